Background: an optimization exercise with open tools, aiming at small area, a short achievable clock period and few clock cycles. Do not read the settings as production practice.
Where RTL was checked, it was by simulation tests only, not by an equivalence proof against the original.
The runs stand in the order in which they began. Some may have run side by side, so a run need not build on the results above it, and the first need not be the original design.
Some runs may be left out. An edit can pass the tests and still lose a function that they never use.
Only the layout flow was run in runs 3, 4, 7 to 13, 16, 17, 23 and 24; the RTL was not checked for function there.
Power and IR drop assume default switching activity.

--- run.sh ---
#!/bin/bash
# synth_recipe.tcl (not shown) runs the flow's synth.tcl, then flattens the netlist and writes it again
# the make line also repeats each setting of config.mk as NAME=value (left out here)
make -C /OpenROAD-flow-scripts/flow DESIGN_CONFIG=/design/flow/config.mk WORK_HOME=/design/flow/orfs CLKGATE_MAP_FILE= SYNTH_SCRIPT=/design/flow/synth_recipe.tcl finish
--- config.mk ---
export PLATFORM = sky130hd
export DESIGN_NAME = ps2_keyboard_to_hid_report
export DESIGN_NICKNAME = ps2_keyboard_to_hid_report
export VERILOG_FILES = /design/flow/design.v
export SDC_FILE = /design/flow/constraint.sdc
export NUM_CORES = 4
export LEC_CHECK = 0
export CAP_MARGIN = 20
export CORE_MARGIN = 2
export CORE_UTILIZATION = 40
export PLACE_DENSITY = 0.6
export SLEW_MARGIN = 20
--- constraint.sdc ---
create_clock -name core_clock -period 8.0 [get_ports {clock}]
set_input_delay 1.6000 -clock core_clock [delete_from_list [all_inputs] [get_ports {clock}]]
set_output_delay 1.6000 -clock core_clock [all_outputs]
set_load 0.01 [all_outputs]
--- design.v ---
`default_nettype none
package ps2kb_pkg;
   localparam int KEY_MAP_BITS_DEF = 256;
   localparam int REPORT_SLOTS_DEF = 6;
   localparam int MAX_SLOTS        = 6;
   localparam int FIFO_DEPTH       = 2;
   localparam int RSP_DATA_W       = 64;
   localparam int RSP_ROLL_BIT     = 8 + 8 * MAX_SLOTS;
   localparam logic MODE_BYTE = 1'b0;
   localparam logic MODE_TICK = 1'b1;
   localparam logic [7:0] PRE_EXT    = 8'hE0;
   localparam logic [7:0] PRE_PAUSE  = 8'hE1;
   localparam logic [7:0] PRE_BREAK  = 8'hF0;
   localparam logic [7:0] PAUSE_HOLD = 8'h14;
   localparam logic [9:0] CODE_PAUSE    = 10'h277;
   localparam logic [9:0] CODE_APP      = 10'd303;
   localparam logic [9:0] CODE_KP_DIV   = 10'd330;
   localparam logic [9:0] CODE_KP_ENTER = 10'd346;
   localparam logic [9:0] EXT_BASE      = 10'd361;
   localparam int         NORMAL_LEN    = 132;
   localparam int         EXT_LEN       = 21;
   localparam logic [7:0] KEY_PAUSE    = 8'd72;
   localparam logic [7:0] KEY_APP      = 8'd101;
   localparam logic [7:0] KEY_KP_DIV   = 8'd84;
   localparam logic [7:0] KEY_KP_ENTER = 8'd88;
   localparam logic [9:0] TICK_MAX = 10'd1023;
   function automatic logic [7:0] normal_code(input logic [7:0] idx);
      logic [7:0] val;
      case (idx)
         8'd0: val = 8'd1;
         8'd1: val = 8'd66;
         8'd3: val = 8'd62;
         8'd4: val = 8'd60;
         8'd5: val = 8'd58;
         8'd6: val = 8'd59;
         8'd7: val = 8'd69;
         8'd9: val = 8'd67;
         8'd10: val = 8'd65;
         8'd11: val = 8'd63;
         8'd12: val = 8'd61;
         8'd13: val = 8'd43;
         8'd14: val = 8'd53;
         8'd21: val = 8'd20;
         8'd22: val = 8'd30;
         8'd26: val = 8'd29;
         8'd27: val = 8'd22;
         8'd28: val = 8'd4;
         8'd29: val = 8'd26;
         8'd30: val = 8'd31;
         8'd33: val = 8'd6;
         8'd34: val = 8'd27;
         8'd35: val = 8'd7;
         8'd36: val = 8'd8;
         8'd37: val = 8'd33;
         8'd38: val = 8'd32;
         8'd41: val = 8'd44;
         8'd42: val = 8'd25;
         8'd43: val = 8'd9;
         8'd44: val = 8'd23;
         8'd45: val = 8'd21;
         8'd46: val = 8'd34;
         8'd49: val = 8'd17;
         8'd50: val = 8'd5;
         8'd51: val = 8'd11;
         8'd52: val = 8'd10;
         8'd53: val = 8'd28;
         8'd54: val = 8'd35;
         8'd58: val = 8'd16;
         8'd59: val = 8'd13;
         8'd60: val = 8'd24;
         8'd61: val = 8'd36;
         8'd62: val = 8'd37;
         8'd65: val = 8'd54;
         8'd66: val = 8'd14;
         8'd67: val = 8'd12;
         8'd68: val = 8'd18;
         8'd69: val = 8'd39;
         8'd70: val = 8'd38;
         8'd73: val = 8'd55;
         8'd74: val = 8'd56;
         8'd75: val = 8'd15;
         8'd76: val = 8'd51;
         8'd77: val = 8'd19;
         8'd78: val = 8'd45;
         8'd82: val = 8'd52;
         8'd84: val = 8'd47;
         8'd85: val = 8'd46;
         8'd88: val = 8'd57;
         8'd90: val = 8'd40;
         8'd91: val = 8'd48;
         8'd93: val = 8'd49;
         8'd97: val = 8'd100;
         8'd102: val = 8'd42;
         8'd105: val = 8'd89;
         8'd107: val = 8'd92;
         8'd108: val = 8'd95;
         8'd112: val = 8'd98;
         8'd113: val = 8'd99;
         8'd114: val = 8'd90;
         8'd115: val = 8'd93;
         8'd116: val = 8'd94;
         8'd117: val = 8'd96;
         8'd118: val = 8'd41;
         8'd119: val = 8'd83;
         8'd120: val = 8'd68;
         8'd121: val = 8'd87;
         8'd122: val = 8'd91;
         8'd123: val = 8'd86;
         8'd124: val = 8'd85;
         8'd125: val = 8'd97;
         8'd126: val = 8'd71;
         8'd131: val = 8'd64;
         default: val = 8'd0;
      endcase
      normal_code = val;
   endfunction
   function automatic logic [7:0] ext_code(input logic [4:0] idx);
      logic [7:0] val;
      case (idx)
         5'd0: val = 8'd77;
         5'd2: val = 8'd80;
         5'd3: val = 8'd74;
         5'd7: val = 8'd73;
         5'd8: val = 8'd76;
         5'd9: val = 8'd81;
         5'd11: val = 8'd79;
         5'd12: val = 8'd82;
         5'd17: val = 8'd78;
         5'd19: val = 8'd70;
         5'd20: val = 8'd75;
         default: val = 8'd0;
      endcase
      ext_code = val;
   endfunction
   typedef struct packed {
      logic       tick;
      logic       key_make;
      logic [7:0] key;
      logic [7:0] mods;
   } cmd_type;
   function automatic logic [7:0] lookup_key(input logic [9:0] code);
      logic [7:0] key;
      logic [9:0] ext_off;
      key     = 8'd0;
      ext_off = code - EXT_BASE;
      if (code < 10'(NORMAL_LEN)) begin
         key = normal_code(code[7:0]);
      end else if (code == CODE_PAUSE) begin
         key = KEY_PAUSE;
      end else if (code == CODE_APP) begin
         key = KEY_APP;
      end else if (code == CODE_KP_DIV) begin
         key = KEY_KP_DIV;
      end else if (code == CODE_KP_ENTER) begin
         key = KEY_KP_ENTER;
      end else if (code >= EXT_BASE && code < EXT_BASE + 10'(EXT_LEN)) begin
         key = ext_code(ext_off[4:0]);
      end
      lookup_key = key;
   endfunction
   function automatic logic [7:0] modifier_mask(input logic [9:0] code);
      logic [7:0] mask;
      unique case (code)
         10'h014: mask = 8'b0000_0001;
         10'h012: mask = 8'b0000_0010;
         10'h011: mask = 8'b0000_0100;
         10'h11F: mask = 8'b0000_1000;
         10'h114: mask = 8'b0001_0000;
         10'h059: mask = 8'b0010_0000;
         10'h111: mask = 8'b0100_0000;
         10'h127: mask = 8'b1000_0000;
         default: mask = 8'b0000_0000;
      endcase
      modifier_mask = mask;
   endfunction
endpackage
`default_nettype wire
`default_nettype none
module ps2kb_front (
   input  wire logic              clock,
   input  wire logic              reset,
   input  wire logic              req_tvalid,
   output logic                   req_tready,
   input  wire logic              req_tuser,    
   input  wire logic [7:0]        req_tdata,    
   input  wire logic              fifo_full,
   output logic                   cmd_valid,
   output ps2kb_pkg::cmd_type     cmd
);
   logic       e0_ff, e0_in;
   logic       e1_ff, e1_in;
   logic       rel_ff, rel_in;
   logic [7:0] mods_ff, mods_in;
   logic       accept;
   logic [9:0] code;
   logic [7:0] mask;
   logic [7:0] key;
   assign req_tready = !fifo_full;
   assign accept     = req_tvalid && !fifo_full;
   assign code       = {e1_ff, e0_ff, req_tdata};
   assign mask       = ps2kb_pkg::modifier_mask(code);
   assign key        = ps2kb_pkg::lookup_key(code);
   always_comb begin
      e0_in        = e0_ff;
      e1_in        = e1_ff;
      rel_in       = rel_ff;
      mods_in      = mods_ff;
      cmd_valid    = 1'b0;
      cmd.tick     = 1'b0;
      cmd.key_make = !rel_ff;
      cmd.key      = 8'd0;
      if (accept) begin
         if (req_tuser == ps2kb_pkg::MODE_TICK) begin
            cmd_valid = 1'b1;
            cmd.tick  = 1'b1;
         end else if (!e1_ff && req_tdata == ps2kb_pkg::PRE_EXT) begin
            e0_in = 1'b1;
         end else if (!e1_ff && req_tdata == ps2kb_pkg::PRE_PAUSE) begin
            e1_in = 1'b1;
         end else if (e1_ff && req_tdata == ps2kb_pkg::PAUSE_HOLD) begin
         end else if (req_tdata == ps2kb_pkg::PRE_BREAK) begin
            rel_in = 1'b1;
         end else begin
            if (mask != 8'd0) begin
               mods_in = rel_ff ? (mods_ff & ~mask) : (mods_ff | mask);
            end else begin
               cmd.key = key;
            end
            e0_in     = 1'b0;
            e1_in     = 1'b0;
            rel_in    = 1'b0;
            cmd_valid = 1'b1;
         end
      end
      cmd.mods = mods_in;
   end
   always_ff @(posedge clock) begin
      if (reset) begin
         e0_ff   <= 1'b0;
         e1_ff   <= 1'b0;
         rel_ff  <= 1'b0;
         mods_ff <= 8'd0;
      end else begin
         e0_ff   <= e0_in;
         e1_ff   <= e1_in;
         rel_ff  <= rel_in;
         mods_ff <= mods_in;
      end
   end
endmodule
`default_nettype wire
`default_nettype none
module ps2kb_cmd_fifo #(
   parameter int DEPTH = ps2kb_pkg::FIFO_DEPTH
) (
   input  wire logic               clock,
   input  wire logic               reset,
   input  wire logic               push,
   input  wire ps2kb_pkg::cmd_type push_data,
   output logic                    full,
   input  wire logic               pop,
   output ps2kb_pkg::cmd_type      pop_data,
   output logic                    empty
);
   localparam int PTR_W = (DEPTH > 1) ? $clog2(DEPTH) : 1;
   localparam int CNT_W = $clog2(DEPTH + 1);
   localparam int ENTRY_W = 18;   
   logic [DEPTH*ENTRY_W-1:0] entry_ff;
   logic [PTR_W-1:0]   wr_ptr_ff, wr_ptr_in;
   logic [PTR_W-1:0]   rd_ptr_ff, rd_ptr_in;
   logic [CNT_W-1:0]   count_ff, count_in;
   assign full     = (count_ff == CNT_W'(DEPTH));
   assign empty    = (count_ff == '0);
   assign pop_data = entry_ff[rd_ptr_ff * ENTRY_W +: ENTRY_W];
   always_comb begin
      wr_ptr_in = wr_ptr_ff;
      rd_ptr_in = rd_ptr_ff;
      count_in  = count_ff;
      if (push) begin
         wr_ptr_in = (wr_ptr_ff == PTR_W'(DEPTH - 1)) ? '0 : wr_ptr_ff + 1'b1;
      end
      if (pop) begin
         rd_ptr_in = (rd_ptr_ff == PTR_W'(DEPTH - 1)) ? '0 : rd_ptr_ff + 1'b1;
      end
      if (push && !pop) begin
         count_in = count_ff + 1'b1;
      end else if (pop && !push) begin
         count_in = count_ff - 1'b1;
      end
   end
   always_ff @(posedge clock) begin
      if (reset) begin
         wr_ptr_ff <= '0;
         rd_ptr_ff <= '0;
         count_ff  <= '0;
      end else begin
         wr_ptr_ff <= wr_ptr_in;
         rd_ptr_ff <= rd_ptr_in;
         count_ff  <= count_in;
      end
   end
   always_ff @(posedge clock) begin
      if (push) begin
         entry_ff[wr_ptr_ff * ENTRY_W +: ENTRY_W] <= push_data;
      end
   end
endmodule
`default_nettype wire
`default_nettype none
module ps2kb_back #(
   parameter int KEY_MAP_BITS = ps2kb_pkg::KEY_MAP_BITS_DEF,
   parameter int REPORT_SLOTS = ps2kb_pkg::REPORT_SLOTS_DEF
) (
   input  wire logic                             clock,
   input  wire logic                             reset,
   input  wire logic                             csr_valid,
   input  wire logic [9:0]                       csr_data,
   input  wire logic                             cmd_empty,
   input  wire ps2kb_pkg::cmd_type               cmd,
   output logic                                  cmd_pop,
   output logic                                  rsp_tvalid,
   input  wire logic                             rsp_tready,
   output logic [ps2kb_pkg::RSP_DATA_W-1:0]      rsp_tdata
);
   localparam int CHUNKS = (KEY_MAP_BITS + 7) / 8;
   localparam int MAP_W  = CHUNKS * 8;
   localparam int CIDX_W = $clog2(CHUNKS);
   localparam int CNT_W  = $clog2(REPORT_SLOTS + 1);
   localparam logic [1:0] ST_IDLE = 2'd0;
   localparam logic [1:0] ST_SCAN = 2'd1;
   localparam logic [1:0] ST_SEND = 2'd2;
   logic [1:0]                          state_ff, state_in;
   logic [MAP_W-1:0]                    map_ff, map_in;
   logic [7:0]                          mods_ff, mods_in;
   logic [9:0]                          ticks_ff, ticks_in;
   logic [9:0]                          idle_ff;
   logic [CIDX_W-1:0]                   chunk_ff, chunk_in;
   logic [CNT_W-1:0]                    cnt_ff, cnt_in;
   logic                                over_ff, over_in;
   logic [REPORT_SLOTS-1:0][7:0]        slots_ff;
   logic [REPORT_SLOTS-1:0][7:0]        slots_in;
   logic                                rsp_valid_ff, rsp_valid_in;
   logic [ps2kb_pkg::RSP_DATA_W-1:0]    rsp_data_ff, rsp_data_in;
   logic [9:0]                          tick_next;
   logic [7:0]                          chunk_bits;
   logic                                start;
   assign cmd_pop    = (state_ff == ST_IDLE) && !cmd_empty;
   assign tick_next  = (ticks_ff != ps2kb_pkg::TICK_MAX) ? ticks_ff + 10'd1 : ticks_ff;
   assign chunk_bits = map_ff[{chunk_ff, 3'b000} +: 8];
   assign rsp_tvalid = rsp_valid_ff;
   assign rsp_tdata  = rsp_data_ff;
   always_comb begin
      state_in     = state_ff;
      map_in       = map_ff;
      mods_in      = mods_ff;
      ticks_in     = ticks_ff;
      chunk_in     = chunk_ff;
      cnt_in       = cnt_ff;
      over_in      = over_ff;
      slots_in     = slots_ff;
      rsp_valid_in = rsp_valid_ff;
      rsp_data_in  = rsp_data_ff;
      start        = 1'b0;
      if (rsp_valid_ff && rsp_tready) begin
         rsp_valid_in = 1'b0;
      end
      unique case (state_ff)
         ST_IDLE: begin
            if (cmd_pop) begin
               mods_in = cmd.mods;
               if (cmd.tick) begin
                  ticks_in = tick_next;
                  start    = (idle_ff != 10'd0) && (tick_next >= idle_ff);
               end else begin
                  for (int i = 1; i < KEY_MAP_BITS; i++) begin
                     if (cmd.key == 8'(i)) begin
                        map_in[i] = cmd.key_make;
                     end
                  end
                  start = 1'b1;
               end
            end
            if (start) begin
               ticks_in = 10'd0;
               chunk_in = '0;
               cnt_in   = '0;
               over_in  = 1'b0;
               for (int s = 0; s < REPORT_SLOTS; s++) begin
                  slots_in[s] = 8'd0;
               end
               state_in = ST_SCAN;
            end
         end
         ST_SCAN: begin
            for (int b = 0; b < 8; b++) begin
               if (chunk_bits[b]) begin
                  if (cnt_in < CNT_W'(REPORT_SLOTS)) begin
                     for (int s = 0; s < REPORT_SLOTS; s++) begin
                        if (cnt_in == CNT_W'(s)) begin
                           slots_in[s] = 8'({chunk_ff, 3'(b)});
                        end
                     end
                     cnt_in = cnt_in + 1'b1;
                  end else begin
                     over_in = 1'b1;
                  end
               end
            end
            chunk_in = chunk_ff + 1'b1;
            if (chunk_ff == CIDX_W'(CHUNKS - 1)) begin
               state_in = ST_SEND;
            end
         end
         ST_SEND: begin
            if (!rsp_valid_ff || rsp_tready) begin
               rsp_data_in        = '0;
               rsp_data_in[7:0]   = mods_ff;
               for (int s = 0; s < REPORT_SLOTS; s++) begin
                  rsp_data_in[8 + 8 * s +: 8] = over_ff ? 8'd1 : slots_ff[s];
               end
               rsp_data_in[ps2kb_pkg::RSP_ROLL_BIT] = over_ff;
               rsp_valid_in = 1'b1;
               state_in     = ST_IDLE;
            end
         end
         default: begin
            state_in = ST_IDLE;
         end
      endcase
   end
   always_ff @(posedge clock) begin
      if (reset) begin
         state_ff     <= ST_IDLE;
         map_ff       <= '0;
         mods_ff      <= 8'd0;
         ticks_ff     <= 10'd0;
         idle_ff      <= 10'd0;
         chunk_ff     <= '0;
         cnt_ff       <= '0;
         over_ff      <= 1'b0;
         rsp_valid_ff <= 1'b0;
      end else begin
         state_ff     <= state_in;
         map_ff       <= map_in;
         mods_ff      <= mods_in;
         ticks_ff     <= ticks_in;
         chunk_ff     <= chunk_in;
         cnt_ff       <= cnt_in;
         over_ff      <= over_in;
         rsp_valid_ff <= rsp_valid_in;
         if (csr_valid) begin
            idle_ff <= csr_data;
         end
      end
   end
   always_ff @(posedge clock) begin
      slots_ff    <= slots_in;
      rsp_data_ff <= rsp_data_in;
   end
endmodule
`default_nettype wire
`default_nettype none
module ps2_keyboard_to_hid_report #(
   parameter int KEY_MAP_BITS = ps2kb_pkg::KEY_MAP_BITS_DEF,
   parameter int REPORT_SLOTS = ps2kb_pkg::REPORT_SLOTS_DEF
) (
   input  wire logic                          clock,
   input  wire logic                          reset,
   input  wire logic                          req_tvalid,
   output logic                               req_tready,
   input  wire logic                          req_tuser,   
   input  wire logic [7:0]                    req_tdata,   
   output logic                               rsp_tvalid,
   input  wire logic                          rsp_tready,
   output logic [ps2kb_pkg::RSP_DATA_W-1:0]   rsp_tdata,
   input  wire logic                          csr_valid,
   output logic                               csr_ready,
   input  wire logic [9:0]                    csr_data     
);
   logic               cmd_push;
   ps2kb_pkg::cmd_type cmd_in;
   logic               fifo_full;
   logic               fifo_empty;
   logic               cmd_pop;
   ps2kb_pkg::cmd_type cmd_out;
   assign csr_ready = 1'b1;
   ps2kb_front u_front (
      .clock      (clock),
      .reset      (reset),
      .req_tvalid (req_tvalid),
      .req_tready (req_tready),
      .req_tuser  (req_tuser),
      .req_tdata  (req_tdata),
      .fifo_full  (fifo_full),
      .cmd_valid  (cmd_push),
      .cmd        (cmd_in)
   );
   ps2kb_cmd_fifo #(
      .DEPTH (ps2kb_pkg::FIFO_DEPTH)
   ) u_fifo (
      .clock     (clock),
      .reset     (reset),
      .push      (cmd_push),
      .push_data (cmd_in),
      .full      (fifo_full),
      .pop       (cmd_pop),
      .pop_data  (cmd_out),
      .empty     (fifo_empty)
   );
   ps2kb_back #(
      .KEY_MAP_BITS (KEY_MAP_BITS),
      .REPORT_SLOTS (REPORT_SLOTS)
   ) u_back (
      .clock      (clock),
      .reset      (reset),
      .csr_valid  (csr_valid),
      .csr_data   (csr_data),
      .cmd_empty  (fifo_empty),
      .cmd        (cmd_out),
      .cmd_pop    (cmd_pop),
      .rsp_tvalid (rsp_tvalid),
      .rsp_tready (rsp_tready),
      .rsp_tdata  (rsp_tdata)
   );
endmodule
`default_nettype wire
==> results.cfg, run 1 <==
[synthesis]
syn_area_per_cell_um2 = 9.04
synth_area_um2 = 24500
yosysMostFrequentCell = nor2_1
synth_top_area_share_pct = 25.4
synth.top_cells.by_area = dfxtp_1 (25%), edfxtp_1 (17%), nor2_1 (8.6%)
seq_area_frac_synth_pct = 42.7
synth_edf_count = 141
synth_common_cells = nor2_1 (562), dfxtp_1 (310), a211oi_1 (200)
synth_flop_cell = dfxtp_1
synth_cell_type_count = 98
yosysTopAreaCell = dfxtp_1
syn_inst = 2705
async_flop_share_pct = 0
synth_warnings = 3
synth.ff_latch_count = 451

[route]
drc = 0
viasPerCell = 5.79
wl_per_cell_um = 20.3
ant_nets = 0
drt_iter0_drc = 1833
first_pass_iters = 5
dr_total_vias = 20300
wl_um = 71100

[place]
numPortBuffers = 82
hpwlAfterDp_um = 48000
placedInstanceArea_um2 = 25700
dp.cells = 3408
place_ws_ns = 0.225
finalWeightedCongestion = 0.964

[floorplan]
coreArea_um2 = 60400
num_io_pins = 91
rows = 90
floorplan.initialDensity_pct = 40.5
die_h_um = 251
dieWidth_um = 251
die_area_um2 = 63100

[finish]
syn2layout_area_growth_pct = 12.0
antennaDiodeCount = 0
fin_util_pct = 45.4
final_area_um2 = 27400
drive_gt1_share_pct = 9.30
nets = 2766
final_cells = 3503

[setup_path]
rr_worst_depth = 35
critPathMaxStageDelay_ns = 0.55
ff2ff_setup_slack_ns = 0.51
critPathBufInv = 5
start_kind = flop
crit_start = u_back.chunk_ff[1]$_SDFFE_PP0P_
r2r-start = u_back.chunk_ff[1]$_SDFFE_PP0P_
r2r-end = u_back.slots_ff[35]$_SDFFCE_PN0P_
cp.required_ns = 8.44
cp_common_cell = ha_1
setup.worst_path.end = u_back.slots_ff[35]$_SDFFCE_PN0P_
crit_path_end_kind = flop
cp_top_family = simple AND/OR/NAND/NOR gates
setup.worst_path.class = reg2reg
worst_ep_arrival_time_ns = 7.93
slowest_stage = dfxtp_4
crit_fanout = 17
cp.depth = 35

[power_and_ir_drop]
power_mw = 7.26
leakagePower_nw = 9.05
p_int_mw = 4.70
power_frac_seq_pct = 39.7
vdd.ir_drop.worst_mv = 0.171
p_per_area_nw_per_um2 = 265
clock_power_share_pct = 29.4
power.switching_mw = 2.56
sw_frac_of_total_pct = 35.3
combPwrFrac_pct = 30.9

[grt]
grt.overflow.total = 0
grt_pass1_wl_um = 112000
grt_usage_pct = 22.0
antenna_found_initial = 1
grt_pass1_vias = 19400
grt_max_degree = 256

[hold_path]
hold_path.class = reg2reg

[clocking]
numCtsBuffers = 49
cts.sinks = 451
clock_latency_ns = 0.60
cts.clk_slew.worst_paths_ns = 0.06
cts_root_buffer = clkbuf_16
cts_tree = built
htreeDepth = 2
clockBufferDepth = 3

[timing]
setup_viol = 0
tightestPinTransition_ns = 1.09
finalSetupTns_ns = 0
skew_ns = 0.0262
layout_setup_ws_ns = 0.507
min_period_ns = 7.49
finalHoldViolCount = 0
max_freq_mhz = 133
slew_violations = 0
max-slew-margin-rel_pct = 27.0
period_share_pct = 93.7
fin_hold_ws_ns = 0.431

[status]
status = finished clean

[flow_run]
max_cap_violations = 0
worst register-to-register path: cells and delay by family, from the launching register on:
| family | cells | cell delay [ns] |
|---|---|---|
| xor+xnor | 1 | 0.14 |
| mux | 4 | 0.91 |
| fa+ha+maj | 6 | 1.75 |
| flops | 1 | 0.55 |
| buf+inv | 5 | 0.69 |
| simple gates | 12 | 2.05 |
| compound gates | 7 | 1.24 |
cell families after synthesis:
logic type                 Yosys count  share of synthesized area, %
adders and majority gates           59                          3.02
AOI/OAI and AO/OA                  683                          19.5
other                                2                        0.0307
and+or+nand+nor                   1035                          18.7
xor gates and xnor gates            24                         0.998
DFF                                451                          42.7
muxes                              173                          10.1
buffers and inverters              278                          4.94
cells in the final DEF (no fill, tap or decap), types with 51 or more instances in the layout:
cell type	count
a21oi_1	171
nor2_1	561
mux2i_1	105
dfxtp_1	306
clkbuf_16	51
inv_1	54
clkdlybuf4s50_1	80
a211oi_1	200
ha_1	59
a311oi_1	74
mux4_2	54
nor2b_1	62
nand2_1	198
edfxtp_1	141
buf_4	54
metal layers:
layer / vias to the layer above / part of all wire, % / global-route usage, %
li1: 9799 / - / -
met1: 9777 / 46 / 30.5
met2: 585 / 47 / 36.0
met3: 116 / 5.1 / 3.14
met4: 2 / 2.3 / 6.07
met5: - / 0.018 / 0
state kept, by name, summed over array words and instances (netlist names), 2 cells and up, named ones only:
name / flops
u_back.map_ff: 255
u_back.rsp_data_ff: 57
u_back.slots_ff: 48
u_back.idle_ff: 10
u_back.ticks_ff: 10
u_back.mods_ff: 8
u_front.mods_ff: 8
u_back.chunk_ff: 5
u_back.cnt_ff: 3
u_back.state_ff: 2
u_fifo.count_ff: 2
u_fifo.entry_ff: 2
worst min path at each step:
stage | startpoint | end | slack [ns] | cells after the start
2_1_floorplan | u_back.mods_ff[0]$_SDFFE_PP0P_ | u_back.rsp_data_ff[0]$_DFFE_PP_ | 0.41 | 0
4_1_cts | u_back.mods_ff[3]$_SDFFE_PP0P_ | u_back.rsp_data_ff[3]$_DFFE_PP_ | 0.43 | 0
3_3_place_gp | u_back.mods_ff[7]$_SDFFE_PP0P_ | u_back.rsp_data_ff[7]$_DFFE_PP_ | 0.41 | 0
5_1_grt | u_back.mods_ff[3]$_SDFFE_PP0P_ | u_back.rsp_data_ff[3]$_DFFE_PP_ | 0.44 | 0
3_5_place_dp | u_back.mods_ff[7]$_SDFFE_PP0P_ | u_back.rsp_data_ff[7]$_DFFE_PP_ | 0.42 | 0
6_report | u_back.mods_ff[7]$_SDFFE_PP0P_ | u_back.rsp_data_ff[7]$_DFFE_PP_ | 0.43 | 0
what timing repair did:
action / in CTS / in global routing
resized for setup: 0 / 21
hold buffers: 0 / 0
endpoints found under the hold margin: 0 / 0
setup buffers: 0 / 5
setup endpoints to repair: 0 / 48
power groups by stage:
stage	sequential, mW	clock [mW]	combinational (mW)
2_1_floorplan	2.82	0	1.62
3_3_place_gp	2.92	0	2.13
3_5_place_dp	2.93	0	2.16
4_1_cts	2.88	2.18	2.17
5_1_grt	2.91	2.28	2.45
6_report	2.88	2.14	2.24
area by class of cell:
class,instances,area [um2]
Clock buffer,76,1420
Fill cell,5730,33000
Inverter,59,221
Clock inverter,13,70.1
Tap cell,782,978
Timing Repair Buffer,140,1320
Sequential cell,451,10500
Multi-Input combinational cell,1982,12900
Testbench counts, summed over its fixed seeds: cycles 90,947.
==> run 2, diff against run 1 <==
==> design.v (replaced) <==
`default_nettype none
package ps2kb_pkg;
   localparam int KEY_MAP_BITS_DEF = 256;
   localparam int REPORT_SLOTS_DEF = 6;
   localparam int MAX_SLOTS        = 6;
   localparam int FIFO_DEPTH       = 2;
   localparam int RSP_DATA_W       = 64;
   localparam int RSP_ROLL_BIT     = 8 + 8 * MAX_SLOTS;
   localparam logic MODE_BYTE = 1'b0;
   localparam logic MODE_TICK = 1'b1;
   localparam logic [7:0] PRE_EXT    = 8'hE0;
   localparam logic [7:0] PRE_PAUSE  = 8'hE1;
   localparam logic [7:0] PRE_BREAK  = 8'hF0;
   localparam logic [7:0] PAUSE_HOLD = 8'h14;
   localparam logic [9:0] CODE_PAUSE    = 10'h277;
   localparam logic [9:0] CODE_APP      = 10'd303;
   localparam logic [9:0] CODE_KP_DIV   = 10'd330;
   localparam logic [9:0] CODE_KP_ENTER = 10'd346;
   localparam logic [9:0] EXT_BASE      = 10'd361;
   localparam int         NORMAL_LEN    = 132;
   localparam int         EXT_LEN       = 21;
   localparam logic [7:0] KEY_PAUSE    = 8'd72;
   localparam logic [7:0] KEY_APP      = 8'd101;
   localparam logic [7:0] KEY_KP_DIV   = 8'd84;
   localparam logic [7:0] KEY_KP_ENTER = 8'd88;
   localparam logic [9:0] TICK_MAX = 10'd1023;
   function automatic logic [7:0] normal_code(input logic [7:0] idx);
      logic [7:0] val;
      case (idx)
         8'd0: val = 8'd1;
         8'd1: val = 8'd66;
         8'd3: val = 8'd62;
         8'd4: val = 8'd60;
         8'd5: val = 8'd58;
         8'd6: val = 8'd59;
         8'd7: val = 8'd69;
         8'd9: val = 8'd67;
         8'd10: val = 8'd65;
         8'd11: val = 8'd63;
         8'd12: val = 8'd61;
         8'd13: val = 8'd43;
         8'd14: val = 8'd53;
         8'd21: val = 8'd20;
         8'd22: val = 8'd30;
         8'd26: val = 8'd29;
         8'd27: val = 8'd22;
         8'd28: val = 8'd4;
         8'd29: val = 8'd26;
         8'd30: val = 8'd31;
         8'd33: val = 8'd6;
         8'd34: val = 8'd27;
         8'd35: val = 8'd7;
         8'd36: val = 8'd8;
         8'd37: val = 8'd33;
         8'd38: val = 8'd32;
         8'd41: val = 8'd44;
         8'd42: val = 8'd25;
         8'd43: val = 8'd9;
         8'd44: val = 8'd23;
         8'd45: val = 8'd21;
         8'd46: val = 8'd34;
         8'd49: val = 8'd17;
         8'd50: val = 8'd5;
         8'd51: val = 8'd11;
         8'd52: val = 8'd10;
         8'd53: val = 8'd28;
         8'd54: val = 8'd35;
         8'd58: val = 8'd16;
         8'd59: val = 8'd13;
         8'd60: val = 8'd24;
         8'd61: val = 8'd36;
         8'd62: val = 8'd37;
         8'd65: val = 8'd54;
         8'd66: val = 8'd14;
         8'd67: val = 8'd12;
         8'd68: val = 8'd18;
         8'd69: val = 8'd39;
         8'd70: val = 8'd38;
         8'd73: val = 8'd55;
         8'd74: val = 8'd56;
         8'd75: val = 8'd15;
         8'd76: val = 8'd51;
         8'd77: val = 8'd19;
         8'd78: val = 8'd45;
         8'd82: val = 8'd52;
         8'd84: val = 8'd47;
         8'd85: val = 8'd46;
         8'd88: val = 8'd57;
         8'd90: val = 8'd40;
         8'd91: val = 8'd48;
         8'd93: val = 8'd49;
         8'd97: val = 8'd100;
         8'd102: val = 8'd42;
         8'd105: val = 8'd89;
         8'd107: val = 8'd92;
         8'd108: val = 8'd95;
         8'd112: val = 8'd98;
         8'd113: val = 8'd99;
         8'd114: val = 8'd90;
         8'd115: val = 8'd93;
         8'd116: val = 8'd94;
         8'd117: val = 8'd96;
         8'd118: val = 8'd41;
         8'd119: val = 8'd83;
         8'd120: val = 8'd68;
         8'd121: val = 8'd87;
         8'd122: val = 8'd91;
         8'd123: val = 8'd86;
         8'd124: val = 8'd85;
         8'd125: val = 8'd97;
         8'd126: val = 8'd71;
         8'd131: val = 8'd64;
         default: val = 8'd0;
      endcase
      normal_code = val;
   endfunction
   function automatic logic [7:0] ext_code(input logic [4:0] idx);
      logic [7:0] val;
      case (idx)
         5'd0: val = 8'd77;
         5'd2: val = 8'd80;
         5'd3: val = 8'd74;
         5'd7: val = 8'd73;
         5'd8: val = 8'd76;
         5'd9: val = 8'd81;
         5'd11: val = 8'd79;
         5'd12: val = 8'd82;
         5'd17: val = 8'd78;
         5'd19: val = 8'd70;
         5'd20: val = 8'd75;
         default: val = 8'd0;
      endcase
      ext_code = val;
   endfunction
   typedef struct packed {
      logic       tick;
      logic       key_make;
      logic [7:0] key;
      logic [7:0] mods;
   } cmd_type;
   function automatic logic [7:0] lookup_key(input logic [9:0] code);
      logic [7:0] key;
      logic [9:0] ext_off;
      key     = 8'd0;
      ext_off = code - EXT_BASE;
      if (code < 10'(NORMAL_LEN)) begin
         key = normal_code(code[7:0]);
      end else if (code == CODE_PAUSE) begin
         key = KEY_PAUSE;
      end else if (code == CODE_APP) begin
         key = KEY_APP;
      end else if (code == CODE_KP_DIV) begin
         key = KEY_KP_DIV;
      end else if (code == CODE_KP_ENTER) begin
         key = KEY_KP_ENTER;
      end else if (code >= EXT_BASE && code < EXT_BASE + 10'(EXT_LEN)) begin
         key = ext_code(ext_off[4:0]);
      end
      lookup_key = key;
   endfunction
   function automatic logic [7:0] modifier_mask(input logic [9:0] code);
      logic [7:0] mask;
      unique case (code)
         10'h014: mask = 8'b0000_0001;
         10'h012: mask = 8'b0000_0010;
         10'h011: mask = 8'b0000_0100;
         10'h11F: mask = 8'b0000_1000;
         10'h114: mask = 8'b0001_0000;
         10'h059: mask = 8'b0010_0000;
         10'h111: mask = 8'b0100_0000;
         10'h127: mask = 8'b1000_0000;
         default: mask = 8'b0000_0000;
      endcase
      modifier_mask = mask;
   endfunction
endpackage
`default_nettype wire
`default_nettype none
module ps2_keyboard_to_hid_report #(
   parameter int KEY_MAP_BITS = ps2kb_pkg::KEY_MAP_BITS_DEF,
   parameter int REPORT_SLOTS = ps2kb_pkg::REPORT_SLOTS_DEF
) (
   input  wire logic                          clock,
   input  wire logic                          reset,
   input  wire logic                          req_tvalid,
   output logic                               req_tready,
   input  wire logic                          req_tuser,   
   input  wire logic [7:0]                    req_tdata,   
   output logic                               rsp_tvalid,
   input  wire logic                          rsp_tready,
   output logic [ps2kb_pkg::RSP_DATA_W-1:0]   rsp_tdata,
   input  wire logic                          csr_valid,
   output logic                               csr_ready,
   input  wire logic [9:0]                    csr_data     
);
   localparam int NS = 6;   
   localparam logic [127:0] KEYS = 128'h0000003ffffffffffffbfffffffffff2;
   localparam logic [6:0]   KEY_TOP = 7'd101;   
   assign csr_ready = 1'b1;
   logic       a_valid_ff, s_valid_ff, rdy_ff;
   logic [8:0] a_item_ff, s_item_ff;    
   logic       a_take;                  
   logic       acc;
   assign req_tready = rdy_ff;
   assign acc        = req_tvalid && rdy_ff;
   always_ff @(posedge clock) begin
      if (reset) begin
         a_valid_ff <= 1'b0;
         s_valid_ff <= 1'b0;
         rdy_ff     <= 1'b0;
      end else begin
         if (!a_valid_ff || a_take) begin
            a_valid_ff <= s_valid_ff || acc;
            s_valid_ff <= 1'b0;
            rdy_ff     <= 1'b1;
         end else if (acc) begin
            s_valid_ff <= 1'b1;
            rdy_ff     <= 1'b0;
         end else begin
            rdy_ff     <= !s_valid_ff;
         end
      end
   end
   always_ff @(posedge clock) begin
      if (!a_valid_ff || a_take) begin
         a_item_ff <= s_valid_ff ? s_item_ff : {req_tuser, req_tdata};
      end
      if (!s_valid_ff) begin
         s_item_ff <= {req_tuser, req_tdata};
      end
   end
   logic       e0_ff, e1_ff, rel_ff;
   logic       b_valid_ff, b_tick_ff, b_brk_ff;
   logic [6:0] b_key_ff;
   logic       b_free;                  
   logic [7:0] d_byte;
   logic [9:0] d_code;
   logic [7:0] d_mask;
   logic [7:0] d_lut;
   logic [6:0] d_key;
   logic       d_pre_e0, d_pre_e1, d_drop, d_pre_f0, d_done;
   assign a_take   = a_valid_ff && b_free;
   assign d_byte   = a_item_ff[7:0];
   assign d_code   = {e1_ff, e0_ff, d_byte};
   assign d_mask   = ps2kb_pkg::modifier_mask(d_code);
   assign d_lut    = ps2kb_pkg::lookup_key(d_code);
   assign d_pre_e0 = !e1_ff && d_byte == ps2kb_pkg::PRE_EXT;
   assign d_pre_e1 = !e1_ff && d_byte == ps2kb_pkg::PRE_PAUSE;
   assign d_drop   = e1_ff && d_byte == ps2kb_pkg::PAUSE_HOLD;
   assign d_pre_f0 = d_byte == ps2kb_pkg::PRE_BREAK;
   assign d_done   = !(d_pre_e0 || d_pre_e1 || d_drop || d_pre_f0);
   always_comb begin
      d_key = d_lut[6:0];
      for (int m = 0; m < 8; m++) begin
         if (d_mask[m]) d_key = 7'(104 + m);
      end
   end
   always_ff @(posedge clock) begin
      if (reset) begin
         e0_ff      <= 1'b0;
         e1_ff      <= 1'b0;
         rel_ff     <= 1'b0;
         b_valid_ff <= 1'b0;
      end else if (b_free) begin
         b_valid_ff <= a_valid_ff && (a_item_ff[8] || d_done);
         if (a_valid_ff && !a_item_ff[8]) begin
            if (d_pre_e0) begin
               e0_ff <= 1'b1;
            end else if (d_pre_e1) begin
               e1_ff <= 1'b1;
            end else if (d_drop) begin
            end else if (d_pre_f0) begin
               rel_ff <= 1'b1;
            end else begin
               e0_ff  <= 1'b0;
               e1_ff  <= 1'b0;
               rel_ff <= 1'b0;
            end
         end
      end
   end
   always_ff @(posedge clock) begin
      if (b_free) begin
         b_tick_ff <= a_item_ff[8];
         b_brk_ff  <= rel_ff;
         b_key_ff  <= d_key;
      end
   end
   logic [7:0]      mods_ff;
   logic [NS-1:0][6:0] slot_ff;
   logic            over_ff;            
   logic [6:0]      cnt_ff;             
   logic [127:0]    map_ff;
   logic [9:0]      idle_ff;
   logic [9:0]      rem_ff;             
   logic            busy_ff;            
   logic            rsp_valid_ff;
   logic            e_go;
   logic [6:0]      k;
   logic            member;
   logic [NS-1:0]   lt, eq, nz;
   logic            is_mod, is_key, chg;
   logic            do_ins, do_del, do_roll, do_scan, do_rep;
   logic [NS-1:0][6:0] ins_v, del_v;
   assign rsp_tvalid = rsp_valid_ff;
   always_comb begin
      rsp_tdata        = '0;
      rsp_tdata[7:0]   = mods_ff;
      for (int s = 0; s < NS; s++) begin
         rsp_tdata[8 + 8 * s +: 7] = slot_ff[s];
      end
      rsp_tdata[ps2kb_pkg::RSP_ROLL_BIT] = over_ff;
   end
   assign b_free = !b_valid_ff || e_go;
   assign e_go   = b_valid_ff && !busy_ff && (!rsp_valid_ff || rsp_tready);
   assign k      = busy_ff ? rem_ff[6:0] : b_key_ff;
   assign member = map_ff[k];
   assign is_mod = !b_tick_ff && b_key_ff[6:3] == 4'b1101;
   assign is_key = !b_tick_ff && !is_mod && b_key_ff != 7'd0;
   assign chg    = member == b_brk_ff;     
   always_comb begin
      for (int s = 0; s < NS; s++) begin
         nz[s] = slot_ff[s] != 7'd0;
         lt[s] = nz[s] && slot_ff[s] < k;
         eq[s] = slot_ff[s] == k;
      end
      for (int s = 0; s < NS; s++) begin
         if (lt[s] || eq[s]) begin
            ins_v[s] = slot_ff[s];
         end else if (s > 0 && !(lt[s-1] || eq[s-1])) begin
            ins_v[s] = slot_ff[s-1];
         end else begin
            ins_v[s] = k;
         end
      end
      for (int s = 0; s < NS; s++) begin
         if (lt[s]) begin
            del_v[s] = slot_ff[s];
         end else if (s < NS - 1) begin
            del_v[s] = slot_ff[s+1];
         end else begin
            del_v[s] = 7'd0;
         end
      end
   end
   always_comb begin
      do_ins  = 1'b0;
      do_del  = 1'b0;
      do_roll = 1'b0;
      do_scan = 1'b0;
      do_rep  = 1'b0;
      if (busy_ff) begin
         do_ins = member;
         do_rep = rem_ff[6:0] == 7'd1;
      end else if (e_go) begin
         if (b_tick_ff) begin
            do_rep = idle_ff != 10'd0 && rem_ff == 10'd1;
         end else begin
            if (is_key && chg) begin
               if (!b_brk_ff) begin
                  do_roll = over_ff ? 1'b0 : cnt_ff == 7'd6;
                  do_ins  = !over_ff && cnt_ff != 7'd6;
               end else begin
                  do_scan = over_ff && cnt_ff == 7'd7;
                  do_del  = !over_ff;
               end
            end
            do_rep = !do_scan;
         end
      end
   end
   for (genvar i = 0; i < 128; i++) begin : g_map
      if (KEYS[i]) begin : g_bit
         always_ff @(posedge clock) begin
            if (reset) begin
               map_ff[i] <= 1'b0;
            end else if (e_go && is_key && b_key_ff == 7'(i)) begin
               map_ff[i] <= !b_brk_ff;
            end
         end
      end else begin : g_none
         assign map_ff[i] = 1'b0;
      end
   end
   always_ff @(posedge clock) begin
      if (reset) begin
         mods_ff      <= 8'd0;
         slot_ff      <= '0;
         over_ff      <= 1'b0;
         cnt_ff       <= 7'd0;
         idle_ff      <= 10'd0;
         rem_ff       <= 10'd0;
         busy_ff      <= 1'b0;
         rsp_valid_ff <= 1'b0;
      end else begin
         if (csr_valid) begin
            idle_ff <= csr_data;
         end
         if (rsp_tready) begin
            rsp_valid_ff <= 1'b0;
         end
         if (do_rep) begin
            rsp_valid_ff <= 1'b1;
         end
         if (e_go && is_mod) begin
            mods_ff[b_key_ff[2:0]] <= !b_brk_ff;
         end
         if (e_go && is_key) begin
            if (chg) begin
               cnt_ff <= b_brk_ff ? cnt_ff - 7'd1 : cnt_ff + 7'd1;
            end
         end
         if (do_ins) slot_ff <= ins_v;
         if (do_del) slot_ff <= del_v;
         if (do_roll) begin
            over_ff <= 1'b1;
            for (int s = 0; s < NS; s++) slot_ff[s] <= 7'd1;
         end
         if (do_rep) begin
            busy_ff <= 1'b0;
         end
         if (do_scan) begin
            over_ff <= 1'b0;
            busy_ff <= 1'b1;
            slot_ff <= '0;
         end
         if (csr_valid) begin
            rem_ff <= csr_data;
         end else if (do_scan) begin
            rem_ff <= {3'b000, KEY_TOP};
         end else if (do_rep) begin
            rem_ff <= idle_ff;
         end else if (busy_ff || (e_go && b_tick_ff)) begin
            rem_ff <= rem_ff - 10'd1;
         end
      end
   end
endmodule
`default_nettype wire
==> results.cfg, run 2 <==
[route]
drc = 0
wl_per_cell_um = 19.8
wl_um = 43200
ant_nets = 0
dr_total_vias = 13200
viasPerCell = 6.07
first_pass_iters = 5
drt_iter0_drc = 984

[power_and_ir_drop]
power_frac_seq_pct = 41.5
sw_frac_of_total_pct = 27.5
leakagePower_nw = 5.49
vdd.ir_drop.worst_mv = 0.131
power.switching_mw = 0.766
combPwrFrac_pct = 14.9
p_per_area_nw_per_um2 = 175
p_int_mw = 2.02
clock_power_share_pct = 43.6

[hold_path]
worstHoldStart = rel_ff$_SDFFE_PP0P_
hold_depth = 0
hold_path.class = reg2reg
min_to = b_brk_ff$_DFFE_PP_

[setup_path]
critPathMaxStageDelay_ns = 0.94
r2r-end = slot_ff[34]$_SDFFE_PP0P_
rr_worst_depth = 12
crit_fanout = 32
path_cells = mux2i_4 -> buf_4 -> clkinv_2 -> mux4_2 -> nand2_1 -> and3_1 -> a2111oi_4 -> o32a_2 -> mux2i_4 -> buf_4 -> and2_1 -> a211oi_1
crit_path_end_kind = flop
r2r-start = busy_ff$_SDFFE_PP0P_
worst_ep_arrival_time_ns = 6.00
cp.required_ns = 8.37
setup.worst_path.class = reg2reg
ff2ff_setup_slack_ns = 2.37
start_kind = flop
slowest_stage = mux2i_4

[timing]
tightestPinTransition_ns = 1.12
setup_viol = 0
finalHoldViolCount = 0
max_freq_mhz = 178
period_share_pct = 70.4
slew_violations = 0
rsz0062_at_grt = false
skew_ns = 0.0126
finalSetupTns_ns = 0
max-slew-margin-rel_pct = 25.5
min_period_ns = 5.63

[place]
numPortBuffers = 76
hpwlAfterDp_um = 29000
finalWeightedCongestion = 0.856

[finish]
drive_gt1_share_pct = 9.16
nets = 1795
syn2layout_area_growth_pct = 12.7
regMostFlops = map_ff
largestRegisters = map_ff x98, slot_ff x42
antennaDiodeCount = 0
layout_common_cells = nor2_1 (272), dfxtp_1 (201), o21ai_0 (126), a211oi_1 (126), a21oi_1 (122)
fin_util_pct = 45.8
final_common_cell = nor2_1
largest_register_ffs = 98

[synthesis]
yosysTopAreaCell = dfxtp_1
synth_common_cells = nor2_1 (272), dfxtp_1 (201), a211oi_1 (126), o21ai_0 (126), a21oi_1 (122)
syn_inst = 1715
syn_area_per_cell_um2 = 8.21
synth_area_um2 = 14100
synth_flop_cell = dfxtp_1
synth_edf_count = 18
synth_top_area_share_pct = 28.6
async_flop_share_pct = 0
seq_area_frac_synth_pct = 32.4
yosysMostFrequentCell = nor2_1
synth.top_cells.by_area = dfxtp_1 (29%), nor2_1 (7.3%), a211oi_1 (6.7%)
synth.ff_latch_count = 219
synth_warnings = 33
synth_cell_type_count = 86

[grt]
antenna_found_initial = 0
busiest_layer = met2
grt_max_degree = 103
use_met1_pct = 31.7
grt.overflow.total = 0
grtUsageMet3_pct = 2.56
grt_pass1_wl_um = 69200
grt.met2_usage_pct = 38.7
grt_pass1_vias = 12500
grt_usage_pct = 23.3

[clocking]
post_cts_buffers = 0
cts.clk_slew.worst_paths_ns = 0.07
cts_hold_buf = 0
cts_resized = 0
cts.sinks = 219
clock_latency_ns = 0.53
numCtsBuffers = 25
cts_root_buffer = clkbuf_16
htreeDepth = 1
clockBufferDepth = 3
cts_tree = built

[floorplan]
num_io_pins = 91
dieWidth_um = 192
die_area_um2 = 36700
rows = 68
die_h_um = 192
coreArea_um2 = 34600
floorplan.initialDensity_pct = 40.6

[flow_run]
max_cap_violations = 0

[status]
status = finished clean
-- run 2: cell count changes after synthesis, moves of 37 or more --
| cell | before | now |
|---|---|---|
| a211oi_1 | 200 | 126 |
| nor2_1 | 562 | 272 |
| edfxtp_1 | 141 | 18 |
| o21ai_0 | 51 | 126 |
| nand2_1 | 198 | 94 |
| nor2b_1 | 66 | 12 |
| dfxtp_1 | 310 | 201 |
| a21oi_1 | 173 | 122 |
| mux4_2 | 54 | 17 |
| clkbuf_1 | 164 | 92 |
| a311oi_1 | 74 | 9 |
| mux2i_1 | 106 | 69 |
-- run 2: power by group through the flow --
stage | clock network [mW] | logic, mW | registers, mW
after floorplan | 0 | 0.322 | 1.16
after detailed placement | 0 | 0.406 | 1.18
after CTS | 1.23 | 0.408 | 1.15
final | 1.21 | 0.414 | 1.16
after global placement | 0 | 0.406 | 1.18
after global routing | 1.28 | 0.453 | 1.16
-- run 2: metal layers --
metal  wire length (um)  vias up
met5                  0        -
met4               1230        0
met3               2540       85
met2              20300      438
met1              19200     6364
li1                   -     6348
-- run 2: logic make-up after synthesis --
group / count (synthesis) / synth area share (%)
and+or+nand+nor: 557 / 18.1
AOI/OAI and AO/OA: 556 / 26.8
DFF: 219 / 32.4
buffers and inverters: 189 / 5.98
muxes: 110 / 9.66
adders and majority gates: 64 / 5.74
xor gates and xnor gates: 18 / 1.23
other: 2 / 0.0534
-- run 2: worst max path at each step --
stage                               from                  endpoint  slack (ns)  depth (start not counted)
floorplan                     rsp_tready                      flop        3.48                         12
global route        busy_ff$_SDFFE_PP0P_  slot_ff[34]$_SDFFE_PP0P_        2.06                         12
CTS                 busy_ff$_SDFFE_PP0P_  slot_ff[34]$_SDFFE_PP0P_        2.40                         12
global placement    busy_ff$_SDFFE_PP0P_  slot_ff[34]$_SDFFE_PP0P_        2.51                         12
detailed placement  busy_ff$_SDFFE_PP0P_  slot_ff[34]$_SDFFE_PP0P_        2.42                         12
finish              busy_ff$_SDFFE_PP0P_  slot_ff[34]$_SDFFE_PP0P_        2.37                         12
-- run 2: per-stage QoR --
stage	power, mW	cell area [um2]	setup slack, ns	hold slack (ns)	cells
6_report	2.78	15900	2.37	0.430	2180
5_1_grt	2.89	15900	2.06	0.462	2180
4_1_cts	2.80	15900	2.40	0.432	2179
3_5_place_dp	1.58	15000	2.42	0.417	2134
3_3_place_gp	1.58	15000	2.51	0.420	2134
2_1_floorplan	1.48	14100	3.48	0.408	1727
-- run 2: area by class of cell --
class                   count  area, um2
inverters                  44        166
clock buffers              36        781
multi-input cells        1319       8760
clock inverters             9        100
well taps                 455        569
repair buffers             98        921
flip-flops and latches    219       4560
fillers                  3426      18800
-- run 2: worst max-delay path, delay by kind of cell (launching register included) --
kind,cells,cell delay [ns]
mux,3,1.73
buf+inv,3,1.21
flops,1,0.65
compound gates,3,1.25
simple gates,3,0.61
Testbench counts for the RTL of run 2, summed over its fixed seeds: cycles 7,014.
==> run 3, diff against run 2 <==
--- a/design.v
+++ b/design.v
@@ -173,6 +173,119 @@
       endcase
       modifier_mask = mask;
    endfunction
+   function automatic logic [6:0] code_token(input logic [9:0] code);
+      logic [6:0] t;
+      case (code)
+         10'h000: t = 7'd1;
+         10'h001: t = 7'd66;
+         10'h003: t = 7'd62;
+         10'h004: t = 7'd60;
+         10'h005: t = 7'd58;
+         10'h006: t = 7'd59;
+         10'h007: t = 7'd69;
+         10'h009: t = 7'd67;
+         10'h00a: t = 7'd65;
+         10'h00b: t = 7'd63;
+         10'h00c: t = 7'd61;
+         10'h00d: t = 7'd43;
+         10'h00e: t = 7'd53;
+         10'h011: t = 7'd106;
+         10'h012: t = 7'd105;
+         10'h014: t = 7'd104;
+         10'h015: t = 7'd20;
+         10'h016: t = 7'd30;
+         10'h01a: t = 7'd29;
+         10'h01b: t = 7'd22;
+         10'h01c: t = 7'd4;
+         10'h01d: t = 7'd26;
+         10'h01e: t = 7'd31;
+         10'h021: t = 7'd6;
+         10'h022: t = 7'd27;
+         10'h023: t = 7'd7;
+         10'h024: t = 7'd8;
+         10'h025: t = 7'd33;
+         10'h026: t = 7'd32;
+         10'h029: t = 7'd44;
+         10'h02a: t = 7'd25;
+         10'h02b: t = 7'd9;
+         10'h02c: t = 7'd23;
+         10'h02d: t = 7'd21;
+         10'h02e: t = 7'd34;
+         10'h031: t = 7'd17;
+         10'h032: t = 7'd5;
+         10'h033: t = 7'd11;
+         10'h034: t = 7'd10;
+         10'h035: t = 7'd28;
+         10'h036: t = 7'd35;
+         10'h03a: t = 7'd16;
+         10'h03b: t = 7'd13;
+         10'h03c: t = 7'd24;
+         10'h03d: t = 7'd36;
+         10'h03e: t = 7'd37;
+         10'h041: t = 7'd54;
+         10'h042: t = 7'd14;
+         10'h043: t = 7'd12;
+         10'h044: t = 7'd18;
+         10'h045: t = 7'd39;
+         10'h046: t = 7'd38;
+         10'h049: t = 7'd55;
+         10'h04a: t = 7'd56;
+         10'h04b: t = 7'd15;
+         10'h04c: t = 7'd51;
+         10'h04d: t = 7'd19;
+         10'h04e: t = 7'd45;
+         10'h052: t = 7'd52;
+         10'h054: t = 7'd47;
+         10'h055: t = 7'd46;
+         10'h058: t = 7'd57;
+         10'h059: t = 7'd109;
+         10'h05a: t = 7'd40;
+         10'h05b: t = 7'd48;
+         10'h05d: t = 7'd49;
+         10'h061: t = 7'd100;
+         10'h066: t = 7'd42;
+         10'h069: t = 7'd89;
+         10'h06b: t = 7'd92;
+         10'h06c: t = 7'd95;
+         10'h070: t = 7'd98;
+         10'h071: t = 7'd99;
+         10'h072: t = 7'd90;
+         10'h073: t = 7'd93;
+         10'h074: t = 7'd94;
+         10'h075: t = 7'd96;
+         10'h076: t = 7'd41;
+         10'h077: t = 7'd83;
+         10'h078: t = 7'd68;
+         10'h079: t = 7'd87;
+         10'h07a: t = 7'd91;
+         10'h07b: t = 7'd86;
+         10'h07c: t = 7'd85;
+         10'h07d: t = 7'd97;
+         10'h07e: t = 7'd71;
+         10'h083: t = 7'd64;
+         10'h111: t = 7'd110;
+         10'h114: t = 7'd108;
+         10'h11f: t = 7'd107;
+         10'h127: t = 7'd111;
+         10'h12f: t = 7'd101;
+         10'h14a: t = 7'd84;
+         10'h15a: t = 7'd88;
+         10'h169: t = 7'd77;
+         10'h16b: t = 7'd80;
+         10'h16c: t = 7'd74;
+         10'h170: t = 7'd73;
+         10'h171: t = 7'd76;
+         10'h172: t = 7'd81;
+         10'h174: t = 7'd79;
+         10'h175: t = 7'd82;
+         10'h17a: t = 7'd78;
+         10'h17c: t = 7'd70;
+         10'h17d: t = 7'd75;
+         10'h277: t = 7'd72;
+         default: t = 7'd0;
+      endcase
+      code_token = t;
+   endfunction
 endpackage
 `default_nettype wire
 `default_nettype none
@@ -231,77 +344,54 @@
    end
    logic       e0_ff, e1_ff, rel_ff;
    logic       b_valid_ff, b_tick_ff, b_brk_ff;
-   logic [6:0] b_key_ff;
+   logic [6:0] b_key_ff;                
    logic       b_free;                  
    logic [7:0] d_byte;
-   logic [9:0] d_code;
-   logic [7:0] d_mask;
-   logic [7:0] d_lut;
    logic [6:0] d_key;
    logic       d_pre_e0, d_pre_e1, d_drop, d_pre_f0, d_done;
    assign a_take   = a_valid_ff && b_free;
    assign d_byte   = a_item_ff[7:0];
-   assign d_code   = {e1_ff, e0_ff, d_byte};
-   assign d_mask   = ps2kb_pkg::modifier_mask(d_code);
-   assign d_lut    = ps2kb_pkg::lookup_key(d_code);
+   assign d_key    = ps2kb_pkg::code_token({e1_ff, e0_ff, d_byte});
    assign d_pre_e0 = !e1_ff && d_byte == ps2kb_pkg::PRE_EXT;
    assign d_pre_e1 = !e1_ff && d_byte == ps2kb_pkg::PRE_PAUSE;
    assign d_drop   = e1_ff && d_byte == ps2kb_pkg::PAUSE_HOLD;
    assign d_pre_f0 = d_byte == ps2kb_pkg::PRE_BREAK;
    assign d_done   = !(d_pre_e0 || d_pre_e1 || d_drop || d_pre_f0);
-   always_comb begin
-      d_key = d_lut[6:0];
-      for (int m = 0; m < 8; m++) begin
-         if (d_mask[m]) d_key = 7'(104 + m);
-      end
-   end
    always_ff @(posedge clock) begin
       if (reset) begin
-         e0_ff      <= 1'b0;
-         e1_ff      <= 1'b0;
-         rel_ff     <= 1'b0;
-         b_valid_ff <= 1'b0;
-      end else if (b_free) begin
-         b_valid_ff <= a_valid_ff && (a_item_ff[8] || d_done);
-         if (a_valid_ff && !a_item_ff[8]) begin
-            if (d_pre_e0) begin
-               e0_ff <= 1'b1;
-            end else if (d_pre_e1) begin
-               e1_ff <= 1'b1;
-            end else if (d_drop) begin
-            end else if (d_pre_f0) begin
-               rel_ff <= 1'b1;
-            end else begin
-               e0_ff  <= 1'b0;
-               e1_ff  <= 1'b0;
-               rel_ff <= 1'b0;
-            end
+         e0_ff  <= 1'b0;
+         e1_ff  <= 1'b0;
+         rel_ff <= 1'b0;
+      end else if (a_take && !a_item_ff[8]) begin
+         if (d_pre_e0) begin
+            e0_ff <= 1'b1;
+         end else if (d_pre_e1) begin
+            e1_ff <= 1'b1;
+         end else if (d_drop) begin
+         end else if (d_pre_f0) begin
+            rel_ff <= 1'b1;
+         end else begin
+            e0_ff  <= 1'b0;
+            e1_ff  <= 1'b0;
+            rel_ff <= 1'b0;
          end
       end
    end
-   always_ff @(posedge clock) begin
-      if (b_free) begin
-         b_tick_ff <= a_item_ff[8];
-         b_brk_ff  <= rel_ff;
-         b_key_ff  <= d_key;
-      end
-   end
-   logic [7:0]      mods_ff;
+   logic [7:0]         mods_ff;
    logic [NS-1:0][6:0] slot_ff;
-   logic            over_ff;            
-   logic [6:0]      cnt_ff;             
-   logic [127:0]    map_ff;
-   logic [9:0]      idle_ff;
-   logic [9:0]      rem_ff;             
-   logic            busy_ff;            
-   logic            rsp_valid_ff;
-   logic            e_go;
-   logic [6:0]      k;
-   logic            member;
-   logic [NS-1:0]   lt, eq, nz;
-   logic            is_mod, is_key, chg;
-   logic            do_ins, do_del, do_roll, do_scan, do_rep;
-   logic [NS-1:0][6:0] ins_v, del_v;
+   logic               over_ff;         
+   logic [6:0]         cnt_ff;          
+   logic [127:0]       map_ff;
+   logic [9:0]         idle_ff;
+   logic [9:0]         rem_ff;          
+   logic               busy_ff;         
+   logic               rsp_valid_ff;
+   logic               e_go;
+   logic [6:0]         k;
+   logic               member;
+   logic [NS-1:0]      lt;
+   logic               is_mod, is_key, chg, scan_end;
+   logic               do_ins, do_del, do_roll, do_scan, do_rep;
    assign rsp_tvalid = rsp_valid_ff;
    always_comb begin
       rsp_tdata        = '0;
@@ -311,36 +401,17 @@
       end
       rsp_tdata[ps2kb_pkg::RSP_ROLL_BIT] = over_ff;
    end
-   assign b_free = !b_valid_ff || e_go;
-   assign e_go   = b_valid_ff && !busy_ff && (!rsp_valid_ff || rsp_tready);
-   assign k      = busy_ff ? rem_ff[6:0] : b_key_ff;
-   assign member = map_ff[k];
-   assign is_mod = !b_tick_ff && b_key_ff[6:3] == 4'b1101;
-   assign is_key = !b_tick_ff && !is_mod && b_key_ff != 7'd0;
-   assign chg    = member == b_brk_ff;     
+   assign e_go     = b_valid_ff && !busy_ff && (!rsp_valid_ff || rsp_tready);
+   assign b_free   = !b_valid_ff || (e_go && !do_scan);
+   assign k        = b_key_ff;
+   assign member   = map_ff[k];
+   assign is_mod   = !b_tick_ff && k[6:3] == 4'b1101;
+   assign is_key   = !b_tick_ff && k[6:3] != 4'b1101 && k != 7'd0;
+   assign chg      = member == b_brk_ff;     
+   assign scan_end = busy_ff && k == 7'd1;
    always_comb begin
       for (int s = 0; s < NS; s++) begin
-         nz[s] = slot_ff[s] != 7'd0;
-         lt[s] = nz[s] && slot_ff[s] < k;
-         eq[s] = slot_ff[s] == k;
-      end
-      for (int s = 0; s < NS; s++) begin
-         if (lt[s] || eq[s]) begin
-            ins_v[s] = slot_ff[s];
-         end else if (s > 0 && !(lt[s-1] || eq[s-1])) begin
-            ins_v[s] = slot_ff[s-1];
-         end else begin
-            ins_v[s] = k;
-         end
-      end
-      for (int s = 0; s < NS; s++) begin
-         if (lt[s]) begin
-            del_v[s] = slot_ff[s];
-         end else if (s < NS - 1) begin
-            del_v[s] = slot_ff[s+1];
-         end else begin
-            del_v[s] = 7'd0;
-         end
+         lt[s] = slot_ff[s] != 7'd0 && slot_ff[s] < k;
       end
    end
    always_comb begin
@@ -351,14 +422,14 @@
       do_rep  = 1'b0;
       if (busy_ff) begin
          do_ins = member;
-         do_rep = rem_ff[6:0] == 7'd1;
+         do_rep = scan_end;
       end else if (e_go) begin
          if (b_tick_ff) begin
             do_rep = idle_ff != 10'd0 && rem_ff == 10'd1;
          end else begin
             if (is_key && chg) begin
                if (!b_brk_ff) begin
-                  do_roll = over_ff ? 1'b0 : cnt_ff == 7'd6;
+                  do_roll = !over_ff && cnt_ff == 7'd6;
                   do_ins  = !over_ff && cnt_ff != 7'd6;
                end else begin
                   do_scan = over_ff && cnt_ff == 7'd7;
@@ -369,12 +440,32 @@
          end
       end
    end
+   always_ff @(posedge clock) begin
+      if (reset) begin
+         b_valid_ff <= 1'b0;
+      end else if (scan_end) begin
+         b_valid_ff <= 1'b0;
+      end else if (b_free) begin
+         b_valid_ff <= a_valid_ff && (a_item_ff[8] || d_done);
+      end
+   end
+   always_ff @(posedge clock) begin
+      if (busy_ff) begin
+         b_key_ff <= k - 7'd1;
+      end else if (do_scan) begin
+         b_key_ff <= KEY_TOP;
+      end else if (b_free) begin
+         b_tick_ff <= a_item_ff[8];
+         b_brk_ff  <= rel_ff;
+         b_key_ff  <= d_key;
+      end
+   end
    for (genvar i = 0; i < 128; i++) begin : g_map
       if (KEYS[i]) begin : g_bit
          always_ff @(posedge clock) begin
             if (reset) begin
                map_ff[i] <= 1'b0;
-            end else if (e_go && is_key && b_key_ff == 7'(i)) begin
+            end else if (e_go && is_key && k == 7'(i)) begin
                map_ff[i] <= !b_brk_ff;
             end
          end
@@ -382,10 +473,30 @@
          assign map_ff[i] = 1'b0;
       end
    end
+   for (genvar s = 0; s < NS; s++) begin : g_slot
+      always_ff @(posedge clock) begin
+         if (reset || do_scan) begin
+            slot_ff[s] <= 7'd0;
+         end else if (do_roll) begin
+            slot_ff[s] <= 7'd1;
+         end else if (do_ins && !lt[s]) begin
+            if (s == 0) begin
+               slot_ff[s] <= k;
+            end else begin
+               slot_ff[s] <= lt[s-1] ? k : slot_ff[s-1];
+            end
+         end else if (do_del && !lt[s]) begin
+            if (s == NS - 1) begin
+               slot_ff[s] <= 7'd0;
+            end else begin
+               slot_ff[s] <= slot_ff[s+1];
+            end
+         end
+      end
+   end
    always_ff @(posedge clock) begin
       if (reset) begin
          mods_ff      <= 8'd0;
-         slot_ff      <= '0;
          over_ff      <= 1'b0;
          cnt_ff       <= 7'd0;
          idle_ff      <= 10'd0;
@@ -396,41 +507,32 @@
          if (csr_valid) begin
             idle_ff <= csr_data;
          end
-         if (rsp_tready) begin
-            rsp_valid_ff <= 1'b0;
-         end
          if (do_rep) begin
             rsp_valid_ff <= 1'b1;
+         end else if (rsp_tready) begin
+            rsp_valid_ff <= 1'b0;
          end
          if (e_go && is_mod) begin
-            mods_ff[b_key_ff[2:0]] <= !b_brk_ff;
+            mods_ff[k[2:0]] <= !b_brk_ff;
          end
-         if (e_go && is_key) begin
-            if (chg) begin
-               cnt_ff <= b_brk_ff ? cnt_ff - 7'd1 : cnt_ff + 7'd1;
-            end
+         if (e_go && is_key && chg) begin
+            cnt_ff <= b_brk_ff ? cnt_ff - 7'd1 : cnt_ff + 7'd1;
          end
-         if (do_ins) slot_ff <= ins_v;
-         if (do_del) slot_ff <= del_v;
          if (do_roll) begin
             over_ff <= 1'b1;
-            for (int s = 0; s < NS; s++) slot_ff[s] <= 7'd1;
-         end
-         if (do_rep) begin
-            busy_ff <= 1'b0;
          end
          if (do_scan) begin
             over_ff <= 1'b0;
             busy_ff <= 1'b1;
-            slot_ff <= '0;
+         end
+         if (scan_end) begin
+            busy_ff <= 1'b0;
          end
          if (csr_valid) begin
             rem_ff <= csr_data;
-         end else if (do_scan) begin
-            rem_ff <= {3'b000, KEY_TOP};
          end else if (do_rep) begin
             rem_ff <= idle_ff;
-         end else if (busy_ff || (e_go && b_tick_ff)) begin
+         end else if (e_go && b_tick_ff) begin
             rem_ff <= rem_ff - 10'd1;
          end
       end
--- a/config.mk
+++ b/config.mk
@@ -5,8 +5,10 @@
 export SDC_FILE = /design/flow/constraint.sdc
 export NUM_CORES = 4
 export LEC_CHECK = 0
+export ABC_CLOCK_PERIOD_IN_PS = 3000
 export CAP_MARGIN = 20
 export CORE_MARGIN = 2
 export CORE_UTILIZATION = 40
 export PLACE_DENSITY = 0.6
+export SETUP_SLACK_MARGIN = 4.5
 export SLEW_MARGIN = 20
==> results.cfg, run 3 <==
[status]
status = finished clean

[clocking]
cts_root_buffer = clkbuf_16
cts.clk_slew.worst_paths_ns = 0.06
clockBufferDepth = 3
htreeDepth = 1
clock_latency_ns = 0.55
cts_tree = built
numCtsBuffers = 25
cts_hold_buf = 0
cts.sinks = 212

[timing]
setup_viol = 0
finalHoldViolCount = 0
max_freq_mhz = 291
skew_ns = 0.0335
layout_setup_ws_ns = 4.57
tightestPinTransition_ns = 0.947
rsz0062_at_grt = true
slew_violations = 0
finalSetupTns_ns = 0
period_share_pct = 42.9
min_period_ns = 3.43
max-slew-margin-rel_pct = 36.9

[power_and_ir_drop]
sw_frac_of_total_pct = 28.2
p_per_area_nw_per_um2 = 175
p_int_mw = 2.00
power_frac_seq_pct = 39.7
power.switching_mw = 0.785
power_mw = 2.79
combPwrFrac_pct = 16.7
vdd.ir_drop.worst_mv = 0.186
clock_power_share_pct = 43.6
leakagePower_nw = 5.57

[grt]
grt.overflow.total = 0
grt_max_degree = 85
grt_pass1_wl_um = 71000
antenna_found_initial = 0
grt_pass1_vias = 12400
grt_usage_pct = 25.0

[finish]
layout_common_cells = nor2_1 (275), dfxtp_1 (194), nand2_1 (130), a21oi_1 (102), a211oi_1 (89)
regMostFlops = map_ff
antennaDiodeCount = 0
fin_util_pct = 47.9
num-fill-cells = 3244
final_common_cell = nor2_1
final_cells = 2183
largestRegisters = map_ff x98, slot_ff x42
syn2layout_area_growth_pct = 18.9
drive_gt1_share_pct = 14.4
nets = 1789
largest_register_ffs = 98

[synthesis]
yosysMostFrequentCell = nor2_1
synth_area_um2 = 13400
synth_top_area_share_pct = 28.9
synth.ff_latch_count = 212
synth_flop_cell = dfxtp_1
synth_edf_count = 18
seq_area_frac_synth_pct = 33.0
synth_warnings = 30
synth.top_cells.by_area = dfxtp_1 (29%), nor2_1 (7.9%), a211oi_1 (5.0%)
yosysTopAreaCell = dfxtp_1
synth_common_cells = nor2_1 (282), dfxtp_1 (194), nand2_1 (141)
syn_inst = 1655
syn_area_per_cell_um2 = 8.11
async_flop_share_pct = 0
synth_cell_type_count = 92

[floorplan]
floorplan.initialDensity_pct = 40.3
die_h_um = 187
rows = 67
die_area_um2 = 35000
coreArea_um2 = 33300
num_io_pins = 91
dieWidth_um = 187

[flow_run]
max_cap_violations = 0

[setup_path]
rr_worst_depth = 12
cp.required_ns = 8.45
start_kind = flop
r2r-start = b_key_ff[0]$_DFFE_PP_
crit_path_end_kind = flop
worst_ep_arrival_time_ns = 3.88
ff2ff_setup_slack_ns = 4.57
setup.worst_path.class = reg2reg
crit_fanout = 8
r2r-end = rem_ff[3]$_SDFFE_PP0P_

[place]
finalWeightedCongestion = 0.977
place_ws_ns = 3.07
hpwlAfterDp_um = 29300
dp.cells = 2076
numPortBuffers = 76

[route]
dr_total_vias = 13400
ant_nets = 0
viasPerCell = 6.13
wl_per_cell_um = 21.0
drc = 0
drt_iter0_drc = 1425
first_pass_iters = 6
wl_um = 45700

[hold_path]
hold_depth = 0
hold_path.class = reg2reg
worstHoldStart = rel_ff$_SDFFE_PP0P_
min_to = b_brk_ff$_DFFE_PP_
run 3: changes by cell type after synthesis, sizes merged, moves of 18 or more:
cell / change
o21ai: -76
mux2i: -30
a211oi: -53
a21oi: -18
o22ai: +28
nand2: +45
run 3: worst max-delay path by stage:
stage | startpoint | to | cells after the start | slack [ns]
global placement | rsp_tready | slot_ff[8]$_SDFFE_PP0P_ | 10 | 3.18
finish | b_key_ff[0]$_DFFE_PP_ | rem_ff[3]$_SDFFE_PP0P_ | 12 | 4.57
global route | a_item_ff[0]$_DFFE_PP_ | b_key_ff[1]$_DFFE_PP_ | 10 | 4.49
detailed placement | rsp_tready | slot_ff[9]$_SDFFE_PP0P_ | 10 | 3.07
CTS | rsp_tready | slot_ff[9]$_SDFFE_PP0P_ | 10 | 4.50
floorplan | b_key_ff[1]$_DFFE_PP_ | slot_ff[8]$_SDFFE_PP0P_ | 14 | 4.51
run 3: repair_timing:
action | 4_1_cts | 5_1_grt
cloned | 5 | 0
endpoints found under the setup margin | 96 | 110
resized for setup | 46 | 29
setup buffers | 38 | 19
pin swaps | 11 | 9
run 3: cell families (layout without fill, tap and decap cells):
| group | count (synthesis) | count (layout) | synth area share, % |
|---|---|---|---|
| AO/OA/AOI/OAI | 488 | 488 | 25.4 |
| multiplexers | 80 | 83 | 7.63 |
| buffers and inverters | 166 | 231 | 6.26 |
| adder cells (fa/ha/maj) | 48 | 48 | 4.53 |
| XOR/XNOR | 19 | 19 | 1.24 |
| other | 2 | 14 | 0.0560 |
| flip-flops | 212 | 212 | 33.0 |
| AND/OR/NAND/NOR | 640 | 640 | 21.9 |
run 3: layer usage:
metal	vias up	part of all wire [%]	global-route usage, %
li1	6254	-	-
met1	6342	44	35.1
met2	664	44	39.2
met3	117	8.6	3.81
met4	0	3.3	8.58
met5	-	0	0
run 3: through the flow:
stage                     cell area [um2]  hold WS, ns
after global placement              14200        0.415
after floorplan                     13500        0.408
after detailed placement            14200        0.419
after CTS                           15700        0.433
final                               15900        0.434
after global routing                15900        0.443
run 3: area by class of cell:
class                      instances  area (um2)  area share, %
multi-input combinational       1292        8440           52.9
tap                              448         561           3.51
sequential                       212        4420           27.7
timing repair buffer             157        1520           9.55
clock buffer                      31         689           4.32
clock inverter                    14         183           1.15
inverter                          29         124          0.777
run 3: power groups by stage:
stage	combinational, mW	clock, mW	sequential, mW
CTS	0.432	1.23	1.11
finish	0.465	1.22	1.11
global route	0.493	1.27	1.11
global placement	0.382	0	1.13
floorplan	0.290	0	1.12
detailed placement	0.384	0	1.13
run 3: critical path, stage by stage, from the launching register on:
cell      delay, ns
edfxtp_1       0.45
buf_12         0.17
mux4_2         0.54
a22o_1         0.22
a311o_1        0.31
nor4_4         0.22
buf_4          0.18
a21oi_4        0.03
buf_12         0.15
a311oi_4       0.32
nor2_4         0.11
mux2_1         0.35
a311oi_2       0.26
==> run 4, diff against run 3 <==
--- a/config.mk
+++ b/config.mk
@@ -5,10 +5,8 @@
 export SDC_FILE = /design/flow/constraint.sdc
 export NUM_CORES = 4
 export LEC_CHECK = 0
-export ABC_CLOCK_PERIOD_IN_PS = 3000
 export CAP_MARGIN = 20
 export CORE_MARGIN = 2
 export CORE_UTILIZATION = 40
 export PLACE_DENSITY = 0.6
-export SETUP_SLACK_MARGIN = 4.5
 export SLEW_MARGIN = 20
==> results.cfg, run 4 <==
[power_and_ir_drop]
p_per_area_nw_per_um2 = 174
power_mw = 2.61
vdd.ir_drop.worst_mv = 0.162
leakagePower_nw = 5.13

[setup_path]
setup.worst_path.class = in2reg
slowest_stage = mux2_4
start_kind = primary input
cp.required_ns = 8.44
r2r-start = b_key_ff[1]$_DFFE_PP_
worst_ep_arrival_time_ns = 4.77
path_cells = clkdlybuf4s50_1 -> or2b_2 -> nand2_1 -> a211oi_2 -> and2_1 -> nor3b_1 -> mux2_4 -> and2_1 -> mux2_2 -> a22o_1
crit_fanout = 49
cp_common_cell = and2_1
critPathMaxStageDelay_ns = 0.56
crit_path_end_kind = flop
crit_start = rsp_tready

[synthesis]
synth_edf_count = 18
synth-xor-area-share_pct = 1.24
synth_comb_area_leader = compound AO/OA/AOI/OAI gates
synth_area_um2 = 13400
async_flop_share_pct = 0
synth_flop_cell = dfxtp_1
syn_inst = 1655
synth_warnings = 30
synth_cell_type_count = 92
yosysTopAreaCell = dfxtp_1
seq_area_frac_synth_pct = 33.0
synth_common_cells = nor2_1 (282), dfxtp_1 (194), nand2_1 (141)
synth_top_area_share_pct = 28.9
synth.ff_latch_count = 212
syn_area_per_cell_um2 = 8.11
yosysMostFrequentCell = nor2_1
synth_compound_area_share_pct = 25.4
synth-simple-area-share_pct = 21.9
synthAdderAreaFrac_pct = 4.53
synth.top_cells.by_area = dfxtp_1 (29%), nor2_1 (7.9%), a211oi_1 (5.0%)
muxShareOfSynthArea_pct = 7.63

[route]
drc = 0
dr_total_vias = 13000
wl_per_cell_um = 20.6
wl_um = 43700
viasPerCell = 6.12
first_pass_iters = 5
drt_iter0_drc = 1224
ant_nets = 0

[timing]
min_period_ns = 4.33
rsz0062_at_grt = false
finalSetupTns_ns = 0
slew_violations = 0
tightestPinTransition_ns = 1.04
setup_viol = 0
skew_ns = 0.0320
finalHoldViolCount = 0
period_share_pct = 54.1
max-slew-margin-rel_pct = 30.3
max_freq_mhz = 231

[place]
hpwlAfterDp_um = 29300
finalWeightedCongestion = 0.983
placedInstanceArea_um2 = 14200
numPortBuffers = 76

[floorplan]
die_area_um2 = 35000
num_io_pins = 91
rows = 67
die_h_um = 187
floorplan.initialDensity_pct = 40.3
dieWidth_um = 187
coreArea_um2 = 33300

[grt]
antenna_found_initial = 1
grt_pass1_wl_um = 68500
grt_usage_pct = 24.0
grt_pass1_vias = 12000
grt_max_degree = 65
grt.overflow.total = 0

[finish]
ff_latch_area_um2 = 4420
num-fill-cells = 3354
largest_register_ffs = 98
nets = 1727
largestRegisters = map_ff x98, slot_ff x42
layout_common_cells = nor2_1 (282), dfxtp_1 (194), nand2_1 (141), a21oi_1 (103), a211oi_1 (89)
multi_input_area_um2 = 8200
final_area_um2 = 15000
final_common_cell = nor2_1
syn2layout_area_growth_pct = 11.8
regMostFlops = map_ff
drive_gt1_share_pct = 8.20

[clocking]
numCtsBuffers = 25
cts.sinks = 212
clockBufferDepth = 3
cts_tree = built
clock_latency_ns = 0.55
post_cts_buffers = 0
cts_hold_buf = 0
cts_resized = 0
cts.clk_slew.worst_paths_ns = 0.06
cts_root_buffer = clkbuf_16
htreeDepth = 1

[status]
status = finished clean

[hold_path]
worstHoldStart = rel_ff$_SDFFE_PP0P_
hold_path.class = reg2reg

[flow_run]
max_cap_violations = 0
-- run 4: cell count changes in the layout (fill, tap and decap cells not counted), moves of 7 or more --
| cell | before | now |
|---|---|---|
| buf_4 | 65 | 23 |
| buf_6 | 9 | 0 |
| nand2_1 | 130 | 141 |
| nand2_2 | 9 | 0 |
| nor2_1 | 275 | 282 |
-- run 4: area by class of cell --
class / count / area share, %
sequential: 212 / 29.5
timing repair buffer: 98 / 6.15
antenna: 1 / 0.0167
tap: 448 / 3.74
clock inverter: 9 / 0.750
clock buffer: 33 / 4.50
inverter: 29 / 0.725
multi-input combinational: 1289 / 54.6
-- run 4: logic make-up (layout without fill, tap and decap cells) --
group           Yosys count  after routing
simple gates            640            640
flops                   212            212
compound gates          488            488
buf+inv                 166            169
xor+xnor                 19             19
fa+ha+maj                48             48
mux                      80             80
other cells               2             15
-- run 4: path summary, 6_finish.rpt --
check | to | slack [ns] | depth (start not counted)
setup / recovery | slot_ff[8]$_SDFFE_PP0P_ | 3.67 | 10
hold / removal | b_brk_ff$_DFFE_PP_ | 0.44 | 0
hold reg to reg | b_brk_ff$_DFFE_PP_ | 0.44 | 0
setup reg to reg | slot_ff[8]$_SDFFE_PP0P_ | 3.87 | 10
-- run 4: per-stage QoR --
step           util (%)  worst slack (ns)  hold WS (ns)  instances
2_1_floorplan         -              4.18         0.408       1667
3_3_place_gp       42.7              3.22         0.419       2076
3_5_place_dp       42.7              3.12         0.426       2076
4_1_cts            45.1              3.70         0.439       2118
5_1_grt            45.1              3.48         0.475       2118
6_report           45.1              3.67         0.444       2119
-- run 4: critical path, delay by kind of cell --
kind	cells	cell delay, ns
muxes	2	0.91
AOI/OAI and AO/OA	2	0.54
buffers and inverters	1	0.49
and+or+nand+nor	5	1.22
-- run 4: layer usage --
layer  global-route usage, %  routed length (um)  up-vias
met4                    10.0                1720        0
li1                        -                   -     6123
met1                    33.9               19700     6150
met3                    3.34                3200      112
met2                    36.8               19100      593
met5                       0                   0        -
-- run 4: report_power, final --
group / leakage (nW) / internal [mW] / total (mW) / switching [mW]
combinational: 2.97 / 0.127 / 0.390 / 0.264
clock: 0.389 / 0.658 / 1.11 / 0.457
sequential: 1.77 / 1.09 / 1.11 / 0.0191
total: 5.13 / 1.87 / 2.61 / 0.739
==> run 5, diff against run 4 <==
--- a/design.v
+++ b/design.v
@@ -310,6 +310,9 @@
    localparam logic [127:0] KEYS = 128'h0000003ffffffffffffbfffffffffff2;
    localparam logic [6:0]   KEY_TOP = 7'd101;   
    assign csr_ready = 1'b1;
+   logic busy_ff;                       
+   logic e_go;                          
+   logic do_scan;                       
    logic       a_valid_ff, s_valid_ff, rdy_ff;
    logic [8:0] a_item_ff, s_item_ff;    
    logic       a_take;                  
@@ -344,12 +347,13 @@
    end
    logic       e0_ff, e1_ff, rel_ff;
    logic       b_valid_ff, b_tick_ff, b_brk_ff;
-   logic [6:0] b_key_ff;                
-   logic       b_free;                  
+   logic [6:0] b_key_ff;
+   logic       b_load;                  
+   logic       m_load;                  
    logic [7:0] d_byte;
    logic [6:0] d_key;
    logic       d_pre_e0, d_pre_e1, d_drop, d_pre_f0, d_done;
-   assign a_take   = a_valid_ff && b_free;
+   assign a_take   = a_valid_ff && b_load;
    assign d_byte   = a_item_ff[7:0];
    assign d_key    = ps2kb_pkg::code_token({e1_ff, e0_ff, d_byte});
    assign d_pre_e0 = !e1_ff && d_byte == ps2kb_pkg::PRE_EXT;
@@ -377,21 +381,60 @@
          end
       end
    end
+   assign b_load = !b_valid_ff || m_load;
+   always_ff @(posedge clock) begin
+      if (reset) begin
+         b_valid_ff <= 1'b0;
+      end else if (b_load) begin
+         b_valid_ff <= a_valid_ff && (a_item_ff[8] || d_done);
+      end
+   end
+   always_ff @(posedge clock) begin
+      if (b_load) begin
+         b_tick_ff <= a_item_ff[8];
+         b_brk_ff  <= rel_ff;
+         b_key_ff  <= d_key;
+      end
+   end
+   logic [127:0] map_ff;
+   logic [9:0]   rem_ff;                
+   logic         m_valid_ff, m_tick_ff, m_brk_ff, m_member_ff;
+   logic [6:0]   m_key_ff;
+   logic [6:0]   km;                    
+   logic         e_wr;                  
+   logic         m_member;
+   assign m_load   = !busy_ff && (!m_valid_ff || e_go) && !do_scan;
+   assign km       = busy_ff ? rem_ff[6:0] : b_key_ff;
+   assign m_member = (e_wr && m_key_ff == km) ? !m_brk_ff : map_ff[km];
+   always_ff @(posedge clock) begin
+      if (reset) begin
+         m_valid_ff <= 1'b0;
+      end else if (busy_ff) begin
+         m_valid_ff <= rem_ff[6:0] != 7'd0;
+      end else if (m_load) begin
+         m_valid_ff <= b_valid_ff;
+      end else if (e_go) begin
+         m_valid_ff <= 1'b0;
+      end
+   end
+   always_ff @(posedge clock) begin
+      if (busy_ff || m_load) begin
+         m_tick_ff   <= !busy_ff && b_tick_ff;
+         m_brk_ff    <= b_brk_ff;
+         m_key_ff    <= km;
+         m_member_ff <= m_member;
+      end
+   end
    logic [7:0]         mods_ff;
    logic [NS-1:0][6:0] slot_ff;
    logic               over_ff;         
    logic [6:0]         cnt_ff;          
-   logic [127:0]       map_ff;
    logic [9:0]         idle_ff;
-   logic [9:0]         rem_ff;          
-   logic               busy_ff;         
    logic               rsp_valid_ff;
-   logic               e_go;
    logic [6:0]         k;
-   logic               member;
    logic [NS-1:0]      lt;
    logic               is_mod, is_key, chg, scan_end;
-   logic               do_ins, do_del, do_roll, do_scan, do_rep;
+   logic               do_ins, do_del, do_roll, do_rep;
    assign rsp_tvalid = rsp_valid_ff;
    always_comb begin
       rsp_tdata        = '0;
@@ -401,17 +444,24 @@
       end
       rsp_tdata[ps2kb_pkg::RSP_ROLL_BIT] = over_ff;
    end
-   assign e_go     = b_valid_ff && !busy_ff && (!rsp_valid_ff || rsp_tready);
-   assign b_free   = !b_valid_ff || (e_go && !do_scan);
-   assign k        = b_key_ff;
-   assign member   = map_ff[k];
-   assign is_mod   = !b_tick_ff && k[6:3] == 4'b1101;
-   assign is_key   = !b_tick_ff && k[6:3] != 4'b1101 && k != 7'd0;
-   assign chg      = member == b_brk_ff;     
-   assign scan_end = busy_ff && k == 7'd1;
+   assign e_go     = m_valid_ff && !busy_ff && (!rsp_valid_ff || rsp_tready);
+   assign k        = m_key_ff;
+   assign is_mod   = !m_tick_ff && k[6:3] == 4'b1101;
+   assign is_key   = !m_tick_ff && k[6:3] != 4'b1101 && k != 7'd0;
+   assign e_wr     = e_go && is_key;
+   assign chg      = m_member_ff == m_brk_ff;   
+   assign scan_end = busy_ff && m_valid_ff && k == 7'd1;
+   function automatic logic less(input logic [6:0] a, input logic [6:0] b);
+      logic r;
+      r = 1'b0;
+      for (int i = 0; i < 7; i++) begin
+         r = (!a[i] && b[i]) || (!(a[i] ^ b[i]) && r);
+      end
+      less = r;
+   endfunction
    always_comb begin
       for (int s = 0; s < NS; s++) begin
-         lt[s] = slot_ff[s] != 7'd0 && slot_ff[s] < k;
+         lt[s] = slot_ff[s] != 7'd0 && less(slot_ff[s], k);
       end
    end
    always_comb begin
@@ -421,14 +471,14 @@
       do_scan = 1'b0;
       do_rep  = 1'b0;
       if (busy_ff) begin
-         do_ins = member;
+         do_ins = m_valid_ff && m_member_ff;
          do_rep = scan_end;
       end else if (e_go) begin
-         if (b_tick_ff) begin
+         if (m_tick_ff) begin
             do_rep = idle_ff != 10'd0 && rem_ff == 10'd1;
          end else begin
             if (is_key && chg) begin
-               if (!b_brk_ff) begin
+               if (!m_brk_ff) begin
                   do_roll = !over_ff && cnt_ff == 7'd6;
                   do_ins  = !over_ff && cnt_ff != 7'd6;
                end else begin
@@ -440,33 +490,19 @@
          end
       end
    end
-   always_ff @(posedge clock) begin
-      if (reset) begin
-         b_valid_ff <= 1'b0;
-      end else if (scan_end) begin
-         b_valid_ff <= 1'b0;
-      end else if (b_free) begin
-         b_valid_ff <= a_valid_ff && (a_item_ff[8] || d_done);
-      end
-   end
-   always_ff @(posedge clock) begin
-      if (busy_ff) begin
-         b_key_ff <= k - 7'd1;
-      end else if (do_scan) begin
-         b_key_ff <= KEY_TOP;
-      end else if (b_free) begin
-         b_tick_ff <= a_item_ff[8];
-         b_brk_ff  <= rel_ff;
-         b_key_ff  <= d_key;
-      end
+   logic [7:0]  map_row;
+   logic [15:0] map_col;
+   logic        map_v;
+   assign map_v  = !m_brk_ff && !reset;
+   always_comb begin
+      for (int j = 0; j < 8; j++) map_row[j] = reset || (e_wr && k[6:4] == 3'(j));
+      for (int m = 0; m < 16; m++) map_col[m] = reset || k[3:0] == 4'(m);
    end
    for (genvar i = 0; i < 128; i++) begin : g_map
       if (KEYS[i]) begin : g_bit
          always_ff @(posedge clock) begin
-            if (reset) begin
-               map_ff[i] <= 1'b0;
-            end else if (e_go && is_key && k == 7'(i)) begin
-               map_ff[i] <= !b_brk_ff;
+            if (map_row[i / 16] && map_col[i % 16]) begin
+               map_ff[i] <= map_v;
             end
          end
       end else begin : g_none
@@ -513,10 +549,10 @@
             rsp_valid_ff <= 1'b0;
          end
          if (e_go && is_mod) begin
-            mods_ff[k[2:0]] <= !b_brk_ff;
+            mods_ff[k[2:0]] <= !m_brk_ff;
          end
-         if (e_go && is_key && chg) begin
-            cnt_ff <= b_brk_ff ? cnt_ff - 7'd1 : cnt_ff + 7'd1;
+         if (e_wr && chg) begin
+            cnt_ff <= m_brk_ff ? cnt_ff - 7'd1 : cnt_ff + 7'd1;
          end
          if (do_roll) begin
             over_ff <= 1'b1;
@@ -530,9 +566,11 @@
          end
          if (csr_valid) begin
             rem_ff <= csr_data;
+         end else if (do_scan) begin
+            rem_ff <= {3'b000, KEY_TOP};
          end else if (do_rep) begin
             rem_ff <= idle_ff;
-         end else if (e_go && b_tick_ff) begin
+         end else if (busy_ff || (e_go && m_tick_ff)) begin
             rem_ff <= rem_ff - 10'd1;
          end
       end
--- a/config.mk
+++ b/config.mk
@@ -5,8 +5,10 @@
 export SDC_FILE = /design/flow/constraint.sdc
 export NUM_CORES = 4
 export LEC_CHECK = 0
+export ABC_CLOCK_PERIOD_IN_PS = 3000
 export CAP_MARGIN = 20
 export CORE_MARGIN = 2
 export CORE_UTILIZATION = 40
 export PLACE_DENSITY = 0.6
+export SETUP_SLACK_MARGIN = 4.5
 export SLEW_MARGIN = 20
==> results.cfg, run 5 <==
[power_and_ir_drop]
vdd.ir_drop.worst_mv = 0.164
p_per_area_nw_per_um2 = 189
power_mw = 3.00
leakagePower_nw = 5.79

[clocking]
clockBufferDepth = 3
numCtsBuffers = 25
cts_root_buffer = clkbuf_16
htreeDepth = 1
cts.clk_slew.worst_paths_ns = 0.06
clock_latency_ns = 0.55
cts.sinks = 223
cts_tree = built

[setup_path]
setup.worst_path.class = in2reg
crit_path_end_kind = flop
start_kind = primary input
worst_ep_arrival_time_ns = 3.86
crit_fanout = 8
cp.required_ns = 8.48
rr_worst_depth = 9

[timing]
finalSetupTns_ns = 0
tightestPinTransition_ns = 1.03
skew_ns = 0.0342
period_share_pct = 42.3
finalHoldViolCount = 0
max-slew-margin-rel_pct = 31.3
min_period_ns = 3.39
slew_violations = 0
setup_viol = 0
rsz0062_at_grt = false
max_freq_mhz = 295

[finish]
num-fill-cells = 3214
final_common_cell = nor2_1
syn2layout_area_growth_pct = 15.5
layout_common_cells = nor2_1 (243), nand2_1 (144), edfxtp_1 (126), a21oi_1 (119), dfxtp_1 (96)
largestRegisters = map_ff x98, slot_ff x42
drive_gt1_share_pct = 10.7
antennaDiodeCount = 0
largest_register_ffs = 98
regMostFlops = map_ff
nets = 1668

[route]
drc = 0
first_pass_iters = 5
viasPerCell = 5.92
wl_per_cell_um = 20.6
drt_iter0_drc = 1092
dr_total_vias = 12200
wl_um = 42500
ant_nets = 0

[synthesis]
synth.top_cells.by_area = edfxtp_1 (28%), dfxtp_1 (14%), nor2_1 (6.7%)
synth_edf_count = 126
async_flop_share_pct = 0
syn_area_per_cell_um2 = 8.83
yosysTopAreaCell = edfxtp_1
yosysMostFrequentCell = nor2_1
synth_cell_type_count = 90
synth_warnings = 30
syn_inst = 1550
synth.ff_latch_count = 223
seq_area_frac_synth_pct = 41.8
synth_common_cells = nor2_1 (246), nand2_1 (147), edfxtp_1 (126)
synth_flop_cell = edfxtp_1
synth_area_um2 = 13700
synth_top_area_share_pct = 27.6

[grt]
antenna_found_initial = 0
grt_max_degree = 99
grt.overflow.total = 0
grt_pass1_vias = 11600
grt_usage_pct = 23.2
grt_pass1_wl_um = 66000

[floorplan]
die_area_um2 = 35700
rows = 67
num_io_pins = 91
dieWidth_um = 189
die_h_um = 189
floorplan.initialDensity_pct = 40.7
coreArea_um2 = 33600

[place]
hpwlAfterDp_um = 28300
finalWeightedCongestion = 0.962
numPortBuffers = 76

[hold_path]
hold_path.class = reg2reg
hold_depth = 0

[status]
status = finished clean

[flow_run]
max_cap_violations = 0
-- run 5: area by class of cell --
| class | count | area [um2] | share of cell area (%) |
|---|---|---|---|
| Clock inverter | 14 | 139 | 0.878 |
| Tap cell | 448 | 561 | 3.55 |
| Timing Repair inverter | 1 | 5.00 | 0.0317 |
| Inverter | 71 | 278 | 1.76 |
| Clock buffer | 32 | 692 | 4.38 |
| Sequential cell | 223 | 5730 | 36.2 |
| Timing Repair Buffer | 120 | 1120 | 7.06 |
| Multi-Input combinational cell | 1152 | 7290 | 46.1 |
-- run 5: path summary, 6_finish.rpt --
| path | startpoint | end | slack (ns) |
|---|---|---|---|
| max | rsp_tready | slot_ff[7]$_SDFFE_PP0P_ | 4.61 |
| min | b_brk_ff$_DFFE_PP_ | m_brk_ff$_DFFE_PP_ | 0.42 |
| max reg2reg | a_item_ff[1]$_DFFE_PP_ | b_key_ff[1]$_DFFE_PP_ | 4.64 |
| min reg2reg | b_brk_ff$_DFFE_PP_ | m_brk_ff$_DFFE_PP_ | 0.42 |
-- run 5: worst max-delay path, cell delays in order --
cell and delay, ns:
clkdlybuf4s50_1 0.51, nand2b_4 0.17, nand3b_4 0.12, a21o_4 0.24, o41ai_4 0.35, buf_6 0.18
and2_4 0.20, nor2_1 0.05, a211o_1 0.27, a31oi_1 0.16
-- run 5: metal layers --
layer | global-route usage, % | wire length (um)
met2 | 37.7 | 19800
met1 | 31.8 | 18500
met4 | 8.35 | 1420
met5 | 0 | 0
met3 | 2.69 | 2860
-- run 5: power breakdown --
group | switching, mW | total (mW) | internal [mW]
clock network | 0.482 | 1.16 | 0.680
registers | 0.0382 | 1.31 | 1.27
logic | 0.339 | 0.526 | 0.187
-- run 5: logic make-up (layout without fill, tap and decap cells) --
kind of cell    Yosys count  in the layout  synth area share [%]
other cells               2             14                0.0549
fa+ha+maj                50             50                  4.63
compound gates          386            386                  19.4
xor+xnor                 19             19                  1.22
flops                   223            223                  41.8
buf+inv                 188            238                  6.44
simple gates            606            607                  20.4
mux                      76             76                  6.10
-- run 5: stage by stage --
stage          worst slack, ns  hold slack, ns  util, %  instance area, um2  cells
2_1_floorplan             4.57           0.400        -               13700   1562
3_3_place_gp              3.35           0.408     43.7               14700   2003
3_5_place_dp              3.25           0.410     43.7               14700   2003
4_1_cts                   4.47           0.424     46.5               15600   2054
5_1_grt                   4.50           0.424     47.0               15800   2061
6_report                  4.61           0.423     47.0               15800   2061
-- run 5: repair_timing --
action | in CTS | in global routing
hold buffers | 0 | 0
setup endpoints to repair | 68 | 81
setup buffers | 4 | 6
gates resized for setup | 16 | 27
hold endpoints to repair | 0 | 0
cloned | 1 | 1
pin swaps | 1 | 1
Testbench counts for the RTL of run 5, summed over its fixed seeds: cycles 7,029.
==> run 6, diff against run 5 <==
--- a/config.mk
+++ b/config.mk
@@ -5,10 +5,10 @@
 export SDC_FILE = /design/flow/constraint.sdc
 export NUM_CORES = 4
 export LEC_CHECK = 0
-export ABC_CLOCK_PERIOD_IN_PS = 3000
+export ABC_CLOCK_PERIOD_IN_PS = 2500
 export CAP_MARGIN = 20
 export CORE_MARGIN = 2
 export CORE_UTILIZATION = 40
 export PLACE_DENSITY = 0.6
-export SETUP_SLACK_MARGIN = 4.5
+export SETUP_SLACK_MARGIN = 5.0
 export SLEW_MARGIN = 20
==> results.cfg, run 6 <==
[synthesis]
yosysMostFrequentCell = nor2_1
yosysTopAreaCell = edfxtp_1
synth.ff_latch_count = 223
seq_area_frac_synth_pct = 41.8
async_flop_share_pct = 0
synth.top_cells.by_area = edfxtp_1 (28%), dfxtp_1 (14%), nor2_1 (6.7%)
synth_top_area_share_pct = 27.6
syn_inst = 1550
synth_warnings = 30
syn_area_per_cell_um2 = 8.83
synth_area_um2 = 13700
synth_cell_type_count = 90
synth_edf_count = 126
synth_flop_cell = edfxtp_1
synth_common_cells = nor2_1 (246), nand2_1 (147), edfxtp_1 (126)

[floorplan]
num_io_pins = 91
die_h_um = 189
rows = 67
dieWidth_um = 189
coreArea_um2 = 33600
die_area_um2 = 35700
floorplan.initialDensity_pct = 40.7

[timing]
min_period_ns = 2.98
max_freq_mhz = 336
tightestPinTransition_ns = 0.884
skew_ns = 0.0276
period_share_pct = 37.2
finalHoldViolCount = 0
setup_viol = 0
max-slew-margin-rel_pct = 39.4
finalSetupTns_ns = 0
rsz0062_at_grt = true
slew_violations = 0

[flow_run]
max_cap_violations = 0

[grt]
grt_pass1_wl_um = 68400
antenna_found_initial = 0
grt_max_degree = 99
grt_usage_pct = 23.9
grt_pass1_vias = 11800
grt.overflow.total = 0

[clocking]
clockBufferDepth = 3
htreeDepth = 1
cts_root_buffer = clkbuf_16
cts.clk_slew.worst_paths_ns = 0.06
cts_tree = built
numCtsBuffers = 25
clock_latency_ns = 0.55
cts.sinks = 223

[route]
wl_um = 43600
first_pass_iters = 6
viasPerCell = 5.90
dr_total_vias = 12400
drc = 0
wl_per_cell_um = 20.7
ant_nets = 0
drt_iter0_drc = 1245

[power_and_ir_drop]
p_per_area_nw_per_um2 = 185
clock_power_share_pct = 38.6
vdd.ir_drop.worst_mv = 0.166
p_int_mw = 2.16
combPwrFrac_pct = 18.5
power_frac_seq_pct = 42.9
leakagePower_nw = 6.37
power.switching_mw = 0.872
sw_frac_of_total_pct = 28.7

[finish]
largestRegisters = map_ff x98, slot_ff x42
nets = 1709
syn2layout_area_growth_pct = 20.0
largest_register_ffs = 98
drive_gt1_share_pct = 18.6
regMostFlops = map_ff
fin_util_pct = 48.9
final_common_cell = nor2_1
antennaDiodeCount = 0
layout_common_cells = nor2_1 (234), nand2_1 (142), edfxtp_1 (126), a21oi_1 (100), buf_4 (72)

[setup_path]
worst_ep_arrival_time_ns = 3.23
setup.worst_path.class = reg2reg
crit_fanout = 11
rr_worst_depth = 8
start_kind = flop
r2r-start = a_item_ff[6]$_DFFE_PP_
critPathMaxStageDelay_ns = 0.56
cp.required_ns = 8.25
cp.depth = 8
cp_top_family = simple AND/OR/NAND/NOR gates
crit_path_end_kind = flop
path_cells = nor2b_2 -> and3_1 -> nand2_1 -> nor2_1 -> o21ai_0 -> o211ai_1 -> nor4b_1 -> nand4b_1
critPathBufInv = 0
crit_start = a_item_ff[6]$_DFFE_PP_
slowest_stage = edfxtp_1

[place]
finalWeightedCongestion = 0.938
numPortBuffers = 76
hpwlAfterDp_um = 28700

[hold_path]
hold_path.class = reg2reg
hold_depth = 0
worstHoldStart = rel_ff$_SDFFE_PP0P_

[status]
status = finished clean
[run 6: changes by cell type in the layout (fill, tap and decap cells not counted), sizes merged]
cell           change
clkdlybuf4s50     -55
dlygate4sd2       +54
buf               +40
clkbuf             -3
clkinv             +3
inv                -3
clkinvlp           +2
bufinv             +1
nand2b             -1
nand3              +1
nor2               +1
o41a               +1
[run 6: worst reg2reg max path: stages (launching register included)]
cell and delay, ns:
edfxtp_1 0.56, nor2b_2 0.33, and3_1 0.39, nand2_1 0.16, nor2_1 0.05, o21ai_0 0.47
o211ai_1 0.21, nor4b_1 0.37, nand4b_1 0.17
[run 6: final timing paths]
path	end	slack (ns)
hold reg to reg	b_brk_ff$_DFFE_PP_	0.45
setup / recovery	b_key_ff[2]$_DFFE_PP_	5.02
hold / removal	b_brk_ff$_DFFE_PP_	0.45
setup reg to reg	b_key_ff[2]$_DFFE_PP_	5.02
[run 6: area by class of cell]
cell class,instances,area [um2]
clock buffer,29,661
clock inverter,17,171
fill,3201,17200
inverter,71,287
multi-input combinational,1154,7560
sequential,223,5800
tap,448,561
timing repair buffer,159,1390
timing repair inverter,1,7.51
[run 6: per-layer routing]
| layer | track usage (%) | routed length (um) | share of wire (%) | up-vias |
|---|---|---|---|---|
| met1 | 33.8 | 19500 | 45 | 5996 |
| met2 | 38.5 | 20100 | 46 | 486 |
| met3 | 2.35 | 2610 | 6.0 | 116 |
| li1 | - | - | - | 5812 |
| met4 | 7.78 | 1450 | 3.3 | 0 |
| met5 | 0 | 0 | 0 | - |
[run 6: through the flow]
step	power (mW)	cells	worst slack (ns)	hold WS (ns)	area, um2
global route	3.15	2102	4.96	0.466	16400
CTS	3.02	2071	4.83	0.446	16100
finish	3.03	2102	5.02	0.446	16400
floorplan	1.68	1562	4.79	0.400	14100
global placement	1.83	1997	3.57	0.417	14900
detailed placement	1.84	1997	3.76	0.432	14900
[run 6: logic make-up after synthesis]
| family | count (synthesis) | share of synthesized area (%) |
|---|---|---|
| AOI/OAI and AO/OA | 386 | 19.4 |
| xor gates and xnor gates | 19 | 1.22 |
| other | 2 | 0.0549 |
| and+or+nand+nor | 606 | 20.4 |
| DFF | 223 | 41.8 |
| adders and majority gates | 50 | 4.63 |
| buffers and inverters | 188 | 6.44 |
| muxes | 76 | 6.10 |
[run 6: timing repair]
action                                  CTS  global route
setup buffers                            25            30
hold buffers                              0             0
gates resized for setup                 139            28
pin swaps                                 6             8
gates cloned                              3             1
endpoints found under the setup margin  253            62
[run 6: power by group through the flow]
stage               sequential (mW)  clock [mW]  combinational [mW]
finish                         1.30        1.17               0.561
global route                   1.31        1.24               0.611
CTS                            1.31        1.19               0.528
detailed placement             1.34           0               0.498
global placement               1.34           0               0.491
floorplan                      1.32           0               0.364
==> run 7, diff against run 6 <==
--- a/design.v
+++ b/design.v
@@ -509,24 +509,26 @@
          assign map_ff[i] = 1'b0;
       end
    end
+   logic [NS-1:0] s_k, s_lo, s_hi, s_en;
+   logic [NS-1:0][6:0] s_d;
+   logic          s_clr;
+   assign s_clr = reset || do_scan;
+   always_comb begin
+      for (int s = 0; s < NS; s++) begin
+         s_k[s]  = !reset && do_ins && !lt[s] && (s == 0 || lt[s == 0 ? 0 : s-1]);
+         s_lo[s] = !reset && do_ins && !lt[s] && s != 0 && !lt[s == 0 ? 0 : s-1];
+         s_hi[s] = !reset && do_del && !lt[s];
+         s_en[s] = s_clr || do_roll || ((do_ins || do_del) && !lt[s]);
+         s_d[s]  = ({7{s_k[s]}} & k)
+                 | ({7{s_lo[s]}} & (s == 0 ? 7'd0 : slot_ff[s == 0 ? 0 : s-1]))
+                 | ({7{s_hi[s]}} & (s == NS - 1 ? 7'd0 : slot_ff[s == NS - 1 ? 0 : s+1]))
+                 | {6'd0, do_roll && !reset};
+      end
+   end
    for (genvar s = 0; s < NS; s++) begin : g_slot
       always_ff @(posedge clock) begin
-         if (reset || do_scan) begin
-            slot_ff[s] <= 7'd0;
-         end else if (do_roll) begin
-            slot_ff[s] <= 7'd1;
-         end else if (do_ins && !lt[s]) begin
-            if (s == 0) begin
-               slot_ff[s] <= k;
-            end else begin
-               slot_ff[s] <= lt[s-1] ? k : slot_ff[s-1];
-            end
-         end else if (do_del && !lt[s]) begin
-            if (s == NS - 1) begin
-               slot_ff[s] <= 7'd0;
-            end else begin
-               slot_ff[s] <= slot_ff[s+1];
-            end
+         if (s_en[s]) begin
+            slot_ff[s] <= s_d[s];
          end
       end
    end
--- a/config.mk
+++ b/config.mk
@@ -9,6 +9,8 @@
 export CAP_MARGIN = 20
 export CORE_MARGIN = 2
 export CORE_UTILIZATION = 40
+export CTS_BUF_LIST = sky130_fd_sc_hd__clkbuf_8
+export CTS_CLUSTER_SIZE = 30
 export PLACE_DENSITY = 0.6
 export SETUP_SLACK_MARGIN = 5.0
 export SLEW_MARGIN = 20
==> results.cfg, run 7 <==
[status]
status = finished clean

[finish]
largest_register_ffs = 98
nets = 1605
multi_input_area_um2 = 7000
layout_common_cells = nor2_1 (194), edfxtp_1 (168), nand2_1 (105), buf_4 (88), a21oi_1 (75)
drive_gt1_share_pct = 15.8
syn2layout_area_growth_pct = 20.6
regMostFlops = map_ff
antennaDiodeCount = 0
ff_latch_area_um2 = 6150
final_common_cell = nor2_1
num-fill-cells = 3200
largestRegisters = map_ff x98, slot_ff x42

[synthesis]
synth.top_cells.by_area = edfxtp_1 (38%), dfxtp_1 (8.2%), nor2_1 (5.6%)
seq_area_frac_synth_pct = 45.7
synth_flop_cell = edfxtp_1
yosysTopAreaCell = edfxtp_1
syn_inst = 1396
synth_edf_count = 168
syn_area_per_cell_um2 = 9.63
async_flop_share_pct = 0
synth_area_um2 = 13400
synth_warnings = 30
yosysMostFrequentCell = nor2_1
synth_top_area_share_pct = 37.5
synth.ff_latch_count = 223
synth_cell_type_count = 89
synth_common_cells = nor2_1 (200), edfxtp_1 (168), nand2_1 (109)

[power_and_ir_drop]
vdd.ir_drop.worst_mv = 0.151
clock_power_share_pct = 34.7
leakagePower_nw = 6.35
sw_frac_of_total_pct = 30.3
power.switching_mw = 0.895
combPwrFrac_pct = 19.7
power_frac_seq_pct = 45.7
p_int_mw = 2.06
p_per_area_nw_per_um2 = 182

[route]
dr_total_vias = 11800
wl_um = 41900
drc = 0
wl_per_cell_um = 20.8
viasPerCell = 5.86
drt_iter0_drc = 1333
first_pass_iters = 7
ant_nets = 0

[floorplan]
rows = 67
die_h_um = 187
die_area_um2 = 35100
coreArea_um2 = 33300
dieWidth_um = 187
num_io_pins = 91
floorplan.initialDensity_pct = 40.4

[setup_path]
cp.required_ns = 8.48
worst_ep_arrival_time_ns = 3.47
r2r-start = e1_ff$_SDFFE_PP0P_
crit_path_end_kind = flop
setup.worst_path.class = in2reg
start_kind = primary input
crit_start = rsp_tready
crit_fanout = 4

[timing]
slew_violations = 0
max-slew-margin-rel_pct = 41.9
skew_ns = 0.0615
fin_hold_ws_ns = 0.420
min_period_ns = 2.99
period_share_pct = 37.4
max_freq_mhz = 335
rsz0062_at_grt = true
finalHoldViolCount = 0
setup_viol = 0
tightestPinTransition_ns = 0.855
finalSetupTns_ns = 0

[clocking]
numCtsBuffers = 41
cts_root_buffer = clkbuf_8
clock_latency_ns = 0.56
htreeDepth = 2
cts.sinks = 223
cts.clk_slew.worst_paths_ns = 0.06
clockBufferDepth = 3
cts_tree = built

[flow_run]
max_cap_violations = 0

[hold_path]
worstHoldStart = b_brk_ff$_DFFE_PP_
hold_path.class = reg2reg

[place]
hpwlAfterDp_um = 27900
numPortBuffers = 76
finalWeightedCongestion = 0.970

[grt]
grt_max_degree = 99
grt_pass1_wl_um = 65000
antenna_found_initial = 0
grt.overflow.total = 0
grt_pass1_vias = 11600
grt_usage_pct = 23.3
==> run 7: cell types whose count changed after synthesis, sizes merged, moves of 10 or more <==
cell	before	now
nor2	248	200
a21oi	119	81
dfxtp	97	55
edfxtp	126	168
a31oi	29	18
mux2i	54	64
a211oi	29	11
buf	72	46
nand2	147	109
==> run 7: area by class of cell <==
| cell class | instances | area share, % |
|---|---|---|
| Multi-Input combinational cell | 1021 | 43.2 |
| Sequential cell | 223 | 37.9 |
| Timing Repair Buffer | 174 | 9.10 |
| Clock buffer | 43 | 3.65 |
| Tap cell | 448 | 3.46 |
| Inverter | 70 | 1.64 |
| Clock inverter | 32 | 1.08 |
==> run 7: cells by family (layout without fill, tap and decap cells) <==
logic type / count (synthesis) / after routing / share of synthesized area (%)
muxes: 83 / 83 / 7.13
xor gates and xnor gates: 21 / 21 / 1.37
buffers and inverters: 165 / 319 / 5.47
DFF: 223 / 223 / 45.7
adders and majority gates: 50 / 50 / 4.71
AOI/OAI and AO/OA: 314 / 315 / 15.9
and+or+nand+nor: 538 / 538 / 19.7
other: 2 / 14 / 0.0559
==> run 7: routing by layer <==
metal / up-vias / wire length [um] / track usage, %
met2: 512 / 20100 / 39.2
met3: 120 / 2700 / 3.62
met4: 0 / 1620 / 10.3
met5: - / 0 / 0
li1: 5467 / - / -
met1: 5694 / 17400 / 29.7
==> run 7: final timing paths <==
kind	cells after the start	end	slack (ns)
hold / removal	0	m_brk_ff$_DFFE_PP_	0.42
setup reg to reg	8	b_key_ff[2]$_DFFE_PP_	5.10
setup / recovery	9	e0_ff$_SDFFE_PP0P_	5.01
hold reg to reg	0	m_brk_ff$_DFFE_PP_	0.42
==> run 7: power by group through the flow <==
stage / Clock [mW] / Sequential [mW] / Combinational [mW]
2_1_floorplan: 0 / 1.37 / 0.373
3_3_place_gp: 0 / 1.39 / 0.518
3_5_place_dp: 0 / 1.39 / 0.526
4_1_cts: 1.05 / 1.36 / 0.555
5_1_grt: 1.10 / 1.36 / 0.635
6_report: 1.03 / 1.35 / 0.583
==> run 7: repair_timing <==
item	4_1_cts	5_1_grt
hold buffers	0	0
setup endpoints to repair	210	112
cloned	0	1
resized for setup	81	36
pin swaps	3	6
setup buffers	52	20
==> run 7: critical path, stage by stage <==
cell and delay (ns):
buf_2 0.12, nor2b_4 0.15, nor4_4 0.07, buf_4 0.16, and3_4 0.18, o31ai_4 0.30
or3b_4 0.42, or3_4 0.33, a21oi_2 0.13
==> run 7: stage by stage <==
| stage | std cells | setup slack (ns) | utilization [%] | total power, mW | cell area [um2] |
|---|---|---|---|---|---|
| final | 2011 | 5.01 | 48.7 | 2.96 | 16200 |
| after global placement | 1863 | 3.73 | 44.2 | 1.91 | 14700 |
| after floorplan | 1408 | 4.63 | - | 1.74 | 13700 |
| after detailed placement | 1863 | 3.66 | 44.2 | 1.92 | 14700 |
| after global routing | 2011 | 4.95 | 48.7 | 3.09 | 16200 |
| after CTS | 1990 | 4.96 | 47.8 | 2.96 | 15900 |
==> run 8, diff against run 7 <==
--- a/config.mk
+++ b/config.mk
@@ -9,8 +9,6 @@
 export CAP_MARGIN = 20
 export CORE_MARGIN = 2
 export CORE_UTILIZATION = 40
-export CTS_BUF_LIST = sky130_fd_sc_hd__clkbuf_8
-export CTS_CLUSTER_SIZE = 30
 export PLACE_DENSITY = 0.6
 export SETUP_SLACK_MARGIN = 5.0
 export SLEW_MARGIN = 20
==> results.cfg, run 8 <==
[floorplan]
die_area_um2 = 35100
floorplan.initialDensity_pct = 40.4
rows = 67
num_io_pins = 91
die_h_um = 187
dieWidth_um = 187
coreArea_um2 = 33300

[route]
dr_total_vias = 11700
wl_um = 41700
viasPerCell = 5.90
drc = 0
first_pass_iters = 6
drt_iter0_drc = 1166
ant_nets = 0
wl_per_cell_um = 21.0

[timing]
max_freq_mhz = 342
period_share_pct = 36.6
min_period_ns = 2.93
skew_ns = 0.0326
finalHoldViolCount = 0
layout_setup_ws_ns = 5.07
max-slew-margin-rel_pct = 35.8
tightestPinTransition_ns = 0.936
setup_viol = 0
fin_hold_ws_ns = 0.418
rsz0062_at_grt = true
finalSetupTns_ns = 0
slew_violations = 0

[power_and_ir_drop]
sw_frac_of_total_pct = 28.3
power.switching_mw = 0.866
combPwrFrac_pct = 18.9
vdd.ir_drop.worst_mv = 0.140
power_frac_seq_pct = 44.1
clock_power_share_pct = 37.0
leakagePower_nw = 6.33
p_int_mw = 2.20
p_per_area_nw_per_um2 = 189
power_mw = 3.06

[clocking]
cts_tree = built
htreeDepth = 1
clock_latency_ns = 0.55
cts_hold_buf = 0
cts.sinks = 223
cts.clk_slew.worst_paths_ns = 0.06
cts_root_buffer = clkbuf_16
numCtsBuffers = 26
clockBufferDepth = 3

[finish]
drive_gt1_share_pct = 14.5
regMostFlops = map_ff
antennaDiodeCount = 0
layout_common_cells = nor2_1 (194), edfxtp_1 (168), nand2_1 (106), buf_4 (90), a21oi_1 (77)
nets = 1590
multi_input_area_um2 = 6970
syn2layout_area_growth_pct = 20.7
final_common_cell = nor2_1
fin_util_pct = 48.8
final_area_um2 = 16200
largestRegisters = map_ff x98, slot_ff x42
largest_register_ffs = 98
ff_latch_area_um2 = 6150
num-fill-cells = 3166
final_cells = 1984

[setup_path]
crit_path_end_kind = flop
cp.required_ns = 8.25
rr_worst_depth = 8
r2r-start = busy_ff$_SDFFE_PP0P_
r2r-end = m_member_ff$_DFFE_PP_
setup.worst_path.class = in2reg
crit_fanout = 5
ff2ff_setup_slack_ns = 5.08
worst_ep_arrival_time_ns = 3.18
start_kind = primary input

[place]
hpwlAfterDp_um = 27900
dp.cells = 1863
finalWeightedCongestion = 0.970
numPortBuffers = 76
placedInstanceArea_um2 = 14700
place_ws_ns = 3.66

[grt]
grt_max_degree = 99
grt_pass1_vias = 11500
grt_pass1_wl_um = 64900
grt.overflow.total = 0
antenna_found_initial = 0
grt_usage_pct = 23.2

[synthesis]
synth_area_um2 = 13400
synth_edf_count = 168
synth_common_cells = nor2_1 (200), edfxtp_1 (168), nand2_1 (109)
synth_warnings = 30
synth_top_area_share_pct = 37.5
yosysMostFrequentCell = nor2_1
synth_flop_cell = edfxtp_1
async_flop_share_pct = 0
synth_cell_type_count = 89
synth.top_cells.by_area = edfxtp_1 (38%), dfxtp_1 (8.2%), nor2_1 (5.6%)
synth.ff_latch_count = 223
syn_area_per_cell_um2 = 9.63
yosysTopAreaCell = edfxtp_1
seq_area_frac_synth_pct = 45.7
syn_inst = 1396

[status]
status = finished clean

[hold_path]
hold_depth = 0
worstHoldStart = b_brk_ff$_DFFE_PP_
hold_path.class = reg2reg
min_to = m_brk_ff$_DFFE_PP_

[flow_run]
max_cap_violations = 0
==> run 8: changes by cell type in the layout (fill, tap and decap cells not counted), moves of 2 or more <==
cell | previous run | this run
clkbuf_1 | 0 | 10
clkinv_2 | 6 | 3
inv_1 | 72 | 67
nor4_2 | 2 | 0
a21oi_1 | 75 | 77
clkbuf_8 | 43 | 4
clkinv_1 | 18 | 3
buf_4 | 88 | 90
nor4_1 | 14 | 16
a21oi_2 | 5 | 3
clkbuf_16 | 0 | 26
==> run 8: worst max path at each step <==
stage                         start                     to  slack [ns]  cells after the start
2_1_floorplan                 reset  map_ff[100]$_DFFE_PP_        4.63                      5
6_report                 rsp_tready  m_member_ff$_DFFE_PP_        5.07                     10
3_3_place_gp             rsp_tready  slot_ff[11]$_DFFE_PP_        3.73                      8
4_1_cts        busy_ff$_SDFFE_PP0P_  m_member_ff$_DFFE_PP_        4.93                      9
5_1_grt        busy_ff$_SDFFE_PP0P_  m_member_ff$_DFFE_PP_        4.94                      8
3_5_place_dp             rsp_tready   slot_ff[8]$_DFFE_PP_        3.66                      8
==> run 8: layer usage <==
metal / share of wire, % / track usage [%] / up-vias
li1: - / - / 5415
met1: 42 / 30.0 / 5663
met2: 48 / 39.3 / 515
met3: 6.7 / 2.83 / 118
met4: 3.8 / 9.71 / 0
met5: 0 / 0 / -
==> run 8: area by class of cell <==
type,count,share of cell area (%)
tap,448,3.45
inverter,70,1.63
sequential,223,37.9
clock inverter,8,0.463
multi-input combinational,1021,43.0
timing repair buffer,174,9.00
clock buffer,40,4.58
==> run 8: repair_timing <==
action	CTS	global route
setup endpoints to repair	232	52
endpoints found under the hold margin	0	0
resized for setup	85	24
cloned	0	1
setup buffers	54	18
pin swaps	5	5
==> run 8: cell families after synthesis <==
group,synth area share [%]
AOI/OAI and AO/OA,15.9
xor gates and xnor gates,1.37
adders and majority gates,4.71
buffers and inverters,5.47
DFF,45.7
muxes,7.13
other,0.0559
and+or+nand+nor,19.7
==> run 8: critical path, cell delays in order <==
cell	delay, ns
buf_2	0.12
nor2b_4	0.15
nor4_4	0.07
and2_4	0.22
buf_4	0.15
buf_4	0.13
buf_4	0.13
and3_2	0.21
nor4_1	0.32
a221oi_1	0.08
==> run 8: power by group through the flow <==
stage / Combinational (mW) / Clock (mW) / Sequential (mW)
global placement: 0.518 / 0 / 1.39
CTS: 0.555 / 1.15 / 1.35
detailed placement: 0.526 / 0 / 1.39
finish: 0.579 / 1.13 / 1.35
global route: 0.629 / 1.20 / 1.36
floorplan: 0.373 / 0 / 1.37
==> run 9, diff against run 8 <==
--- a/config.mk
+++ b/config.mk
@@ -5,10 +5,11 @@
 export SDC_FILE = /design/flow/constraint.sdc
 export NUM_CORES = 4
 export LEC_CHECK = 0
-export ABC_CLOCK_PERIOD_IN_PS = 2500
 export CAP_MARGIN = 20
 export CORE_MARGIN = 2
 export CORE_UTILIZATION = 40
+export CTS_BUF_LIST = sky130_fd_sc_hd__clkbuf_8
+export CTS_CLUSTER_SIZE = 30
 export PLACE_DENSITY = 0.6
 export SETUP_SLACK_MARGIN = 5.0
 export SLEW_MARGIN = 20
==> results.cfg, run 9 <==
[setup_path]
start_kind = primary input
crit_path_end_kind = flop
rr_worst_depth = 8
worst_ep_arrival_time_ns = 3.47
crit_fanout = 4
setup.worst_path.class = in2reg
cp.required_ns = 8.48

[hold_path]
hold_depth = 0
hold_path.class = reg2reg

[timing]
finalSetupTns_ns = 0
fin_hold_ws_ns = 0.420
skew_ns = 0.0615
tightestPinTransition_ns = 0.855
slew_violations = 0
min_period_ns = 2.99
period_share_pct = 37.4
finalHoldViolCount = 0
rsz0062_at_grt = true
setup_viol = 0
max_freq_mhz = 335
max-slew-margin-rel_pct = 41.9

[finish]
num-fill-cells = 3200
regMostFlops = map_ff
largest_register_ffs = 98
fin_util_pct = 48.7
final_area_um2 = 16200
antennaDiodeCount = 0
nets = 1605
largestRegisters = map_ff x98, slot_ff x42
drive_gt1_share_pct = 15.8
syn2layout_area_growth_pct = 20.6
final_common_cell = nor2_1
layout_common_cells = nor2_1 (194), edfxtp_1 (168), nand2_1 (105), buf_4 (88), a21oi_1 (75)

[power_and_ir_drop]
combPwrFrac_pct = 19.7
power_mw = 2.96
p_per_area_nw_per_um2 = 182
power.switching_mw = 0.895
vdd.ir_drop.worst_mv = 0.151
power_frac_seq_pct = 45.7
leakagePower_nw = 6.35
clock_power_share_pct = 34.7
p_int_mw = 2.06
sw_frac_of_total_pct = 30.3

[route]
first_pass_iters = 7
dr_total_vias = 11800
drc = 0
ant_nets = 0
wl_um = 41900
viasPerCell = 5.86
drt_iter0_drc = 1333
wl_per_cell_um = 20.8

[synthesis]
synth_area_um2 = 13400
synth.ff_latch_count = 223
yosysTopAreaCell = edfxtp_1
seq_area_frac_synth_pct = 45.7
syn_area_per_cell_um2 = 9.63
synth_top_area_share_pct = 37.5
synth_warnings = 30
synth_common_cells = nor2_1 (200), edfxtp_1 (168), nand2_1 (109)
synth_cell_type_count = 89
yosysMostFrequentCell = nor2_1
synth_flop_cell = edfxtp_1
async_flop_share_pct = 0
synth.top_cells.by_area = edfxtp_1 (38%), dfxtp_1 (8.2%), nor2_1 (5.6%)
synth_edf_count = 168
syn_inst = 1396

[clocking]
numCtsBuffers = 41
cts_tree = built
clockBufferDepth = 3
cts.sinks = 223
cts.clk_slew.worst_paths_ns = 0.06
cts_root_buffer = clkbuf_8
htreeDepth = 2
clock_latency_ns = 0.56

[place]
placedInstanceArea_um2 = 14700
numPortBuffers = 76
finalWeightedCongestion = 0.970
hpwlAfterDp_um = 27900

[grt]
grt_max_degree = 99
grt_pass1_wl_um = 65000
antenna_found_initial = 0
grt_pass1_vias = 11600
grt.overflow.total = 0
grt_usage_pct = 23.3

[flow_run]
max_cap_violations = 0

[floorplan]
die_h_um = 187
num_io_pins = 91
coreArea_um2 = 33300
rows = 67
floorplan.initialDensity_pct = 40.4
dieWidth_um = 187
die_area_um2 = 35100

[status]
status = finished clean
==> run 9: timing repair <==
item / 4_1_cts / 5_1_grt
resized for setup: 81 / 36
setup endpoints to repair: 210 / 112
setup buffers: 52 / 20
hold buffers: 0 / 0
pin swaps: 3 / 6
gates cloned: 0 / 1
endpoints found under the hold margin: 0 / 0
==> run 9: path summary, 6_finish.rpt <==
kind                       from                     to  slack [ns]
max                  rsp_tready     e0_ff$_SDFFE_PP0P_        5.01
max reg2reg  e1_ff$_SDFFE_PP0P_  b_key_ff[2]$_DFFE_PP_        5.10
min          b_brk_ff$_DFFE_PP_     m_brk_ff$_DFFE_PP_        0.42
min reg2reg  b_brk_ff$_DFFE_PP_     m_brk_ff$_DFFE_PP_        0.42
==> run 9: metrics by stage <==
step / worst slack [ns] / std cells
after floorplan: 4.63 / 1408
after global placement: 3.73 / 1863
after detailed placement: 3.66 / 1863
after CTS: 4.96 / 1990
after global routing: 4.95 / 2011
final: 5.01 / 2011
==> run 9: critical path, stage by stage <==
cell and delay (ns):
buf_2 0.12, nor2b_4 0.15, nor4_4 0.07, buf_4 0.16, and3_4 0.18, o31ai_4 0.30
or3b_4 0.42, or3_4 0.33, a21oi_2 0.13
==> run 9: routing by layer <==
layer / share of wire (%) / GRT usage [%] / vias to the layer above
met5: 0 / 0 / -
met3: 6.4 / 3.62 / 120
li1: - / - / 5467
met1: 42 / 29.7 / 5694
met4: 3.9 / 10.3 / 0
met2: 48 / 39.2 / 512
==> run 9: logic make-up after synthesis <==
| family | Yosys count | share of synthesized area, % |
|---|---|---|
| xor gates and xnor gates | 21 | 1.37 |
| other | 2 | 0.0559 |
| adders and majority gates | 50 | 4.71 |
| and+or+nand+nor | 538 | 19.7 |
| muxes | 83 | 7.13 |
| AOI/OAI and AO/OA | 314 | 15.9 |
| buffers and inverters | 165 | 5.47 |
| DFF | 223 | 45.7 |
==> run 9: area by class of cell <==
| type | count | area (um2) | area share [%] |
|---|---|---|---|
| tap | 448 | 561 | 3.46 |
| clock buffer | 43 | 592 | 3.65 |
| multi-input combinational | 1021 | 7000 | 43.2 |
| clock inverter | 32 | 175 | 1.08 |
| sequential | 223 | 6150 | 37.9 |
| timing repair buffer | 174 | 1480 | 9.10 |
| inverter | 70 | 265 | 1.64 |
==> run 9: power groups by stage <==
stage	clock (mW)	combinational, mW	sequential [mW]
floorplan	0	0.373	1.37
global placement	0	0.518	1.39
detailed placement	0	0.526	1.39
CTS	1.05	0.555	1.36
global route	1.10	0.635	1.36
finish	1.03	0.583	1.35
==> run 10, diff against run 9 <==
==> config.mk (replaced) <==
export PLATFORM = sky130hd
export DESIGN_NAME = ps2_keyboard_to_hid_report
export DESIGN_NICKNAME = ps2_keyboard_to_hid_report
export VERILOG_FILES = /design/flow/design.v
export SDC_FILE = /design/flow/constraint.sdc
export NUM_CORES = 4
export LEC_CHECK = 0
export ABC_CLOCK_PERIOD_IN_PS = 2500
export CAP_MARGIN = 20
export CORE_MARGIN = 2
export CORE_UTILIZATION = 60
export PLACE_DENSITY = 0.75
export SETUP_SLACK_MARGIN = 5.0
export SLEW_MARGIN = 20
==> results.cfg, run 10 <==
[synthesis]
yosysTopAreaCell = edfxtp_1
async_flop_share_pct = 0
synth_edf_count = 168
synth_top_area_share_pct = 37.5
synth.top_cells.by_area = edfxtp_1 (38%), dfxtp_1 (8.2%), nor2_1 (5.6%)
syn_inst = 1396
synth_common_cells = nor2_1 (200), edfxtp_1 (168), nand2_1 (109)
seq_area_frac_synth_pct = 45.7
syn_area_per_cell_um2 = 9.63
synth_warnings = 30
synth.ff_latch_count = 223
yosysMostFrequentCell = nor2_1
synth_flop_cell = edfxtp_1
synth_area_um2 = 13400
synth_cell_type_count = 89

[setup_path]
cp.depth = 7
start_kind = flop
cp.required_ns = 8.25
cp_common_cell = o21ai_0
cp_top_family = simple AND/OR/NAND/NOR gates
crit_fanout = 45
worst_ep_arrival_time_ns = 3.26
path_cells = buf_4 -> nor2_1 -> nand2_1 -> o21ai_0 -> a2111oi_1 -> o21ai_0 -> or4_1
crit_path_end_kind = flop
critPathBufInv = 1
crit_start = a_item_ff[0]$_DFFE_PP_
r2r-start = a_item_ff[0]$_DFFE_PP_
setup.worst_path.end = b_key_ff[2]$_DFFE_PP_
slowest_stage = or4_1
ff2ff_setup_slack_ns = 4.99
critPathMaxStageDelay_ns = 0.59
rr_worst_depth = 7
setup.worst_path.class = reg2reg
r2r-end = b_key_ff[2]$_DFFE_PP_

[floorplan]
num_io_pins = 91
floorplan.initialDensity_pct = 61.4
dieWidth_um = 154
rows = 54
die_area_um2 = 23600
die_h_um = 154
coreArea_um2 = 21900

[finish]
largestRegisters = map_ff x98, slot_ff x42
nets = 1576
num-fill-cells = 1587
final_common_cell = nor2_1
syn2layout_area_growth_pct = 18.3
layout_common_cells = nor2_1 (194), edfxtp_1 (168), nand2_1 (106), buf_4 (82), a21oi_1 (76)
antennaDiodeCount = 0
largest_register_ffs = 98
regMostFlops = map_ff
drive_gt1_share_pct = 13.7

[route]
wl_um = 40800
ant_nets = 0
drc = 0
dr_total_vias = 12000
viasPerCell = 6.67
first_pass_iters = 8
drt_iter0_drc = 1320
wl_per_cell_um = 22.7

[place]
hpwlAfterDp_um = 26700
place_ws_ns = 3.45
finalWeightedCongestion = 0.957
numPortBuffers = 76

[timing]
slew_violations = 0
tightestPinTransition_ns = 0.997
period_share_pct = 37.6
rsz0062_at_grt = true
max_freq_mhz = 332
skew_ns = 0.0267
min_period_ns = 3.01
layout_setup_ws_ns = 4.99
finalHoldViolCount = 0
finalSetupTns_ns = 0
max-slew-margin-rel_pct = 31.6
setup_viol = 0

[hold_path]
hold_path.class = reg2reg

[clocking]
cts_root_buffer = clkbuf_16
htreeDepth = 1
cts_hold_buf = 0
cts_tree = built
clock_latency_ns = 0.53
clockBufferDepth = 3
numCtsBuffers = 24
cts.sinks = 223
cts.clk_slew.worst_paths_ns = 0.06

[flow_run]
max_cap_violations = 0

[grt]
grt.overflow.total = 0
grt_pass1_vias = 11400
grt_usage_pct = 33.1
grt_max_degree = 99
grt_pass1_wl_um = 62200
antenna_found_initial = 0

[power_and_ir_drop]
leakagePower_nw = 6.28
vdd.ir_drop.worst_mv = 0.157
p_per_area_nw_per_um2 = 189

[status]
status = finished clean
-- run 10: stage by stage --
step / util (%) / instance area [um2] / power, mW / hold WS, ns / cells
floorplan: - / 13700 / 1.74 / 0.400 / 1408
global route: 72.6 / 15900 / 3.10 / 0.438 / 1799
global placement: 66.1 / 14500 / 1.90 / 0.402 / 1694
detailed placement: 66.1 / 14500 / 1.91 / 0.408 / 1694
CTS: 71.7 / 15700 / 2.98 / 0.422 / 1785
finish: 72.6 / 15900 / 3.01 / 0.421 / 1799
-- run 10: how the worst min path moves through the flow --
stage                             from                 end  cells after the start
floorplan           b_brk_ff$_DFFE_PP_  m_brk_ff$_DFFE_PP_                      0
global placement    b_brk_ff$_DFFE_PP_  m_brk_ff$_DFFE_PP_                      0
global route        b_brk_ff$_DFFE_PP_  m_brk_ff$_DFFE_PP_                      0
detailed placement  b_brk_ff$_DFFE_PP_  m_brk_ff$_DFFE_PP_                      0
CTS                 b_brk_ff$_DFFE_PP_  m_brk_ff$_DFFE_PP_                      0
finish              b_brk_ff$_DFFE_PP_  m_brk_ff$_DFFE_PP_                      0
-- run 10: cells by family (layout without fill, tap and decap cells) --
family                   Yosys count  count (layout)  share of synthesized area (%)
multiplexers                      83              83                           7.13
AO/OA/AOI/OAI                    314             315                           15.9
XOR/XNOR                          21              21                           1.37
flip-flops                       223             223                           45.7
AND/OR/NAND/NOR                  538             538                           19.7
adder cells (fa/ha/maj)           50              50                           4.71
buffers and inverters            165             275                           5.47
other                              2              14                         0.0559
-- run 10: cell type report --
class / instances / area (um2) / share of cell area, %
repair buffers: 162 / 1380 / 8.65
clock buffers: 31 / 658 / 4.14
well taps: 280 / 350 / 2.20
flip-flops and latches: 223 / 6150 / 38.7
inverters: 70 / 274 / 1.72
multi-input cells: 1021 / 6990 / 44.0
clock inverters: 12 / 104 / 0.653
-- run 10: timing repair --
| action | 4_1_cts | 5_1_grt |
|---|---|---|
| gates resized for setup | 88 | 20 |
| pin swaps | 6 | 5 |
| setup buffers | 48 | 12 |
| cloned | 0 | 1 |
| setup endpoints to repair | 248 | 70 |
-- run 10: metal layers --
metal  vias to the layer above  global-route usage (%)  wire length (um)
li1                       5384                       -                 -
met1                      5695                    43.5             15800
met2                       770                    54.2             19100
met3                       156                    5.55              4040
met4                         0                    14.9              1880
met5                         -                       0                 0
-- run 10: report_power, final --
| group | internal [mW] | switching (mW) |
|---|---|---|
| clock | 0.616 | 0.453 |
| combinational | 0.214 | 0.371 |
| sequential | 1.31 | 0.0432 |
| total | 2.14 | 0.867 |
==> run 11, diff against run 10 <==
--- a/design.v
+++ b/design.v
@@ -410,7 +410,7 @@
       if (reset) begin
          m_valid_ff <= 1'b0;
       end else if (busy_ff) begin
-         m_valid_ff <= rem_ff[6:0] != 7'd0;
+         m_valid_ff <= rem_ff[6:0] != 7'd0 && !scan_end;
       end else if (m_load) begin
          m_valid_ff <= b_valid_ff;
       end else if (e_go) begin
@@ -450,7 +450,7 @@
    assign is_key   = !m_tick_ff && k[6:3] != 4'b1101 && k != 7'd0;
    assign e_wr     = e_go && is_key;
    assign chg      = m_member_ff == m_brk_ff;   
-   assign scan_end = busy_ff && m_valid_ff && k == 7'd1;
+   assign scan_end = busy_ff && m_valid_ff && m_member_ff && slot_ff[NS-2] != 7'd0;
    function automatic logic less(input logic [6:0] a, input logic [6:0] b);
       logic r;
       r = 1'b0;
--- a/config.mk
+++ b/config.mk
@@ -5,10 +5,9 @@
 export SDC_FILE = /design/flow/constraint.sdc
 export NUM_CORES = 4
 export LEC_CHECK = 0
-export ABC_CLOCK_PERIOD_IN_PS = 2500
 export CAP_MARGIN = 20
 export CORE_MARGIN = 2
-export CORE_UTILIZATION = 60
-export PLACE_DENSITY = 0.75
+export CORE_UTILIZATION = 40
+export PLACE_DENSITY = 0.6
 export SETUP_SLACK_MARGIN = 5.0
 export SLEW_MARGIN = 20
==> results.cfg, run 11 <==
[synthesis]
synth-simple-area-share_pct = 19.6
syn_inst = 1401
syn_area_per_cell_um2 = 9.64
synth_comb_area_leader = simple AND/OR/NAND/NOR gates
yosysTopAreaCell = edfxtp_1
async_flop_share_pct = 0
synth_warnings = 30
synthAdderAreaFrac_pct = 4.78
synth_edf_count = 168
synth.ff_latch_count = 223
synth_compound_area_share_pct = 15.6
synth_cell_type_count = 90
synth_area_um2 = 13500
synth-xor-area-share_pct = 1.30
synth_top_area_share_pct = 37.4
synth.top_cells.by_area = edfxtp_1 (37%), dfxtp_1 (8.2%), nor2_1 (5.6%)
seq_area_frac_synth_pct = 45.5
muxShareOfSynthArea_pct = 7.45
synth_common_cells = nor2_1 (202), edfxtp_1 (168), nand2_1 (108)
synth_flop_cell = edfxtp_1
yosysMostFrequentCell = nor2_1

[timing]
slew_violations = 0
finalHoldViolCount = 0
finalSetupTns_ns = 0
rsz0062_at_grt = true
max-slew-margin-rel_pct = 26.4
tightestPinTransition_ns = 1.10
setup_viol = 0
fin_hold_ws_ns = 0.442
max_freq_mhz = 340
layout_setup_ws_ns = 5.06
min_period_ns = 2.94
period_share_pct = 36.8
skew_ns = 0.0211

[route]
viasPerCell = 5.90
wl_um = 41900
wl_per_cell_um = 21.1
dr_total_vias = 11700
first_pass_iters = 5
ant_nets = 0
drc = 0
drt_iter0_drc = 1149

[status]
status = finished clean

[grt]
grt_pass1_wl_um = 65700
grt.overflow.total = 0
grt_max_degree = 99
antenna_found_initial = 0
grt_usage_pct = 23.3
grt_pass1_vias = 11400

[finish]
largest_register_ffs = 98
nets = 1592
drive_gt1_share_pct = 15.5
fin_util_pct = 48.6
final_area_um2 = 16200
syn2layout_area_growth_pct = 20.2
regMostFlops = map_ff
final_cells = 1985
num-fill-cells = 3178
antennaDiodeCount = 0
layout_common_cells = nor2_1 (198), edfxtp_1 (168), nand2_1 (105), buf_4 (96), a21oi_1 (75)
final_common_cell = nor2_1
largestRegisters = map_ff x98, slot_ff x42

[clocking]
clockBufferDepth = 3
htreeDepth = 1
numCtsBuffers = 26
clock_latency_ns = 0.54
cts.clk_slew.worst_paths_ns = 0.06
cts_tree = built
cts_root_buffer = clkbuf_16
cts.sinks = 223

[floorplan]
die_h_um = 188
rows = 67
die_area_um2 = 35300
coreArea_um2 = 33400
floorplan.initialDensity_pct = 40.5
num_io_pins = 91
dieWidth_um = 188

[setup_path]
worst_ep_arrival_time_ns = 3.22
path_cells = mux2i_2 -> buf_4 -> inv_4 -> mux4_2 -> nand3_1 -> nand4_1 -> o32a_1 -> a21oi_1 -> nor3_1
critPathMaxStageDelay_ns = 0.55
setup.worst_path.class = reg2reg
crit_fanout = 21
slowest_stage = mux4_2
crit_start = rem_ff[0]$_SDFFE_PP0P_
start_kind = flop
crit_path_end_kind = flop
r2r-start = rem_ff[0]$_SDFFE_PP0P_
cp.required_ns = 8.28

[power_and_ir_drop]
power_mw = 3.00
vdd.ir_drop.worst_mv = 0.162
leakagePower_nw = 6.22
p_per_area_nw_per_um2 = 185

[hold_path]
hold_path.class = reg2reg
worstHoldStart = rel_ff$_SDFFE_PP0P_

[place]
place_ws_ns = 3.48
numPortBuffers = 76
hpwlAfterDp_um = 27600
placedInstanceArea_um2 = 14700
finalWeightedCongestion = 0.972
dp.cells = 1857

[flow_run]
max_cap_violations = 0
==> run 11: cell count changes after synthesis, sizes merged, moves of 6 or more <==
cell and change:
o21ai -14, or3 -11, nor3 +9, nand4 +7, a222oi -7, buf +7
a22oi +7, a22o +8, nand3 -7, mux2i -6
==> run 11: worst max-delay path: cells and delay by family (launching register included) <==
kind                   cells  cell delay, ns
multiplexers               2            0.65
AO/OA/AOI/OAI              2            0.62
buffers and inverters      2            0.53
flip-flops                 1            0.47
AND/OR/NAND/NOR            3            0.37
==> run 11: logic make-up after synthesis <==
logic type | count (synthesis)
compound gates | 306
xor+xnor | 20
fa+ha+maj | 51
buf+inv | 173
flops | 223
mux | 84
other cells | 2
simple gates | 542
==> run 11: path summary, 6_finish.rpt <==
kind	cells past startpoint	to	slack, ns
worst max-delay path	9	m_member_ff$_DFFE_PP_	5.06
worst min-delay path	0	b_brk_ff$_DFFE_PP_	0.44
worst max register to register	9	m_member_ff$_DFFE_PP_	5.06
worst min register to register	0	b_brk_ff$_DFFE_PP_	0.44
==> run 11: cell type report <==
| type | count | area [um2] | share of cell area [%] |
|---|---|---|---|
| multi-input cells | 1018 | 6950 | 42.8 |
| flip-flops and latches | 223 | 6150 | 37.9 |
| repair buffers | 181 | 1530 | 9.41 |
| clock buffers | 39 | 728 | 4.49 |
| well taps | 448 | 561 | 3.45 |
| inverters | 67 | 267 | 1.64 |
| clock inverters | 9 | 46.3 | 0.285 |
==> run 11: timing repair <==
action,CTS,global route
endpoints found under the setup margin,245,62
pin swaps,12,8
gates cloned,1,0
resized for setup,96,22
hold buffers,0,0
hold endpoints to repair,0,0
setup buffers,56,23
==> run 11: metal layers <==
metal | share of wire [%] | track usage (%) | wire [um]
met4 | 3.6 | 8.30 | 1490
met2 | 49 | 40.2 | 20400
met5 | 0 | 0 | 0
met1 | 41 | 30.0 | 17200
met3 | 7.0 | 3.24 | 2940
==> run 11: report_power, final <==
part / leakage [nW] / switching (mW) / internal [mW] / total, mW
Combinational: 3.72 / 0.344 / 0.206 / 0.550
Sequential: 2.13 / 0.0428 / 1.31 / 1.35
Clock: 0.379 / 0.466 / 0.627 / 1.09
==> run 12, diff against run 11 <==
--- a/config.mk
+++ b/config.mk
@@ -5,9 +5,9 @@
 export SDC_FILE = /design/flow/constraint.sdc
 export NUM_CORES = 4
 export LEC_CHECK = 0
-export CAP_MARGIN = 20
+export CAP_MARGIN = 5
 export CORE_MARGIN = 2
 export CORE_UTILIZATION = 40
 export PLACE_DENSITY = 0.6
 export SETUP_SLACK_MARGIN = 5.0
-export SLEW_MARGIN = 20
+export SLEW_MARGIN = 5
==> results.cfg, run 12 <==
[status]
status = finished clean

[synthesis]
synth.ff_latch_count = 223
synth_top_area_share_pct = 37.4
synth_common_cells = nor2_1 (202), edfxtp_1 (168), nand2_1 (108)
syn_inst = 1401
synth_cell_type_count = 90
synth-simple-area-share_pct = 19.6
synth-xor-area-share_pct = 1.30
yosysMostFrequentCell = nor2_1
synth_warnings = 30
synth_compound_area_share_pct = 15.6
synth_flop_cell = edfxtp_1
synthAdderAreaFrac_pct = 4.78
yosysTopAreaCell = edfxtp_1
seq_area_frac_synth_pct = 45.5
synth_comb_area_leader = simple AND/OR/NAND/NOR gates
synth_edf_count = 168
syn_area_per_cell_um2 = 9.64
muxShareOfSynthArea_pct = 7.45
synth.top_cells.by_area = edfxtp_1 (37%), dfxtp_1 (8.2%), nor2_1 (5.6%)
synth_area_um2 = 13500
async_flop_share_pct = 0

[timing]
rsz0062_at_grt = true
finalHoldViolCount = 0
tightestPinTransition_ns = 1.10
period_share_pct = 36.8
finalSetupTns_ns = 0
max-slew-margin-rel_pct = 26.4
setup_viol = 0
slew_violations = 0
skew_ns = 0.0211
max_freq_mhz = 340
min_period_ns = 2.94

[grt]
grt_pass1_vias = 11400
antenna_found_initial = 0
grt_pass1_wl_um = 65700
grt_usage_pct = 23.3
grt_max_degree = 99
grt.overflow.total = 0

[setup_path]
start_kind = flop
slowest_stage = mux4_2
setup.worst_path.end = m_member_ff$_DFFE_PP_
crit_start = rem_ff[0]$_SDFFE_PP0P_
crit_fanout = 21
path_cells = mux2i_2 -> buf_4 -> inv_4 -> mux4_2 -> nand3_1 -> nand4_1 -> o32a_1 -> a21oi_1 -> nor3_1
critPathMaxStageDelay_ns = 0.55
rr_worst_depth = 9
worst_ep_arrival_time_ns = 3.22
r2r-start = rem_ff[0]$_SDFFE_PP0P_
ff2ff_setup_slack_ns = 5.06
setup.worst_path.class = reg2reg
crit_path_end_kind = flop
cp.required_ns = 8.28
r2r-end = m_member_ff$_DFFE_PP_

[power_and_ir_drop]
p_per_area_nw_per_um2 = 185
power_mw = 3.00
vdd.ir_drop.worst_mv = 0.162
leakagePower_nw = 6.22

[finish]
largest_register_ffs = 98
syn2layout_area_growth_pct = 20.2
antennaDiodeCount = 0
drive_gt1_share_pct = 15.5
largestRegisters = map_ff x98, slot_ff x42
final_common_cell = nor2_1
layout_common_cells = nor2_1 (198), edfxtp_1 (168), nand2_1 (105), buf_4 (96), a21oi_1 (75)
regMostFlops = map_ff
nets = 1592

[clocking]
numCtsBuffers = 26
clockBufferDepth = 3
htreeDepth = 1
cts_root_buffer = clkbuf_16
cts_hold_buf = 0
cts.sinks = 223
clock_latency_ns = 0.54
cts_tree = built
cts.clk_slew.worst_paths_ns = 0.06

[route]
dr_total_vias = 11700
wl_um = 41900
wl_per_cell_um = 21.1
ant_nets = 0
drt_iter0_drc = 1149
drc = 0
viasPerCell = 5.90
first_pass_iters = 5

[place]
hpwlAfterDp_um = 27600
finalWeightedCongestion = 0.972
numPortBuffers = 76

[floorplan]
num_io_pins = 91
coreArea_um2 = 33400
die_area_um2 = 35300
die_h_um = 188
floorplan.initialDensity_pct = 40.5
rows = 67
dieWidth_um = 188

[flow_run]
max_cap_violations = 0

[hold_path]
hold_path.class = reg2reg
[run 12: cell counts in the layout (fill, tap and decap cells not counted)]
No cell type changed its count.
[run 12: critical path: cells and delay by family, from the launching register on]
family,cells,cell delay [ns]
compound gates,2,0.62
mux,2,0.65
buf+inv,2,0.53
simple gates,3,0.37
flops,1,0.47
[run 12: routing by layer]
layer	global-route usage, %	part of all wire [%]	vias to the layer above
li1	-	-	5416
met4	8.30	3.6	0
met3	3.24	7.0	104
met2	40.2	49	475
met5	0	0	-
met1	30.0	41	5721
[run 12: logic make-up after synthesis]
| logic type | after synthesis |
|---|---|
| and+or+nand+nor | 542 |
| DFF | 223 |
| AOI/OAI and AO/OA | 306 |
| buffers and inverters | 173 |
| other | 2 |
| muxes | 84 |
| xor gates and xnor gates | 20 |
| adders and majority gates | 51 |
[run 12: layout make-up]
class / count / area [um2]
clock buffers: 39 / 728
clock inverters: 9 / 46.3
fillers: 3178 / 17100
inverters: 67 / 267
multi-input cells: 1018 / 6950
flip-flops and latches: 223 / 6150
well taps: 448 / 561
repair buffers: 181 / 1530
[run 12: worst min path at each step]
stage,start,end,cells past startpoint
3_3_place_gp,rel_ff$_SDFFE_PP0P_,b_brk_ff$_DFFE_PP_,0
4_1_cts,b_brk_ff$_DFFE_PP_,m_brk_ff$_DFFE_PP_,0
5_1_grt,b_brk_ff$_DFFE_PP_,m_brk_ff$_DFFE_PP_,0
2_1_floorplan,b_brk_ff$_DFFE_PP_,m_brk_ff$_DFFE_PP_,0
3_5_place_dp,b_brk_ff$_DFFE_PP_,m_brk_ff$_DFFE_PP_,0
6_report,rel_ff$_SDFFE_PP0P_,b_brk_ff$_DFFE_PP_,0
[run 12: stage by stage]
step | instance area (um2) | instances | setup WS (ns) | hold slack, ns | util (%)
5_1_grt | 16200 | 1985 | 4.97 | 0.455 | 48.6
4_1_cts | 16000 | 1962 | 5.00 | 0.451 | 47.9
3_3_place_gp | 14700 | 1857 | 3.52 | 0.425 | 44.0
2_1_floorplan | 13700 | 1413 | 4.64 | 0.400 | -
3_5_place_dp | 14700 | 1857 | 3.48 | 0.435 | 44.0
6_report | 16200 | 1985 | 5.06 | 0.442 | 48.6
[run 12: where the power goes]
part	total [mW]	internal [mW]	switching [mW]
logic	0.550	0.206	0.344
registers	1.35	1.31	0.0428
clock network	1.09	0.627	0.466
[run 12: what timing repair did]
action | CTS | global route
pin swaps | 12 | 8
cloned | 1 | 0
setup buffers | 56 | 23
setup endpoints to repair | 245 | 62
gates resized for setup | 96 | 22
==> run 13, diff against run 12 <==
--- a/config.mk
+++ b/config.mk
@@ -5,9 +5,9 @@
 export SDC_FILE = /design/flow/constraint.sdc
 export NUM_CORES = 4
 export LEC_CHECK = 0
-export CAP_MARGIN = 5
+export CAP_MARGIN = 20
 export CORE_MARGIN = 2
-export CORE_UTILIZATION = 40
-export PLACE_DENSITY = 0.6
+export CORE_UTILIZATION = 30
+export PLACE_DENSITY = 0.5
 export SETUP_SLACK_MARGIN = 5.0
-export SLEW_MARGIN = 5
+export SLEW_MARGIN = 20
==> results.cfg, run 13 <==
[timing]
finalSetupTns_ns = 0
period_share_pct = 37.2
skew_ns = 0.0267
slew_violations = 0
finalHoldViolCount = 0
max-slew-margin-rel_pct = 23.9
tightestPinTransition_ns = 1.14
max_freq_mhz = 336
setup_viol = 0
min_period_ns = 2.97
rsz0062_at_grt = true

[synthesis]
synth_warnings = 30
syn_inst = 1401
syn_area_per_cell_um2 = 9.64
synth.ff_latch_count = 223
synth_area_um2 = 13500
synthAdderAreaFrac_pct = 4.78
synth_edf_count = 168
synth_flop_cell = edfxtp_1
synth_common_cells = nor2_1 (202), edfxtp_1 (168), nand2_1 (108)
yosysMostFrequentCell = nor2_1
muxShareOfSynthArea_pct = 7.45
yosysTopAreaCell = edfxtp_1
synth_comb_area_leader = simple AND/OR/NAND/NOR gates
synth_cell_type_count = 90
async_flop_share_pct = 0
synth-xor-area-share_pct = 1.30
synth_top_area_share_pct = 37.4
seq_area_frac_synth_pct = 45.5
synth.top_cells.by_area = edfxtp_1 (37%), dfxtp_1 (8.2%), nor2_1 (5.6%)
synth-simple-area-share_pct = 19.6
synth_compound_area_share_pct = 15.6

[setup_path]
crit_fanout = 2
slowest_stage = edfxtp_1
r2r-end = m_member_ff$_DFFE_PP_
cp.required_ns = 6.40
crit_path_end_kind = output pin
start_kind = flop
ff2ff_setup_slack_ns = 5.09
cp.depth = 1
cp_top_family = flip-flops
path_cells = dlygate4sd2_1
r2r-start = busy_ff$_SDFFE_PP0P_
critPathBufInv = 1
worst_ep_arrival_time_ns = 1.37
setup.worst_path.class = reg2out
rr_worst_depth = 9
critPathMaxStageDelay_ns = 0.47

[place]
numPortBuffers = 76
finalWeightedCongestion = 0.949
hpwlAfterDp_um = 28700
placedInstanceArea_um2 = 14900

[power_and_ir_drop]
sw_frac_of_total_pct = 28.8
power.switching_mw = 0.901
p_int_mw = 2.23
combPwrFrac_pct = 17.9
vdd.ir_drop.worst_mv = 0.174
p_per_area_nw_per_um2 = 190
leakagePower_nw = 6.25
clock_power_share_pct = 38.9
power_frac_seq_pct = 43.2

[floorplan]
floorplan.initialDensity_pct = 30.5
dieWidth_um = 216
die_h_um = 216
coreArea_um2 = 44300
num_io_pins = 91
rows = 77
die_area_um2 = 46700

[clocking]
cts_tree = built
clockBufferDepth = 3
cts_hold_buf = 0
htreeDepth = 1
cts_root_buffer = clkbuf_16
cts.clk_slew.worst_paths_ns = 0.06
cts.sinks = 223
clock_latency_ns = 0.58
numCtsBuffers = 28

[status]
status = finished clean

[route]
viasPerCell = 5.47
wl_per_cell_um = 20.4
drt_iter0_drc = 1085
wl_um = 43400
first_pass_iters = 8
drc = 0
ant_nets = 0
dr_total_vias = 11600

[finish]
nets = 1591
antennaDiodeCount = 0
regMostFlops = map_ff
final_area_um2 = 16500
largestRegisters = map_ff x98, slot_ff x42
syn2layout_area_growth_pct = 22.1
final_common_cell = nor2_1
largest_register_ffs = 98
drive_gt1_share_pct = 14.9
layout_common_cells = nor2_1 (198), edfxtp_1 (168), nand2_1 (106), buf_4 (92), a21oi_1 (77)

[grt]
grt_pass1_vias = 11300
grt_max_degree = 99
grt_pass1_wl_um = 67400
antenna_found_initial = 0
grt.overflow.total = 0
grt_usage_pct = 18.2

[hold_path]
hold_depth = 0
hold_path.class = reg2reg
worstHoldStart = b_brk_ff$_DFFE_PP_
min_to = m_brk_ff$_DFFE_PP_

[flow_run]
max_cap_violations = 0
run 13: how the worst max path moves through the flow:
stage / from / endpoint / slack, ns
2_1_floorplan: reset / map_ff[100]$_DFFE_PP_ / 4.64
3_3_place_gp: csr_valid / rem_ff[6]$_SDFFE_PP0P_ / 3.53
3_5_place_dp: csr_valid / rem_ff[6]$_SDFFE_PP0P_ / 3.53
4_1_cts: rsp_tready / slot_ff[10]$_DFFE_PP_ / 5.01
5_1_grt: m_key_ff[3]$_DFFE_PP_ / rem_ff[6]$_SDFFE_PP0P_ / 4.94
6_report: slot_ff[41]$_DFFE_PP_ / rsp_tdata[54] / 5.03
run 13: kinds of logic (layout without fill, tap and decap cells):
group	Yosys count	in the layout
other	2	14
multiplexers	84	84
buffers and inverters	173	296
AO/OA/AOI/OAI	306	306
XOR/XNOR	20	20
flip-flops	223	223
adder cells (fa/ha/maj)	51	51
AND/OR/NAND/NOR	542	544
run 13: power by group through the flow:
stage | clock [mW] | combinational, mW | sequential (mW)
3_3_place_gp | 0 | 0.505 | 1.38
6_report | 1.22 | 0.560 | 1.35
2_1_floorplan | 0 | 0.352 | 1.37
5_1_grt | 1.29 | 0.609 | 1.36
3_5_place_dp | 0 | 0.508 | 1.39
4_1_cts | 1.25 | 0.544 | 1.35
run 13: area by class of cell:
| type | count | area (um2) |
|---|---|---|
| inverter | 67 | 267 |
| clock buffer | 39 | 773 |
| timing repair buffer | 177 | 1480 |
| multi-input combinational | 1019 | 6960 |
| sequential | 223 | 6150 |
| clock inverter | 13 | 113 |
| tap | 592 | 741 |
| fill | 4518 | 27800 |
run 13: through the flow:
stage / power, mW / setup WS, ns / cells / hold slack (ns) / utilization (%)
floorplan: 1.72 / 4.64 / 1413 / 0.400 / -
global placement: 1.89 / 3.53 / 2010 / 0.403 / 33.6
finish: 3.13 / 5.03 / 2130 / 0.447 / 37.2
global route: 3.25 / 4.94 / 2130 / 0.462 / 37.2
detailed placement: 1.89 / 3.53 / 2010 / 0.435 / 33.6
CTS: 3.14 / 5.01 / 2115 / 0.450 / 36.7
run 13: layer usage:
| layer | wire length, um | GRT usage [%] | vias to the layer above |
|---|---|---|---|
| li1 | - | - | 5409 |
| met1 | 19100 | 24.4 | 5753 |
| met2 | 20800 | 31.2 | 406 |
| met3 | 2530 | 2.47 | 73 |
| met4 | 952 | 4.20 | 0 |
| met5 | 0 | 0 | - |
run 13: repair_timing:
item,CTS,global route
pin swaps,4,5
setup buffers,50,15
setup endpoints to repair,179,199
resized for setup,88,30
cloned,3,0
==> run 14, diff against run 13 <==
--- a/design.v
+++ b/design.v
@@ -289,6 +289,649 @@
 endpackage
 `default_nettype wire
 `default_nettype none
+module ps2kb_code_token(code, token);
+  input [9:0] code;
+  wire [9:0] code;
+  output [6:0] token;
+  wire [6:0] token;
+  wire n0;
+  wire n1;
+  wire n10;
+  wire n100;
+  wire n101;
+  wire n102;
+  wire n103;
+  wire n104;
+  wire n105;
+  wire n106;
+  wire n107;
+  wire n108;
+  wire n109;
+  wire n11;
+  wire n110;
+  wire n111;
+  wire n112;
+  wire n113;
+  wire n114;
+  wire n115;
+  wire n116;
+  wire n117;
+  wire n118;
+  wire n119;
+  wire n12;
+  wire n120;
+  wire n121;
+  wire n122;
+  wire n123;
+  wire n124;
+  wire n125;
+  wire n126;
+  wire n127;
+  wire n128;
+  wire n129;
+  wire n13;
+  wire n130;
+  wire n131;
+  wire n132;
+  wire n133;
+  wire n134;
+  wire n135;
+  wire n136;
+  wire n137;
+  wire n138;
+  wire n139;
+  wire n14;
+  wire n140;
+  wire n141;
+  wire n142;
+  wire n143;
+  wire n144;
+  wire n145;
+  wire n146;
+  wire n147;
+  wire n148;
+  wire n149;
+  wire n15;
+  wire n150;
+  wire n151;
+  wire n152;
+  wire n153;
+  wire n154;
+  wire n155;
+  wire n156;
+  wire n157;
+  wire n158;
+  wire n159;
+  wire n16;
+  wire n160;
+  wire n161;
+  wire n162;
+  wire n163;
+  wire n164;
+  wire n165;
+  wire n166;
+  wire n167;
+  wire n168;
+  wire n169;
+  wire n17;
+  wire n170;
+  wire n171;
+  wire n172;
+  wire n173;
+  wire n174;
+  wire n175;
+  wire n176;
+  wire n177;
+  wire n178;
+  wire n179;
+  wire n18;
+  wire n180;
+  wire n181;
+  wire n182;
+  wire n183;
+  wire n184;
+  wire n185;
+  wire n186;
+  wire n187;
+  wire n188;
+  wire n189;
+  wire n19;
+  wire n190;
+  wire n191;
+  wire n192;
+  wire n193;
+  wire n194;
+  wire n195;
+  wire n196;
+  wire n197;
+  wire n198;
+  wire n199;
+  wire n2;
+  wire n20;
+  wire n200;
+  wire n201;
+  wire n202;
+  wire n203;
+  wire n204;
+  wire n205;
+  wire n206;
+  wire n207;
+  wire n208;
+  wire n209;
+  wire n21;
+  wire n210;
+  wire n211;
+  wire n212;
+  wire n213;
+  wire n214;
+  wire n215;
+  wire n216;
+  wire n217;
+  wire n218;
+  wire n219;
+  wire n22;
+  wire n220;
+  wire n221;
+  wire n222;
+  wire n223;
+  wire n224;
+  wire n225;
+  wire n226;
+  wire n227;
+  wire n228;
+  wire n229;
+  wire n23;
+  wire n230;
+  wire n231;
+  wire n232;
+  wire n233;
+  wire n234;
+  wire n235;
+  wire n236;
+  wire n237;
+  wire n238;
+  wire n239;
+  wire n24;
+  wire n240;
+  wire n241;
+  wire n242;
+  wire n243;
+  wire n244;
+  wire n245;
+  wire n246;
+  wire n247;
+  wire n248;
+  wire n249;
+  wire n25;
+  wire n250;
+  wire n251;
+  wire n252;
+  wire n253;
+  wire n254;
+  wire n255;
+  wire n256;
+  wire n257;
+  wire n258;
+  wire n259;
+  wire n26;
+  wire n260;
+  wire n261;
+  wire n262;
+  wire n263;
+  wire n264;
+  wire n265;
+  wire n266;
+  wire n267;
+  wire n268;
+  wire n269;
+  wire n27;
+  wire n270;
+  wire n271;
+  wire n272;
+  wire n273;
+  wire n274;
+  wire n275;
+  wire n276;
+  wire n277;
+  wire n278;
+  wire n279;
+  wire n28;
+  wire n280;
+  wire n281;
+  wire n282;
+  wire n283;
+  wire n284;
+  wire n285;
+  wire n286;
+  wire n287;
+  wire n288;
+  wire n289;
+  wire n29;
+  wire n290;
+  wire n291;
+  wire n292;
+  wire n293;
+  wire n294;
+  wire n295;
+  wire n296;
+  wire n297;
+  wire n298;
+  wire n299;
+  wire n3;
+  wire n30;
+  wire n300;
+  wire n301;
+  wire n302;
+  wire n303;
+  wire n304;
+  wire n305;
+  wire n306;
+  wire n307;
+  wire n308;
+  wire n309;
+  wire n31;
+  wire n310;
+  wire n311;
+  wire n312;
+  wire n313;
+  wire n32;
+  wire n33;
+  wire n34;
+  wire n35;
+  wire n36;
+  wire n37;
+  wire n38;
+  wire n39;
+  wire n4;
+  wire n40;
+  wire n41;
+  wire n42;
+  wire n43;
+  wire n44;
+  wire n45;
+  wire n46;
+  wire n47;
+  wire n48;
+  wire n49;
+  wire n5;
+  wire n50;
+  wire n51;
+  wire n52;
+  wire n53;
+  wire n54;
+  wire n55;
+  wire n56;
+  wire n57;
+  wire n58;
+  wire n59;
+  wire n6;
+  wire n60;
+  wire n61;
+  wire n62;
+  wire n63;
+  wire n64;
+  wire n65;
+  wire n66;
+  wire n67;
+  wire n68;
+  wire n69;
+  wire n7;
+  wire n70;
+  wire n71;
+  wire n72;
+  wire n73;
+  wire n74;
+  wire n75;
+  wire n76;
+  wire n77;
+  wire n78;
+  wire n79;
+  wire n8;
+  wire n80;
+  wire n81;
+  wire n82;
+  wire n83;
+  wire n84;
+  wire n85;
+  wire n86;
+  wire n87;
+  wire n88;
+  wire n89;
+  wire n9;
+  wire n90;
+  wire n91;
+  wire n92;
+  wire n93;
+  wire n94;
+  wire n95;
+  wire n96;
+  wire n97;
+  wire n98;
+  wire n99;
+  assign n296 = ~code[4];
+  assign n295 = code[9] | code[7];
+  assign n294 = code[5] & ~(n295);
+  assign n293 = code[2] & code[1];
+  assign n292 = n294 ? n296 : n293;
+  assign n291 = code[1] | ~(code[2]);
+  assign n290 = ~(code[6] & code[3]);
+  assign n289 = ~(n290 | n291);
+  assign n288 = n289 & ~(code[0]);
+  assign n287 = code[3] & code[1];
+  assign n286 = ~n287;
+  assign n285 = code[1] & ~(code[0]);
+  assign n284 = n285 | code[8];
+  assign n283 = n286 & ~(n284);
+  assign n282 = code[7] | ~(code[5]);
+  assign n281 = ~(code[6] & code[4]);
+  assign n280 = n281 | n282;
+  assign n279 = code[1] & ~(code[2]);
+  assign n278 = code[6] | code[4];
+  assign n277 = n279 & ~(n278);
+  assign n276 = code[5] | ~(code[7]);
+  assign n275 = n277 & ~(n276);
+  assign n274 = n280 & ~(n275);
+  assign n273 = n283 & ~(n274);
+  assign n272 = ~(n273 | n288);
+  assign n271 = n292 & ~(n272);
+  assign n270 = ~code[8];
+  assign n269 = n281 | n270;
+  assign n268 = n294 & ~(n269);
+  assign n267 = n268 | n271;
+  assign n266 = n294 & ~(code[8]);
+  assign n265 = code[0] & code[1];
+  assign n264 = code[3] & code[2];
+  assign n263 = ~(n264 | n265);
+  assign n262 = code[3] & ~(code[1]);
+  assign n261 = n263 & ~(n262);
+  assign n260 = ~(code[2] | code[0]);
+  assign n259 = n260 & n287;
+  assign n258 = n291 & ~(n259);
+  assign n257 = n266 ? n261 : n258;
+  assign n256 = n267 & ~(n257);
+  assign n255 = n295 | code[5];
+  assign n254 = n270 & ~(n255);
+  assign n253 = n254 & ~(code[6]);
+  assign n252 = n253 & ~(n296);
+  assign n251 = n252 & n285;
+  assign n250 = n281 | ~(n254);
+  assign n249 = ~(n250 | n264);
+  assign n248 = n249 | n251;
+  assign n247 = ~code[2];
+  assign n246 = code[1] & ~(n253);
+  assign n245 = n246 | n247;
+  assign n244 = n248 & ~(n245);
+  assign n243 = code[8] & ~(code[6]);
+  assign n242 = ~n243;
+  assign n241 = code[4] & ~(n255);
+  assign n240 = n241 & ~(n242);
+  assign n239 = n278 | ~(n266);
+  assign n238 = code[6] & ~(code[4]);
+  assign n237 = n238 & n254;
+  assign n236 = n237 | ~(n239);
+  assign n235 = n236 | n240;
+  assign n234 = ~code[6];
+  assign n233 = code[0] & ~(code[2]);
+  assign n232 = n233 & ~(code[3]);
+  assign n231 = n234 & ~(n232);
+  assign n230 = ~n233;
+  assign n229 = code[0] & ~(code[1]);
+  assign n228 = ~(n229 | n285);
+  assign n227 = code[3] ? n230 : n228;
+  assign n226 = n227 | n231;
+  assign n225 = n235 & ~(n226);
+  assign n224 = n225 | n244;
+  assign n223 = n224 | n256;
+  assign n222 = ~code[0];
+  assign n221 = n264 & ~(n239);
+  assign n220 = code[2] & ~(code[3]);
+  assign n219 = code[6] | ~(code[4]);
+  assign n218 = n266 & ~(n219);
+  assign n217 = n218 | n237;
+  assign n216 = ~(n217 & n220);
+  assign n215 = n216 & ~(n221);
+  assign n214 = n222 & ~(n215);
+  assign n213 = n266 & ~(code[3]);
+  assign n212 = ~(n285 & n247);
+  assign n211 = n212 | n281;
+  assign n210 = ~(n285 & code[2]);
+  assign n209 = n238 & ~(n210);
+  assign n208 = code[6] | ~(code[0]);
+  assign n207 = n279 & ~(n208);
+  assign n206 = n207 | n277;
+  assign n205 = n206 | n209;
+  assign n204 = n211 & ~(n205);
+  assign n203 = n213 & ~(n204);
+  assign n202 = code[2] & code[0];
+  assign n201 = ~(n202 & n287);
+  assign n200 = n240 & ~(n201);
+  assign n199 = ~(code[3] | code[1]);
+  assign n198 = ~(n199 | n287);
+  assign n197 = n266 & ~(n198);
+  assign n196 = n222 & ~(n294);
+  assign n195 = n202 | n281;
+  assign n194 = ~(n195 | n196);
+  assign n193 = n194 & n197;
+  assign n192 = n247 & ~(n198);
+  assign n191 = ~code[1];
+  assign n190 = code[4] & ~(n264);
+  assign n189 = n191 & ~(n190);
+  assign n188 = n189 | n192;
+  assign n187 = n208 | ~(n254);
+  assign n186 = n188 & ~(n187);
+  assign n185 = n186 | n193;
+  assign n184 = n185 | n200;
+  assign n183 = n184 | n203;
+  assign n182 = n254 & ~(code[4]);
+  assign n181 = n182 & n289;
+  assign n180 = n233 & ~(code[1]);
+  assign n179 = ~(n180 | n259);
+  assign n178 = n220 & n265;
+  assign n177 = n178 | ~(n179);
+  assign n176 = n281 | ~(n266);
+  assign n175 = n176 | n199;
+  assign n174 = n177 & ~(n175);
+  assign n173 = n174 | n181;
+  assign n172 = ~code[3];
+  assign n171 = n210 & ~(n207);
+  assign n170 = n182 & ~(n171);
+  assign n169 = n294 & ~(code[4]);
+  assign n168 = ~(n293 & code[0]);
+  assign n167 = n168 | n242;
+  assign n166 = n169 & ~(n167);
+  assign n165 = ~(n166 | n170);
+  assign n164 = n172 & ~(n165);
+  assign n163 = n164 | n173;
+  assign n162 = n163 | n183;
+  assign n161 = n162 | n214;
+  assign token[1] = n161 | n223;
+  assign n160 = code[3] & ~(code[0]);
+  assign n159 = n268 & ~(n160);
+  assign n158 = ~(code[3] | code[2]);
+  assign n157 = ~(n158 | n264);
+  assign n156 = n157 & n229;
+  assign n155 = n156 | code[1];
+  assign n154 = n159 & ~(n155);
+  assign n153 = ~(n154 | n271);
+  assign n152 = n251 & ~(n220);
+  assign n151 = ~(n152 | n200);
+  assign n150 = ~(n151 | n160);
+  assign n149 = n202 | n260;
+  assign n148 = n199 & ~(code[6]);
+  assign n147 = n149 | ~(n148);
+  assign n146 = n241 & ~(n147);
+  assign n145 = n146 | n150;
+  assign n144 = n145 | ~(n153);
+  assign n143 = n197 & n238;
+  assign n142 = n153 & ~(n143);
+  assign n141 = n233 & ~(n142);
+  assign n140 = ~(n254 & n262);
+  assign n139 = ~(n140 & n257);
+  assign n138 = n222 ? n293 : n158;
+  assign n137 = ~(n138 | n289);
+  assign n136 = n137 | n296;
+  assign n135 = n277 | n288;
+  assign n134 = n136 & ~(n135);
+  assign n133 = n266 & ~(n134);
+  assign n132 = code[4] | code[0];
+  assign n131 = n133 & ~(n132);
+  assign n130 = code[3] | code[0];
+  assign n129 = n240 & ~(n130);
+  assign n128 = ~(n129 | n194);
+  assign n127 = n128 & ~(n131);
+  assign n126 = n139 & ~(n127);
+  assign n125 = n126 | n141;
+  assign n124 = n169 & ~(n230);
+  assign n123 = n124 & ~(n290);
+  assign n122 = n176 & ~(n123);
+  assign n121 = n247 & ~(n122);
+  assign n120 = n273 & ~(code[9]);
+  assign n119 = n295 | code[2];
+  assign n118 = n243 | ~(n287);
+  assign n117 = n118 | n119;
+  assign n116 = n117 | n254;
+  assign n115 = n196 & ~(n116);
+  assign n114 = ~(n202 & n191);
+  assign n113 = n114 & ~(n279);
+  assign n112 = n113 | ~(n263);
+  assign n111 = n159 & ~(n112);
+  assign n110 = ~(n111 | n115);
+  assign n109 = n254 & ~(n278);
+  assign n108 = n109 & n177;
+  assign n107 = ~(n108 | n166);
+  assign n106 = ~(n107 & n110);
+  assign n105 = n106 | n120;
+  assign n104 = n105 | n121;
+  assign n103 = n104 | n125;
+  assign token[6] = n103 | n144;
+  assign n102 = ~(code[3] & code[0]);
+  assign n101 = n130 & n102;
+  assign n100 = n101 | ~(n268);
+  assign n99 = token[6] & ~(n100);
+  assign n98 = n101 | n250;
+  assign n97 = n98 | n158;
+  assign n96 = code[0] ? n172 : n157;
+  assign n95 = n109 & ~(n96);
+  assign n94 = n95 | n123;
+  assign n93 = n97 & ~(n94);
+  assign n92 = n191 & ~(n93);
+  assign n91 = n236 & ~(n114);
+  assign n90 = ~(n157 & code[1]);
+  assign n89 = n109 & ~(n90);
+  assign n88 = n89 | n91;
+  assign n87 = ~(n88 | n133);
+  assign n86 = ~(n87 & n151);
+  assign n85 = n86 | n92;
+  assign n84 = n182 | code[1];
+  assign n83 = n84 | ~(n176);
+  assign n82 = n83 & ~(n202);
+  assign n81 = n96 | ~(n218);
+  assign n80 = n82 & ~(n81);
+  assign n79 = n149 | n286;
+  assign n78 = n182 & ~(n79);
+  assign n77 = n78 | n166;
+  assign n76 = n77 | n80;
+  assign n75 = ~(n249 & n160);
+  assign n74 = n237 & ~(n102);
+  assign n73 = n74 | n221;
+  assign n72 = n75 & ~(n73);
+  assign n71 = n191 & ~(n72);
+  assign n70 = n71 | n173;
+  assign n69 = n70 | n76;
+  assign n68 = n69 | n85;
+  assign token[0] = n68 | n99;
+  assign n67 = n291 | ~(n101);
+  assign n66 = n252 & ~(n67);
+  assign n65 = n218 & ~(n114);
+  assign n64 = n65 | n66;
+  assign n63 = n296 & ~(n110);
+  assign n62 = n63 | n64;
+  assign n61 = n62 | n224;
+  assign n60 = n92 & ~(n270);
+  assign n59 = n60 | n76;
+  assign n58 = n252 & ~(n172);
+  assign n57 = n245 & ~(n58);
+  assign n56 = n82 & ~(n57);
+  assign n55 = n56 & ~(n296);
+  assign n54 = n230 | ~(n236);
+  assign n53 = n260 | ~(n228);
+  assign n52 = n109 & ~(n53);
+  assign n51 = n254 & ~(n211);
+  assign n50 = n51 | n221;
+  assign n49 = n50 | n52;
+  assign n48 = n54 & ~(n49);
+  assign n47 = n286 & ~(n48);
+  assign n46 = n47 | n55;
+  assign n45 = n46 | n59;
+  assign n44 = n45 | n61;
+  assign token[2] = n44 | n125;
+  assign n43 = ~(n156 | n288);
+  assign n42 = n236 & ~(n43);
+  assign n41 = ~(n158 & n191);
+  assign n40 = n132 & ~(n41);
+  assign n39 = code[4] & ~(n114);
+  assign n38 = n290 & ~(n210);
+  assign n37 = n38 | n39;
+  assign n36 = n37 | n40;
+  assign n35 = n148 | ~(n266);
+  assign n34 = n36 & ~(n35);
+  assign n33 = ~(n34 | n42);
+  assign n32 = ~(n33 & n165);
+  assign n31 = ~(n109 & code[2]);
+  assign n30 = n31 & ~(n249);
+  assign n29 = n139 & ~(n30);
+  assign n28 = n237 & ~(n179);
+  assign n27 = ~(n98 | n113);
+  assign n26 = n27 | n28;
+  assign n25 = n26 | n29;
+  assign n24 = n25 | n32;
+  assign token[5] = n24 | n145;
+  assign n23 = n26 | n56;
+  assign n22 = n121 & ~(n191);
+  assign n21 = ~(n179 | n262);
+  assign n20 = n67 & ~(n21);
+  assign n19 = n218 & ~(n20);
+  assign n18 = ~(n39 & n253);
+  assign n17 = ~(n18 & n110);
+  assign n16 = n17 | n19;
+  assign n15 = n16 | n22;
+  assign n14 = n15 | n23;
+  assign n13 = ~(n220 | n265);
+  assign n12 = n13 | n293;
+  assign n11 = n109 & ~(n12);
+  assign n10 = n123 & ~(code[8]);
+  assign n9 = n10 | n11;
+  assign n8 = n9 | n131;
+  assign n7 = n8 | n70;
+  assign token[4] = n7 | n14;
+  assign n6 = ~(n266 & n191);
+  assign n5 = n6 | ~(n33);
+  assign n4 = ~(n5 & n165);
+  assign n3 = n238 | ~(n220);
+  assign n2 = n4 & ~(n3);
+  assign n1 = n16 | n124;
+  assign n0 = n243 | ~(n262);
+  assign n313 = n1 & ~(n0);
+  assign n312 = n313 | n2;
+  assign n311 = ~(code[4] | code[2]);
+  assign n310 = n213 & ~(n311);
+  assign n309 = n310 | n182;
+  assign n308 = n220 & ~(n266);
+  assign n307 = ~(code[6] & code[1]);
+  assign n306 = n307 | n202;
+  assign n305 = n306 | n308;
+  assign n304 = n309 & ~(n305);
+  assign n303 = n218 | ~(n116);
+  assign n302 = n303 & ~(n204);
+  assign n301 = n302 | n251;
+  assign n300 = n301 | n29;
+  assign n299 = n300 | n304;
+  assign n298 = n299 | n8;
+  assign n297 = n298 | n144;
+  assign token[3] = n297 | n312;
+endmodule
+`default_nettype wire
+`default_nettype none
 module ps2_keyboard_to_hid_report #(
    parameter int KEY_MAP_BITS = ps2kb_pkg::KEY_MAP_BITS_DEF,
    parameter int REPORT_SLOTS = ps2kb_pkg::REPORT_SLOTS_DEF
@@ -355,7 +998,10 @@
    logic       d_pre_e0, d_pre_e1, d_drop, d_pre_f0, d_done;
    assign a_take   = a_valid_ff && b_load;
    assign d_byte   = a_item_ff[7:0];
-   assign d_key    = ps2kb_pkg::code_token({e1_ff, e0_ff, d_byte});
+   ps2kb_code_token u_token (
+      .code  ({e1_ff, e0_ff, d_byte}),
+      .token (d_key)
+   );
    assign d_pre_e0 = !e1_ff && d_byte == ps2kb_pkg::PRE_EXT;
    assign d_pre_e1 = !e1_ff && d_byte == ps2kb_pkg::PRE_PAUSE;
    assign d_drop   = e1_ff && d_byte == ps2kb_pkg::PAUSE_HOLD;
@@ -451,17 +1097,9 @@
    assign e_wr     = e_go && is_key;
    assign chg      = m_member_ff == m_brk_ff;   
    assign scan_end = busy_ff && m_valid_ff && m_member_ff && slot_ff[NS-2] != 7'd0;
-   function automatic logic less(input logic [6:0] a, input logic [6:0] b);
-      logic r;
-      r = 1'b0;
-      for (int i = 0; i < 7; i++) begin
-         r = (!a[i] && b[i]) || (!(a[i] ^ b[i]) && r);
-      end
-      less = r;
-   endfunction
    always_comb begin
       for (int s = 0; s < NS; s++) begin
-         lt[s] = slot_ff[s] != 7'd0 && less(slot_ff[s], k);
+         lt[s] = slot_ff[s] != 7'd0 && slot_ff[s] < k;
       end
    end
    always_comb begin
@@ -509,26 +1147,18 @@
          assign map_ff[i] = 1'b0;
       end
    end
-   logic [NS-1:0] s_k, s_lo, s_hi, s_en;
-   logic [NS-1:0][6:0] s_d;
-   logic          s_clr;
-   assign s_clr = reset || do_scan;
-   always_comb begin
-      for (int s = 0; s < NS; s++) begin
-         s_k[s]  = !reset && do_ins && !lt[s] && (s == 0 || lt[s == 0 ? 0 : s-1]);
-         s_lo[s] = !reset && do_ins && !lt[s] && s != 0 && !lt[s == 0 ? 0 : s-1];
-         s_hi[s] = !reset && do_del && !lt[s];
-         s_en[s] = s_clr || do_roll || ((do_ins || do_del) && !lt[s]);
-         s_d[s]  = ({7{s_k[s]}} & k)
-                 | ({7{s_lo[s]}} & (s == 0 ? 7'd0 : slot_ff[s == 0 ? 0 : s-1]))
-                 | ({7{s_hi[s]}} & (s == NS - 1 ? 7'd0 : slot_ff[s == NS - 1 ? 0 : s+1]))
-                 | {6'd0, do_roll && !reset};
-      end
-   end
    for (genvar s = 0; s < NS; s++) begin : g_slot
+      logic       pos, en;
+      logic [6:0] lower, upper, shifted, d;
+      assign pos     = !lt[s] && (s == 0 || lt[s == 0 ? 0 : s-1]);
+      assign lower   = (s == 0) ? 7'd0 : slot_ff[s == 0 ? 0 : s-1];
+      assign upper   = (s == NS - 1) ? 7'd0 : slot_ff[s == NS - 1 ? 0 : s+1];
+      assign shifted = do_del ? upper : (pos ? k : lower);
+      assign en      = reset || do_scan || do_roll || ((do_ins || do_del) && !lt[s]);
+      assign d       = (reset || do_scan) ? 7'd0 : do_roll ? 7'd1 : shifted;
       always_ff @(posedge clock) begin
-         if (s_en[s]) begin
-            slot_ff[s] <= s_d[s];
+         if (en) begin
+            slot_ff[s] <= d;
          end
       end
    end
--- a/config.mk
+++ b/config.mk
@@ -7,7 +7,7 @@
 export LEC_CHECK = 0
 export CAP_MARGIN = 20
 export CORE_MARGIN = 2
-export CORE_UTILIZATION = 30
-export PLACE_DENSITY = 0.5
+export CORE_UTILIZATION = 40
+export PLACE_DENSITY = 0.6
 export SETUP_SLACK_MARGIN = 5.0
 export SLEW_MARGIN = 20
==> results.cfg, run 14 <==
[synthesis]
synth_compound_area_share_pct = 15.3
synth_comb_area_leader = simple AND/OR/NAND/NOR gates
synth_common_cells = nor2_1 (198), edfxtp_1 (168), a21oi_1 (108)
synth_warnings = 30
syn_area_per_cell_um2 = 9.77
seq_area_frac_synth_pct = 47.7
yosysMostFrequentCell = nor2_1
synthAdderAreaFrac_pct = 6.47
synth_top_area_share_pct = 39.2
synth_flop_cell = edfxtp_1
yosysTopAreaCell = edfxtp_1
synth.ff_latch_count = 223
synth_edf_count = 168
syn_inst = 1318
async_flop_share_pct = 0
synth-simple-area-share_pct = 17.2
muxShareOfSynthArea_pct = 7.82
synth_area_um2 = 12900
synth.top_cells.by_area = edfxtp_1 (39%), dfxtp_1 (8.6%), ha_1 (6.3%)
synth_cell_type_count = 83
synth-xor-area-share_pct = 1.22

[place]
dp.cells = 1741
numPortBuffers = 76
placedInstanceArea_um2 = 14100
place_ws_ns = 3.24
finalWeightedCongestion = 0.913
hpwlAfterDp_um = 25900

[grt]
grt.overflow.total = 0
antenna_found_initial = 0
grt_usage_pct = 23.9
grt_pass1_wl_um = 62700
grt_pass1_vias = 10800
grt_max_degree = 99

[finish]
regMostFlops = map_ff
final_common_cell = nor2_1
final_area_um2 = 15800
nets = 1549
final_cells = 1879
multi_input_area_um2 = 6680
largestRegisters = map_ff x98, slot_ff x42
largest_register_ffs = 98
ff_latch_area_um2 = 6150
layout_common_cells = nor2_1 (195), edfxtp_1 (168), nand2_1 (101), a21oi_1 (98), buf_4 (98)
antennaDiodeCount = 0
num-fill-cells = 2947
syn2layout_area_growth_pct = 22.8
drive_gt1_share_pct = 17.0

[timing]
layout_setup_ws_ns = 5.03
max-slew-margin-rel_pct = 42.3
slew_violations = 0
finalHoldViolCount = 0
min_period_ns = 2.97
tightestPinTransition_ns = 0.865
rsz0062_at_grt = true
setup_viol = 0
period_share_pct = 37.1
skew_ns = 0.0110
finalSetupTns_ns = 0
max_freq_mhz = 337

[route]
wl_per_cell_um = 21.4
wl_um = 40300
drt-met1-wl_um = 17000
viasPerCell = 5.89
drc = 0
drt_iter0_drc = 1154
first_pass_iters = 5
wl_met2_um = 19300
top_layer = met4
dr_total_vias = 11100
route.met3.wl_um = 2710
ant_nets = 0

[floorplan]
die_area_um2 = 33600
dieWidth_um = 183
floorplan.initialDensity_pct = 40.7
coreArea_um2 = 31600
num_io_pins = 91
rows = 65
die_h_um = 183

[setup_path]
path_cells = buf_6 -> nor2b_4 -> nor3b_4 -> o211a_4 -> nor3b_4 -> buf_4 -> o21ai_2 -> and2_4 -> o21ai_4
worst_ep_arrival_time_ns = 3.16
crit_path_end_kind = flop
critPathMaxStageDelay_ns = 0.32
rr_worst_depth = 6
slowest_stage = o21ai_4
cp_top_family = simple AND/OR/NAND/NOR gates
ff2ff_setup_slack_ns = 5.05
start_kind = primary input
cp.required_ns = 8.19
setup.worst_path.class = in2reg
r2r-end = b_key_ff[5]$_DFFE_PP_
critPathBufInv = 2
r2r-start = e1_ff$_SDFFE_PP0P_
cp_common_cell = nor3b_4
crit_fanout = 7

[clocking]
htreeDepth = 1
cts.clk_slew.worst_paths_ns = 0.06
cts_tree = built
cts.sinks = 223
numCtsBuffers = 25
cts_root_buffer = clkbuf_16
clockBufferDepth = 3
clock_latency_ns = 0.52

[hold_path]
hold_depth = 0
hold_path.class = reg2reg
worstHoldStart = b_brk_ff$_DFFE_PP_
min_to = m_brk_ff$_DFFE_PP_

[status]
status = finished clean

[flow_run]
max_cap_violations = 0

[power_and_ir_drop]
leakagePower_nw = 6.21
p_per_area_nw_per_um2 = 202
vdd.ir_drop.worst_mv = 0.167
run 14: cell types whose count changed after synthesis, sizes merged, moves of 14 or more:
cell	delta
ha	+15
a22oi	-14
buf	-22
a22o	-15
mux2i	+20
o21ai	+24
a21oi	+27
inv	-31
run 14: metal layers:
| metal | track usage (%) | vias up |
|---|---|---|
| li1 | - | 5130 |
| met1 | 31.9 | 5363 |
| met2 | 40.0 | 478 |
| met3 | 2.99 | 91 |
| met4 | 8.61 | 0 |
| met5 | 0 | - |
run 14: worst max path at each step:
stage                           startpoint                        end  cells after the start
floorplan                            reset      map_ff[100]$_DFFE_PP_                      5
global placement                rsp_tready  slot_ff[35]$_SDFFCE_PP0P_                      8
detailed placement              rsp_tready  slot_ff[35]$_SDFFCE_PP0P_                      8
CTS                      rdy_ff$_SDFF_PP0_                 req_tready                      1
global route        a_item_ff[2]$_DFFE_PP_      b_key_ff[0]$_DFFE_PP_                      9
finish                          rsp_tready  slot_ff[17]$_SDFFCE_PP0P_                      9
run 14: what timing repair did:
item / 4_1_cts / 5_1_grt
endpoints found under the setup margin: 300 / 80
cloned: 3 / 1
hold endpoints to repair: 0 / 0
pin swaps: 6 / 5
resized for setup: 90 / 29
setup buffers: 77 / 12
hold buffers: 0 / 0
run 14: layout make-up:
| cell class | count | share of cell area, % |
|---|---|---|
| Clock inverter | 13 | 0.411 |
| Multi-Input combinational cell | 987 | 42.2 |
| Clock buffer | 32 | 4.18 |
| Inverter | 37 | 1.03 |
| Timing Repair inverter | 1 | 0.0554 |
| Tap cell | 402 | 3.18 |
| Sequential cell | 223 | 38.9 |
| Timing Repair Buffer | 184 | 10.0 |
run 14: kinds of logic (layout without fill, tap and decap cells):
family | count (synthesis) | after routing
compound gates | 316 | 316
xor+xnor | 18 | 18
fa+ha+maj | 66 | 66
buf+inv | 122 | 267
flops | 223 | 223
mux | 94 | 94
other cells | 2 | 14
simple gates | 477 | 479
run 14: stage by stage:
stage | power (mW) | util [%] | hold WS [ns]
2_1_floorplan | 1.86 | - | 0.400
3_3_place_gp | 2.08 | 44.7 | 0.412
3_5_place_dp | 2.09 | 44.7 | 0.413
4_1_cts | 3.18 | 49.2 | 0.425
5_1_grt | 3.33 | 50.0 | 0.435
6_report | 3.19 | 50.0 | 0.421
run 14: report_power, final:
group	internal (mW)	total [mW]	switching, mW
Combinational	0.299	0.769	0.470
Clock	0.582	1.04	0.456
Sequential	1.34	1.38	0.0481
Testbench counts for the RTL of run 14, summed over its fixed seeds: cycles 6,924.
==> run 15, diff against run 14 <==
--- a/config.mk
+++ b/config.mk
@@ -8,6 +8,7 @@
 export CAP_MARGIN = 20
 export CORE_MARGIN = 2
 export CORE_UTILIZATION = 40
+export CTS_BUF_LIST = sky130_fd_sc_hd__clkbuf_8
 export PLACE_DENSITY = 0.6
 export SETUP_SLACK_MARGIN = 5.0
 export SLEW_MARGIN = 20
==> results.cfg, run 15 <==
[power_and_ir_drop]
power.switching_mw = 0.978
leakagePower_nw = 6.22
sw_frac_of_total_pct = 31.0
clock_power_share_pct = 32.2
vdd.ir_drop.worst_mv = 0.105
p_int_mw = 2.18
p_per_area_nw_per_um2 = 201
combPwrFrac_pct = 23.9
power_frac_seq_pct = 43.9

[setup_path]
setup.worst_path.class = reg2reg
r2r-start = a_item_ff[7]$_DFFE_PP_
worst_ep_arrival_time_ns = 3.22
crit_fanout = 11
cp.required_ns = 8.25
crit_path_end_kind = flop
ff2ff_setup_slack_ns = 5.03
start_kind = flop
rr_worst_depth = 6
r2r-end = b_key_ff[5]$_DFFE_PP_

[grt]
grt_usage_pct = 23.8
antenna_found_initial = 0
grt_pass1_wl_um = 62300
grt_pass1_vias = 10900
grt.overflow.total = 0
grt_max_degree = 99

[synthesis]
synth_flop_cell = edfxtp_1
async_flop_share_pct = 0
synth_warnings = 30
synth_cell_type_count = 83
synth.ff_latch_count = 223
syn_area_per_cell_um2 = 9.77
seq_area_frac_synth_pct = 47.7
synth_top_area_share_pct = 39.2
synth_area_um2 = 12900
syn_inst = 1318
synth.top_cells.by_area = edfxtp_1 (39%), dfxtp_1 (8.6%), ha_1 (6.3%)
yosysMostFrequentCell = nor2_1
yosysTopAreaCell = edfxtp_1
synth_edf_count = 168
synth_common_cells = nor2_1 (198), edfxtp_1 (168), a21oi_1 (108)

[clocking]
clockBufferDepth = 3
htreeDepth = 2
cts_tree = built
clock_latency_ns = 0.56
cts_hold_buf = 0
cts.clk_slew.worst_paths_ns = 0.06
cts_root_buffer = clkbuf_8
cts.sinks = 223
numCtsBuffers = 40

[flow_run]
max_cap_violations = 0

[finish]
final_cells = 1893
layout_common_cells = nor2_1 (195), edfxtp_1 (168), nand2_1 (101), a21oi_1 (98), buf_4 (90)
syn2layout_area_growth_pct = 21.9
final_common_cell = nor2_1
antennaDiodeCount = 0
largest_register_ffs = 98
num-fill-cells = 2991
regMostFlops = map_ff
drive_gt1_share_pct = 16.9
largestRegisters = map_ff x98, slot_ff x42
nets = 1553

[timing]
finalSetupTns_ns = 0
skew_ns = 0.0448
setup_viol = 0
period_share_pct = 37.2
rsz0062_at_grt = true
max-slew-margin-rel_pct = 42.3
min_period_ns = 2.97
tightestPinTransition_ns = 0.866
finalHoldViolCount = 0
slew_violations = 0
max_freq_mhz = 336

[route]
ant_nets = 0
drc = 0
wl_um = 40000
first_pass_iters = 5
viasPerCell = 5.85
wl_per_cell_um = 21.1
drt_iter0_drc = 1216
dr_total_vias = 11100

[place]
dp.cells = 1741
finalWeightedCongestion = 0.913
numPortBuffers = 76
hpwlAfterDp_um = 25900

[status]
status = finished clean

[hold_path]
min_to = m_brk_ff$_DFFE_PP_
hold_path.class = reg2reg
hold_depth = 0
worstHoldStart = b_brk_ff$_DFFE_PP_

[floorplan]
dieWidth_um = 183
floorplan.initialDensity_pct = 40.7
die_h_um = 183
rows = 65
num_io_pins = 91
die_area_um2 = 33600
coreArea_um2 = 31600
run 15: worst max path at each step:
stage,from,endpoint,slack (ns),cells past startpoint
final,a_item_ff[7]$_DFFE_PP_,b_key_ff[5]$_DFFE_PP_,5.03,6
after global placement,rsp_tready,slot_ff[35]$_SDFFCE_PP0P_,3.34,8
after CTS,rsp_tready,slot_ff[34]$_SDFFCE_PP0P_,5.00,12
after floorplan,reset,map_ff[100]$_DFFE_PP_,4.64,5
after global routing,a_item_ff[2]$_DFFE_PP_,b_key_ff[0]$_DFFE_PP_,4.88,9
after detailed placement,rsp_tready,slot_ff[35]$_SDFFCE_PP0P_,3.24,8
run 15: worst max-delay path: stages (launching register included):
cell and delay, ns:
edfxtp_1 0.53, or4b_1 0.76, nor4_1 0.25, a31oi_1 0.12
a21oi_1 0.28, o21ai_0 0.16, or4b_1 0.59
run 15: what timing repair did:
item                       CTS  global route
setup buffers               77             4
setup endpoints to repair  301           110
cloned                       1             0
pin swaps                    7             3
gates resized for setup     83            23
run 15: cell type report:
cell class	count	area [um2]	share of cell area [%]
clock buffers	49	674	4.30
clock inverters	21	83.8	0.534
inverters	37	158	1.00
multi-input cells	986	6620	42.2
flip-flops and latches	223	6150	39.2
well taps	402	503	3.20
repair buffers	175	1510	9.60
run 15: logic make-up (layout without fill, tap and decap cells):
kind of cell	count (synthesis)	after routing	synth area share (%)
compound gates	316	316	15.3
xor+xnor	18	18	1.22
fa+ha+maj	66	66	6.47
buf+inv	122	282	4.21
flops	223	223	47.7
mux	94	94	7.82
other cells	2	14	0.0583
simple gates	477	478	17.2
run 15: power by group through the flow:
stage	Combinational, mW	Sequential, mW	Clock, mW
finish	0.755	1.38	1.02
global route	0.820	1.39	1.09
CTS	0.731	1.38	1.04
detailed placement	0.640	1.45	0
global placement	0.631	1.45	0
floorplan	0.451	1.41	0
run 15: routing by layer:
metal / up-vias / wire, um / track usage [%]
li1: 5148 / - / -
met1: 5377 / 17100 / 31.1
met2: 462 / 19200 / 39.9
met3: 93 / 2470 / 3.65
met4: 0 / 1270 / 9.18
met5: - / 0 / 0
run 15: metrics by stage:
step | hold slack [ns] | power (mW) | utilization (%) | instance area, um2 | setup WS, ns
after global routing | 0.424 | 3.30 | 49.6 | 15700 | 4.88
after floorplan | 0.400 | 1.86 | - | 13300 | 4.64
after detailed placement | 0.413 | 2.09 | 44.7 | 14100 | 3.24
final | 0.400 | 3.16 | 49.6 | 15700 | 5.03
after CTS | 0.408 | 3.15 | 49.2 | 15600 | 5.00
after global placement | 0.412 | 2.08 | 44.7 | 14100 | 3.34
==> run 16, diff against run 15 <==
--- a/design.v
+++ b/design.v
@@ -1097,6 +1097,9 @@
    assign e_wr     = e_go && is_key;
    assign chg      = m_member_ff == m_brk_ff;   
    assign scan_end = busy_ff && m_valid_ff && m_member_ff && slot_ff[NS-2] != 7'd0;
+   localparam logic [6:0] CNT_0 = 7'b0000001;
+   localparam logic [6:0] CNT_6 = 7'b1000001;
+   localparam logic [6:0] CNT_7 = 7'b0000011;
    always_comb begin
       for (int s = 0; s < NS; s++) begin
          lt[s] = slot_ff[s] != 7'd0 && slot_ff[s] < k;
@@ -1117,10 +1120,10 @@
          end else begin
             if (is_key && chg) begin
                if (!m_brk_ff) begin
-                  do_roll = !over_ff && cnt_ff == 7'd6;
-                  do_ins  = !over_ff && cnt_ff != 7'd6;
+                  do_roll = !over_ff && cnt_ff == CNT_6;
+                  do_ins  = !over_ff && cnt_ff != CNT_6;
                end else begin
-                  do_scan = over_ff && cnt_ff == 7'd7;
+                  do_scan = over_ff && cnt_ff == CNT_7;
                   do_del  = !over_ff;
                end
             end
@@ -1166,7 +1169,7 @@
       if (reset) begin
          mods_ff      <= 8'd0;
          over_ff      <= 1'b0;
-         cnt_ff       <= 7'd0;
+         cnt_ff       <= CNT_0;
          idle_ff      <= 10'd0;
          rem_ff       <= 10'd0;
          busy_ff      <= 1'b0;
@@ -1184,7 +1187,8 @@
             mods_ff[k[2:0]] <= !m_brk_ff;
          end
          if (e_wr && chg) begin
-            cnt_ff <= m_brk_ff ? cnt_ff - 7'd1 : cnt_ff + 7'd1;
+            cnt_ff <= m_brk_ff ? {cnt_ff[0] ^ cnt_ff[6], cnt_ff[6:1]}
+                               : {cnt_ff[5:0], cnt_ff[6] ^ cnt_ff[5]};
          end
          if (do_roll) begin
             over_ff <= 1'b1;
==> flow/run.sh (new file) <==
#!/bin/bash
set -euo pipefail
printf '\nexport BUFFER_PORTS_ARGS = -buffer_cell sky130_fd_sc_hd__buf_2\nexport SETUP_SLACK_MARGIN = 5.3\n' >> config.mk
bash standard.sh > standard.log 2>&1
==> standard.sh (new file) <==
#!/bin/bash
# synth_recipe.tcl (not shown) runs the flow's synth.tcl, then flattens the netlist and writes it again
# the make line also repeats each setting of config.mk as NAME=value (left out here)
make -C /OpenROAD-flow-scripts/flow DESIGN_CONFIG=/design/flow/config.mk WORK_HOME=/design/flow/orfs CLKGATE_MAP_FILE= SYNTH_SCRIPT=/design/flow/synth_recipe.tcl "${@:-finish}"
--- a/config.mk
+++ b/config.mk
@@ -8,7 +8,8 @@
 export CAP_MARGIN = 20
 export CORE_MARGIN = 2
 export CORE_UTILIZATION = 40
-export CTS_BUF_LIST = sky130_fd_sc_hd__clkbuf_8
 export PLACE_DENSITY = 0.6
-export SETUP_SLACK_MARGIN = 5.0
 export SLEW_MARGIN = 20
+
+export BUFFER_PORTS_ARGS = -buffer_cell sky130_fd_sc_hd__buf_2
+export SETUP_SLACK_MARGIN = 5.3
removed: run.sh
==> results.cfg, run 16 <==
[grt]
grt.overflow.total = 0
grt_pass1_wl_um = 65500
grt_max_degree = 99
grt_usage_pct = 25.3
antenna_found_initial = 0
grt_pass1_vias = 11300

[power_and_ir_drop]
leakagePower_nw = 6.89
p_per_area_nw_per_um2 = 202
vdd.ir_drop.worst_mv = 0.172

[floorplan]
rows = 65
coreArea_um2 = 31400
die_h_um = 182
die_area_um2 = 33200
dieWidth_um = 182
num_io_pins = 91
floorplan.initialDensity_pct = 40.5

[clocking]
cts_root_buffer = clkbuf_16
cts_hold_buf = 0
cts.sinks = 223
cts.clk_slew.worst_paths_ns = 0.06
numCtsBuffers = 26
htreeDepth = 1
clockBufferDepth = 3
clock_latency_ns = 0.54
cts_tree = built

[route]
wl_per_cell_um = 23.3
viasPerCell = 6.12
wl_um = 45400
drc = 0
first_pass_iters = 5
dr_total_vias = 11900
drt_iter0_drc = 1197
ant_nets = 0

[timing]
finalSetupTns_ns = 0
period_share_pct = 41.0
layout_setup_ws_ns = 4.72
finalHoldViolCount = 0
min_period_ns = 3.28
slew_violations = 0
rsz0062_at_grt = true
tightestPinTransition_ns = 1.19
max-slew-margin-rel_pct = 21.0
setup_viol = 0
skew_ns = 0.0260
max_freq_mhz = 305

[synthesis]
seq_area_frac_synth_pct = 48.4
synth.ff_latch_count = 223
muxShareOfSynthArea_pct = 7.99
synthAdderAreaFrac_pct = 5.91
async_flop_share_pct = 0
synth_cell_type_count = 73
synth_comb_area_leader = simple AND/OR/NAND/NOR gates
synth_area_um2 = 12700
synth_edf_count = 168
synth_compound_area_share_pct = 15.4
synth_warnings = 30
synth.top_cells.by_area = edfxtp_1 (40%), dfxtp_1 (8.7%), nor2_1 (6.5%)
yosysMostFrequentCell = nor2_1
synth_common_cells = nor2_1 (220), edfxtp_1 (168), nand2_1 (110)
syn_inst = 1292
yosysTopAreaCell = edfxtp_1
synth-simple-area-share_pct = 16.7
syn_area_per_cell_um2 = 9.83
synth_flop_cell = edfxtp_1
synth-xor-area-share_pct = 1.17
synth_top_area_share_pct = 39.7

[place]
numPortBuffers = 76
hpwlAfterDp_um = 25400
place_ws_ns = 3.76
finalWeightedCongestion = 0.999

[finish]
final_common_cell = edfxtp_1
regMostFlops = map_ff
antennaDiodeCount = 0
nets = 1610
drive_gt1_share_pct = 38.0
syn2layout_area_growth_pct = 40.7
largestRegisters = map_ff x98, slot_ff x42
num-fill-cells = 2579
largest_register_ffs = 98
layout_common_cells = edfxtp_1 (168), buf_4 (127), nor2_1 (113), nand2_1 (108), mux2i_1 (77)

[setup_path]
path_cells = buf_8 -> nor2b_4 -> or4b_4 -> a21o_1 -> or3_4 -> or2_4 -> bufbuf_16 -> nor2_1 -> a211oi_1
cp_top_family = simple AND/OR/NAND/NOR gates
critPathBufInv = 2
critPathMaxStageDelay_ns = 0.49
rr_worst_depth = 7
cp.required_ns = 8.29
cp.depth = 9
setup.worst_path.class = in2reg
crit_fanout = 13
slowest_stage = or4b_4
crit_path_end_kind = flop
worst_ep_arrival_time_ns = 3.57
start_kind = primary input

[status]
status = finished clean

[hold_path]
hold_path.class = reg2reg
hold_depth = 0

[flow_run]
max_cap_violations = 0
## run 16: layout make-up
| class | count | area [um2] | area share [%] |
|---|---|---|---|
| Clock buffer | 30 | 687 | 3.84 |
| Clock inverter | 18 | 240 | 1.34 |
| Inverter | 34 | 186 | 1.04 |
| Multi-Input combinational cell | 972 | 7730 | 43.2 |
| Sequential cell | 223 | 6150 | 34.4 |
| Tap cell | 402 | 503 | 2.81 |
| Timing Repair Buffer | 266 | 2350 | 13.1 |
| Timing Repair inverter | 3 | 30.0 | 0.168 |
## run 16: final timing paths
kind / startpoint / end / slack (ns)
worst max register to register: m_key_ff[6]$_DFFE_PP_ / slot_ff[15]$_SDFFCE_PP0P_ / 4.87
worst min-delay path: b_brk_ff$_DFFE_PP_ / m_brk_ff$_DFFE_PP_ / 0.43
worst min register to register: b_brk_ff$_DFFE_PP_ / m_brk_ff$_DFFE_PP_ / 0.43
worst max-delay path: rsp_tready / slot_ff[11]$_SDFFCE_PP0P_ / 4.72
## run 16: cells by family (layout without fill, tap and decap cells)
group                      count (synthesis)  after routing
xor gates and xnor gates                  17             17
DFF                                      223            223
adders and majority gates                 60             60
and+or+nand+nor                          474            482
buffers and inverters                    122            351
muxes                                     95             95
other                                      2             14
AOI/OAI and AO/OA                        299            304
## run 16: timing repair
| action | in CTS | in global routing |
|---|---|---|
| hold endpoints to repair | 0 | 0 |
| endpoints found under the setup margin | 392 | 389 |
| pin swaps | 44 | 42 |
| cloned | 20 | 5 |
| setup buffers | 105 | 59 |
| resized for setup | 258 | 169 |
## run 16: stage by stage
stage | hold slack (ns) | instances | instance area [um2] | power (mW) | utilization, %
3_5_place_dp | 0.413 | 1711 | 13500 | 2.05 | 43.0
5_1_grt | 0.440 | 1948 | 17900 | 3.72 | 56.9
2_1_floorplan | 0.400 | 1304 | 13000 | 1.86 | -
4_1_cts | 0.428 | 1884 | 16600 | 3.49 | 52.9
6_report | 0.428 | 1948 | 17900 | 3.61 | 56.9
3_3_place_gp | 0.411 | 1711 | 13500 | 2.05 | 43.0
## run 16: power by group
| part | switching, mW | leakage, nW | internal, mW |
|---|---|---|---|
| combinational | 0.553 | 4.31 | 0.365 |
| clock | 0.490 | 0.451 | 0.806 |
| sequential | 0.0578 | 2.13 | 1.34 |
## run 16: metal layers
layer	vias to the layer above	GRT usage (%)	share of wire (%)	routed length, um
li1	5267	-	-	-
met1	5843	32.4	39	17700
met2	633	42.4	48	21800
met3	181	3.73	8.0	3630
met4	0	11.3	5.0	2250
met5	-	0	0	0
==> run 17, diff against run 16 <==
==> flow/run.sh (replaced) <==
#!/bin/bash
# The standard layout (standard.sh, all steps), with one change to how it is made:
# the buffers that placement puts on every input and output port are buf_2 cells instead of
# the cell buffer_ports picks by default (a slow clkdlybuf4s50_1).
set -euo pipefail
printf '\nexport BUFFER_PORTS_ARGS = -buffer_cell sky130_fd_sc_hd__buf_2\n' >> config.mk
bash standard.sh > standard.log 2>&1
--- a/config.mk
+++ b/config.mk
@@ -9,7 +9,7 @@
 export CORE_MARGIN = 2
 export CORE_UTILIZATION = 40
 export PLACE_DENSITY = 0.6
+export SETUP_SLACK_MARGIN = 5.0
 export SLEW_MARGIN = 20
 
 export BUFFER_PORTS_ARGS = -buffer_cell sky130_fd_sc_hd__buf_2
-export SETUP_SLACK_MARGIN = 5.3
==> results.cfg, run 17 <==
[status]
status = finished clean

[synthesis]
async_flop_share_pct = 0
synth_compound_area_share_pct = 15.4
seq_area_frac_synth_pct = 48.4
synth-simple-area-share_pct = 16.7
synth_edf_count = 168
synth_area_um2 = 12700
yosysTopAreaCell = edfxtp_1
synth_common_cells = nor2_1 (220), edfxtp_1 (168), nand2_1 (110)
syn_inst = 1292
synth_warnings = 30
synth_flop_cell = edfxtp_1
synthAdderAreaFrac_pct = 5.91
yosysMostFrequentCell = nor2_1
synth-xor-area-share_pct = 1.17
synth_comb_area_leader = simple AND/OR/NAND/NOR gates
synth.top_cells.by_area = edfxtp_1 (40%), dfxtp_1 (8.7%), nor2_1 (6.5%)
synth.ff_latch_count = 223
syn_area_per_cell_um2 = 9.83
synth_cell_type_count = 73
synth_top_area_share_pct = 39.7
muxShareOfSynthArea_pct = 7.99

[floorplan]
coreArea_um2 = 31400
num_io_pins = 91
die_area_um2 = 33200
rows = 65
dieWidth_um = 182
die_h_um = 182
floorplan.initialDensity_pct = 40.5

[timing]
slew_violations = 0
skew_ns = 0.0296
finalHoldViolCount = 0
finalSetupTns_ns = 0
period_share_pct = 41.4
rsz0062_at_grt = true
min_period_ns = 3.31
setup_viol = 0
max-slew-margin-rel_pct = 33.9
max_freq_mhz = 302
tightestPinTransition_ns = 0.992

[clocking]
cts.clk_slew.worst_paths_ns = 0.06
clockBufferDepth = 3
numCtsBuffers = 27
clock_latency_ns = 0.55
htreeDepth = 1
cts_root_buffer = clkbuf_16
cts_tree = built
cts_hold_buf = 0
cts.sinks = 223

[setup_path]
crit_path_end_kind = flop
cp.required_ns = 8.25
setup.worst_path.class = in2reg
slowest_stage = or4b_4
cp_top_family = simple AND/OR/NAND/NOR gates
worst_ep_arrival_time_ns = 3.57
critPathMaxStageDelay_ns = 0.49
critPathBufInv = 3
path_cells = buf_8 -> nor2b_4 -> or4b_4 -> a21o_1 -> or3_4 -> or2_4 -> buf_12 -> buf_12 -> nand4_1 -> o211ai_1
crit_fanout = 7
start_kind = primary input
cp_common_cell = buf_12

[route]
dr_total_vias = 11100
first_pass_iters = 6
drt_iter0_drc = 1122
viasPerCell = 6.05
ant_nets = 0
wl_per_cell_um = 22.3
drc = 0
wl_um = 40800

[finish]
fin_util_pct = 50.0
final_common_cell = nor2_1
largest_register_ffs = 98
layout_common_cells = nor2_1 (181), edfxtp_1 (168), nand2_1 (109), mux2i_1 (79), buf_2 (75)
nets = 1495
drive_gt1_share_pct = 23.4
antennaDiodeCount = 0
num-fill-cells = 2850
largestRegisters = map_ff x98, slot_ff x42
syn2layout_area_growth_pct = 23.6
regMostFlops = map_ff

[flow_run]
max_cap_violations = 0

[power_and_ir_drop]
p_int_mw = 2.35
sw_frac_of_total_pct = 30.1
power_frac_seq_pct = 42.1
leakagePower_nw = 6.10
clock_power_share_pct = 36.9
vdd.ir_drop.worst_mv = 0.160
combPwrFrac_pct = 21.0
power.switching_mw = 1.01
p_per_area_nw_per_um2 = 214

[grt]
antenna_found_initial = 0
grt_pass1_wl_um = 61700
grt_pass1_vias = 10700
grt_max_degree = 99
grt_usage_pct = 23.7
grt.overflow.total = 0

[hold_path]
hold_path.class = reg2reg

[place]
numPortBuffers = 76
finalWeightedCongestion = 0.928
hpwlAfterDp_um = 25300
-- run 17: kinds of logic after synthesis --
group           after synthesis
compound gates              299
fa+ha+maj                    60
simple gates                474
flops                       223
mux                          95
other cells                   2
buf+inv                     122
xor+xnor                     17
-- run 17: routing by layer --
metal | share of wire [%] | GRT usage (%) | wire, um
met1 | 42 | 31.3 | 17000
met2 | 46 | 38.6 | 18800
met3 | 7.5 | 3.77 | 3080
met4 | 4.8 | 10.1 | 1950
met5 | 0 | 0 | 0
-- run 17: final timing paths --
path	slack [ns]	end	cells past startpoint	startpoint
setup / recovery	4.69	slot_ff[35]$_SDFFCE_PP0P_	10	rsp_tready
hold / removal	0.42	m_brk_ff$_DFFE_PP_	0	b_brk_ff$_DFFE_PP_
setup reg to reg	4.85	m_member_ff$_DFFE_PP_	8	busy_ff$_SDFFE_PP0P_
hold reg to reg	0.42	m_brk_ff$_DFFE_PP_	0	b_brk_ff$_DFFE_PP_
-- run 17: power groups by stage --
stage	sequential [mW]	clock [mW]	combinational, mW
2_1_floorplan	1.41	0	0.442
3_3_place_gp	1.46	0	0.587
3_5_place_dp	1.46	0	0.594
4_1_cts	1.41	1.26	0.668
5_1_grt	1.42	1.30	0.763
6_report	1.42	1.24	0.707
-- run 17: cell type report --
type	instances	area [um2]	area share [%]
multi-input cells	966	6790	43.2
flip-flops and latches	223	6150	39.2
repair buffers	159	1230	7.82
clock buffers	33	698	4.45
well taps	402	503	3.20
clock inverters	17	193	1.23
inverters	34	145	0.924
-- run 17: timing repair --
action | CTS | global route
pin swaps | 11 | 16
gates cloned | 12 | 2
hold endpoints to repair | 0 | 0
gates resized for setup | 105 | 58
setup buffers | 39 | 17
setup endpoints to repair | 224 | 131
-- run 17: metrics by stage --
stage | std cells | hold slack, ns | instance area (um2) | total power [mW] | setup WS (ns)
final | 1834 | 0.419 | 15700 | 3.37 | 4.69
after global routing | 1834 | 0.438 | 15700 | 3.49 | 4.63
after CTS | 1815 | 0.421 | 15300 | 3.34 | 4.69
after detailed placement | 1714 | 0.407 | 13500 | 2.05 | 3.76
after global placement | 1714 | 0.409 | 13500 | 2.05 | 3.81
after floorplan | 1304 | 0.400 | 13000 | 1.85 | 4.37
==> run 18, diff against run 17 <==
--- a/design.v
+++ b/design.v
@@ -1097,9 +1097,6 @@
    assign e_wr     = e_go && is_key;
    assign chg      = m_member_ff == m_brk_ff;   
    assign scan_end = busy_ff && m_valid_ff && m_member_ff && slot_ff[NS-2] != 7'd0;
-   localparam logic [6:0] CNT_0 = 7'b0000001;
-   localparam logic [6:0] CNT_6 = 7'b1000001;
-   localparam logic [6:0] CNT_7 = 7'b0000011;
    always_comb begin
       for (int s = 0; s < NS; s++) begin
          lt[s] = slot_ff[s] != 7'd0 && slot_ff[s] < k;
@@ -1120,10 +1117,10 @@
          end else begin
             if (is_key && chg) begin
                if (!m_brk_ff) begin
-                  do_roll = !over_ff && cnt_ff == CNT_6;
-                  do_ins  = !over_ff && cnt_ff != CNT_6;
+                  do_roll = !over_ff && cnt_ff == 7'd6;
+                  do_ins  = !over_ff && cnt_ff != 7'd6;
                end else begin
-                  do_scan = over_ff && cnt_ff == CNT_7;
+                  do_scan = over_ff && cnt_ff == 7'd7;
                   do_del  = !over_ff;
                end
             end
@@ -1169,7 +1166,7 @@
       if (reset) begin
          mods_ff      <= 8'd0;
          over_ff      <= 1'b0;
-         cnt_ff       <= CNT_0;
+         cnt_ff       <= 7'd0;
          idle_ff      <= 10'd0;
          rem_ff       <= 10'd0;
          busy_ff      <= 1'b0;
@@ -1187,8 +1184,7 @@
             mods_ff[k[2:0]] <= !m_brk_ff;
          end
          if (e_wr && chg) begin
-            cnt_ff <= m_brk_ff ? {cnt_ff[0] ^ cnt_ff[6], cnt_ff[6:1]}
-                               : {cnt_ff[5:0], cnt_ff[6] ^ cnt_ff[5]};
+            cnt_ff <= m_brk_ff ? cnt_ff - 7'd1 : cnt_ff + 7'd1;
          end
          if (do_roll) begin
             over_ff <= 1'b1;
==> results.cfg, run 18 <==
[status]
status = finished clean

[power_and_ir_drop]
p_per_area_nw_per_um2 = 216
leakagePower_nw = 5.92
vdd.ir_drop.worst_mv = 0.159
p_int_mw = 2.30
combPwrFrac_pct = 21.2
power_frac_seq_pct = 43.0
clock_power_share_pct = 35.8
sw_frac_of_total_pct = 29.7
power.switching_mw = 0.971

[synthesis]
synth_common_cells = nor2_1 (198), edfxtp_1 (168), a21oi_1 (108)
synth.ff_latch_count = 223
synth.top_cells.by_area = edfxtp_1 (39%), dfxtp_1 (8.6%), ha_1 (6.3%)
yosysMostFrequentCell = nor2_1
synth_warnings = 30
synth_edf_count = 168
yosysTopAreaCell = edfxtp_1
syn_area_per_cell_um2 = 9.77
syn_inst = 1318
seq_area_frac_synth_pct = 47.7
synth_top_area_share_pct = 39.2
async_flop_share_pct = 0
synth_flop_cell = edfxtp_1
synth_cell_type_count = 83
synth_area_um2 = 12900

[grt]
grt_pass1_wl_um = 60800
antenna_found_initial = 0
grt.overflow.total = 0
grt_usage_pct = 22.8
grt_max_degree = 99
grt_pass1_vias = 10500

[route]
viasPerCell = 5.92
first_pass_iters = 5
wl_um = 39100
dr_total_vias = 10800
ant_nets = 0
drc = 0
wl_per_cell_um = 21.4
drt_iter0_drc = 1196

[floorplan]
rows = 65
die_h_um = 183
dieWidth_um = 183
coreArea_um2 = 31600
floorplan.initialDensity_pct = 40.7
die_area_um2 = 33600
num_io_pins = 91

[setup_path]
cp.depth = 10
cp.required_ns = 8.20
cp_top_family = simple AND/OR/NAND/NOR gates
path_cells = buf_8 -> nor2b_4 -> nor3b_4 -> o211a_4 -> nor3b_4 -> buf_4 -> and3_4 -> nor2_4 -> buf_12 -> o21ai_4
worst_ep_arrival_time_ns = 3.17
crit_path_end_kind = flop
critPathMaxStageDelay_ns = 0.24
r2r-end = slot_ff[37]$_SDFFCE_PP0P_
r2r-start = m_key_ff[1]$_DFFE_PP_
setup.worst_path.end = slot_ff[37]$_SDFFCE_PP0P_
ff2ff_setup_slack_ns = 5.02
crit_start = rsp_tready
setup.worst_path.class = in2reg
slowest_stage = o211a_4
crit_fanout = 8
rr_worst_depth = 10
start_kind = primary input
cp_common_cell = nor3b_4
critPathBufInv = 3

[finish]
syn2layout_area_growth_pct = 17.7
num-fill-cells = 2930
antennaDiodeCount = 0
nets = 1499
drive_gt1_share_pct = 19.3
largestRegisters = map_ff x98, slot_ff x42
final_common_cell = nor2_1
regMostFlops = map_ff
layout_common_cells = nor2_1 (195), edfxtp_1 (168), nand2_1 (101), a21oi_1 (99), mux2i_1 (76)
largest_register_ffs = 98

[clocking]
cts_hold_buf = 0
cts_root_buffer = clkbuf_16
clockBufferDepth = 3
cts.clk_slew.worst_paths_ns = 0.06
cts_tree = built
clock_latency_ns = 0.53
htreeDepth = 1
numCtsBuffers = 25
cts.sinks = 223

[hold_path]
hold_path.class = reg2reg

[timing]
max-slew-margin-rel_pct = 40.6
tightestPinTransition_ns = 0.891
finalHoldViolCount = 0
min_period_ns = 2.98
max_freq_mhz = 336
slew_violations = 0
period_share_pct = 37.2
setup_viol = 0
finalSetupTns_ns = 0
skew_ns = 0.0117
rsz0062_at_grt = true
layout_setup_ws_ns = 5.02

[place]
place_ws_ns = 3.65
numPortBuffers = 76
hpwlAfterDp_um = 25700
finalWeightedCongestion = 0.924

[flow_run]
max_cap_violations = 0
## run 18: power groups by stage
stage                     sequential, mW  clock (mW)  combinational [mW]
final                               1.41        1.17               0.693
after global routing                1.41        1.24               0.757
after CTS                           1.41        1.19               0.663
after detailed placement            1.45           0               0.604
after global placement              1.45           0               0.595
after floorplan                     1.41           0               0.451
## run 18: area by class of cell
type | count | area [um2] | share of cell area (%)
multi-input combinational | 987 | 6620 | 43.7
sequential | 223 | 6150 | 40.6
timing repair buffer | 135 | 890 | 5.87
clock buffer | 32 | 686 | 4.53
tap | 402 | 503 | 3.32
inverter | 37 | 158 | 1.04
clock inverter | 14 | 148 | 0.974
## run 18: kinds of logic after synthesis
kind of cell	Yosys count	synth area share (%)
AO/OA/AOI/OAI	316	15.3
XOR/XNOR	18	1.22
adder cells (fa/ha/maj)	66	6.47
buffers and inverters	122	4.21
flip-flops	223	47.7
multiplexers	94	7.82
other	2	0.0583
AND/OR/NAND/NOR	477	17.2
## run 18: layer usage
metal / global-route usage, % / share of wire (%) / up-vias
met5: 0 / 0 / -
met4: 7.30 / 2.6 / 0
met3: 2.56 / 5.7 / 68
met2: 39.4 / 48 / 395
met1: 30.1 / 43 / 5338
li1: - / - / 5031
## run 18: what timing repair did
item                                    in CTS  in global routing
endpoints found under the setup margin     242                110
setup buffers                               29                 14
cloned                                       1                  2
gates resized for setup                     27                 18
pin swaps                                    2                  3
## run 18: worst register-to-register path: stages, from the launching register on
cell and delay, ns:
edfxtp_1 0.47, clkinvlp_4 0.29, ha_2 0.34, a31oi_1 0.30
o211a_4 0.25, nor3b_4 0.22, buf_4 0.14, and3_4 0.24
nor2_4 0.07, buf_12 0.18, o21ai_4 0.14
## run 18: how the worst min path moves through the flow
stage / startpoint / endpoint / slack, ns / depth (start not counted)
finish: b_brk_ff$_DFFE_PP_ / m_brk_ff$_DFFE_PP_ / 0.42 / 0
global route: b_brk_ff$_DFFE_PP_ / m_brk_ff$_DFFE_PP_ / 0.44 / 0
CTS: b_brk_ff$_DFFE_PP_ / m_brk_ff$_DFFE_PP_ / 0.42 / 0
detailed placement: b_brk_ff$_DFFE_PP_ / m_brk_ff$_DFFE_PP_ / 0.41 / 0
global placement: b_brk_ff$_DFFE_PP_ / m_brk_ff$_DFFE_PP_ / 0.41 / 0
floorplan: b_brk_ff$_DFFE_PP_ / m_brk_ff$_DFFE_PP_ / 0.40 / 0
## run 18: through the flow
stage / total power [mW] / instance area [um2] / std cells / util (%) / hold WS, ns
2_1_floorplan: 1.86 / 13300 / 1330 / - / 0.400
3_3_place_gp: 2.05 / 13800 / 1738 / 43.5 / 0.405
3_5_place_dp: 2.06 / 13800 / 1738 / 43.5 / 0.409
4_1_cts: 3.26 / 14900 / 1814 / 47.2 / 0.422
5_1_grt: 3.41 / 15200 / 1830 / 47.9 / 0.440
6_report: 3.27 / 15200 / 1830 / 47.9 / 0.422
Testbench counts for the RTL of run 18, summed over its fixed seeds: cycles 6,924.
==> run 19, diff against run 18 <==
--- a/config.mk
+++ b/config.mk
@@ -8,6 +8,9 @@
 export CAP_MARGIN = 20
 export CORE_MARGIN = 2
 export CORE_UTILIZATION = 40
+export CTS_BUF_LIST = sky130_fd_sc_hd__clkbuf_8
+export CTS_CLUSTER_DIAMETER = 60
+export CTS_CLUSTER_SIZE = 30
 export PLACE_DENSITY = 0.6
 export SETUP_SLACK_MARGIN = 5.0
 export SLEW_MARGIN = 20
==> results.cfg, run 19 <==
[route]
drc = 0
ant_nets = 0
wl_um = 38700
dr_total_vias = 10800
first_pass_iters = 6
viasPerCell = 5.94
drt_iter0_drc = 1063
wl_per_cell_um = 21.2

[timing]
setup_viol = 0
min_period_ns = 2.97
finalSetupTns_ns = 0
slew_violations = 0
finalHoldViolCount = 0
max-slew-margin-rel_pct = 42.4
max_freq_mhz = 337
period_share_pct = 37.1
fin_hold_ws_ns = 0.428
tightestPinTransition_ns = 0.864
rsz0062_at_grt = true
skew_ns = 0.0268

[synthesis]
synth_common_cells = nor2_1 (198), edfxtp_1 (168), a21oi_1 (108)
async_flop_share_pct = 0
yosysMostFrequentCell = nor2_1
syn_area_per_cell_um2 = 9.77
synth.top_cells.by_area = edfxtp_1 (39%), dfxtp_1 (8.6%), ha_1 (6.3%)
yosysTopAreaCell = edfxtp_1
syn_inst = 1318
synth_warnings = 30
seq_area_frac_synth_pct = 47.7
synth_area_um2 = 12900
synth_cell_type_count = 83
synth_flop_cell = edfxtp_1
synth_edf_count = 168
synth_top_area_share_pct = 39.2
synth.ff_latch_count = 223

[setup_path]
worst_ep_arrival_time_ns = 3.26
start_kind = flop
crit_start = m_key_ff[1]$_DFFE_PP_
setup.worst_path.class = reg2reg
ff2ff_setup_slack_ns = 5.03
r2r-end = slot_ff[10]$_SDFFCE_PP0P_
setup.worst_path.end = slot_ff[10]$_SDFFCE_PP0P_
r2r-start = m_key_ff[1]$_DFFE_PP_
cp.required_ns = 8.29
crit_fanout = 7
crit_path_end_kind = flop
rr_worst_depth = 10

[status]
status = finished clean

[finish]
antennaDiodeCount = 0
layout_common_cells = nor2_1 (195), edfxtp_1 (168), nand2_1 (101), a21oi_1 (99), mux2i_1 (76)
final_area_um2 = 14800
fin_util_pct = 46.9
num-fill-cells = 2974
regMostFlops = map_ff
final_common_cell = nor2_1
drive_gt1_share_pct = 19.1
nets = 1496
largest_register_ffs = 98
syn2layout_area_growth_pct = 15.1
largestRegisters = map_ff x98, slot_ff x42

[grt]
grt_max_degree = 99
grt_usage_pct = 22.8
grt_pass1_vias = 10600
grt_pass1_wl_um = 60600
grt.overflow.total = 0
antenna_found_initial = 0

[floorplan]
num_io_pins = 91
coreArea_um2 = 31600
floorplan.initialDensity_pct = 40.7
dieWidth_um = 183
die_area_um2 = 33600
die_h_um = 183
rows = 65

[power_and_ir_drop]
vdd.ir_drop.worst_mv = 0.127
p_per_area_nw_per_um2 = 199
leakagePower_nw = 5.74

[clocking]
cts_tree = built
clockBufferDepth = 3
cts_hold_buf = 0
htreeDepth = 1
cts.sinks = 223
cts_root_buffer = clkbuf_8
numCtsBuffers = 24
cts.clk_slew.worst_paths_ns = 0.10
clock_latency_ns = 0.58

[place]
placedInstanceArea_um2 = 13800
numPortBuffers = 76
finalWeightedCongestion = 0.924
hpwlAfterDp_um = 25700

[flow_run]
max_cap_violations = 0

[hold_path]
hold_path.class = reg2reg
worstHoldStart = b_brk_ff$_DFFE_PP_
[run 19: cell counts after synthesis]
Identical to the previous run, type by type.
[run 19: cell type report]
class	instances	area [um2]	area share, %
Multi-Input combinational cell	986	6600	44.5
Sequential cell	223	6150	41.5
Timing Repair Buffer	133	856	5.77
Tap cell	402	503	3.39
Clock buffer	25	344	2.32
Clock inverter	19	210	1.42
Inverter	37	158	1.06
Timing Repair inverter	1	5.00	0.0338
[run 19: layer usage]
metal / global-route usage (%) / wire (um)
met5: 0 / 0
met4: 7.78 / 1150
met3: 2.22 / 1910
met2: 39.0 / 18700
met1: 30.3 / 16900
[run 19: critical path, stage by stage (launching register included)]
cell,delay [ns]
edfxtp_1,0.52
clkinvlp_2,0.36
ha_1,0.39
a21o_1,0.10
a21oi_1,0.10
o21ai_1,0.24
a31oi_4,0.18
buf_12,0.17
or2_2,0.35
a21oi_1,0.20
a21oi_1,0.08
[run 19: kinds of logic after synthesis]
kind of cell	after synthesis	synth area share, %
flops	223	47.7
fa+ha+maj	66	6.47
other cells	2	0.0583
simple gates	477	17.2
compound gates	316	15.3
mux	94	7.82
xor+xnor	18	1.22
buf+inv	122	4.21
[run 19: how the worst min path moves through the flow]
stage / end / cells after the start / slack (ns)
2_1_floorplan: m_brk_ff$_DFFE_PP_ / 0 / 0.40
3_3_place_gp: m_brk_ff$_DFFE_PP_ / 0 / 0.41
3_5_place_dp: m_brk_ff$_DFFE_PP_ / 0 / 0.41
4_1_cts: m_brk_ff$_DFFE_PP_ / 0 / 0.43
5_1_grt: m_brk_ff$_DFFE_PP_ / 0 / 0.43
6_report: m_brk_ff$_DFFE_PP_ / 0 / 0.43
[run 19: repair_timing]
item                       4_1_cts  5_1_grt
resized for setup               28       12
setup endpoints to repair      242       86
setup buffers                   29       13
pin swaps                        3        2
gates cloned                     1        1
[run 19: where the power goes]
group          total, mW  switching, mW  internal [mW]
clock              0.851          0.491          0.360
combinational      0.692          0.430          0.262
sequential          1.41         0.0710           1.33
total               2.95          0.992           1.96
[run 19: metrics by stage]
step	setup WS, ns	instances	total power, mW
2_1_floorplan	4.64	1330	1.86
3_3_place_gp	3.74	1738	2.05
3_5_place_dp	3.65	1738	2.06
4_1_cts	5.02	1812	2.93
5_1_grt	4.97	1826	3.08
6_report	5.03	1826	2.95
==> run 20, diff against run 19 <==
--- a/design.v
+++ b/design.v
@@ -955,7 +955,7 @@
    assign csr_ready = 1'b1;
    logic busy_ff;                       
    logic e_go;                          
-   logic do_scan;                       
+   logic p_scan;                        
    logic       a_valid_ff, s_valid_ff, rdy_ff;
    logic [8:0] a_item_ff, s_item_ff;    
    logic       a_take;                  
@@ -1049,7 +1049,7 @@
    logic [6:0]   km;                    
    logic         e_wr;                  
    logic         m_member;
-   assign m_load   = !busy_ff && (!m_valid_ff || e_go) && !do_scan;
+   assign m_load   = !busy_ff && (!m_valid_ff || (e_go && !p_scan));
    assign km       = busy_ff ? rem_ff[6:0] : b_key_ff;
    assign m_member = (e_wr && m_key_ff == km) ? !m_brk_ff : map_ff[km];
    always_ff @(posedge clock) begin
@@ -1080,7 +1080,10 @@
    logic [6:0]         k;
    logic [NS-1:0]      lt;
    logic               is_mod, is_key, chg, scan_end;
-   logic               do_ins, do_del, do_roll, do_rep;
+   logic               e_ok;            
+   logic               p_ins, p_del, p_roll, p_rep;   
+   logic               s_ins;           
+   logic               do_scan, do_roll, do_rep;
    assign rsp_tvalid = rsp_valid_ff;
    always_comb begin
       rsp_tdata        = '0;
@@ -1090,44 +1093,49 @@
       end
       rsp_tdata[ps2kb_pkg::RSP_ROLL_BIT] = over_ff;
    end
-   assign e_go     = m_valid_ff && !busy_ff && (!rsp_valid_ff || rsp_tready);
+   assign e_ok     = m_valid_ff && !busy_ff;
+   assign e_go     = e_ok && (!rsp_valid_ff || rsp_tready);
    assign k        = m_key_ff;
    assign is_mod   = !m_tick_ff && k[6:3] == 4'b1101;
    assign is_key   = !m_tick_ff && k[6:3] != 4'b1101 && k != 7'd0;
    assign e_wr     = e_go && is_key;
    assign chg      = m_member_ff == m_brk_ff;   
    assign scan_end = busy_ff && m_valid_ff && m_member_ff && slot_ff[NS-2] != 7'd0;
+   localparam logic [6:0] CNT_0 = 7'b0000001;
+   localparam logic [6:0] CNT_6 = 7'b1000001;
+   localparam logic [6:0] CNT_7 = 7'b0000011;
    always_comb begin
       for (int s = 0; s < NS; s++) begin
          lt[s] = slot_ff[s] != 7'd0 && slot_ff[s] < k;
       end
    end
    always_comb begin
-      do_ins  = 1'b0;
-      do_del  = 1'b0;
-      do_roll = 1'b0;
-      do_scan = 1'b0;
-      do_rep  = 1'b0;
-      if (busy_ff) begin
-         do_ins = m_valid_ff && m_member_ff;
-         do_rep = scan_end;
-      end else if (e_go) begin
+      p_ins  = 1'b0;
+      p_del  = 1'b0;
+      p_roll = 1'b0;
+      p_scan = 1'b0;
+      p_rep  = 1'b0;
+      if (!busy_ff) begin
          if (m_tick_ff) begin
-            do_rep = idle_ff != 10'd0 && rem_ff == 10'd1;
+            p_rep = idle_ff != 10'd0 && rem_ff == 10'd1;
          end else begin
             if (is_key && chg) begin
                if (!m_brk_ff) begin
-                  do_roll = !over_ff && cnt_ff == 7'd6;
-                  do_ins  = !over_ff && cnt_ff != 7'd6;
+                  p_roll = !over_ff && cnt_ff == CNT_6;
+                  p_ins  = !over_ff && cnt_ff != CNT_6;
                end else begin
-                  do_scan = over_ff && cnt_ff == 7'd7;
-                  do_del  = !over_ff;
+                  p_scan = over_ff && cnt_ff == CNT_7;
+                  p_del  = !over_ff;
                end
             end
-            do_rep = !do_scan;
+            p_rep = !p_scan;
          end
       end
    end
+   assign s_ins   = busy_ff && m_valid_ff && m_member_ff;
+   assign do_scan = e_go && p_scan;
+   assign do_roll = e_go && p_roll;
+   assign do_rep  = scan_end || (e_go && p_rep);
    logic [7:0]  map_row;
    logic [15:0] map_col;
    logic        map_v;
@@ -1153,9 +1161,10 @@
       assign pos     = !lt[s] && (s == 0 || lt[s == 0 ? 0 : s-1]);
       assign lower   = (s == 0) ? 7'd0 : slot_ff[s == 0 ? 0 : s-1];
       assign upper   = (s == NS - 1) ? 7'd0 : slot_ff[s == NS - 1 ? 0 : s+1];
-      assign shifted = do_del ? upper : (pos ? k : lower);
-      assign en      = reset || do_scan || do_roll || ((do_ins || do_del) && !lt[s]);
-      assign d       = (reset || do_scan) ? 7'd0 : do_roll ? 7'd1 : shifted;
+      assign shifted = p_del ? upper : (pos ? k : lower);
+      assign en      = reset || (s_ins && !lt[s])
+                       || (e_go && (p_scan || p_roll || ((p_ins || p_del) && !lt[s])));
+      assign d       = (reset || p_scan) ? 7'd0 : p_roll ? 7'd1 : shifted;
       always_ff @(posedge clock) begin
          if (en) begin
             slot_ff[s] <= d;
@@ -1166,7 +1175,7 @@
       if (reset) begin
          mods_ff      <= 8'd0;
          over_ff      <= 1'b0;
-         cnt_ff       <= 7'd0;
+         cnt_ff       <= CNT_0;
          idle_ff      <= 10'd0;
          rem_ff       <= 10'd0;
          busy_ff      <= 1'b0;
@@ -1184,7 +1193,8 @@
             mods_ff[k[2:0]] <= !m_brk_ff;
          end
          if (e_wr && chg) begin
-            cnt_ff <= m_brk_ff ? cnt_ff - 7'd1 : cnt_ff + 7'd1;
+            cnt_ff <= m_brk_ff ? {cnt_ff[0] ^ cnt_ff[6], cnt_ff[6:1]}
+                               : {cnt_ff[5:0], cnt_ff[6] ^ cnt_ff[5]};
          end
          if (do_roll) begin
             over_ff <= 1'b1;
--- a/config.mk
+++ b/config.mk
@@ -8,9 +8,6 @@
 export CAP_MARGIN = 20
 export CORE_MARGIN = 2
 export CORE_UTILIZATION = 40
-export CTS_BUF_LIST = sky130_fd_sc_hd__clkbuf_8
-export CTS_CLUSTER_DIAMETER = 60
-export CTS_CLUSTER_SIZE = 30
 export PLACE_DENSITY = 0.6
 export SETUP_SLACK_MARGIN = 5.0
 export SLEW_MARGIN = 20
==> results.cfg, run 20 <==
[status]
status = finished clean

[synthesis]
synth_flop_cell = edfxtp_1
synth_compound_area_share_pct = 15.9
synth_top_area_share_pct = 38.8
yosysMostFrequentCell = nor2_1
syn_area_per_cell_um2 = 10.2
synth_warnings = 30
async_flop_share_pct = 0
synth_cell_type_count = 89
synth_edf_count = 168
muxShareOfSynthArea_pct = 9.35
yosysTopAreaCell = edfxtp_1
synth.ff_latch_count = 223
seq_area_frac_synth_pct = 47.2
synth_common_cells = nor2_1 (196), edfxtp_1 (168), mux2i_1 (90), nand2_1 (90), a21oi_1 (89)
syn_inst = 1277
synth-simple-area-share_pct = 16.1
synthAdderAreaFrac_pct = 5.77
synth_area_um2 = 13000
synth.top_cells.by_area = edfxtp_1 (39%), dfxtp_1 (8.5%), mux2i_1 (6.9%)
synth_comb_area_leader = simple AND/OR/NAND/NOR gates
synth-xor-area-share_pct = 1.13

[route]
drc = 0
ant_nets = 0
drt_iter0_drc = 909
top_layer = met4
wl_per_cell_um = 20.5
dr_total_vias = 10600
route.met3.wl_um = 2230
wl_um = 37300
drt-met1-wl_um = 15900
first_pass_iters = 7
wl_met2_um = 17900
viasPerCell = 5.80

[finish]
syn2layout_area_growth_pct = 15.1
final_common_cell = nor2_1
regMostFlops = map_ff
drive_gt1_share_pct = 18.9
largest_register_ffs = 98
antennaDiodeCount = 0
layout_common_cells = nor2_1 (195), edfxtp_1 (168), mux2i_1 (90), nand2_1 (89), a21oi_1 (85)
nets = 1450
largestRegisters = map_ff x98, slot_ff x42
fin_util_pct = 46.4

[clocking]
htreeDepth = 1
clockBufferDepth = 3
cts_root_buffer = clkbuf_16
cts.sinks = 223
numCtsBuffers = 25
cts_tree = built
cts_hold_buf = 0
clock_latency_ns = 0.54
cts.clk_slew.worst_paths_ns = 0.06

[place]
hpwlAfterDp_um = 25500
numPortBuffers = 76
finalWeightedCongestion = 0.944

[grt]
grt_pass1_wl_um = 57600
grt_max_degree = 99
grt_usage_pct = 21.7
grt_pass1_vias = 10100
grt.overflow.total = 0
antenna_found_initial = 0

[hold_path]
worstHoldStart = b_brk_ff$_DFFE_PP_
hold_depth = 0
hold_path.class = reg2reg
min_to = m_brk_ff$_DFFE_PP_

[timing]
skew_ns = 0.0246
max_freq_mhz = 334
rsz0062_at_grt = true
slew_violations = 0
finalHoldViolCount = 0
max-slew-margin-rel_pct = 38.6
min_period_ns = 2.99
finalSetupTns_ns = 0
tightestPinTransition_ns = 0.922
period_share_pct = 37.4
setup_viol = 0

[setup_path]
crit_fanout = 9
ff2ff_setup_slack_ns = 5.01
start_kind = flop
critPathMaxStageDelay_ns = 0.44
r2r-start = m_key_ff[1]$_DFFE_PP_
setup.worst_path.class = reg2reg
crit_path_end_kind = flop
cp.required_ns = 8.19
rr_worst_depth = 8
slowest_stage = o21ai_2
worst_ep_arrival_time_ns = 3.19
r2r-end = slot_ff[26]$_SDFFCE_PP0P_
path_cells = clkinvlp_4 -> ha_2 -> a31oi_4 -> o211ai_4 -> or3_1 -> nand2b_1 -> o21a_1 -> o21ai_2

[flow_run]
max_cap_violations = 0

[floorplan]
rows = 66
die_area_um2 = 34000
floorplan.initialDensity_pct = 40.3
die_h_um = 184
dieWidth_um = 184
num_io_pins = 91
coreArea_um2 = 32300

[power_and_ir_drop]
p_per_area_nw_per_um2 = 218
leakagePower_nw = 5.72
vdd.ir_drop.worst_mv = 0.178
==> run 20: layout make-up <==
cell class | count | area (um2)
flip-flops and latches | 223 | 6150
multi-input cells | 954 | 6540
inverters | 28 | 131
clock buffers | 35 | 673
fillers | 3067 | 17300
clock inverters | 8 | 76.3
repair buffers | 134 | 852
well taps | 442 | 553
==> run 20: per-layer routing <==
metal  GRT usage (%)  vias up
met4            8.13        0
li1                -     4918
met1            28.6     5156
met3            2.47       97
met2            36.6      410
met5               0        -
==> run 20: worst max-delay path, delay by kind of cell (launching register included) <==
family                   cells  cell delay (ns)
AO/OA/AOI/OAI                4             1.11
AND/OR/NAND/NOR              2             0.58
buffers and inverters        1             0.24
adder cells (fa/ha/maj)      1             0.31
flip-flops                   1             0.41
==> run 20: per-stage QoR <==
stage / hold slack, ns / total power [mW] / cells / setup WS [ns] / cell area [um2]
after floorplan: 0.400 / 1.93 / 1289 / 4.63 / 13100
after global placement: 0.433 / 2.13 / 1733 / 4.07 / 13700
after detailed placement: 0.440 / 2.13 / 1734 / 3.98 / 13700
after CTS: 0.447 / 3.24 / 1804 / 5.00 / 14700
after global routing: 0.467 / 3.40 / 1824 / 4.88 / 15000
final: 0.451 / 3.27 / 1824 / 5.01 / 15000
==> run 20: repair_timing <==
item | 4_1_cts | 5_1_grt
resized for setup | 26 | 20
setup buffers | 26 | 20
pin swaps | 2 | 6
setup endpoints to repair | 164 | 109
gates cloned | 1 | 0
==> run 20: how the worst max path moves through the flow <==
stage	startpoint	end	slack, ns	cells past startpoint
after CTS	m_key_ff[1]$_DFFE_PP_	slot_ff[5]$_SDFFCE_PP0P_	5.00	9
after detailed placement	m_key_ff[0]$_DFFE_PP_	slot_ff[1]$_SDFFCE_PP0P_	3.98	9
final	m_key_ff[1]$_DFFE_PP_	slot_ff[26]$_SDFFCE_PP0P_	5.01	8
after global placement	m_key_ff[0]$_DFFE_PP_	slot_ff[3]$_SDFFCE_PP0P_	4.07	9
after global routing	m_key_ff[1]$_DFFE_PP_	slot_ff[24]$_SDFFCE_PP0P_	4.88	8
after floorplan	reset	map_ff[100]$_DFFE_PP_	4.63	5
==> run 20: power breakdown <==
group          internal, mW  switching [mW]
registers              1.35          0.0755
clock network         0.618           0.459
logic                 0.302           0.467
total                  2.27            1.00
==> run 20: logic make-up after synthesis <==
logic type                 Yosys count
and+or+nand+nor                    445
DFF                                223
adders and majority gates           60
AOI/OAI and AO/OA                  306
other                                2
xor gates and xnor gates            16
buffers and inverters              113
muxes                              112
Testbench counts for the RTL of run 20, summed over its fixed seeds: cycles 6,924.
==> run 21, diff against run 20 <==
==> design.v: back to that of run 14 <==
--- a/config.mk
+++ b/config.mk
@@ -8,6 +8,9 @@
 export CAP_MARGIN = 20
 export CORE_MARGIN = 2
 export CORE_UTILIZATION = 40
+export CTS_BUF_LIST = sky130_fd_sc_hd__clkbuf_4 sky130_fd_sc_hd__clkbuf_8
+export CTS_CLUSTER_DIAMETER = 50
+export CTS_CLUSTER_SIZE = 20
 export PLACE_DENSITY = 0.6
 export SETUP_SLACK_MARGIN = 5.0
 export SLEW_MARGIN = 20
==> results.cfg, run 21 <==
[finish]
regMostFlops = map_ff
final_area_um2 = 14900
largestRegisters = map_ff x98, slot_ff x42
drive_gt1_share_pct = 19.1
largest_register_ffs = 98
syn2layout_area_growth_pct = 15.5
nets = 1491
layout_common_cells = nor2_1 (195), edfxtp_1 (168), nand2_1 (101), a21oi_1 (99), mux2i_1 (76)
final_common_cell = nor2_1
antennaDiodeCount = 0

[timing]
tightestPinTransition_ns = 0.869
max_freq_mhz = 337
skew_ns = 0.0187
setup_viol = 0
layout_setup_ws_ns = 5.03
rsz0062_at_grt = true
period_share_pct = 37.1
min_period_ns = 2.97
slew_violations = 0
max-slew-margin-rel_pct = 42.1
finalSetupTns_ns = 0
finalHoldViolCount = 0

[setup_path]
critPathBufInv = 3
worst_ep_arrival_time_ns = 3.23
r2r-start = m_key_ff[1]$_DFFE_PP_
setup.worst_path.class = in2reg
path_cells = buf_2 -> nor2b_4 -> nor3b_4 -> o211a_4 -> nor3b_4 -> buf_4 -> and3_4 -> nor2_4 -> buf_12 -> o21ai_4
rr_worst_depth = 10
cp_common_cell = nor3b_4
ff2ff_setup_slack_ns = 5.07
crit_fanout = 15
start_kind = primary input
crit_path_end_kind = flop
cp_top_family = simple AND/OR/NAND/NOR gates
slowest_stage = nor3b_4
r2r-end = slot_ff[35]$_SDFFCE_PP0P_
critPathMaxStageDelay_ns = 0.25
cp.required_ns = 8.26

[place]
placedInstanceArea_um2 = 13800
place_ws_ns = 3.65
finalWeightedCongestion = 0.924
hpwlAfterDp_um = 25700
numPortBuffers = 76

[synthesis]
synth.ff_latch_count = 223
async_flop_share_pct = 0
synth_top_area_share_pct = 39.2
synth.top_cells.by_area = edfxtp_1 (39%), dfxtp_1 (8.6%), ha_1 (6.3%)
synth_edf_count = 168
yosysTopAreaCell = edfxtp_1
synth_cell_type_count = 83
synth_area_um2 = 12900
synth_warnings = 30
yosysMostFrequentCell = nor2_1
synth_common_cells = nor2_1 (198), edfxtp_1 (168), a21oi_1 (108)
syn_area_per_cell_um2 = 9.77
seq_area_frac_synth_pct = 47.7
synth_flop_cell = edfxtp_1
syn_inst = 1318

[hold_path]
hold_depth = 0
hold_path.class = reg2reg
worstHoldStart = b_brk_ff$_DFFE_PP_
min_to = m_brk_ff$_DFFE_PP_

[route]
wl_per_cell_um = 21.0
drc = 0
dr_total_vias = 10700
ant_nets = 0
viasPerCell = 5.88
drt_iter0_drc = 1058
first_pass_iters = 5
wl_um = 38300

[clocking]
cts_tree = built
clockBufferDepth = 3
clock_latency_ns = 0.58
cts.clk_slew.worst_paths_ns = 0.08
cts.sinks = 223
numCtsBuffers = 27
htreeDepth = 1
cts_root_buffer = clkbuf_8

[power_and_ir_drop]
leakagePower_nw = 5.76
p_per_area_nw_per_um2 = 208
vdd.ir_drop.worst_mv = 0.123

[flow_run]
max_cap_violations = 0

[floorplan]
dieWidth_um = 183
num_io_pins = 91
floorplan.initialDensity_pct = 40.7
die_area_um2 = 33600
die_h_um = 183
rows = 65
coreArea_um2 = 31600

[status]
status = finished clean

[grt]
grt_pass1_wl_um = 60300
grt_usage_pct = 22.7
grt.overflow.total = 0
grt_pass1_vias = 10500
grt_max_degree = 99
antenna_found_initial = 0
[run 21: changes by cell type after synthesis, sizes merged, moves of 11 or more]
cell	delta
nor3	+14
a21oi	+20
buf	-21
nand2	+11
mux2i	-16
a211oi	-11
clkbuf	+21
[run 21: worst max path at each step]
stage,slack (ns),depth (start not counted),startpoint,endpoint
after floorplan,4.64,5,reset,map_ff[100]$_DFFE_PP_
after CTS,5.00,8,rem_ff[0]$_SDFFE_PP0P_,m_member_ff$_DFFE_PP_
after global placement,3.74,8,rsp_tready,slot_ff[35]$_SDFFCE_PP0P_
final,5.03,10,rsp_tready,slot_ff[35]$_SDFFCE_PP0P_
after detailed placement,3.65,8,rsp_tready,slot_ff[35]$_SDFFCE_PP0P_
after global routing,4.93,8,a_item_ff[6]$_DFFE_PP_,b_key_ff[0]$_DFFE_PP_
[run 21: layer usage]
metal  part of all wire (%)  routed length, um  GRT usage (%)
met5                      0                  0              0
met2                     49              18600           39.3
met3                    5.7               2170           2.52
met1                     43              16500           29.7
met4                    2.8               1060           7.36
[run 21: cell families (layout without fill, tap and decap cells)]
kind of cell | Yosys count | in the layout | synth area share, %
flops | 223 | 223 | 47.7
other cells | 2 | 14 | 0.0583
mux | 94 | 94 | 7.82
xor+xnor | 18 | 18 | 1.22
buf+inv | 122 | 213 | 4.21
compound gates | 316 | 316 | 15.3
fa+ha+maj | 66 | 66 | 6.47
simple gates | 477 | 478 | 17.2
[run 21: repair_timing]
item / CTS / global route
pin swaps: 2 / 3
cloned: 1 / 0
setup buffers: 28 / 7
endpoints found under the setup margin: 242 / 91
hold buffers: 0 / 0
gates resized for setup: 27 / 12
[run 21: metrics by stage]
stage	utilization [%]	hold WS [ns]	std cells	total power, mW
after CTS	46.7	0.424	1817	3.08
after global routing	47.0	0.432	1824	3.22
after detailed placement	43.5	0.409	1738	2.06
after global placement	43.5	0.405	1738	2.05
final	47.0	0.427	1824	3.09
after floorplan	-	0.400	1330	1.86
[run 21: where the power goes]
group | total (mW) | internal (mW) | switching (mW)
Sequential | 1.41 | 1.33 | 0.0705
Combinational | 0.684 | 0.257 | 0.427
Clock | 0.999 | 0.509 | 0.490
[run 21: layout make-up]
type	instances	area, um2
inverters	37	158
fillers	2962	16800
multi-input cells	986	6600
flip-flops and latches	223	6150
clock buffers	31	420
clock inverters	19	272
repair buffers	126	778
well taps	402	503
Testbench counts for the RTL of run 21, summed over its fixed seeds: cycles 6,924.
==> run 22, diff against run 21 <==
==> design.v: back to that of run 20 <==
==> results.cfg, run 22 <==
[status]
status = finished clean

[grt]
grt_pass1_wl_um = 57400
grt_pass1_vias = 10100
grt.overflow.total = 0
antenna_found_initial = 0
grt_max_degree = 99
grt_usage_pct = 21.7

[place]
numPortBuffers = 76
placedInstanceArea_um2 = 13700
hpwlAfterDp_um = 25500
finalWeightedCongestion = 0.944

[setup_path]
critPathMaxStageDelay_ns = 0.44
crit_path_end_kind = flop
start_kind = flop
slowest_stage = o21ai_2
setup.worst_path.class = reg2reg
crit_fanout = 9
path_cells = clkinvlp_4 -> ha_2 -> a31oi_4 -> o211ai_4 -> or3_1 -> nand2b_1 -> o21a_1 -> o21ai_2
worst_ep_arrival_time_ns = 3.21
cp.required_ns = 8.27

[finish]
final_area_um2 = 14800
ff_latch_area_um2 = 6150
syn2layout_area_growth_pct = 14.0
regMostFlops = map_ff
drive_gt1_share_pct = 19.8
multi_input_area_um2 = 6530
largest_register_ffs = 98
nets = 1446
fin_util_pct = 45.9
layout_common_cells = nor2_1 (195), edfxtp_1 (168), mux2i_1 (90), nand2_1 (89), a21oi_1 (86)
antennaDiodeCount = 0
num-fill-cells = 3090
final_common_cell = nor2_1
largestRegisters = map_ff x98, slot_ff x42

[synthesis]
seq_area_frac_synth_pct = 47.2
async_flop_share_pct = 0
synth.top_cells.by_area = edfxtp_1 (39%), dfxtp_1 (8.5%), mux2i_1 (6.9%)
synth.ff_latch_count = 223
synth_area_um2 = 13000
synth_common_cells = nor2_1 (196), edfxtp_1 (168), mux2i_1 (90), nand2_1 (90), a21oi_1 (89)
synth_flop_cell = edfxtp_1
syn_inst = 1277
synth_edf_count = 168
synth_cell_type_count = 89
synth_top_area_share_pct = 38.8
syn_area_per_cell_um2 = 10.2
yosysMostFrequentCell = nor2_1
synth_warnings = 30
yosysTopAreaCell = edfxtp_1

[clocking]
cts_hold_buf = 0
numCtsBuffers = 28
htreeDepth = 1
cts_root_buffer = clkbuf_8
cts.clk_slew.worst_paths_ns = 0.09
clock_latency_ns = 0.62
clockBufferDepth = 3
cts_tree = built
cts.sinks = 223

[timing]
max_freq_mhz = 340
rsz0062_at_grt = true
setup_viol = 0
skew_ns = 0.0449
finalSetupTns_ns = 0
finalHoldViolCount = 0
period_share_pct = 36.8
max-slew-margin-rel_pct = 37.4
tightestPinTransition_ns = 0.939
slew_violations = 0
fin_hold_ws_ns = 0.463
min_period_ns = 2.94

[power_and_ir_drop]
vdd.ir_drop.worst_mv = 0.140
power.switching_mw = 1.06
sw_frac_of_total_pct = 34.2
leakagePower_nw = 5.65
power_mw = 3.11
combPwrFrac_pct = 24.5
clock_power_share_pct = 30.0
p_per_area_nw_per_um2 = 210
p_int_mw = 2.05
power_frac_seq_pct = 45.5

[floorplan]
die_area_um2 = 34000
rows = 66
dieWidth_um = 184
die_h_um = 184
floorplan.initialDensity_pct = 40.3
coreArea_um2 = 32300
num_io_pins = 91

[hold_path]
hold_path.class = reg2reg

[route]
first_pass_iters = 6
drt_iter0_drc = 938
wl_per_cell_um = 20.4
dr_total_vias = 10600
drc = 0
viasPerCell = 5.79
wl_um = 37200
ant_nets = 0

[flow_run]
max_cap_violations = 0
-- run 22: cell types whose count changed after synthesis, moves of 13 or more --
cell / delta
o21ai_0: -26
clkbuf_1: -21
a21oi_1: -19
nor3_1: -16
o21ai_1: +16
nand2_1: -15
mux2i_1: +13
-- run 22: final cells by class --
cell class | count | share of cell area [%]
well taps | 442 | 3.73
inverters | 28 | 1.01
repair buffers | 127 | 5.39
clock inverters | 24 | 1.75
clock buffers | 28 | 2.60
multi-input cells | 954 | 44.1
flip-flops and latches | 223 | 41.5
-- run 22: kinds of logic (layout without fill, tap and decap cells) --
family / after synthesis / after routing / synth area share, %
buffers and inverters: 113 / 207 / 4.45
adders and majority gates: 60 / 60 / 5.77
AOI/OAI and AO/OA: 306 / 306 / 15.9
and+or+nand+nor: 445 / 446 / 16.1
DFF: 223 / 223 / 47.2
xor gates and xnor gates: 16 / 16 / 1.13
other: 2 / 14 / 0.0577
muxes: 112 / 112 / 9.35
-- run 22: power groups by stage --
stage | clock network (mW) | registers [mW] | logic (mW)
2_1_floorplan | 0 | 1.43 | 0.504
3_3_place_gp | 0 | 1.46 | 0.663
3_5_place_dp | 0 | 1.46 | 0.669
4_1_cts | 0.954 | 1.42 | 0.722
5_1_grt | 0.992 | 1.43 | 0.832
6_report | 0.933 | 1.42 | 0.763
-- run 22: timing repair --
item | CTS | global route
setup buffers | 22 | 17
cloned | 1 | 0
setup endpoints to repair | 164 | 82
pin swaps | 2 | 4
gates resized for setup | 26 | 22
-- run 22: metrics by stage --
stage,std cells,setup slack (ns)
3_3_place_gp,1733,4.07
6_report,1826,5.06
5_1_grt,1826,4.89
3_5_place_dp,1734,3.98
2_1_floorplan,1289,4.63
4_1_cts,1809,4.90
-- run 22: path summary, 6_finish.rpt --
kind                    startpoint                   endpoint  slack, ns  cells past startpoint
max          m_key_ff[1]$_DFFE_PP_  slot_ff[29]$_SDFFCE_PP0P_       5.06                      8
min            rel_ff$_SDFFE_PP0P_         b_brk_ff$_DFFE_PP_       0.46                      0
max reg2reg  m_key_ff[1]$_DFFE_PP_  slot_ff[29]$_SDFFCE_PP0P_       5.06                      8
min reg2reg    rel_ff$_SDFFE_PP0P_         b_brk_ff$_DFFE_PP_       0.46                      0
-- run 22: metal layers --
metal  wire length, um  up-vias  track usage [%]
met1             15500     5104             28.6
met4              1480        0             8.19
met3              2430      104             2.59
met2             17800      430             36.5
met5                 0        -                0
li1                  -     4934                -
-- run 22: critical path: cells and delay by family (launching register included) --
kind	cells	cell delay [ns]
DFF	1	0.41
buffers and inverters	1	0.23
adders and majority gates	1	0.30
and+or+nand+nor	2	0.57
AOI/OAI and AO/OA	4	1.07
Testbench counts for the RTL of run 22, summed over its fixed seeds: cycles 6,924.
==> run 23, diff against run 22 <==
--- a/design.v
+++ b/design.v
@@ -951,7 +951,6 @@
 );
    localparam int NS = 6;   
    localparam logic [127:0] KEYS = 128'h0000003ffffffffffffbfffffffffff2;
-   localparam logic [6:0]   KEY_TOP = 7'd101;   
    assign csr_ready = 1'b1;
    logic busy_ff;                       
    logic e_go;                          
@@ -1043,20 +1042,20 @@
       end
    end
    logic [127:0] map_ff;
-   logic [9:0]   rem_ff;                
+   logic [9:0]   ticks_ff;              
    logic         m_valid_ff, m_tick_ff, m_brk_ff, m_member_ff;
    logic [6:0]   m_key_ff;
    logic [6:0]   km;                    
    logic         e_wr;                  
    logic         m_member;
    assign m_load   = !busy_ff && (!m_valid_ff || (e_go && !p_scan));
-   assign km       = busy_ff ? rem_ff[6:0] : b_key_ff;
+   assign km       = busy_ff ? ticks_ff[6:0] : b_key_ff;
    assign m_member = (e_wr && m_key_ff == km) ? !m_brk_ff : map_ff[km];
    always_ff @(posedge clock) begin
       if (reset) begin
          m_valid_ff <= 1'b0;
       end else if (busy_ff) begin
-         m_valid_ff <= rem_ff[6:0] != 7'd0 && !scan_end;
+         m_valid_ff <= !scan_end;
       end else if (m_load) begin
          m_valid_ff <= b_valid_ff;
       end else if (e_go) begin
@@ -1117,7 +1116,7 @@
       p_rep  = 1'b0;
       if (!busy_ff) begin
          if (m_tick_ff) begin
-            p_rep = idle_ff != 10'd0 && rem_ff == 10'd1;
+            p_rep = idle_ff != 10'd0 && ticks_ff + 10'd1 == idle_ff;
          end else begin
             if (is_key && chg) begin
                if (!m_brk_ff) begin
@@ -1177,7 +1176,7 @@
          over_ff      <= 1'b0;
          cnt_ff       <= CNT_0;
          idle_ff      <= 10'd0;
-         rem_ff       <= 10'd0;
+         ticks_ff     <= 10'd0;
          busy_ff      <= 1'b0;
          rsp_valid_ff <= 1'b0;
       end else begin
@@ -1206,14 +1205,10 @@
          if (scan_end) begin
             busy_ff <= 1'b0;
          end
-         if (csr_valid) begin
-            rem_ff <= csr_data;
-         end else if (do_scan) begin
-            rem_ff <= {3'b000, KEY_TOP};
-         end else if (do_rep) begin
-            rem_ff <= idle_ff;
+         if (do_scan || do_rep) begin
+            ticks_ff <= 10'd0;
          end else if (busy_ff || (e_go && m_tick_ff)) begin
-            rem_ff <= rem_ff - 10'd1;
+            ticks_ff <= ticks_ff + 10'd1;
          end
       end
    end
==> results.cfg, run 23 <==
[power_and_ir_drop]
leakagePower_nw = 5.67
p_per_area_nw_per_um2 = 214
p_int_mw = 2.12
power_mw = 3.14
vdd.ir_drop.worst_mv = 0.137
power.switching_mw = 1.02
sw_frac_of_total_pct = 32.6
power_frac_seq_pct = 44.7
clock_power_share_pct = 33.0
combPwrFrac_pct = 22.3

[finish]
nets = 1470
largest_register_ffs = 98
final_area_um2 = 14700
fin_util_pct = 46.8
syn2layout_area_growth_pct = 15.6
largestRegisters = map_ff x98, slot_ff x42
antennaDiodeCount = 0
regMostFlops = map_ff
layout_common_cells = nor2_1 (186), edfxtp_1 (168), nand2_1 (127), a21oi_1 (82), buf_2 (76)
final_common_cell = nor2_1
num-fill-cells = 3014
drive_gt1_share_pct = 18.0
final_cells = 1813

[timing]
finalSetupTns_ns = 0
rsz0062_at_grt = true
skew_ns = 0.0262
tightestPinTransition_ns = 1.13
finalHoldViolCount = 0
max_freq_mhz = 340
min_period_ns = 2.94
slew_violations = 0
setup_viol = 0
max-slew-margin-rel_pct = 24.8
period_share_pct = 36.8

[flow_run]
max_cap_violations = 0

[synthesis]
synth.ff_latch_count = 223
synth_cell_type_count = 76
synth_area_um2 = 12700
seq_area_frac_synth_pct = 48.4
synth_edf_count = 168
synth_common_cells = nor2_1 (192), edfxtp_1 (168), nand2_1 (132)
synth_warnings = 30
yosysTopAreaCell = edfxtp_1
syn_area_per_cell_um2 = 9.79
synth_top_area_share_pct = 39.7
syn_inst = 1299
async_flop_share_pct = 0
synth_flop_cell = edfxtp_1
synth.top_cells.by_area = edfxtp_1 (40%), dfxtp_1 (8.7%), ha_1 (5.8%)
yosysMostFrequentCell = nor2_1

[grt]
antenna_found_initial = 0
grt.overflow.total = 0
grt_pass1_vias = 10100
grt_max_degree = 99
grt_pass1_wl_um = 58000
grt_usage_pct = 22.1

[floorplan]
dieWidth_um = 182
num_io_pins = 91
floorplan.initialDensity_pct = 40.5
die_h_um = 182
die_area_um2 = 33200
rows = 65
coreArea_um2 = 31400

[route]
ant_nets = 0
drt_iter0_drc = 930
viasPerCell = 5.85
dr_total_vias = 10600
first_pass_iters = 6
wl_um = 37700
drc = 0
wl_per_cell_um = 20.8

[clocking]
cts.sinks = 223
cts.clk_slew.worst_paths_ns = 0.08
numCtsBuffers = 30
cts_tree = built
cts_root_buffer = clkbuf_8
clock_latency_ns = 0.59
htreeDepth = 1
clockBufferDepth = 3

[setup_path]
start_kind = primary input
crit_path_end_kind = flop
worst_ep_arrival_time_ns = 3.47
setup.worst_path.class = in2reg
crit_fanout = 5
cp.required_ns = 8.52

[hold_path]
hold_path.class = reg2reg

[place]
hpwlAfterDp_um = 25300
placedInstanceArea_um2 = 13500
numPortBuffers = 76
dp.cells = 1724
finalWeightedCongestion = 0.936

[status]
status = finished clean
run 23: cell types whose count changed in the layout (fill, tap and decap cells not counted), moves of 13 or more:
| cell | before | now |
|---|---|---|
| nand2_1 | 89 | 127 |
| mux2i_1 | 90 | 63 |
| o21ai_1 | 24 | 40 |
| xnor2_1 | 12 | 25 |
run 23: critical path, cell delays in order:
cell and delay [ns]:
buf_2 0.10, nor2b_4 0.05, or3b_4 0.44, nor2_4 0.14
nand2_2 0.08, nor3_4 0.20, buf_6 0.15, nand3_4 0.11
or4_1 0.44, a21oi_1 0.15
run 23: kinds of logic after synthesis:
group,Yosys count,share of synthesized area [%]
buffers and inverters,116,4.18
multiplexers,83,7.13
flip-flops,223,48.4
adder cells (fa/ha/maj),59,5.81
XOR/XNOR,35,2.41
AO/OA/AOI/OAI,289,14.3
other,2,0.0591
AND/OR/NAND/NOR,492,17.7
run 23: path summary, 6_finish.rpt:
kind,depth (start not counted),startpoint,slack [ns],to
worst min register to register,0,b_brk_ff$_DFFE_PP_,0.45,m_brk_ff$_DFFE_PP_
worst max register to register,8,m_key_ff[6]$_DFFE_PP_,5.06,slot_ff[7]$_SDFFCE_PP0P_
worst max-delay path,10,rsp_tready,5.06,mods_ff[7]$_SDFFE_PP0P_
worst min-delay path,0,b_brk_ff$_DFFE_PP_,0.45,m_brk_ff$_DFFE_PP_
run 23: cell type report:
| cell class | instances | area, um2 | area share (%) |
|---|---|---|---|
| repair buffers | 125 | 811 | 5.52 |
| flip-flops and latches | 223 | 6150 | 41.9 |
| clock inverters | 26 | 315 | 2.15 |
| well taps | 402 | 503 | 3.42 |
| clock buffers | 30 | 413 | 2.81 |
| multi-input cells | 972 | 6350 | 43.2 |
| inverters | 35 | 150 | 1.02 |
run 23: repair_timing:
item / CTS / global route
setup buffers: 18 / 14
gates cloned: 0 / 1
hold buffers: 0 / 0
pin swaps: 2 / 5
setup endpoints to repair: 112 / 100
gates resized for setup: 28 / 24
run 23: power groups by stage:
stage | clock, mW | combinational (mW) | sequential (mW)
after detailed placement | 0 | 0.608 | 1.45
after CTS | 1.06 | 0.659 | 1.40
after global routing | 1.10 | 0.758 | 1.41
final | 1.04 | 0.700 | 1.40
after global placement | 0 | 0.602 | 1.45
after floorplan | 0 | 0.444 | 1.42
run 23: stage by stage:
stage                     setup slack (ns)  hold slack (ns)
final                                 5.06            0.454
after global routing                  4.96            0.462
after CTS                             4.94            0.450
after detailed placement              3.90            0.431
after global placement                4.05            0.422
after floorplan                       4.67            0.400
run 23: per-layer routing:
metal | wire (um) | up-vias | track usage (%)
met3 | 2360 | 103 | 2.51
met2 | 18200 | 417 | 37.8
met5 | 0 | - | 0
li1 | - | 4938 | -
met4 | 1240 | 0 | 8.00
met1 | 15800 | 5157 | 29.0
==> run 24, diff against run 23 <==
--- a/design.v
+++ b/design.v
@@ -1049,7 +1049,7 @@
    logic         e_wr;                  
    logic         m_member;
    assign m_load   = !busy_ff && (!m_valid_ff || (e_go && !p_scan));
-   assign km       = busy_ff ? ticks_ff[6:0] : b_key_ff;
+   assign km       = busy_ff ? ~ticks_ff[6:0] : b_key_ff;
    assign m_member = (e_wr && m_key_ff == km) ? !m_brk_ff : map_ff[km];
    always_ff @(posedge clock) begin
       if (reset) begin
@@ -1205,7 +1205,9 @@
          if (scan_end) begin
             busy_ff <= 1'b0;
          end
-         if (do_scan || do_rep) begin
+         if (do_scan) begin
+            ticks_ff <= 10'(7'd127 - 7'd101);    
+         end else if (do_rep) begin
             ticks_ff <= 10'd0;
          end else if (busy_ff || (e_go && m_tick_ff)) begin
             ticks_ff <= ticks_ff + 10'd1;
==> results.cfg, run 24 <==
[hold_path]
hold_path.class = reg2reg

[floorplan]
dieWidth_um = 183
coreArea_um2 = 31600
num_io_pins = 91
rows = 65
floorplan.initialDensity_pct = 40.6
die_h_um = 183
die_area_um2 = 33500

[grt]
grt_max_degree = 99
grt_usage_pct = 22.8
grt_pass1_wl_um = 59600
grt_pass1_vias = 10200
antenna_found_initial = 0
grt.overflow.total = 0

[clocking]
numCtsBuffers = 28
clock_latency_ns = 0.60
cts_tree = built
cts.sinks = 223
clockBufferDepth = 3
cts_root_buffer = clkbuf_8
cts.clk_slew.worst_paths_ns = 0.08
cts_hold_buf = 0
htreeDepth = 1

[synthesis]
synth_flop_cell = edfxtp_1
synth_area_um2 = 12800
yosysTopAreaCell = edfxtp_1
seq_area_frac_synth_pct = 47.9
syn_area_per_cell_um2 = 9.83
synth_edf_count = 168
synth_top_area_share_pct = 39.3
synth.top_cells.by_area = edfxtp_1 (39%), dfxtp_1 (8.6%), nor2_1 (5.8%)
synth.ff_latch_count = 223
synth_warnings = 30
syn_inst = 1305
async_flop_share_pct = 0
synth_common_cells = nor2_1 (199), edfxtp_1 (168), nand2_1 (109)
yosysMostFrequentCell = nor2_1
synth_cell_type_count = 82

[route]
viasPerCell = 5.91
first_pass_iters = 8
drt_iter0_drc = 1112
wl_per_cell_um = 21.4
ant_nets = 0
wl_um = 39000
dr_total_vias = 10800
drc = 0

[power_and_ir_drop]
sw_frac_of_total_pct = 32.2
p_int_mw = 2.09
combPwrFrac_pct = 23.7
power.switching_mw = 0.991
p_per_area_nw_per_um2 = 208
power_mw = 3.08
power_frac_seq_pct = 45.8
vdd.ir_drop.worst_mv = 0.105
clock_power_share_pct = 30.5
leakagePower_nw = 5.67

[place]
finalWeightedCongestion = 0.931
numPortBuffers = 76
hpwlAfterDp_um = 25800

[setup_path]
cp_top_family = flip-flops
worst_ep_arrival_time_ns = 1.35
crit_path_end_kind = output pin
start_kind = flop
cp.required_ns = 6.40
critPathBufInv = 1
path_cells = buf_2
slowest_stage = edfxtp_1
critPathMaxStageDelay_ns = 0.54
crit_fanout = 5
setup.worst_path.class = reg2out

[timing]
period_share_pct = 36.9
rsz0062_at_grt = true
finalHoldViolCount = 0
finalSetupTns_ns = 0
skew_ns = 0.0311
max_freq_mhz = 339
max-slew-margin-rel_pct = 37.0
min_period_ns = 2.95
tightestPinTransition_ns = 0.918
setup_viol = 0
slew_violations = 0

[finish]
num-fill-cells = 2984
largestRegisters = map_ff x98, slot_ff x42
antennaDiodeCount = 0
drive_gt1_share_pct = 19.4
regMostFlops = map_ff
layout_common_cells = nor2_1 (198), edfxtp_1 (168), nand2_1 (105), buf_2 (76)
nets = 1486
largest_register_ffs = 98
final_common_cell = nor2_1
multi_input_area_um2 = 6390
syn2layout_area_growth_pct = 15.3
ff_latch_area_um2 = 6150

[flow_run]
max_cap_violations = 0

[status]
status = finished clean
-- run 24: power by group through the flow --
stage | registers (mW) | logic, mW | clock network (mW)
global placement | 1.45 | 0.623 | 0
global route | 1.42 | 0.791 | 1.00
detailed placement | 1.45 | 0.629 | 0
finish | 1.41 | 0.729 | 0.939
CTS | 1.41 | 0.691 | 0.958
floorplan | 1.42 | 0.462 | 0
-- run 24: cells by family (layout without fill, tap and decap cells) --
kind of cell	count (synthesis)	after routing	synth area share, %
flops	223	223	47.9
fa+ha+maj	59	59	5.76
xor+xnor	33	33	2.25
mux	73	73	6.22
simple gates	492	493	18.0
buf+inv	126	233	4.61
compound gates	297	297	15.2
other cells	2	14	0.0586
-- run 24: what timing repair did --
action                                  in CTS  in global routing
resized for setup                           43                 25
pin swaps                                    3                  1
setup buffers                               27                 17
endpoints found under the setup margin     231                176
cloned                                       4                  0
-- run 24: per-stage QoR --
stage,worst slack [ns],area [um2],cells,utilization (%),hold WS (ns)
after floorplan,4.79,13000,1317,-,0.400
after global placement,4.08,13500,1727,42.8,0.416
after detailed placement,3.87,13500,1727,42.8,0.418
after CTS,5.01,14600,1810,46.1,0.448
after global routing,4.97,14800,1827,46.9,0.468
final,5.05,14800,1827,46.9,0.447
-- run 24: worst paths after layout --
kind	slack [ns]	startpoint	end	cells past startpoint
setup reg to reg	5.08	m_key_ff[4]$_DFFE_PP_	slot_ff[35]$_SDFFCE_PP0P_	8
hold / removal	0.45	rel_ff$_SDFFE_PP0P_	b_brk_ff$_DFFE_PP_	0
hold reg to reg	0.45	rel_ff$_SDFFE_PP0P_	b_brk_ff$_DFFE_PP_	0
setup / recovery	5.05	slot_ff[10]$_SDFFCE_PP0P_	rsp_tdata[19]	1
-- run 24: cell type report --
type                       instances  share of cell area (%)
clock buffer                      37                    3.19
clock inverter                    15                    1.08
inverter                          39                    1.35
multi-input combinational        969                    43.2
sequential                       223                    41.6
tap                              402                    3.40
timing repair buffer             142                    6.18
-- run 24: layer usage --
layer	global-route usage, %	part of all wire [%]	up-vias
met5	0	0	-
met1	31.1	43	5234
met4	8.29	3.6	0
met2	36.9	46	484
met3	3.46	6.8	96
li1	-	-	4986
==> run 25, diff against run 24 <==
--- a/design.v
+++ b/design.v
@@ -951,6 +951,7 @@
 );
    localparam int NS = 6;   
    localparam logic [127:0] KEYS = 128'h0000003ffffffffffffbfffffffffff2;
+   localparam logic [6:0]   KEY_TOP = 7'd101;   
    assign csr_ready = 1'b1;
    logic busy_ff;                       
    logic e_go;                          
@@ -1042,20 +1043,20 @@
       end
    end
    logic [127:0] map_ff;
-   logic [9:0]   ticks_ff;              
+   logic [9:0]   rem_ff;                
    logic         m_valid_ff, m_tick_ff, m_brk_ff, m_member_ff;
    logic [6:0]   m_key_ff;
    logic [6:0]   km;                    
    logic         e_wr;                  
    logic         m_member;
    assign m_load   = !busy_ff && (!m_valid_ff || (e_go && !p_scan));
-   assign km       = busy_ff ? ~ticks_ff[6:0] : b_key_ff;
+   assign km       = busy_ff ? rem_ff[6:0] : b_key_ff;
    assign m_member = (e_wr && m_key_ff == km) ? !m_brk_ff : map_ff[km];
    always_ff @(posedge clock) begin
       if (reset) begin
          m_valid_ff <= 1'b0;
       end else if (busy_ff) begin
-         m_valid_ff <= !scan_end;
+         m_valid_ff <= rem_ff[6:0] != 7'd0 && !scan_end;
       end else if (m_load) begin
          m_valid_ff <= b_valid_ff;
       end else if (e_go) begin
@@ -1116,7 +1117,7 @@
       p_rep  = 1'b0;
       if (!busy_ff) begin
          if (m_tick_ff) begin
-            p_rep = idle_ff != 10'd0 && ticks_ff + 10'd1 == idle_ff;
+            p_rep = idle_ff != 10'd0 && rem_ff == 10'd1;
          end else begin
             if (is_key && chg) begin
                if (!m_brk_ff) begin
@@ -1176,7 +1177,7 @@
          over_ff      <= 1'b0;
          cnt_ff       <= CNT_0;
          idle_ff      <= 10'd0;
-         ticks_ff     <= 10'd0;
+         rem_ff       <= 10'd0;
          busy_ff      <= 1'b0;
          rsp_valid_ff <= 1'b0;
       end else begin
@@ -1205,12 +1206,14 @@
          if (scan_end) begin
             busy_ff <= 1'b0;
          end
-         if (do_scan) begin
-            ticks_ff <= 10'(7'd127 - 7'd101);    
+         if (csr_valid) begin
+            rem_ff <= csr_data;
+         end else if (do_scan) begin
+            rem_ff <= {3'b000, KEY_TOP};
          end else if (do_rep) begin
-            ticks_ff <= 10'd0;
+            rem_ff <= idle_ff;
          end else if (busy_ff || (e_go && m_tick_ff)) begin
-            ticks_ff <= ticks_ff + 10'd1;
+            rem_ff <= rem_ff - 10'd1;
          end
       end
    end
==> flow/run.sh (replaced) <==
#!/bin/bash
# The standard layout (standard.sh, all steps), with one change to how it is made:
# the buffers that placement puts on every input and output port are buf_1 cells instead of
# the cell buffer_ports picks by default (a slow clkdlybuf4s50_1).
set -euo pipefail
printf '\nexport BUFFER_PORTS_ARGS = -buffer_cell sky130_fd_sc_hd__buf_1\n' >> config.mk
bash standard.sh > standard.log 2>&1
--- a/config.mk
+++ b/config.mk
@@ -15,4 +15,4 @@
 export SETUP_SLACK_MARGIN = 5.0
 export SLEW_MARGIN = 20
 
-export BUFFER_PORTS_ARGS = -buffer_cell sky130_fd_sc_hd__buf_2
+export BUFFER_PORTS_ARGS = -buffer_cell sky130_fd_sc_hd__buf_1
==> results.cfg, run 25 <==
[finish]
final_area_um2 = 14800
largestRegisters = map_ff x98, slot_ff x42
nets = 1446
syn2layout_area_growth_pct = 13.4
num-fill-cells = 3068
largest_register_ffs = 98
regMostFlops = map_ff
layout_common_cells = nor2_1 (194), edfxtp_1 (168), mux2i_1 (90), nand2_1 (89), a21oi_1 (85)
antennaDiodeCount = 0
final_common_cell = nor2_1
drive_gt1_share_pct = 14.4

[synthesis]
synth_top_area_share_pct = 38.8
synth_warnings = 30
synth_flop_cell = edfxtp_1
synth_cell_type_count = 89
synth_edf_count = 168
seq_area_frac_synth_pct = 47.2
yosysMostFrequentCell = nor2_1
syn_inst = 1277
yosysTopAreaCell = edfxtp_1
synth.top_cells.by_area = edfxtp_1 (39%), dfxtp_1 (8.5%), mux2i_1 (6.9%)
async_flop_share_pct = 0
synth_common_cells = nor2_1 (196), edfxtp_1 (168), mux2i_1 (90), nand2_1 (90), a21oi_1 (89)
synth.ff_latch_count = 223
syn_area_per_cell_um2 = 10.2
synth_area_um2 = 13000

[setup_path]
slowest_stage = edfxtp_1
crit_fanout = 11
crit_path_end_kind = flop
r2r-end = slot_ff[35]$_SDFFCE_PP0P_
r2r-start = m_key_ff[6]$_DFFE_PP_
cp.required_ns = 8.26
start_kind = flop
path_cells = buf_4 -> and3_1 -> a31oi_4 -> o211ai_4 -> or3_1 -> nand2b_1 -> o21a_1 -> o21ai_2
worst_ep_arrival_time_ns = 3.24
critPathMaxStageDelay_ns = 0.51
rr_worst_depth = 8
cp_top_family = compound AO/OA/AOI/OAI gates
ff2ff_setup_slack_ns = 5.02
setup.worst_path.class = reg2reg
critPathBufInv = 1

[route]
drc = 0
dr_total_vias = 10400
wl_um = 37400
wl_per_cell_um = 20.5
drt_iter0_drc = 1070
first_pass_iters = 5
ant_nets = 0
viasPerCell = 5.72

[timing]
finalSetupTns_ns = 0
setup_viol = 0
skew_ns = 0.0740
rsz0062_at_grt = true
slew_violations = 0
tightestPinTransition_ns = 0.845
finalHoldViolCount = 0
period_share_pct = 37.3
fin_hold_ws_ns = 0.427
min_period_ns = 2.98
max-slew-margin-rel_pct = 43.4
max_freq_mhz = 335

[grt]
antenna_found_initial = 0
grt_pass1_vias = 10200
grt.overflow.total = 0
grt_pass1_wl_um = 58300
grt_usage_pct = 21.9
grt_max_degree = 99

[power_and_ir_drop]
power_mw = 3.13
vdd.ir_drop.worst_mv = 0.121
leakagePower_nw = 5.41
p_per_area_nw_per_um2 = 212

[floorplan]
coreArea_um2 = 32300
dieWidth_um = 184
num_io_pins = 91
die_h_um = 184
rows = 66
die_area_um2 = 34000
floorplan.initialDensity_pct = 40.3

[place]
placedInstanceArea_um2 = 13600
numPortBuffers = 76
finalWeightedCongestion = 0.930
hpwlAfterDp_um = 25500

[clocking]
clock_latency_ns = 0.62
cts_tree = built
cts_root_buffer = clkbuf_8
clockBufferDepth = 3
htreeDepth = 1
cts.sinks = 223
numCtsBuffers = 27
cts.clk_slew.worst_paths_ns = 0.09

[hold_path]
hold_depth = 0
min_to = m_brk_ff$_DFFE_PP_
hold_path.class = reg2reg
worstHoldStart = b_brk_ff$_DFFE_PP_

[status]
status = finished clean

[flow_run]
max_cap_violations = 0
-- run 25: cell types whose count changed in the layout (fill, tap and decap cells not counted), moves of 13 or more --
cell and delta:
a21oi_1 +22, nand2_1 -16, xnor2_1 -14, mux2i_1 +32, and3_1 -13, a31oi_1 -13, o21ai_0 -30, buf_1 +75
buf_2 -76, o21ai_1 +22
-- run 25: cell type report --
| class | count | area (um2) | share of cell area (%) |
|---|---|---|---|
| multi-input combinational | 954 | 6560 | 44.4 |
| sequential | 223 | 6150 | 41.7 |
| timing repair buffer | 128 | 709 | 4.81 |
| tap | 442 | 553 | 3.75 |
| clock buffer | 28 | 379 | 2.57 |
| clock inverter | 22 | 273 | 1.85 |
| inverter | 28 | 135 | 0.916 |
-- run 25: how the worst max path moves through the flow --
| stage | startpoint | endpoint | slack (ns) | cells after the start |
|---|---|---|---|---|
| final | m_key_ff[6]$_DFFE_PP_ | slot_ff[35]$_SDFFCE_PP0P_ | 5.02 | 8 |
| after global routing | m_key_ff[6]$_DFFE_PP_ | slot_ff[35]$_SDFFCE_PP0P_ | 4.93 | 8 |
| after CTS | m_key_ff[1]$_DFFE_PP_ | slot_ff[3]$_SDFFCE_PP0P_ | 4.93 | 9 |
| after detailed placement | m_key_ff[0]$_DFFE_PP_ | slot_ff[3]$_SDFFCE_PP0P_ | 3.90 | 9 |
| after global placement | m_key_ff[0]$_DFFE_PP_ | slot_ff[1]$_SDFFCE_PP0P_ | 4.04 | 9 |
| after floorplan | reset | map_ff[100]$_DFFE_PP_ | 4.63 | 5 |
-- run 25: kinds of logic (layout without fill, tap and decap cells) --
group / after synthesis / in the layout / synth area share, %
buffers and inverters: 113 / 206 / 4.45
AO/OA/AOI/OAI: 306 / 306 / 15.9
adder cells (fa/ha/maj): 60 / 60 / 5.77
XOR/XNOR: 16 / 16 / 1.13
multiplexers: 112 / 112 / 9.35
AND/OR/NAND/NOR: 445 / 446 / 16.1
other: 2 / 14 / 0.0577
flip-flops: 223 / 223 / 47.2
-- run 25: report_power, final --
| part | internal (mW) | switching, mW | total, mW | leakage, nW |
|---|---|---|---|---|
| logic | 0.284 | 0.464 | 0.748 | 2.96 |
| clock network | 0.479 | 0.482 | 0.961 | 0.322 |
| registers | 1.34 | 0.0762 | 1.42 | 2.13 |
-- run 25: what timing repair did --
item                                    4_1_cts  5_1_grt
endpoints found under the setup margin      166      117
hold buffers                                  0        0
cloned                                        1        0
setup buffers                                26       14
resized for setup                            25       24
pin swaps                                     3        3
-- run 25: stage by stage --
stage          instances  setup slack [ns]  utilization, %
6_report            1825              5.02            45.7
5_1_grt             1825              4.93            45.7
4_1_cts             1811              4.93            45.0
3_5_place_dp        1734              3.90            42.0
3_3_place_gp        1734              4.04            42.0
2_1_floorplan       1289              4.63               -
-- run 25: per-layer routing --
metal  up-vias  GRT usage (%)  wire [um]  share of wire [%]
met1      5031           28.7      15800                 42
met2       408           37.6      18300                 49
met4         0           7.90       1180                3.2
li1       4909              -          -                  -
met5         -              0          0                  0
met3        86           2.27       2140                5.7
Testbench counts for the RTL of run 25, summed over its fixed seeds: cycles 6,924.
==> run 26, diff against run 25 <==
==> flow/run.sh (replaced) <==
#!/bin/bash
# The standard layout (standard.sh, all steps), with one change to how it is made:
# the buffers that placement puts on every input and output port are buf_2 cells instead of
# the cell buffer_ports picks by default (a slow clkdlybuf4s50_1).
set -euo pipefail
printf '\nexport BUFFER_PORTS_ARGS = -buffer_cell sky130_fd_sc_hd__buf_2\n' >> config.mk
bash standard.sh > standard.log 2>&1
--- a/config.mk
+++ b/config.mk
@@ -7,12 +7,12 @@
 export LEC_CHECK = 0
 export CAP_MARGIN = 20
 export CORE_MARGIN = 2
-export CORE_UTILIZATION = 40
+export CORE_UTILIZATION = 35
 export CTS_BUF_LIST = sky130_fd_sc_hd__clkbuf_4 sky130_fd_sc_hd__clkbuf_8
 export CTS_CLUSTER_DIAMETER = 50
 export CTS_CLUSTER_SIZE = 20
-export PLACE_DENSITY = 0.6
+export PLACE_DENSITY = 0.55
 export SETUP_SLACK_MARGIN = 5.0
 export SLEW_MARGIN = 20
 
-export BUFFER_PORTS_ARGS = -buffer_cell sky130_fd_sc_hd__buf_1
+export BUFFER_PORTS_ARGS = -buffer_cell sky130_fd_sc_hd__buf_2
==> results.cfg, run 26 <==
[grt]
grt.met2_usage_pct = 32.9
use_met1_pct = 25.4
grt_pass1_vias = 10300
grtUsageMet3_pct = 3.10
grt_usage_pct = 19.6
grt_pass1_wl_um = 59600
busiest_layer = met2
grt_max_degree = 99
grt.overflow.total = 0
antenna_found_initial = 0

[timing]
min_period_ns = 2.95
finalSetupTns_ns = 0
period_share_pct = 36.8
fin_hold_ws_ns = 0.451
max-slew-margin-rel_pct = 28.7
finalHoldViolCount = 0
setup_viol = 0
skew_ns = 0.0543
slew_violations = 0
rsz0062_at_grt = true
max_freq_mhz = 339
tightestPinTransition_ns = 1.07

[floorplan]
rows = 70
dieWidth_um = 197
die_h_um = 197
coreArea_um2 = 36600
floorplan.initialDensity_pct = 35.5
num_io_pins = 91
die_area_um2 = 38700

[flow_run]
max_cap_violations = 0

[route]
first_pass_iters = 6
viasPerCell = 5.70
wl_um = 38800
dr_total_vias = 10600
wl_per_cell_um = 20.9
drt_iter0_drc = 831
drc = 0
ant_nets = 0

[setup_path]
crit_path_end_kind = output pin
start_kind = flop
cp_top_family = flip-flops
cp.required_ns = 6.40
crit_fanout = 5
worst_ep_arrival_time_ns = 1.35
critPathMaxStageDelay_ns = 0.52
path_cells = buf_2
critPathBufInv = 1
slowest_stage = edfxtp_1
setup.worst_path.class = reg2out

[finish]
largest_register_ffs = 98
syn2layout_area_growth_pct = 14.8
drive_gt1_share_pct = 20.2
nets = 1451
final_common_cell = nor2_1
antennaDiodeCount = 0
largestRegisters = map_ff x98, slot_ff x42
regMostFlops = map_ff
layout_common_cells = nor2_1 (194), edfxtp_1 (168), nand2_1 (89), mux2i_1 (89), a21oi_1 (86)

[synthesis]
synth_flop_cell = edfxtp_1
synth.ff_latch_count = 223
synth_comb_area_leader = simple AND/OR/NAND/NOR gates
seq_area_frac_synth_pct = 47.2
synth-xor-area-share_pct = 1.13
yosysTopAreaCell = edfxtp_1
synth_warnings = 30
synth_compound_area_share_pct = 15.9
synth_common_cells = nor2_1 (196), edfxtp_1 (168), mux2i_1 (90), nand2_1 (90), a21oi_1 (89)
synth.top_cells.by_area = edfxtp_1 (39%), dfxtp_1 (8.5%), mux2i_1 (6.9%)
synth_top_area_share_pct = 38.8
async_flop_share_pct = 0
synth_cell_type_count = 89
syn_area_per_cell_um2 = 10.2
synth_edf_count = 168
synth-simple-area-share_pct = 16.1
synthAdderAreaFrac_pct = 5.77
synth_area_um2 = 13000
syn_inst = 1277
muxShareOfSynthArea_pct = 9.35
yosysMostFrequentCell = nor2_1

[power_and_ir_drop]
p_per_area_nw_per_um2 = 211
vdd.ir_drop.worst_mv = 0.127
leakagePower_nw = 5.69

[clocking]
clockBufferDepth = 3
cts.clk_slew.worst_paths_ns = 0.09
htreeDepth = 1
cts_root_buffer = clkbuf_8
clock_latency_ns = 0.64
cts_tree = built
numCtsBuffers = 28
cts.sinks = 223

[hold_path]
hold_path.class = reg2reg

[place]
finalWeightedCongestion = 0.982
hpwlAfterDp_um = 26400
numPortBuffers = 76

[status]
status = finished clean
==> run 26: cells by family (layout without fill, tap and decap cells) <==
| family | count (synthesis) | in the layout |
|---|---|---|
| and+or+nand+nor | 445 | 445 |
| AOI/OAI and AO/OA | 306 | 306 |
| adders and majority gates | 60 | 60 |
| muxes | 112 | 112 |
| DFF | 223 | 223 |
| other | 2 | 14 |
| buffers and inverters | 113 | 213 |
| xor gates and xnor gates | 16 | 16 |
==> run 26: final cells by class <==
type	count	area (um2)
Timing Repair Buffer	133	861
Sequential cell	223	6150
Multi-Input combinational cell	953	6560
Tap cell	468	586
Fill cell	3601	21700
Clock buffer	30	413
Clock inverter	22	231
Inverter	28	131
==> run 26: routing by layer <==
metal  vias up  part of all wire, %
met5         -                    0
met4         0                  4.0
met3       115                  6.2
met2       433                   47
met1      5120                   43
li1       4923                    -
==> run 26: repair_timing <==
| item | 4_1_cts | 5_1_grt |
|---|---|---|
| hold endpoints to repair | 0 | 0 |
| pin swaps | 1 | 7 |
| cloned | 0 | 0 |
| gates resized for setup | 23 | 31 |
| hold buffers | 0 | 0 |
| setup buffers | 18 | 23 |
| setup endpoints to repair | 163 | 74 |
==> run 26: metrics by stage <==
step                      total power [mW]  cells  cell area (um2)  setup slack, ns  utilization [%]
after floorplan                       1.93   1289            13100             4.63                -
after global placement                2.13   1763            13700             4.00             37.4
after detailed placement              2.14   1764            13700             3.92             37.5
after CTS                             3.12   1834            14600             5.00             39.9
after global routing                  3.28   1857            14900             4.93             40.8
final                                 3.14   1857            14900             5.05             40.8
==> run 26: power by group <==
part	switching, mW	internal, mW	leakage, nW
sequential	0.0739	1.34	2.13
combinational	0.478	0.300	3.24
clock	0.526	0.424	0.329
total	1.08	2.07	5.69
==> run 26: worst paths after layout <==
path	startpoint	slack (ns)	depth (start not counted)	endpoint
hold reg to reg	rel_ff$_SDFFE_PP0P_	0.45	0	b_brk_ff$_DFFE_PP_
setup reg to reg	m_key_ff[4]$_DFFE_PP_	5.08	8	slot_ff[14]$_SDFFCE_PP0P_
setup / recovery	slot_ff[15]$_SDFFCE_PP0P_	5.05	1	rsp_tdata[25]
hold / removal	rel_ff$_SDFFE_PP0P_	0.45	0	b_brk_ff$_DFFE_PP_
==> run 27, diff against run 26 <==
--- a/config.mk
+++ b/config.mk
@@ -7,11 +7,11 @@
 export LEC_CHECK = 0
 export CAP_MARGIN = 20
 export CORE_MARGIN = 2
-export CORE_UTILIZATION = 35
+export CORE_UTILIZATION = 45
 export CTS_BUF_LIST = sky130_fd_sc_hd__clkbuf_4 sky130_fd_sc_hd__clkbuf_8
 export CTS_CLUSTER_DIAMETER = 50
 export CTS_CLUSTER_SIZE = 20
-export PLACE_DENSITY = 0.55
+export PLACE_DENSITY = 0.65
 export SETUP_SLACK_MARGIN = 5.0
 export SLEW_MARGIN = 20
 
==> results.cfg, run 27 <==
[finish]
final_area_um2 = 14700
antennaDiodeCount = 0
final_common_cell = nor2_1
num-fill-cells = 2584
drive_gt1_share_pct = 19.5
largestRegisters = map_ff x98, slot_ff x42
syn2layout_area_growth_pct = 13.2
largest_register_ffs = 98
ff_latch_area_um2 = 6150
fin_util_pct = 51.4
regMostFlops = map_ff
layout_common_cells = nor2_1 (194), edfxtp_1 (168), mux2i_1 (90), nand2_1 (89), a21oi_1 (85)
nets = 1441
multi_input_area_um2 = 6530

[route]
first_pass_iters = 6
ant_nets = 0
wl_um = 37300
drc = 0
wl_per_cell_um = 21.2
dr_total_vias = 10700
drt_iter0_drc = 966
viasPerCell = 6.05

[power_and_ir_drop]
p_per_area_nw_per_um2 = 213
clock_power_share_pct = 31.2
p_int_mw = 2.08
power.switching_mw = 1.06
sw_frac_of_total_pct = 33.8
combPwrFrac_pct = 23.6
power_frac_seq_pct = 45.2
vdd.ir_drop.worst_mv = 0.135
leakagePower_nw = 5.63

[grt]
grt_max_degree = 99
grt_pass1_wl_um = 57900
grt_usage_pct = 24.0
grt_pass1_vias = 10400
grt.overflow.total = 0
antenna_found_initial = 0

[synthesis]
seq_area_frac_synth_pct = 47.2
synth.ff_latch_count = 223
synth_edf_count = 168
syn_inst = 1277
yosysMostFrequentCell = nor2_1
synth_area_um2 = 13000
synth-xor-area-share_pct = 1.13
synth_cell_type_count = 89
yosysTopAreaCell = edfxtp_1
async_flop_share_pct = 0
synth-simple-area-share_pct = 16.1
syn_area_per_cell_um2 = 10.2
synth.top_cells.by_area = edfxtp_1 (39%), dfxtp_1 (8.5%), mux2i_1 (6.9%)
synth_compound_area_share_pct = 15.9
synth_warnings = 30
synth_common_cells = nor2_1 (196), edfxtp_1 (168), mux2i_1 (90), nand2_1 (90), a21oi_1 (89)
synth_comb_area_leader = simple AND/OR/NAND/NOR gates
synthAdderAreaFrac_pct = 5.77
synth_top_area_share_pct = 38.8
synth_flop_cell = edfxtp_1
muxShareOfSynthArea_pct = 9.35

[hold_path]
worstHoldStart = b_brk_ff$_DFFE_PP_
min_to = m_brk_ff$_DFFE_PP_
hold_path.class = reg2reg
hold_depth = 0

[timing]
finalHoldViolCount = 0
finalSetupTns_ns = 0
period_share_pct = 37.1
slew_violations = 0
fin_hold_ws_ns = 0.452
tightestPinTransition_ns = 1.07
skew_ns = 0.0363
layout_setup_ws_ns = 5.03
max-slew-margin-rel_pct = 27.8
setup_viol = 0
rsz0062_at_grt = true
min_period_ns = 2.97
max_freq_mhz = 337

[clocking]
clock_latency_ns = 0.59
clockBufferDepth = 3
cts.clk_slew.worst_paths_ns = 0.10
cts_root_buffer = clkbuf_8
htreeDepth = 1
numCtsBuffers = 28
cts_hold_buf = 0
cts_tree = built
cts.sinks = 223

[setup_path]
r2r-end = slot_ff[14]$_SDFFCE_PP0P_
rr_worst_depth = 7
r2r-start = m_key_ff[6]$_DFFE_PP_
setup.worst_path.class = reg2reg
crit_path_end_kind = flop
cp.required_ns = 8.35
worst_ep_arrival_time_ns = 3.32
crit_fanout = 7
start_kind = flop
ff2ff_setup_slack_ns = 5.03

[floorplan]
coreArea_um2 = 28600
die_area_um2 = 30300
die_h_um = 174
floorplan.initialDensity_pct = 45.5
num_io_pins = 91
rows = 62
dieWidth_um = 174

[place]
place_ws_ns = 3.93
finalWeightedCongestion = 0.941
placedInstanceArea_um2 = 13600
hpwlAfterDp_um = 25000
numPortBuffers = 76

[flow_run]
max_cap_violations = 0

[status]
status = finished clean
[run 27: metrics by stage]
| stage | total power, mW | instances |
|---|---|---|
| 4_1_cts | 3.12 | 1746 |
| 3_3_place_gp | 2.12 | 1674 |
| 5_1_grt | 3.27 | 1762 |
| 6_report | 3.14 | 1762 |
| 3_5_place_dp | 2.13 | 1674 |
| 2_1_floorplan | 1.93 | 1289 |
[run 27: how the worst max path moves through the flow]
stage                     cells past startpoint  slack, ns                   from                        end
after floorplan                               5       4.63                  reset      map_ff[100]$_DFFE_PP_
after global routing                          9       4.96   busy_ff$_SDFFE_PP0P_      m_member_ff$_DFFE_PP_
after CTS                                     7       4.95  m_key_ff[1]$_DFFE_PP_  slot_ff[20]$_SDFFCE_PP0P_
after global placement                        6       4.00                  reset   slot_ff[4]$_SDFFCE_PP0P_
after detailed placement                      9       3.93  m_key_ff[0]$_DFFE_PP_   slot_ff[2]$_SDFFCE_PP0P_
final                                         7       5.03  m_key_ff[6]$_DFFE_PP_  slot_ff[14]$_SDFFCE_PP0P_
[run 27: critical path, stage by stage (launching register included)]
cell,delay (ns)
edfxtp_1,0.46
clkinvlp_4,0.31
ha_1,0.39
a221o_1,0.32
a31oi_1,0.33
nand2b_2,0.35
mux2_2,0.36
o221a_2,0.23
[run 27: final cells by class]
type                    instances  area share [%]
multi-input cells             955            44.3
flip-flops and latches        223            41.7
repair buffers                119            5.00
well taps                     384            3.26
clock buffers                  30            2.76
clock inverters                21            1.84
inverters                      28           0.952
repair inverters                2           0.119
[run 27: timing repair]
action                                 CTS  global route
setup endpoints to repair              164           132
endpoints found under the hold margin    0             0
gates resized for setup                 23            22
setup buffers                           20            13
pin swaps                                2             3
cloned                                   1             3
[run 27: cell families (layout without fill, tap and decap cells)]
logic type	Yosys count	in the layout
buf+inv	113	200
fa+ha+maj	60	60
flops	223	223
other cells	2	14
mux	112	112
simple gates	445	447
xor+xnor	16	16
compound gates	306	306
[run 27: per-layer routing]
layer / routed length [um] / GRT usage (%)
met1: 15400 / 31.6
met2: 17800 / 40.3
met3: 2440 / 2.82
met4: 1640 / 10.2
met5: 0 / 0
[run 27: power groups by stage]
stage	clock [mW]	combinational (mW)	sequential, mW
global route	1.04	0.806	1.43
detailed placement	0	0.659	1.47
finish	0.981	0.742	1.42
CTS	0.993	0.711	1.42
floorplan	0	0.504	1.43
global placement	0	0.650	1.47
==> run 28, diff against run 27 <==
--- a/config.mk
+++ b/config.mk
@@ -7,12 +7,13 @@
 export LEC_CHECK = 0
 export CAP_MARGIN = 20
 export CORE_MARGIN = 2
-export CORE_UTILIZATION = 45
+export CORE_UTILIZATION = 40
 export CTS_BUF_LIST = sky130_fd_sc_hd__clkbuf_4 sky130_fd_sc_hd__clkbuf_8
 export CTS_CLUSTER_DIAMETER = 50
 export CTS_CLUSTER_SIZE = 20
-export PLACE_DENSITY = 0.65
+export PLACE_DENSITY = 0.6
 export SETUP_SLACK_MARGIN = 5.0
 export SLEW_MARGIN = 20
+export TNS_END_PERCENT = 10
 
 export BUFFER_PORTS_ARGS = -buffer_cell sky130_fd_sc_hd__buf_2
==> results.cfg, run 28 <==
[finish]
num-fill-cells = 3093
layout_common_cells = nor2_1 (194), edfxtp_1 (168), mux2i_1 (90), nand2_1 (89), a21oi_1 (86)
final_cells = 1803
syn2layout_area_growth_pct = 11.0
nets = 1423
fin_util_pct = 44.7
largest_register_ffs = 98
final_common_cell = nor2_1
multi_input_area_um2 = 6430
ff_latch_area_um2 = 6150
final_area_um2 = 14400
largestRegisters = map_ff x98, slot_ff x42
antennaDiodeCount = 0
regMostFlops = map_ff
drive_gt1_share_pct = 16.8

[grt]
grt_pass1_vias = 9901
grt_usage_pct = 21.4
antenna_found_initial = 0
grt.overflow.total = 0
grt_pass1_wl_um = 57000
grt_max_degree = 99

[setup_path]
crit_fanout = 13
setup.worst_path.end = b_key_ff[0]$_DFFE_PP_
crit_path_end_kind = flop
critPathMaxStageDelay_ns = 0.63
rr_worst_depth = 8
start_kind = flop
worst_ep_arrival_time_ns = 3.47
cp.required_ns = 8.31
r2r-start = a_item_ff[3]$_DFFE_PP_
path_cells = ha_1 -> nor4b_1 -> and3_1 -> a32oi_2 -> o31ai_1 -> a2111oi_2 -> nand4_1 -> a2111o_1
ff2ff_setup_slack_ns = 4.84
crit_start = a_item_ff[3]$_DFFE_PP_
r2r-end = b_key_ff[0]$_DFFE_PP_
setup.worst_path.class = reg2reg
slowest_stage = edfxtp_1

[route]
wl_per_cell_um = 20.3
dr_total_vias = 10500
drc = 0
viasPerCell = 5.82
ant_nets = 0
drt_iter0_drc = 1023
wl_um = 36700
first_pass_iters = 7

[clocking]
cts.sinks = 223
cts_tree = built
clockBufferDepth = 3
clock_latency_ns = 0.61
numCtsBuffers = 28
cts.clk_slew.worst_paths_ns = 0.07
htreeDepth = 1
cts_root_buffer = clkbuf_8
cts_hold_buf = 0

[timing]
tightestPinTransition_ns = 0.976
min_period_ns = 3.16
slew_violations = 0
rsz0062_at_grt = true
skew_ns = 0.0482
max_freq_mhz = 316
finalHoldViolCount = 0
finalSetupTns_ns = 0
max-slew-margin-rel_pct = 34.9
period_share_pct = 39.5
setup_viol = 0

[place]
hpwlAfterDp_um = 24800
finalWeightedCongestion = 0.941
numPortBuffers = 76
placedInstanceArea_um2 = 13600
dp.cells = 1732

[floorplan]
rows = 66
die_area_um2 = 34000
num_io_pins = 91
floorplan.initialDensity_pct = 40.3
die_h_um = 184
dieWidth_um = 184
coreArea_um2 = 32300

[synthesis]
synth_flop_cell = edfxtp_1
synth.ff_latch_count = 223
async_flop_share_pct = 0
synth_cell_type_count = 89
yosysTopAreaCell = edfxtp_1
synth_top_area_share_pct = 38.8
synth_edf_count = 168
syn_inst = 1277
synth_common_cells = nor2_1 (196), edfxtp_1 (168), mux2i_1 (90), nand2_1 (90), a21oi_1 (89)
synth_area_um2 = 13000
syn_area_per_cell_um2 = 10.2
seq_area_frac_synth_pct = 47.2
synth_warnings = 30
synth.top_cells.by_area = edfxtp_1 (39%), dfxtp_1 (8.5%), mux2i_1 (6.9%)
yosysMostFrequentCell = nor2_1

[hold_path]
hold_path.class = reg2reg

[power_and_ir_drop]
vdd.ir_drop.worst_mv = 0.133
p_per_area_nw_per_um2 = 210
leakagePower_nw = 5.50

[flow_run]
max_cap_violations = 0

[status]
status = finished clean
[run 28: cell types whose count changed in the layout (fill, tap and decap cells not counted), sizes merged]
cell      previous run  this run
clkinv               6        10
nand2               95        94
buf                119       104
bufinv               2         1
clkbuf              30        28
inv                 36        39
clkinvlp             7         2
[run 28: how the worst min path moves through the flow]
stage,start,end,cells after the start
2_1_floorplan,b_brk_ff$_DFFE_PP_,m_brk_ff$_DFFE_PP_,0
3_3_place_gp,b_brk_ff$_DFFE_PP_,m_brk_ff$_DFFE_PP_,0
3_5_place_dp,b_brk_ff$_DFFE_PP_,m_brk_ff$_DFFE_PP_,0
4_1_cts,b_brk_ff$_DFFE_PP_,m_brk_ff$_DFFE_PP_,0
5_1_grt,b_brk_ff$_DFFE_PP_,m_brk_ff$_DFFE_PP_,0
6_report,b_brk_ff$_DFFE_PP_,m_brk_ff$_DFFE_PP_,0
[run 28: cells by family after synthesis]
logic type               share of synthesized area (%)
other                                           0.0577
adder cells (fa/ha/maj)                           5.77
AND/OR/NAND/NOR                                   16.1
flip-flops                                        47.2
multiplexers                                      9.35
AO/OA/AOI/OAI                                     15.9
XOR/XNOR                                          1.13
buffers and inverters                             4.45
[run 28: critical path: cells and delay by family, from the launching register on]
family	cells	cell delay, ns
compound gates	4	1.19
simple gates	3	0.67
fa+ha+maj	1	0.42
flops	1	0.63
[run 28: layout make-up]
class | count | area share [%]
clock buffer | 28 | 2.67
clock inverter | 24 | 1.44
inverter | 28 | 0.745
multi-input combinational | 954 | 44.6
sequential | 223 | 42.6
tap | 442 | 3.83
timing repair buffer | 104 | 4.18
[run 28: layer usage]
metal  share of wire (%)  track usage (%)
met4                 3.6             8.22
met1                  42             28.6
met2                  47             35.4
met3                 6.9             2.77
met5                   0                0
[run 28: what timing repair did]
action | 4_1_cts | 5_1_grt
setup buffers | 14 | 4
pin swaps | 2 | 1
gates resized for setup | 16 | 4
setup endpoints to repair | 173 | 131
gates cloned | 1 | 0
[run 28: where the power goes]
| group | switching, mW | internal [mW] |
|---|---|---|
| Sequential | 0.0759 | 1.34 |
| Combinational | 0.448 | 0.268 |
| Clock | 0.498 | 0.392 |
[run 28: metrics by stage]
step	hold slack (ns)	power [mW]	setup WS, ns
6_report	0.429	3.03	4.84
5_1_grt	0.449	3.16	4.68
4_1_cts	0.433	3.03	4.81
3_5_place_dp	0.415	2.13	3.88
3_3_place_gp	0.415	2.12	3.98
2_1_floorplan	0.400	1.93	4.63
==> run 29, diff against run 28 <==
--- a/config.mk
+++ b/config.mk
@@ -14,6 +14,6 @@
 export PLACE_DENSITY = 0.6
 export SETUP_SLACK_MARGIN = 5.0
 export SLEW_MARGIN = 20
-export TNS_END_PERCENT = 10
+export TNS_END_PERCENT = 0
 
 export BUFFER_PORTS_ARGS = -buffer_cell sky130_fd_sc_hd__buf_2
==> results.cfg, run 29 <==
[status]
status = finished clean

[timing]
finalHoldViolCount = 0
slew_violations = 0
finalSetupTns_ns = 0
tightestPinTransition_ns = 0.985
max_freq_mhz = 320
min_period_ns = 3.13
fin_hold_ws_ns = 0.429
max-slew-margin-rel_pct = 34.3
setup_viol = 0
layout_setup_ws_ns = 4.87
skew_ns = 0.0484
period_share_pct = 39.1
rsz0062_at_grt = true

[clocking]
cts_hold_buf = 0
clock_latency_ns = 0.61
cts_tree = built
cts_root_buffer = clkbuf_8
cts.sinks = 223
cts.clk_slew.worst_paths_ns = 0.08
numCtsBuffers = 28
clockBufferDepth = 3
htreeDepth = 1

[setup_path]
cp_top_family = simple AND/OR/NAND/NOR gates
setup.worst_path.class = reg2reg
start_kind = flop
crit_path_end_kind = flop
crit_fanout = 19
worst_ep_arrival_time_ns = 3.56
critPathMaxStageDelay_ns = 0.84
cp.required_ns = 8.44
path_cells = nand2_1 -> or3_1 -> o21ai_0 -> nor4b_1 -> a211o_1 -> a22oi_1 -> nand4_1 -> a2111o_1
critPathBufInv = 0
slowest_stage = edfxtp_1

[power_and_ir_drop]
clock_power_share_pct = 29.4
vdd.ir_drop.worst_mv = 0.133
leakagePower_nw = 5.51
power_mw = 3.03
power_frac_seq_pct = 46.9
p_int_mw = 2.00
combPwrFrac_pct = 23.7
p_per_area_nw_per_um2 = 209
power.switching_mw = 1.02
sw_frac_of_total_pct = 33.8

[floorplan]
dieWidth_um = 184
num_io_pins = 91
floorplan.initialDensity_pct = 40.3
die_h_um = 184
die_area_um2 = 34000
coreArea_um2 = 32300
rows = 66

[synthesis]
synth_edf_count = 168
seq_area_frac_synth_pct = 47.2
async_flop_share_pct = 0
synth_warnings = 30
synth_common_cells = nor2_1 (196), edfxtp_1 (168), mux2i_1 (90), nand2_1 (90), a21oi_1 (89)
synth_flop_cell = edfxtp_1
yosysMostFrequentCell = nor2_1
yosysTopAreaCell = edfxtp_1
synth_top_area_share_pct = 38.8
synth.ff_latch_count = 223
syn_area_per_cell_um2 = 10.2
synth_area_um2 = 13000
synth_cell_type_count = 89
syn_inst = 1277
synth.top_cells.by_area = edfxtp_1 (39%), dfxtp_1 (8.5%), mux2i_1 (6.9%)

[route]
drt-met1-wl_um = 15500
first_pass_iters = 6
top_layer = met4
viasPerCell = 5.78
drc = 0
wl_um = 36700
ant_nets = 0
wl_met2_um = 17400
route.met3.wl_um = 2470
wl_per_cell_um = 20.3
drt_iter0_drc = 898
dr_total_vias = 10400

[grt]
grt_max_degree = 99
antenna_found_initial = 0
grt_pass1_wl_um = 57000
grt_pass1_vias = 9902
grt_usage_pct = 21.4
grt.overflow.total = 0

[finish]
fin_util_pct = 44.7
final_cells = 1804
drive_gt1_share_pct = 17.1
syn2layout_area_growth_pct = 11.0
layout_common_cells = nor2_1 (194), edfxtp_1 (168), mux2i_1 (90), nand2_1 (89), a21oi_1 (86)
antennaDiodeCount = 0
multi_input_area_um2 = 6440
ff_latch_area_um2 = 6150
largest_register_ffs = 98
largestRegisters = map_ff x98, slot_ff x42
final_area_um2 = 14400
num-fill-cells = 3092
nets = 1424
regMostFlops = map_ff
final_common_cell = nor2_1

[place]
numPortBuffers = 76
dp.cells = 1732
hpwlAfterDp_um = 24800
finalWeightedCongestion = 0.941
place_ws_ns = 3.88
placedInstanceArea_um2 = 13600

[flow_run]
max_cap_violations = 0

[hold_path]
hold_path.class = reg2reg
[run 29: cell counts after synthesis]
Identical to the previous run, type by type.
[run 29: path summary, 6_finish.rpt]
| kind | from | end | slack, ns | cells past startpoint |
|---|---|---|---|---|
| hold reg to reg | b_brk_ff$_DFFE_PP_ | m_brk_ff$_DFFE_PP_ | 0.43 | 0 |
| hold / removal | b_brk_ff$_DFFE_PP_ | m_brk_ff$_DFFE_PP_ | 0.43 | 0 |
| setup / recovery | a_item_ff[6]$_DFFE_PP_ | b_key_ff[0]$_DFFE_PP_ | 4.87 | 8 |
| setup reg to reg | a_item_ff[6]$_DFFE_PP_ | b_key_ff[0]$_DFFE_PP_ | 4.87 | 8 |
[run 29: what timing repair did]
item | in CTS | in global routing
cloned | 1 | 0
gates resized for setup | 13 | 9
setup endpoints to repair | 173 | 135
setup buffers | 14 | 5
endpoints found under the hold margin | 0 | 0
pin swaps | 2 | 1
[run 29: power by group through the flow]
stage          Combinational, mW  Sequential (mW)  Clock [mW]
2_1_floorplan              0.503             1.43           0
3_5_place_dp               0.660             1.47           0
4_1_cts                    0.702             1.42       0.908
6_report                   0.717             1.42       0.891
5_1_grt                    0.784             1.43       0.950
3_3_place_gp               0.655             1.46           0
[run 29: logic make-up after synthesis]
kind of cell | after synthesis | synth area share (%)
other cells | 2 | 0.0577
xor+xnor | 16 | 1.13
compound gates | 306 | 15.9
simple gates | 445 | 16.1
mux | 112 | 9.35
buf+inv | 113 | 4.45
flops | 223 | 47.2
fa+ha+maj | 60 | 5.77
[run 29: cell type report]
type | instances | share of cell area (%)
flip-flops and latches | 223 | 42.5
repair buffers | 105 | 4.23
clock inverters | 24 | 1.44
clock buffers | 28 | 2.67
multi-input cells | 954 | 44.5
well taps | 442 | 3.83
inverters | 28 | 0.745
[run 29: worst register-to-register path, cell delays in order (launching register included)]
cell and delay [ns]:
edfxtp_1 0.84, nand2_1 0.38, or3_1 0.50, o21ai_0 0.16
nor4b_1 0.53, a211o_1 0.19, a22oi_1 0.10, nand4_1 0.14
a2111o_1 0.15
[run 29: per-layer routing]
metal	track usage [%]	up-vias
li1	-	4861
met1	28.6	4985
met2	35.4	476
met3	2.77	100
met4	8.22	0
met5	0	-
==> run 30, diff against run 29 <==
==> flow/run.sh (replaced) <==
#!/bin/bash
set -euo pipefail
printf '\nexport BUFFER_PORTS_ARGS = -buffer_cell sky130_fd_sc_hd__buf_2\nexport SETUP_SLACK_MARGIN = 5.15\n' >> config.mk
bash standard.sh > standard.log 2>&1
--- a/config.mk
+++ b/config.mk
@@ -12,8 +12,7 @@
 export CTS_CLUSTER_DIAMETER = 50
 export CTS_CLUSTER_SIZE = 20
 export PLACE_DENSITY = 0.6
-export SETUP_SLACK_MARGIN = 5.0
 export SLEW_MARGIN = 20
-export TNS_END_PERCENT = 0
 
 export BUFFER_PORTS_ARGS = -buffer_cell sky130_fd_sc_hd__buf_2
+export SETUP_SLACK_MARGIN = 5.15
==> results.cfg, run 30 <==
[timing]
min_period_ns = 2.86
max_freq_mhz = 349
setup_viol = 0
tightestPinTransition_ns = 0.959
rsz0062_at_grt = true
max-slew-margin-rel_pct = 35.6
skew_ns = 0.0668
finalHoldViolCount = 0
layout_setup_ws_ns = 5.14
slew_violations = 0
finalSetupTns_ns = 0
period_share_pct = 35.8

[setup_path]
rr_worst_depth = 8
cp_top_family = compound AO/OA/AOI/OAI gates
crit_path_end_kind = flop
path_cells = inv_1 -> nand2_1 -> and3_1 -> a32oi_2 -> o31ai_1 -> a2111oi_2 -> nand4_1 -> a2111o_1
start_kind = flop
cp.depth = 8
crit_fanout = 6
worst_ep_arrival_time_ns = 3.17
critPathBufInv = 1
slowest_stage = edfxtp_1
cp.required_ns = 8.30
setup.worst_path.class = reg2reg
critPathMaxStageDelay_ns = 0.55

[route]
wl_um = 38400
route.met3.wl_um = 2770
drt-met1-wl_um = 15900
viasPerCell = 5.76
drc = 0
dr_total_vias = 10800
first_pass_iters = 6
ant_nets = 0
top_layer = met4
drt_iter0_drc = 988
wl_per_cell_um = 20.4
wl_met2_um = 18500

[finish]
largestRegisters = map_ff x98, slot_ff x42
final_area_um2 = 15400
layout_common_cells = nor2_1 (193), edfxtp_1 (168), buf_4 (101), mux2i_1 (90), nand2_1 (89)
final_common_cell = nor2_1
antennaDiodeCount = 0
nets = 1503
num-fill-cells = 3002
largest_register_ffs = 98
drive_gt1_share_pct = 24.0
syn2layout_area_growth_pct = 18.4
regMostFlops = map_ff

[synthesis]
muxShareOfSynthArea_pct = 9.35
synthAdderAreaFrac_pct = 5.77
synth.ff_latch_count = 223
seq_area_frac_synth_pct = 47.2
synth_compound_area_share_pct = 15.9
syn_area_per_cell_um2 = 10.2
synth_cell_type_count = 89
async_flop_share_pct = 0
synth_area_um2 = 13000
synth_flop_cell = edfxtp_1
synth-xor-area-share_pct = 1.13
yosysTopAreaCell = edfxtp_1
synth_top_area_share_pct = 38.8
syn_inst = 1277
synth-simple-area-share_pct = 16.1
synth_edf_count = 168
synth_common_cells = nor2_1 (196), edfxtp_1 (168), mux2i_1 (90), nand2_1 (90), a21oi_1 (89)
synth.top_cells.by_area = edfxtp_1 (39%), dfxtp_1 (8.5%), mux2i_1 (6.9%)
yosysMostFrequentCell = nor2_1
synth_warnings = 30
synth_comb_area_leader = simple AND/OR/NAND/NOR gates

[floorplan]
die_h_um = 184
rows = 66
coreArea_um2 = 32300
num_io_pins = 91
die_area_um2 = 34000
floorplan.initialDensity_pct = 40.3
dieWidth_um = 184

[clocking]
cts.sinks = 223
cts.clk_slew.worst_paths_ns = 0.09
cts_root_buffer = clkbuf_8
clockBufferDepth = 3
cts_hold_buf = 0
cts_tree = built
htreeDepth = 1
numCtsBuffers = 26
clock_latency_ns = 0.61

[grt]
grt_usage_pct = 22.2
grt_max_degree = 99
grt_pass1_wl_um = 59300
grt_pass1_vias = 10400
antenna_found_initial = 0
grt.overflow.total = 0

[power_and_ir_drop]
vdd.ir_drop.worst_mv = 0.160
leakagePower_nw = 5.95
p_per_area_nw_per_um2 = 208

[status]
status = finished clean

[place]
numPortBuffers = 76
finalWeightedCongestion = 0.979
place_ws_ns = 3.94
placedInstanceArea_um2 = 13700
hpwlAfterDp_um = 25000

[hold_path]
hold_path.class = reg2reg
hold_depth = 0

[flow_run]
max_cap_violations = 0
run 30: per-layer routing:
layer	up-vias	GRT usage, %
li1	5048	-
met5	-	0
met4	0	8.10
met2	506	37.8
met3	100	3.68
met1	5183	28.4
run 30: report_power, final:
part | internal (mW) | switching (mW) | total (mW)
sequential | 1.34 | 0.0543 | 1.40
combinational | 0.348 | 0.513 | 0.861
clock | 0.441 | 0.500 | 0.941
total | 2.13 | 1.07 | 3.20
run 30: path summary, 6_finish.rpt:
| path | from | end | slack (ns) |
|---|---|---|---|
| setup / recovery | a_item_ff[6]$_DFFE_PP_ | b_key_ff[0]$_DFFE_PP_ | 5.14 |
| hold / removal | rel_ff$_SDFFE_PP0P_ | b_brk_ff$_DFFE_PP_ | 0.46 |
| setup reg to reg | a_item_ff[6]$_DFFE_PP_ | b_key_ff[0]$_DFFE_PP_ | 5.14 |
| hold reg to reg | rel_ff$_SDFFE_PP0P_ | b_brk_ff$_DFFE_PP_ | 0.46 |
run 30: kinds of logic (layout without fill, tap and decap cells):
logic type,after synthesis,after routing
simple gates,445,446
compound gates,306,306
flops,223,223
buf+inv,113,262
mux,112,112
fa+ha+maj,60,60
xor+xnor,16,16
other cells,2,14
run 30: worst register-to-register path, stage by stage (launching register included):
cell and delay, ns:
edfxtp_1 0.55, inv_1 0.30, nand2_1 0.12, and3_1 0.25
a32oi_2 0.28, o31ai_1 0.15, a2111oi_2 0.37, nand4_1 0.19
a2111o_1 0.41
run 30: per-stage QoR:
stage / total power [mW] / hold slack, ns / util (%) / std cells
2_1_floorplan: 1.94 / 0.400 / - / 1289
3_3_place_gp: 2.13 / 0.430 / 42.4 / 1736
3_5_place_dp: 2.13 / 0.435 / 42.5 / 1736
4_1_cts: 3.17 / 0.463 / 46.8 / 1856
5_1_grt: 3.34 / 0.474 / 47.7 / 1881
6_report: 3.20 / 0.461 / 47.7 / 1881
run 30: what timing repair did:
action | in CTS | in global routing
resized for setup | 46 | 28
pin swaps | 5 | 7
setup endpoints to repair | 230 | 84
setup buffers | 71 | 24
cloned | 1 | 1
run 30: layout make-up:
class	count	area, um2	share of cell area [%]
clock buffers	26	358	2.32
clock inverters	22	269	1.75
inverters	28	164	1.06
multi-input cells	954	6640	43.1
flip-flops and latches	223	6150	39.9
well taps	442	553	3.59
repair buffers	185	1260	8.16
repair inverters	1	8.76	0.0569

separate check: timing with driven ports:
The results above use ideal ports. As a check the final layouts listed here were re-extracted and re-timed, cells and wires unchanged.
Step 1, drivers: a clkbuf_16 drives clock and a buf_2 each remaining input, both assumed.
Step 2 moves the port delays by t, midway between the first and last clock arrival at a register: inputs arrive t later, outputs are due t later. That takes back most of the time a late clock gives input paths.
a / b / c = ideal ports / drivers / drivers and shift; a / b = the first two.
run | t, ns | slack for setup (ns) | pins driven straight from the clock port
run 1 | 0.647 | 0.507 / 0.507 / 0.507 | 1
run 2 | 0.583 | 2.370 / 2.370 / 2.370 | 1
run 3 | 0.583 | 4.568 / 4.568 / 4.283 | 1
run 4 | 0.584 | 3.673 / 3.698 / 3.114 | 1
run 5 | 0.592 | 4.614 / 4.586 / 4.052 | 1
run 6 | 0.583 | 5.021 / 5.021 / 4.524 | 1
run 7 | 0.582 | 5.012 / 5.037 / 4.459 | 1
run 8 | 0.580 | 5.072 / 5.048 / 4.523 | 1
run 9 | 0.582 | 5.012 / 5.037 / 4.459 | 1
run 10 | 0.568 | 4.989 / 4.989 / 4.467 | 1
run 11 | 0.580 | 5.056 / 5.030 / 4.499 | 1
run 12 | 0.580 | 5.056 / 5.030 / 4.499 | 1
run 13 | 0.614 | 5.027 / 4.975 / 4.493 | 1
run 14 | 0.565 | 5.029 / 5.016 / 4.477 | 1
run 15 | 0.587 | 5.027 / 5.009 / 4.501 | 1
run 16 | 0.577 | 4.720 / 4.716 / 4.138 | 1
run 17 | 0.582 | 4.687 / 4.681 / 4.099 | 1
run 18 | 0.574 | 5.025 / 5.027 / 4.453 | 1
run 19 | 0.610 | 5.033 / 5.014 / 4.466 | 1
run 20 | 0.581 | 5.008 / 5.008 / 4.626 | 1
run 21 | 0.621 | 5.031 / 5.040 / 4.439 | 1
run 22 | 0.634 | 5.059 / 5.019 / 4.625 | 1
run 23 | 0.621 | 5.057 / 5.039 / 4.459 | 1
run 24 | 0.634 | 5.047 / 5.000 / 4.487 | 1
run 25 | 0.621 | 5.018 / 5.018 / 4.642 | 1
run 26 | 0.658 | 5.052 / 5.004 / 4.506 | 1
run 27 | 0.613 | 5.030 / 5.030 / 4.589 | 1
run 28 | 0.629 | 4.837 / 4.837 / 4.350 | 1
run 29 | 0.629 | 4.874 / 4.874 / 4.438 | 1
run 30 | 0.623 | 5.136 / 5.105 / 4.650 | 1
After both steps setup and hold are still met in every run listed. For run 23, which loses most, drivers alone change the setup slack by -0.018 ns; drivers and shift together by -0.598 ns.
